Source: an optimization exercise on an open RTL-to-GDS flow (aim: small area). Production flows keep margins and buffers that such runs may drop. RTL that was checked went through simulation tests only; none was proved equivalent to the original. Runs are listed by start time; runs that overlapped did not see each other's results, and the first one shown may already differ from the original design. The series may have gaps, and a smaller design here may also do less where the tests do not look. For runs 1, 2, 6, 8, 11 and 12, only the layout was checked, not whether the RTL still works. Power figures rest on the tool's default switching activity, not on a simulated workload.

## design.v

```verilog
package fir_acc_pkg;
  localparam int SAMPLE_W = 12;
  localparam int TAP_W    = 12;
  localparam int RESULT_W = 31;
  localparam int MAX_TAPS = 8;
  localparam int NTAPS_W  = 4;
  localparam int LEN_W    = 16;
  localparam int FIFO_DEPTH = 16;
  localparam int FIFO_AW    = $clog2(FIFO_DEPTH);
  localparam int ADDR_W  = 12;
  localparam int WADDR_W = 5;
  localparam logic [WADDR_W-1:0] ADDR_SAMPLE = 5'd1;
  localparam logic [WADDR_W-1:0] ADDR_RESULT = 5'd2;
  localparam logic [WADDR_W-1:0] ADDR_COUNT  = 5'd4;
  localparam logic [WADDR_W-1:0] ADDR_STATUS = 5'd5;
  localparam logic [WADDR_W-1:0] ADDR_NTAPS  = 5'd6;
  localparam logic [WADDR_W-1:0] ADDR_TAP0   = 5'd7;
  localparam logic [WADDR_W-1:0] ADDR_LENGTH = 5'd16;
  localparam logic [31:0] UNMAPPED_READ = 32'hFFFF_FFFF;
  typedef enum logic [1:0] {
    IDLE  = 2'd0,
    RUN   = 2'd1,
    DRAIN = 2'd2
  } seq_state_t;
endpackage
`timescale 1ns/1ps
module apb_fir_regs (
  input  logic                            i_clk,
  input  logic                            i_reset,
  input  logic [fir_acc_pkg::ADDR_W-1:0]  i_paddr,
  input  logic [31:0]                     i_pwdata,
  input  logic                            i_pwrite,
  input  logic                            i_psel,
  input  logic                            i_penable,
  input  logic [fir_acc_pkg::RESULT_W-1:0] i_fifo_data,
  input  logic                            i_fifo_empty,
  input  logic                            i_fifo_full,
  input  logic                            i_busy,
  output logic [31:0]                     o_prdata,
  output logic                            o_pop,
  output logic [fir_acc_pkg::MAX_TAPS-1:0][fir_acc_pkg::TAP_W-1:0] o_cfg_taps,
  output logic [fir_acc_pkg::NTAPS_W-1:0]                          o_cfg_ntaps,
  output logic [fir_acc_pkg::LEN_W-1:0]                            o_cfg_length,
  output logic [fir_acc_pkg::SAMPLE_W-1:0]                         o_cfg_sample,
  output logic                                                     o_cfg_sample_wr
);
  logic [fir_acc_pkg::WADDR_W-1:0]                          waddr;
  logic                                                     wr_access;
  logic                                                     rd_access;
  logic [fir_acc_pkg::MAX_TAPS-1:0][fir_acc_pkg::TAP_W-1:0] taps;
  logic [fir_acc_pkg::NTAPS_W-1:0]                          ntaps;
  logic [fir_acc_pkg::LEN_W-1:0]                            length;
  logic [fir_acc_pkg::SAMPLE_W-1:0]                         sample;
  logic                                                     sample_wr;
  logic [31:0]                                              count;
  assign waddr     = i_paddr[fir_acc_pkg::WADDR_W+1:2];
  assign wr_access = i_psel & i_penable & i_pwrite;
  assign rd_access = i_psel & i_penable & ~i_pwrite;
  assign o_pop = rd_access & (waddr == fir_acc_pkg::ADDR_RESULT);
  always_ff @(posedge i_clk or posedge i_reset)
  begin
    if (i_reset)
    begin
      taps      <= '0;
      ntaps     <= fir_acc_pkg::NTAPS_W'(fir_acc_pkg::MAX_TAPS);
      length    <= fir_acc_pkg::LEN_W'(1);
      count     <= '0;
      sample_wr <= 1'b0;
    end
    else
    begin
      sample_wr <= wr_access & (waddr == fir_acc_pkg::ADDR_SAMPLE);
      if (wr_access)
      begin
        case (waddr)
          fir_acc_pkg::ADDR_SAMPLE: count  <= count + 1'b1;
          fir_acc_pkg::ADDR_NTAPS:  ntaps  <= i_pwdata[fir_acc_pkg::NTAPS_W-1:0];
          fir_acc_pkg::ADDR_LENGTH: length <= i_pwdata[fir_acc_pkg::LEN_W-1:0];
          default: ;
        endcase
        for (int k = 0; k < fir_acc_pkg::MAX_TAPS; k++)
        begin
          if (waddr == fir_acc_pkg::ADDR_TAP0 + k)
            taps[k] <= i_pwdata[fir_acc_pkg::TAP_W-1:0];
        end
      end
    end
  end
  always_ff @(posedge i_clk)
  begin
    if (wr_access && (waddr == fir_acc_pkg::ADDR_SAMPLE))
      sample <= i_pwdata[fir_acc_pkg::SAMPLE_W-1:0];
  end
  assign o_cfg_taps      = taps;
  assign o_cfg_ntaps     = ntaps;
  assign o_cfg_length    = length;
  assign o_cfg_sample    = sample;
  assign o_cfg_sample_wr = sample_wr;
  always_comb
  begin
    o_prdata = fir_acc_pkg::UNMAPPED_READ;
    case (waddr)
      fir_acc_pkg::ADDR_RESULT:
        o_prdata = {{(32-fir_acc_pkg::RESULT_W){i_fifo_data[fir_acc_pkg::RESULT_W-1]}},
                    i_fifo_data};
      fir_acc_pkg::ADDR_COUNT:  o_prdata = count;
      fir_acc_pkg::ADDR_STATUS: o_prdata = {29'd0, i_busy, i_fifo_full, i_fifo_empty};
      fir_acc_pkg::ADDR_NTAPS:  o_prdata = 32'(ntaps);
      fir_acc_pkg::ADDR_LENGTH: o_prdata = 32'(length);
      default: ;
    endcase
    for (int k = 0; k < fir_acc_pkg::MAX_TAPS; k++)
    begin
      if (waddr == fir_acc_pkg::ADDR_TAP0 + k)
        o_prdata = {{(32-fir_acc_pkg::TAP_W){taps[k][fir_acc_pkg::TAP_W-1]}}, taps[k]};
    end
  end
endmodule
`timescale 1ns/1ps
module fir_seq_fsm (
  input  logic    i_clk,
  input  logic    i_reset,
  input  logic    i_input_done,
  input  logic    i_drain_done,
  output logic    o_ce,
  output logic    o_flush,
  output logic    o_busy,
  input  logic [fir_acc_pkg::MAX_TAPS-1:0][fir_acc_pkg::TAP_W-1:0] i_cfg_taps,
  input  logic [fir_acc_pkg::NTAPS_W-1:0]                          i_cfg_ntaps,
  input  logic [fir_acc_pkg::LEN_W-1:0]                            i_cfg_length,
  input  logic [fir_acc_pkg::SAMPLE_W-1:0]                         i_cfg_sample,
  input  logic                                                     i_cfg_sample_wr
);
  fir_acc_pkg::seq_state_t state;
  fir_acc_pkg::seq_state_t state_nxt;
  always_ff @(posedge i_clk or posedge i_reset)
  begin
    if (i_reset)
      state <= fir_acc_pkg::IDLE;
    else
      state <= state_nxt;
  end
  always_comb
  begin
    state_nxt = state;
    case (state)
      fir_acc_pkg::IDLE, fir_acc_pkg::RUN:
      begin
        if (i_input_done)
          state_nxt = (i_cfg_ntaps == fir_acc_pkg::NTAPS_W'(1)) ? fir_acc_pkg::IDLE
                                                               : fir_acc_pkg::DRAIN;
        else if (i_cfg_sample_wr)
          state_nxt = fir_acc_pkg::RUN;
      end
      fir_acc_pkg::DRAIN:
      begin
        if (i_drain_done)
          state_nxt = fir_acc_pkg::IDLE;
      end
      default: state_nxt = fir_acc_pkg::IDLE;
    endcase
  end
  assign o_flush = (state == fir_acc_pkg::DRAIN);
  assign o_ce    = o_flush | i_cfg_sample_wr;
  assign o_busy  = (state != fir_acc_pkg::IDLE);
endmodule
`timescale 1ns/1ps
module fir_step_counter (
  input  logic    i_clk,
  input  logic    i_reset,
  input  logic    i_ce,
  input  logic    i_flush,
  output logic    o_input_done,
  output logic    o_drain_done,
  input  logic [fir_acc_pkg::MAX_TAPS-1:0][fir_acc_pkg::TAP_W-1:0] i_cfg_taps,
  input  logic [fir_acc_pkg::NTAPS_W-1:0]                          i_cfg_ntaps,
  input  logic [fir_acc_pkg::LEN_W-1:0]                            i_cfg_length,
  input  logic [fir_acc_pkg::SAMPLE_W-1:0]                         i_cfg_sample,
  input  logic                                                     i_cfg_sample_wr
);
  logic [fir_acc_pkg::LEN_W-1:0] count;
  logic [fir_acc_pkg::LEN_W-1:0] last_in;
  logic [fir_acc_pkg::LEN_W-1:0] last_drain;
  assign last_in    = i_cfg_length - 1'b1;
  assign last_drain = i_cfg_length + fir_acc_pkg::LEN_W'(i_cfg_ntaps) - fir_acc_pkg::LEN_W'(2);
  assign o_input_done = i_ce & ~i_flush & (count == last_in);
  assign o_drain_done = i_ce & (count == last_drain);
  always_ff @(posedge i_clk or posedge i_reset)
  begin
    if (i_reset)
      count <= '0;
    else if (o_drain_done)
      count <= '0;
    else if (i_ce)
      count <= count + 1'b1;
  end
endmodule
`timescale 1ns/1ps
module fir_tap_chain (
  input  logic                             i_clk,
  input  logic                             i_reset,
  input  logic                             i_ce,
  input  logic                             i_flush,
  output logic [fir_acc_pkg::RESULT_W-1:0] o_result,
  output logic                             o_valid,
  input  logic [fir_acc_pkg::MAX_TAPS-1:0][fir_acc_pkg::TAP_W-1:0] i_cfg_taps,
  input  logic [fir_acc_pkg::NTAPS_W-1:0]                          i_cfg_ntaps,
  input  logic [fir_acc_pkg::LEN_W-1:0]                            i_cfg_length,
  input  logic [fir_acc_pkg::SAMPLE_W-1:0]                         i_cfg_sample,
  input  logic                                                     i_cfg_sample_wr
);
  localparam int PROD_W = fir_acc_pkg::SAMPLE_W + fir_acc_pkg::TAP_W;
  logic signed [fir_acc_pkg::SAMPLE_W-1:0] x;
  logic signed [fir_acc_pkg::TAP_W-1:0]    tap_eff [fir_acc_pkg::MAX_TAPS];
  logic signed [PROD_W-1:0]                prod    [fir_acc_pkg::MAX_TAPS];
  logic signed [fir_acc_pkg::RESULT_W-1:0] acc     [fir_acc_pkg::MAX_TAPS];
  logic                                    flush_q;
  logic                                    clear;
  assign x = i_flush ? '0 : i_cfg_sample;
  always_comb
  begin
    for (int k = 0; k < fir_acc_pkg::MAX_TAPS; k++)
    begin
      tap_eff[k] = (k < i_cfg_ntaps) ? i_cfg_taps[k] : '0;
      prod[k]    = tap_eff[k] * x;
    end
  end
  assign clear = flush_q & ~i_flush;
  always_ff @(posedge i_clk or posedge i_reset)
  begin
    if (i_reset)
    begin
      for (int k = 0; k < fir_acc_pkg::MAX_TAPS; k++)
        acc[k] <= '0;
      flush_q <= 1'b0;
      o_valid <= 1'b0;
    end
    else
    begin
      flush_q <= i_flush;
      o_valid <= i_ce;
      if (i_ce)
      begin
        acc[fir_acc_pkg::MAX_TAPS-1] <= prod[fir_acc_pkg::MAX_TAPS-1];
        for (int k = 0; k < fir_acc_pkg::MAX_TAPS-1; k++)
          acc[k] <= acc[k+1] + prod[k];
      end
      if (clear)
      begin
        for (int k = 1; k < fir_acc_pkg::MAX_TAPS; k++)
          acc[k] <= '0;
      end
    end
  end
  assign o_result = acc[0];
endmodule
`timescale 1ns/1ps
module result_fifo (
  input  logic                             i_clk,
  input  logic                             i_reset,
  input  logic                             i_push,
  input  logic [fir_acc_pkg::RESULT_W-1:0] i_data,
  input  logic                             i_pop,
  output logic [fir_acc_pkg::RESULT_W-1:0] o_data,
  output logic                             o_empty,
  output logic                             o_full
);
  logic [fir_acc_pkg::RESULT_W-1:0] mem [fir_acc_pkg::FIFO_DEPTH];
  logic [fir_acc_pkg::FIFO_AW:0] wr_ptr;
  logic [fir_acc_pkg::FIFO_AW:0] rd_ptr;
  logic                          do_push;
  logic                          do_pop;
  assign o_empty = (wr_ptr == rd_ptr);
  assign o_full  = (wr_ptr[fir_acc_pkg::FIFO_AW] != rd_ptr[fir_acc_pkg::FIFO_AW]) &&
                   (wr_ptr[fir_acc_pkg::FIFO_AW-1:0] == rd_ptr[fir_acc_pkg::FIFO_AW-1:0]);
  assign do_push = i_push & ~o_full;
  assign do_pop  = i_pop & ~o_empty;
  assign o_data = mem[rd_ptr[fir_acc_pkg::FIFO_AW-1:0]];
  always_ff @(posedge i_clk or posedge i_reset)
  begin
    if (i_reset)
    begin
      wr_ptr <= '0;
      rd_ptr <= '0;
    end
    else
    begin
      if (do_push)
        wr_ptr <= wr_ptr + 1'b1;
      if (do_pop)
        rd_ptr <= rd_ptr + 1'b1;
    end
  end
  always_ff @(posedge i_clk)
  begin
    if (do_push)
      mem[wr_ptr[fir_acc_pkg::FIFO_AW-1:0]] <= i_data;
  end
endmodule
`timescale 1ns/1ps
module apb_fir_acc (
  input  logic                           i_clk,
  input  logic                           i_reset,
  input  logic [fir_acc_pkg::ADDR_W-1:0] i_paddr,
  input  logic [31:0]                    i_pwdata,
  input  logic                           i_pwrite,
  input  logic                           i_psel,
  input  logic                           i_penable,
  output logic [31:0]                    o_prdata,
  output logic                           o_pready,
  output logic                           o_pslverr
);
  logic [fir_acc_pkg::RESULT_W-1:0] fifo_data;
  logic [fir_acc_pkg::RESULT_W-1:0] chain_result;
  logic                             fifo_empty;
  logic                             fifo_full;
  logic                             chain_valid;
  logic                             busy;
  logic                             pop;
  logic                             ce;
  logic                             flush;
  logic                             input_done;
  logic                             drain_done;
  logic [fir_acc_pkg::MAX_TAPS-1:0][fir_acc_pkg::TAP_W-1:0] cfg_taps;
  logic [fir_acc_pkg::NTAPS_W-1:0]                          cfg_ntaps;
  logic [fir_acc_pkg::LEN_W-1:0]                            cfg_length;
  logic [fir_acc_pkg::SAMPLE_W-1:0]                         cfg_sample;
  logic                                                     cfg_sample_wr;
  assign o_pready  = 1'b1;
  assign o_pslverr = 1'b0;
  apb_fir_regs u_regs (
    .i_clk(i_clk), .i_reset(i_reset), .i_paddr(i_paddr), .i_pwdata(i_pwdata),
    .i_pwrite(i_pwrite), .i_psel(i_psel), .i_penable(i_penable),
    .i_fifo_data(fifo_data), .i_fifo_empty(fifo_empty), .i_fifo_full(fifo_full),
    .i_busy(busy), .o_prdata(o_prdata), .o_pop(pop), .o_cfg_taps(cfg_taps), .o_cfg_ntaps(cfg_ntaps), .o_cfg_length(cfg_length),
    .o_cfg_sample(cfg_sample), .o_cfg_sample_wr(cfg_sample_wr)
  );
  fir_seq_fsm u_fsm (
    .i_clk(i_clk), .i_reset(i_reset), .i_input_done(input_done),
    .i_drain_done(drain_done), .o_ce(ce), .o_flush(flush), .o_busy(busy),
    .i_cfg_taps(cfg_taps), .i_cfg_ntaps(cfg_ntaps), .i_cfg_length(cfg_length),
    .i_cfg_sample(cfg_sample), .i_cfg_sample_wr(cfg_sample_wr)
  );
  fir_step_counter u_step_cnt (
    .i_clk(i_clk), .i_reset(i_reset), .i_ce(ce), .i_flush(flush),
    .o_input_done(input_done), .o_drain_done(drain_done), .i_cfg_taps(cfg_taps), .i_cfg_ntaps(cfg_ntaps), .i_cfg_length(cfg_length),
    .i_cfg_sample(cfg_sample), .i_cfg_sample_wr(cfg_sample_wr)
  );
  fir_tap_chain u_tap_chain (
    .i_clk(i_clk), .i_reset(i_reset), .i_ce(ce), .i_flush(flush),
    .o_result(chain_result), .o_valid(chain_valid), .i_cfg_taps(cfg_taps), .i_cfg_ntaps(cfg_ntaps), .i_cfg_length(cfg_length),
    .i_cfg_sample(cfg_sample), .i_cfg_sample_wr(cfg_sample_wr)
  );
  result_fifo u_fifo (
    .i_clk(i_clk), .i_reset(i_reset), .i_push(chain_valid), .i_data(chain_result),
    .i_pop(pop), .o_data(fifo_data), .o_empty(fifo_empty), .o_full(fifo_full)
  );
endmodule
```

## run.sh

```bash
#!/bin/bash
# synth_recipe.tcl (not shown) runs the flow's synth.tcl, then flattens the netlist and writes it again
# the make line also repeats each setting of config.mk as NAME=value (left out here)
make -C /OpenROAD-flow-scripts/flow DESIGN_CONFIG=/design/flow/config.mk WORK_HOME=/design/flow/orfs CLKGATE_MAP_FILE= SYNTH_SCRIPT=/design/flow/synth_recipe.tcl finish
```

## config.mk

```make
export PLATFORM = sky130hd
export DESIGN_NAME = apb_fir_acc
export DESIGN_NICKNAME = apb_fir_acc
export VERILOG_FILES = /design/flow/design.v
export SDC_FILE = /design/flow/constraint.sdc
export NUM_CORES = 4
export LEC_CHECK = 0
export CAP_MARGIN = 20
export CORE_MARGIN = 2
export CORE_UTILIZATION = 40
export PLACE_DENSITY = 0.6
export SLEW_MARGIN = 20
```

## constraint.sdc

```tcl
create_clock -name core_clock -period 10.0 [get_ports {i_clk}]
set_input_delay 2.0000 -clock core_clock [delete_from_list [all_inputs] [get_ports {i_clk}]]
set_output_delay 2.0000 -clock core_clock [all_outputs]
set_load 0.01 [all_outputs]
```

==> impl_metrics.json, run 1 <==
{
  "end_kind": "register",
  "p_total_mw": 20.7,
  "p_sw_mw": 9.14,
  "slew_violations": 0,
  "drc": 0,
  "cts_tree": "built",
  "drt_iter0_drc": 4918,
  "worst_hold_path_type": "register to register",
  "grt_setup_unrepaired": "false",
  "routed_wl_mm": 262,
  "max_freq_mhz": 114,
  "syn_area_per_cell_um2": 10.6,
  "drive_above_1_share": 0.0699,
  "cts_root_buf": "clkbuf_16",
  "insertion_delay_ns": 0.81,
  "synth_cell_type_count": 86,
  "fin_crit_sh": 0.877,
  "h-tree-depth": 3,
  "synth_warnings": 8,
  "cts_buffers": 102,
  "async_flop_share": 0.453,
  "yosysTopAreaCell": "fa_1",
  "routabilityCongestion": 0.916,
  "rows": 177,
  "yosysMostFrequentCell": "inv_1",
  "setup_violations": 0,
  "grt_pass1_vias": 68000,
  "cts_hold_buf": 0,
  "crit_type": "register to register",
  "clk_path_buf_depth": 3,
  "antenna_found_initial": 8,
  "synth_top_area_frac": 0.313,
  "hpwl_mm": 200,
  "intPower_mw": 11.6,
  "seqPwrFrac": 0.224,
  "grt_max_degree": 153,
  "dp_slack_ns": 1.36,
  "nNetsFinal": 10900,
  "min_period_ns": 8.77,
  "start_util": 0.402,
  "p_per_area_mw_per_mm2": 205,
  "wire_per_inst_um": 22.2,
  "n_fill_cell": 21700,
  "status": "no timing/DRC/antenna violations",
  "synthTopCellsByCount": "1647 x inv_1, 1458 x fa_1, 1001 x nand2_1",
  "num_vias": 63200,
  "ys_seq_area_frac": 0.276,
  "power_leakage_nw": 46.6,
  "synth.area.top_cells": "fa_1 31%, edfxtp_1 16%, dfrtp_1 11%",
  "setup_slack_ns": 1.23,
  "cts_setup_buffers": 0,
  "slew_headroom": 0.162,
  "p_comb_frac": 0.583,
  "grt-ovfl-total": 0,
  "drt.antenna.violating_nets": 0,
  "seq_area_mm2": 0.0258,
  "vias_per_cell": 5.34,
  "track_usage": 0.227,
  "core_area_mm2": 0.232,
  "syn-cell-area_mm2": 0.0934,
  "required_ns": 10.65,
  "post_cts_resized": 0,
  "synth_edf_count": 508,
  "timing.final.hold_violations": 0,
  "ys_ff_latch": 928,
  "skew_ns": 0.0683,
  "cp.arrival_ns": 9.42,
  "numPortBuffers": 57,
  "crit_fanout": 32,
  "maxCapViolations": 0,
  "ir_drop_uv": 155,
  "pin_count": 83,
  "path_clk_slew_ns": 0.06,
  "die_x_um": 487,
  "power.share.clock": 0.193,
  "setup_tns_ns": 0,
  "switching_share": 0.441,
  "die_y_um": 487,
  "die_area_mm2": 0.237,
  "start_kind": "register",
  "reg2reg_slack_ns": 1.23,
  "clock-sinks": 928,
  "synthCells": 8797,
  "tightest_slew_ns": 1.24,
  "multi_input_area_mm2": 0.0602,
  "synth_ff_type": "edfxtp_1",
  "syn2layout_area_growth_pct": 8.21,
  "firstDrtPassIters": 6,
  "grt_pass1_wl_mm": 410
}
## area by class of cell
class                           instances  area share
Antenna cell                            4   0.0000991
Clock buffer                          126      0.0267
Clock inverter                         65     0.00819
Inverter                             1650      0.0613
Multi-Input combinational cell       5833       0.595
Sequential cell                       928       0.255
Tap cell                             3043      0.0377
Timing Repair Buffer                  179      0.0155
## per-stage QoR
step / util / hold slack [ns] / cell area (um2) / std cells
after global routing: 0.435 / 0.492 / 101000 / 11800
after floorplan: - / 0.432 / 93400 / 8797
final: 0.435 / 0.484 / 101000 / 11800
after detailed placement: 0.420 / 0.466 / 97500 / 11600
after global placement: 0.419 / 0.458 / 97400 / 11600
after CTS: 0.435 / 0.484 / 101000 / 11800
## registers in the layout, summed over array words and instances, names as in the netlist, 5 cells and up
register	flops
u_step_cnt.count	16
u_fifo.rd_ptr	5
u_regs.length	16
u_regs.sample	12
u_regs.taps	96
u_fifo.wr_ptr	5
u_fifo.mem	496
u_regs.count	32
u_tap_chain.acc	241
## worst max-delay path: stages, from the launching register on
cell and delay (ns):
dfrtp_1 0.39, nand2b_1 0.62, nand2_2 0.80, buf_4 0.55
nor2_1 0.14, fa_1 0.55, inv_1 0.05, fa_1 0.48
inv_1 0.05, fa_1 0.49, fa_1 0.46, fa_1 0.57
fa_1 0.44, ha_1 0.37, nand3_1 0.14, or2_2 0.33
o21ai_2 0.25, o21ai_2 0.15, o211ai_1 0.28, a2111oi_1 0.16
o31ai_1 0.56, a21oi_1 0.18, or4_1 0.50, nand3_1 0.09
## power by group through the flow
stage                     registers, mW  logic (mW)  clock network [mW]
after floorplan                    4.54        8.92                   0
after global routing               4.67        13.8                4.21
after detailed placement           4.72        12.0                   0
after global placement             4.71        11.9                   0
final                              4.64        12.1                4.00
after CTS                          4.64        12.2                4.07
## cell families after synthesis
group,Yosys count,synth area share
adders and majority gates,2107,0.400
AOI/OAI and AO/OA,917,0.0624
DFF,928,0.276
other,2,0.0000804
buffers and inverters,2036,0.0824
and+or+nand+nor,2236,0.101
xor gates and xnor gates,311,0.0292
muxes,260,0.0493
## metal layers
metal | vias to the layer above | global-route usage | wire length (um)
met5 | - | 0 | 27
met4 | 4 | 0.0950 | 12300
met3 | 465 | 0.0344 | 16200
met2 | 1956 | 0.370 | 125000
met1 | 33000 | 0.303 | 109000
li1 | 27800 | - | -
## cells in the final DEF (no fill, tap or decap), types with 150 or more instances in the layout
| master | n |
|---|---|
| edfxtp_1 | 508 |
| nor2_1 | 734 |
| a21oi_1 | 248 |
| o21ai_0 | 200 |
| ha_1 | 649 |
| inv_1 | 1646 |
| nand2_1 | 995 |
| dfrtp_1 | 414 |
| mux4_2 | 150 |
| fa_1 | 1457 |
| xnor2_1 | 192 |
## worst paths after layout
| check | end | from | cells after the start |
|---|---|---|---|
| max | u_tap_chain.acc[5][30] | u_fsm.state[0] | 23 |
| min | u_tap_chain.acc[6][6] | u_tap_chain.acc[6][6] | 2 |
| max reg2reg | u_tap_chain.acc[5][30] | u_fsm.state[0] | 23 |
| min reg2reg | u_tap_chain.acc[6][6] | u_tap_chain.acc[6][6] | 2 |
| max in group asynchronous | u_tap_chain.acc[2][28] | i_reset | 4 |
| min in group asynchronous | u_tap_chain.acc[7][17] | i_reset | 2 |
==> run 2: changes to the inputs <==
==> design.v (replaced) <==
package fir_acc_pkg;
  localparam int SAMPLE_W = 12;
  localparam int TAP_W    = 12;
  localparam int PROD_W   = SAMPLE_W + TAP_W;
  localparam int ACC_W    = 26;
  localparam int MAX_TAPS = 8;
  localparam int NMUL     = MAX_TAPS / 2;
  localparam int NTAPS_W  = 4;
  localparam int LEN_W    = 16;
  localparam int FIFO_DEPTH = 16;
  localparam int FIFO_AW    = $clog2(FIFO_DEPTH);
  localparam int ADDR_W  = 12;
  localparam int WADDR_W = 5;
  localparam logic [WADDR_W-1:0] ADDR_SAMPLE = 5'd1;
  localparam logic [WADDR_W-1:0] ADDR_RESULT = 5'd2;
  localparam logic [WADDR_W-1:0] ADDR_COUNT  = 5'd4;
  localparam logic [WADDR_W-1:0] ADDR_STATUS = 5'd5;
  localparam logic [WADDR_W-1:0] ADDR_NTAPS  = 5'd6;
  localparam logic [WADDR_W-1:0] ADDR_TAP0   = 5'd7;
  localparam logic [WADDR_W-1:0] ADDR_LENGTH = 5'd16;
  localparam logic [31:0] UNMAPPED_READ = 32'hFFFF_FFFF;
  typedef enum logic [1:0] {
    IDLE  = 2'd0,
    RUN   = 2'd1,
    DRAIN = 2'd2
  } seq_state_t;
endpackage
`timescale 1ns/1ps
module apb_fir_regs (
  input  logic                            i_clk,
  input  logic                            i_reset,
  input  logic [fir_acc_pkg::ADDR_W-1:0]  i_paddr,
  input  logic [31:0]                     i_pwdata,
  input  logic                            i_pwrite,
  input  logic                            i_psel,
  input  logic                            i_penable,
  input  logic [fir_acc_pkg::ACC_W-1:0]   i_fifo_data,
  input  logic                            i_fifo_empty,
  input  logic                            i_fifo_full,
  input  logic                            i_busy,
  input  logic                            i_init,
  output logic [31:0]                     o_prdata,
  output logic                            o_pop,
  output logic [fir_acc_pkg::MAX_TAPS-1:0][fir_acc_pkg::TAP_W-1:0] o_cfg_taps,
  output logic [fir_acc_pkg::NTAPS_W-1:0]                          o_cfg_ntaps,
  output logic [fir_acc_pkg::LEN_W-1:0]                            o_cfg_length,
  output logic                                                     o_sample_acc,
  output logic [fir_acc_pkg::SAMPLE_W-1:0]                         o_cfg_sample,
  output logic                                                     o_cfg_sample_wr
);
  logic [fir_acc_pkg::WADDR_W-1:0]                          waddr;
  logic                                                     wr_access;
  logic                                                     rd_access;
  logic [fir_acc_pkg::MAX_TAPS-1:0][fir_acc_pkg::TAP_W-1:0] taps;
  logic [fir_acc_pkg::NTAPS_W-1:0]                          ntaps;
  logic [fir_acc_pkg::LEN_W-1:0]                            length;
  logic [fir_acc_pkg::SAMPLE_W-1:0]                         sample;
  logic                                                     sample_wr;
  logic [31:0]                                              count;
  logic                                                     res_big;
  assign waddr     = i_paddr[fir_acc_pkg::WADDR_W+1:2];
  assign wr_access = i_psel & i_penable & i_pwrite;
  assign rd_access = i_psel & i_penable & ~i_pwrite;
  assign o_sample_acc = wr_access & (waddr == fir_acc_pkg::ADDR_SAMPLE);
  assign o_pop = rd_access & (waddr == fir_acc_pkg::ADDR_RESULT);
  always_ff @(posedge i_clk or posedge i_reset)
  begin
    if (i_reset)
      sample_wr <= 1'b0;
    else
      sample_wr <= o_sample_acc;
  end
  always_ff @(posedge i_clk)
  begin
    if (i_init)
    begin
      taps   <= '0;
      ntaps  <= fir_acc_pkg::NTAPS_W'(fir_acc_pkg::MAX_TAPS);
      length <= fir_acc_pkg::LEN_W'(1);
      count  <= '0;
    end
    else if (wr_access)
    begin
      case (waddr)
        fir_acc_pkg::ADDR_SAMPLE: count  <= count + 1'b1;
        fir_acc_pkg::ADDR_NTAPS:  ntaps  <= i_pwdata[fir_acc_pkg::NTAPS_W-1:0];
        fir_acc_pkg::ADDR_LENGTH: length <= i_pwdata[fir_acc_pkg::LEN_W-1:0];
        default: ;
      endcase
      for (int k = 0; k < fir_acc_pkg::MAX_TAPS; k++)
      begin
        if (waddr == fir_acc_pkg::ADDR_TAP0 + k)
          taps[k] <= i_pwdata[fir_acc_pkg::TAP_W-1:0];
      end
    end
  end
  always_ff @(posedge i_clk)
    sample <= i_pwdata[fir_acc_pkg::SAMPLE_W-1:0];
  assign o_cfg_taps      = taps;
  assign o_cfg_ntaps     = ntaps;
  assign o_cfg_length    = length;
  assign o_cfg_sample    = sample;
  assign o_cfg_sample_wr = sample_wr;
  assign res_big = i_fifo_data[fir_acc_pkg::ACC_W-1] & ~|i_fifo_data[fir_acc_pkg::ACC_W-2:0];
  always_comb
  begin
    o_prdata = fir_acc_pkg::UNMAPPED_READ;
    case (waddr)
      fir_acc_pkg::ADDR_RESULT:
        o_prdata = {{(32-fir_acc_pkg::ACC_W){i_fifo_data[fir_acc_pkg::ACC_W-1] & ~res_big}},
                    i_fifo_data};
      fir_acc_pkg::ADDR_COUNT:  o_prdata = count;
      fir_acc_pkg::ADDR_STATUS: o_prdata = {29'd0, i_busy, i_fifo_full, i_fifo_empty};
      fir_acc_pkg::ADDR_NTAPS:  o_prdata = 32'(ntaps);
      fir_acc_pkg::ADDR_LENGTH: o_prdata = 32'(length);
      default: ;
    endcase
    for (int k = 0; k < fir_acc_pkg::MAX_TAPS; k++)
    begin
      if (waddr == fir_acc_pkg::ADDR_TAP0 + k)
        o_prdata = {{(32-fir_acc_pkg::TAP_W){taps[k][fir_acc_pkg::TAP_W-1]}}, taps[k]};
    end
  end
endmodule
`timescale 1ns/1ps
module fir_seq_fsm (
  input  logic                           i_clk,
  input  logic                           i_reset,
  input  logic                           i_input_done,
  input  logic                           i_drain_done,
  input  logic [fir_acc_pkg::NTAPS_W-1:0] i_cfg_ntaps,
  input  logic                           i_cfg_sample_wr,
  output logic                           o_ce,
  output logic                           o_flush,
  output logic                           o_busy
);
  fir_acc_pkg::seq_state_t state;
  fir_acc_pkg::seq_state_t state_nxt;
  always_ff @(posedge i_clk or posedge i_reset)
  begin
    if (i_reset)
      state <= fir_acc_pkg::IDLE;
    else
      state <= state_nxt;
  end
  always_comb
  begin
    state_nxt = state;
    case (state)
      fir_acc_pkg::IDLE, fir_acc_pkg::RUN:
      begin
        if (i_input_done)
          state_nxt = (i_cfg_ntaps == fir_acc_pkg::NTAPS_W'(1)) ? fir_acc_pkg::IDLE
                                                               : fir_acc_pkg::DRAIN;
        else if (i_cfg_sample_wr)
          state_nxt = fir_acc_pkg::RUN;
      end
      fir_acc_pkg::DRAIN:
      begin
        if (i_drain_done)
          state_nxt = fir_acc_pkg::IDLE;
      end
      default: state_nxt = fir_acc_pkg::IDLE;
    endcase
  end
  assign o_flush = (state == fir_acc_pkg::DRAIN);
  assign o_ce    = o_flush | i_cfg_sample_wr;
  assign o_busy  = (state != fir_acc_pkg::IDLE);
endmodule
`timescale 1ns/1ps
module fir_step_counter (
  input  logic                            i_clk,
  input  logic                            i_reset,
  input  logic                            i_ce,
  input  logic                            i_flush,
  input  logic                            i_init,
  input  logic [fir_acc_pkg::NTAPS_W-1:0] i_cfg_ntaps,
  input  logic [fir_acc_pkg::LEN_W-1:0]   i_cfg_length,
  output logic                            o_input_done,
  output logic                            o_drain_done
);
  logic [fir_acc_pkg::LEN_W-1:0] count;
  logic [fir_acc_pkg::LEN_W-1:0] last_in;
  logic [fir_acc_pkg::LEN_W-1:0] last_drain;
  assign last_in    = i_cfg_length - 1'b1;
  assign last_drain = i_cfg_length + fir_acc_pkg::LEN_W'(i_cfg_ntaps) - fir_acc_pkg::LEN_W'(2);
  assign o_input_done = i_ce & ~i_flush & (count == last_in);
  assign o_drain_done = i_ce & (count == last_drain);
  always_ff @(posedge i_clk)
  begin
    if (i_init | o_drain_done)
      count <= '0;
    else if (i_ce)
      count <= count + 1'b1;
  end
endmodule
`timescale 1ns/1ps
module fir_tap_chain (
  input  logic                             i_clk,
  input  logic                             i_reset,
  input  logic                             i_ce,
  input  logic                             i_flush,
  input  logic                             i_init,
  input  logic                             i_drain_done,
  input  logic                             i_sample_acc,
  input  logic [fir_acc_pkg::MAX_TAPS-1:0][fir_acc_pkg::TAP_W-1:0] i_cfg_taps,
  input  logic [fir_acc_pkg::NTAPS_W-1:0]                          i_cfg_ntaps,
  input  logic [fir_acc_pkg::SAMPLE_W-1:0]                         i_cfg_sample,
  input  logic                                                     i_cfg_sample_wr,
  output logic [fir_acc_pkg::ACC_W-1:0]    o_result
);
  localparam int W = fir_acc_pkg::ACC_W;
  localparam int NDIG = fir_acc_pkg::SAMPLE_W / 2;
  logic signed [fir_acc_pkg::SAMPLE_W-1:0] x;
  logic [NDIG-1:0]                         neg, one, two;
  logic signed [W-1:0]                     mac  [fir_acc_pkg::NMUL];
  logic signed [fir_acc_pkg::TAP_W-1:0]    tsel [fir_acc_pkg::NMUL];
  logic signed [W-1:0]                     opa  [fir_acc_pkg::NMUL];
  logic signed [W-1:0]                     acc  [1:fir_acc_pkg::MAX_TAPS-1];
  logic signed [W-1:0]                     sh_in [fir_acc_pkg::NMUL];
  logic                                    flush_q;
  logic                                    clear;
  logic                                    a_ok;
  logic                                    b_ok;
  assign clear = (flush_q & ~i_flush) | i_init;
  assign a_ok = i_sample_acc & ~(i_flush & ~i_drain_done);
  assign b_ok = i_cfg_sample_wr & ~i_flush & ~clear;
  assign x = {fir_acc_pkg::SAMPLE_W{a_ok | b_ok}} & i_cfg_sample;
  always_comb
  begin
    for (int j = 0; j < NDIG; j++)
    begin
      logic x2, x1, x0;
      x2 = x[2*j+1];
      x1 = x[2*j];
      x0 = (j == 0) ? 1'b0 : x[2*j-1];
      neg[j] = x2;
      one[j] = x1 ^ x0;
      two[j] = (x2 & ~x1 & ~x0) | (~x2 & x1 & x0);
    end
  end
  for (genvar m = 0; m < fir_acc_pkg::NMUL - 1; m++)
  begin : g_sh
    assign sh_in[m] = acc[2*m+2];
  end
  assign sh_in[fir_acc_pkg::NMUL-1] = '0;
  always_comb
  begin
    for (int m = 0; m < fir_acc_pkg::NMUL; m++)
    begin
      if (i_cfg_sample_wr)
        tsel[m] = (2*m+1 < i_cfg_ntaps) ? i_cfg_taps[2*m+1] : '0;
      else
        tsel[m] = (2*m   < i_cfg_ntaps) ? i_cfg_taps[2*m]   : '0;
      if (clear)
        opa[m] = '0;
      else if (!i_ce)
        opa[m] = acc[2*m+1];
      else
        opa[m] = sh_in[m];
    end
  end
  always_ff @(posedge i_clk or posedge i_reset)
  begin
    if (i_reset)
      flush_q <= 1'b0;
    else
      flush_q <= i_flush;
  end
  always_ff @(posedge i_clk)
  begin
    begin
      for (int m = 0; m < fir_acc_pkg::NMUL; m++)
        acc[2*m+1] <= mac[m];
      for (int m = 1; m < fir_acc_pkg::NMUL; m++)
      begin
        if (clear)
          acc[2*m] <= '0;
        else if (i_ce)
          acc[2*m] <= acc[2*m+1];
      end
    end
  end
  for (genvar m = 0; m < fir_acc_pkg::NMUL; m++)
  begin : g_mac
    fir_mac u_mac (.i_a(opa[m]), .i_t(tsel[m]), .i_neg(neg), .i_one(one), .i_two(two),
                   .o_y(mac[m]));
  end
  assign o_result = acc[1];
endmodule
module fir_mac (
  input  logic [fir_acc_pkg::ACC_W-1:0]     i_a,
  input  logic [fir_acc_pkg::TAP_W-1:0]     i_t,
  input  logic [fir_acc_pkg::SAMPLE_W/2-1:0] i_neg,
  input  logic [fir_acc_pkg::SAMPLE_W/2-1:0] i_one,
  input  logic [fir_acc_pkg::SAMPLE_W/2-1:0] i_two,
  output logic [fir_acc_pkg::ACC_W-1:0]     o_y
);
  localparam int W    = fir_acc_pkg::ACC_W;
  localparam int TW   = fir_acc_pkg::TAP_W;
  localparam int NDIG = fir_acc_pkg::SAMPLE_W / 2;
  localparam logic [W-1:0] K = W'(26'h3aab000);
  logic [W-1:0] row [NDIG];
  logic [W-1:0] krow;
  always_comb
  begin
    for (int j = 0; j < NDIG; j++)
    begin
      logic [TW:0] pp;
      for (int i = 0; i <= TW; i++)
      begin
        logic ti, tl;
        ti = (i == TW) ? i_t[TW-1] : i_t[i];
        tl = (i == 0)  ? 1'b0      : i_t[i-1];
        pp[i] = ((i_one[j] & ti) | (i_two[j] & tl)) ^ i_neg[j];
      end
      pp[TW] = ~pp[TW];
      row[j] = W'(pp) << (2*j);
      if (j > 0)
        row[j][2*j-2] = i_neg[j-1];
    end
    krow = K;
    krow[2*NDIG-2] = i_neg[NDIG-1];
  end
  assign o_y = i_a + row[0] + row[1] + row[2] + row[3] + row[4] + row[5] + krow;
endmodule
`timescale 1ns/1ps
module result_fifo (
  input  logic                            i_clk,
  input  logic                            i_reset,
  input  logic                            i_step,
  input  logic [fir_acc_pkg::ACC_W-1:0]   i_data,
  input  logic                            i_pop,
  output logic [fir_acc_pkg::ACC_W-1:0]   o_data,
  output logic                            o_empty,
  output logic                            o_full
);
  logic [fir_acc_pkg::ACC_W-1:0] mem [fir_acc_pkg::FIFO_DEPTH];
  logic [fir_acc_pkg::FIFO_AW:0] wr_ptr;
  logic [fir_acc_pkg::FIFO_AW:0] rd_ptr;
  logic [fir_acc_pkg::FIFO_AW:0] wr_nxt;
  logic [fir_acc_pkg::FIFO_AW:0] rd_nxt;
  logic                          pend;
  logic                          full_nxt;
  logic                          we;
  assign o_empty = (wr_ptr == rd_ptr);
  assign o_full  = (wr_ptr[fir_acc_pkg::FIFO_AW] != rd_ptr[fir_acc_pkg::FIFO_AW]) &&
                   (wr_ptr[fir_acc_pkg::FIFO_AW-1:0] == rd_ptr[fir_acc_pkg::FIFO_AW-1:0]);
  assign wr_nxt = wr_ptr + pend;
  assign rd_nxt = rd_ptr + (i_pop & ~o_empty);
  assign full_nxt = (wr_nxt[fir_acc_pkg::FIFO_AW] != rd_nxt[fir_acc_pkg::FIFO_AW]) &&
                    (wr_nxt[fir_acc_pkg::FIFO_AW-1:0] == rd_nxt[fir_acc_pkg::FIFO_AW-1:0]);
  assign we = i_step & ~full_nxt;
  assign o_data = mem[rd_ptr[fir_acc_pkg::FIFO_AW-1:0]];
  always_ff @(posedge i_clk or posedge i_reset)
  begin
    if (i_reset)
    begin
      wr_ptr <= '0;
      rd_ptr <= '0;
      pend   <= 1'b0;
    end
    else
    begin
      wr_ptr <= wr_nxt;
      rd_ptr <= rd_nxt;
      pend   <= we;
    end
  end
  always_ff @(posedge i_clk)
  begin
    if (we)
      mem[wr_nxt[fir_acc_pkg::FIFO_AW-1:0]] <= i_data;
  end
endmodule
`timescale 1ns/1ps
module apb_fir_acc (
  input  logic                           i_clk,
  input  logic                           i_reset,
  input  logic [fir_acc_pkg::ADDR_W-1:0] i_paddr,
  input  logic [31:0]                    i_pwdata,
  input  logic                           i_pwrite,
  input  logic                           i_psel,
  input  logic                           i_penable,
  output logic [31:0]                    o_prdata,
  output logic                           o_pready,
  output logic                           o_pslverr
);
  logic [fir_acc_pkg::ACC_W-1:0]    fifo_data;
  logic [fir_acc_pkg::ACC_W-1:0]    chain_result;
  logic                             fifo_empty;
  logic                             fifo_full;
  logic                             busy;
  logic                             pop;
  logic                             ce;
  logic                             flush;
  logic                             input_done;
  logic                             drain_done;
  logic                             sample_acc;
  logic                             init;
  always_ff @(posedge i_clk or posedge i_reset)
  begin
    if (i_reset)
      init <= 1'b1;
    else
      init <= 1'b0;
  end
  logic [fir_acc_pkg::MAX_TAPS-1:0][fir_acc_pkg::TAP_W-1:0] cfg_taps;
  logic [fir_acc_pkg::NTAPS_W-1:0]                          cfg_ntaps;
  logic [fir_acc_pkg::LEN_W-1:0]                            cfg_length;
  logic [fir_acc_pkg::SAMPLE_W-1:0]                         cfg_sample;
  logic                                                     cfg_sample_wr;
  assign o_pready  = 1'b1;
  assign o_pslverr = 1'b0;
  apb_fir_regs u_regs (
    .i_clk(i_clk), .i_reset(i_reset), .i_paddr(i_paddr), .i_pwdata(i_pwdata),
    .i_pwrite(i_pwrite), .i_psel(i_psel), .i_penable(i_penable),
    .i_fifo_data(fifo_data), .i_fifo_empty(fifo_empty), .i_fifo_full(fifo_full),
    .i_busy(busy), .i_init(init), .o_prdata(o_prdata), .o_pop(pop), .o_cfg_taps(cfg_taps),
    .o_cfg_ntaps(cfg_ntaps), .o_cfg_length(cfg_length), .o_sample_acc(sample_acc),
    .o_cfg_sample(cfg_sample), .o_cfg_sample_wr(cfg_sample_wr)
  );
  fir_seq_fsm u_fsm (
    .i_clk(i_clk), .i_reset(i_reset), .i_input_done(input_done),
    .i_drain_done(drain_done), .i_cfg_ntaps(cfg_ntaps), .i_cfg_sample_wr(cfg_sample_wr),
    .o_ce(ce), .o_flush(flush), .o_busy(busy)
  );
  fir_step_counter u_step_cnt (
    .i_clk(i_clk), .i_reset(i_reset), .i_ce(ce), .i_flush(flush), .i_init(init),
    .i_cfg_ntaps(cfg_ntaps), .i_cfg_length(cfg_length),
    .o_input_done(input_done), .o_drain_done(drain_done)
  );
  fir_tap_chain u_tap_chain (
    .i_clk(i_clk), .i_reset(i_reset), .i_ce(ce), .i_flush(flush), .i_init(init),
    .i_drain_done(drain_done), .i_sample_acc(sample_acc),
    .i_cfg_taps(cfg_taps), .i_cfg_ntaps(cfg_ntaps),
    .i_cfg_sample(cfg_sample), .i_cfg_sample_wr(cfg_sample_wr),
    .o_result(chain_result)
  );
  result_fifo u_fifo (
    .i_clk(i_clk), .i_reset(i_reset), .i_step(ce), .i_data(chain_result),
    .i_pop(pop), .o_data(fifo_data), .o_empty(fifo_empty), .o_full(fifo_full)
  );
endmodule
==> impl_metrics.json, run 2 <==
{
  "skew_ns": 0.0642,
  "crit_fanout": 16,
  "synth_comb_area_leader": "adder cells",
  "switching_share": 0.303,
  "drive_above_1_share": 0.0929,
  "numPortBuffers": 57,
  "cts_tree": "built",
  "dp_slack_ns": 0.227,
  "fin_crit_sh": 0.958,
  "ir_drop_uv": 147,
  "h-tree-depth": 3,
  "synth_warnings": 17,
  "seqPwrFrac": 0.420,
  "ys_seq_area_frac": 0.371,
  "p_per_area_mw_per_mm2": 155,
  "crit_top_cell": "inv_1",
  "synth.area.top_cells": "edfxtp_1 23%, dfxtp_1 13%, fa_1 8.8%",
  "power.share.clock": 0.354,
  "crit_buf_inv": 9,
  "grt_pass1_wl_mm": 261,
  "slew_headroom": 0.233,
  "synthMuxAreaShare": 0.0532,
  "required_ns": 10.61,
  "firstDrtPassIters": 6,
  "hpwl_mm": 122,
  "critical_path.top_delay_family": "adder cells",
  "maxCapViolations": 0,
  "core_area_mm2": 0.134,
  "power_leakage_nw": 22.3,
  "synth_xor_area_frac": 0.0763,
  "hold_end": "u_tap_chain.acc[4][7]",
  "final_common_cell": "nand2_1",
  "grt-ovfl-total": 0,
  "whs_path_depth": 2,
  "routed_wl_mm": 173,
  "track_usage": 0.248,
  "die_y_um": 372,
  "status": "no timing/DRC/antenna violations",
  "p_sw_mw": 2.80,
  "insertion_delay_ns": 0.73,
  "crit_type": "register to register",
  "placed_area_mm2": 0.0569,
  "reg2reg_slack_ns": 0.42,
  "drt_iter0_drc": 4723,
  "vias_per_cell": 5.87,
  "largest_reg_flops": 416,
  "r2r-end": "u_tap_chain.acc[7][24]",
  "num_vias": 43200,
  "setup_violations": 0,
  "syn2layout_area_growth_pct": 10.8,
  "clk_path_buf_depth": 3,
  "wire_per_inst_um": 23.5,
  "synthSimpleGateAreaFrac": 0.124,
  "layout_common_cells": "896 x nand2_1, 416 x edfxtp_1, 379 x a21oi_1, 353 x dfxtp_1",
  "synth_ff_type": "edfxtp_1",
  "syn-cell-area_mm2": 0.0541,
  "yosysTopAreaCell": "edfxtp_1",
  "syn_area_per_cell_um2": 9.62,
  "setup_tns_ns": 0,
  "rows": 134,
  "crit_path_top_delay_cell": "mux4_2",
  "die_area_mm2": 0.138,
  "cp.arrival_ns": 10.19,
  "intPower_mw": 6.46,
  "synth_edf_count": 416,
  "min_period_ns": 9.58,
  "synthCells": 5621,
  "setup_slack_ns": 0.420,
  "synth_compound_area_frac": 0.157,
  "synth_cell_type_count": 86,
  "hold_start": "u_tap_chain.acc[4][7]",
  "die_x_um": 372,
  "grt_pass1_vias": 41500,
  "timing.final.hold_violations": 0,
  "start_kind": "register",
  "ff2ff_path_depth": 36,
  "pin_count": 83,
  "synth_top_area_frac": 0.231,
  "synthTopCellsByCount": "897 x nand2_1, 416 x edfxtp_1, 383 x a21oi_1",
  "synthAdderAreaFrac": 0.161,
  "worst_hold_path_type": "register to register",
  "worst_r2r_startpoint": "u_regs.length[1]",
  "yosysMostFrequentCell": "nand2_1",
  "grt_max_degree": 121,
  "async_flop_share": 0.0203,
  "clock-sinks": 790,
  "end_kind": "register",
  "path_clk_slew_ns": 0.06,
  "cts_hold_buf": 0,
  "n_fill_cell": 12700,
  "tightest_slew_ns": 1.15,
  "routabilityCongestion": 0.944,
  "max_freq_mhz": 104,
  "ys_ff_latch": 790,
  "cts_root_buf": "clkbuf_16",
  "drc": 0,
  "nNetsFinal": 6127,
  "antenna_found_initial": 3,
  "slew_violations": 0,
  "cts_buffers": 88,
  "stdcell_area_mm2": 0.0599,
  "whs_ns": 0.453,
  "start_util": 0.404,
  "p_comb_frac": 0.226,
  "crit_path_max_incr_delay_ns": 0.67,
  "fin_util": 0.448,
  "drt.antenna.violating_nets": 0
}
## run 2: cell count changes after synthesis, sizes merged, moves of 135 or more
cell   before  now
inv      1647  325
fa       1458  237
nor2      756  323
dfrtp     418   15
dfxtp       0  358
ha        649  315
xnor2     192  327
## run 2: power by group through the flow
| stage | Clock, mW | Combinational, mW | Sequential, mW |
|---|---|---|---|
| final | 3.27 | 2.10 | 3.89 |
| after global routing | 3.45 | 2.37 | 3.92 |
| after CTS | 3.32 | 2.11 | 3.90 |
| after detailed placement | 0 | 2.09 | 3.97 |
| after global placement | 0 | 2.05 | 3.96 |
| after floorplan | 0 | 1.62 | 3.81 |
## run 2: layer usage
layer  vias up  global-route usage  routed length [um]
li1      19700                   -                   -
met1     21300               0.337               72700
met2      1847               0.392               79200
met3       336              0.0503               15100
met4         2              0.0861                6180
met5         -                   0                  20
## run 2: layout make-up
class	count	area, um2	area share
Sequential cell	790	20100	0.335
Inverter	325	1220	0.0204
Multi-Input combinational cell	4076	31300	0.523
Tap cell	1768	2210	0.0369
Timing Repair Buffer	245	2170	0.0362
Antenna cell	1	2.50	0.0000418
Clock inverter	39	497	0.00829
Clock buffer	120	2420	0.0404
## run 2: worst max path at each step
stage                startpoint                      to  slack (ns)  cells after the start
4_1_cts        u_regs.length[1]  u_tap_chain.acc[7][24]        0.25                     36
6_report       u_regs.length[1]  u_tap_chain.acc[7][24]        0.42                     36
3_5_place_dp         i_paddr[6]  u_tap_chain.acc[5][25]        0.23                     28
5_1_grt        u_regs.length[1]  u_tap_chain.acc[7][24]     -0.0003                     36
2_1_floorplan        i_paddr[3]  u_tap_chain.acc[3][24]        1.15                     27
3_3_place_gp         i_paddr[6]  u_tap_chain.acc[7][24]        0.27                     27
## run 2: cell families (layout without fill, tap and decap cells)
logic type | Yosys count | in the layout
multiplexers | 148 | 148
adder cells (fa/ha/maj) | 556 | 556
XOR/XNOR | 471 | 471
flip-flops | 790 | 790
AO/OA/AOI/OAI | 1313 | 1313
other | 2 | 4
AND/OR/NAND/NOR | 1585 | 1585
buffers and inverters | 756 | 729
## run 2: metrics by stage
stage	total power, mW	std cells
6_report	9.26	7364
5_1_grt	9.73	7363
4_1_cts	9.33	7359
3_5_place_dp	6.06	7200
3_3_place_gp	6.01	7196
2_1_floorplan	5.43	5622
## run 2: worst min-delay path, stage by stage (launching register included)
cell     delay [ns]
dfxtp_1        0.31
nand2_1        0.05
a21oi_1        0.05
## run 2: what timing repair did
item,CTS,global route
hold endpoints to repair,0,0
gates resized for setup,0,10
endpoints found under the setup margin,0,10
setup buffers,0,1
==> run 3: changes to the inputs <==
--- a/design.v
+++ b/design.v
@@ -60,2 +60,4 @@
   logic                                                     res_big;
+  logic [31:0]                                              count_inc;
+  fir_inc #(.N(32)) u_count_inc (.i_a(count), .o_s(count_inc));
   assign waddr     = i_paddr[fir_acc_pkg::WADDR_W+1:2];
@@ -84,3 +86,3 @@
       case (waddr)
-        fir_acc_pkg::ADDR_SAMPLE: count  <= count + 1'b1;
+        fir_acc_pkg::ADDR_SAMPLE: count  <= count_inc;
         fir_acc_pkg::ADDR_NTAPS:  ntaps  <= i_pwdata[fir_acc_pkg::NTAPS_W-1:0];
@@ -170,2 +172,28 @@
 `timescale 1ns/1ps
+module fir_rca #(parameter int N = 16) (
+  input  logic [N-1:0] i_a,
+  input  logic [N-1:0] i_b,
+  input  logic         i_c,
+  output logic [N-1:0] o_s
+);
+  logic [N:0] c;
+  assign c[0] = i_c;
+  for (genvar i = 0; i < N; i++)
+  begin : g_bit
+    assign o_s[i]   = i_a[i] ^ i_b[i] ^ c[i];
+    assign c[i+1]   = (i_a[i] & i_b[i]) | (c[i] & (i_a[i] ^ i_b[i]));
+  end
+endmodule
+module fir_inc #(parameter int N = 16) (
+  input  logic [N-1:0] i_a,
+  output logic [N-1:0] o_s
+);
+  logic [N:0] c;
+  assign c[0] = 1'b1;
+  for (genvar i = 0; i < N; i++)
+  begin : g_bit
+    assign o_s[i] = i_a[i] ^ c[i];
+    assign c[i+1] = i_a[i] & c[i];
+  end
+endmodule
 module fir_step_counter (
@@ -179,18 +207,33 @@
   output logic                            o_input_done,
-  output logic                            o_drain_done
+  output logic                            o_drain_done,
+  output logic                            o_last_drain_q
 );
-  logic [fir_acc_pkg::LEN_W-1:0] count;
-  logic [fir_acc_pkg::LEN_W-1:0] last_in;
-  logic [fir_acc_pkg::LEN_W-1:0] last_drain;
-  assign last_in    = i_cfg_length - 1'b1;
-  assign last_drain = i_cfg_length + fir_acc_pkg::LEN_W'(i_cfg_ntaps) - fir_acc_pkg::LEN_W'(2);
-  assign o_input_done = i_ce & ~i_flush & (count == last_in);
+  localparam int N = fir_acc_pkg::LEN_W;
+  logic [N-1:0] count;
+  logic [N-1:0] count_inc;
+  logic [N-1:0] count_nxt;
+  logic [N-1:0] last_drain;
+  logic [4:0]   ntaps_m2;
+  logic         last_q;
+  fir_inc #(.N(N)) u_inc (.i_a(count), .o_s(count_inc));
+  assign ntaps_m2 = {1'b0, i_cfg_ntaps} + 5'b11110;
+  fir_rca #(.N(N)) u_last (.i_a(i_cfg_length), .i_b({{(N-5){ntaps_m2[4]}}, ntaps_m2}),
+                           .i_c(1'b0), .o_s(last_drain));
+  assign o_input_done = i_ce & ~i_flush & (count_inc == i_cfg_length);
   assign o_drain_done = i_ce & (count == last_drain);
-  always_ff @(posedge i_clk)
+  always_comb
   begin
     if (i_init | o_drain_done)
-      count <= '0;
+      count_nxt = '0;
     else if (i_ce)
-      count <= count + 1'b1;
+      count_nxt = count_inc;
+    else
+      count_nxt = count;
+  end
+  always_ff @(posedge i_clk)
+  begin
+    count  <= count_nxt;
+    last_q <= (count_nxt == last_drain);
   end
+  assign o_last_drain_q = last_q;
 endmodule
@@ -211,16 +254,23 @@
 );
-  localparam int W = fir_acc_pkg::ACC_W;
+  localparam int W    = fir_acc_pkg::ACC_W;
+  localparam int WS   = W - 1;
   localparam int NDIG = fir_acc_pkg::SAMPLE_W / 2;
-  logic signed [fir_acc_pkg::SAMPLE_W-1:0] x;
-  logic [NDIG-1:0]                         neg, one, two;
-  logic signed [W-1:0]                     mac  [fir_acc_pkg::NMUL];
-  logic signed [fir_acc_pkg::TAP_W-1:0]    tsel [fir_acc_pkg::NMUL];
-  logic signed [W-1:0]                     opa  [fir_acc_pkg::NMUL];
-  logic signed [W-1:0]                     acc  [1:fir_acc_pkg::MAX_TAPS-1];
-  logic signed [W-1:0]                     sh_in [fir_acc_pkg::NMUL];
-  logic                                    flush_q;
-  logic                                    clear;
-  logic                                    a_ok;
-  logic                                    b_ok;
+  logic [fir_acc_pkg::SAMPLE_W-1:0] x;
+  logic [NDIG-1:0]                  neg, one, two;
+  logic [fir_acc_pkg::TAP_W-1:0]    tsel [fir_acc_pkg::NMUL];
+  logic [W-1:0]  acc1, acc2, acc3, acc4, acc5;
+  logic [WS-1:0] acc6, acc7;
+  logic [W-1:0]  opa0, opa1, opa2;
+  logic [WS-1:0] opa3;
+  logic [W-1:0]  mac0, mac1, mac2;
+  logic [WS-1:0] mac3;
+  logic          flush_q;
+  logic          clear;
+  logic          a_ok;
+  logic          b_ok;
+  logic          hold;
+  logic          shift;
   assign clear = (flush_q & ~i_flush) | i_init;
+  assign shift = i_ce & ~clear;
+  assign hold  = ~i_ce & ~clear;
   assign a_ok = i_sample_acc & ~(i_flush & ~i_drain_done);
@@ -241,7 +291,2 @@
   end
-  for (genvar m = 0; m < fir_acc_pkg::NMUL - 1; m++)
-  begin : g_sh
-    assign sh_in[m] = acc[2*m+2];
-  end
-  assign sh_in[fir_acc_pkg::NMUL-1] = '0;
   always_comb
@@ -254,10 +299,12 @@
         tsel[m] = (2*m   < i_cfg_ntaps) ? i_cfg_taps[2*m]   : '0;
-      if (clear)
-        opa[m] = '0;
-      else if (!i_ce)
-        opa[m] = acc[2*m+1];
-      else
-        opa[m] = sh_in[m];
     end
   end
+  assign opa0 = ({W{shift}} & acc2) | ({W{hold}} & acc1);
+  assign opa1 = ({W{shift}} & acc4) | ({W{hold}} & acc3);
+  assign opa2 = ({W{shift}} & {acc6[WS-1], acc6}) | ({W{hold}} & acc5);
+  assign opa3 = {WS{hold}} & acc7;
+  fir_mac #(.W(W))  u_mac0 (.i_a(opa0), .i_t(tsel[0]), .i_neg(neg), .i_one(one), .i_two(two), .o_y(mac0));
+  fir_mac #(.W(W))  u_mac1 (.i_a(opa1), .i_t(tsel[1]), .i_neg(neg), .i_one(one), .i_two(two), .o_y(mac1));
+  fir_mac #(.W(W))  u_mac2 (.i_a(opa2), .i_t(tsel[2]), .i_neg(neg), .i_one(one), .i_two(two), .o_y(mac2));
+  fir_mac #(.W(WS)) u_mac3 (.i_a(opa3), .i_t(tsel[3]), .i_neg(neg), .i_one(one), .i_two(two), .o_y(mac3));
   always_ff @(posedge i_clk or posedge i_reset)
@@ -271,24 +318,24 @@
   begin
+    acc1 <= mac0;
+    acc3 <= mac1;
+    acc5 <= mac2;
+    acc7 <= mac3;
+    if (clear)
     begin
-      for (int m = 0; m < fir_acc_pkg::NMUL; m++)
-        acc[2*m+1] <= mac[m];
-      for (int m = 1; m < fir_acc_pkg::NMUL; m++)
-      begin
-        if (clear)
-          acc[2*m] <= '0;
-        else if (i_ce)
-          acc[2*m] <= acc[2*m+1];
-      end
+      acc2 <= '0;
+      acc4 <= '0;
+      acc6 <= '0;
+    end
+    else if (i_ce)
+    begin
+      acc2 <= acc3;
+      acc4 <= acc5;
+      acc6 <= acc7;
     end
   end
-  for (genvar m = 0; m < fir_acc_pkg::NMUL; m++)
-  begin : g_mac
-    fir_mac u_mac (.i_a(opa[m]), .i_t(tsel[m]), .i_neg(neg), .i_one(one), .i_two(two),
-                   .o_y(mac[m]));
-  end
-  assign o_result = acc[1];
+  assign o_result = acc1;
 endmodule
-module fir_mac (
-  input  logic [fir_acc_pkg::ACC_W-1:0]     i_a,
-  input  logic [fir_acc_pkg::TAP_W-1:0]     i_t,
+module fir_mac #(parameter int W = fir_acc_pkg::ACC_W) (
+  input  logic [W-1:0]                       i_a,
+  input  logic [fir_acc_pkg::TAP_W-1:0]      i_t,
   input  logic [fir_acc_pkg::SAMPLE_W/2-1:0] i_neg,
@@ -296,8 +343,7 @@
   input  logic [fir_acc_pkg::SAMPLE_W/2-1:0] i_two,
-  output logic [fir_acc_pkg::ACC_W-1:0]     o_y
+  output logic [W-1:0]                       o_y
 );
-  localparam int W    = fir_acc_pkg::ACC_W;
   localparam int TW   = fir_acc_pkg::TAP_W;
   localparam int NDIG = fir_acc_pkg::SAMPLE_W / 2;
-  localparam logic [W-1:0] K = W'(26'h3aab000);
+  localparam logic [W-1:0] K = W'(-32'sh555000);
   logic [W-1:0] row [NDIG];
@@ -398,2 +444,3 @@
   logic                             drain_done;
+  logic                             last_drain_q;
   logic                             sample_acc;
@@ -430,3 +477,4 @@
     .i_cfg_ntaps(cfg_ntaps), .i_cfg_length(cfg_length),
-    .o_input_done(input_done), .o_drain_done(drain_done)
+    .o_input_done(input_done), .o_drain_done(drain_done),
+    .o_last_drain_q(last_drain_q)
   );
@@ -434,3 +482,3 @@
     .i_clk(i_clk), .i_reset(i_reset), .i_ce(ce), .i_flush(flush), .i_init(init),
-    .i_drain_done(drain_done), .i_sample_acc(sample_acc),
+    .i_drain_done(last_drain_q), .i_sample_acc(sample_acc),
     .i_cfg_taps(cfg_taps), .i_cfg_ntaps(cfg_ntaps),
==> impl_metrics.json, run 3 <==
{
  "die_x_um": 357,
  "clock-sinks": 789,
  "drive_above_1_share": 0.0873,
  "die_area_mm2": 0.127,
  "synthCells": 4561,
  "start_kind": "primary input",
  "slew_headroom": 0.243,
  "die_y_um": 357,
  "synth_edf_count": 416,
  "setup_tns_ns": 0,
  "clk_path_buf_depth": 3,
  "intPower_mw": 6.51,
  "async_flop_share": 0.0203,
  "p_sw_mw": 2.73,
  "stdcell_count": 6210,
  "nNetsFinal": 5124,
  "vias_per_cell": 5.75,
  "p_comb_frac": 0.213,
  "drt_iter0_drc": 3427,
  "drc": 0,
  "end_kind": "register",
  "power.share.clock": 0.365,
  "synthTopCellsByCount": "473 x nand2_1, 416 x edfxtp_1, 357 x dfxtp_1",
  "n_fill_cell": 11500,
  "dp_slack_ns": 0.277,
  "skew_ns": 0.0482,
  "synth_top_area_frac": 0.251,
  "cp.arrival_ns": 9.73,
  "grt_max_degree": 109,
  "setup_slack_ns": 0.841,
  "yosysTopAreaCell": "edfxtp_1",
  "ff2ff_path_depth": 27,
  "cts_setup_buffers": 0,
  "synth.area.top_cells": "edfxtp_1 25%, dfxtp_1 14%, fa_1 10%",
  "ys_seq_area_frac": 0.403,
  "numPortBuffers": 57,
  "cts_hold_buf": 0,
  "worst_hold_path_type": "register to register",
  "largest_reg_flops": 416,
  "ir_drop_uv": 136,
  "firstDrtPassIters": 6,
  "grt_setup_unrepaired": "false",
  "cts_tree": "built",
  "seqPwrFrac": 0.422,
  "grt_pass1_wl_mm": 217,
  "h-tree-depth": 3,
  "grt_pass1_vias": 35000,
  "syn2layout_area_growth_pct": 11.0,
  "cts_buffers": 88,
  "max_freq_mhz": 109,
  "wire_per_inst_um": 22.7,
  "status": "no timing/DRC/antenna violations",
  "required_ns": 10.58,
  "cts_root_buf": "clkbuf_16",
  "routed_wl_mm": 141,
  "track_usage": 0.220,
  "synth_ff_type": "edfxtp_1",
  "core_area_mm2": 0.124,
  "fin_crit_sh": 0.916,
  "setup_violations": 0,
  "p_total_mw": 9.24,
  "antenna_found_initial": 3,
  "syn_area_per_cell_um2": 10.9,
  "drt.antenna.violating_nets": 0,
  "tightest_slew_ns": 1.13,
  "ys_ff_latch": 789,
  "hpwl_mm": 97.1,
  "insertion_delay_ns": 0.69,
  "timing.final.hold_violations": 0,
  "rows": 129,
  "yosysMostFrequentCell": "nand2_1",
  "synth_cell_type_count": 84,
  "maxCapViolations": 0,
  "routabilityCongestion": 0.902,
  "num_vias": 35700,
  "p_per_area_mw_per_mm2": 167,
  "post_cts_resized": 0,
  "path_clk_slew_ns": 0.06,
  "grt-ovfl-total": 0,
  "crit_type": "primary input to register",
  "layout_common_cells": "473 x nand2_1, 416 x edfxtp_1, 355 x dfxtp_1, 327 x ha_1, 301 x xnor2_1",
  "whs_path_depth": 1,
  "switching_share": 0.295,
  "min_period_ns": 9.16,
  "power_leakage_nw": 21.2,
  "synth_warnings": 12,
  "pin_count": 83,
  "crit_fanout": 28,
  "start_util": 0.403,
  "final_common_cell": "nand2_1",
  "slew_violations": 0,
  "syn-cell-area_mm2": 0.0498,
  "dp_cells": 6041
}
[run 3: kinds of logic after synthesis]
kind of cell	Yosys count	share of synthesized area
AO/OA/AOI/OAI	1071	0.148
XOR/XNOR	461	0.0813
adder cells (fa/ha/maj)	577	0.183
buffers and inverters	599	0.0499
flip-flops	789	0.403
multiplexers	171	0.0561
other	2	0.000151
AND/OR/NAND/NOR	891	0.0797
[run 3: layout make-up]
type	instances	area, um2	share of cell area
tap	1637	2050	0.0371
antenna	1	2.50	0.0000453
clock inverter	51	637	0.0115
multi-input combinational	3174	27500	0.498
sequential	789	20100	0.363
inverter	280	1050	0.0190
timing repair buffer	165	1570	0.0284
clock buffer	113	2360	0.0427
[run 3: per-stage QoR]
stage | instance area, um2 | hold WS, ns | util
2_1_floorplan | 49800 | 0.434 | -
3_3_place_gp | 52100 | 0.452 | 0.421
3_5_place_dp | 52200 | 0.462 | 0.422
4_1_cts | 55200 | 0.462 | 0.446
5_1_grt | 55200 | 0.471 | 0.447
6_report | 55200 | 0.452 | 0.447
[run 3: metal layers]
metal / vias to the layer above / GRT usage / share of wire
met5: - / 0 / 0.000092
met4: 2 / 0.0649 / 0.030
met3: 238 / 0.0287 / 0.063
met2: 1330 / 0.356 / 0.47
met1: 17900 / 0.309 / 0.44
li1: 16300 / - / -
[run 3: path summary, 6_finish.rpt]
path / start / endpoint / slack [ns]
max: i_paddr[4] / u_tap_chain.acc5[24] / 0.84
min reg2reg: u_tap_chain.acc7[6] / u_tap_chain.acc6[6] / 0.45
min in group asynchronous: i_reset / u_fifo.rd_ptr[3] / 1.80
min: u_tap_chain.acc7[6] / u_tap_chain.acc6[6] / 0.45
max in group asynchronous: i_reset / u_fifo.rd_ptr[0] / 7.61
max reg2reg: u_regs.ntaps[1] / u_step_cnt.last_q / 1.29
[run 3: critical path: stages]
cell and delay (ns):
clkdlybuf4s50_1 0.76, nor3_1 0.13, nand3_1 0.15, clkinv_1 0.11
a21oi_1 0.27, o21ai_4 0.17, and2_1 0.25, inv_2 0.74
xnor2_1 0.20, fa_1 0.53, inv_1 0.06, fa_1 0.52
fa_1 0.49, ha_1 0.35, fa_1 0.46, a21oi_1 0.22
o31ai_1 0.14, o41ai_1 0.37, buf_4 0.21, o31ai_1 0.07
buf_4 0.17, o41ai_1 0.51, o21ai_0 0.25, o41ai_1 0.40
xnor2_1 0.17
[run 3: power by group through the flow]
| stage | clock, mW | combinational [mW] | sequential (mW) |
|---|---|---|---|
| floorplan | 0 | 1.57 | 3.80 |
| detailed placement | 0 | 1.97 | 3.99 |
| global placement | 0 | 1.93 | 3.98 |
| global route | 3.55 | 2.25 | 3.93 |
| finish | 3.37 | 1.97 | 3.90 |
| CTS | 3.43 | 1.98 | 3.92 |
==> run 4: changes to the inputs <==
--- a/config.mk
+++ b/config.mk
@@ -7,2 +7,3 @@
 export LEC_CHECK = 0
+export ABC_AREA = 1
 export CAP_MARGIN = 20
==> impl_metrics.json, run 4 <==
{
  "ir_drop_uv": 134,
  "worst_hold_path_type": "register to register",
  "start_util": 0.403,
  "reg2reg_slack_ns": 1.33,
  "nNetsFinal": 6127,
  "layout_common_cells": "869 x nand2_1, 579 x inv_1, 484 x nor2_1, 416 x edfxtp_1, 373 x o21ai_0",
  "hold_start": "u_tap_chain.acc2[16]",
  "cts_setup_buffers": 0,
  "drt_iter0_drc": 3893,
  "critical_path.top_delay_family": "buffers and inverters",
  "rows": 130,
  "grt_pass1_vias": 37800,
  "worst_r2r_startpoint": "u_regs.ntaps[1]",
  "track_usage": 0.219,
  "synth_top_area_frac": 0.246,
  "cp.arrival_ns": 7.11,
  "stdcell_count": 7221,
  "routabilityCongestion": 0.867,
  "critPathLaunch": "i_paddr[2]",
  "crit_path_top_delay_cell": "a2111oi_0",
  "grt_pass1_wl_mm": 223,
  "antenna_found_initial": 4,
  "p_per_area_mw_per_mm2": 168,
  "crit_chain": "clkdlybuf4s50_1 > nor2_1 > nand3_1 > inv_1 > nor2_1 > nand4_1 > buf_4 > o2111ai_1 > o21ai_0 > a2111oi_0 > buf_4 > o221ai_1 > o22ai_1 > clkdlybuf4s50_1",
  "pin_count": 83,
  "timing.final.hold_violations": 0,
  "synthTopCellsByCount": "871 x nand2_1, 582 x inv_1, 502 x nor2_1",
  "final_common_cell": "nand2_1",
  "skew_ns": 0.0586,
  "cts_hold_buf": 0,
  "cts_buffers": 85,
  "grt_max_degree": 80,
  "firstDrtPassIters": 6,
  "synth_edf_count": 416,
  "dp_cells": 7064,
  "setup_tns_ns": 0,
  "placed_area_mm2": 0.0528,
  "ys_seq_area_frac": 0.395,
  "die_x_um": 360,
  "clock-sinks": 789,
  "crit_fanout": 13,
  "required_ns": 8.00,
  "synth.area.top_cells": "edfxtp_1 25%, dfxtp_1 14%, fa_1 9.9%",
  "hold_end": "u_tap_chain.acc2[16]",
  "ff2ff_path_depth": 28,
  "fin_crit_sh": 0.911,
  "whs_path_depth": 2,
  "synth_ff_type": "edfxtp_1",
  "async_flop_share": 0.0203,
  "antenna_cells": 0,
  "n_fill_cell": 12100,
  "syn_area_per_cell_um2": 9.06,
  "end_kind": "output pin",
  "hpwl_mm": 99.5,
  "path_clk_slew_ns": 0.05,
  "status": "no timing/DRC/antenna violations",
  "wire_per_inst_um": 20.2,
  "crit_path_max_incr_delay_ns": 0.99,
  "num_vias": 39400,
  "synth_cell_type_count": 67,
  "post_cts_resized": 0,
  "largest_reg_flops": 416,
  "synthCells": 5599,
  "min_period_ns": 9.11,
  "drt.antenna.violating_nets": 0,
  "slew_violations": 0,
  "grt_setup_unrepaired": "false",
  "slew_headroom": 0.187,
  "drc": 0,
  "synth_warnings": 12,
  "drive_above_1_share": 0.0623,
  "insertion_delay_ns": 0.68,
  "max_freq_mhz": 110,
  "r2r-end": "u_step_cnt.last_q",
  "p_total_mw": 9.38,
  "syn2layout_area_growth_pct": 9.90,
  "routed_wl_mm": 146,
  "cts_root_buf": "clkbuf_16",
  "crit_type": "primary input to output pin",
  "clk_path_buf_depth": 3,
  "yosysTopAreaCell": "edfxtp_1",
  "setup_violations": 0,
  "grt-ovfl-total": 0,
  "tightest_slew_ns": 1.19,
  "vias_per_cell": 5.46,
  "crit_buf_inv": 5,
  "die_y_um": 360,
  "power_leakage_nw": 23.9,
  "ys_ff_latch": 789,
  "numPortBuffers": 57,
  "start_kind": "primary input",
  "die_area_mm2": 0.130,
  "core_area_mm2": 0.126,
  "stdcell_area_mm2": 0.0557,
  "syn-cell-area_mm2": 0.0507,
  "maxCapViolations": 0,
  "cts_tree": "built",
  "yosysMostFrequentCell": "nand2_1",
  "h-tree-depth": 3
}
==> run 4: cell count changes in the layout (fill, tap and decap cells not counted), sizes merged, moves of 231 or more <==
cell | previous run | this run
nand2 | 473 | 888
nor2 | 175 | 512
inv | 283 | 604
o21ai | 120 | 429
o22ai | 33 | 290
xnor2 | 302 | 66
a22oi | 294 | 63
==> run 4: metrics by stage <==
step | utilization | hold slack, ns | worst slack [ns]
2_1_floorplan | - | 0.429 | 2.11
3_3_place_gp | 0.419 | 0.442 | 0.379
6_report | 0.443 | 0.463 | 0.894
3_5_place_dp | 0.420 | 0.446 | 0.276
4_1_cts | 0.443 | 0.458 | 0.976
5_1_grt | 0.443 | 0.476 | 0.358
==> run 4: final cells by class <==
type / instances / area [um2] / share of cell area
Timing Repair Buffer: 174 / 1550 / 0.0279
Clock inverter: 56 / 747 / 0.0134
Inverter: 617 / 2330 / 0.0419
Multi-Input combinational cell: 3834 / 26800 / 0.480
Clock buffer: 101 / 2240 / 0.0401
Tap cell: 1650 / 2060 / 0.0370
Sequential cell: 789 / 20000 / 0.360
==> run 4: cells by family (layout without fill, tap and decap cells) <==
group / count (synthesis) / count (layout) / share of synthesized area
other: 2 / 3 / 0.000148
flip-flops: 789 / 789 / 0.395
AND/OR/NAND/NOR: 1605 / 1605 / 0.127
XOR/XNOR: 416 / 416 / 0.0720
buffers and inverters: 977 / 948 / 0.0801
AO/OA/AOI/OAI: 1230 / 1230 / 0.146
adder cells (fa/ha/maj): 577 / 577 / 0.179
multiplexers: 3 / 3 / 0.000592
==> run 4: per-layer routing <==
| layer | wire length [um] | GRT usage | share of wire | vias to the layer above |
|---|---|---|---|---|
| li1 | - | - | - | 18600 |
| met1 | 64200 | 0.307 | 0.44 | 19100 |
| met2 | 67300 | 0.356 | 0.46 | 1461 |
| met3 | 10500 | 0.0279 | 0.072 | 254 |
| met4 | 3540 | 0.0606 | 0.024 | 0 |
| met5 | 0 | 0 | 0 | - |
==> run 4: worst reg2reg max path, delay by kind of cell, from the launching register on <==
kind,cells,cell delay (ns)
adders and majority gates,14,5.62
and+or+nand+nor,9,1.92
DFF,1,0.45
buffers and inverters,3,0.36
xor gates and xnor gates,1,0.15
AOI/OAI and AO/OA,1,0.06
==> run 4: how the worst max path moves through the flow <==
stage                                 to  slack (ns)  cells past startpoint
finish                       o_prdata[8]        0.89                     14
global route        u_tap_chain.acc1[24]        0.36                     34
CTS                 u_tap_chain.acc1[24]        0.98                     34
detailed placement  u_tap_chain.acc1[24]        0.28                     34
global placement    u_tap_chain.acc1[24]        0.38                     33
floorplan           u_tap_chain.acc1[24]        2.11                     32
==> run 4: power breakdown <==
part,internal (mW),leakage [nW],switching [mW],total (mW)
sequential,3.69,6.92,0.223,3.91
combinational,0.836,15.6,1.27,2.10
clock,1.96,1.44,1.41,3.36
==> run 5: changes to the inputs <==
--- a/config.mk
+++ b/config.mk
@@ -7,3 +7,2 @@
 export LEC_CHECK = 0
-export ABC_AREA = 1
 export CAP_MARGIN = 20
@@ -11,2 +10,4 @@
 export CORE_UTILIZATION = 40
+export CTS_CLUSTER_DIAMETER = 70
+export CTS_CLUSTER_SIZE = 30
 export PLACE_DENSITY = 0.6
==> impl_metrics.json, run 5 <==
{
  "status": "no timing/DRC/antenna violations",
  "cts_hold_buf": 0,
  "min_period_ns": 9.08,
  "ir_drop_uv": 183,
  "drive_above_1_share": 0.0801,
  "required_ns": 10.63,
  "setup_violations": 0,
  "fin_util": 0.440,
  "fin_crit_sh": 0.908,
  "cts_setup_buffers": 0,
  "ys_seq_area_frac": 0.403,
  "rows": 129,
  "syn_area_per_cell_um2": 10.9,
  "whs_ns": 0.456,
  "maxCapViolations": 0,
  "worst_hold_path_type": "register to register",
  "largest_reg_flops": 416,
  "n_fill_cell": 11600,
  "crit_path_max_incr_delay_ns": 0.75,
  "switching_share": 0.325,
  "synthTopCellsByCount": "473 x nand2_1, 416 x edfxtp_1, 357 x dfxtp_1",
  "routed_wl_mm": 140,
  "skew_ns": 0.0767,
  "grt_max_degree": 109,
  "critical_path.top_delay_family": "compound AO/OA/AOI/OAI gates",
  "cts_buffers": 54,
  "start_kind": "primary input",
  "ys_ff_latch": 789,
  "synth_warnings": 12,
  "worst_r2r_startpoint": "u_regs.ntaps[1]",
  "setup_tns_ns": 0,
  "cts_tree": "built",
  "final_common_cell": "nand2_1",
  "max_freq_mhz": 110,
  "crit_buf_inv": 6,
  "p_comb_frac": 0.230,
  "vias_per_cell": 5.75,
  "hold_start": "u_tap_chain.acc3[6]",
  "p_per_area_mw_per_mm2": 157,
  "slew_headroom": 0.273,
  "power_leakage_nw": 20.7,
  "slew_violations": 0,
  "path_clk_slew_ns": 0.09,
  "yosysTopAreaCell": "edfxtp_1",
  "h-tree-depth": 2,
  "seqPwrFrac": 0.457,
  "wire_per_inst_um": 22.7,
  "drt.antenna.violating_nets": 0,
  "hpwl_mm": 97.1,
  "crit_type": "primary input to register",
  "start_util": 0.403,
  "grt_pass1_vias": 34600,
  "syn-cell-area_mm2": 0.0498,
  "yosysMostFrequentCell": "nand2_1",
  "grt_setup_unrepaired": "false",
  "ff2ff_path_depth": 26,
  "core_area_mm2": 0.124,
  "intPower_mw": 5.75,
  "crit_top_cell": "fa_1",
  "power.share.clock": 0.312,
  "firstDrtPassIters": 6,
  "die_x_um": 357,
  "routabilityCongestion": 0.902,
  "crit_path_top_delay_cell": "clkdlybuf4s50_1",
  "synth_top_area_frac": 0.251,
  "whs_path_depth": 1,
  "cp.arrival_ns": 9.72,
  "drc": 0,
  "numPortBuffers": 57,
  "tightest_slew_ns": 1.09,
  "die_area_mm2": 0.127,
  "grt-ovfl-total": 0,
  "nNetsFinal": 5089,
  "synth.area.top_cells": "edfxtp_1 25%, dfxtp_1 14%, fa_1 10%",
  "post_cts_resized": 0,
  "reg2reg_slack_ns": 1.28,
  "pin_count": 83,
  "grt_pass1_wl_mm": 215,
  "drt_iter0_drc": 3481,
  "insertion_delay_ns": 0.74,
  "synth_ff_type": "edfxtp_1",
  "synth_cell_type_count": 84,
  "clock-sinks": 789,
  "r2r-end": "u_step_cnt.last_q",
  "end_kind": "register",
  "track_usage": 0.218,
  "async_flop_share": 0.0203,
  "crit_fanout": 28,
  "clk_path_buf_depth": 3,
  "num_vias": 35300,
  "syn2layout_area_growth_pct": 9.30,
  "cts_root_buf": "clkbuf_16",
  "antenna_found_initial": 3,
  "hold_end": "u_tap_chain.acc2[6]",
  "synthCells": 4561,
  "p_sw_mw": 2.77,
  "synth_edf_count": 416,
  "layout_common_cells": "473 x nand2_1, 416 x edfxtp_1, 355 x dfxtp_1, 327 x ha_1, 301 x xnor2_1",
  "p_total_mw": 8.52,
  "timing.final.hold_violations": 0,
  "die_y_um": 357
}
[run 5: cells by family after synthesis]
kind of cell               after synthesis  share of synthesized area
AOI/OAI and AO/OA                     1071                      0.148
xor gates and xnor gates               461                     0.0813
adders and majority gates              577                      0.183
buffers and inverters                  599                     0.0499
DFF                                    789                      0.403
muxes                                  171                     0.0561
other                                    2                   0.000151
and+or+nand+nor                        891                     0.0797
[run 5: area by class of cell]
type | count | area, um2 | share of cell area
diodes | 2 | 5.00 | 0.0000920
multi-input cells | 3174 | 27500 | 0.506
clock buffers | 62 | 1420 | 0.0262
flip-flops and latches | 789 | 20100 | 0.369
inverters | 280 | 1050 | 0.0193
repair buffers | 164 | 1570 | 0.0288
well taps | 1637 | 2050 | 0.0376
clock inverters | 40 | 737 | 0.0135
[run 5: per-layer routing]
metal,vias up,wire [um],global-route usage
met2,1276,65400,0.355
met5,-,13,0
met4,2,3840,0.0629
met3,204,8880,0.0269
met1,17700,61600,0.306
li1,16200,-,-
[run 5: metrics by stage]
stage	instance area [um2]	instances	worst slack, ns
after global routing	54400	6146	0.520
after floorplan	49800	4562	1.86
after detailed placement	52200	6041	0.277
final	54400	6148	0.916
after global placement	52100	6037	0.474
after CTS	54300	6143	0.987
[run 5: worst max path at each step]
stage	startpoint	end	slack [ns]	depth (start not counted)
3_3_place_gp	i_paddr[4]	u_tap_chain.acc5[24]	0.47	25
3_5_place_dp	i_paddr[4]	u_tap_chain.acc5[24]	0.28	25
5_1_grt	i_paddr[4]	u_tap_chain.acc5[25]	0.52	25
6_report	i_paddr[4]	u_tap_chain.acc5[24]	0.92	25
4_1_cts	i_paddr[4]	u_tap_chain.acc5[24]	0.99	25
2_1_floorplan	i_paddr[4]	u_tap_chain.acc1[24]	1.86	25
[run 5: power by group through the flow]
stage / clock [mW] / sequential [mW] / combinational (mW)
final: 2.66 / 3.90 / 1.96
after global routing: 2.83 / 3.93 / 2.25
after CTS: 2.71 / 3.91 / 1.98
after detailed placement: 0 / 3.99 / 1.97
after global placement: 0 / 3.98 / 1.93
after floorplan: 0 / 3.80 / 1.57
==> run 6: changes to the inputs <==
--- a/design.v
+++ b/design.v
@@ -65,3 +65,11 @@
   assign rd_access = i_psel & i_penable & ~i_pwrite;
-  assign o_sample_acc = wr_access & (waddr == fir_acc_pkg::ADDR_SAMPLE);
+  logic setup_sample;
+  always_ff @(posedge i_clk or posedge i_reset)
+  begin
+    if (i_reset)
+      setup_sample <= 1'b0;
+    else
+      setup_sample <= i_psel & ~i_penable & i_pwrite & (waddr == fir_acc_pkg::ADDR_SAMPLE);
+  end
+  assign o_sample_acc = setup_sample;
   assign o_pop = rd_access & (waddr == fir_acc_pkg::ADDR_RESULT);
@@ -72,3 +80,3 @@
     else
-      sample_wr <= o_sample_acc;
+      sample_wr <= wr_access & (waddr == fir_acc_pkg::ADDR_SAMPLE);
   end
@@ -260,8 +268,12 @@
   logic [fir_acc_pkg::TAP_W-1:0]    tsel [fir_acc_pkg::NMUL];
+  localparam int NC = 2;
   logic [W-1:0]  acc1, acc2, acc3, acc4, acc5;
   logic [WS-1:0] acc6, acc7;
+  logic [NC-1:0] cy1, cy2, cy3, cy4, cy5, cy6, cy7;
   logic [W-1:0]  opa0, opa1, opa2;
   logic [WS-1:0] opa3;
+  logic [NC-1:0] opc0, opc1, opc2, opc3;
   logic [W-1:0]  mac0, mac1, mac2;
   logic [WS-1:0] mac3;
+  logic [NC-1:0] macc0, macc1, macc2, macc3;
   logic          flush_q;
@@ -305,6 +317,14 @@
   assign opa3 = {WS{hold}} & acc7;
-  fir_mac #(.W(W))  u_mac0 (.i_a(opa0), .i_t(tsel[0]), .i_neg(neg), .i_one(one), .i_two(two), .o_y(mac0));
-  fir_mac #(.W(W))  u_mac1 (.i_a(opa1), .i_t(tsel[1]), .i_neg(neg), .i_one(one), .i_two(two), .o_y(mac1));
-  fir_mac #(.W(W))  u_mac2 (.i_a(opa2), .i_t(tsel[2]), .i_neg(neg), .i_one(one), .i_two(two), .o_y(mac2));
-  fir_mac #(.W(WS)) u_mac3 (.i_a(opa3), .i_t(tsel[3]), .i_neg(neg), .i_one(one), .i_two(two), .o_y(mac3));
+  assign opc0 = ({NC{shift}} & cy2) | ({NC{hold}} & cy1);
+  assign opc1 = ({NC{shift}} & cy4) | ({NC{hold}} & cy3);
+  assign opc2 = ({NC{shift}} & cy6) | ({NC{hold}} & cy5);
+  assign opc3 = {NC{hold}} & cy7;
+  fir_mac #(.W(W))  u_mac0 (.i_a(opa0), .i_ac(opc0), .i_t(tsel[0]), .i_neg(neg), .i_one(one), .i_two(two),
+                     .o_y(mac0), .o_yc(macc0));
+  fir_mac #(.W(W))  u_mac1 (.i_a(opa1), .i_ac(opc1), .i_t(tsel[1]), .i_neg(neg), .i_one(one), .i_two(two),
+                     .o_y(mac1), .o_yc(macc1));
+  fir_mac #(.W(W))  u_mac2 (.i_a(opa2), .i_ac(opc2), .i_t(tsel[2]), .i_neg(neg), .i_one(one), .i_two(two),
+                     .o_y(mac2), .o_yc(macc2));
+  fir_mac #(.W(WS)) u_mac3 (.i_a(opa3), .i_ac(opc3), .i_t(tsel[3]), .i_neg(neg), .i_one(one), .i_two(two),
+                     .o_y(mac3), .o_yc(macc3));
   always_ff @(posedge i_clk or posedge i_reset)
@@ -322,2 +342,6 @@
     acc7 <= mac3;
+    cy1  <= macc0;
+    cy3  <= macc1;
+    cy5  <= macc2;
+    cy7  <= macc3;
     if (clear)
@@ -327,2 +351,5 @@
       acc6 <= '0;
+      cy2  <= '0;
+      cy4  <= '0;
+      cy6  <= '0;
     end
@@ -333,5 +360,10 @@
       acc6 <= acc7;
+      cy2  <= cy3;
+      cy4  <= cy5;
+      cy6  <= cy7;
     end
   end
-  assign o_result = acc1;
+  fir_rca #(.N(W-9)) u_res (.i_a(acc1[W-1:9]), .i_b((W-9)'({cy1[1], 8'd0, cy1[0]})), .i_c(1'b0),
+                            .o_s(o_result[W-1:9]));
+  assign o_result[8:0] = acc1[8:0];
 endmodule
@@ -339,2 +371,3 @@
   input  logic [W-1:0]                       i_a,
+  input  logic [1:0]                         i_ac,
   input  logic [fir_acc_pkg::TAP_W-1:0]      i_t,
@@ -343,3 +376,4 @@
   input  logic [fir_acc_pkg::SAMPLE_W/2-1:0] i_two,
-  output logic [W-1:0]                       o_y
+  output logic [W-1:0]                       o_y,
+  output logic [1:0]                         o_yc
 );
@@ -369,4 +403,42 @@
     krow[2*NDIG-2] = i_neg[NDIG-1];
+    krow[9]  = i_ac[0];
+    krow[18] = i_ac[1];
+  end
+  logic [W-1:0] s1, c1, s2, c2, s3, c3, s4, c4, s5, c5, s6, c6;
+  fir_csa #(.N(W)) u_csa1 (.i_a(i_a),  .i_b(row[0]), .i_c(row[1]), .o_s(s1), .o_c(c1));
+  fir_csa #(.N(W)) u_csa2 (.i_a(row[2]), .i_b(row[3]), .i_c(row[4]), .o_s(s2), .o_c(c2));
+  fir_csa #(.N(W)) u_csa3 (.i_a(s1), .i_b(c1), .i_c(s2), .o_s(s3), .o_c(c3));
+  fir_csa #(.N(W)) u_csa4 (.i_a(c2), .i_b(row[5]), .i_c(krow), .o_s(s4), .o_c(c4));
+  fir_csa #(.N(W)) u_csa5 (.i_a(s3), .i_b(c3), .i_c(s4), .o_s(s5), .o_c(c5));
+  fir_csa #(.N(W)) u_csa6 (.i_a(s5), .i_b(c5), .i_c(c4), .o_s(s6), .o_c(c6));
+  fir_rca_co #(.N(9))    u_cpa0 (.i_a(s6[8:0]),    .i_b(c6[8:0]),    .o_s(o_y[8:0]),    .o_c(o_yc[0]));
+  fir_rca_co #(.N(9))    u_cpa1 (.i_a(s6[17:9]),   .i_b(c6[17:9]),   .o_s(o_y[17:9]),   .o_c(o_yc[1]));
+  fir_rca #(.N(W-18))    u_cpa2 (.i_a(s6[W-1:18]), .i_b(c6[W-1:18]), .i_c(1'b0), .o_s(o_y[W-1:18]));
+endmodule
+module fir_csa #(parameter int N = 26) (
+  input  logic [N-1:0] i_a,
+  input  logic [N-1:0] i_b,
+  input  logic [N-1:0] i_c,
+  output logic [N-1:0] o_s,
+  output logic [N-1:0] o_c
+);
+  logic [N-1:0] maj;
+  assign o_s = i_a ^ i_b ^ i_c;
+  assign maj = (i_a & i_b) | (i_a & i_c) | (i_b & i_c);
+  assign o_c = {maj[N-2:0], 1'b0};
+endmodule
+module fir_rca_co #(parameter int N = 9) (
+  input  logic [N-1:0] i_a,
+  input  logic [N-1:0] i_b,
+  output logic [N-1:0] o_s,
+  output logic         o_c
+);
+  logic [N:0] c;
+  assign c[0] = 1'b0;
+  for (genvar i = 0; i < N; i++)
+  begin : g_bit
+    assign o_s[i]   = i_a[i] ^ i_b[i] ^ c[i];
+    assign c[i+1]   = (i_a[i] & i_b[i]) | (c[i] & (i_a[i] ^ i_b[i]));
   end
-  assign o_y = i_a + row[0] + row[1] + row[2] + row[3] + row[4] + row[5] + krow;
+  assign o_c = c[N];
 endmodule
--- a/config.mk
+++ b/config.mk
@@ -7,2 +7,3 @@
 export LEC_CHECK = 0
+export ABC_AREA = 1
 export CAP_MARGIN = 20
==> impl_metrics.json, run 6 <==
{
  "hold_start": "u_tap_chain.acc3[14]",
  "switching_share": 0.320,
  "setup_tns_ns": 0,
  "drive_above_1_share": 0.0504,
  "syn-cell-area_mm2": 0.0503,
  "crit_path_max_incr_delay_ns": 0.68,
  "whs_path_depth": 2,
  "cts_root_buf": "clkbuf_16",
  "start_util": 0.402,
  "grt_pass1_wl_mm": 220,
  "intPower_mw": 5.50,
  "crit_fanout": 44,
  "p_sw_mw": 2.58,
  "timing.final.hold_violations": 0,
  "layout_common_cells": "804 x inv_1, 679 x nand2_1, 457 x nor2_1, 416 x edfxtp_1, 389 x o21ai_0",
  "syn_area_per_cell_um2": 9.19,
  "antenna_found_initial": 0,
  "synthAdderAreaFrac": 0.191,
  "critPathLaunch": "u_fsm.state[0]",
  "cts_buffers": 47,
  "grt_setup_unrepaired": "false",
  "synthTopCellsByCount": "807 x inv_1, 683 x nand2_1, 468 x nor2_1",
  "synthSimpleGateAreaFrac": 0.118,
  "grt_pass1_vias": 36400,
  "synth_compound_area_frac": 0.130,
  "p_total_mw": 8.08,
  "path_clk_slew_ns": 0.10,
  "vias_per_cell": 5.41,
  "firstDrtPassIters": 6,
  "crit_path_top_delay_cell": "nor2_4",
  "crit_top_cell": "fa_1",
  "tightest_slew_ns": 1.22,
  "seqPwrFrac": 0.485,
  "die_x_um": 359,
  "synth_ff_type": "edfxtp_1",
  "die_y_um": 359,
  "num_vias": 37900,
  "required_ns": 10.51,
  "numPortBuffers": 57,
  "hpwl_mm": 95.2,
  "nNetsFinal": 5939,
  "yosysMostFrequentCell": "inv_1",
  "stdcell_area_mm2": 0.0540,
  "min_period_ns": 9.22,
  "rows": 130,
  "synth_comb_area_leader": "adder cells",
  "synth_xor_area_frac": 0.0595,
  "cts_setup_buffers": 0,
  "post_cts_resized": 0,
  "core_area_mm2": 0.125,
  "crit_type": "register to register",
  "ys_seq_area_frac": 0.404,
  "maxCapViolations": 0,
  "synthMuxAreaShare": 0.000995,
  "drt.antenna.violating_nets": 0,
  "yosysTopAreaCell": "edfxtp_1",
  "skew_ns": 0.0389,
  "slew_headroom": 0.185,
  "ys_ff_latch": 804,
  "drc": 0,
  "die_area_mm2": 0.129,
  "insertion_delay_ns": 0.65,
  "cts_tree": "built",
  "n_fill_cell": 12200,
  "setup_slack_ns": 0.782,
  "drt_iter0_drc": 3670,
  "final_common_cell": "inv_1",
  "synth_edf_count": 416,
  "max_freq_mhz": 108,
  "p_per_area_mw_per_mm2": 150,
  "p_comb_frac": 0.228,
  "track_usage": 0.221,
  "routed_wl_mm": 144,
  "syn2layout_area_growth_pct": 7.39,
  "grt_max_degree": 78,
  "placed_area_mm2": 0.0523,
  "status": "no timing/DRC/antenna violations",
  "synth_warnings": 14,
  "whs_ns": 0.462,
  "fin_crit_sh": 0.922,
  "routabilityCongestion": 0.894,
  "largest_reg_flops": 416,
  "async_flop_share": 0.0211,
  "end_kind": "register",
  "synth_cell_type_count": 60,
  "slew_violations": 0,
  "cp.arrival_ns": 9.73,
  "pin_count": 83,
  "ir_drop_uv": 139,
  "worst_hold_path_type": "register to register",
  "worst_r2r_startpoint": "u_fsm.state[0]",
  "synthCells": 5472,
  "antenna_cells": 0,
  "h-tree-depth": 2,
  "wire_per_inst_um": 20.5,
  "clock-sinks": 804,
  "dp_slack_ns": 0.833,
  "power_leakage_nw": 22.4,
  "clk_path_buf_depth": 3,
  "cts_hold_buf": 0,
  "synth.area.top_cells": "edfxtp_1 25%, dfxtp_1 15%, fa_1 13%",
  "synth_top_area_frac": 0.248,
  "start_kind": "register",
  "setup_violations": 0,
  "ff2ff_path_depth": 30,
  "power.share.clock": 0.287,
  "grt-ovfl-total": 0
}
[run 6: area by class of cell]
| type | instances | area [um2] | share of cell area |
|---|---|---|---|
| inverters | 836 | 3150 | 0.0582 |
| repair buffers | 168 | 1460 | 0.0271 |
| well taps | 1650 | 2060 | 0.0382 |
| multi-input cells | 3466 | 25300 | 0.469 |
| clock buffers | 53 | 1250 | 0.0231 |
| clock inverters | 33 | 428 | 0.00792 |
| flip-flops and latches | 804 | 20400 | 0.377 |
[run 6: per-layer routing]
layer	routed length (um)	GRT usage	vias up	share of wire
met5	0	0	-	0
met4	3570	0.0561	0	0.025
met3	10000	0.0283	219	0.070
met2	66700	0.356	1380	0.46
met1	63300	0.314	18600	0.44
li1	-	-	17700	-
[run 6: cell families after synthesis]
kind of cell               after synthesis
and+or+nand+nor                       1448
buffers and inverters                 1203
AOI/OAI and AO/OA                     1102
DFF                                    804
adders and majority gates              567
xor gates and xnor gates               341
muxes                                    5
other                                    2
[run 6: through the flow]
step / utilization / cells
floorplan: - / 5473
detailed placement: 0.418 / 6923
finish: 0.431 / 7010
global route: 0.431 / 7010
CTS: 0.431 / 7009
global placement: 0.418 / 6922
[run 6: worst max-delay path: cells and delay by family (launching register included)]
| kind | cells | cell delay, ns |
|---|---|---|
| AND/OR/NAND/NOR | 4 | 1.21 |
| flip-flops | 1 | 0.44 |
| adder cells (fa/ha/maj) | 13 | 4.89 |
| AO/OA/AOI/OAI | 3 | 1.13 |
| XOR/XNOR | 1 | 0.23 |
| buffers and inverters | 9 | 1.16 |
[run 6: worst paths after layout]
path | to | slack [ns]
setup / recovery | u_tap_chain.acc5[17] | 0.78
hold / removal | u_tap_chain.acc2[14] | 0.46
setup reg to reg | u_tap_chain.acc5[17] | 0.78
hold reg to reg | u_tap_chain.acc2[14] | 0.46
max in group asynchronous | u_fifo.rd_ptr[0] | 7.51
min in group asynchronous | u_regs.sample_wr | 1.83
[run 6: power groups by stage]
stage | clock, mW | sequential [mW] | combinational, mW
after global routing | 2.47 | 3.94 | 2.12
after CTS | 2.36 | 3.92 | 1.87
after global placement | 0 | 3.99 | 1.80
final | 2.32 | 3.92 | 1.85
after floorplan | 0 | 3.95 | 1.32
after detailed placement | 0 | 3.99 | 1.85
==> run 7: changes to the inputs <==
==> design.v: back to that of run 3 <==
--- a/config.mk
+++ b/config.mk
@@ -7,9 +7,8 @@
 export LEC_CHECK = 0
-export ABC_AREA = 1
 export CAP_MARGIN = 20
 export CORE_MARGIN = 2
-export CORE_UTILIZATION = 40
+export CORE_UTILIZATION = 60
 export CTS_CLUSTER_DIAMETER = 70
 export CTS_CLUSTER_SIZE = 30
-export PLACE_DENSITY = 0.6
+export PLACE_DENSITY = 0.7
 export SLEW_MARGIN = 20
==> impl_metrics.json, run 7 <==
{
  "required_ns": 10.56,
  "pin_count": 83,
  "hpwl_mm": 91.2,
  "crit_buf_inv": 6,
  "cts_setup_buffers": 0,
  "synth_top_area_frac": 0.251,
  "whs_ns": 0.458,
  "layout_common_cells": "473 x nand2_1, 416 x edfxtp_1, 355 x dfxtp_1, 327 x ha_1, 301 x xnor2_1",
  "async_flop_share": 0.0203,
  "largest_reg_flops": 416,
  "dp_slack_ns": 0.519,
  "setup_tns_ns": 0,
  "power.share.clock": 0.290,
  "seqPwrFrac": 0.471,
  "routed_wl_mm": 133,
  "setup_slack_ns": 0.948,
  "crit_path_top_delay_cell": "clkdlybuf4s50_1",
  "dp_cells": 5467,
  "numPortBuffers": 57,
  "stdcell_area_mm2": 0.0532,
  "yosysMostFrequentCell": "nand2_1",
  "ir_drop_uv": 228,
  "synth_edf_count": 416,
  "path_clk_slew_ns": 0.10,
  "cts_buffers": 49,
  "power_leakage_nw": 20.5,
  "synthTopCellsByCount": "473 x nand2_1, 416 x edfxtp_1, 357 x dfxtp_1",
  "max_freq_mhz": 110,
  "synth_warnings": 12,
  "grt_pass1_wl_mm": 207,
  "start_util": 0.606,
  "nNetsFinal": 5078,
  "placed_area_mm2": 0.0513,
  "core_area_mm2": 0.0821,
  "p_comb_frac": 0.238,
  "intPower_mw": 5.63,
  "drt.antenna.violating_nets": 0,
  "wire_per_inst_um": 24.0,
  "skew_ns": 0.0656,
  "final_common_cell": "nand2_1",
  "vias_per_cell": 6.40,
  "stdcell_count": 5561,
  "crit_fanout": 17,
  "num_vias": 35600,
  "crit_path_max_incr_delay_ns": 0.61,
  "slew_violations": 0,
  "die_area_mm2": 0.0853,
  "grt_setup_unrepaired": "false",
  "cts_root_buf": "clkbuf_16",
  "slew_headroom": 0.234,
  "ys_ff_latch": 789,
  "crit_type": "primary input to register",
  "synth_ff_type": "edfxtp_1",
  "hold_start": "u_tap_chain.acc7[6]",
  "post_cts_resized": 0,
  "drive_above_1_share": 0.0764,
  "syn-cell-area_mm2": 0.0498,
  "grt_max_degree": 124,
  "synth_cell_type_count": 84,
  "setup_violations": 0,
  "tightest_slew_ns": 1.15,
  "cp.arrival_ns": 9.61,
  "worst_r2r_startpoint": "u_regs.ntaps[1]",
  "switching_share": 0.317,
  "syn_area_per_cell_um2": 10.9,
  "cts_hold_buf": 0,
  "yosysTopAreaCell": "edfxtp_1",
  "status": "no timing/DRC/antenna violations",
  "rows": 105,
  "p_sw_mw": 2.61,
  "ys_seq_area_frac": 0.403,
  "timing.final.hold_violations": 0,
  "firstDrtPassIters": 6,
  "track_usage": 0.314,
  "die_x_um": 292,
  "critPathLaunch": "i_paddr[6]",
  "grt_pass1_vias": 35100,
  "drt_iter0_drc": 3644,
  "min_period_ns": 9.05,
  "clk_path_buf_depth": 3,
  "grt-ovfl-total": 0,
  "syn2layout_area_growth_pct": 6.89,
  "p_per_area_mw_per_mm2": 155,
  "routabilityCongestion": 0.933,
  "drc": 0,
  "fin_crit_sh": 0.905,
  "synth.area.top_cells": "edfxtp_1 25%, dfxtp_1 14%, fa_1 10%",
  "synthCells": 4561,
  "antenna_found_initial": 1,
  "maxCapViolations": 0,
  "clock-sinks": 789,
  "worst_hold_path_type": "register to register",
  "start_kind": "primary input",
  "critical_path.top_delay_family": "compound AO/OA/AOI/OAI gates",
  "end_kind": "register",
  "h-tree-depth": 2,
  "insertion_delay_ns": 0.69,
  "cts_tree": "built",
  "die_y_um": 292
}
[run 7: cell types whose count changed after synthesis, sizes merged, moves of 82 or more]
| cell | delta |
|---|---|
| o22ai | -329 |
| a22oi | +272 |
| a22o | +127 |
| xor2 | -142 |
| inv | -549 |
| mux4 | +82 |
| fa | -88 |
| xnor2 | +262 |
| nand3 | -202 |
| o21ai | -293 |
| a21oi | +154 |
| ha | +98 |
| nor2 | -303 |
| nand2 | -213 |
[run 7: worst paths after layout]
path                                             end  slack, ns  cells past startpoint
worst max-delay path            u_tap_chain.acc5[24]       0.95                     27
worst max register to register     u_step_cnt.last_q       1.28                     26
worst min register to register   u_tap_chain.acc6[6]       0.46                      1
max in group asynchronous           u_fifo.rd_ptr[0]       7.72                      2
worst min-delay path             u_tap_chain.acc6[6]       0.46                      1
min in group asynchronous             u_fsm.state[0]       1.75                      2
[run 7: worst register-to-register path, stage by stage (launching register included)]
cell     delay, ns
dfxtp_1       0.49
inv_1         0.17
ha_1          0.32
inv_1         0.08
fa_1          0.20
fa_1          0.18
inv_1         0.05
fa_1          0.44
fa_1          0.46
fa_1          0.45
fa_1          0.44
fa_1          0.43
fa_1          0.42
fa_1          0.44
fa_1          0.45
fa_1          0.43
fa_1          0.45
fa_1          0.41
xor2_1        0.17
xnor2_2       0.26
xor2_1        0.50
a21o_1        0.34
buf_4         0.27
a21oi_1       0.06
o32ai_1       0.26
nand4_1       0.19
nor4b_1       0.26
[run 7: power groups by stage]
stage | logic, mW | registers (mW) | clock network [mW]
global route | 2.24 | 3.91 | 2.53
floorplan | 1.57 | 3.80 | 0
finish | 1.97 | 3.89 | 2.39
detailed placement | 1.95 | 3.96 | 0
CTS | 1.97 | 3.89 | 2.41
global placement | 1.91 | 3.96 | 0
[run 7: kinds of logic (layout without fill, tap and decap cells)]
logic type / count (synthesis) / after routing / share of synthesized area
AOI/OAI and AO/OA: 1071 / 1071 / 0.148
xor gates and xnor gates: 461 / 461 / 0.0813
adders and majority gates: 577 / 577 / 0.183
buffers and inverters: 599 / 527 / 0.0499
DFF: 789 / 789 / 0.403
muxes: 171 / 171 / 0.0561
other: 2 / 4 / 0.000151
and+or+nand+nor: 891 / 891 / 0.0797
[run 7: cell type report]
type / count / area (um2)
diodes: 1 / 2.50
clock buffers: 52 / 1260
clock inverters: 37 / 568
fillers: 6455 / 28900
inverters: 280 / 1050
multi-input cells: 3174 / 27500
flip-flops and latches: 789 / 20100
well taps: 1070 / 1340
repair buffers: 158 / 1450
[run 7: stage by stage]
stage               utilization  total power, mW
detailed placement        0.625             5.92
global route              0.648             8.68
CTS                       0.647             8.27
finish                    0.648             8.24
global placement          0.624             5.86
floorplan                     -             5.37
[run 7: layer usage]
layer  track usage  share of wire
met1         0.435           0.41
met2         0.508           0.47
met3        0.0416          0.076
met4         0.116          0.038
met5             0              0
==> run 8: changes to the inputs <==
--- a/design.v
+++ b/design.v
@@ -65,2 +65,10 @@
   assign rd_access = i_psel & i_penable & ~i_pwrite;
+  logic setup_sample;
+  always_ff @(posedge i_clk or posedge i_reset)
+  begin
+    if (i_reset)
+      setup_sample <= 1'b0;
+    else
+      setup_sample <= i_psel & ~i_penable & i_pwrite & (waddr == fir_acc_pkg::ADDR_SAMPLE);
+  end
   assign o_sample_acc = wr_access & (waddr == fir_acc_pkg::ADDR_SAMPLE);
@@ -72,3 +80,3 @@
     else
-      sample_wr <= o_sample_acc;
+      sample_wr <= wr_access & (waddr == fir_acc_pkg::ADDR_SAMPLE);
   end
@@ -182,4 +190,4 @@
   begin : g_bit
-    assign o_s[i]   = i_a[i] ^ i_b[i] ^ c[i];
-    assign c[i+1]   = (i_a[i] & i_b[i]) | (c[i] & (i_a[i] ^ i_b[i]));
+    assign o_s[i]   = (i_a[i] ^ c[i]) ^ i_b[i];
+    assign c[i+1]   = (i_a[i] & i_b[i]) | (c[i] & (i_a[i] | i_b[i]));
   end
@@ -260,8 +268,12 @@
   logic [fir_acc_pkg::TAP_W-1:0]    tsel [fir_acc_pkg::NMUL];
+  localparam int NC = 2;
   logic [W-1:0]  acc1, acc2, acc3, acc4, acc5;
   logic [WS-1:0] acc6, acc7;
+  logic [NC-1:0] cy1, cy2, cy3, cy4, cy5, cy6, cy7;
   logic [W-1:0]  opa0, opa1, opa2;
   logic [WS-1:0] opa3;
+  logic [NC-1:0] opc0, opc1, opc2, opc3;
   logic [W-1:0]  mac0, mac1, mac2;
   logic [WS-1:0] mac3;
+  logic [NC-1:0] macc0, macc1, macc2, macc3;
   logic          flush_q;
@@ -305,6 +317,14 @@
   assign opa3 = {WS{hold}} & acc7;
-  fir_mac #(.W(W))  u_mac0 (.i_a(opa0), .i_t(tsel[0]), .i_neg(neg), .i_one(one), .i_two(two), .o_y(mac0));
-  fir_mac #(.W(W))  u_mac1 (.i_a(opa1), .i_t(tsel[1]), .i_neg(neg), .i_one(one), .i_two(two), .o_y(mac1));
-  fir_mac #(.W(W))  u_mac2 (.i_a(opa2), .i_t(tsel[2]), .i_neg(neg), .i_one(one), .i_two(two), .o_y(mac2));
-  fir_mac #(.W(WS)) u_mac3 (.i_a(opa3), .i_t(tsel[3]), .i_neg(neg), .i_one(one), .i_two(two), .o_y(mac3));
+  assign opc0 = ({NC{shift}} & cy2) | ({NC{hold}} & cy1);
+  assign opc1 = ({NC{shift}} & cy4) | ({NC{hold}} & cy3);
+  assign opc2 = ({NC{shift}} & cy6) | ({NC{hold}} & cy5);
+  assign opc3 = {NC{hold}} & cy7;
+  fir_mac #(.W(W))  u_mac0 (.i_a(opa0), .i_ac(opc0), .i_t(tsel[0]), .i_neg(neg), .i_one(one), .i_two(two),
+                     .o_y(mac0), .o_yc(macc0));
+  fir_mac #(.W(W))  u_mac1 (.i_a(opa1), .i_ac(opc1), .i_t(tsel[1]), .i_neg(neg), .i_one(one), .i_two(two),
+                     .o_y(mac1), .o_yc(macc1));
+  fir_mac #(.W(W))  u_mac2 (.i_a(opa2), .i_ac(opc2), .i_t(tsel[2]), .i_neg(neg), .i_one(one), .i_two(two),
+                     .o_y(mac2), .o_yc(macc2));
+  fir_mac #(.W(WS)) u_mac3 (.i_a(opa3), .i_ac(opc3), .i_t(tsel[3]), .i_neg(neg), .i_one(one), .i_two(two),
+                     .o_y(mac3), .o_yc(macc3));
   always_ff @(posedge i_clk or posedge i_reset)
@@ -322,2 +342,6 @@
     acc7 <= mac3;
+    cy1  <= macc0;
+    cy3  <= macc1;
+    cy5  <= macc2;
+    cy7  <= macc3;
     if (clear)
@@ -327,2 +351,5 @@
       acc6 <= '0;
+      cy2  <= '0;
+      cy4  <= '0;
+      cy6  <= '0;
     end
@@ -333,5 +360,10 @@
       acc6 <= acc7;
+      cy2  <= cy3;
+      cy4  <= cy5;
+      cy6  <= cy7;
     end
   end
-  assign o_result = acc1;
+  fir_rca #(.N(W-9)) u_res (.i_a(acc1[W-1:9]), .i_b((W-9)'({cy1[1], 8'd0, cy1[0]})), .i_c(1'b0),
+                            .o_s(o_result[W-1:9]));
+  assign o_result[8:0] = acc1[8:0];
 endmodule
@@ -339,2 +371,3 @@
   input  logic [W-1:0]                       i_a,
+  input  logic [1:0]                         i_ac,
   input  logic [fir_acc_pkg::TAP_W-1:0]      i_t,
@@ -343,3 +376,4 @@
   input  logic [fir_acc_pkg::SAMPLE_W/2-1:0] i_two,
-  output logic [W-1:0]                       o_y
+  output logic [W-1:0]                       o_y,
+  output logic [1:0]                         o_yc
 );
@@ -369,4 +403,42 @@
     krow[2*NDIG-2] = i_neg[NDIG-1];
+    krow[9]  = i_ac[0];
+    krow[18] = i_ac[1];
+  end
+  logic [W-1:0] s1, c1, s2, c2, s3, c3, s4, c4, s5, c5, s6, c6;
+  fir_csa #(.N(W)) u_csa1 (.i_a(i_a),  .i_b(row[0]), .i_c(row[1]), .o_s(s1), .o_c(c1));
+  fir_csa #(.N(W)) u_csa2 (.i_a(row[2]), .i_b(row[3]), .i_c(row[4]), .o_s(s2), .o_c(c2));
+  fir_csa #(.N(W)) u_csa3 (.i_a(s1), .i_b(c1), .i_c(s2), .o_s(s3), .o_c(c3));
+  fir_csa #(.N(W)) u_csa4 (.i_a(c2), .i_b(row[5]), .i_c(krow), .o_s(s4), .o_c(c4));
+  fir_csa #(.N(W)) u_csa5 (.i_a(s3), .i_b(c3), .i_c(s4), .o_s(s5), .o_c(c5));
+  fir_csa #(.N(W)) u_csa6 (.i_a(s5), .i_b(c5), .i_c(c4), .o_s(s6), .o_c(c6));
+  fir_rca_co #(.N(9))    u_cpa0 (.i_a(s6[8:0]),    .i_b(c6[8:0]),    .o_s(o_y[8:0]),    .o_c(o_yc[0]));
+  fir_rca_co #(.N(9))    u_cpa1 (.i_a(s6[17:9]),   .i_b(c6[17:9]),   .o_s(o_y[17:9]),   .o_c(o_yc[1]));
+  fir_rca #(.N(W-18))    u_cpa2 (.i_a(s6[W-1:18]), .i_b(c6[W-1:18]), .i_c(1'b0), .o_s(o_y[W-1:18]));
+endmodule
+module fir_csa #(parameter int N = 26) (
+  input  logic [N-1:0] i_a,
+  input  logic [N-1:0] i_b,
+  input  logic [N-1:0] i_c,
+  output logic [N-1:0] o_s,
+  output logic [N-1:0] o_c
+);
+  logic [N-1:0] maj;
+  assign o_s = (i_a ^ i_c) ^ i_b;
+  assign maj = (i_a & i_b) | (i_c & (i_a | i_b));
+  assign o_c = {maj[N-2:0], 1'b0};
+endmodule
+module fir_rca_co #(parameter int N = 9) (
+  input  logic [N-1:0] i_a,
+  input  logic [N-1:0] i_b,
+  output logic [N-1:0] o_s,
+  output logic         o_c
+);
+  logic [N:0] c;
+  assign c[0] = 1'b0;
+  for (genvar i = 0; i < N; i++)
+  begin : g_bit
+    assign o_s[i]   = (i_a[i] ^ c[i]) ^ i_b[i];
+    assign c[i+1]   = (i_a[i] & i_b[i]) | (c[i] & (i_a[i] | i_b[i]));
   end
-  assign o_y = i_a + row[0] + row[1] + row[2] + row[3] + row[4] + row[5] + krow;
+  assign o_c = c[N];
 endmodule
--- a/config.mk
+++ b/config.mk
@@ -9,6 +9,6 @@
 export CORE_MARGIN = 2
-export CORE_UTILIZATION = 60
+export CORE_UTILIZATION = 40
 export CTS_CLUSTER_DIAMETER = 70
 export CTS_CLUSTER_SIZE = 30
-export PLACE_DENSITY = 0.7
+export PLACE_DENSITY = 0.6
 export SLEW_MARGIN = 20
==> impl_metrics.json, run 8 <==
{
  "crit_type": "primary input to register",
  "layout_common_cells": "436 x nand2_1, 424 x inv_1, 416 x edfxtp_1, 369 x dfxtp_1, 338 x fa_1",
  "reg2reg_slack_ns": 1.39,
  "largest_reg_flops": 416,
  "cts_setup_buffers": 0,
  "clock-sinks": 803,
  "skew_ns": 0.0933,
  "grt_max_degree": 95,
  "critPathLaunch": "i_paddr[3]",
  "antenna_found_initial": 3,
  "synth_edf_count": 416,
  "insertion_delay_ns": 0.74,
  "intPower_mw": 5.59,
  "power_leakage_nw": 19.6,
  "r2r-end": "u_step_cnt.last_q",
  "synth_cell_type_count": 75,
  "seqPwrFrac": 0.481,
  "drt_iter0_drc": 3250,
  "cts_buffers": 56,
  "ys_seq_area_frac": 0.422,
  "pin_count": 83,
  "switching_share": 0.309,
  "p_sw_mw": 2.50,
  "yosysMostFrequentCell": "nand2_1",
  "synth_warnings": 14,
  "syn_area_per_cell_um2": 11.2,
  "min_period_ns": 9.36,
  "synth.area.top_cells": "edfxtp_1 26%, dfxtp_1 15%, fa_1 14%",
  "timing.final.hold_violations": 0,
  "power.share.clock": 0.335,
  "routabilityCongestion": 0.877,
  "firstDrtPassIters": 5,
  "post_cts_resized": 0,
  "tightest_slew_ns": 1.20,
  "drc": 0,
  "slew_headroom": 0.200,
  "vias_per_cell": 5.60,
  "clk_path_buf_depth": 3,
  "final_common_cell": "nand2_1",
  "start_util": 0.402,
  "ir_drop_uv": 163,
  "fin_crit_sh": 0.936,
  "num_vias": 33200,
  "die_y_um": 351,
  "whs_ns": 0.453,
  "core_area_mm2": 0.120,
  "fin_util": 0.447,
  "synthTopCellsByCount": "445 x nand2_1, 424 x inv_1, 416 x edfxtp_1",
  "grt_pass1_vias": 33400,
  "endpoint": "u_tap_chain.acc1[17]",
  "setup_tns_ns": 0,
  "status": "no timing/DRC/antenna violations",
  "start_kind": "primary input",
  "maxCapViolations": 0,
  "routed_wl_mm": 135,
  "nNetsFinal": 4882,
  "rows": 127,
  "ys_ff_latch": 803,
  "setup_violations": 0,
  "hpwl_mm": 94.9,
  "drive_above_1_share": 0.0962,
  "worst_r2r_startpoint": "u_regs.ntaps[0]",
  "async_flop_share": 0.0199,
  "synthCells": 4298,
  "wire_per_inst_um": 22.8,
  "max_freq_mhz": 107,
  "ff2ff_path_depth": 27,
  "cp.arrival_ns": 9.96,
  "cts_tree": "built",
  "die_x_um": 351,
  "track_usage": 0.220,
  "numPortBuffers": 57,
  "synth_ff_type": "edfxtp_1",
  "drt.antenna.violating_nets": 0,
  "p_comb_frac": 0.185,
  "slew_violations": 0,
  "die_area_mm2": 0.123,
  "h-tree-depth": 2,
  "crit_fanout": 23,
  "syn2layout_area_growth_pct": 11.2,
  "grt_pass1_wl_mm": 207,
  "yosysTopAreaCell": "edfxtp_1",
  "syn-cell-area_mm2": 0.0481,
  "cts_hold_buf": 0,
  "required_ns": 10.60,
  "cts_root_buf": "clkbuf_16",
  "worst_hold_path_type": "register to register",
  "path_clk_slew_ns": 0.10,
  "grt_setup_unrepaired": "false",
  "synth_top_area_frac": 0.259,
  "p_per_area_mw_per_mm2": 151,
  "p_total_mw": 8.09,
  "end_kind": "register",
  "grt-ovfl-total": 0
}
## run 8: changes by cell type in the layout (fill, tap and decap cells not counted), sizes merged, moves of 31 or more
cell   delta
buf      +69
inv     +144
a21oi    -60
fa       +88
o21ai    -49
nor2     -54
a22oi   -168
ha       -99
xor2     -31
xnor2    -37
o22ai   +206
## run 8: area by class of cell
cell class | instances | area [um2]
Fill cell | 11100 | 66100
Inverter | 428 | 1610
Antenna cell | 2 | 5.00
Clock inverter | 44 | 792
Timing Repair Buffer | 227 | 2180
Sequential cell | 803 | 20300
Clock buffer | 61 | 1430
Multi-Input combinational cell | 2751 | 25200
Tap cell | 1612 | 2020
## run 8: kinds of logic (layout without fill, tap and decap cells)
family                     Yosys count  in the layout  synth area share
DFF                                803            803             0.422
xor gates and xnor gates           393            393            0.0715
muxes                              149            149            0.0527
other                                2              5          0.000156
adders and majority gates          566            566             0.200
and+or+nand+nor                    716            716            0.0630
buffers and inverters              745            760            0.0603
AOI/OAI and AO/OA                  924            924             0.130
## run 8: power by group through the flow
stage,registers (mW),logic (mW),clock network (mW)
after floorplan,3.88,1.09,0
after global placement,3.97,1.49,0
after CTS,3.90,1.54,2.76
after global routing,3.91,1.73,2.88
final,3.89,1.49,2.71
after detailed placement,3.97,1.52,0
## run 8: worst min path at each step
stage	startpoint	end	slack, ns	cells after the start
after floorplan	u_tap_chain.acc7[10]	u_tap_chain.acc6[10]	0.43	1
after global placement	u_tap_chain.acc7[1]	u_tap_chain.acc6[1]	0.44	1
after detailed placement	u_tap_chain.acc7[1]	u_tap_chain.acc6[1]	0.45	1
after CTS	u_tap_chain.acc3[0]	u_tap_chain.acc2[0]	0.44	1
after global routing	u_tap_chain.acc3[0]	u_tap_chain.acc2[0]	0.47	1
final	u_tap_chain.acc3[0]	u_tap_chain.acc2[0]	0.45	1
## run 8: worst max-delay path, cell delays in order
cell and delay [ns]:
clkdlybuf4s50_1 0.55, nor3b_1 0.40, nand3_1 0.19, o21ai_0 0.16
a22o_2 0.31, buf_12 0.20, nand2_2 0.21, buf_12 0.26
o22ai_1 0.18, xor2_1 0.21, fa_1 0.47, fa_1 0.48
fa_1 0.53, fa_1 0.54, inv_1 0.04, ha_1 0.19
fa_1 0.38, fa_1 0.40, fa_1 0.39, fa_1 0.39
fa_1 0.39, fa_1 0.36, inv_1 0.07, fa_1 0.18
fa_1 0.41, inv_1 0.06
## run 8: stage by stage
step,cell area (um2),worst slack (ns),instances
after floorplan,48100,0.849,4299
after global placement,51000,0.0811,5807
after detailed placement,51300,-0.0480,5820
after CTS,53500,0.659,5925
after global routing,53500,0.388,5926
final,53500,0.642,5928
## run 8: metal layers
metal / global-route usage / wire, um
met3: 0.0315 / 9390
met2: 0.359 / 63300
met4: 0.0627 / 3900
met5: 0 / 30
met1: 0.307 / 58500
==> run 9: changes to the inputs <==
--- a/design.v
+++ b/design.v
@@ -65,10 +65,2 @@
   assign rd_access = i_psel & i_penable & ~i_pwrite;
-  logic setup_sample;
-  always_ff @(posedge i_clk or posedge i_reset)
-  begin
-    if (i_reset)
-      setup_sample <= 1'b0;
-    else
-      setup_sample <= i_psel & ~i_penable & i_pwrite & (waddr == fir_acc_pkg::ADDR_SAMPLE);
-  end
   assign o_sample_acc = wr_access & (waddr == fir_acc_pkg::ADDR_SAMPLE);
@@ -80,3 +72,3 @@
     else
-      sample_wr <= wr_access & (waddr == fir_acc_pkg::ADDR_SAMPLE);
+      sample_wr <= o_sample_acc;
   end
--- a/config.mk
+++ b/config.mk
@@ -9,6 +9,6 @@
 export CORE_MARGIN = 2
-export CORE_UTILIZATION = 40
+export CORE_UTILIZATION = 60
 export CTS_CLUSTER_DIAMETER = 70
 export CTS_CLUSTER_SIZE = 30
-export PLACE_DENSITY = 0.6
+export PLACE_DENSITY = 0.7
 export SLEW_MARGIN = 20
==> impl_metrics.json, run 9 <==
{
  "yosysMostFrequentCell": "nand2_1",
  "layout_common_cells": "451 x nand2_1, 428 x inv_1, 416 x edfxtp_1, 370 x dfxtp_1, 338 x fa_1",
  "drc": 0,
  "nNetsFinal": 4876,
  "cts_tree": "built",
  "drt.antenna.violating_nets": 0,
  "core_area_mm2": 0.0807,
  "crit_type": "primary input to register",
  "grt_pass1_wl_mm": 202,
  "ys_ff_latch": 803,
  "ys_seq_area_frac": 0.415,
  "syn2layout_area_growth_pct": 7.27,
  "syn_area_per_cell_um2": 11.2,
  "cts_hold_buf": 0,
  "pin_count": 83,
  "skew_ns": 0.0398,
  "synth_edf_count": 416,
  "path_clk_slew_ns": 0.11,
  "end_kind": "register",
  "synthTopCellsByCount": "451 x nand2_1, 428 x inv_1, 416 x edfxtp_1",
  "cp.arrival_ns": 9.96,
  "hpwl_mm": 89.9,
  "setup_violations": 0,
  "async_flop_share": 0.0199,
  "post_cts_resized": 0,
  "cts_root_buf": "clkbuf_16",
  "track_usage": 0.318,
  "synth_cell_type_count": 82,
  "clock-sinks": 803,
  "grt-ovfl-total": 0,
  "max_freq_mhz": 107,
  "synth_top_area_frac": 0.255,
  "yosysTopAreaCell": "edfxtp_1",
  "start_util": 0.606,
  "drt_iter0_drc": 3615,
  "die_area_mm2": 0.0838,
  "wire_per_inst_um": 24.6,
  "synthCells": 4369,
  "n_fill_cell": 6204,
  "clk_path_buf_depth": 3,
  "tightest_slew_ns": 1.18,
  "syn-cell-area_mm2": 0.0489,
  "grt_pass1_vias": 33700,
  "drive_above_1_share": 0.0825,
  "fin_crit_sh": 0.938,
  "worst_hold_path_type": "register to register",
  "largest_reg_flops": 416,
  "whs_ns": 0.465,
  "vias_per_cell": 6.36,
  "cts_setup_buffers": 0,
  "min_period_ns": 9.38,
  "slew_violations": 0,
  "synth_ff_type": "edfxtp_1",
  "rows": 104,
  "numPortBuffers": 57,
  "synth_warnings": 14,
  "crit_fanout": 23,
  "final_common_cell": "nand2_1",
  "setup_tns_ns": 0,
  "firstDrtPassIters": 6,
  "num_vias": 34100,
  "insertion_delay_ns": 0.66,
  "p_per_area_mw_per_mm2": 148,
  "cts_buffers": 49,
  "routabilityCongestion": 0.923,
  "routed_wl_mm": 132,
  "required_ns": 10.58,
  "die_y_um": 290,
  "status": "no timing/DRC/antenna violations",
  "maxCapViolations": 0,
  "slew_headroom": 0.196,
  "h-tree-depth": 2,
  "start_kind": "primary input",
  "ir_drop_uv": 146,
  "power_leakage_nw": 19.5,
  "die_x_um": 290,
  "synth.area.top_cells": "edfxtp_1 26%, dfxtp_1 15%, fa_1 14%",
  "antenna_found_initial": 1,
  "grt_setup_unrepaired": "false",
  "timing.final.hold_violations": 0,
  "grt_max_degree": 97,
  "antenna_cells": 0
}
==> run 9: logic make-up after synthesis <==
family / count (synthesis) / synth area share
buf+inv: 761 / 0.0625
fa+ha+maj: 566 / 0.197
other cells: 2 / 0.000153
flops: 803 / 0.415
simple gates: 799 / 0.0713
mux: 120 / 0.0521
xor+xnor: 386 / 0.0691
compound gates: 932 / 0.133
==> run 9: final cells by class <==
type	instances	area, um2	share of cell area
tap	1060	1330	0.0253
clock inverter	34	537	0.0102
timing repair buffer	170	1530	0.0292
multi-input combinational	2806	25800	0.492
sequential	803	20300	0.387
clock buffer	58	1300	0.0248
inverter	431	1620	0.0308
==> run 9: final timing paths <==
kind                            cells past startpoint  slack (ns)                   end                start
worst max-delay path                               25        0.62  u_tap_chain.acc1[17]             i_pwrite
worst min-delay path                                1        0.46   u_tap_chain.acc2[6]  u_tap_chain.acc3[6]
worst max register to register                     26        0.97     u_step_cnt.last_q      u_regs.ntaps[0]
worst min register to register                      1        0.46   u_tap_chain.acc2[6]  u_tap_chain.acc3[6]
max in group asynchronous                           2        7.65      u_fifo.rd_ptr[1]              i_reset
min in group asynchronous                           2        1.78      u_fifo.wr_ptr[0]              i_reset
==> run 9: worst max-delay path: stages <==
cell,delay [ns]
clkdlybuf4s50_1,0.51
and3_1,0.25
buf_4,0.22
nand4_1,0.20
o2bb2ai_4,0.39
nor2_4,0.40
buf_12,0.23
a22oi_1,0.10
xnor2_1,0.24
fa_1,0.47
fa_1,0.53
fa_1,0.53
fa_1,0.54
inv_1,0.04
ha_1,0.20
fa_1,0.38
fa_1,0.38
fa_1,0.40
fa_1,0.40
fa_1,0.39
fa_1,0.38
inv_1,0.09
fa_1,0.18
fa_1,0.41
inv_1,0.06
==> run 9: power breakdown <==
part / leakage (nW) / internal (mW) / switching [mW]
Clock: 0.881 / 1.06 / 1.35
Sequential: 7.03 / 3.76 / 0.109
Combinational: 11.6 / 0.606 / 0.877
Total: 19.5 / 5.43 / 2.33
==> run 9: metrics by stage <==
stage	power (mW)	instances	setup WS, ns	utilization	area (um2)
after floorplan	4.97	4370	0.883	-	48900
after global placement	5.38	5270	0.189	0.627	50600
after detailed placement	5.44	5270	0.0211	0.627	50600
after CTS	7.81	5362	0.653	0.650	52500
after global routing	8.14	5362	0.396	0.651	52500
final	7.76	5362	0.623	0.651	52500
==> run 9: layer usage <==
metal,global-route usage,vias to the layer above,part of all wire,wire length (um)
li1,-,15000,-,-
met1,0.446,17200,0.41,53500
met2,0.511,1668,0.47,62500
met3,0.0477,273,0.085,11200
met4,0.108,0,0.035,4660
met5,0,-,0,0
==> run 10: changes to the inputs <==
--- a/config.mk
+++ b/config.mk
@@ -7,3 +7,3 @@
 export LEC_CHECK = 0
-export CAP_MARGIN = 20
+export CAP_MARGIN = 10
 export CORE_MARGIN = 2
@@ -13,2 +13,2 @@
 export PLACE_DENSITY = 0.7
-export SLEW_MARGIN = 20
+export SLEW_MARGIN = 10
==> impl_metrics.json, run 10 <==
{
  "status": "no timing/DRC/antenna violations",
  "antenna_found_initial": 1,
  "vias_per_cell": 6.33,
  "die_x_um": 290,
  "synth_edf_count": 416,
  "setup_violations": 0,
  "grt_setup_unrepaired": "false",
  "nNetsFinal": 4876,
  "p_total_mw": 7.76,
  "worst_hold_path_type": "register to register",
  "clock-sinks": 803,
  "required_ns": 10.58,
  "grt_pass1_wl_mm": 202,
  "skew_ns": 0.0402,
  "tightest_slew_ns": 1.34,
  "timing.final.hold_violations": 0,
  "setup_slack_ns": 0.652,
  "cts_setup_buffers": 0,
  "drt_iter0_drc": 3498,
  "grt_max_degree": 97,
  "syn2layout_area_growth_pct": 7.24,
  "path_clk_slew_ns": 0.11,
  "routabilityCongestion": 0.923,
  "p_per_area_mw_per_mm2": 148,
  "rows": 104,
  "wire_per_inst_um": 24.6,
  "clk_path_buf_depth": 3,
  "synth_ff_type": "edfxtp_1",
  "synthCells": 4369,
  "cts_root_buf": "clkbuf_16",
  "placed_area_mm2": 0.0506,
  "end_kind": "register",
  "final_common_cell": "nand2_1",
  "dp_slack_ns": 0.0211,
  "grt_pass1_vias": 33700,
  "die_area_mm2": 0.0838,
  "layout_common_cells": "451 x nand2_1, 428 x inv_1, 416 x edfxtp_1, 370 x dfxtp_1, 338 x fa_1",
  "start_util": 0.606,
  "crit_buf_inv": 6,
  "slew_violations": 0,
  "routed_wl_mm": 132,
  "cp.arrival_ns": 9.93,
  "ys_ff_latch": 803,
  "cts_buffers": 49,
  "firstDrtPassIters": 6,
  "h-tree-depth": 2,
  "drc": 0,
  "numPortBuffers": 57,
  "stdcell_area_mm2": 0.0525,
  "crit_type": "primary input to register",
  "drt.antenna.violating_nets": 0,
  "crit_top_cell": "fa_1",
  "crit_path_max_incr_delay_ns": 0.54,
  "synth_warnings": 14,
  "synth_cell_type_count": 82,
  "syn_area_per_cell_um2": 11.2,
  "synth_top_area_frac": 0.255,
  "crit_path_top_delay_cell": "fa_1",
  "setup_tns_ns": 0,
  "yosysMostFrequentCell": "nand2_1",
  "cts_tree": "built",
  "hpwl_mm": 89.9,
  "power_leakage_nw": 19.5,
  "ys_seq_area_frac": 0.415,
  "post_cts_resized": 0,
  "cts_hold_buf": 0,
  "synthTopCellsByCount": "451 x nand2_1, 428 x inv_1, 416 x edfxtp_1",
  "num_vias": 34000,
  "ir_drop_uv": 146,
  "track_usage": 0.318,
  "slew_headroom": 0.0949,
  "maxCapViolations": 0,
  "insertion_delay_ns": 0.66,
  "core_area_mm2": 0.0807,
  "drive_above_1_share": 0.0821,
  "syn-cell-area_mm2": 0.0489,
  "largest_reg_flops": 416,
  "max_freq_mhz": 107,
  "start_kind": "primary input",
  "pin_count": 83,
  "grt-ovfl-total": 0,
  "fin_crit_sh": 0.935,
  "die_y_um": 290,
  "async_flop_share": 0.0199,
  "critical_path.top_delay_family": "adder cells",
  "synth.area.top_cells": "edfxtp_1 26%, dfxtp_1 15%, fa_1 14%",
  "crit_fanout": 23,
  "yosysTopAreaCell": "edfxtp_1",
  "min_period_ns": 9.35
}
## run 10: cell counts after synthesis
Identical to the previous run, type by type.
## run 10: through the flow
step,utilization,std cells,hold slack [ns]
global route,0.650,5362,0.480
floorplan,-,4370,0.434
detailed placement,0.627,5270,0.458
finish,0.650,5363,0.469
CTS,0.650,5362,0.471
global placement,0.627,5270,0.453
## run 10: report_power, final
| group | switching [mW] | total, mW | internal, mW |
|---|---|---|---|
| Sequential | 0.109 | 3.87 | 3.76 |
| Combinational | 0.877 | 1.48 | 0.606 |
| Clock | 1.35 | 2.42 | 1.07 |
## run 10: routing by layer
layer	wire, um	up-vias	GRT usage
li1	-	15000	-
met1	53200	17000	0.446
met2	62100	1647	0.511
met3	11600	286	0.0477
met4	4930	0	0.108
met5	0	-	0
## run 10: cell type report
type	count	area, um2
fill	6206	28200
multi-input combinational	2806	25800
sequential	803	20300
inverter	431	1620
timing repair buffer	170	1530
tap	1060	1330
clock buffer	58	1300
clock inverter	34	537
antenna	1	2.50
## run 10: logic make-up (layout without fill, tap and decap cells)
logic type / count (synthesis) / after routing / share of synthesized area
AOI/OAI and AO/OA: 932 / 932 / 0.133
xor gates and xnor gates: 386 / 386 / 0.0691
adders and majority gates: 566 / 566 / 0.197
buffers and inverters: 761 / 693 / 0.0625
DFF: 803 / 803 / 0.415
muxes: 120 / 120 / 0.0521
other: 2 / 4 / 0.000153
and+or+nand+nor: 799 / 799 / 0.0713
## run 10: path summary, 6_finish.rpt
check / startpoint / endpoint / slack (ns) / cells after the start
max: i_pwrite / u_tap_chain.acc1[17] / 0.65 / 25
min: u_tap_chain.acc3[6] / u_tap_chain.acc2[6] / 0.47 / 1
max reg2reg: u_regs.ntaps[0] / u_step_cnt.last_q / 0.97 / 27
min reg2reg: u_tap_chain.acc3[6] / u_tap_chain.acc2[6] / 0.47 / 1
max in group asynchronous: i_reset / u_fifo.rd_ptr[1] / 7.64 / 2
min in group asynchronous: i_reset / u_fifo.wr_ptr[0] / 1.78 / 2
## run 10: worst register-to-register path: stages, from the launching register on
cell and delay [ns]:
dfxtp_1 0.48, ha_1 0.20, inv_1 0.05, fa_1 0.39, fa_1 0.43, fa_1 0.39, inv_1 0.08, fa_1 0.16
inv_1 0.05, fa_1 0.37, fa_1 0.42, fa_1 0.40, fa_1 0.39, fa_1 0.39, fa_1 0.42, fa_1 0.41
fa_1 0.39, fa_1 0.36, inv_1 0.07, fa_1 0.58, xnor2_1 0.27, nand4_1 0.11, nor4_1 0.56, a21o_1 0.56
buf_4 0.27, o2111a_1 0.20, a211oi_1 0.05, nor4_1 0.42
==> run 11: changes to the inputs <==
--- a/design.v
+++ b/design.v
@@ -313,9 +313,9 @@
   assign opc3 = {NC{hold}} & cy7;
-  fir_mac #(.W(W))  u_mac0 (.i_a(opa0), .i_ac(opc0), .i_t(tsel[0]), .i_neg(neg), .i_one(one), .i_two(two),
+  fir_mac_w26 u_mac0 (.i_a(opa0), .i_ac(opc0), .i_t(tsel[0]), .i_neg(neg), .i_one(one), .i_two(two),
                      .o_y(mac0), .o_yc(macc0));
-  fir_mac #(.W(W))  u_mac1 (.i_a(opa1), .i_ac(opc1), .i_t(tsel[1]), .i_neg(neg), .i_one(one), .i_two(two),
+  fir_mac_w26 u_mac1 (.i_a(opa1), .i_ac(opc1), .i_t(tsel[1]), .i_neg(neg), .i_one(one), .i_two(two),
                      .o_y(mac1), .o_yc(macc1));
-  fir_mac #(.W(W))  u_mac2 (.i_a(opa2), .i_ac(opc2), .i_t(tsel[2]), .i_neg(neg), .i_one(one), .i_two(two),
+  fir_mac_w26 u_mac2 (.i_a(opa2), .i_ac(opc2), .i_t(tsel[2]), .i_neg(neg), .i_one(one), .i_two(two),
                      .o_y(mac2), .o_yc(macc2));
-  fir_mac #(.W(WS)) u_mac3 (.i_a(opa3), .i_ac(opc3), .i_t(tsel[3]), .i_neg(neg), .i_one(one), .i_two(two),
+  fir_mac_w25 u_mac3 (.i_a(opa3), .i_ac(opc3), .i_t(tsel[3]), .i_neg(neg), .i_one(one), .i_two(two),
                      .o_y(mac3), .o_yc(macc3));
@@ -361,76 +361,756 @@
 endmodule
-module fir_mac #(parameter int W = fir_acc_pkg::ACC_W) (
-  input  logic [W-1:0]                       i_a,
-  input  logic [1:0]                         i_ac,
-  input  logic [fir_acc_pkg::TAP_W-1:0]      i_t,
-  input  logic [fir_acc_pkg::SAMPLE_W/2-1:0] i_neg,
-  input  logic [fir_acc_pkg::SAMPLE_W/2-1:0] i_one,
-  input  logic [fir_acc_pkg::SAMPLE_W/2-1:0] i_two,
-  output logic [W-1:0]                       o_y,
-  output logic [1:0]                         o_yc
+module fir_mac_w26 (
+  input  logic [25:0] i_a,
+  input  logic [1:0]  i_ac,
+  input  logic [11:0] i_t,
+  input  logic [5:0]  i_neg,
+  input  logic [5:0]  i_one,
+  input  logic [5:0]  i_two,
+  output logic [25:0] o_y,
+  output logic [1:0]  o_yc
 );
-  localparam int TW   = fir_acc_pkg::TAP_W;
-  localparam int NDIG = fir_acc_pkg::SAMPLE_W / 2;
-  localparam logic [W-1:0] K = W'(-32'sh555000);
-  logic [W-1:0] row [NDIG];
-  logic [W-1:0] krow;
-  always_comb
-  begin
-    for (int j = 0; j < NDIG; j++)
-    begin
-      logic [TW:0] pp;
-      for (int i = 0; i <= TW; i++)
-      begin
-        logic ti, tl;
-        ti = (i == TW) ? i_t[TW-1] : i_t[i];
-        tl = (i == 0)  ? 1'b0      : i_t[i-1];
-        pp[i] = ((i_one[j] & ti) | (i_two[j] & tl)) ^ i_neg[j];
-      end
-      pp[TW] = ~pp[TW];
-      row[j] = W'(pp) << (2*j);
-      if (j > 0)
-        row[j][2*j-2] = i_neg[j-1];
-    end
-    krow = K;
-    krow[2*NDIG-2] = i_neg[NDIG-1];
-    krow[9]  = i_ac[0];
-    krow[18] = i_ac[1];
-  end
-  logic [W-1:0] s1, c1, s2, c2, s3, c3, s4, c4, s5, c5, s6, c6;
-  fir_csa #(.N(W)) u_csa1 (.i_a(i_a),  .i_b(row[0]), .i_c(row[1]), .o_s(s1), .o_c(c1));
-  fir_csa #(.N(W)) u_csa2 (.i_a(row[2]), .i_b(row[3]), .i_c(row[4]), .o_s(s2), .o_c(c2));
-  fir_csa #(.N(W)) u_csa3 (.i_a(s1), .i_b(c1), .i_c(s2), .o_s(s3), .o_c(c3));
-  fir_csa #(.N(W)) u_csa4 (.i_a(c2), .i_b(row[5]), .i_c(krow), .o_s(s4), .o_c(c4));
-  fir_csa #(.N(W)) u_csa5 (.i_a(s3), .i_b(c3), .i_c(s4), .o_s(s5), .o_c(c5));
-  fir_csa #(.N(W)) u_csa6 (.i_a(s5), .i_b(c5), .i_c(c4), .o_s(s6), .o_c(c6));
-  fir_rca_co #(.N(9))    u_cpa0 (.i_a(s6[8:0]),    .i_b(c6[8:0]),    .o_s(o_y[8:0]),    .o_c(o_yc[0]));
-  fir_rca_co #(.N(9))    u_cpa1 (.i_a(s6[17:9]),   .i_b(c6[17:9]),   .o_s(o_y[17:9]),   .o_c(o_yc[1]));
-  fir_rca #(.N(W-18))    u_cpa2 (.i_a(s6[W-1:18]), .i_b(c6[W-1:18]), .i_c(1'b0), .o_s(o_y[W-1:18]));
+  logic n1, n2, n3, n4, n5, n6, n7, n8, n9, n10, n11, n12, n13, n14, n15, n16;
+  logic n17, n18, n19, n20, n21, n22, n23, n24, n25, n26, n27, n28, n29, n30, n31, n32;
+  logic n33, n34, n35, n36, n37, n38, n39, n40, n41, n42, n43, n44, n45, n46, n47, n48;
+  logic n49, n50, n51, n52, n53, n54, n55, n56, n57, n58, n59, n60, n61, n62, n63, n64;
+  logic n65, n66, n67, n68, n69, n70, n71, n72, n73, n74, n75, n76, n77, n78, n79, n80;
+  logic n81, n82, n83, n84, n85, n86, n87, n88, n89, n90, n91, n92, n93, n94, n95, n96;
+  logic n97, n98, n99, n100, n101, n102, n103, n104, n105, n106, n107, n108, n109, n110, n111, n112;
+  logic n113, n114, n115, n116, n117, n118, n119, n120, n121, n122, n123, n124, n125, n126, n127, n128;
+  logic n129, n130, n131, n132, n133, n134, n135, n136, n137, n138, n139, n140, n141, n142, n143, n144;
+  logic n145, n146, n147, n148, n149, n150, n151, n152, n153, n154, n155, n156, n157, n158, n159, n160;
+  logic n161, n162, n163, n164, n165, n166, n167, n168, n169, n170, n171, n172, n173, n174, n175, n176;
+  logic n177, n178, n179, n180, n181, n182, n183, n184, n185, n186, n187, n188, n189, n190, n191, n192;
+  logic n193, n194, n195, n196, n197, n198, n199, n200, n201, n202, n203, n204, n205, n206, n207, n208;
+  logic n209, n210, n211, n212, n213, n214, n215, n216, n217, n218, n219, n220, n221, n222, n223, n224;
+  logic n225, n226, n227, n228, n229, n230, n231, n232, n233, n234, n235, n236, n237, n238, n239, n240;
+  logic n241, n242, n243, n244, n245, n246, n247, n248, n249, n250, n251, n252, n253, n254, n255, n256;
+  logic n257, n258, n259, n260, n261, n262, n263, n264, n265, n266, n267, n268, n269, n270, n271, n272;
+  logic n273, n274, n275, n276, n277, n278, n279, n280, n281, n282, n283, n284, n285, n286, n287, n288;
+  logic n289, n290, n291, n292, n293, n294, n295, n296, n297, n298, n299, n300, n301, n302, n303, n304;
+  logic n305, n306, n307, n308, n309, n310, n311, n312, n313, n314, n315, n316, n317, n318, n319, n320;
+  logic n321;
+  assign n1 = (i_one[0] & i_t[0]) ^ i_neg[0];
+  assign n2 = ((i_one[0] & i_t[1]) | (i_two[0] & i_t[0])) ^ i_neg[0];
+  assign n3 = ((i_one[0] & i_t[2]) | (i_two[0] & i_t[1])) ^ i_neg[0];
+  assign n4 = ((i_one[0] & i_t[3]) | (i_two[0] & i_t[2])) ^ i_neg[0];
+  assign n5 = ((i_one[0] & i_t[4]) | (i_two[0] & i_t[3])) ^ i_neg[0];
+  assign n6 = ((i_one[0] & i_t[5]) | (i_two[0] & i_t[4])) ^ i_neg[0];
+  assign n7 = ((i_one[0] & i_t[6]) | (i_two[0] & i_t[5])) ^ i_neg[0];
+  assign n8 = ((i_one[0] & i_t[7]) | (i_two[0] & i_t[6])) ^ i_neg[0];
+  assign n9 = ((i_one[0] & i_t[8]) | (i_two[0] & i_t[7])) ^ i_neg[0];
+  assign n10 = ((i_one[0] & i_t[9]) | (i_two[0] & i_t[8])) ^ i_neg[0];
+  assign n11 = ((i_one[0] & i_t[10]) | (i_two[0] & i_t[9])) ^ i_neg[0];
+  assign n12 = ((i_one[0] & i_t[11]) | (i_two[0] & i_t[10])) ^ i_neg[0];
+  assign n13 = ~(((i_one[0] & i_t[11]) | (i_two[0] & i_t[11])) ^ i_neg[0]);
+  assign n14 = (i_one[1] & i_t[0]) ^ i_neg[1];
+  assign n15 = ((i_one[1] & i_t[1]) | (i_two[1] & i_t[0])) ^ i_neg[1];
+  assign n16 = ((i_one[1] & i_t[2]) | (i_two[1] & i_t[1])) ^ i_neg[1];
+  assign n17 = ((i_one[1] & i_t[3]) | (i_two[1] & i_t[2])) ^ i_neg[1];
+  assign n18 = ((i_one[1] & i_t[4]) | (i_two[1] & i_t[3])) ^ i_neg[1];
+  assign n19 = ((i_one[1] & i_t[5]) | (i_two[1] & i_t[4])) ^ i_neg[1];
+  assign n20 = ((i_one[1] & i_t[6]) | (i_two[1] & i_t[5])) ^ i_neg[1];
+  assign n21 = ((i_one[1] & i_t[7]) | (i_two[1] & i_t[6])) ^ i_neg[1];
+  assign n22 = ((i_one[1] & i_t[8]) | (i_two[1] & i_t[7])) ^ i_neg[1];
+  assign n23 = ((i_one[1] & i_t[9]) | (i_two[1] & i_t[8])) ^ i_neg[1];
+  assign n24 = ((i_one[1] & i_t[10]) | (i_two[1] & i_t[9])) ^ i_neg[1];
+  assign n25 = ((i_one[1] & i_t[11]) | (i_two[1] & i_t[10])) ^ i_neg[1];
+  assign n26 = ~(((i_one[1] & i_t[11]) | (i_two[1] & i_t[11])) ^ i_neg[1]);
+  assign n27 = (i_one[2] & i_t[0]) ^ i_neg[2];
+  assign n28 = ((i_one[2] & i_t[1]) | (i_two[2] & i_t[0])) ^ i_neg[2];
+  assign n29 = ((i_one[2] & i_t[2]) | (i_two[2] & i_t[1])) ^ i_neg[2];
+  assign n30 = ((i_one[2] & i_t[3]) | (i_two[2] & i_t[2])) ^ i_neg[2];
+  assign n31 = ((i_one[2] & i_t[4]) | (i_two[2] & i_t[3])) ^ i_neg[2];
+  assign n32 = ((i_one[2] & i_t[5]) | (i_two[2] & i_t[4])) ^ i_neg[2];
+  assign n33 = ((i_one[2] & i_t[6]) | (i_two[2] & i_t[5])) ^ i_neg[2];
+  assign n34 = ((i_one[2] & i_t[7]) | (i_two[2] & i_t[6])) ^ i_neg[2];
+  assign n35 = ((i_one[2] & i_t[8]) | (i_two[2] & i_t[7])) ^ i_neg[2];
+  assign n36 = ((i_one[2] & i_t[9]) | (i_two[2] & i_t[8])) ^ i_neg[2];
+  assign n37 = ((i_one[2] & i_t[10]) | (i_two[2] & i_t[9])) ^ i_neg[2];
+  assign n38 = ((i_one[2] & i_t[11]) | (i_two[2] & i_t[10])) ^ i_neg[2];
+  assign n39 = ~(((i_one[2] & i_t[11]) | (i_two[2] & i_t[11])) ^ i_neg[2]);
+  assign n40 = (i_one[3] & i_t[0]) ^ i_neg[3];
+  assign n41 = ((i_one[3] & i_t[1]) | (i_two[3] & i_t[0])) ^ i_neg[3];
+  assign n42 = ((i_one[3] & i_t[2]) | (i_two[3] & i_t[1])) ^ i_neg[3];
+  assign n43 = ((i_one[3] & i_t[3]) | (i_two[3] & i_t[2])) ^ i_neg[3];
+  assign n44 = ((i_one[3] & i_t[4]) | (i_two[3] & i_t[3])) ^ i_neg[3];
+  assign n45 = ((i_one[3] & i_t[5]) | (i_two[3] & i_t[4])) ^ i_neg[3];
+  assign n46 = ((i_one[3] & i_t[6]) | (i_two[3] & i_t[5])) ^ i_neg[3];
+  assign n47 = ((i_one[3] & i_t[7]) | (i_two[3] & i_t[6])) ^ i_neg[3];
+  assign n48 = ((i_one[3] & i_t[8]) | (i_two[3] & i_t[7])) ^ i_neg[3];
+  assign n49 = ((i_one[3] & i_t[9]) | (i_two[3] & i_t[8])) ^ i_neg[3];
+  assign n50 = ((i_one[3] & i_t[10]) | (i_two[3] & i_t[9])) ^ i_neg[3];
+  assign n51 = ((i_one[3] & i_t[11]) | (i_two[3] & i_t[10])) ^ i_neg[3];
+  assign n52 = ~(((i_one[3] & i_t[11]) | (i_two[3] & i_t[11])) ^ i_neg[3]);
+  assign n53 = (i_one[4] & i_t[0]) ^ i_neg[4];
+  assign n54 = ((i_one[4] & i_t[1]) | (i_two[4] & i_t[0])) ^ i_neg[4];
+  assign n55 = ((i_one[4] & i_t[2]) | (i_two[4] & i_t[1])) ^ i_neg[4];
+  assign n56 = ((i_one[4] & i_t[3]) | (i_two[4] & i_t[2])) ^ i_neg[4];
+  assign n57 = ((i_one[4] & i_t[4]) | (i_two[4] & i_t[3])) ^ i_neg[4];
+  assign n58 = ((i_one[4] & i_t[5]) | (i_two[4] & i_t[4])) ^ i_neg[4];
+  assign n59 = ((i_one[4] & i_t[6]) | (i_two[4] & i_t[5])) ^ i_neg[4];
+  assign n60 = ((i_one[4] & i_t[7]) | (i_two[4] & i_t[6])) ^ i_neg[4];
+  assign n61 = ((i_one[4] & i_t[8]) | (i_two[4] & i_t[7])) ^ i_neg[4];
+  assign n62 = ((i_one[4] & i_t[9]) | (i_two[4] & i_t[8])) ^ i_neg[4];
+  assign n63 = ((i_one[4] & i_t[10]) | (i_two[4] & i_t[9])) ^ i_neg[4];
+  assign n64 = ((i_one[4] & i_t[11]) | (i_two[4] & i_t[10])) ^ i_neg[4];
+  assign n65 = ~(((i_one[4] & i_t[11]) | (i_two[4] & i_t[11])) ^ i_neg[4]);
+  assign n66 = (i_one[5] & i_t[0]) ^ i_neg[5];
+  assign n67 = ((i_one[5] & i_t[1]) | (i_two[5] & i_t[0])) ^ i_neg[5];
+  assign n68 = ((i_one[5] & i_t[2]) | (i_two[5] & i_t[1])) ^ i_neg[5];
+  assign n69 = ((i_one[5] & i_t[3]) | (i_two[5] & i_t[2])) ^ i_neg[5];
+  assign n70 = ((i_one[5] & i_t[4]) | (i_two[5] & i_t[3])) ^ i_neg[5];
+  assign n71 = ((i_one[5] & i_t[5]) | (i_two[5] & i_t[4])) ^ i_neg[5];
+  assign n72 = ((i_one[5] & i_t[6]) | (i_two[5] & i_t[5])) ^ i_neg[5];
+  assign n73 = ((i_one[5] & i_t[7]) | (i_two[5] & i_t[6])) ^ i_neg[5];
+  assign n74 = ((i_one[5] & i_t[8]) | (i_two[5] & i_t[7])) ^ i_neg[5];
+  assign n75 = ((i_one[5] & i_t[9]) | (i_two[5] & i_t[8])) ^ i_neg[5];
+  assign n76 = ((i_one[5] & i_t[10]) | (i_two[5] & i_t[9])) ^ i_neg[5];
+  assign n77 = ((i_one[5] & i_t[11]) | (i_two[5] & i_t[10])) ^ i_neg[5];
+  assign n78 = ~(((i_one[5] & i_t[11]) | (i_two[5] & i_t[11])) ^ i_neg[5]);
+  assign n79 = ~i_a[12];
+  assign n80 = ~i_a[12];
+  assign n81 = ~i_a[15];
+  assign n82 = ~i_a[17];
+  assign n83 = ~i_a[19];
+  assign n84 = ~i_a[21];
+  assign n85 = ~i_a[23];
+  assign n86 = ~i_a[23];
+  assign n87 = ~i_a[23];
+  assign n88 = n9 ^ n20;
+  assign n89 = n9 & n20;
+  assign n90 = (n10 ^ n32) ^ n21;
+  assign n91 = (n10 & n21) | (n32 & (n10 | n21));
+  assign n92 = (n11 ^ n33) ^ n22;
+  assign n93 = (n11 & n22) | (n33 & (n11 | n22));
+  assign n94 = n44 ^ n55;
+  assign n95 = n44 & n55;
+  assign n96 = (n12 ^ n34) ^ n23;
+  assign n97 = (n12 & n23) | (n34 & (n12 | n23));
+  assign n98 = n45 ^ n56;
+  assign n99 = n45 & n56;
+  assign n100 = (n13 ^ n35) ^ n24;
+  assign n101 = (n13 & n24) | (n35 & (n13 | n24));
+  assign n102 = n46 ^ n57;
+  assign n103 = n46 & n57;
+  assign n104 = (n25 ^ n47) ^ n36;
+  assign n105 = (n25 & n36) | (n47 & (n25 | n36));
+  assign n106 = n58 ^ n69;
+  assign n107 = n58 & n69;
+  assign n108 = (n26 ^ n48) ^ n37;
+  assign n109 = (n26 & n37) | (n48 & (n26 | n37));
+  assign n110 = n59 ^ n70;
+  assign n111 = n59 & n70;
+  assign n112 = n38 ^ n49;
+  assign n113 = n38 & n49;
+  assign n114 = n39 ^ n50;
+  assign n115 = n39 & n50;
+  assign n116 = n5 ^ n16;
+  assign n117 = n5 & n16;
+  assign n118 = n6 ^ n17;
+  assign n119 = n6 & n17;
+  assign n120 = (n7 ^ n29) ^ n18;
+  assign n121 = (n7 & n18) | (n29 & (n7 | n18));
+  assign n122 = n40 ^ i_neg[3];
+  assign n123 = n40 & i_neg[3];
+  assign n124 = (n8 ^ n30) ^ n19;
+  assign n125 = (n8 & n19) | (n30 & (n8 | n19));
+  assign n126 = n41 ^ i_a[7];
+  assign n127 = n41 & i_a[7];
+  assign n128 = (n88 ^ n42) ^ n31;
+  assign n129 = (n88 & n31) | (n42 & (n88 | n31));
+  assign n130 = (n53 ^ i_a[8]) ^ i_neg[4];
+  assign n131 = (n53 & i_neg[4]) | (i_a[8] & (n53 | i_neg[4]));
+  assign n132 = (n90 ^ n54) ^ n43;
+  assign n133 = (n90 & n43) | (n54 & (n90 | n43));
+  assign n134 = (i_a[9] ^ n89) ^ i_ac[0];
+  assign n135 = (i_a[9] & i_ac[0]) | (n89 & (i_a[9] | i_ac[0]));
+  assign n136 = (n92 ^ n66) ^ n94;
+  assign n137 = (n92 & n94) | (n66 & (n92 | n94));
+  assign n138 = (i_neg[5] ^ n91) ^ i_a[10];
+  assign n139 = (i_neg[5] & i_a[10]) | (n91 & (i_neg[5] | i_a[10]));
+  assign n140 = (n96 ^ n67) ^ n98;
+  assign n141 = (n96 & n98) | (n67 & (n96 | n98));
+  assign n142 = (i_a[11] ^ n95) ^ n93;
+  assign n143 = (i_a[11] & n93) | (n95 & (i_a[11] | n93));
+  assign n144 = (n100 ^ n68) ^ n102;
+  assign n145 = (n100 & n102) | (n68 & (n100 | n102));
+  assign n146 = (n79 ^ n99) ^ n97;
+  assign n147 = (n79 & n97) | (n99 & (n79 | n97));
+  assign n148 = (n104 ^ i_a[13]) ^ n106;
+  assign n149 = (n104 & n106) | (i_a[13] & (n104 | n106));
+  assign n150 = (n80 ^ n103) ^ n101;
+  assign n151 = (n80 & n101) | (n103 & (n80 | n101));
+  assign n152 = (n108 ^ i_a[14]) ^ n110;
+  assign n153 = (n108 & n110) | (i_a[14] & (n108 | n110));
+  assign n154 = (i_a[12] ^ n107) ^ n105;
+  assign n155 = (i_a[12] & n105) | (n107 & (i_a[12] | n105));
+  assign n156 = (n112 ^ n71) ^ n60;
+  assign n157 = (n112 & n60) | (n71 & (n112 | n60));
+  assign n158 = (n81 ^ n111) ^ n109;
+  assign n159 = (n81 & n109) | (n111 & (n81 | n109));
+  assign n160 = (n114 ^ n72) ^ n61;
+  assign n161 = (n114 & n61) | (n72 & (n114 | n61));
+  assign n162 = (i_a[16] ^ n113) ^ i_a[15];
+  assign n163 = (i_a[16] & i_a[15]) | (n113 & (i_a[16] | i_a[15]));
+  assign n164 = (n51 ^ n73) ^ n62;
+  assign n165 = (n51 & n62) | (n73 & (n51 | n62));
+  assign n166 = n82 ^ n115;
+  assign n167 = n82 & n115;
+  assign n168 = (n52 ^ n74) ^ n63;
+  assign n169 = (n52 & n63) | (n74 & (n52 | n63));
+  assign n170 = (i_a[18] ^ i_a[17]) ^ i_ac[1];
+  assign n171 = (i_a[18] & i_ac[1]) | (i_a[17] & (i_a[18] | i_ac[1]));
+  assign n172 = n64 ^ n75;
+  assign n173 = n64 & n75;
+  assign n174 = n65 ^ n76;
+  assign n175 = n65 & n76;
+  assign n176 = n3 ^ n14;
+  assign n177 = n3 & n14;
+  assign n178 = n4 ^ n15;
+  assign n179 = n4 & n15;
+  assign n180 = (n116 ^ i_neg[2]) ^ n27;
+  assign n181 = (n116 & n27) | (i_neg[2] & (n116 | n27));
+  assign n182 = (n118 ^ i_a[5]) ^ n28;
+  assign n183 = (n118 & n28) | (i_a[5] & (n118 | n28));
+  assign n184 = (n120 ^ i_a[6]) ^ n122;
+  assign n185 = (n120 & n122) | (i_a[6] & (n120 | n122));
+  assign n186 = (n124 ^ n121) ^ n126;
+  assign n187 = (n124 & n126) | (n121 & (n124 | n126));
+  assign n188 = (n128 ^ n125) ^ n130;
+  assign n189 = (n128 & n130) | (n125 & (n128 | n130));
+  assign n190 = (n132 ^ n129) ^ n134;
+  assign n191 = (n132 & n134) | (n129 & (n132 | n134));
+  assign n192 = (n136 ^ n133) ^ n138;
+  assign n193 = (n136 & n138) | (n133 & (n136 | n138));
+  assign n194 = (n140 ^ n137) ^ n142;
+  assign n195 = (n140 & n142) | (n137 & (n140 | n142));
+  assign n196 = (n144 ^ n141) ^ n146;
+  assign n197 = (n144 & n146) | (n141 & (n144 | n146));
+  assign n198 = (n148 ^ n145) ^ n150;
+  assign n199 = (n148 & n150) | (n145 & (n148 | n150));
+  assign n200 = (n152 ^ n149) ^ n154;
+  assign n201 = (n152 & n154) | (n149 & (n152 | n154));
+  assign n202 = (n156 ^ n153) ^ n158;
+  assign n203 = (n156 & n158) | (n153 & (n156 | n158));
+  assign n204 = (n160 ^ n157) ^ n162;
+  assign n205 = (n160 & n162) | (n157 & (n160 | n162));
+  assign n206 = (n164 ^ n161) ^ n166;
+  assign n207 = (n164 & n166) | (n161 & (n164 | n166));
+  assign n208 = (n168 ^ n165) ^ n170;
+  assign n209 = (n168 & n170) | (n165 & (n168 | n170));
+  assign n210 = (n172 ^ n169) ^ n83;
+  assign n211 = (n172 & n83) | (n169 & (n172 | n83));
+  assign n212 = (n174 ^ i_a[19]) ^ i_a[20];
+  assign n213 = (n174 & i_a[20]) | (i_a[19] & (n174 | i_a[20]));
+  assign n214 = n77 ^ n84;
+  assign n215 = n77 & n84;
+  assign n216 = n78 ^ i_a[22];
+  assign n217 = n78 & i_a[22];
+  assign n218 = n1 ^ i_neg[0];
+  assign n219 = n1 & i_neg[0];
+  assign n220 = n2 ^ i_a[1];
+  assign n221 = n2 & i_a[1];
+  assign n222 = (n176 ^ i_a[2]) ^ i_neg[1];
+  assign n223 = (n176 & i_neg[1]) | (i_a[2] & (n176 | i_neg[1]));
+  assign n224 = (n178 ^ n177) ^ i_a[3];
+  assign n225 = (n178 & i_a[3]) | (n177 & (n178 | i_a[3]));
+  assign n226 = (n180 ^ n179) ^ i_a[4];
+  assign n227 = (n180 & i_a[4]) | (n179 & (n180 | i_a[4]));
+  assign n228 = (n182 ^ n181) ^ n117;
+  assign n229 = (n182 & n117) | (n181 & (n182 | n117));
+  assign n230 = (n184 ^ n183) ^ n119;
+  assign n231 = (n184 & n119) | (n183 & (n184 | n119));
+  assign n232 = (n186 ^ n185) ^ n123;
+  assign n233 = (n186 & n123) | (n185 & (n186 | n123));
+  assign n234 = (n188 ^ n187) ^ n127;
+  assign n235 = (n188 & n127) | (n187 & (n188 | n127));
+  assign n236 = (n190 ^ n189) ^ n131;
+  assign n237 = (n190 & n131) | (n189 & (n190 | n131));
+  assign n238 = (n192 ^ n191) ^ n135;
+  assign n239 = (n192 & n135) | (n191 & (n192 | n135));
+  assign n240 = (n194 ^ n193) ^ n139;
+  assign n241 = (n194 & n139) | (n193 & (n194 | n139));
+  assign n242 = (n196 ^ n195) ^ n143;
+  assign n243 = (n196 & n143) | (n195 & (n196 | n143));
+  assign n244 = (n198 ^ n197) ^ n147;
+  assign n245 = (n198 & n147) | (n197 & (n198 | n147));
+  assign n246 = (n200 ^ n199) ^ n151;
+  assign n247 = (n200 & n151) | (n199 & (n200 | n151));
+  assign n248 = (n202 ^ n201) ^ n155;
+  assign n249 = (n202 & n155) | (n201 & (n202 | n155));
+  assign n250 = (n204 ^ n203) ^ n159;
+  assign n251 = (n204 & n159) | (n203 & (n204 | n159));
+  assign n252 = (n206 ^ n205) ^ n163;
+  assign n253 = (n206 & n163) | (n205 & (n206 | n163));
+  assign n254 = (n208 ^ n207) ^ n167;
+  assign n255 = (n208 & n167) | (n207 & (n208 | n167));
+  assign n256 = (n210 ^ n209) ^ n171;
+  assign n257 = (n210 & n171) | (n209 & (n210 | n171));
+  assign n258 = (n212 ^ n211) ^ n173;
+  assign n259 = (n212 & n173) | (n211 & (n212 | n173));
+  assign n260 = (n214 ^ n213) ^ n175;
+  assign n261 = (n214 & n175) | (n213 & (n214 | n175));
+  assign n262 = (n216 ^ n215) ^ i_a[21];
+  assign n263 = (n216 & i_a[21]) | (n215 & (n216 | i_a[21]));
+  assign n264 = n85 ^ n217;
+  assign n265 = n85 & n217;
+  assign n266 = i_a[24] ^ n86;
+  assign n267 = i_a[24] & n86;
+  assign n268 = i_a[25] ^ n87;
+  assign n269 = i_a[25] & n87;
+  assign n270 = n218 ^ i_a[0];
+  assign n271 = n218 & i_a[0];
+  assign n272 = (n220 ^ n271) ^ n219;
+  assign n273 = (n220 & n219) | (n271 & (n220 | n219));
+  assign n274 = (n222 ^ n273) ^ n221;
+  assign n275 = (n222 & n221) | (n273 & (n222 | n221));
+  assign n276 = (n224 ^ n275) ^ n223;
+  assign n277 = (n224 & n223) | (n275 & (n224 | n223));
+  assign n278 = (n226 ^ n277) ^ n225;
+  assign n279 = (n226 & n225) | (n277 & (n226 | n225));
+  assign n280 = (n228 ^ n279) ^ n227;
+  assign n281 = (n228 & n227) | (n279 & (n228 | n227));
+  assign n282 = (n230 ^ n281) ^ n229;
+  assign n283 = (n230 & n229) | (n281 & (n230 | n229));
+  assign n284 = (n232 ^ n283) ^ n231;
+  assign n285 = (n232 & n231) | (n283 & (n232 | n231));
+  assign n286 = (n234 ^ n285) ^ n233;
+  assign n287 = (n234 & n233) | (n285 & (n234 | n233));
+  assign n288 = n236 ^ n235;
+  assign n289 = n236 & n235;
+  assign n290 = (n238 ^ n289) ^ n237;
+  assign n291 = (n238 & n237) | (n289 & (n238 | n237));
+  assign n292 = (n240 ^ n291) ^ n239;
+  assign n293 = (n240 & n239) | (n291 & (n240 | n239));
+  assign n294 = (n242 ^ n293) ^ n241;
+  assign n295 = (n242 & n241) | (n293 & (n242 | n241));
+  assign n296 = (n244 ^ n295) ^ n243;
+  assign n297 = (n244 & n243) | (n295 & (n244 | n243));
+  assign n298 = (n246 ^ n297) ^ n245;
+  assign n299 = (n246 & n245) | (n297 & (n246 | n245));
+  assign n300 = (n248 ^ n299) ^ n247;
+  assign n301 = (n248 & n247) | (n299 & (n248 | n247));
+  assign n302 = (n250 ^ n301) ^ n249;
+  assign n303 = (n250 & n249) | (n301 & (n250 | n249));
+  assign n304 = (n252 ^ n303) ^ n251;
+  assign n305 = (n252 & n251) | (n303 & (n252 | n251));
+  assign n306 = n254 ^ n253;
+  assign n307 = n254 & n253;
+  assign n308 = (n256 ^ n307) ^ n255;
+  assign n309 = (n256 & n255) | (n307 & (n256 | n255));
+  assign n310 = (n258 ^ n309) ^ n257;
+  assign n311 = (n258 & n257) | (n309 & (n258 | n257));
+  assign n312 = (n260 ^ n311) ^ n259;
+  assign n313 = (n260 & n259) | (n311 & (n260 | n259));
+  assign n314 = (n262 ^ n313) ^ n261;
+  assign n315 = (n262 & n261) | (n313 & (n262 | n261));
+  assign n316 = (n264 ^ n315) ^ n263;
+  assign n317 = (n264 & n263) | (n315 & (n264 | n263));
+  assign n318 = (n266 ^ n317) ^ n265;
+  assign n319 = (n266 & n265) | (n317 & (n266 | n265));
+  assign n320 = (n268 ^ n319) ^ n267;
+  assign n321 = (n268 & n267) | (n319 & (n268 | n267));
+  assign o_y[0] = n270;
+  assign o_y[1] = n272;
+  assign o_y[2] = n274;
+  assign o_y[3] = n276;
+  assign o_y[4] = n278;
+  assign o_y[5] = n280;
+  assign o_y[6] = n282;
+  assign o_y[7] = n284;
+  assign o_y[8] = n286;
+  assign o_y[9] = n288;
+  assign o_y[10] = n290;
+  assign o_y[11] = n292;
+  assign o_y[12] = n294;
+  assign o_y[13] = n296;
+  assign o_y[14] = n298;
+  assign o_y[15] = n300;
+  assign o_y[16] = n302;
+  assign o_y[17] = n304;
+  assign o_y[18] = n306;
+  assign o_y[19] = n308;
+  assign o_y[20] = n310;
+  assign o_y[21] = n312;
+  assign o_y[22] = n314;
+  assign o_y[23] = n316;
+  assign o_y[24] = n318;
+  assign o_y[25] = n320;
+  assign o_yc[0] = n287;
+  assign o_yc[1] = n305;
 endmodule
-module fir_csa #(parameter int N = 26) (
-  input  logic [N-1:0] i_a,
-  input  logic [N-1:0] i_b,
-  input  logic [N-1:0] i_c,
-  output logic [N-1:0] o_s,
-  output logic [N-1:0] o_c
+module fir_mac_w25 (
+  input  logic [24:0] i_a,
+  input  logic [1:0]  i_ac,
+  input  logic [11:0] i_t,
+  input  logic [5:0]  i_neg,
+  input  logic [5:0]  i_one,
+  input  logic [5:0]  i_two,
+  output logic [24:0] o_y,
+  output logic [1:0]  o_yc
 );
-  logic [N-1:0] maj;
-  assign o_s = (i_a ^ i_c) ^ i_b;
-  assign maj = (i_a & i_b) | (i_c & (i_a | i_b));
-  assign o_c = {maj[N-2:0], 1'b0};
-endmodule
-module fir_rca_co #(parameter int N = 9) (
-  input  logic [N-1:0] i_a,
-  input  logic [N-1:0] i_b,
-  output logic [N-1:0] o_s,
-  output logic         o_c
-);
-  logic [N:0] c;
-  assign c[0] = 1'b0;
-  for (genvar i = 0; i < N; i++)
-  begin : g_bit
-    assign o_s[i]   = (i_a[i] ^ c[i]) ^ i_b[i];
-    assign c[i+1]   = (i_a[i] & i_b[i]) | (c[i] & (i_a[i] | i_b[i]));
-  end
-  assign o_c = c[N];
+  logic n1, n2, n3, n4, n5, n6, n7, n8, n9, n10, n11, n12, n13, n14, n15, n16;
+  logic n17, n18, n19, n20, n21, n22, n23, n24, n25, n26, n27, n28, n29, n30, n31, n32;
+  logic n33, n34, n35, n36, n37, n38, n39, n40, n41, n42, n43, n44, n45, n46, n47, n48;
+  logic n49, n50, n51, n52, n53, n54, n55, n56, n57, n58, n59, n60, n61, n62, n63, n64;
+  logic n65, n66, n67, n68, n69, n70, n71, n72, n73, n74, n75, n76, n77, n78, n79, n80;
+  logic n81, n82, n83, n84, n85, n86, n87, n88, n89, n90, n91, n92, n93, n94, n95, n96;
+  logic n97, n98, n99, n100, n101, n102, n103, n104, n105, n106, n107, n108, n109, n110, n111, n112;
+  logic n113, n114, n115, n116, n117, n118, n119, n120, n121, n122, n123, n124, n125, n126, n127, n128;
+  logic n129, n130, n131, n132, n133, n134, n135, n136, n137, n138, n139, n140, n141, n142, n143, n144;
+  logic n145, n146, n147, n148, n149, n150, n151, n152, n153, n154, n155, n156, n157, n158, n159, n160;
+  logic n161, n162, n163, n164, n165, n166, n167, n168, n169, n170, n171, n172, n173, n174, n175, n176;
+  logic n177, n178, n179, n180, n181, n182, n183, n184, n185, n186, n187, n188, n189, n190, n191, n192;
+  logic n193, n194, n195, n196, n197, n198, n199, n200, n201, n202, n203, n204, n205, n206, n207, n208;
+  logic n209, n210, n211, n212, n213, n214, n215, n216, n217, n218, n219, n220, n221, n222, n223, n224;
+  logic n225, n226, n227, n228, n229, n230, n231, n232, n233, n234, n235, n236, n237, n238, n239, n240;
+  logic n241, n242, n243, n244, n245, n246, n247, n248, n249, n250, n251, n252, n253, n254, n255, n256;
+  logic n257, n258, n259, n260, n261, n262, n263, n264, n265, n266, n267, n268, n269, n270, n271, n272;
+  logic n273, n274, n275, n276, n277, n278, n279, n280, n281, n282, n283, n284, n285, n286, n287, n288;
+  logic n289, n290, n291, n292, n293, n294, n295, n296, n297, n298, n299, n300, n301, n302, n303, n304;
+  logic n305, n306, n307, n308, n309, n310, n311, n312, n313, n314, n315, n316;
+  assign n1 = (i_one[0] & i_t[0]) ^ i_neg[0];
+  assign n2 = ((i_one[0] & i_t[1]) | (i_two[0] & i_t[0])) ^ i_neg[0];
+  assign n3 = ((i_one[0] & i_t[2]) | (i_two[0] & i_t[1])) ^ i_neg[0];
+  assign n4 = ((i_one[0] & i_t[3]) | (i_two[0] & i_t[2])) ^ i_neg[0];
+  assign n5 = ((i_one[0] & i_t[4]) | (i_two[0] & i_t[3])) ^ i_neg[0];
+  assign n6 = ((i_one[0] & i_t[5]) | (i_two[0] & i_t[4])) ^ i_neg[0];
+  assign n7 = ((i_one[0] & i_t[6]) | (i_two[0] & i_t[5])) ^ i_neg[0];
+  assign n8 = ((i_one[0] & i_t[7]) | (i_two[0] & i_t[6])) ^ i_neg[0];
+  assign n9 = ((i_one[0] & i_t[8]) | (i_two[0] & i_t[7])) ^ i_neg[0];
+  assign n10 = ((i_one[0] & i_t[9]) | (i_two[0] & i_t[8])) ^ i_neg[0];
+  assign n11 = ((i_one[0] & i_t[10]) | (i_two[0] & i_t[9])) ^ i_neg[0];
+  assign n12 = ((i_one[0] & i_t[11]) | (i_two[0] & i_t[10])) ^ i_neg[0];
+  assign n13 = ~(((i_one[0] & i_t[11]) | (i_two[0] & i_t[11])) ^ i_neg[0]);
+  assign n14 = (i_one[1] & i_t[0]) ^ i_neg[1];
+  assign n15 = ((i_one[1] & i_t[1]) | (i_two[1] & i_t[0])) ^ i_neg[1];
+  assign n16 = ((i_one[1] & i_t[2]) | (i_two[1] & i_t[1])) ^ i_neg[1];
+  assign n17 = ((i_one[1] & i_t[3]) | (i_two[1] & i_t[2])) ^ i_neg[1];
+  assign n18 = ((i_one[1] & i_t[4]) | (i_two[1] & i_t[3])) ^ i_neg[1];
+  assign n19 = ((i_one[1] & i_t[5]) | (i_two[1] & i_t[4])) ^ i_neg[1];
+  assign n20 = ((i_one[1] & i_t[6]) | (i_two[1] & i_t[5])) ^ i_neg[1];
+  assign n21 = ((i_one[1] & i_t[7]) | (i_two[1] & i_t[6])) ^ i_neg[1];
+  assign n22 = ((i_one[1] & i_t[8]) | (i_two[1] & i_t[7])) ^ i_neg[1];
+  assign n23 = ((i_one[1] & i_t[9]) | (i_two[1] & i_t[8])) ^ i_neg[1];
+  assign n24 = ((i_one[1] & i_t[10]) | (i_two[1] & i_t[9])) ^ i_neg[1];
+  assign n25 = ((i_one[1] & i_t[11]) | (i_two[1] & i_t[10])) ^ i_neg[1];
+  assign n26 = ~(((i_one[1] & i_t[11]) | (i_two[1] & i_t[11])) ^ i_neg[1]);
+  assign n27 = (i_one[2] & i_t[0]) ^ i_neg[2];
+  assign n28 = ((i_one[2] & i_t[1]) | (i_two[2] & i_t[0])) ^ i_neg[2];
+  assign n29 = ((i_one[2] & i_t[2]) | (i_two[2] & i_t[1])) ^ i_neg[2];
+  assign n30 = ((i_one[2] & i_t[3]) | (i_two[2] & i_t[2])) ^ i_neg[2];
+  assign n31 = ((i_one[2] & i_t[4]) | (i_two[2] & i_t[3])) ^ i_neg[2];
+  assign n32 = ((i_one[2] & i_t[5]) | (i_two[2] & i_t[4])) ^ i_neg[2];
+  assign n33 = ((i_one[2] & i_t[6]) | (i_two[2] & i_t[5])) ^ i_neg[2];
+  assign n34 = ((i_one[2] & i_t[7]) | (i_two[2] & i_t[6])) ^ i_neg[2];
+  assign n35 = ((i_one[2] & i_t[8]) | (i_two[2] & i_t[7])) ^ i_neg[2];
+  assign n36 = ((i_one[2] & i_t[9]) | (i_two[2] & i_t[8])) ^ i_neg[2];
+  assign n37 = ((i_one[2] & i_t[10]) | (i_two[2] & i_t[9])) ^ i_neg[2];
+  assign n38 = ((i_one[2] & i_t[11]) | (i_two[2] & i_t[10])) ^ i_neg[2];
+  assign n39 = ~(((i_one[2] & i_t[11]) | (i_two[2] & i_t[11])) ^ i_neg[2]);
+  assign n40 = (i_one[3] & i_t[0]) ^ i_neg[3];
+  assign n41 = ((i_one[3] & i_t[1]) | (i_two[3] & i_t[0])) ^ i_neg[3];
+  assign n42 = ((i_one[3] & i_t[2]) | (i_two[3] & i_t[1])) ^ i_neg[3];
+  assign n43 = ((i_one[3] & i_t[3]) | (i_two[3] & i_t[2])) ^ i_neg[3];
+  assign n44 = ((i_one[3] & i_t[4]) | (i_two[3] & i_t[3])) ^ i_neg[3];
+  assign n45 = ((i_one[3] & i_t[5]) | (i_two[3] & i_t[4])) ^ i_neg[3];
+  assign n46 = ((i_one[3] & i_t[6]) | (i_two[3] & i_t[5])) ^ i_neg[3];
+  assign n47 = ((i_one[3] & i_t[7]) | (i_two[3] & i_t[6])) ^ i_neg[3];
+  assign n48 = ((i_one[3] & i_t[8]) | (i_two[3] & i_t[7])) ^ i_neg[3];
+  assign n49 = ((i_one[3] & i_t[9]) | (i_two[3] & i_t[8])) ^ i_neg[3];
+  assign n50 = ((i_one[3] & i_t[10]) | (i_two[3] & i_t[9])) ^ i_neg[3];
+  assign n51 = ((i_one[3] & i_t[11]) | (i_two[3] & i_t[10])) ^ i_neg[3];
+  assign n52 = ~(((i_one[3] & i_t[11]) | (i_two[3] & i_t[11])) ^ i_neg[3]);
+  assign n53 = (i_one[4] & i_t[0]) ^ i_neg[4];
+  assign n54 = ((i_one[4] & i_t[1]) | (i_two[4] & i_t[0])) ^ i_neg[4];
+  assign n55 = ((i_one[4] & i_t[2]) | (i_two[4] & i_t[1])) ^ i_neg[4];
+  assign n56 = ((i_one[4] & i_t[3]) | (i_two[4] & i_t[2])) ^ i_neg[4];
+  assign n57 = ((i_one[4] & i_t[4]) | (i_two[4] & i_t[3])) ^ i_neg[4];
+  assign n58 = ((i_one[4] & i_t[5]) | (i_two[4] & i_t[4])) ^ i_neg[4];
+  assign n59 = ((i_one[4] & i_t[6]) | (i_two[4] & i_t[5])) ^ i_neg[4];
+  assign n60 = ((i_one[4] & i_t[7]) | (i_two[4] & i_t[6])) ^ i_neg[4];
+  assign n61 = ((i_one[4] & i_t[8]) | (i_two[4] & i_t[7])) ^ i_neg[4];
+  assign n62 = ((i_one[4] & i_t[9]) | (i_two[4] & i_t[8])) ^ i_neg[4];
+  assign n63 = ((i_one[4] & i_t[10]) | (i_two[4] & i_t[9])) ^ i_neg[4];
+  assign n64 = ((i_one[4] & i_t[11]) | (i_two[4] & i_t[10])) ^ i_neg[4];
+  assign n65 = ~(((i_one[4] & i_t[11]) | (i_two[4] & i_t[11])) ^ i_neg[4]);
+  assign n66 = (i_one[5] & i_t[0]) ^ i_neg[5];
+  assign n67 = ((i_one[5] & i_t[1]) | (i_two[5] & i_t[0])) ^ i_neg[5];
+  assign n68 = ((i_one[5] & i_t[2]) | (i_two[5] & i_t[1])) ^ i_neg[5];
+  assign n69 = ((i_one[5] & i_t[3]) | (i_two[5] & i_t[2])) ^ i_neg[5];
+  assign n70 = ((i_one[5] & i_t[4]) | (i_two[5] & i_t[3])) ^ i_neg[5];
+  assign n71 = ((i_one[5] & i_t[5]) | (i_two[5] & i_t[4])) ^ i_neg[5];
+  assign n72 = ((i_one[5] & i_t[6]) | (i_two[5] & i_t[5])) ^ i_neg[5];
+  assign n73 = ((i_one[5] & i_t[7]) | (i_two[5] & i_t[6])) ^ i_neg[5];
+  assign n74 = ((i_one[5] & i_t[8]) | (i_two[5] & i_t[7])) ^ i_neg[5];
+  assign n75 = ((i_one[5] & i_t[9]) | (i_two[5] & i_t[8])) ^ i_neg[5];
+  assign n76 = ((i_one[5] & i_t[10]) | (i_two[5] & i_t[9])) ^ i_neg[5];
+  assign n77 = ((i_one[5] & i_t[11]) | (i_two[5] & i_t[10])) ^ i_neg[5];
+  assign n78 = ~(((i_one[5] & i_t[11]) | (i_two[5] & i_t[11])) ^ i_neg[5]);
+  assign n79 = ~i_a[12];
+  assign n80 = ~i_a[12];
+  assign n81 = ~i_a[15];
+  assign n82 = ~i_a[17];
+  assign n83 = ~i_a[19];
+  assign n84 = ~i_a[21];
+  assign n85 = ~i_a[23];
+  assign n86 = ~i_a[23];
+  assign n87 = n9 ^ n20;
+  assign n88 = n9 & n20;
+  assign n89 = (n10 ^ n32) ^ n21;
+  assign n90 = (n10 & n21) | (n32 & (n10 | n21));
+  assign n91 = (n11 ^ n33) ^ n22;
+  assign n92 = (n11 & n22) | (n33 & (n11 | n22));
+  assign n93 = n44 ^ n55;
+  assign n94 = n44 & n55;
+  assign n95 = (n12 ^ n34) ^ n23;
+  assign n96 = (n12 & n23) | (n34 & (n12 | n23));
+  assign n97 = n45 ^ n56;
+  assign n98 = n45 & n56;
+  assign n99 = (n13 ^ n35) ^ n24;
+  assign n100 = (n13 & n24) | (n35 & (n13 | n24));
+  assign n101 = n46 ^ n57;
+  assign n102 = n46 & n57;
+  assign n103 = (n25 ^ n47) ^ n36;
+  assign n104 = (n25 & n36) | (n47 & (n25 | n36));
+  assign n105 = n58 ^ n69;
+  assign n106 = n58 & n69;
+  assign n107 = (n26 ^ n48) ^ n37;
+  assign n108 = (n26 & n37) | (n48 & (n26 | n37));
+  assign n109 = n59 ^ n70;
+  assign n110 = n59 & n70;
+  assign n111 = n38 ^ n49;
+  assign n112 = n38 & n49;
+  assign n113 = n39 ^ n50;
+  assign n114 = n39 & n50;
+  assign n115 = n5 ^ n16;
+  assign n116 = n5 & n16;
+  assign n117 = n6 ^ n17;
+  assign n118 = n6 & n17;
+  assign n119 = (n7 ^ n29) ^ n18;
+  assign n120 = (n7 & n18) | (n29 & (n7 | n18));
+  assign n121 = n40 ^ i_neg[3];
+  assign n122 = n40 & i_neg[3];
+  assign n123 = (n8 ^ n30) ^ n19;
+  assign n124 = (n8 & n19) | (n30 & (n8 | n19));
+  assign n125 = n41 ^ i_a[7];
+  assign n126 = n41 & i_a[7];
+  assign n127 = (n87 ^ n42) ^ n31;
+  assign n128 = (n87 & n31) | (n42 & (n87 | n31));
+  assign n129 = (n53 ^ i_a[8]) ^ i_neg[4];
+  assign n130 = (n53 & i_neg[4]) | (i_a[8] & (n53 | i_neg[4]));
+  assign n131 = (n89 ^ n54) ^ n43;
+  assign n132 = (n89 & n43) | (n54 & (n89 | n43));
+  assign n133 = (i_a[9] ^ n88) ^ i_ac[0];
+  assign n134 = (i_a[9] & i_ac[0]) | (n88 & (i_a[9] | i_ac[0]));
+  assign n135 = (n91 ^ n66) ^ n93;
+  assign n136 = (n91 & n93) | (n66 & (n91 | n93));
+  assign n137 = (i_neg[5] ^ n90) ^ i_a[10];
+  assign n138 = (i_neg[5] & i_a[10]) | (n90 & (i_neg[5] | i_a[10]));
+  assign n139 = (n95 ^ n67) ^ n97;
+  assign n140 = (n95 & n97) | (n67 & (n95 | n97));
+  assign n141 = (i_a[11] ^ n94) ^ n92;
+  assign n142 = (i_a[11] & n92) | (n94 & (i_a[11] | n92));
+  assign n143 = (n99 ^ n68) ^ n101;
+  assign n144 = (n99 & n101) | (n68 & (n99 | n101));
+  assign n145 = (n79 ^ n98) ^ n96;
+  assign n146 = (n79 & n96) | (n98 & (n79 | n96));
+  assign n147 = (n103 ^ i_a[13]) ^ n105;
+  assign n148 = (n103 & n105) | (i_a[13] & (n103 | n105));
+  assign n149 = (n80 ^ n102) ^ n100;
+  assign n150 = (n80 & n100) | (n102 & (n80 | n100));
+  assign n151 = (n107 ^ i_a[14]) ^ n109;
+  assign n152 = (n107 & n109) | (i_a[14] & (n107 | n109));
+  assign n153 = (i_a[12] ^ n106) ^ n104;
+  assign n154 = (i_a[12] & n104) | (n106 & (i_a[12] | n104));
+  assign n155 = (n111 ^ n71) ^ n60;
+  assign n156 = (n111 & n60) | (n71 & (n111 | n60));
+  assign n157 = (n81 ^ n110) ^ n108;
+  assign n158 = (n81 & n108) | (n110 & (n81 | n108));
+  assign n159 = (n113 ^ n72) ^ n61;
+  assign n160 = (n113 & n61) | (n72 & (n113 | n61));
+  assign n161 = (i_a[16] ^ n112) ^ i_a[15];
+  assign n162 = (i_a[16] & i_a[15]) | (n112 & (i_a[16] | i_a[15]));
+  assign n163 = (n51 ^ n73) ^ n62;
+  assign n164 = (n51 & n62) | (n73 & (n51 | n62));
+  assign n165 = n82 ^ n114;
+  assign n166 = n82 & n114;
+  assign n167 = (n52 ^ n74) ^ n63;
+  assign n168 = (n52 & n63) | (n74 & (n52 | n63));
+  assign n169 = (i_a[18] ^ i_a[17]) ^ i_ac[1];
+  assign n170 = (i_a[18] & i_ac[1]) | (i_a[17] & (i_a[18] | i_ac[1]));
+  assign n171 = n64 ^ n75;
+  assign n172 = n64 & n75;
+  assign n173 = n65 ^ n76;
+  assign n174 = n65 & n76;
+  assign n175 = n3 ^ n14;
+  assign n176 = n3 & n14;
+  assign n177 = n4 ^ n15;
+  assign n178 = n4 & n15;
+  assign n179 = (n115 ^ i_neg[2]) ^ n27;
+  assign n180 = (n115 & n27) | (i_neg[2] & (n115 | n27));
+  assign n181 = (n117 ^ i_a[5]) ^ n28;
+  assign n182 = (n117 & n28) | (i_a[5] & (n117 | n28));
+  assign n183 = (n119 ^ i_a[6]) ^ n121;
+  assign n184 = (n119 & n121) | (i_a[6] & (n119 | n121));
+  assign n185 = (n123 ^ n120) ^ n125;
+  assign n186 = (n123 & n125) | (n120 & (n123 | n125));
+  assign n187 = (n127 ^ n124) ^ n129;
+  assign n188 = (n127 & n129) | (n124 & (n127 | n129));
+  assign n189 = (n131 ^ n128) ^ n133;
+  assign n190 = (n131 & n133) | (n128 & (n131 | n133));
+  assign n191 = (n135 ^ n132) ^ n137;
+  assign n192 = (n135 & n137) | (n132 & (n135 | n137));
+  assign n193 = (n139 ^ n136) ^ n141;
+  assign n194 = (n139 & n141) | (n136 & (n139 | n141));
+  assign n195 = (n143 ^ n140) ^ n145;
+  assign n196 = (n143 & n145) | (n140 & (n143 | n145));
+  assign n197 = (n147 ^ n144) ^ n149;
+  assign n198 = (n147 & n149) | (n144 & (n147 | n149));
+  assign n199 = (n151 ^ n148) ^ n153;
+  assign n200 = (n151 & n153) | (n148 & (n151 | n153));
+  assign n201 = (n155 ^ n152) ^ n157;
+  assign n202 = (n155 & n157) | (n152 & (n155 | n157));
+  assign n203 = (n159 ^ n156) ^ n161;
+  assign n204 = (n159 & n161) | (n156 & (n159 | n161));
+  assign n205 = (n163 ^ n160) ^ n165;
+  assign n206 = (n163 & n165) | (n160 & (n163 | n165));
+  assign n207 = (n167 ^ n164) ^ n169;
+  assign n208 = (n167 & n169) | (n164 & (n167 | n169));
+  assign n209 = (n171 ^ n168) ^ n83;
+  assign n210 = (n171 & n83) | (n168 & (n171 | n83));
+  assign n211 = (n173 ^ i_a[19]) ^ i_a[20];
+  assign n212 = (n173 & i_a[20]) | (i_a[19] & (n173 | i_a[20]));
+  assign n213 = n77 ^ n84;
+  assign n214 = n77 & n84;
+  assign n215 = n78 ^ i_a[22];
+  assign n216 = n78 & i_a[22];
+  assign n217 = n1 ^ i_neg[0];
+  assign n218 = n1 & i_neg[0];
+  assign n219 = n2 ^ i_a[1];
+  assign n220 = n2 & i_a[1];
+  assign n221 = (n175 ^ i_a[2]) ^ i_neg[1];
+  assign n222 = (n175 & i_neg[1]) | (i_a[2] & (n175 | i_neg[1]));
+  assign n223 = (n177 ^ n176) ^ i_a[3];
+  assign n224 = (n177 & i_a[3]) | (n176 & (n177 | i_a[3]));
+  assign n225 = (n179 ^ n178) ^ i_a[4];
+  assign n226 = (n179 & i_a[4]) | (n178 & (n179 | i_a[4]));
+  assign n227 = (n181 ^ n180) ^ n116;
+  assign n228 = (n181 & n116) | (n180 & (n181 | n116));
+  assign n229 = (n183 ^ n182) ^ n118;
+  assign n230 = (n183 & n118) | (n182 & (n183 | n118));
+  assign n231 = (n185 ^ n184) ^ n122;
+  assign n232 = (n185 & n122) | (n184 & (n185 | n122));
+  assign n233 = (n187 ^ n186) ^ n126;
+  assign n234 = (n187 & n126) | (n186 & (n187 | n126));
+  assign n235 = (n189 ^ n188) ^ n130;
+  assign n236 = (n189 & n130) | (n188 & (n189 | n130));
+  assign n237 = (n191 ^ n190) ^ n134;
+  assign n238 = (n191 & n134) | (n190 & (n191 | n134));
+  assign n239 = (n193 ^ n192) ^ n138;
+  assign n240 = (n193 & n138) | (n192 & (n193 | n138));
+  assign n241 = (n195 ^ n194) ^ n142;
+  assign n242 = (n195 & n142) | (n194 & (n195 | n142));
+  assign n243 = (n197 ^ n196) ^ n146;
+  assign n244 = (n197 & n146) | (n196 & (n197 | n146));
+  assign n245 = (n199 ^ n198) ^ n150;
+  assign n246 = (n199 & n150) | (n198 & (n199 | n150));
+  assign n247 = (n201 ^ n200) ^ n154;
+  assign n248 = (n201 & n154) | (n200 & (n201 | n154));
+  assign n249 = (n203 ^ n202) ^ n158;
+  assign n250 = (n203 & n158) | (n202 & (n203 | n158));
+  assign n251 = (n205 ^ n204) ^ n162;
+  assign n252 = (n205 & n162) | (n204 & (n205 | n162));
+  assign n253 = (n207 ^ n206) ^ n166;
+  assign n254 = (n207 & n166) | (n206 & (n207 | n166));
+  assign n255 = (n209 ^ n208) ^ n170;
+  assign n256 = (n209 & n170) | (n208 & (n209 | n170));
+  assign n257 = (n211 ^ n210) ^ n172;
+  assign n258 = (n211 & n172) | (n210 & (n211 | n172));
+  assign n259 = (n213 ^ n212) ^ n174;
+  assign n260 = (n213 & n174) | (n212 & (n213 | n174));
+  assign n261 = (n215 ^ n214) ^ i_a[21];
+  assign n262 = (n215 & i_a[21]) | (n214 & (n215 | i_a[21]));
+  assign n263 = n85 ^ n216;
+  assign n264 = n85 & n216;
+  assign n265 = i_a[24] ^ n86;
+  assign n266 = i_a[24] & n86;
+  assign n267 = n217 ^ i_a[0];
+  assign n268 = n217 & i_a[0];
+  assign n269 = (n219 ^ n268) ^ n218;
+  assign n270 = (n219 & n218) | (n268 & (n219 | n218));
+  assign n271 = (n221 ^ n270) ^ n220;
+  assign n272 = (n221 & n220) | (n270 & (n221 | n220));
+  assign n273 = (n223 ^ n272) ^ n222;
+  assign n274 = (n223 & n222) | (n272 & (n223 | n222));
+  assign n275 = (n225 ^ n274) ^ n224;
+  assign n276 = (n225 & n224) | (n274 & (n225 | n224));
+  assign n277 = (n227 ^ n276) ^ n226;
+  assign n278 = (n227 & n226) | (n276 & (n227 | n226));
+  assign n279 = (n229 ^ n278) ^ n228;
+  assign n280 = (n229 & n228) | (n278 & (n229 | n228));
+  assign n281 = (n231 ^ n280) ^ n230;
+  assign n282 = (n231 & n230) | (n280 & (n231 | n230));
+  assign n283 = (n233 ^ n282) ^ n232;
+  assign n284 = (n233 & n232) | (n282 & (n233 | n232));
+  assign n285 = n235 ^ n234;
+  assign n286 = n235 & n234;
+  assign n287 = (n237 ^ n286) ^ n236;
+  assign n288 = (n237 & n236) | (n286 & (n237 | n236));
+  assign n289 = (n239 ^ n288) ^ n238;
+  assign n290 = (n239 & n238) | (n288 & (n239 | n238));
+  assign n291 = (n241 ^ n290) ^ n240;
+  assign n292 = (n241 & n240) | (n290 & (n241 | n240));
+  assign n293 = (n243 ^ n292) ^ n242;
+  assign n294 = (n243 & n242) | (n292 & (n243 | n242));
+  assign n295 = (n245 ^ n294) ^ n244;
+  assign n296 = (n245 & n244) | (n294 & (n245 | n244));
+  assign n297 = (n247 ^ n296) ^ n246;
+  assign n298 = (n247 & n246) | (n296 & (n247 | n246));
+  assign n299 = (n249 ^ n298) ^ n248;
+  assign n300 = (n249 & n248) | (n298 & (n249 | n248));
+  assign n301 = (n251 ^ n300) ^ n250;
+  assign n302 = (n251 & n250) | (n300 & (n251 | n250));
+  assign n303 = n253 ^ n252;
+  assign n304 = n253 & n252;
+  assign n305 = (n255 ^ n304) ^ n254;
+  assign n306 = (n255 & n254) | (n304 & (n255 | n254));
+  assign n307 = (n257 ^ n306) ^ n256;
+  assign n308 = (n257 & n256) | (n306 & (n257 | n256));
+  assign n309 = (n259 ^ n308) ^ n258;
+  assign n310 = (n259 & n258) | (n308 & (n259 | n258));
+  assign n311 = (n261 ^ n310) ^ n260;
+  assign n312 = (n261 & n260) | (n310 & (n261 | n260));
+  assign n313 = (n263 ^ n312) ^ n262;
+  assign n314 = (n263 & n262) | (n312 & (n263 | n262));
+  assign n315 = (n265 ^ n314) ^ n264;
+  assign n316 = (n265 & n264) | (n314 & (n265 | n264));
+  assign o_y[0] = n267;
+  assign o_y[1] = n269;
+  assign o_y[2] = n271;
+  assign o_y[3] = n273;
+  assign o_y[4] = n275;
+  assign o_y[5] = n277;
+  assign o_y[6] = n279;
+  assign o_y[7] = n281;
+  assign o_y[8] = n283;
+  assign o_y[9] = n285;
+  assign o_y[10] = n287;
+  assign o_y[11] = n289;
+  assign o_y[12] = n291;
+  assign o_y[13] = n293;
+  assign o_y[14] = n295;
+  assign o_y[15] = n297;
+  assign o_y[16] = n299;
+  assign o_y[17] = n301;
+  assign o_y[18] = n303;
+  assign o_y[19] = n305;
+  assign o_y[20] = n307;
+  assign o_y[21] = n309;
+  assign o_y[22] = n311;
+  assign o_y[23] = n313;
+  assign o_y[24] = n315;
+  assign o_yc[0] = n284;
+  assign o_yc[1] = n302;
 endmodule
--- a/config.mk
+++ b/config.mk
@@ -7,3 +7,3 @@
 export LEC_CHECK = 0
-export CAP_MARGIN = 10
+export CAP_MARGIN = 20
 export CORE_MARGIN = 2
@@ -13,2 +13,2 @@
 export PLACE_DENSITY = 0.7
-export SLEW_MARGIN = 10
+export SLEW_MARGIN = 20
==> impl_metrics.json, run 11 <==
{
  "layout_common_cells": "423 x nand2_1, 416 x edfxtp_1, 390 x inv_1, 369 x dfxtp_1, 362 x fa_1",
  "r2r-end": "u_step_cnt.last_q",
  "yosysMostFrequentCell": "nand2_1",
  "track_usage": 0.318,
  "p_per_area_mw_per_mm2": 147,
  "die_area_mm2": 0.0827,
  "synth_comb_area_leader": "adder cells",
  "yosysTopAreaCell": "edfxtp_1",
  "stdcell_count": 5227,
  "seqPwrFrac": 0.504,
  "synth_ff_type": "edfxtp_1",
  "hold_start": "u_tap_chain.acc7[1]",
  "placed_area_mm2": 0.0502,
  "syn_area_per_cell_um2": 11.5,
  "synthSimpleGateAreaFrac": 0.0655,
  "power.share.clock": 0.311,
  "die_y_um": 288,
  "clock-sinks": 803,
  "routabilityCongestion": 0.948,
  "synth.area.top_cells": "edfxtp_1 26%, dfxtp_1 15%, fa_1 15%",
  "synth_warnings": 8,
  "whs_path_depth": 1,
  "drt.antenna.violating_nets": 0,
  "insertion_delay_ns": 0.67,
  "cts_buffers": 48,
  "dp_cells": 5131,
  "synthTopCellsByCount": "425 x nand2_1, 416 x edfxtp_1, 390 x inv_1",
  "intPower_mw": 5.38,
  "async_flop_share": 0.0199,
  "p_sw_mw": 2.27,
  "syn2layout_area_growth_pct": 8.15,
  "crit_type": "primary input to register",
  "grt_pass1_vias": 32700,
  "switching_share": 0.297,
  "skew_ns": 0.0415,
  "max_freq_mhz": 106,
  "synth_compound_area_frac": 0.133,
  "reg2reg_slack_ns": 1.11,
  "antenna_found_initial": 1,
  "start_kind": "primary input",
  "cts_tree": "built",
  "cp.arrival_ns": 10.05,
  "hold_end": "u_tap_chain.acc6[1]",
  "hpwl_mm": 90.1,
  "worst_r2r_startpoint": "u_regs.ntaps[0]",
  "tightest_slew_ns": 1.21,
  "grt_setup_unrepaired": "false",
  "end_kind": "register",
  "start_util": 0.609,
  "grt_max_degree": 111,
  "slew_violations": 0,
  "synthAdderAreaFrac": 0.194,
  "ir_drop_uv": 150,
  "core_area_mm2": 0.0793,
  "min_period_ns": 9.45,
  "clk_path_buf_depth": 3,
  "final_common_cell": "nand2_1",
  "num_vias": 33200,
  "rows": 103,
  "cts_hold_buf": 0,
  "vias_per_cell": 6.35,
  "fin_crit_sh": 0.945,
  "cts_setup_buffers": 0,
  "timing.final.hold_violations": 0,
  "numPortBuffers": 57,
  "required_ns": 10.60,
  "post_cts_resized": 0,
  "p_comb_frac": 0.185,
  "synth_cell_type_count": 78,
  "worst_hold_path_type": "register to register",
  "syn-cell-area_mm2": 0.0482,
  "drt_iter0_drc": 3751,
  "grt-ovfl-total": 0,
  "ys_seq_area_frac": 0.421,
  "nNetsFinal": 4715,
  "setup_violations": 0,
  "wire_per_inst_um": 24.9,
  "grt_pass1_wl_mm": 199,
  "path_clk_slew_ns": 0.10,
  "routed_wl_mm": 130,
  "synthMuxAreaShare": 0.0633,
  "largest_reg_flops": 416,
  "stdcell_area_mm2": 0.0522,
  "slew_headroom": 0.182,
  "status": "no timing/DRC/antenna violations",
  "synth_edf_count": 416,
  "crit_fanout": 34,
  "drive_above_1_share": 0.0946,
  "firstDrtPassIters": 6,
  "synth_top_area_frac": 0.259,
  "setup_tns_ns": 0,
  "drc": 0,
  "synthCells": 4206,
  "ff2ff_path_depth": 26,
  "cts_root_buf": "clkbuf_16",
  "pin_count": 83,
  "power_leakage_nw": 19.4,
  "synth_xor_area_frac": 0.0641,
  "maxCapViolations": 0,
  "h-tree-depth": 2,
  "die_x_um": 288,
  "ys_ff_latch": 803
}
==> run 11: cell types whose count changed after synthesis, sizes merged, moves of 22 or more <==
cell / delta
fa: +24
o21ai: -34
mux2i: +64
a221oi: +22
nand3: +22
a22o: +25
ha: -60
inv: -38
nor2: -26
nand2: -27
a21oi: -41
a22oi: +31
xor2: -37
==> run 11: worst max path at each step <==
stage | startpoint | to | slack [ns] | depth (start not counted)
2_1_floorplan | i_paddr[6] | u_tap_chain.acc5[17] | 0.68 | 28
3_3_place_gp | i_paddr[2] | u_tap_chain.acc7[17] | 0.01 | 25
3_5_place_dp | i_paddr[2] | u_tap_chain.acc3[17] | -0.12 | 25
4_1_cts | i_paddr[2] | u_tap_chain.acc7[17] | 0.56 | 25
5_1_grt | i_paddr[2] | u_tap_chain.acc7[17] | 0.14 | 25
6_report | i_paddr[2] | u_tap_chain.acc7[17] | 0.55 | 25
==> run 11: routing by layer <==
metal	up-vias	wire length [um]	global-route usage
met1	16700	52700	0.443
met3	251	11300	0.0531
li1	14700	-	-
met2	1594	61300	0.510
met5	-	0	0
met4	0	4690	0.106
==> run 11: cell type report <==
type,count,area [um2]
tap,1050,1310
inverter,394,1480
clock inverter,34,538
sequential,803,20300
fill,6063,27100
antenna,1,2.50
clock buffer,56,1270
timing repair buffer,205,1910
multi-input combinational,2684,25300
==> run 11: worst max-delay path, cell delays in order <==
cell and delay (ns):
clkdlybuf4s50_1 0.47, nor3b_1 0.26, nand3_1 0.21, o21ai_0 0.17
a22oi_2 0.25, buf_4 0.29, nor2_4 0.89, a22oi_1 0.25
xnor2_1 0.20, ha_1 0.29, inv_1 0.05, fa_1 0.48
fa_1 0.53, fa_1 0.60, fa_1 0.18, inv_1 0.05
fa_1 0.39, fa_1 0.40, fa_1 0.41, fa_1 0.39
fa_1 0.39, fa_1 0.36, inv_1 0.07, fa_1 0.40
inv_1 0.06
==> run 11: power groups by stage <==
| stage | Combinational [mW] | Clock, mW | Sequential [mW] |
|---|---|---|---|
| 6_report | 1.42 | 2.38 | 3.86 |
| 3_3_place_gp | 1.39 | 0 | 3.93 |
| 4_1_cts | 1.44 | 2.41 | 3.86 |
| 3_5_place_dp | 1.43 | 0 | 3.93 |
| 2_1_floorplan | 1.07 | 0 | 3.87 |
| 5_1_grt | 1.64 | 2.51 | 3.87 |
==> run 11: cells by family after synthesis <==
kind of cell / after synthesis
other: 2
and+or+nand+nor: 727
xor gates and xnor gates: 347
muxes: 182
DFF: 803
buffers and inverters: 720
AOI/OAI and AO/OA: 895
adders and majority gates: 530
==> run 11: metrics by stage <==
stage                     hold WS [ns]  setup WS, ns   util  power [mW]
after floorplan                  0.434         0.675      -        4.93
after global placement           0.442        0.0105  0.632        5.32
after detailed placement         0.445        -0.119  0.634        5.36
after CTS                        0.456         0.555  0.656        7.70
after global routing             0.490         0.144  0.658        8.02
final                            0.455         0.553  0.658        7.66
==> run 12: changes to the inputs <==
--- a/config.mk
+++ b/config.mk
@@ -9,6 +9,6 @@
 export CORE_MARGIN = 2
-export CORE_UTILIZATION = 60
+export CORE_UTILIZATION = 70
 export CTS_CLUSTER_DIAMETER = 70
 export CTS_CLUSTER_SIZE = 30
-export PLACE_DENSITY = 0.7
+export PLACE_DENSITY = 0.8
 export SLEW_MARGIN = 20
==> impl_metrics.json, run 12 <==
{
  "fin_util": 0.755,
  "crit_path_top_delay_cell": "fa_1",
  "ir_drop_uv": 175,
  "dp_cells": 4944,
  "ys_seq_area_frac": 0.421,
  "drt_iter0_drc": 4516,
  "min_period_ns": 9.42,
  "placed_area_mm2": 0.0498,
  "cts_tree": "built",
  "dp_slack_ns": -0.00527,
  "power.share.clock": 0.296,
  "setup_violations": 0,
  "numPortBuffers": 57,
  "vias_per_cell": 6.80,
  "timing.final.hold_violations": 0,
  "synth_cell_type_count": 78,
  "worst_hold_path_type": "register to register",
  "seq_area_mm2": 0.0203,
  "p_sw_mw": 2.28,
  "drt.antenna.violating_nets": 0,
  "core_area_mm2": 0.0683,
  "die_x_um": 266,
  "tightest_slew_ns": 1.20,
  "clock-sinks": 803,
  "track_usage": 0.375,
  "intPower_mw": 5.31,
  "setup_tns_ns": 0,
  "multi_input_area_mm2": 0.0253,
  "crit_buf_inv": 6,
  "synth_top_area_frac": 0.259,
  "seqPwrFrac": 0.511,
  "die_area_mm2": 0.0710,
  "rows": 96,
  "p_per_area_mw_per_mm2": 147,
  "grt_pass1_wl_mm": 202,
  "synth_warnings": 8,
  "cp.arrival_ns": 10.03,
  "grt-ovfl-total": 0,
  "skew_ns": 0.0653,
  "clk_path_buf_depth": 3,
  "slew_violations": 0,
  "nNetsFinal": 4694,
  "pin_count": 83,
  "final_common_cell": "nand2_1",
  "end_kind": "register",
  "drive_above_1_share": 0.0887,
  "crit_top_cell": "fa_1",
  "critical_path.top_delay_family": "adder cells",
  "syn_area_per_cell_um2": 11.5,
  "grt_pass1_vias": 34200,
  "path_clk_slew_ns": 0.10,
  "cts_setup_buffers": 0,
  "p_comb_frac": 0.192,
  "whs_ns": 0.469,
  "synth_ff_type": "edfxtp_1",
  "cts_hold_buf": 0,
  "insertion_delay_ns": 0.68,
  "num_vias": 34200,
  "stdcell_count": 5034,
  "antenna_found_initial": 1,
  "grt_max_degree": 99,
  "syn2layout_area_growth_pct": 6.98,
  "power_leakage_nw": 19.2,
  "firstDrtPassIters": 6,
  "routabilityCongestion": 0.981,
  "setup_slack_ns": 0.578,
  "wire_per_inst_um": 26.3,
  "post_cts_resized": 0,
  "fin_crit_sh": 0.942,
  "start_kind": "primary input",
  "cts_root_buf": "clkbuf_16",
  "async_flop_share": 0.0199,
  "h-tree-depth": 2,
  "routed_wl_mm": 132,
  "largest_reg_flops": 416,
  "stdcell_area_mm2": 0.0516,
  "yosysMostFrequentCell": "nand2_1",
  "status": "no timing/DRC/antenna violations",
  "crit_fanout": 22,
  "n_fill_cell": 4329,
  "synth.area.top_cells": "edfxtp_1 26%, dfxtp_1 15%, fa_1 15%",
  "switching_share": 0.300,
  "synthTopCellsByCount": "425 x nand2_1, 416 x edfxtp_1, 390 x inv_1",
  "crit_path_max_incr_delay_ns": 0.59,
  "yosysTopAreaCell": "edfxtp_1",
  "die_y_um": 266,
  "synth_edf_count": 416,
  "p_total_mw": 7.59,
  "required_ns": 10.60,
  "cts_buffers": 44,
  "hpwl_mm": 89.1,
  "max_freq_mhz": 106,
  "maxCapViolations": 0,
  "slew_headroom": 0.196,
  "syn-cell-area_mm2": 0.0482,
  "drc": 0,
  "synthCells": 4206,
  "grt_setup_unrepaired": "false",
  "ys_ff_latch": 803,
  "start_util": 0.706,
  "layout_common_cells": "423 x nand2_1, 416 x edfxtp_1, 390 x inv_1, 369 x dfxtp_1, 362 x fa_1",
  "crit_type": "primary input to register"
}
## run 12: final timing paths
check | from | to | slack (ns) | depth (start not counted)
worst max-delay path | i_paddr[2] | u_tap_chain.acc3[17] | 0.58 | 25
worst min-delay path | u_tap_chain.acc7[7] | u_tap_chain.acc6[7] | 0.47 | 1
worst max register to register | u_regs.ntaps[0] | u_step_cnt.last_q | 1.25 | 26
worst min register to register | u_tap_chain.acc7[7] | u_tap_chain.acc6[7] | 0.47 | 1
max in group asynchronous | i_reset | u_fifo.rd_ptr[0] | 7.78 | 2
min in group asynchronous | i_reset | u_fifo.rd_ptr[1] | 1.70 | 2
## run 12: power groups by stage
| stage | registers [mW] | clock network [mW] | logic (mW) |
|---|---|---|---|
| final | 3.88 | 2.25 | 1.46 |
| after global routing | 3.89 | 2.35 | 1.66 |
| after CTS | 3.87 | 2.24 | 1.46 |
| after detailed placement | 3.95 | 0 | 1.44 |
| after global placement | 3.95 | 0 | 1.35 |
| after floorplan | 3.87 | 0 | 1.07 |
## run 12: layout make-up
cell class	instances	share of cell area
clock inverters	28	0.00917
clock buffers	54	0.0227
repair buffers	188	0.0335
multi-input cells	2684	0.490
inverters	394	0.0287
diodes	1	0.0000485
well taps	882	0.0214
flip-flops and latches	803	0.394
## run 12: logic make-up (layout without fill, tap and decap cells)
| group | after synthesis | count (layout) | share of synthesized area |
|---|---|---|---|
| AO/OA/AOI/OAI | 895 | 895 | 0.133 |
| flip-flops | 803 | 803 | 0.421 |
| AND/OR/NAND/NOR | 727 | 727 | 0.0655 |
| buffers and inverters | 720 | 664 | 0.0591 |
| adder cells (fa/ha/maj) | 530 | 530 | 0.194 |
| XOR/XNOR | 347 | 347 | 0.0641 |
| multiplexers | 182 | 182 | 0.0633 |
| other | 2 | 4 | 0.000156 |
## run 12: routing by layer
metal / track usage / part of all wire / vias up
met5: 0 / 0.000098 / -
met4: 0.174 / 0.049 / 2
met3: 0.0737 / 0.11 / 421
met2: 0.604 / 0.47 / 2223
met1: 0.497 / 0.37 / 17000
li1: - / - / 14600
==> run 13: changes to the inputs <==
--- a/design.v
+++ b/design.v
@@ -387,7 +387,3 @@
   logic n241, n242, n243, n244, n245, n246, n247, n248, n249, n250, n251, n252, n253, n254, n255, n256;
-  logic n257, n258, n259, n260, n261, n262, n263, n264, n265, n266, n267, n268, n269, n270, n271, n272;
-  logic n273, n274, n275, n276, n277, n278, n279, n280, n281, n282, n283, n284, n285, n286, n287, n288;
-  logic n289, n290, n291, n292, n293, n294, n295, n296, n297, n298, n299, n300, n301, n302, n303, n304;
-  logic n305, n306, n307, n308, n309, n310, n311, n312, n313, n314, n315, n316, n317, n318, n319, n320;
-  logic n321;
+  logic n257, n258, n259, n260, n261, n262, n263, n264, n265, n266, n267, n268;
   assign n1 = (i_one[0] & i_t[0]) ^ i_neg[0];
@@ -479,264 +475,211 @@
   assign n87 = ~i_a[23];
-  assign n88 = n9 ^ n20;
-  assign n89 = n9 & n20;
-  assign n90 = (n10 ^ n32) ^ n21;
-  assign n91 = (n10 & n21) | (n32 & (n10 | n21));
-  assign n92 = (n11 ^ n33) ^ n22;
-  assign n93 = (n11 & n22) | (n33 & (n11 | n22));
-  assign n94 = n44 ^ n55;
-  assign n95 = n44 & n55;
-  assign n96 = (n12 ^ n34) ^ n23;
-  assign n97 = (n12 & n23) | (n34 & (n12 | n23));
-  assign n98 = n45 ^ n56;
-  assign n99 = n45 & n56;
-  assign n100 = (n13 ^ n35) ^ n24;
-  assign n101 = (n13 & n24) | (n35 & (n13 | n24));
-  assign n102 = n46 ^ n57;
-  assign n103 = n46 & n57;
-  assign n104 = (n25 ^ n47) ^ n36;
-  assign n105 = (n25 & n36) | (n47 & (n25 | n36));
-  assign n106 = n58 ^ n69;
-  assign n107 = n58 & n69;
-  assign n108 = (n26 ^ n48) ^ n37;
-  assign n109 = (n26 & n37) | (n48 & (n26 | n37));
-  assign n110 = n59 ^ n70;
-  assign n111 = n59 & n70;
-  assign n112 = n38 ^ n49;
-  assign n113 = n38 & n49;
-  assign n114 = n39 ^ n50;
-  assign n115 = n39 & n50;
-  assign n116 = n5 ^ n16;
-  assign n117 = n5 & n16;
-  assign n118 = n6 ^ n17;
-  assign n119 = n6 & n17;
-  assign n120 = (n7 ^ n29) ^ n18;
-  assign n121 = (n7 & n18) | (n29 & (n7 | n18));
-  assign n122 = n40 ^ i_neg[3];
-  assign n123 = n40 & i_neg[3];
-  assign n124 = (n8 ^ n30) ^ n19;
-  assign n125 = (n8 & n19) | (n30 & (n8 | n19));
-  assign n126 = n41 ^ i_a[7];
-  assign n127 = n41 & i_a[7];
-  assign n128 = (n88 ^ n42) ^ n31;
-  assign n129 = (n88 & n31) | (n42 & (n88 | n31));
-  assign n130 = (n53 ^ i_a[8]) ^ i_neg[4];
-  assign n131 = (n53 & i_neg[4]) | (i_a[8] & (n53 | i_neg[4]));
-  assign n132 = (n90 ^ n54) ^ n43;
-  assign n133 = (n90 & n43) | (n54 & (n90 | n43));
-  assign n134 = (i_a[9] ^ n89) ^ i_ac[0];
-  assign n135 = (i_a[9] & i_ac[0]) | (n89 & (i_a[9] | i_ac[0]));
-  assign n136 = (n92 ^ n66) ^ n94;
-  assign n137 = (n92 & n94) | (n66 & (n92 | n94));
-  assign n138 = (i_neg[5] ^ n91) ^ i_a[10];
-  assign n139 = (i_neg[5] & i_a[10]) | (n91 & (i_neg[5] | i_a[10]));
-  assign n140 = (n96 ^ n67) ^ n98;
-  assign n141 = (n96 & n98) | (n67 & (n96 | n98));
-  assign n142 = (i_a[11] ^ n95) ^ n93;
-  assign n143 = (i_a[11] & n93) | (n95 & (i_a[11] | n93));
-  assign n144 = (n100 ^ n68) ^ n102;
-  assign n145 = (n100 & n102) | (n68 & (n100 | n102));
-  assign n146 = (n79 ^ n99) ^ n97;
-  assign n147 = (n79 & n97) | (n99 & (n79 | n97));
-  assign n148 = (n104 ^ i_a[13]) ^ n106;
-  assign n149 = (n104 & n106) | (i_a[13] & (n104 | n106));
-  assign n150 = (n80 ^ n103) ^ n101;
-  assign n151 = (n80 & n101) | (n103 & (n80 | n101));
-  assign n152 = (n108 ^ i_a[14]) ^ n110;
-  assign n153 = (n108 & n110) | (i_a[14] & (n108 | n110));
-  assign n154 = (i_a[12] ^ n107) ^ n105;
-  assign n155 = (i_a[12] & n105) | (n107 & (i_a[12] | n105));
-  assign n156 = (n112 ^ n71) ^ n60;
-  assign n157 = (n112 & n60) | (n71 & (n112 | n60));
-  assign n158 = (n81 ^ n111) ^ n109;
-  assign n159 = (n81 & n109) | (n111 & (n81 | n109));
-  assign n160 = (n114 ^ n72) ^ n61;
-  assign n161 = (n114 & n61) | (n72 & (n114 | n61));
-  assign n162 = (i_a[16] ^ n113) ^ i_a[15];
-  assign n163 = (i_a[16] & i_a[15]) | (n113 & (i_a[16] | i_a[15]));
-  assign n164 = (n51 ^ n73) ^ n62;
-  assign n165 = (n51 & n62) | (n73 & (n51 | n62));
-  assign n166 = n82 ^ n115;
-  assign n167 = n82 & n115;
-  assign n168 = (n52 ^ n74) ^ n63;
-  assign n169 = (n52 & n63) | (n74 & (n52 | n63));
-  assign n170 = (i_a[18] ^ i_a[17]) ^ i_ac[1];
-  assign n171 = (i_a[18] & i_ac[1]) | (i_a[17] & (i_a[18] | i_ac[1]));
-  assign n172 = n64 ^ n75;
-  assign n173 = n64 & n75;
-  assign n174 = n65 ^ n76;
-  assign n175 = n65 & n76;
-  assign n176 = n3 ^ n14;
-  assign n177 = n3 & n14;
-  assign n178 = n4 ^ n15;
-  assign n179 = n4 & n15;
-  assign n180 = (n116 ^ i_neg[2]) ^ n27;
-  assign n181 = (n116 & n27) | (i_neg[2] & (n116 | n27));
-  assign n182 = (n118 ^ i_a[5]) ^ n28;
-  assign n183 = (n118 & n28) | (i_a[5] & (n118 | n28));
-  assign n184 = (n120 ^ i_a[6]) ^ n122;
-  assign n185 = (n120 & n122) | (i_a[6] & (n120 | n122));
-  assign n186 = (n124 ^ n121) ^ n126;
-  assign n187 = (n124 & n126) | (n121 & (n124 | n126));
-  assign n188 = (n128 ^ n125) ^ n130;
-  assign n189 = (n128 & n130) | (n125 & (n128 | n130));
-  assign n190 = (n132 ^ n129) ^ n134;
-  assign n191 = (n132 & n134) | (n129 & (n132 | n134));
-  assign n192 = (n136 ^ n133) ^ n138;
-  assign n193 = (n136 & n138) | (n133 & (n136 | n138));
-  assign n194 = (n140 ^ n137) ^ n142;
-  assign n195 = (n140 & n142) | (n137 & (n140 | n142));
-  assign n196 = (n144 ^ n141) ^ n146;
-  assign n197 = (n144 & n146) | (n141 & (n144 | n146));
-  assign n198 = (n148 ^ n145) ^ n150;
-  assign n199 = (n148 & n150) | (n145 & (n148 | n150));
-  assign n200 = (n152 ^ n149) ^ n154;
-  assign n201 = (n152 & n154) | (n149 & (n152 | n154));
-  assign n202 = (n156 ^ n153) ^ n158;
-  assign n203 = (n156 & n158) | (n153 & (n156 | n158));
-  assign n204 = (n160 ^ n157) ^ n162;
-  assign n205 = (n160 & n162) | (n157 & (n160 | n162));
-  assign n206 = (n164 ^ n161) ^ n166;
-  assign n207 = (n164 & n166) | (n161 & (n164 | n166));
-  assign n208 = (n168 ^ n165) ^ n170;
-  assign n209 = (n168 & n170) | (n165 & (n168 | n170));
-  assign n210 = (n172 ^ n169) ^ n83;
-  assign n211 = (n172 & n83) | (n169 & (n172 | n83));
-  assign n212 = (n174 ^ i_a[19]) ^ i_a[20];
-  assign n213 = (n174 & i_a[20]) | (i_a[19] & (n174 | i_a[20]));
-  assign n214 = n77 ^ n84;
-  assign n215 = n77 & n84;
-  assign n216 = n78 ^ i_a[22];
-  assign n217 = n78 & i_a[22];
-  assign n218 = n1 ^ i_neg[0];
-  assign n219 = n1 & i_neg[0];
-  assign n220 = n2 ^ i_a[1];
-  assign n221 = n2 & i_a[1];
-  assign n222 = (n176 ^ i_a[2]) ^ i_neg[1];
-  assign n223 = (n176 & i_neg[1]) | (i_a[2] & (n176 | i_neg[1]));
-  assign n224 = (n178 ^ n177) ^ i_a[3];
-  assign n225 = (n178 & i_a[3]) | (n177 & (n178 | i_a[3]));
-  assign n226 = (n180 ^ n179) ^ i_a[4];
-  assign n227 = (n180 & i_a[4]) | (n179 & (n180 | i_a[4]));
-  assign n228 = (n182 ^ n181) ^ n117;
-  assign n229 = (n182 & n117) | (n181 & (n182 | n117));
-  assign n230 = (n184 ^ n183) ^ n119;
-  assign n231 = (n184 & n119) | (n183 & (n184 | n119));
-  assign n232 = (n186 ^ n185) ^ n123;
-  assign n233 = (n186 & n123) | (n185 & (n186 | n123));
-  assign n234 = (n188 ^ n187) ^ n127;
-  assign n235 = (n188 & n127) | (n187 & (n188 | n127));
-  assign n236 = (n190 ^ n189) ^ n131;
-  assign n237 = (n190 & n131) | (n189 & (n190 | n131));
-  assign n238 = (n192 ^ n191) ^ n135;
-  assign n239 = (n192 & n135) | (n191 & (n192 | n135));
-  assign n240 = (n194 ^ n193) ^ n139;
-  assign n241 = (n194 & n139) | (n193 & (n194 | n139));
-  assign n242 = (n196 ^ n195) ^ n143;
-  assign n243 = (n196 & n143) | (n195 & (n196 | n143));
-  assign n244 = (n198 ^ n197) ^ n147;
-  assign n245 = (n198 & n147) | (n197 & (n198 | n147));
-  assign n246 = (n200 ^ n199) ^ n151;
-  assign n247 = (n200 & n151) | (n199 & (n200 | n151));
-  assign n248 = (n202 ^ n201) ^ n155;
-  assign n249 = (n202 & n155) | (n201 & (n202 | n155));
-  assign n250 = (n204 ^ n203) ^ n159;
-  assign n251 = (n204 & n159) | (n203 & (n204 | n159));
-  assign n252 = (n206 ^ n205) ^ n163;
-  assign n253 = (n206 & n163) | (n205 & (n206 | n163));
-  assign n254 = (n208 ^ n207) ^ n167;
-  assign n255 = (n208 & n167) | (n207 & (n208 | n167));
-  assign n256 = (n210 ^ n209) ^ n171;
-  assign n257 = (n210 & n171) | (n209 & (n210 | n171));
-  assign n258 = (n212 ^ n211) ^ n173;
-  assign n259 = (n212 & n173) | (n211 & (n212 | n173));
-  assign n260 = (n214 ^ n213) ^ n175;
-  assign n261 = (n214 & n175) | (n213 & (n214 | n175));
-  assign n262 = (n216 ^ n215) ^ i_a[21];
-  assign n263 = (n216 & i_a[21]) | (n215 & (n216 | i_a[21]));
-  assign n264 = n85 ^ n217;
-  assign n265 = n85 & n217;
-  assign n266 = i_a[24] ^ n86;
-  assign n267 = i_a[24] & n86;
-  assign n268 = i_a[25] ^ n87;
-  assign n269 = i_a[25] & n87;
-  assign n270 = n218 ^ i_a[0];
-  assign n271 = n218 & i_a[0];
-  assign n272 = (n220 ^ n271) ^ n219;
-  assign n273 = (n220 & n219) | (n271 & (n220 | n219));
-  assign n274 = (n222 ^ n273) ^ n221;
-  assign n275 = (n222 & n221) | (n273 & (n222 | n221));
-  assign n276 = (n224 ^ n275) ^ n223;
-  assign n277 = (n224 & n223) | (n275 & (n224 | n223));
-  assign n278 = (n226 ^ n277) ^ n225;
-  assign n279 = (n226 & n225) | (n277 & (n226 | n225));
-  assign n280 = (n228 ^ n279) ^ n227;
-  assign n281 = (n228 & n227) | (n279 & (n228 | n227));
-  assign n282 = (n230 ^ n281) ^ n229;
-  assign n283 = (n230 & n229) | (n281 & (n230 | n229));
-  assign n284 = (n232 ^ n283) ^ n231;
-  assign n285 = (n232 & n231) | (n283 & (n232 | n231));
-  assign n286 = (n234 ^ n285) ^ n233;
-  assign n287 = (n234 & n233) | (n285 & (n234 | n233));
-  assign n288 = n236 ^ n235;
-  assign n289 = n236 & n235;
-  assign n290 = (n238 ^ n289) ^ n237;
-  assign n291 = (n238 & n237) | (n289 & (n238 | n237));
-  assign n292 = (n240 ^ n291) ^ n239;
-  assign n293 = (n240 & n239) | (n291 & (n240 | n239));
-  assign n294 = (n242 ^ n293) ^ n241;
-  assign n295 = (n242 & n241) | (n293 & (n242 | n241));
-  assign n296 = (n244 ^ n295) ^ n243;
-  assign n297 = (n244 & n243) | (n295 & (n244 | n243));
-  assign n298 = (n246 ^ n297) ^ n245;
-  assign n299 = (n246 & n245) | (n297 & (n246 | n245));
-  assign n300 = (n248 ^ n299) ^ n247;
-  assign n301 = (n248 & n247) | (n299 & (n248 | n247));
-  assign n302 = (n250 ^ n301) ^ n249;
-  assign n303 = (n250 & n249) | (n301 & (n250 | n249));
-  assign n304 = (n252 ^ n303) ^ n251;
-  assign n305 = (n252 & n251) | (n303 & (n252 | n251));
-  assign n306 = n254 ^ n253;
-  assign n307 = n254 & n253;
-  assign n308 = (n256 ^ n307) ^ n255;
-  assign n309 = (n256 & n255) | (n307 & (n256 | n255));
-  assign n310 = (n258 ^ n309) ^ n257;
-  assign n311 = (n258 & n257) | (n309 & (n258 | n257));
-  assign n312 = (n260 ^ n311) ^ n259;
-  assign n313 = (n260 & n259) | (n311 & (n260 | n259));
-  assign n314 = (n262 ^ n313) ^ n261;
-  assign n315 = (n262 & n261) | (n313 & (n262 | n261));
-  assign n316 = (n264 ^ n315) ^ n263;
-  assign n317 = (n264 & n263) | (n315 & (n264 | n263));
-  assign n318 = (n266 ^ n317) ^ n265;
-  assign n319 = (n266 & n265) | (n317 & (n266 | n265));
-  assign n320 = (n268 ^ n319) ^ n267;
-  assign n321 = (n268 & n267) | (n319 & (n268 | n267));
-  assign o_y[0] = n270;
-  assign o_y[1] = n272;
-  assign o_y[2] = n274;
-  assign o_y[3] = n276;
-  assign o_y[4] = n278;
-  assign o_y[5] = n280;
-  assign o_y[6] = n282;
-  assign o_y[7] = n284;
-  assign o_y[8] = n286;
-  assign o_y[9] = n288;
-  assign o_y[10] = n290;
-  assign o_y[11] = n292;
-  assign o_y[12] = n294;
-  assign o_y[13] = n296;
-  assign o_y[14] = n298;
-  assign o_y[15] = n300;
-  assign o_y[16] = n302;
-  assign o_y[17] = n304;
-  assign o_y[18] = n306;
-  assign o_y[19] = n308;
-  assign o_y[20] = n310;
-  assign o_y[21] = n312;
-  assign o_y[22] = n314;
-  assign o_y[23] = n316;
-  assign o_y[24] = n318;
-  assign o_y[25] = n320;
-  assign o_yc[0] = n287;
-  assign o_yc[1] = n305;
+  assign n88 = (n1 ^ i_a[0]) ^ i_neg[0];
+  assign n89 = (n1 & i_neg[0]) | (i_a[0] & (n1 | i_neg[0]));
+  assign n90 = (n2 ^ n89) ^ i_a[1];
+  assign n91 = (n2 & i_a[1]) | (n89 & (n2 | i_a[1]));
+  assign n92 = (n3 ^ i_neg[1]) ^ n14;
+  assign n93 = (n3 & n14) | (i_neg[1] & (n3 | n14));
+  assign n94 = (i_a[2] ^ n91) ^ n92;
+  assign n95 = (i_a[2] & n92) | (n91 & (i_a[2] | n92));
+  assign n96 = (n4 ^ i_a[3]) ^ n15;
+  assign n97 = (n4 & n15) | (i_a[3] & (n4 | n15));
+  assign n98 = (n93 ^ n95) ^ n96;
+  assign n99 = (n93 & n96) | (n95 & (n93 | n96));
+  assign n100 = (n5 ^ n27) ^ n16;
+  assign n101 = (n5 & n16) | (n27 & (n5 | n16));
+  assign n102 = (i_neg[2] ^ n97) ^ i_a[4];
+  assign n103 = (i_neg[2] & i_a[4]) | (n97 & (i_neg[2] | i_a[4]));
+  assign n104 = (n100 ^ n99) ^ n102;
+  assign n105 = (n100 & n102) | (n99 & (n100 | n102));
+  assign n106 = (n6 ^ n28) ^ n17;
+  assign n107 = (n6 & n17) | (n28 & (n6 | n17));
+  assign n108 = (i_a[5] ^ n106) ^ n101;
+  assign n109 = (i_a[5] & n101) | (n106 & (i_a[5] | n101));
+  assign n110 = (n103 ^ n105) ^ n108;
+  assign n111 = (n103 & n108) | (n105 & (n103 | n108));
+  assign n112 = (n7 ^ n29) ^ n18;
+  assign n113 = (n7 & n18) | (n29 & (n7 | n18));
+  assign n114 = (n40 ^ i_a[6]) ^ i_neg[3];
+  assign n115 = (n40 & i_neg[3]) | (i_a[6] & (n40 | i_neg[3]));
+  assign n116 = (n107 ^ n114) ^ n112;
+  assign n117 = (n107 & n112) | (n114 & (n107 | n112));
+  assign n118 = (n109 ^ n111) ^ n116;
+  assign n119 = (n109 & n116) | (n111 & (n109 | n116));
+  assign n120 = (n8 ^ n30) ^ n19;
+  assign n121 = (n8 & n19) | (n30 & (n8 | n19));
+  assign n122 = (n41 ^ n113) ^ i_a[7];
+  assign n123 = (n41 & i_a[7]) | (n113 & (n41 | i_a[7]));
+  assign n124 = (n115 ^ n117) ^ n120;
+  assign n125 = (n115 & n120) | (n117 & (n115 | n120));
+  assign n126 = (n122 ^ n119) ^ n124;
+  assign n127 = (n122 & n124) | (n119 & (n122 | n124));
+  assign n128 = (n9 ^ n31) ^ n20;
+  assign n129 = (n9 & n20) | (n31 & (n9 | n20));
+  assign n130 = (n42 ^ i_neg[4]) ^ n53;
+  assign n131 = (n42 & n53) | (i_neg[4] & (n42 | n53));
+  assign n132 = (i_a[8] ^ n128) ^ n121;
+  assign n133 = (i_a[8] & n121) | (n128 & (i_a[8] | n121));
+  assign n134 = (n130 ^ n132) ^ n123;
+  assign n135 = (n130 & n123) | (n132 & (n130 | n123));
+  assign n136 = (n125 ^ n127) ^ n134;
+  assign n137 = (n125 & n134) | (n127 & (n125 | n134));
+  assign n138 = (n10 ^ n32) ^ n21;
+  assign n139 = (n10 & n21) | (n32 & (n10 | n21));
+  assign n140 = (n43 ^ i_a[9]) ^ n54;
+  assign n141 = (n43 & n54) | (i_a[9] & (n43 | n54));
+  assign n142 = (i_ac[0] ^ n131) ^ n129;
+  assign n143 = (i_ac[0] & n129) | (n131 & (i_ac[0] | n129));
+  assign n144 = (n138 ^ n133) ^ n140;
+  assign n145 = (n138 & n140) | (n133 & (n138 | n140));
+  assign n146 = (n142 ^ n144) ^ n135;
+  assign n147 = (n142 & n135) | (n144 & (n142 | n135));
+  assign n148 = (n11 ^ n33) ^ n22;
+  assign n149 = (n11 & n22) | (n33 & (n11 | n22));
+  assign n150 = (n44 ^ n66) ^ n55;
+  assign n151 = (n44 & n55) | (n66 & (n44 | n55));
+  assign n152 = (i_neg[5] ^ n139) ^ i_a[10];
+  assign n153 = (i_neg[5] & i_a[10]) | (n139 & (i_neg[5] | i_a[10]));
+  assign n154 = (n141 ^ n150) ^ n148;
+  assign n155 = (n141 & n148) | (n150 & (n141 | n148));
+  assign n156 = (n143 ^ n154) ^ n152;
+  assign n157 = (n143 & n152) | (n154 & (n143 | n152));
+  assign n158 = (n145 ^ n147) ^ n156;
+  assign n159 = (n145 & n156) | (n147 & (n145 | n156));
+  assign n160 = (n12 ^ n34) ^ n23;
+  assign n161 = (n12 & n23) | (n34 & (n12 | n23));
+  assign n162 = (n45 ^ n67) ^ n56;
+  assign n163 = (n45 & n56) | (n67 & (n45 | n56));
+  assign n164 = (i_a[11] ^ n151) ^ n149;
+  assign n165 = (i_a[11] & n149) | (n151 & (i_a[11] | n149));
+  assign n166 = (n160 ^ n153) ^ n162;
+  assign n167 = (n160 & n162) | (n153 & (n160 | n162));
+  assign n168 = (n155 ^ n157) ^ n164;
+  assign n169 = (n155 & n164) | (n157 & (n155 | n164));
+  assign n170 = (n166 ^ n159) ^ n168;
+  assign n171 = (n166 & n168) | (n159 & (n166 | n168));
+  assign n172 = (n13 ^ n35) ^ n24;
+  assign n173 = (n13 & n24) | (n35 & (n13 | n24));
+  assign n174 = (n46 ^ n68) ^ n57;
+  assign n175 = (n46 & n57) | (n68 & (n46 | n57));
+  assign n176 = (n79 ^ n163) ^ n161;
+  assign n177 = (n79 & n161) | (n163 & (n79 | n161));
+  assign n178 = (n172 ^ n165) ^ n174;
+  assign n179 = (n172 & n174) | (n165 & (n172 | n174));
+  assign n180 = (n176 ^ n178) ^ n167;
+  assign n181 = (n176 & n167) | (n178 & (n176 | n167));
+  assign n182 = (n169 ^ n171) ^ n180;
+  assign n183 = (n169 & n180) | (n171 & (n169 | n180));
+  assign n184 = (n25 ^ n47) ^ n36;
+  assign n185 = (n25 & n36) | (n47 & (n25 | n36));
+  assign n186 = (n58 ^ i_a[13]) ^ n69;
+  assign n187 = (n58 & n69) | (i_a[13] & (n58 | n69));
+  assign n188 = (n80 ^ n175) ^ n173;
+  assign n189 = (n80 & n173) | (n175 & (n80 | n173));
+  assign n190 = (n184 ^ n177) ^ n186;
+  assign n191 = (n184 & n186) | (n177 & (n184 | n186));
+  assign n192 = (n188 ^ n190) ^ n179;
+  assign n193 = (n188 & n179) | (n190 & (n188 | n179));
+  assign n194 = (n181 ^ n183) ^ n192;
+  assign n195 = (n181 & n192) | (n183 & (n181 | n192));
+  assign n196 = (n26 ^ n48) ^ n37;
+  assign n197 = (n26 & n37) | (n48 & (n26 | n37));
+  assign n198 = (n59 ^ i_a[14]) ^ n70;
+  assign n199 = (n59 & n70) | (i_a[14] & (n59 | n70));
+  assign n200 = (i_a[12] ^ n187) ^ n185;
+  assign n201 = (i_a[12] & n185) | (n187 & (i_a[12] | n185));
+  assign n202 = (n196 ^ n189) ^ n198;
+  assign n203 = (n196 & n198) | (n189 & (n196 | n198));
+  assign n204 = (n200 ^ n202) ^ n191;
+  assign n205 = (n200 & n191) | (n202 & (n200 | n191));
+  assign n206 = (n193 ^ n195) ^ n204;
+  assign n207 = (n193 & n204) | (n195 & (n193 | n204));
+  assign n208 = (n38 ^ n60) ^ n49;
+  assign n209 = (n38 & n49) | (n60 & (n38 | n49));
+  assign n210 = (n71 ^ n197) ^ n81;
+  assign n211 = (n71 & n81) | (n197 & (n71 | n81));
+  assign n212 = (n199 ^ n201) ^ n208;
+  assign n213 = (n199 & n208) | (n201 & (n199 | n208));
+  assign n214 = (n210 ^ n212) ^ n203;
+  assign n215 = (n210 & n203) | (n212 & (n210 | n203));
+  assign n216 = (n205 ^ n207) ^ n214;
+  assign n217 = (n205 & n214) | (n207 & (n205 | n214));
+  assign n218 = (n39 ^ n61) ^ n50;
+  assign n219 = (n39 & n50) | (n61 & (n39 | n50));
+  assign n220 = (n72 ^ i_a[15]) ^ i_a[16];
+  assign n221 = (n72 & i_a[16]) | (i_a[15] & (n72 | i_a[16]));
+  assign n222 = (n209 ^ n220) ^ n218;
+  assign n223 = (n209 & n218) | (n220 & (n209 | n218));
+  assign n224 = (n211 ^ n213) ^ n222;
+  assign n225 = (n211 & n222) | (n213 & (n211 | n222));
+  assign n226 = (n215 ^ n217) ^ n224;
+  assign n227 = (n215 & n224) | (n217 & (n215 | n224));
+  assign n228 = (n51 ^ n73) ^ n62;
+  assign n229 = (n51 & n62) | (n73 & (n51 | n62));
+  assign n230 = (n82 ^ n221) ^ n219;
+  assign n231 = (n82 & n219) | (n221 & (n82 | n219));
+  assign n232 = (n228 ^ n230) ^ n223;
+  assign n233 = (n228 & n223) | (n230 & (n228 | n223));
+  assign n234 = (n232 ^ n227) ^ n225;
+  assign n235 = (n232 & n225) | (n227 & (n232 | n225));
+  assign n236 = (n52 ^ n74) ^ n63;
+  assign n237 = (n52 & n63) | (n74 & (n52 | n63));
+  assign n238 = (i_a[18] ^ i_a[17]) ^ i_ac[1];
+  assign n239 = (i_a[18] & i_ac[1]) | (i_a[17] & (i_a[18] | i_ac[1]));
+  assign n240 = (n229 ^ n238) ^ n236;
+  assign n241 = (n229 & n236) | (n238 & (n229 | n236));
+  assign n242 = (n231 ^ n233) ^ n240;
+  assign n243 = (n231 & n240) | (n233 & (n231 | n240));
+  assign n244 = (n64 ^ n83) ^ n75;
+  assign n245 = (n64 & n75) | (n83 & (n64 | n75));
+  assign n246 = (n237 ^ n244) ^ n239;
+  assign n247 = (n237 & n239) | (n244 & (n237 | n239));
+  assign n248 = (n241 ^ n243) ^ n246;
+  assign n249 = (n241 & n246) | (n243 & (n241 | n246));
+  assign n250 = (n65 ^ i_a[20]) ^ n76;
+  assign n251 = (n65 & n76) | (i_a[20] & (n65 | n76));
+  assign n252 = (i_a[19] ^ n250) ^ n245;
+  assign n253 = (i_a[19] & n245) | (n250 & (i_a[19] | n245));
+  assign n254 = (n247 ^ n249) ^ n252;
+  assign n255 = (n247 & n252) | (n249 & (n247 | n252));
+  assign n256 = (n77 ^ n251) ^ n84;
+  assign n257 = (n77 & n84) | (n251 & (n77 | n84));
+  assign n258 = (n253 ^ n255) ^ n256;
+  assign n259 = (n253 & n256) | (n255 & (n253 | n256));
+  assign n260 = (n78 ^ i_a[21]) ^ i_a[22];
+  assign n261 = (n78 & i_a[22]) | (i_a[21] & (n78 | i_a[22]));
+  assign n262 = (n260 ^ n259) ^ n257;
+  assign n263 = (n260 & n257) | (n259 & (n260 | n257));
+  assign n264 = (n85 ^ n263) ^ n261;
+  assign n265 = (n85 & n261) | (n263 & (n85 | n261));
+  assign n266 = (i_a[24] ^ n265) ^ n86;
+  assign n267 = (i_a[24] & n86) | (n265 & (i_a[24] | n86));
+  assign n268 = (i_a[25] ^ n267) ^ n87;
+  assign o_y[0] = n88;
+  assign o_y[1] = n90;
+  assign o_y[2] = n94;
+  assign o_y[3] = n98;
+  assign o_y[4] = n104;
+  assign o_y[5] = n110;
+  assign o_y[6] = n118;
+  assign o_y[7] = n126;
+  assign o_y[8] = n136;
+  assign o_y[9] = n146;
+  assign o_y[10] = n158;
+  assign o_y[11] = n170;
+  assign o_y[12] = n182;
+  assign o_y[13] = n194;
+  assign o_y[14] = n206;
+  assign o_y[15] = n216;
+  assign o_y[16] = n226;
+  assign o_y[17] = n234;
+  assign o_y[18] = n242;
+  assign o_y[19] = n248;
+  assign o_y[20] = n254;
+  assign o_y[21] = n258;
+  assign o_y[22] = n262;
+  assign o_y[23] = n264;
+  assign o_y[24] = n266;
+  assign o_y[25] = n268;
+  assign o_yc[0] = n137;
+  assign o_yc[1] = n235;
 endmodule
@@ -768,6 +711,3 @@
   logic n241, n242, n243, n244, n245, n246, n247, n248, n249, n250, n251, n252, n253, n254, n255, n256;
-  logic n257, n258, n259, n260, n261, n262, n263, n264, n265, n266, n267, n268, n269, n270, n271, n272;
-  logic n273, n274, n275, n276, n277, n278, n279, n280, n281, n282, n283, n284, n285, n286, n287, n288;
-  logic n289, n290, n291, n292, n293, n294, n295, n296, n297, n298, n299, n300, n301, n302, n303, n304;
-  logic n305, n306, n307, n308, n309, n310, n311, n312, n313, n314, n315, n316;
+  logic n257, n258, n259, n260, n261, n262, n263, n264, n265;
   assign n1 = (i_one[0] & i_t[0]) ^ i_neg[0];
@@ -858,259 +798,208 @@
   assign n86 = ~i_a[23];
-  assign n87 = n9 ^ n20;
-  assign n88 = n9 & n20;
-  assign n89 = (n10 ^ n32) ^ n21;
-  assign n90 = (n10 & n21) | (n32 & (n10 | n21));
-  assign n91 = (n11 ^ n33) ^ n22;
-  assign n92 = (n11 & n22) | (n33 & (n11 | n22));
-  assign n93 = n44 ^ n55;
-  assign n94 = n44 & n55;
-  assign n95 = (n12 ^ n34) ^ n23;
-  assign n96 = (n12 & n23) | (n34 & (n12 | n23));
-  assign n97 = n45 ^ n56;
-  assign n98 = n45 & n56;
-  assign n99 = (n13 ^ n35) ^ n24;
-  assign n100 = (n13 & n24) | (n35 & (n13 | n24));
-  assign n101 = n46 ^ n57;
-  assign n102 = n46 & n57;
-  assign n103 = (n25 ^ n47) ^ n36;
-  assign n104 = (n25 & n36) | (n47 & (n25 | n36));
-  assign n105 = n58 ^ n69;
-  assign n106 = n58 & n69;
-  assign n107 = (n26 ^ n48) ^ n37;
-  assign n108 = (n26 & n37) | (n48 & (n26 | n37));
-  assign n109 = n59 ^ n70;
-  assign n110 = n59 & n70;
-  assign n111 = n38 ^ n49;
-  assign n112 = n38 & n49;
-  assign n113 = n39 ^ n50;
-  assign n114 = n39 & n50;
-  assign n115 = n5 ^ n16;
-  assign n116 = n5 & n16;
-  assign n117 = n6 ^ n17;
-  assign n118 = n6 & n17;
-  assign n119 = (n7 ^ n29) ^ n18;
-  assign n120 = (n7 & n18) | (n29 & (n7 | n18));
-  assign n121 = n40 ^ i_neg[3];
-  assign n122 = n40 & i_neg[3];
-  assign n123 = (n8 ^ n30) ^ n19;
-  assign n124 = (n8 & n19) | (n30 & (n8 | n19));
-  assign n125 = n41 ^ i_a[7];
-  assign n126 = n41 & i_a[7];
-  assign n127 = (n87 ^ n42) ^ n31;
-  assign n128 = (n87 & n31) | (n42 & (n87 | n31));
-  assign n129 = (n53 ^ i_a[8]) ^ i_neg[4];
-  assign n130 = (n53 & i_neg[4]) | (i_a[8] & (n53 | i_neg[4]));
-  assign n131 = (n89 ^ n54) ^ n43;
-  assign n132 = (n89 & n43) | (n54 & (n89 | n43));
-  assign n133 = (i_a[9] ^ n88) ^ i_ac[0];
-  assign n134 = (i_a[9] & i_ac[0]) | (n88 & (i_a[9] | i_ac[0]));
-  assign n135 = (n91 ^ n66) ^ n93;
-  assign n136 = (n91 & n93) | (n66 & (n91 | n93));
-  assign n137 = (i_neg[5] ^ n90) ^ i_a[10];
-  assign n138 = (i_neg[5] & i_a[10]) | (n90 & (i_neg[5] | i_a[10]));
-  assign n139 = (n95 ^ n67) ^ n97;
-  assign n140 = (n95 & n97) | (n67 & (n95 | n97));
-  assign n141 = (i_a[11] ^ n94) ^ n92;
-  assign n142 = (i_a[11] & n92) | (n94 & (i_a[11] | n92));
-  assign n143 = (n99 ^ n68) ^ n101;
-  assign n144 = (n99 & n101) | (n68 & (n99 | n101));
-  assign n145 = (n79 ^ n98) ^ n96;
-  assign n146 = (n79 & n96) | (n98 & (n79 | n96));
-  assign n147 = (n103 ^ i_a[13]) ^ n105;
-  assign n148 = (n103 & n105) | (i_a[13] & (n103 | n105));
-  assign n149 = (n80 ^ n102) ^ n100;
-  assign n150 = (n80 & n100) | (n102 & (n80 | n100));
-  assign n151 = (n107 ^ i_a[14]) ^ n109;
-  assign n152 = (n107 & n109) | (i_a[14] & (n107 | n109));
-  assign n153 = (i_a[12] ^ n106) ^ n104;
-  assign n154 = (i_a[12] & n104) | (n106 & (i_a[12] | n104));
-  assign n155 = (n111 ^ n71) ^ n60;
-  assign n156 = (n111 & n60) | (n71 & (n111 | n60));
-  assign n157 = (n81 ^ n110) ^ n108;
-  assign n158 = (n81 & n108) | (n110 & (n81 | n108));
-  assign n159 = (n113 ^ n72) ^ n61;
-  assign n160 = (n113 & n61) | (n72 & (n113 | n61));
-  assign n161 = (i_a[16] ^ n112) ^ i_a[15];
-  assign n162 = (i_a[16] & i_a[15]) | (n112 & (i_a[16] | i_a[15]));
-  assign n163 = (n51 ^ n73) ^ n62;
-  assign n164 = (n51 & n62) | (n73 & (n51 | n62));
-  assign n165 = n82 ^ n114;
-  assign n166 = n82 & n114;
-  assign n167 = (n52 ^ n74) ^ n63;
-  assign n168 = (n52 & n63) | (n74 & (n52 | n63));
-  assign n169 = (i_a[18] ^ i_a[17]) ^ i_ac[1];
-  assign n170 = (i_a[18] & i_ac[1]) | (i_a[17] & (i_a[18] | i_ac[1]));
-  assign n171 = n64 ^ n75;
-  assign n172 = n64 & n75;
-  assign n173 = n65 ^ n76;
-  assign n174 = n65 & n76;
-  assign n175 = n3 ^ n14;
-  assign n176 = n3 & n14;
-  assign n177 = n4 ^ n15;
-  assign n178 = n4 & n15;
-  assign n179 = (n115 ^ i_neg[2]) ^ n27;
-  assign n180 = (n115 & n27) | (i_neg[2] & (n115 | n27));
-  assign n181 = (n117 ^ i_a[5]) ^ n28;
-  assign n182 = (n117 & n28) | (i_a[5] & (n117 | n28));
-  assign n183 = (n119 ^ i_a[6]) ^ n121;
-  assign n184 = (n119 & n121) | (i_a[6] & (n119 | n121));
-  assign n185 = (n123 ^ n120) ^ n125;
-  assign n186 = (n123 & n125) | (n120 & (n123 | n125));
-  assign n187 = (n127 ^ n124) ^ n129;
-  assign n188 = (n127 & n129) | (n124 & (n127 | n129));
-  assign n189 = (n131 ^ n128) ^ n133;
-  assign n190 = (n131 & n133) | (n128 & (n131 | n133));
-  assign n191 = (n135 ^ n132) ^ n137;
-  assign n192 = (n135 & n137) | (n132 & (n135 | n137));
-  assign n193 = (n139 ^ n136) ^ n141;
-  assign n194 = (n139 & n141) | (n136 & (n139 | n141));
-  assign n195 = (n143 ^ n140) ^ n145;
-  assign n196 = (n143 & n145) | (n140 & (n143 | n145));
-  assign n197 = (n147 ^ n144) ^ n149;
-  assign n198 = (n147 & n149) | (n144 & (n147 | n149));
-  assign n199 = (n151 ^ n148) ^ n153;
-  assign n200 = (n151 & n153) | (n148 & (n151 | n153));
-  assign n201 = (n155 ^ n152) ^ n157;
-  assign n202 = (n155 & n157) | (n152 & (n155 | n157));
-  assign n203 = (n159 ^ n156) ^ n161;
-  assign n204 = (n159 & n161) | (n156 & (n159 | n161));
-  assign n205 = (n163 ^ n160) ^ n165;
-  assign n206 = (n163 & n165) | (n160 & (n163 | n165));
-  assign n207 = (n167 ^ n164) ^ n169;
-  assign n208 = (n167 & n169) | (n164 & (n167 | n169));
-  assign n209 = (n171 ^ n168) ^ n83;
-  assign n210 = (n171 & n83) | (n168 & (n171 | n83));
-  assign n211 = (n173 ^ i_a[19]) ^ i_a[20];
-  assign n212 = (n173 & i_a[20]) | (i_a[19] & (n173 | i_a[20]));
-  assign n213 = n77 ^ n84;
-  assign n214 = n77 & n84;
-  assign n215 = n78 ^ i_a[22];
-  assign n216 = n78 & i_a[22];
-  assign n217 = n1 ^ i_neg[0];
-  assign n218 = n1 & i_neg[0];
-  assign n219 = n2 ^ i_a[1];
-  assign n220 = n2 & i_a[1];
-  assign n221 = (n175 ^ i_a[2]) ^ i_neg[1];
-  assign n222 = (n175 & i_neg[1]) | (i_a[2] & (n175 | i_neg[1]));
-  assign n223 = (n177 ^ n176) ^ i_a[3];
-  assign n224 = (n177 & i_a[3]) | (n176 & (n177 | i_a[3]));
-  assign n225 = (n179 ^ n178) ^ i_a[4];
-  assign n226 = (n179 & i_a[4]) | (n178 & (n179 | i_a[4]));
-  assign n227 = (n181 ^ n180) ^ n116;
-  assign n228 = (n181 & n116) | (n180 & (n181 | n116));
-  assign n229 = (n183 ^ n182) ^ n118;
-  assign n230 = (n183 & n118) | (n182 & (n183 | n118));
-  assign n231 = (n185 ^ n184) ^ n122;
-  assign n232 = (n185 & n122) | (n184 & (n185 | n122));
-  assign n233 = (n187 ^ n186) ^ n126;
-  assign n234 = (n187 & n126) | (n186 & (n187 | n126));
-  assign n235 = (n189 ^ n188) ^ n130;
-  assign n236 = (n189 & n130) | (n188 & (n189 | n130));
-  assign n237 = (n191 ^ n190) ^ n134;
-  assign n238 = (n191 & n134) | (n190 & (n191 | n134));
-  assign n239 = (n193 ^ n192) ^ n138;
-  assign n240 = (n193 & n138) | (n192 & (n193 | n138));
-  assign n241 = (n195 ^ n194) ^ n142;
-  assign n242 = (n195 & n142) | (n194 & (n195 | n142));
-  assign n243 = (n197 ^ n196) ^ n146;
-  assign n244 = (n197 & n146) | (n196 & (n197 | n146));
-  assign n245 = (n199 ^ n198) ^ n150;
-  assign n246 = (n199 & n150) | (n198 & (n199 | n150));
-  assign n247 = (n201 ^ n200) ^ n154;
-  assign n248 = (n201 & n154) | (n200 & (n201 | n154));
-  assign n249 = (n203 ^ n202) ^ n158;
-  assign n250 = (n203 & n158) | (n202 & (n203 | n158));
-  assign n251 = (n205 ^ n204) ^ n162;
-  assign n252 = (n205 & n162) | (n204 & (n205 | n162));
-  assign n253 = (n207 ^ n206) ^ n166;
-  assign n254 = (n207 & n166) | (n206 & (n207 | n166));
-  assign n255 = (n209 ^ n208) ^ n170;
-  assign n256 = (n209 & n170) | (n208 & (n209 | n170));
-  assign n257 = (n211 ^ n210) ^ n172;
-  assign n258 = (n211 & n172) | (n210 & (n211 | n172));
-  assign n259 = (n213 ^ n212) ^ n174;
-  assign n260 = (n213 & n174) | (n212 & (n213 | n174));
-  assign n261 = (n215 ^ n214) ^ i_a[21];
-  assign n262 = (n215 & i_a[21]) | (n214 & (n215 | i_a[21]));
-  assign n263 = n85 ^ n216;
-  assign n264 = n85 & n216;
-  assign n265 = i_a[24] ^ n86;
-  assign n266 = i_a[24] & n86;
-  assign n267 = n217 ^ i_a[0];
-  assign n268 = n217 & i_a[0];
-  assign n269 = (n219 ^ n268) ^ n218;
-  assign n270 = (n219 & n218) | (n268 & (n219 | n218));
-  assign n271 = (n221 ^ n270) ^ n220;
-  assign n272 = (n221 & n220) | (n270 & (n221 | n220));
-  assign n273 = (n223 ^ n272) ^ n222;
-  assign n274 = (n223 & n222) | (n272 & (n223 | n222));
-  assign n275 = (n225 ^ n274) ^ n224;
-  assign n276 = (n225 & n224) | (n274 & (n225 | n224));
-  assign n277 = (n227 ^ n276) ^ n226;
-  assign n278 = (n227 & n226) | (n276 & (n227 | n226));
-  assign n279 = (n229 ^ n278) ^ n228;
-  assign n280 = (n229 & n228) | (n278 & (n229 | n228));
-  assign n281 = (n231 ^ n280) ^ n230;
-  assign n282 = (n231 & n230) | (n280 & (n231 | n230));
-  assign n283 = (n233 ^ n282) ^ n232;
-  assign n284 = (n233 & n232) | (n282 & (n233 | n232));
-  assign n285 = n235 ^ n234;
-  assign n286 = n235 & n234;
-  assign n287 = (n237 ^ n286) ^ n236;
-  assign n288 = (n237 & n236) | (n286 & (n237 | n236));
-  assign n289 = (n239 ^ n288) ^ n238;
-  assign n290 = (n239 & n238) | (n288 & (n239 | n238));
-  assign n291 = (n241 ^ n290) ^ n240;
-  assign n292 = (n241 & n240) | (n290 & (n241 | n240));
-  assign n293 = (n243 ^ n292) ^ n242;
-  assign n294 = (n243 & n242) | (n292 & (n243 | n242));
-  assign n295 = (n245 ^ n294) ^ n244;
-  assign n296 = (n245 & n244) | (n294 & (n245 | n244));
-  assign n297 = (n247 ^ n296) ^ n246;
-  assign n298 = (n247 & n246) | (n296 & (n247 | n246));
-  assign n299 = (n249 ^ n298) ^ n248;
-  assign n300 = (n249 & n248) | (n298 & (n249 | n248));
-  assign n301 = (n251 ^ n300) ^ n250;
-  assign n302 = (n251 & n250) | (n300 & (n251 | n250));
-  assign n303 = n253 ^ n252;
-  assign n304 = n253 & n252;
-  assign n305 = (n255 ^ n304) ^ n254;
-  assign n306 = (n255 & n254) | (n304 & (n255 | n254));
-  assign n307 = (n257 ^ n306) ^ n256;
-  assign n308 = (n257 & n256) | (n306 & (n257 | n256));
-  assign n309 = (n259 ^ n308) ^ n258;
-  assign n310 = (n259 & n258) | (n308 & (n259 | n258));
-  assign n311 = (n261 ^ n310) ^ n260;
-  assign n312 = (n261 & n260) | (n310 & (n261 | n260));
-  assign n313 = (n263 ^ n312) ^ n262;
-  assign n314 = (n263 & n262) | (n312 & (n263 | n262));
-  assign n315 = (n265 ^ n314) ^ n264;
-  assign n316 = (n265 & n264) | (n314 & (n265 | n264));
-  assign o_y[0] = n267;
-  assign o_y[1] = n269;
-  assign o_y[2] = n271;
-  assign o_y[3] = n273;
-  assign o_y[4] = n275;
-  assign o_y[5] = n277;
-  assign o_y[6] = n279;
-  assign o_y[7] = n281;
-  assign o_y[8] = n283;
-  assign o_y[9] = n285;
-  assign o_y[10] = n287;
-  assign o_y[11] = n289;
-  assign o_y[12] = n291;
-  assign o_y[13] = n293;
-  assign o_y[14] = n295;
-  assign o_y[15] = n297;
-  assign o_y[16] = n299;
-  assign o_y[17] = n301;
-  assign o_y[18] = n303;
-  assign o_y[19] = n305;
-  assign o_y[20] = n307;
-  assign o_y[21] = n309;
-  assign o_y[22] = n311;
-  assign o_y[23] = n313;
-  assign o_y[24] = n315;
-  assign o_yc[0] = n284;
-  assign o_yc[1] = n302;
+  assign n87 = (n1 ^ i_a[0]) ^ i_neg[0];
+  assign n88 = (n1 & i_neg[0]) | (i_a[0] & (n1 | i_neg[0]));
+  assign n89 = (n2 ^ n88) ^ i_a[1];
+  assign n90 = (n2 & i_a[1]) | (n88 & (n2 | i_a[1]));
+  assign n91 = (n3 ^ i_neg[1]) ^ n14;
+  assign n92 = (n3 & n14) | (i_neg[1] & (n3 | n14));
+  assign n93 = (i_a[2] ^ n90) ^ n91;
+  assign n94 = (i_a[2] & n91) | (n90 & (i_a[2] | n91));
+  assign n95 = (n4 ^ i_a[3]) ^ n15;
+  assign n96 = (n4 & n15) | (i_a[3] & (n4 | n15));
+  assign n97 = (n92 ^ n94) ^ n95;
+  assign n98 = (n92 & n95) | (n94 & (n92 | n95));
+  assign n99 = (n5 ^ n27) ^ n16;
+  assign n100 = (n5 & n16) | (n27 & (n5 | n16));
+  assign n101 = (i_neg[2] ^ n96) ^ i_a[4];
+  assign n102 = (i_neg[2] & i_a[4]) | (n96 & (i_neg[2] | i_a[4]));
+  assign n103 = (n99 ^ n98) ^ n101;
+  assign n104 = (n99 & n101) | (n98 & (n99 | n101));
+  assign n105 = (n6 ^ n28) ^ n17;
+  assign n106 = (n6 & n17) | (n28 & (n6 | n17));
+  assign n107 = (i_a[5] ^ n105) ^ n100;
+  assign n108 = (i_a[5] & n100) | (n105 & (i_a[5] | n100));
+  assign n109 = (n102 ^ n104) ^ n107;
+  assign n110 = (n102 & n107) | (n104 & (n102 | n107));
+  assign n111 = (n7 ^ n29) ^ n18;
+  assign n112 = (n7 & n18) | (n29 & (n7 | n18));
+  assign n113 = (n40 ^ i_a[6]) ^ i_neg[3];
+  assign n114 = (n40 & i_neg[3]) | (i_a[6] & (n40 | i_neg[3]));
+  assign n115 = (n106 ^ n113) ^ n111;
+  assign n116 = (n106 & n111) | (n113 & (n106 | n111));
+  assign n117 = (n108 ^ n110) ^ n115;
+  assign n118 = (n108 & n115) | (n110 & (n108 | n115));
+  assign n119 = (n8 ^ n30) ^ n19;
+  assign n120 = (n8 & n19) | (n30 & (n8 | n19));
+  assign n121 = (n41 ^ n112) ^ i_a[7];
+  assign n122 = (n41 & i_a[7]) | (n112 & (n41 | i_a[7]));
+  assign n123 = (n114 ^ n116) ^ n119;
+  assign n124 = (n114 & n119) | (n116 & (n114 | n119));
+  assign n125 = (n121 ^ n118) ^ n123;
+  assign n126 = (n121 & n123) | (n118 & (n121 | n123));
+  assign n127 = (n9 ^ n31) ^ n20;
+  assign n128 = (n9 & n20) | (n31 & (n9 | n20));
+  assign n129 = (n42 ^ i_neg[4]) ^ n53;
+  assign n130 = (n42 & n53) | (i_neg[4] & (n42 | n53));
+  assign n131 = (i_a[8] ^ n127) ^ n120;
+  assign n132 = (i_a[8] & n120) | (n127 & (i_a[8] | n120));
+  assign n133 = (n129 ^ n131) ^ n122;
+  assign n134 = (n129 & n122) | (n131 & (n129 | n122));
+  assign n135 = (n124 ^ n126) ^ n133;
+  assign n136 = (n124 & n133) | (n126 & (n124 | n133));
+  assign n137 = (n10 ^ n32) ^ n21;
+  assign n138 = (n10 & n21) | (n32 & (n10 | n21));
+  assign n139 = (n43 ^ i_a[9]) ^ n54;
+  assign n140 = (n43 & n54) | (i_a[9] & (n43 | n54));
+  assign n141 = (i_ac[0] ^ n130) ^ n128;
+  assign n142 = (i_ac[0] & n128) | (n130 & (i_ac[0] | n128));
+  assign n143 = (n137 ^ n132) ^ n139;
+  assign n144 = (n137 & n139) | (n132 & (n137 | n139));
+  assign n145 = (n141 ^ n143) ^ n134;
+  assign n146 = (n141 & n134) | (n143 & (n141 | n134));
+  assign n147 = (n11 ^ n33) ^ n22;
+  assign n148 = (n11 & n22) | (n33 & (n11 | n22));
+  assign n149 = (n44 ^ n66) ^ n55;
+  assign n150 = (n44 & n55) | (n66 & (n44 | n55));
+  assign n151 = (i_neg[5] ^ n138) ^ i_a[10];
+  assign n152 = (i_neg[5] & i_a[10]) | (n138 & (i_neg[5] | i_a[10]));
+  assign n153 = (n140 ^ n149) ^ n147;
+  assign n154 = (n140 & n147) | (n149 & (n140 | n147));
+  assign n155 = (n142 ^ n153) ^ n151;
+  assign n156 = (n142 & n151) | (n153 & (n142 | n151));
+  assign n157 = (n144 ^ n146) ^ n155;
+  assign n158 = (n144 & n155) | (n146 & (n144 | n155));
+  assign n159 = (n12 ^ n34) ^ n23;
+  assign n160 = (n12 & n23) | (n34 & (n12 | n23));
+  assign n161 = (n45 ^ n67) ^ n56;
+  assign n162 = (n45 & n56) | (n67 & (n45 | n56));
+  assign n163 = (i_a[11] ^ n150) ^ n148;
+  assign n164 = (i_a[11] & n148) | (n150 & (i_a[11] | n148));
+  assign n165 = (n159 ^ n152) ^ n161;
+  assign n166 = (n159 & n161) | (n152 & (n159 | n161));
+  assign n167 = (n154 ^ n156) ^ n163;
+  assign n168 = (n154 & n163) | (n156 & (n154 | n163));
+  assign n169 = (n165 ^ n158) ^ n167;
+  assign n170 = (n165 & n167) | (n158 & (n165 | n167));
+  assign n171 = (n13 ^ n35) ^ n24;
+  assign n172 = (n13 & n24) | (n35 & (n13 | n24));
+  assign n173 = (n46 ^ n68) ^ n57;
+  assign n174 = (n46 & n57) | (n68 & (n46 | n57));
+  assign n175 = (n79 ^ n162) ^ n160;
+  assign n176 = (n79 & n160) | (n162 & (n79 | n160));
+  assign n177 = (n171 ^ n164) ^ n173;
+  assign n178 = (n171 & n173) | (n164 & (n171 | n173));
+  assign n179 = (n175 ^ n177) ^ n166;
+  assign n180 = (n175 & n166) | (n177 & (n175 | n166));
+  assign n181 = (n168 ^ n170) ^ n179;
+  assign n182 = (n168 & n179) | (n170 & (n168 | n179));
+  assign n183 = (n25 ^ n47) ^ n36;
+  assign n184 = (n25 & n36) | (n47 & (n25 | n36));
+  assign n185 = (n58 ^ i_a[13]) ^ n69;
+  assign n186 = (n58 & n69) | (i_a[13] & (n58 | n69));
+  assign n187 = (n80 ^ n174) ^ n172;
+  assign n188 = (n80 & n172) | (n174 & (n80 | n172));
+  assign n189 = (n183 ^ n176) ^ n185;
+  assign n190 = (n183 & n185) | (n176 & (n183 | n185));
+  assign n191 = (n187 ^ n189) ^ n178;
+  assign n192 = (n187 & n178) | (n189 & (n187 | n178));
+  assign n193 = (n180 ^ n182) ^ n191;
+  assign n194 = (n180 & n191) | (n182 & (n180 | n191));
+  assign n195 = (n26 ^ n48) ^ n37;
+  assign n196 = (n26 & n37) | (n48 & (n26 | n37));
+  assign n197 = (n59 ^ i_a[14]) ^ n70;
+  assign n198 = (n59 & n70) | (i_a[14] & (n59 | n70));
+  assign n199 = (i_a[12] ^ n186) ^ n184;
+  assign n200 = (i_a[12] & n184) | (n186 & (i_a[12] | n184));
+  assign n201 = (n195 ^ n188) ^ n197;
+  assign n202 = (n195 & n197) | (n188 & (n195 | n197));
+  assign n203 = (n199 ^ n201) ^ n190;
+  assign n204 = (n199 & n190) | (n201 & (n199 | n190));
+  assign n205 = (n192 ^ n194) ^ n203;
+  assign n206 = (n192 & n203) | (n194 & (n192 | n203));
+  assign n207 = (n38 ^ n60) ^ n49;
+  assign n208 = (n38 & n49) | (n60 & (n38 | n49));
+  assign n209 = (n71 ^ n196) ^ n81;
+  assign n210 = (n71 & n81) | (n196 & (n71 | n81));
+  assign n211 = (n198 ^ n200) ^ n207;
+  assign n212 = (n198 & n207) | (n200 & (n198 | n207));
+  assign n213 = (n209 ^ n211) ^ n202;
+  assign n214 = (n209 & n202) | (n211 & (n209 | n202));
+  assign n215 = (n204 ^ n206) ^ n213;
+  assign n216 = (n204 & n213) | (n206 & (n204 | n213));
+  assign n217 = (n39 ^ n61) ^ n50;
+  assign n218 = (n39 & n50) | (n61 & (n39 | n50));
+  assign n219 = (n72 ^ i_a[15]) ^ i_a[16];
+  assign n220 = (n72 & i_a[16]) | (i_a[15] & (n72 | i_a[16]));
+  assign n221 = (n208 ^ n219) ^ n217;
+  assign n222 = (n208 & n217) | (n219 & (n208 | n217));
+  assign n223 = (n210 ^ n212) ^ n221;
+  assign n224 = (n210 & n221) | (n212 & (n210 | n221));
+  assign n225 = (n214 ^ n216) ^ n223;
+  assign n226 = (n214 & n223) | (n216 & (n214 | n223));
+  assign n227 = (n51 ^ n73) ^ n62;
+  assign n228 = (n51 & n62) | (n73 & (n51 | n62));
+  assign n229 = (n82 ^ n220) ^ n218;
+  assign n230 = (n82 & n218) | (n220 & (n82 | n218));
+  assign n231 = (n227 ^ n229) ^ n222;
+  assign n232 = (n227 & n222) | (n229 & (n227 | n222));
+  assign n233 = (n231 ^ n226) ^ n224;
+  assign n234 = (n231 & n224) | (n226 & (n231 | n224));
+  assign n235 = (n52 ^ n74) ^ n63;
+  assign n236 = (n52 & n63) | (n74 & (n52 | n63));
+  assign n237 = (i_a[18] ^ i_a[17]) ^ i_ac[1];
+  assign n238 = (i_a[18] & i_ac[1]) | (i_a[17] & (i_a[18] | i_ac[1]));
+  assign n239 = (n228 ^ n237) ^ n235;
+  assign n240 = (n228 & n235) | (n237 & (n228 | n235));
+  assign n241 = (n230 ^ n232) ^ n239;
+  assign n242 = (n230 & n239) | (n232 & (n230 | n239));
+  assign n243 = (n64 ^ n83) ^ n75;
+  assign n244 = (n64 & n75) | (n83 & (n64 | n75));
+  assign n245 = (n236 ^ n243) ^ n238;
+  assign n246 = (n236 & n238) | (n243 & (n236 | n238));
+  assign n247 = (n240 ^ n242) ^ n245;
+  assign n248 = (n240 & n245) | (n242 & (n240 | n245));
+  assign n249 = (n65 ^ i_a[20]) ^ n76;
+  assign n250 = (n65 & n76) | (i_a[20] & (n65 | n76));
+  assign n251 = (i_a[19] ^ n249) ^ n244;
+  assign n252 = (i_a[19] & n244) | (n249 & (i_a[19] | n244));
+  assign n253 = (n246 ^ n248) ^ n251;
+  assign n254 = (n246 & n251) | (n248 & (n246 | n251));
+  assign n255 = (n77 ^ n250) ^ n84;
+  assign n256 = (n77 & n84) | (n250 & (n77 | n84));
+  assign n257 = (n252 ^ n254) ^ n255;
+  assign n258 = (n252 & n255) | (n254 & (n252 | n255));
+  assign n259 = (n78 ^ i_a[21]) ^ i_a[22];
+  assign n260 = (n78 & i_a[22]) | (i_a[21] & (n78 | i_a[22]));
+  assign n261 = (n259 ^ n258) ^ n256;
+  assign n262 = (n259 & n256) | (n258 & (n259 | n256));
+  assign n263 = (n85 ^ n262) ^ n260;
+  assign n264 = (n85 & n260) | (n262 & (n85 | n260));
+  assign n265 = (i_a[24] ^ n264) ^ n86;
+  assign o_y[0] = n87;
+  assign o_y[1] = n89;
+  assign o_y[2] = n93;
+  assign o_y[3] = n97;
+  assign o_y[4] = n103;
+  assign o_y[5] = n109;
+  assign o_y[6] = n117;
+  assign o_y[7] = n125;
+  assign o_y[8] = n135;
+  assign o_y[9] = n145;
+  assign o_y[10] = n157;
+  assign o_y[11] = n169;
+  assign o_y[12] = n181;
+  assign o_y[13] = n193;
+  assign o_y[14] = n205;
+  assign o_y[15] = n215;
+  assign o_y[16] = n225;
+  assign o_y[17] = n233;
+  assign o_y[18] = n241;
+  assign o_y[19] = n247;
+  assign o_y[20] = n253;
+  assign o_y[21] = n257;
+  assign o_y[22] = n261;
+  assign o_y[23] = n263;
+  assign o_y[24] = n265;
+  assign o_yc[0] = n136;
+  assign o_yc[1] = n234;
 endmodule
==> impl_metrics.json, run 13 <==
{
  "gr-usage-met3": 0.0727,
  "routabilityCongestion": 0.958,
  "max_freq_mhz": 109,
  "routed_wl_mm": 128,
  "cts_hold_buf": 0,
  "die_area_mm2": 0.0685,
  "syn-cell-area_mm2": 0.0465,
  "num_vias": 33100,
  "synth_cell_type_count": 74,
  "synthTopCellsByCount": "494 x nand2_1, 416 x edfxtp_1, 371 x dfxtp_1",
  "synth.area.top_cells": "edfxtp_1 27%, dfxtp_1 16%, fa_1 15%",
  "firstDrtPassIters": 8,
  "h-tree-depth": 2,
  "post_cts_resized": 0,
  "grt_setup_unrepaired": "false",
  "timing.final.hold_violations": 0,
  "die_y_um": 262,
  "drt_iter0_drc": 4637,
  "p_sw_mw": 2.14,
  "cts_root_buf": "clkbuf_16",
  "insertion_delay_ns": 0.65,
  "vias_per_cell": 6.80,
  "synth_top_area_frac": 0.269,
  "status": "no timing/DRC/antenna violations",
  "wire_per_inst_um": 26.2,
  "nNetsFinal": 4443,
  "die_x_um": 262,
  "async_flop_share": 0.0199,
  "multi_input_area_mm2": 0.0239,
  "cp.arrival_ns": 9.71,
  "drc": 0,
  "hpwl_mm": 85.7,
  "critPathLaunch": "u_regs.ntaps[0]",
  "grt-ovfl-total": 0,
  "power_leakage_nw": 17.3,
  "grt_pass1_vias": 32600,
  "intPower_mw": 5.17,
  "largest_reg_flops": 416,
  "switching_share": 0.293,
  "numPortBuffers": 57,
  "endpoint": "u_step_cnt.last_q",
  "grt_pass1_wl_mm": 193,
  "synth_edf_count": 416,
  "fin_crit_sh": 0.920,
  "tightest_slew_ns": 1.19,
  "antenna_found_initial": 5,
  "cts_setup_buffers": 0,
  "yosysMostFrequentCell": "nand2_1",
  "antenna_cells": 0,
  "core_area_mm2": 0.0657,
  "required_ns": 10.50,
  "slew_violations": 0,
  "final_common_cell": "nand2_1",
  "power.share.clock": 0.290,
  "clock-sinks": 803,
  "yosysTopAreaCell": "edfxtp_1",
  "ys_seq_area_frac": 0.437,
  "start_util": 0.707,
  "ff2ff_path_depth": 27,
  "crit_fanout": 9,
  "seqPwrFrac": 0.529,
  "clk_path_buf_depth": 3,
  "drive_above_1_share": 0.0799,
  "n_fill_cell": 4239,
  "syn_area_per_cell_um2": 11.4,
  "grt_max_degree": 152,
  "p_per_area_mw_per_mm2": 148,
  "syn2layout_area_growth_pct": 6.46,
  "p_comb_frac": 0.180,
  "r2r-end": "u_step_cnt.last_q",
  "p_total_mw": 7.31,
  "drt.antenna.violating_nets": 0,
  "crit_type": "register to register",
  "pin_count": 83,
  "seq_area_mm2": 0.0203,
  "path_clk_slew_ns": 0.11,
  "layout_common_cells": "490 x nand2_1, 416 x edfxtp_1, 370 x dfxtp_1, 354 x fa_1, 312 x xnor2_1",
  "setup_violations": 0,
  "start_kind": "register",
  "top_usage_layer": "met2",
  "ys_ff_latch": 803,
  "skew_ns": 0.0381,
  "track_usage": 0.374,
  "setup_tns_ns": 0,
  "synth_warnings": 8,
  "cts_tree": "built",
  "cts_buffers": 42,
  "grtUsageMet1": 0.511,
  "worst_r2r_startpoint": "u_regs.ntaps[0]",
  "rows": 94,
  "synthCells": 4095,
  "reg2reg_slack_ns": 0.80,
  "end_kind": "register",
  "setup_slack_ns": 0.795,
  "min_period_ns": 9.20,
  "maxCapViolations": 0,
  "synth_ff_type": "edfxtp_1",
  "ir_drop_uv": 171,
  "worst_hold_path_type": "register to register",
  "dp_slack_ns": 0.320,
  "slew_headroom": 0.195,
  "met2_usage": 0.581
}
-- run 13: routing by layer --
layer / vias to the layer above / wire [um]
li1: 14000 / -
met1: 16400 / 46800
met2: 2254 / 58800
met3: 412 / 14500
met4: 4 / 7510
met5: - / 23
-- run 13: through the flow --
| step | hold WS (ns) | area (um2) | util | instances |
|---|---|---|---|---|
| detailed placement | 0.452 | 47800 | 0.727 | 4788 |
| finish | 0.462 | 49500 | 0.753 | 4868 |
| CTS | 0.467 | 49300 | 0.750 | 4861 |
| global route | 0.469 | 49500 | 0.753 | 4868 |
| floorplan | 0.434 | 46500 | - | 4096 |
| global placement | 0.441 | 47800 | 0.727 | 4788 |
-- run 13: area by class of cell --
class,instances,share of cell area
Multi-Input combinational cell,2667,0.482
Sequential cell,803,0.411
Timing Repair Buffer,163,0.0322
Inverter,298,0.0226
Tap cell,864,0.0218
Clock buffer,45,0.0215
Clock inverter,28,0.00890
-- run 13: worst max-delay path, cell delays in order (launching register included) --
cell and delay [ns]:
dfxtp_1 0.52, ha_1 0.20, inv_1 0.05, fa_1 0.38
fa_1 0.43, fa_1 0.39, inv_1 0.08, fa_1 0.17
inv_1 0.05, fa_1 0.37, fa_1 0.40, fa_1 0.42
fa_1 0.40, fa_1 0.39, fa_1 0.39, fa_1 0.39
fa_1 0.39, fa_1 0.36, inv_1 0.08, fa_1 0.48
xnor2_1 0.18, nand4_1 0.12, nor4_1 0.78, a21o_1 0.40
a21oi_1 0.09, o32ai_1 0.46, o21ai_1 0.18, nor4_1 0.50
-- run 13: logic make-up after synthesis --
group	after synthesis	synth area share
compound gates	919	0.136
xor+xnor	398	0.0750
fa+ha+maj	419	0.170
buf+inv	626	0.0544
flops	803	0.437
mux	148	0.0562
other cells	2	0.000162
simple gates	780	0.0709
-- run 13: worst min-delay path by stage --
stage,endpoint,depth (start not counted),start
after floorplan,u_tap_chain.acc6[11],1,u_tap_chain.acc7[11]
after global placement,u_tap_chain.acc6[1],1,u_tap_chain.acc7[1]
after detailed placement,u_tap_chain.acc6[17],1,u_tap_chain.acc7[17]
after CTS,u_tap_chain.acc6[22],1,u_tap_chain.acc7[22]
after global routing,u_tap_chain.acc6[22],1,u_tap_chain.acc7[22]
final,u_tap_chain.acc6[22],1,u_tap_chain.acc7[22]
-- run 13: power by group through the flow --
stage | clock network [mW] | logic (mW) | registers, mW
after floorplan | 0 | 0.963 | 3.86
after global placement | 0 | 1.22 | 3.93
after detailed placement | 0 | 1.29 | 3.93
after CTS | 2.11 | 1.31 | 3.86
after global routing | 2.22 | 1.49 | 3.88
final | 2.12 | 1.32 | 3.87
==> run 14: changes to the inputs <==
==> flow/run.sh (new file) <==
#!/bin/bash
# The standard layout with one extra step between synthesis and floorplan:
# flow/polarity.py cleans up the inverters the synthesis leaves around its
# full adders (a full adder is self-dual, so it can work on inverted signals).
# Registers and every other cell keep their names, cells and connections.
set -euo pipefail
R="$PWD/orfs/results/${FLOW_PLATFORM}/apb_fir_acc/base"
# standard synthesis, up to its netlist
bash standard.sh "$R/1_2_yosys.v" > synth.log 2>&1
cp "$R/1_2_yosys.v" 1_2_yosys.standard.v
python3 flow/polarity.py 1_2_yosys.standard.v 1_2_yosys.polarity.v > polarity.log 2>&1
cp 1_2_yosys.polarity.v "$R/1_2_yosys.v"
# the rest of the standard layout, from this netlist
bash standard.sh > layout.log 2>&1
==> flow/polarity.py (new file) <==
#!/usr/bin/env python3
"""Inverter clean-up on a flat gate-level netlist from the standard synthesis.

A full adder is self-dual: FA(~a,~b,~c) = ~FA(a,b,c) for both outputs. The
synthesis often leaves inverters between full adders; this script chooses,
for every full adder, whether it works on true or on inverted signals, and
rebuilds the inverters so that each net needs at most one inverter. XOR/XNOR
cells absorb input and output inversions by swapping XOR2 <-> XNOR2 (same
size). Flip-flops and every other cell keep their cells and connections.

usage: polarity.py IN.v OUT.v (prints what it did on stderr)
"""
import re, sys, random
from collections import defaultdict

INV = re.compile(r'^sky130_fd_sc_hd__(inv|clkinv)_\d+$')
FA = re.compile(r'^sky130_fd_sc_hd__fa_\d+$')
XOR = re.compile(r'^sky130_fd_sc_hd__x(n?)or2_(\d+)$')
OUTPINS = {'X', 'Y', 'Q', 'Q_N', 'SUM', 'COUT', 'HI', 'LO'}

src = open(sys.argv[1]).read()
m = re.search(r'\bmodule\s+(\w+)\s*\(', src)
body_start = src.index(';', m.end()) + 1
end = src.rindex('endmodule')
body = src[body_start:end]

# statements of the module body
stmts = [s for s in re.split(r';\s*\n', body)]
cells = []          # [type, name, {pin: net}, index]
other = []          # declarations and assigns, kept verbatim
cre = re.compile(r'^\s*(sky130_fd_sc_hd__\w+)\s+(\S+)\s*\((.*)\)\s*$', re.S)
for s in stmts:
    if not s.strip():
        continue
    mm = cre.match(s)
    if mm:
        pins = {}
        for pm in re.finditer(r'\.(\w+)\(\s*((?:\\\S+\s)|[^()\s]+?)\s*\)', mm.group(3)):
            pins[pm.group(1)] = pm.group(2).strip()
        cells.append([mm.group(1), mm.group(2), pins])
    else:
        other.append(s)

def norm(n):
    return n.strip()

# drivers and loads
driver = {}
loads = defaultdict(list)   # net -> list of (cellidx, pin)
for i, (t, name, pins) in enumerate(cells):
    for p, n in pins.items():
        n = norm(n)
        if p in OUTPINS:
            driver[n] = (i, p)
        else:
            loads[n].append((i, p))
# nets read by assigns or output ports count as fixed loads of true polarity
ext_loads = set()
for s in other:
    s2 = s.strip()
    if s2.startswith('assign'):
        lhs, rhs = s2[len('assign'):].split('=', 1)
        for tok in re.findall(r'\\\S+|[A-Za-z_][\w$]*(?:\[\d+\])?', rhs):
            ext_loads.add(tok.strip())
        # lhs net driven by assign: treat as fixed driver
        driver.setdefault(norm(lhs), (-1, 'assign'))
    elif s2.startswith('output'):
        pass
# output ports
for mm in re.finditer(r'^\s*output\s+(\[(\d+):(\d+)\]\s+)?(\w+)', body, re.M):
    if mm.group(1):
        hi, lo = int(mm.group(2)), int(mm.group(3))
        for b in range(min(hi, lo), max(hi, lo) + 1):
            ext_loads.add(f"{mm.group(4)}[{b}]")
    else:
        ext_loads.add(mm.group(4))

inv_cells = {i for i, c in enumerate(cells) if INV.match(c[0])}
# root and polarity of every net through inverter chains
memo = {}
def root(n):
    if n in memo:
        return memo[n]
    d = driver.get(n)
    if d is not None and d[0] in inv_cells:
        r, p = root(norm(cells[d[0]][2]['A']))
        res = (r, p ^ 1)
    else:
        res = (n, 0)
    memo[n] = res
    return res

# the inverters we may remove: all whose output feeds no external load
# (an inverter driving a port/assign keeps its net name)
keep_inv = set()
for i in inv_cells:
    y = norm(cells[i][2]['Y'])
    if y in ext_loads:
        keep_inv.add(i)

fa_cells = [i for i, c in enumerate(cells) if FA.match(c[0])]
xor_cells = [i for i, c in enumerate(cells) if XOR.match(c[0])]
flip = {i: 0 for i in fa_cells}
xflip = {i: 0 for i in xor_cells}

# load pins to re-route: every non-inverter load of a net whose root is not
# itself (i.e. behind inverters), plus all loads of roots
pins_by_root = defaultdict(list)   # root -> list of (cellidx, pin, pol)
for n, ls in loads.items():
    r, p = root(n)
    for (i, pin) in ls:
        if i in inv_cells and i not in keep_inv:
            continue
        pins_by_root[r].append((i, pin, p))
for n in ext_loads:
    if n in memo or n in driver:
        r, p = root(n)
        # external loads of an inverter-driven net: kept inverter handles it
for i in keep_inv:
    # its input is a load of true polarity relation to its root
    pass

def drv_flip(r):
    d = driver.get(r)
    if d is None:
        return 0
    i = d[0]
    if i in flip:
        return flip[i]
    if i in xflip:
        return xflip[i]
    return 0

def load_flip(i):
    return flip.get(i, 0)

def root_cost(r):
    need_inv = False
    df = drv_flip(r)
    for (i, pin, p) in pins_by_root[r]:
        if i in xflip:
            continue            # xor cells absorb any input polarity
        if p ^ load_flip(i) ^ df:
            need_inv = True
            break
    return 1 if need_inv else 0

# kept inverters read their input's root with their own polarity; they keep
# their input connection (we re-route it like any other load)
for i in keep_inv:
    a = norm(cells[i][2]['A'])
    r, p = root(a)
    pins_by_root[r].append((i, 'A', p))

roots = list(pins_by_root.keys())
roots_of_cell = defaultdict(set)
for r in roots:
    d = driver.get(r)
    if d is not None and d[0] >= 0:
        roots_of_cell[d[0]].add(r)
    for (i, pin, p) in pins_by_root[r]:
        roots_of_cell[i].add(r)

cost = {r: root_cost(r) for r in roots}
total0 = sum(cost.values())
# local search over full-adder and xor flips
var = [('f', i) for i in fa_cells] + [('x', i) for i in xor_cells]
rng = random.Random(1)
improved = True
passes = 0
while improved and passes < 50:
    improved = False
    passes += 1
    rng.shuffle(var)
    for kind, i in var:
        tbl = flip if kind == 'f' else xflip
        rs = roots_of_cell[i]
        before = sum(cost[r] for r in rs)
        tbl[i] ^= 1
        after_c = {r: root_cost(r) for r in rs}
        after = sum(after_c.values())
        if after < before:
            cost.update(after_c)
            improved = True
        else:
            tbl[i] ^= 1
# annealing from the local optimum, keeping the best assignment seen
import math
best = sum(cost.values())
best_f = (dict(flip), dict(xflip))
cur = best
T = 1.0
steps = 2000000
for k in range(steps):
    T = 1.5 * (1 - k / steps) + 0.02
    kind, i = var[rng.randrange(len(var))]
    tbl = flip if kind == 'f' else xflip
    rs = roots_of_cell[i]
    before = sum(cost[r] for r in rs)
    tbl[i] ^= 1
    after_c = {r: root_cost(r) for r in rs}
    delta = sum(after_c.values()) - before
    if delta <= 0 or rng.random() < math.exp(-delta / T):
        cost.update(after_c)
        cur += delta
        if cur < best:
            best = cur
            best_f = (dict(flip), dict(xflip))
    else:
        tbl[i] ^= 1
flip.clear(); flip.update(best_f[0]); xflip.clear(); xflip.update(best_f[1])
cost = {r: root_cost(r) for r in roots}
total1 = sum(cost.values())
sys.stderr.write(f"inverters: before {len(inv_cells)} (roots needing one: {total0}), after {total1 + len(keep_inv)}; "
                 f"flipped {sum(flip.values())} full adders, {sum(xflip.values())} xor outputs, {passes} passes\n")

# rebuild connections
newcells = []
inv_of = {}
cnt = [0]
def inv_net(r):
    if r not in inv_of:
        cnt[0] += 1
        y = f"_pol{cnt[0]}_"
        inv_of[r] = y
        newcells.append(['sky130_fd_sc_hd__inv_1', f"_polinv{cnt[0]}_", {'A': r, 'Y': y}])
    return inv_of[r]

for r in roots:
    df = drv_flip(r)
    for (i, pin, p) in pins_by_root[r]:
        need = p ^ load_flip(i) ^ df
        if i in xflip:
            cells[i][2][pin] = r
            if need:
                cells[i].append(('toggle',))
        else:
            cells[i][2][pin] = inv_net(r) if need else r
# xor cells: type = original ^ (number of toggled inputs) ^ output flip
for i in xor_cells:
    t = cells[i][0]
    mm = XOR.match(t)
    isxnor = mm.group(1) == 'n'
    tog = sum(1 for e in cells[i][3:] if e == ('toggle',))
    isxnor ^= (tog & 1) ^ xflip[i]
    cells[i][0] = f"sky130_fd_sc_hd__x{'n' if isxnor else ''}or2_{mm.group(2)}"
    # the xor2 output pin is X, the xnor2 one Y
    pins = cells[i][2]
    outn = pins.pop('X', None) or pins.pop('Y')
    pins['Y' if isxnor else 'X'] = outn
    del cells[i][3:]

# drop removed inverters
out_cells = [c for j, c in enumerate(cells) if not (j in inv_cells and j not in keep_inv)] + newcells
decl = "\n".join(f"  wire {c[2]['Y']};" for c in newcells)

def fmt(c):
    pins = ",\n".join(f"    .{p}({n}{' ' if n.startswith(chr(92)) else ''})" for p, n in c[2].items())
    return f"  {c[0]} {c[1]} (\n{pins}\n  )"

others = [s for s in other]
new_body = "\n" + decl + "\n" + ";\n".join([o.strip('\n') for o in others if o.strip()] + [fmt(c) for c in out_cells]) + ";\n"
open(sys.argv[2], 'w').write(src[:body_start] + new_body + src[end:])
==> standard.sh (new file) <==
#!/bin/bash
# synth_recipe.tcl (not shown) runs the flow's synth.tcl, then flattens the netlist and writes it again
# the make line also repeats each setting of config.mk as NAME=value (left out here)
make -C /OpenROAD-flow-scripts/flow DESIGN_CONFIG=/design/flow/config.mk WORK_HOME=/design/flow/orfs CLKGATE_MAP_FILE= SYNTH_SCRIPT=/design/flow/synth_recipe.tcl "${@:-finish}"
removed: run.sh
==> impl_metrics.json, run 14 <==
{
  "status": "no timing/DRC/antenna violations",
  "start_util": 0.711,
  "hold_end": "u_regs.taps[82]",
  "crit_chain": "clkdlybuf4s50_1 > nor3b_1 > buf_4 > nand3_1 > o21ai_0 > a22o_2 > and2_1 > buf_4 > a22oi_1 > xor2_1 > fa_1 > fa_1 > fa_1 > fa_1 > fa_1 > fa_1 > fa_1 > fa_1 > fa_1 > fa_1 > fa_1",
  "numPortBuffers": 57,
  "clk_path_buf_depth": 3,
  "hpwl_mm": 89.6,
  "num_vias": 32800,
  "whs_path_depth": 2,
  "maxCapViolations": 0,
  "cts_hold_buf": 0,
  "drt.antenna.violating_nets": 0,
  "whs_ns": 0.475,
  "power_leakage_nw": 17.5,
  "largest_reg_flops": 416,
  "cts_tree": "built",
  "grt_max_degree": 123,
  "switching_share": 0.296,
  "hold_start": "u_regs.taps[82]",
  "grt-ovfl-total": 0,
  "layout_common_cells": "490 x nand2_1, 416 x edfxtp_1, 370 x dfxtp_1, 354 x fa_1, 306 x a22oi_1",
  "path_clk_slew_ns": 0.10,
  "grt_pass1_wl_mm": 198,
  "wire_per_inst_um": 27.9,
  "critical_path.top_delay_family": "adder cells",
  "cts_root_buf": "clkbuf_16",
  "end_kind": "register",
  "p_sw_mw": 2.20,
  "crit_top_cell": "fa_1",
  "crit_path_top_delay_cell": "and2_1",
  "p_per_area_mw_per_mm2": 152,
  "drive_above_1_share": 0.0869,
  "setup_tns_ns": 0,
  "drc": 0,
  "grt_pass1_vias": 33200,
  "min_period_ns": 9.40,
  "vias_per_cell": 6.95,
  "routed_wl_mm": 132,
  "p_comb_frac": 0.173,
  "worst_r2r_startpoint": "u_regs.ntaps[1]",
  "pin_count": 83,
  "skew_ns": 0.0396,
  "r2r-end": "u_step_cnt.last_q",
  "grt_setup_unrepaired": "false",
  "intPower_mw": 5.24,
  "ff2ff_path_depth": 25,
  "max_freq_mhz": 106,
  "crit_path_max_incr_delay_ns": 0.69,
  "die_x_um": 260,
  "cts_buffers": 45,
  "track_usage": 0.390,
  "rows": 93,
  "power.share.clock": 0.304,
  "antenna_found_initial": 0,
  "die_y_um": 260,
  "synth_warnings": 8,
  "slew_violations": 0,
  "p_total_mw": 7.44,
  "drt_iter0_drc": 4552,
  "fin_crit_sh": 0.940,
  "worst_hold_path_type": "register to register",
  "clock-sinks": 803,
  "syn-cell-area_mm2": 0.0459,
  "tightest_slew_ns": 1.26,
  "nNetsFinal": 4296,
  "slew_headroom": 0.158,
  "required_ns": 10.53,
  "post_cts_resized": 0,
  "h-tree-depth": 2,
  "antenna_cells": 0,
  "syn_area_per_cell_um2": 11.7,
  "reg2reg_slack_ns": 1.32,
  "setup_violations": 0,
  "syn2layout_area_growth_pct": 6.92,
  "seqPwrFrac": 0.523,
  "insertion_delay_ns": 0.65,
  "crit_type": "primary input to register",
  "firstDrtPassIters": 7,
  "die_area_mm2": 0.0676,
  "crit_buf_inv": 3,
  "cp.arrival_ns": 9.93,
  "core_area_mm2": 0.0646,
  "start_kind": "primary input",
  "final_common_cell": "nand2_1",
  "timing.final.hold_violations": 0,
  "cts_setup_buffers": 0,
  "crit_fanout": 10,
  "synthCells": 3932,
  "routabilityCongestion": 0.981,
  "ir_drop_uv": 193
}
[run 14: metrics by stage]
| stage | cell area, um2 | util | setup slack (ns) | std cells |
|---|---|---|---|---|
| after CTS | 48900 | 0.757 | 0.709 | 4713 |
| after detailed placement | 47200 | 0.731 | 0.0492 | 4629 |
| after global routing | 49100 | 0.760 | 0.301 | 4720 |
| after global placement | 47200 | 0.731 | 0.186 | 4629 |
| final | 49100 | 0.760 | 0.597 | 4720 |
| after floorplan | 45900 | - | 0.898 | 3933 |
[run 14: worst max path at each step]
stage | start | end | slack [ns] | cells past startpoint
floorplan | i_paddr[6] | u_tap_chain.acc7[17] | 0.90 | 23
global placement | i_psel | u_tap_chain.acc3[25] | 0.19 | 21
detailed placement | i_paddr[2] | u_tap_chain.acc3[17] | 0.05 | 23
CTS | i_paddr[2] | u_tap_chain.acc3[17] | 0.71 | 23
global route | i_paddr[2] | u_tap_chain.acc3[17] | 0.30 | 23
finish | i_paddr[2] | u_tap_chain.acc3[17] | 0.60 | 21
[run 14: power by group through the flow]
stage / combinational [mW] / clock (mW) / sequential, mW
3_5_place_dp: 1.25 / 0 / 3.96
2_1_floorplan: 0.923 / 0 / 3.86
5_1_grt: 1.44 / 2.37 / 3.90
6_report: 1.29 / 2.26 / 3.89
3_3_place_gp: 1.18 / 0 / 3.96
4_1_cts: 1.28 / 2.26 / 3.89
[run 14: area by class of cell]
class                   instances  area, um2
inverters                     135        507
well taps                     855       1070
repair buffers                176       1630
flip-flops and latches        803      20300
clock inverters                29        493
fillers                      4069      15500
clock buffers                  55       1170
multi-input cells            2667      23900
[run 14: per-layer routing]
layer  global-route usage  wire (um)  up-vias
li1                     -          -    13700
met1                0.532      47700    16300
met2                0.600      61200     2322
met3                0.104      16900      404
met4                0.161       5900        0
met5                    0          0        -
[run 14: worst min-delay path: cells and delay by family (launching register included)]
family           cells  cell delay, ns
flip-flops           1            0.33
AND/OR/NAND/NOR      1            0.05
AO/OA/AOI/OAI        1            0.05
==> run 15: changes to the inputs <==
--- a/config.mk
+++ b/config.mk
@@ -10,4 +10,5 @@
 export CORE_UTILIZATION = 70
-export CTS_CLUSTER_DIAMETER = 70
-export CTS_CLUSTER_SIZE = 30
+export CTS_BUF_LIST = sky130_fd_sc_hd__clkbuf_8
+export CTS_CLUSTER_DIAMETER = 50
+export CTS_CLUSTER_SIZE = 16
 export PLACE_DENSITY = 0.8
==> impl_metrics.json, run 15 <==
{
  "status": "no timing/DRC/antenna violations",
  "insertion_delay_ns": 0.76,
  "drive_above_1_share": 0.101,
  "wire_per_inst_um": 27.3,
  "die_x_um": 260,
  "num_vias": 32800,
  "cts_tree": "built",
  "stdcell_area_mm2": 0.0492,
  "syn_area_per_cell_um2": 11.7,
  "required_ns": 10.62,
  "crit_path_max_incr_delay_ns": 0.58,
  "post_cts_resized": 0,
  "grt-ovfl-total": 0,
  "fin_crit_sh": 0.935,
  "crit_type": "primary input to register",
  "hpwl_mm": 89.6,
  "placed_area_mm2": 0.0472,
  "clk_path_buf_depth": 3,
  "timing.final.hold_violations": 0,
  "grt_pass1_wl_mm": 197,
  "track_usage": 0.389,
  "crit_fanout": 33,
  "skew_ns": 0.0510,
  "synth_warnings": 8,
  "crit_top_cell": "fa_1",
  "path_clk_slew_ns": 0.07,
  "final_common_cell": "nand2_1",
  "start_util": 0.711,
  "h-tree-depth": 3,
  "crit_chain": "clkdlybuf4s50_1 > and3_1 > nand3_1 > o21ai_0 > a22o_2 > buf_4 > nand2_2 > buf_4 > inv_1 > xnor2_1 > fa_1 > fa_1 > fa_1 > fa_1 > fa_1 > fa_1 > fa_1 > fa_1 > fa_1 > fa_1 > xor2_1",
  "worst_hold_path_type": "register to register",
  "die_y_um": 260,
  "cts_hold_buf": 0,
  "grt_pass1_vias": 33300,
  "layout_common_cells": "490 x nand2_1, 416 x edfxtp_1, 370 x dfxtp_1, 354 x fa_1, 306 x a22oi_1",
  "power_leakage_nw": 17.7,
  "setup_violations": 0,
  "numPortBuffers": 57,
  "antenna_found_initial": 2,
  "setup_tns_ns": 0,
  "ir_drop_uv": 215,
  "end_kind": "register",
  "slew_violations": 0,
  "pin_count": 83,
  "core_area_mm2": 0.0646,
  "drt_iter0_drc": 4483,
  "rows": 93,
  "cts_setup_buffers": 0,
  "vias_per_cell": 6.86,
  "routed_wl_mm": 130,
  "max_freq_mhz": 107,
  "syn-cell-area_mm2": 0.0459,
  "p_per_area_mw_per_mm2": 152,
  "nNetsFinal": 4337,
  "largest_reg_flops": 416,
  "cp.arrival_ns": 9.97,
  "crit_path_top_delay_cell": "buf_4",
  "min_period_ns": 9.35,
  "tightest_slew_ns": 1.26,
  "syn2layout_area_growth_pct": 7.32,
  "routabilityCongestion": 0.981,
  "grt_setup_unrepaired": "false",
  "synthCells": 3932,
  "clock-sinks": 803,
  "cts_root_buf": "clkbuf_8",
  "grt_max_degree": 123,
  "start_kind": "primary input",
  "maxCapViolations": 0,
  "drc": 0,
  "slew_headroom": 0.159,
  "firstDrtPassIters": 6,
  "die_area_mm2": 0.0676,
  "drt.antenna.violating_nets": 0,
  "cts_buffers": 83
}
run 15: cell count changes in the layout (fill, tap and decap cells not counted), moves of 7 or more:
cell       delta
clkbuf_1      -9
clkbuf_16    -45
clkbuf_8     +87
inv_1        +13
inv_16        -8
inv_8         +7
run 15: through the flow:
step	utilization	power (mW)	hold WS, ns	std cells	setup WS, ns
2_1_floorplan	-	4.79	0.434	3933	0.898
3_3_place_gp	0.731	5.13	0.446	4629	0.186
4_1_cts	0.759	7.46	0.467	4775	0.819
3_5_place_dp	0.731	5.21	0.449	4629	0.0492
6_report	0.763	7.47	0.470	4788	0.648
5_1_grt	0.762	7.76	0.481	4786	0.409
run 15: path summary, 6_finish.rpt:
kind / startpoint / to / slack, ns / cells after the start
setup / recovery: i_psel / u_tap_chain.acc3[25] / 0.65 / 21
hold / removal: u_tap_chain.acc7[21] / u_tap_chain.acc6[21] / 0.47 / 1
setup reg to reg: u_regs.ntaps[1] / u_step_cnt.last_q / 1.34 / 25
hold reg to reg: u_tap_chain.acc7[21] / u_tap_chain.acc6[21] / 0.47 / 1
max in group asynchronous: i_reset / u_fifo.rd_ptr[1] / 7.81 / 2
min in group asynchronous: i_reset / u_fifo.rd_ptr[0] / 1.68 / 2
run 15: layer usage:
metal / global-route usage / part of all wire
met5: 0 / 0
met4: 0.170 / 0.046
met3: 0.112 / 0.13
met2: 0.590 / 0.46
met1: 0.528 / 0.37
run 15: area by class of cell:
class / count / area [um2]
multi-input cells: 2667 / 23900
flip-flops and latches: 803 / 20300
well taps: 855 / 1070
repair buffers: 179 / 1680
clock buffers: 88 / 1210
fillers: 4072 / 15300
diodes: 3 / 7.51
inverters: 135 / 507
clock inverters: 58 / 576
run 15: power breakdown:
part           switching [mW]  internal (mW)
sequential              0.152           3.74
clock                    1.32          0.978
combinational           0.736          0.545
run 15: critical path, delay by kind of cell:
kind,cells,cell delay (ns)
simple gates,3,0.75
compound gates,2,0.59
buf+inv,4,1.69
xor+xnor,2,0.58
fa+ha+maj,10,4.34

==> afterwards: timing with drivers on the ports <==
In the flow no input, the clock included, has a driving cell. The finished layouts below were timed again as built, in two steps. Step 1, drivers: a clkbuf_16 drives i_clk and a buf_2 each remaining input, both assumed. Step 2 also shifts input and output timing later by t, the mid clock arrival at the registers, as if the neighbouring blocks saw the same clock. Three values: ideal, step 1, step 2; two values: the first two.
run | shift t [ns] | slack for setup (ns) | worst hold slack (ns) | worst data-port slew with drivers (ns)
run 1 | 0.837 | 1.228 / 1.228 / 1.228 | 0.484 / 0.484 / 0.484 | 0.22
run 2 | 0.776 | 0.420 / 0.420 / 0.166 | 0.453 / 0.453 / 0.453 | 0.09
run 3 | 0.732 | 0.841 / 0.879 / 0.147 | 0.452 / 0.452 / 0.452 | 0.17
run 4 | 0.718 | 0.894 / 0.868 / 0.230 | 0.463 / 0.463 / 0.463 | 0.04
run 5 | 0.768 | 0.916 / 0.953 / 0.184 | 0.456 / 0.456 / 0.456 | 0.17
run 6 | 0.708 | 0.782 / 0.782 / 0.782 | 0.462 / 0.462 / 0.462 | 0.04
run 7 | 0.729 | 0.948 / 0.996 / 0.267 | 0.458 / 0.458 / 0.458 | 0.09
run 8 | 0.760 | 0.642 / 0.670 / -0.090 | 0.453 / 0.453 / 0.453 | 0.16
run 9 | 0.712 | 0.623 / 0.663 / -0.050 | 0.465 / 0.465 / 0.465 | 0.04
run 10 | 0.712 | 0.652 / 0.694 / -0.018 | 0.469 / 0.469 / 0.469 | 0.03
run 11 | 0.720 | 0.553 / 0.590 / -0.131 | 0.455 / 0.455 / 0.455 | 0.04
run 12 | 0.709 | 0.578 / 0.620 / -0.089 | 0.469 / 0.469 / 0.469 | 0.04
run 13 | 0.701 | 0.795 / 0.795 / 0.250 | 0.462 / 0.462 / 0.462 | 0.04
run 14 | 0.697 | 0.597 / 0.642 / -0.055 | 0.475 / 0.475 / 0.475 | 0.04
run 15 | 0.801 | 0.648 / 0.681 / -0.120 | 0.470 / 0.470 / 0.470 | 0.04
With both steps, setup timing fails in 7 of these runs, where it was met with ideal ports. For run 15, which loses most, drivers alone change the setup slack by +0.033 ns; drivers and shift together by -0.768 ns.
